What follows belongs to an exercise in optimizing a design on an open flow for small area, a short achievable clock period and few clock cycles per item; a production flow would make more cautious choices.
At most, simulation tests tie the RTL to the original design; equivalence was not proved.
Order is by start time. A run may have started before the one above it ended, and the first run may already hold edits.
Some runs may be left out. An edit can pass the tests and still lose a function that they never use.
Function not checked in runs 2 to 4, 13, 24, 26 and 28: the RTL went through the layout flow alone.

**config.mk**
```make
export PLATFORM = sky130hd
export DESIGN_NAME = npu_requant
export DESIGN_NICKNAME = npu_requant
export VERILOG_FILES = /design/flow/design.v
export SDC_FILE = /design/flow/constraint.sdc
export NUM_CORES = 4
export LEC_CHECK = 0
export CAP_MARGIN = 20
export CORE_MARGIN = 2
export CORE_UTILIZATION = 40
export SLEW_MARGIN = 20
```
**constraint.sdc**
```tcl
create_clock -name core_clock -period 10.0 [get_ports {clk_i}]
set_input_delay 2.0000 -clock core_clock [delete_from_list [all_inputs] [get_ports {clk_i}]]
set_output_delay 2.0000 -clock core_clock [all_outputs]
set_load 0.01 [all_outputs]
```
**design.v**
```verilog
module npu_requant #(
  localparam int M_LEN  = 32,
  localparam int S_LEN  = 32,
  localparam int SH_LEN = 5
) (
  input  logic              clk_i,
  input  logic              rstn_i,
  input  logic              clear_i,
  input  logic [M_LEN-1:0]  acc_i,
  input  logic [S_LEN-1:0]  mult_i,
  input  logic [SH_LEN-1:0] shift_i,
  input  logic              valid_i,
  output logic              ready_o,
  output logic [M_LEN-1:0]  data_o,
  output logic              valid_o,
  input  logic              ready_i
);
  localparam int P_LEN = M_LEN + S_LEN;
  localparam logic [M_LEN-1:0]  ACC_MIN  = {1'b1, {(M_LEN-1){1'b0}}};
  localparam logic [S_LEN-1:0]  MULT_MIN = {1'b1, {(S_LEN-1){1'b0}}};
  localparam logic [P_LEN-1:0]  RND_H    = {{(P_LEN-31){1'b0}}, 1'b1, 30'd0};
  localparam logic [32:0]       H_MAX    = 33'h0_7FFF_FFFF;
  localparam logic [SH_LEN-1:0] SH_ONE   = {{(SH_LEN-1){1'b0}}, 1'b1};
  localparam logic signed [35:0] R_MAX   = 36'sh0_7FFF_FFFF;
  localparam logic signed [35:0] R_MIN   = 36'shF_8000_0000;
  logic en;
  logic signed [M_LEN-1:0] acc1_q;
  logic signed [S_LEN-1:0] mult1_q;
  logic [SH_LEN-1:0]       sh1_q;
  logic                    v1_q;
  logic signed [P_LEN-1:0] prod2_d, prod2_q;
  logic                    ovf2_d, ovf2_q;
  logic [SH_LEN-1:0]       sh2_q;
  logic                    v2_q;
  logic [M_LEN-1:0]        data_d, data_q;
  logic                    v3_q;
  logic [P_LEN-1:0]        p_mag;
  logic [32:0]             h_mag;
  logic                    h_neg;
  logic [33:0]             rnd;
  logic [33:0]             r_mag;
  logic signed [35:0]      r_val;
  assign en      = ready_i | ~v3_q;
  assign ready_o = en;
  assign valid_o = v3_q;
  assign data_o  = data_q;
  assign prod2_d = $signed({{(P_LEN-M_LEN){acc1_q[M_LEN-1]}}, acc1_q}) *
                   $signed({{(P_LEN-S_LEN){mult1_q[S_LEN-1]}}, mult1_q});
  assign ovf2_d  = (acc1_q == ACC_MIN) && (mult1_q == MULT_MIN);
  always_comb begin
    p_mag = prod2_q[P_LEN-1] ? -prod2_q : prod2_q;
    h_mag = 33'((p_mag + RND_H) >> 31);
    h_neg = prod2_q[P_LEN-1] & ~ovf2_q;
    if (ovf2_q) begin
      h_mag = H_MAX;
    end
    rnd   = (sh2_q == '0) ? 34'd0 : (34'd1 << (sh2_q - SH_ONE));
    r_mag = ({1'b0, h_mag} + rnd) >> sh2_q;
    r_val = h_neg ? -$signed({2'b00, r_mag}) : $signed({2'b00, r_mag});
    if (r_val > R_MAX) begin
      data_d = R_MAX[M_LEN-1:0];
    end else if (r_val < R_MIN) begin
      data_d = R_MIN[M_LEN-1:0];
    end else begin
      data_d = r_val[M_LEN-1:0];
    end
  end
  always_ff @(posedge clk_i or negedge rstn_i) begin
    if (!rstn_i) begin
      acc1_q  <= '0;
      mult1_q <= '0;
      sh1_q   <= '0;
      prod2_q <= '0;
      ovf2_q  <= 1'b0;
      sh2_q   <= '0;
      data_q  <= '0;
    end else begin
      if (en) begin
        acc1_q  <= acc_i;
        mult1_q <= mult_i;
        sh1_q   <= shift_i;
        prod2_q <= prod2_d;
        ovf2_q  <= ovf2_d;
        sh2_q   <= sh1_q;
      end
      if (en && !clear_i) begin
        data_q <= data_d;
      end
    end
  end
  always_ff @(posedge clk_i or negedge rstn_i) begin
    if (!rstn_i) begin
      v1_q <= 1'b0;
      v2_q <= 1'b0;
      v3_q <= 1'b0;
    end else if (clear_i) begin
      v1_q <= 1'b0;
      v2_q <= 1'b0;
      v3_q <= 1'b0;
    end else if (en) begin
      v1_q <= valid_i;
      v2_q <= v1_q;
      v3_q <= v2_q;
    end
  end
endmodule
```
**run.sh**
```bash
#!/bin/bash
# synth_recipe.tcl (not shown) runs the flow's synth.tcl, then flattens the netlist and writes it again
# the make line also repeats each setting of config.mk as NAME=value (left out here)
make -C /OpenROAD-flow-scripts/flow DESIGN_CONFIG=/design/flow/config.mk WORK_HOME=/design/flow/orfs CLKGATE_MAP_FILE= SYNTH_SCRIPT=/design/flow/synth_recipe.tcl finish
```
==> results.json, run 1 <==
{
  "via_count": 40200,
  "setup_viol": 0,
  "synth.largest_area_cell": "fa_1",
  "cts_tree": "done",
  "crit_end": "prod2_q[55]",
  "r2r_setup_slack_ns": 0.57,
  "syn_area_um2": 50400,
  "wl_per_cell_um": 21.1,
  "outcome": "finished clean",
  "multi_input_comb_area_um2": 40400,
  "register_area_um2": 4360,
  "start_util_pct": 40.2,
  "ys_seq_area_share_pct": 8.64,
  "ys_warn_count": 1,
  "cts_buffer_depth": 2,
  "worstPathRequired_ns": 10.38,
  "holdBufCountCts": 0,
  "path_common_cell": "fa_1",
  "layout.nets": 7235,
  "synth_edf_count": 0,
  "critPathLaunch": "acc1_q[12]",
  "grt_overflow": 0,
  "die-width_um": 359,
  "port-buffer-count": 107,
  "hold_path.class": "reg2reg",
  "rows": 130,
  "drtAntennaViolNets": 0,
  "clock-sinks": 174,
  "die-area_um2": 129000,
  "grt_pass1_wl_um": 249000,
  "fp.coreArea_um2": 125000,
  "fillCellCount": 12400,
  "drive_gt1_share_pct": 5.18,
  "reg2reg_depth": 32,
  "synth-async-reset-ratio_pct": 100,
  "drt-initial-drc-count": 3280,
  "r2r-end": "prod2_q[55]",
  "clkTransAtPathRegs_ns": 0.09,
  "grtUsageTotal_pct": 25.0,
  "finClkSkew_ns": 0.0217,
  "synth_nets": 7288,
  "synth_area_leaders": "fa_1 43%, nand2_1 8.8%, dfrtp_1 8.6%, inv_1 8.5%, ha_1 5.4%",
  "cts_made_buffers": 17,
  "grt_pass1_vias": 42100,
  "syn-mean-instance-area_um2": 8.53,
  "cts-root-buf": "clkbuf_16",
  "viasPerCell": 5.34,
  "rsz0062_at_grt": "false",
  "syn_inst": 5913,
  "synth_seq_cells": 174,
  "syn_to_final_growth_pct": 7.55,
  "grt_antenna_before_repair": 4,
  "ys_types": 100,
  "hold_viol": 0,
  "drv_slew": 0,
  "synth_ff_type": "dfrtp_1",
  "min_period_ns": 9.43,
  "maxSlewHeadroom_pct": 28.5,
  "drc": 0,
  "setup_tns_ns": 0,
  "netlist.area_leader.share_pct": 43.0,
  "path_max_fanout": 16,
  "drtPass1Iterations": 6,
  "dp_hpwl_um": 130000,
  "die_y_um": 359,
  "endpoint_kind": "flop",
  "cap_violations": 0,
  "pin_count": 108,
  "arrival_ns": 9.81,
  "critPathLaunchType": "flop",
  "r2r-start": "acc1_q[12]",
  "criticalPathCategory": "reg2reg",
  "cts-resized-gates": 0,
  "drt-total-wl_um": 159000,
  "htree_levels": 4,
  "post_cts_buffers": 0,
  "clkLatencyLatePin_ns": 0.55,
  "slowest_stage": "dfrtp_1",
  "fmax_mhz": 106,
  "max_stage_delay_ns": 0.83,
  "worst_pin_slew_ns": 1.06,
  "final.period_utilization_pct": 94.3,
  "grt_max_degree": 87,
  "gp_congestion": 0.949
}
==> worst min-delay path by stage <==
| stage | depth (start not counted) | slack [ns] | to | startpoint |
|---|---|---|---|---|
| after global routing | 2 | 0.51 | sh1_q[2] | sh1_q[2] |
| after detailed placement | 2 | 0.46 | sh1_q[3] | sh1_q[3] |
| after CTS | 2 | 0.48 | sh1_q[3] | sh1_q[3] |
| after global placement | 2 | 0.45 | prod2_q[3] | prod2_q[3] |
| after floorplan | 2 | 0.44 | sh1_q[0] | sh1_q[0] |
| final | 2 | 0.48 | sh1_q[3] | sh1_q[3] |
==> cells in the final DEF, fill, tap and decap left out, types with 8 or more instances in the layout <==
cell | synthesis | routed
a21oi_1 | 171 | 171
o31ai_1 | 18 | 18
nor3_1 | 54 | 53
a21o_1 | 59 | 59
a31oi_1 | 34 | 34
mux2i_1 | 24 | 24
and3_1 | 16 | 16
a211oi_1 | 32 | 32
o21ai_0 | 112 | 112
nand4_1 | 27 | 27
ha_1 | 218 | 218
and2_1 | 279 | 279
clkdlybuf4s50_1 | 0 | 106
nor2_1 | 238 | 238
xnor2_1 | 97 | 97
and4_1 | 9 | 9
nand2b_1 | 76 | 75
nor2b_1 | 23 | 22
dfrtp_1 | 174 | 166
o21a_1 | 12 | 12
nand3_1 | 48 | 48
dfrtp_2 | 0 | 8
o22ai_1 | 11 | 11
xor2_1 | 71 | 71
o21bai_1 | 12 | 12
nand2_1 | 1186 | 1186
inv_1 | 1147 | 1146
or2_2 | 14 | 14
mux2_2 | 10 | 10
o311ai_2 | 29 | 29
buf_4 | 4 | 168
o211ai_1 | 24 | 24
or3_1 | 23 | 23
nor4_1 | 44 | 44
fa_1 | 1083 | 1083
a41oi_1 | 10 | 10
clkbuf_16 | 0 | 17
a2111oi_0 | 8 | 8
a221oi_1 | 10 | 10
==> registers in the layout, summed over array words and instances, names as in the netlist <==
signal and count:
v1_q 1, acc1_q 32, v3_q 1, v2_q 1, sh1_q 5, data_q 32
prod2_q 64, sh2_q 5, ovf2_q 1, mult1_q 32
==> metrics by stage <==
step                      std cells  utilization (%)  hold WS (ns)  worst slack (ns)  instance area, µm²
after floorplan                5913                -         0.439              1.62               50400
after global placement         7491             42.7         0.453             0.710               53600
after detailed placement       7491             42.7         0.459             0.574               53600
after CTS                      7523             43.2         0.476             0.569               54200
after global routing           7523             43.2         0.506            0.0110               54200
final                          7527             43.2         0.476             0.567               54200
==> layer usage <==
metal | GRT usage [%] | wire length, µm | share of wire [%] | vias to the layer above
met2 | 38.9 | 70500 | 44 | 1603
met5 | 0 | 13 | 0.0082 | -
met1 | 35.0 | 69700 | 44 | 20400
met3 | 5.77 | 13900 | 8.8 | 252
met4 | 7.13 | 4580 | 2.9 | 2
li1 | - | - | - | 17900
==> synth_stat cells, drive strengths merged, types with 45 or more instances <==
library cell and number:
nand2 1187, inv 1147, fa 1083, clkbuf 325, and2 281, nor2 238, ha 218, dfrtp 174
a21oi 171, o21ai 113, xnor2 97, nand2b 76, xor2 71, a21o 59, nor3 58, nand3 48
nor4 45
==> critical path: cells and delay by family (launching register included) <==
kind | cells | cell delay, ns
AOI/OAI and AO/OA | 13 | 3.23
xor gates and xnor gates | 1 | 0.16
adders and majority gates | 9 | 4.16
buffers and inverters | 6 | 0.45
DFF | 1 | 0.83
and+or+nand+nor | 3 | 0.42
==> layout make-up <==
type                       count  share of cell area, %
multi-input combinational   4238                   74.5
timing repair buffer         279                   4.46
inverter                    1150                   7.97
antenna                        4                 0.0185
sequential                   174                   8.05
clock inverter                15                  0.404
clock buffer                  17                  0.784
tap                         1650                   3.81
==> logic make-up after synthesis <==
kind of cell | Yosys count | share of synthesized area [%]
flops | 174 | 8.64
simple gates | 2073 | 18.7
mux | 37 | 0.834
other cells | 1 | 0.00744
buf+inv | 1501 | 11.3
compound gates | 655 | 9.21
xor+xnor | 168 | 2.92
fa+ha+maj | 1304 | 48.5
Testbench counts, summed over its fixed seeds: cycles 8,012, items 8,000.
Power of run 1 is left out: the tool's default activity adds up to more than one toggle a clock period on the data nets, which glitch-free logic cannot reach.
==> run 2: changes to the inputs <==
==> design.v (replaced) <==
module npu_requant #(
  localparam int M_LEN  = 32,
  localparam int S_LEN  = 32,
  localparam int SH_LEN = 5
) (
  input  logic              clk_i,
  input  logic              rstn_i,
  input  logic              clear_i,
  input  logic [M_LEN-1:0]  acc_i,
  input  logic [S_LEN-1:0]  mult_i,
  input  logic [SH_LEN-1:0] shift_i,
  input  logic              valid_i,
  output logic              ready_o,
  output logic [M_LEN-1:0]  data_o,
  output logic              valid_o,
  input  logic              ready_i
);
  localparam int L = 16;   
  logic en;
  assign en      = ready_i;
  assign ready_o = ready_i;
  logic [31:0]   acc1_q, mult1_q;
  logic [4:0]    sh1_q, sh2_q;
  logic [63:L]   a2_q, b2_q;
  logic          cl2_q;
  logic [31:0]   data3_q;
  logic          v1_q, v2_q, v3_q;
  logic [31:0] pp [16];
  logic [15:0] ppn;
  logic [15:0] bneg, one, two;
  logic [31:1] oh;
  logic        negp, g;
  logic [63:0] ta, tb;
  always_comb begin
    for (int i = 0; i < 16; i++) begin
      logic y0, y1, y2;
      y0  = (i == 0) ? 1'b0 : mult1_q[2*i-1];
      y1  = mult1_q[2*i];
      y2  = mult1_q[2*i+1];
      one[i]  = y1 ^ y0;
      two[i]  = (y2 & ~y1 & ~y0) | (~y2 & y1 & y0);
      bneg[i] = y2;
    end
    for (int s = 1; s < 32; s++) begin
      oh[s] = (sh1_q == 5'(s));
    end
  end
  assign negp = acc1_q[31] ^ mult1_q[31];
  assign g    = negp & (sh1_q != 5'd0);
  for (genvar i = 0; i < 16; i++) begin : g_row
    assign pp[i][0] = bneg[i] ^ (one[i] & acc1_q[0]);
    for (genvar j = 1; j < 32; j++) begin : g_bit
      rq_bsel u_sel (.x1(acc1_q[j]), .x2(acc1_q[j-1]), .one(one[i]), .two(two[i]),
                     .neg(bneg[i]), .p(pp[i][j]));
    end
    rq_bseln u_seln (.x1(acc1_q[31]), .x2(acc1_q[31]), .one(one[i]), .two(two[i]),
                     .neg(bneg[i]), .pn(ppn[i]));
  end
  logic t1, t2, t3, t4, t5, t6, t7, t8, t9, t10, t11, t12, t13, t14, t15, t16;
  logic t17, t18, t19, t20, t21, t22, t23, t24, t25, t26, t27, t28, t29, t30, t31, t32;
  logic t33, t34, t35, t36, t37, t38, t39, t40, t41, t42, t43, t44, t45, t46, t47, t48;
  logic t49, t50, t51, t52, t53, t54, t55, t56, t57, t58, t59, t60, t61, t62, t63, t64;
  logic t65, t66, t67, t68, t69, t70, t71, t72, t73, t74, t75, t76, t77, t78, t79, t80;
  logic t81, t82, t83, t84, t85, t86, t87, t88, t89, t90, t91, t92, t93, t94, t95, t96;
  logic t97, t98, t99, t100, t101, t102, t103, t104, t105, t106, t107, t108, t109, t110, t111, t112;
  logic t113, t114, t115, t116, t117, t118, t119, t120, t121, t122, t123, t124, t125, t126, t127, t128;
  logic t129, t130, t131, t132, t133, t134, t135, t136, t137, t138, t139, t140, t141, t142, t143, t144;
  logic t145, t146, t147, t148, t149, t150, t151, t152, t153, t154, t155, t156, t157, t158, t159, t160;
  logic t161, t162, t163, t164, t165, t166, t167, t168, t169, t170, t171, t172, t173, t174, t175, t176;
  logic t177, t178, t179, t180, t181, t182, t183, t184, t185, t186, t187, t188, t189, t190, t191, t192;
  logic t193, t194, t195, t196, t197, t198, t199, t200, t201, t202, t203, t204, t205, t206, t207, t208;
  logic t209, t210, t211, t212, t213, t214, t215, t216, t217, t218, t219, t220, t221, t222, t223, t224;
  logic t225, t226, t227, t228, t229, t230, t231, t232, t233, t234, t235, t236, t237, t238, t239, t240;
  logic t241, t242, t243, t244, t245, t246, t247, t248, t249, t250, t251, t252, t253, t254, t255, t256;
  logic t257, t258, t259, t260, t261, t262, t263, t264, t265, t266, t267, t268, t269, t270, t271, t272;
  logic t273, t274, t275, t276, t277, t278, t279, t280, t281, t282, t283, t284, t285, t286, t287, t288;
  logic t289, t290, t291, t292, t293, t294, t295, t296, t297, t298, t299, t300, t301, t302, t303, t304;
  logic t305, t306, t307, t308, t309, t310, t311, t312, t313, t314, t315, t316, t317, t318, t319, t320;
  logic t321, t322, t323, t324, t325, t326, t327, t328, t329, t330, t331, t332, t333, t334, t335, t336;
  logic t337, t338, t339, t340, t341, t342, t343, t344, t345, t346, t347, t348, t349, t350, t351, t352;
  logic t353, t354, t355, t356, t357, t358, t359, t360, t361, t362, t363, t364, t365, t366, t367, t368;
  logic t369, t370, t371, t372, t373, t374, t375, t376, t377, t378, t379, t380, t381, t382, t383, t384;
  logic t385, t386, t387, t388, t389, t390, t391, t392, t393, t394, t395, t396, t397, t398, t399, t400;
  logic t401, t402, t403, t404, t405, t406, t407, t408, t409, t410, t411, t412, t413, t414, t415, t416;
  logic t417, t418, t419, t420, t421, t422, t423, t424, t425, t426, t427, t428, t429, t430, t431, t432;
  logic t433, t434, t435, t436, t437, t438, t439, t440, t441, t442, t443, t444, t445, t446, t447, t448;
  logic t449, t450, t451, t452, t453, t454, t455, t456, t457, t458, t459, t460, t461, t462, t463, t464;
  logic t465, t466, t467, t468, t469, t470, t471, t472, t473, t474, t475, t476, t477, t478, t479, t480;
  logic t481, t482, t483, t484, t485, t486, t487, t488, t489, t490, t491, t492, t493, t494, t495, t496;
  logic t497, t498, t499, t500, t501, t502, t503, t504, t505, t506, t507, t508, t509, t510, t511, t512;
  logic t513, t514, t515, t516, t517, t518, t519, t520, t521, t522, t523, t524, t525, t526, t527, t528;
  logic t529, t530, t531, t532, t533, t534, t535, t536, t537, t538, t539, t540, t541, t542, t543, t544;
  logic t545, t546, t547, t548, t549, t550, t551, t552, t553, t554, t555, t556, t557, t558, t559, t560;
  logic t561, t562, t563, t564, t565, t566, t567, t568, t569, t570, t571, t572, t573, t574, t575, t576;
  logic t577, t578, t579, t580, t581, t582, t583, t584, t585, t586, t587, t588, t589, t590, t591, t592;
  logic t593, t594, t595, t596, t597, t598, t599, t600, t601, t602, t603, t604, t605, t606, t607, t608;
  logic t609, t610, t611, t612, t613, t614, t615, t616, t617, t618, t619, t620, t621, t622, t623, t624;
  logic t625, t626, t627, t628, t629, t630, t631, t632, t633, t634, t635, t636, t637, t638, t639, t640;
  logic t641, t642, t643, t644, t645, t646, t647, t648, t649, t650, t651, t652, t653, t654, t655, t656;
  logic t657, t658, t659, t660, t661, t662, t663, t664, t665, t666, t667, t668, t669, t670, t671, t672;
  logic t673, t674, t675, t676, t677, t678, t679, t680, t681, t682, t683, t684, t685, t686, t687, t688;
  logic t689, t690, t691, t692, t693, t694, t695, t696, t697, t698, t699, t700, t701, t702, t703, t704;
  logic t705, t706, t707, t708, t709, t710, t711, t712, t713, t714, t715, t716, t717, t718, t719, t720;
  logic t721, t722, t723, t724, t725, t726, t727, t728, t729, t730, t731, t732, t733, t734, t735, t736;
  logic t737, t738, t739, t740, t741, t742, t743, t744, t745, t746, t747, t748, t749, t750, t751, t752;
  logic t753, t754, t755, t756, t757, t758, t759, t760, t761, t762, t763, t764, t765, t766, t767, t768;
  logic t769, t770, t771, t772, t773, t774, t775, t776, t777, t778, t779, t780, t781, t782, t783, t784;
  logic t785, t786, t787, t788, t789, t790, t791, t792, t793, t794, t795, t796, t797, t798, t799, t800;
  logic t801, t802, t803, t804, t805, t806, t807, t808, t809, t810, t811, t812, t813, t814, t815, t816;
  logic t817, t818, t819, t820, t821, t822, t823, t824, t825, t826, t827, t828, t829, t830, t831, t832;
  logic t833, t834, t835, t836, t837, t838, t839, t840, t841, t842, t843, t844, t845, t846, t847, t848;
  logic t849, t850, t851, t852, t853, t854, t855, t856, t857, t858, t859, t860, t861, t862, t863, t864;
  logic t865, t866, t867, t868, t869, t870, t871, t872, t873, t874, t875, t876, t877, t878, t879, t880;
  logic t881, t882, t883, t884, t885, t886, t887, t888, t889, t890, t891, t892, t893, t894, t895, t896;
  logic t897, t898, t899, t900, t901, t902, t903, t904, t905, t906, t907, t908, t909, t910, t911, t912;
  logic t913, t914, t915, t916, t917, t918, t919, t920, t921, t922, t923, t924, t925, t926, t927, t928;
  logic t929, t930, t931, t932, t933, t934, t935, t936, t937, t938, t939, t940, t941, t942, t943, t944;
  logic t945, t946, t947, t948, t949, t950, t951, t952, t953, t954, t955, t956, t957, t958, t959, t960;
  logic t961, t962, t963, t964, t965, t966, t967, t968, t969, t970, t971, t972, t973, t974, t975, t976;
  logic t977, t978, t979, t980, t981, t982, t983, t984, t985, t986, t987, t988, t989, t990, t991, t992;
  logic t993, t994, t995, t996, t997, t998, t999, t1000, t1001, t1002, t1003, t1004, t1005, t1006, t1007, t1008;
  logic t1009, t1010, t1011, t1012, t1013, t1014, t1015, t1016, t1017, t1018, t1019, t1020, t1021, t1022, t1023, t1024;
  logic t1025, t1026, t1027, t1028, t1029, t1030, t1031, t1032, t1033, t1034, t1035, t1036, t1037, t1038, t1039, t1040;
  logic t1041, t1042, t1043, t1044, t1045, t1046, t1047, t1048, t1049, t1050, t1051, t1052, t1053, t1054, t1055, t1056;
  logic t1057, t1058, t1059, t1060, t1061, t1062, t1063, t1064, t1065, t1066, t1067, t1068, t1069, t1070, t1071, t1072;
  logic t1073, t1074, t1075, t1076, t1077, t1078, t1079, t1080, t1081, t1082, t1083, t1084, t1085, t1086;
  assign t1 = ~bneg[11];
  assign t2 = bneg[11];
  assign t3 = ~pp[0][23];
  assign t4 = pp[0][23];
  assign t5 = ~(bneg[12] ^ pp[0][24]);
  assign t6 = bneg[12] | pp[0][24];
  rq_ha u_t7 (.a(pp[1][22]), .b(pp[2][20]), .s(t7), .co(t8));
  assign t9 = ~(pp[0][25] ^ pp[1][23]);
  assign t10 = pp[0][25] | pp[1][23];
  rq_ha u_t11 (.a(pp[2][21]), .b(pp[3][19]), .s(t11), .co(t12));
  assign t13 = ~(bneg[13] ^ pp[0][26]);
  assign t14 = bneg[13] | pp[0][26];
  rq_fa u_t15 (.a(pp[1][24]), .b(pp[2][22]), .c(pp[3][20]), .s(t15), .co(t16));
  rq_ha u_t17 (.a(pp[4][18]), .b(pp[5][16]), .s(t17), .co(t18));
  assign t19 = ~(pp[0][27] ^ pp[1][25]);
  assign t20 = pp[0][27] | pp[1][25];
  rq_fa u_t21 (.a(pp[2][23]), .b(pp[3][21]), .c(pp[4][19]), .s(t21), .co(t22));
  rq_ha u_t23 (.a(pp[5][17]), .b(pp[6][15]), .s(t23), .co(t24));
  assign t25 = ~(bneg[14] ^ pp[0][28]);
  assign t26 = bneg[14] | pp[0][28];
  rq_fa u_t27 (.a(pp[1][26]), .b(pp[2][24]), .c(pp[3][22]), .s(t27), .co(t28));
  rq_fa u_t29 (.a(pp[4][20]), .b(pp[5][18]), .c(pp[6][16]), .s(t29), .co(t30));
  rq_ha u_t31 (.a(pp[7][14]), .b(pp[8][12]), .s(t31), .co(t32));
  assign t33 = ~(pp[0][29] ^ pp[1][27]);
  assign t34 = pp[0][29] | pp[1][27];
  rq_fa u_t35 (.a(pp[2][25]), .b(pp[3][23]), .c(pp[4][21]), .s(t35), .co(t36));
  rq_fa u_t37 (.a(pp[5][19]), .b(pp[6][17]), .c(pp[7][15]), .s(t37), .co(t38));
  rq_ha u_t39 (.a(pp[8][13]), .b(pp[9][11]), .s(t39), .co(t40));
  rq_fa u_t41 (.a(bneg[15]), .b(pp[0][30]), .c(pp[1][28]), .s(t41), .co(t42));
  rq_fa u_t43 (.a(pp[2][26]), .b(pp[3][24]), .c(pp[4][22]), .s(t43), .co(t44));
  rq_fa u_t45 (.a(pp[5][20]), .b(pp[6][18]), .c(pp[7][16]), .s(t45), .co(t46));
  rq_fa u_t47 (.a(pp[8][14]), .b(pp[9][12]), .c(pp[10][10]), .s(t47), .co(t48));
  assign t49 = ~(~g ^ oh[1]);
  assign t50 = ~g | oh[1];
  rq_fa u_t51 (.a(pp[0][31]), .b(pp[1][29]), .c(pp[2][27]), .s(t51), .co(t52));
  rq_fa u_t53 (.a(pp[3][25]), .b(pp[4][23]), .c(pp[5][21]), .s(t53), .co(t54));
  rq_fa u_t55 (.a(pp[6][19]), .b(pp[7][17]), .c(pp[8][15]), .s(t55), .co(t56));
  rq_fa u_t57 (.a(pp[9][13]), .b(pp[10][11]), .c(pp[11][9]), .s(t57), .co(t58));
  rq_fa u_t59 (.a(oh[2]), .b(ppn[0]), .c(pp[1][30]), .s(t59), .co(t60));
  rq_fa u_t61 (.a(pp[2][28]), .b(pp[3][26]), .c(pp[4][24]), .s(t61), .co(t62));
  rq_fa u_t63 (.a(pp[5][22]), .b(pp[6][20]), .c(pp[7][18]), .s(t63), .co(t64));
  rq_fa u_t65 (.a(pp[8][16]), .b(pp[9][14]), .c(pp[10][12]), .s(t65), .co(t66));
  rq_ha u_t67 (.a(pp[11][10]), .b(pp[12][8]), .s(t67), .co(t68));
  assign t69 = ~(oh[3] ^ pp[1][31]);
  assign t70 = oh[3] | pp[1][31];
  rq_fa u_t71 (.a(pp[2][29]), .b(pp[3][27]), .c(pp[4][25]), .s(t71), .co(t72));
  rq_fa u_t73 (.a(pp[5][23]), .b(pp[6][21]), .c(pp[7][19]), .s(t73), .co(t74));
  rq_fa u_t75 (.a(pp[8][17]), .b(pp[9][15]), .c(pp[10][13]), .s(t75), .co(t76));
  rq_ha u_t77 (.a(pp[11][11]), .b(pp[12][9]), .s(t77), .co(t78));
  rq_fa u_t79 (.a(oh[4]), .b(ppn[1]), .c(pp[2][30]), .s(t79), .co(t80));
  rq_fa u_t81 (.a(pp[3][28]), .b(pp[4][26]), .c(pp[5][24]), .s(t81), .co(t82));
  rq_fa u_t83 (.a(pp[6][22]), .b(pp[7][20]), .c(pp[8][18]), .s(t83), .co(t84));
  rq_fa u_t85 (.a(pp[9][16]), .b(pp[10][14]), .c(pp[11][12]), .s(t85), .co(t86));
  assign t87 = ~(oh[5] ^ pp[2][31]);
  assign t88 = oh[5] | pp[2][31];
  rq_fa u_t89 (.a(pp[3][29]), .b(pp[4][27]), .c(pp[5][25]), .s(t89), .co(t90));
  rq_fa u_t91 (.a(pp[6][23]), .b(pp[7][21]), .c(pp[8][19]), .s(t91), .co(t92));
  rq_ha u_t93 (.a(pp[9][17]), .b(pp[10][15]), .s(t93), .co(t94));
  rq_fa u_t95 (.a(oh[6]), .b(ppn[2]), .c(pp[3][30]), .s(t95), .co(t96));
  rq_fa u_t97 (.a(pp[4][28]), .b(pp[5][26]), .c(pp[6][24]), .s(t97), .co(t98));
  rq_fa u_t99 (.a(pp[7][22]), .b(pp[8][20]), .c(pp[9][18]), .s(t99), .co(t100));
  assign t101 = ~(oh[7] ^ pp[3][31]);
  assign t102 = oh[7] | pp[3][31];
  rq_fa u_t103 (.a(pp[4][29]), .b(pp[5][27]), .c(pp[6][25]), .s(t103), .co(t104));
  rq_ha u_t105 (.a(pp[7][23]), .b(pp[8][21]), .s(t105), .co(t106));
  rq_fa u_t107 (.a(oh[8]), .b(ppn[3]), .c(pp[4][30]), .s(t107), .co(t108));
  rq_fa u_t109 (.a(pp[5][28]), .b(pp[6][26]), .c(pp[7][24]), .s(t109), .co(t110));
  assign t111 = ~(oh[9] ^ pp[4][31]);
  assign t112 = oh[9] | pp[4][31];
  rq_ha u_t113 (.a(pp[5][29]), .b(pp[6][27]), .s(t113), .co(t114));
  rq_fa u_t115 (.a(oh[10]), .b(ppn[4]), .c(pp[5][30]), .s(t115), .co(t116));
  assign t117 = ~oh[11];
  assign t118 = oh[11];
  assign t119 = ~bneg[7];
  assign t120 = bneg[7];
  assign t121 = ~pp[0][15];
  assign t122 = pp[0][15];
  assign t123 = ~(bneg[8] ^ pp[0][16]);
  assign t124 = bneg[8] | pp[0][16];
  rq_ha u_t125 (.a(pp[1][14]), .b(pp[2][12]), .s(t125), .co(t126));
  assign t127 = ~(pp[0][17] ^ pp[1][15]);
  assign t128 = pp[0][17] | pp[1][15];
  rq_ha u_t129 (.a(pp[2][13]), .b(pp[3][11]), .s(t129), .co(t130));
  assign t131 = ~(bneg[9] ^ pp[0][18]);
  assign t132 = bneg[9] | pp[0][18];
  rq_fa u_t133 (.a(pp[1][16]), .b(pp[2][14]), .c(pp[3][12]), .s(t133), .co(t134));
  rq_ha u_t135 (.a(pp[4][10]), .b(pp[5][8]), .s(t135), .co(t136));
  assign t137 = ~(pp[0][19] ^ pp[1][17]);
  assign t138 = pp[0][19] | pp[1][17];
  rq_fa u_t139 (.a(pp[2][15]), .b(pp[3][13]), .c(pp[4][11]), .s(t139), .co(t140));
  rq_ha u_t141 (.a(pp[5][9]), .b(pp[6][7]), .s(t141), .co(t142));
  assign t143 = ~(bneg[10] ^ pp[0][20]);
  assign t144 = bneg[10] | pp[0][20];
  rq_fa u_t145 (.a(pp[1][18]), .b(pp[2][16]), .c(pp[3][14]), .s(t145), .co(t146));
  rq_fa u_t147 (.a(pp[4][12]), .b(pp[5][10]), .c(pp[6][8]), .s(t147), .co(t148));
  rq_ha u_t149 (.a(pp[7][6]), .b(pp[8][4]), .s(t149), .co(t150));
  assign t151 = ~(pp[0][21] ^ pp[1][19]);
  assign t152 = pp[0][21] | pp[1][19];
  rq_fa u_t153 (.a(pp[2][17]), .b(pp[3][15]), .c(pp[4][13]), .s(t153), .co(t154));
  rq_fa u_t155 (.a(pp[5][11]), .b(pp[6][9]), .c(pp[7][7]), .s(t155), .co(t156));
  rq_ha u_t157 (.a(pp[8][5]), .b(pp[9][3]), .s(t157), .co(t158));
  rq_fa u_t159 (.a(t1), .b(pp[0][22]), .c(pp[1][20]), .s(t159), .co(t160));
  rq_fa u_t161 (.a(pp[2][18]), .b(pp[3][16]), .c(pp[4][14]), .s(t161), .co(t162));
  rq_fa u_t163 (.a(pp[5][12]), .b(pp[6][10]), .c(pp[7][8]), .s(t163), .co(t164));
  rq_fa u_t165 (.a(pp[8][6]), .b(pp[9][4]), .c(pp[10][2]), .s(t165), .co(t166));
  rq_fa u_t167 (.a(t2), .b(pp[1][21]), .c(pp[2][19]), .s(t167), .co(t168));
  rq_fa u_t169 (.a(pp[3][17]), .b(pp[4][15]), .c(pp[5][13]), .s(t169), .co(t170));
  rq_fa u_t171 (.a(pp[6][11]), .b(pp[7][9]), .c(pp[8][7]), .s(t171), .co(t172));
  rq_fa u_t173 (.a(pp[9][5]), .b(pp[10][3]), .c(pp[11][1]), .s(t173), .co(t174));
  rq_fa u_t175 (.a(pp[3][18]), .b(pp[4][16]), .c(pp[5][14]), .s(t175), .co(t176));
  rq_fa u_t177 (.a(pp[6][12]), .b(pp[7][10]), .c(pp[8][8]), .s(t177), .co(t178));
  rq_fa u_t179 (.a(pp[9][6]), .b(pp[10][4]), .c(pp[11][2]), .s(t179), .co(t180));
  rq_fa u_t181 (.a(pp[12][0]), .b(t4), .c(t5), .s(t181), .co(t182));
  rq_fa u_t183 (.a(pp[4][17]), .b(pp[5][15]), .c(pp[6][13]), .s(t183), .co(t184));
  rq_fa u_t185 (.a(pp[7][11]), .b(pp[8][9]), .c(pp[9][7]), .s(t185), .co(t186));
  rq_fa u_t187 (.a(pp[10][5]), .b(pp[11][3]), .c(pp[12][1]), .s(t187), .co(t188));
  rq_fa u_t189 (.a(t9), .b(t6), .c(t8), .s(t189), .co(t190));
  rq_fa u_t191 (.a(pp[6][14]), .b(pp[7][12]), .c(pp[8][10]), .s(t191), .co(t192));
  rq_fa u_t193 (.a(pp[9][8]), .b(pp[10][6]), .c(pp[11][4]), .s(t193), .co(t194));
  rq_fa u_t195 (.a(pp[12][2]), .b(pp[13][0]), .c(t13), .s(t195), .co(t196));
  rq_fa u_t197 (.a(t10), .b(t12), .c(t17), .s(t197), .co(t198));
  rq_fa u_t199 (.a(pp[7][13]), .b(pp[8][11]), .c(pp[9][9]), .s(t199), .co(t200));
  rq_fa u_t201 (.a(pp[10][7]), .b(pp[11][5]), .c(pp[12][3]), .s(t201), .co(t202));
  rq_fa u_t203 (.a(pp[13][1]), .b(t19), .c(t14), .s(t203), .co(t204));
  rq_fa u_t205 (.a(t18), .b(t23), .c(t16), .s(t205), .co(t206));
  rq_fa u_t207 (.a(pp[9][10]), .b(pp[10][8]), .c(pp[11][6]), .s(t207), .co(t208));
  rq_fa u_t209 (.a(pp[12][4]), .b(pp[13][2]), .c(pp[14][0]), .s(t209), .co(t210));
  rq_fa u_t211 (.a(t25), .b(t20), .c(t24), .s(t211), .co(t212));
  rq_fa u_t213 (.a(t31), .b(t22), .c(t27), .s(t213), .co(t214));
  rq_fa u_t215 (.a(pp[10][9]), .b(pp[11][7]), .c(pp[12][5]), .s(t215), .co(t216));
  rq_fa u_t217 (.a(pp[13][3]), .b(pp[14][1]), .c(t33), .s(t217), .co(t218));
  rq_fa u_t219 (.a(t26), .b(t32), .c(t39), .s(t219), .co(t220));
  rq_fa u_t221 (.a(t28), .b(t30), .c(t35), .s(t221), .co(t222));
  rq_fa u_t223 (.a(pp[11][8]), .b(pp[12][6]), .c(pp[13][4]), .s(t223), .co(t224));
  rq_fa u_t225 (.a(pp[14][2]), .b(pp[15][0]), .c(t34), .s(t225), .co(t226));
  rq_fa u_t227 (.a(t40), .b(t36), .c(t38), .s(t227), .co(t228));
  rq_fa u_t229 (.a(t41), .b(t43), .c(t45), .s(t229), .co(t230));
  rq_fa u_t231 (.a(t49), .b(pp[12][7]), .c(pp[13][5]), .s(t231), .co(t232));
  rq_fa u_t233 (.a(pp[14][3]), .b(pp[15][1]), .c(t42), .s(t233), .co(t234));
  rq_fa u_t235 (.a(t44), .b(t46), .c(t48), .s(t235), .co(t236));
  rq_fa u_t237 (.a(t51), .b(t53), .c(t55), .s(t237), .co(t238));
  rq_fa u_t239 (.a(t50), .b(pp[13][6]), .c(pp[14][4]), .s(t239), .co(t240));
  rq_fa u_t241 (.a(pp[15][2]), .b(t67), .c(t52), .s(t241), .co(t242));
  rq_fa u_t243 (.a(t54), .b(t56), .c(t58), .s(t243), .co(t244));
  rq_fa u_t245 (.a(t59), .b(t61), .c(t63), .s(t245), .co(t246));
  rq_fa u_t247 (.a(pp[13][7]), .b(pp[14][5]), .c(pp[15][3]), .s(t247), .co(t248));
  rq_fa u_t249 (.a(t69), .b(t68), .c(t77), .s(t249), .co(t250));
  rq_fa u_t251 (.a(t60), .b(t62), .c(t64), .s(t251), .co(t252));
  rq_fa u_t253 (.a(t66), .b(t71), .c(t73), .s(t253), .co(t254));
  rq_fa u_t255 (.a(pp[12][10]), .b(pp[13][8]), .c(pp[14][6]), .s(t255), .co(t256));
  rq_fa u_t257 (.a(pp[15][4]), .b(t70), .c(t78), .s(t257), .co(t258));
  rq_fa u_t259 (.a(t72), .b(t74), .c(t76), .s(t259), .co(t260));
  rq_fa u_t261 (.a(t79), .b(t81), .c(t83), .s(t261), .co(t262));
  rq_fa u_t263 (.a(pp[11][13]), .b(pp[12][11]), .c(pp[13][9]), .s(t263), .co(t264));
  rq_fa u_t265 (.a(pp[14][7]), .b(pp[15][5]), .c(t87), .s(t265), .co(t266));
  rq_fa u_t267 (.a(t93), .b(t80), .c(t82), .s(t267), .co(t268));
  rq_fa u_t269 (.a(t84), .b(t86), .c(t89), .s(t269), .co(t270));
  rq_fa u_t271 (.a(pp[10][16]), .b(pp[11][14]), .c(pp[12][12]), .s(t271), .co(t272));
  rq_fa u_t273 (.a(pp[13][10]), .b(pp[14][8]), .c(pp[15][6]), .s(t273), .co(t274));
  rq_fa u_t275 (.a(t88), .b(t94), .c(t90), .s(t275), .co(t276));
  rq_fa u_t277 (.a(t92), .b(t95), .c(t97), .s(t277), .co(t278));
  rq_fa u_t279 (.a(pp[9][19]), .b(pp[10][17]), .c(pp[11][15]), .s(t279), .co(t280));
  rq_fa u_t281 (.a(pp[12][13]), .b(pp[13][11]), .c(pp[14][9]), .s(t281), .co(t282));
  rq_fa u_t283 (.a(pp[15][7]), .b(t101), .c(t105), .s(t283), .co(t284));
  rq_fa u_t285 (.a(t96), .b(t98), .c(t100), .s(t285), .co(t286));
  rq_fa u_t287 (.a(pp[8][22]), .b(pp[9][20]), .c(pp[10][18]), .s(t287), .co(t288));
  rq_fa u_t289 (.a(pp[11][16]), .b(pp[12][14]), .c(pp[13][12]), .s(t289), .co(t290));
  rq_fa u_t291 (.a(pp[14][10]), .b(pp[15][8]), .c(t102), .s(t291), .co(t292));
  rq_fa u_t293 (.a(t106), .b(t104), .c(t107), .s(t293), .co(t294));
  rq_fa u_t295 (.a(pp[7][25]), .b(pp[8][23]), .c(pp[9][21]), .s(t295), .co(t296));
  rq_fa u_t297 (.a(pp[10][19]), .b(pp[11][17]), .c(pp[12][15]), .s(t297), .co(t298));
  rq_fa u_t299 (.a(pp[13][13]), .b(pp[14][11]), .c(pp[15][9]), .s(t299), .co(t300));
  rq_fa u_t301 (.a(t111), .b(t113), .c(t108), .s(t301), .co(t302));
  rq_fa u_t303 (.a(pp[6][28]), .b(pp[7][26]), .c(pp[8][24]), .s(t303), .co(t304));
  rq_fa u_t305 (.a(pp[9][22]), .b(pp[10][20]), .c(pp[11][18]), .s(t305), .co(t306));
  rq_fa u_t307 (.a(pp[12][16]), .b(pp[13][14]), .c(pp[14][12]), .s(t307), .co(t308));
  rq_fa u_t309 (.a(pp[15][10]), .b(t112), .c(t114), .s(t309), .co(t310));
  rq_fa u_t311 (.a(t117), .b(pp[5][31]), .c(pp[6][29]), .s(t311), .co(t312));
  rq_fa u_t313 (.a(pp[7][27]), .b(pp[8][25]), .c(pp[9][23]), .s(t313), .co(t314));
  rq_fa u_t315 (.a(pp[10][21]), .b(pp[11][19]), .c(pp[12][17]), .s(t315), .co(t316));
  rq_fa u_t317 (.a(pp[13][15]), .b(pp[14][13]), .c(pp[15][11]), .s(t317), .co(t318));
  rq_fa u_t319 (.a(oh[12]), .b(t118), .c(ppn[5]), .s(t319), .co(t320));
  rq_fa u_t321 (.a(pp[6][30]), .b(pp[7][28]), .c(pp[8][26]), .s(t321), .co(t322));
  rq_fa u_t323 (.a(pp[9][24]), .b(pp[10][22]), .c(pp[11][20]), .s(t323), .co(t324));
  rq_fa u_t325 (.a(pp[12][18]), .b(pp[13][16]), .c(pp[14][14]), .s(t325), .co(t326));
  assign t327 = ~(oh[13] ^ pp[6][31]);
  assign t328 = oh[13] | pp[6][31];
  rq_fa u_t329 (.a(pp[7][29]), .b(pp[8][27]), .c(pp[9][25]), .s(t329), .co(t330));
  rq_fa u_t331 (.a(pp[10][23]), .b(pp[11][21]), .c(pp[12][19]), .s(t331), .co(t332));
  rq_ha u_t333 (.a(pp[13][17]), .b(pp[14][15]), .s(t333), .co(t334));
  rq_fa u_t335 (.a(oh[14]), .b(ppn[6]), .c(pp[7][30]), .s(t335), .co(t336));
  rq_fa u_t337 (.a(pp[8][28]), .b(pp[9][26]), .c(pp[10][24]), .s(t337), .co(t338));
  rq_fa u_t339 (.a(pp[11][22]), .b(pp[12][20]), .c(pp[13][18]), .s(t339), .co(t340));
  assign t341 = ~(oh[15] ^ pp[7][31]);
  assign t342 = oh[15] | pp[7][31];
  rq_fa u_t343 (.a(pp[8][29]), .b(pp[9][27]), .c(pp[10][25]), .s(t343), .co(t344));
  rq_ha u_t345 (.a(pp[11][23]), .b(pp[12][21]), .s(t345), .co(t346));
  rq_fa u_t347 (.a(oh[16]), .b(ppn[7]), .c(pp[8][30]), .s(t347), .co(t348));
  rq_fa u_t349 (.a(pp[9][28]), .b(pp[10][26]), .c(pp[11][24]), .s(t349), .co(t350));
  assign t351 = ~(oh[17] ^ pp[8][31]);
  assign t352 = oh[17] | pp[8][31];
  rq_ha u_t353 (.a(pp[9][29]), .b(pp[10][27]), .s(t353), .co(t354));
  rq_fa u_t355 (.a(oh[18]), .b(ppn[8]), .c(pp[9][30]), .s(t355), .co(t356));
  assign t357 = ~oh[19];
  assign t358 = oh[19];
  assign t359 = ~bneg[4];
  assign t360 = bneg[4];
  assign t361 = ~pp[0][9];
  assign t362 = pp[0][9];
  assign t363 = ~(bneg[5] ^ pp[0][10]);
  assign t364 = bneg[5] | pp[0][10];
  rq_ha u_t365 (.a(pp[1][8]), .b(pp[2][6]), .s(t365), .co(t366));
  assign t367 = ~(pp[0][11] ^ pp[1][9]);
  assign t368 = pp[0][11] | pp[1][9];
  rq_ha u_t369 (.a(pp[2][7]), .b(pp[3][5]), .s(t369), .co(t370));
  assign t371 = ~(bneg[6] ^ pp[0][12]);
  assign t372 = bneg[6] | pp[0][12];
  rq_fa u_t373 (.a(pp[1][10]), .b(pp[2][8]), .c(pp[3][6]), .s(t373), .co(t374));
  rq_ha u_t375 (.a(pp[4][4]), .b(pp[5][2]), .s(t375), .co(t376));
  assign t377 = ~(pp[0][13] ^ pp[1][11]);
  assign t378 = pp[0][13] | pp[1][11];
  rq_fa u_t379 (.a(pp[2][9]), .b(pp[3][7]), .c(pp[4][5]), .s(t379), .co(t380));
  rq_ha u_t381 (.a(pp[5][3]), .b(pp[6][1]), .s(t381), .co(t382));
  rq_fa u_t383 (.a(t119), .b(pp[0][14]), .c(pp[1][12]), .s(t383), .co(t384));
  rq_fa u_t385 (.a(pp[2][10]), .b(pp[3][8]), .c(pp[4][6]), .s(t385), .co(t386));
  rq_fa u_t387 (.a(pp[5][4]), .b(pp[6][2]), .c(pp[7][0]), .s(t387), .co(t388));
  rq_fa u_t389 (.a(t120), .b(pp[1][13]), .c(pp[2][11]), .s(t389), .co(t390));
  rq_fa u_t391 (.a(pp[3][9]), .b(pp[4][7]), .c(pp[5][5]), .s(t391), .co(t392));
  rq_fa u_t393 (.a(pp[6][3]), .b(pp[7][1]), .c(t121), .s(t393), .co(t394));
  rq_fa u_t395 (.a(pp[3][10]), .b(pp[4][8]), .c(pp[5][6]), .s(t395), .co(t396));
  rq_fa u_t397 (.a(pp[6][4]), .b(pp[7][2]), .c(pp[8][0]), .s(t397), .co(t398));
  rq_fa u_t399 (.a(t122), .b(t123), .c(t125), .s(t399), .co(t400));
  rq_fa u_t401 (.a(pp[4][9]), .b(pp[5][7]), .c(pp[6][5]), .s(t401), .co(t402));
  rq_fa u_t403 (.a(pp[7][3]), .b(pp[8][1]), .c(t127), .s(t403), .co(t404));
  rq_fa u_t405 (.a(t124), .b(t126), .c(t129), .s(t405), .co(t406));
  rq_fa u_t407 (.a(pp[6][6]), .b(pp[7][4]), .c(pp[8][2]), .s(t407), .co(t408));
  rq_fa u_t409 (.a(pp[9][0]), .b(t131), .c(t128), .s(t409), .co(t410));
  rq_fa u_t411 (.a(t130), .b(t135), .c(t133), .s(t411), .co(t412));
  rq_fa u_t413 (.a(pp[7][5]), .b(pp[8][3]), .c(pp[9][1]), .s(t413), .co(t414));
  rq_fa u_t415 (.a(t137), .b(t132), .c(t136), .s(t415), .co(t416));
  rq_fa u_t417 (.a(t141), .b(t134), .c(t139), .s(t417), .co(t418));
  rq_fa u_t419 (.a(pp[9][2]), .b(pp[10][0]), .c(t143), .s(t419), .co(t420));
  rq_fa u_t421 (.a(t138), .b(t142), .c(t149), .s(t421), .co(t422));
  rq_fa u_t423 (.a(t140), .b(t145), .c(t147), .s(t423), .co(t424));
  rq_fa u_t425 (.a(pp[10][1]), .b(t151), .c(t144), .s(t425), .co(t426));
  rq_fa u_t427 (.a(t150), .b(t157), .c(t146), .s(t427), .co(t428));
  rq_fa u_t429 (.a(t148), .b(t153), .c(t155), .s(t429), .co(t430));
  rq_fa u_t431 (.a(pp[11][0]), .b(t152), .c(t158), .s(t431), .co(t432));
  rq_fa u_t433 (.a(t154), .b(t156), .c(t159), .s(t433), .co(t434));
  rq_fa u_t435 (.a(t161), .b(t163), .c(t165), .s(t435), .co(t436));
  rq_fa u_t437 (.a(t3), .b(t160), .c(t162), .s(t437), .co(t438));
  rq_fa u_t439 (.a(t164), .b(t166), .c(t167), .s(t439), .co(t440));
  rq_fa u_t441 (.a(t169), .b(t171), .c(t173), .s(t441), .co(t442));
  rq_fa u_t443 (.a(t7), .b(t168), .c(t170), .s(t443), .co(t444));
  rq_fa u_t445 (.a(t172), .b(t174), .c(t175), .s(t445), .co(t446));
  rq_fa u_t447 (.a(t177), .b(t179), .c(t181), .s(t447), .co(t448));
  rq_fa u_t449 (.a(t11), .b(t176), .c(t178), .s(t449), .co(t450));
  rq_fa u_t451 (.a(t180), .b(t183), .c(t185), .s(t451), .co(t452));
  rq_fa u_t453 (.a(t187), .b(t182), .c(t189), .s(t453), .co(t454));
  rq_fa u_t455 (.a(t184), .b(t186), .c(t188), .s(t455), .co(t456));
  rq_fa u_t457 (.a(t15), .b(t191), .c(t193), .s(t457), .co(t458));
  rq_fa u_t459 (.a(t190), .b(t195), .c(t197), .s(t459), .co(t460));
  rq_fa u_t461 (.a(t192), .b(t194), .c(t21), .s(t461), .co(t462));
  rq_fa u_t463 (.a(t199), .b(t201), .c(t196), .s(t463), .co(t464));
  rq_fa u_t465 (.a(t203), .b(t198), .c(t205), .s(t465), .co(t466));
  rq_fa u_t467 (.a(t200), .b(t202), .c(t29), .s(t467), .co(t468));
  rq_fa u_t469 (.a(t207), .b(t209), .c(t204), .s(t469), .co(t470));
  rq_fa u_t471 (.a(t211), .b(t206), .c(t213), .s(t471), .co(t472));
  rq_fa u_t473 (.a(t208), .b(t210), .c(t37), .s(t473), .co(t474));
  rq_fa u_t475 (.a(t215), .b(t212), .c(t217), .s(t475), .co(t476));
  rq_fa u_t477 (.a(t219), .b(t214), .c(t221), .s(t477), .co(t478));
  rq_fa u_t479 (.a(t216), .b(t47), .c(t223), .s(t479), .co(t480));
  rq_fa u_t481 (.a(t218), .b(t225), .c(t220), .s(t481), .co(t482));
  rq_fa u_t483 (.a(t222), .b(t227), .c(t229), .s(t483), .co(t484));
  rq_fa u_t485 (.a(t224), .b(t57), .c(t231), .s(t485), .co(t486));
  rq_fa u_t487 (.a(t226), .b(t228), .c(t230), .s(t487), .co(t488));
  rq_fa u_t489 (.a(t233), .b(t235), .c(t237), .s(t489), .co(t490));
  rq_fa u_t491 (.a(t232), .b(t65), .c(t239), .s(t491), .co(t492));
  rq_fa u_t493 (.a(t234), .b(t236), .c(t238), .s(t493), .co(t494));
  rq_fa u_t495 (.a(t241), .b(t243), .c(t245), .s(t495), .co(t496));
  rq_fa u_t497 (.a(t240), .b(t75), .c(t247), .s(t497), .co(t498));
  rq_fa u_t499 (.a(t242), .b(t244), .c(t249), .s(t499), .co(t500));
  rq_fa u_t501 (.a(t246), .b(t251), .c(t253), .s(t501), .co(t502));
  rq_fa u_t503 (.a(t248), .b(t85), .c(t255), .s(t503), .co(t504));
  rq_fa u_t505 (.a(t250), .b(t257), .c(t252), .s(t505), .co(t506));
  rq_fa u_t507 (.a(t254), .b(t259), .c(t261), .s(t507), .co(t508));
  rq_fa u_t509 (.a(t256), .b(t91), .c(t263), .s(t509), .co(t510));
  rq_fa u_t511 (.a(t258), .b(t265), .c(t260), .s(t511), .co(t512));
  rq_fa u_t513 (.a(t262), .b(t267), .c(t269), .s(t513), .co(t514));
  rq_fa u_t515 (.a(t264), .b(t99), .c(t271), .s(t515), .co(t516));
  rq_fa u_t517 (.a(t273), .b(t266), .c(t268), .s(t517), .co(t518));
  rq_fa u_t519 (.a(t270), .b(t275), .c(t277), .s(t519), .co(t520));
  rq_fa u_t521 (.a(t272), .b(t274), .c(t103), .s(t521), .co(t522));
  rq_fa u_t523 (.a(t279), .b(t281), .c(t276), .s(t523), .co(t524));
  rq_fa u_t525 (.a(t283), .b(t278), .c(t285), .s(t525), .co(t526));
  rq_fa u_t527 (.a(t280), .b(t282), .c(t109), .s(t527), .co(t528));
  rq_fa u_t529 (.a(t287), .b(t289), .c(t291), .s(t529), .co(t530));
  rq_fa u_t531 (.a(t284), .b(t286), .c(t293), .s(t531), .co(t532));
  rq_fa u_t533 (.a(t110), .b(t288), .c(t290), .s(t533), .co(t534));
  rq_fa u_t535 (.a(t295), .b(t297), .c(t299), .s(t535), .co(t536));
  rq_fa u_t537 (.a(t292), .b(t294), .c(t301), .s(t537), .co(t538));
  rq_fa u_t539 (.a(t296), .b(t298), .c(t300), .s(t539), .co(t540));
  rq_fa u_t541 (.a(t115), .b(t303), .c(t305), .s(t541), .co(t542));
  rq_fa u_t543 (.a(t307), .b(t309), .c(t302), .s(t543), .co(t544));
  rq_fa u_t545 (.a(t116), .b(t304), .c(t306), .s(t545), .co(t546));
  rq_fa u_t547 (.a(t308), .b(t311), .c(t313), .s(t547), .co(t548));
  rq_fa u_t549 (.a(t315), .b(t317), .c(t310), .s(t549), .co(t550));
  rq_fa u_t551 (.a(pp[15][12]), .b(t312), .c(t314), .s(t551), .co(t552));
  rq_fa u_t553 (.a(t316), .b(t318), .c(t319), .s(t553), .co(t554));
  rq_fa u_t555 (.a(t321), .b(t323), .c(t325), .s(t555), .co(t556));
  rq_fa u_t557 (.a(pp[15][13]), .b(t327), .c(t333), .s(t557), .co(t558));
  rq_fa u_t559 (.a(t320), .b(t322), .c(t324), .s(t559), .co(t560));
  rq_fa u_t561 (.a(t326), .b(t329), .c(t331), .s(t561), .co(t562));
  rq_fa u_t563 (.a(pp[14][16]), .b(pp[15][14]), .c(t328), .s(t563), .co(t564));
  rq_fa u_t565 (.a(t334), .b(t330), .c(t332), .s(t565), .co(t566));
  rq_fa u_t567 (.a(t335), .b(t337), .c(t339), .s(t567), .co(t568));
  rq_fa u_t569 (.a(pp[13][19]), .b(pp[14][17]), .c(pp[15][15]), .s(t569), .co(t570));
  rq_fa u_t571 (.a(t341), .b(t345), .c(t336), .s(t571), .co(t572));
  rq_fa u_t573 (.a(t338), .b(t340), .c(t343), .s(t573), .co(t574));
  rq_fa u_t575 (.a(pp[12][22]), .b(pp[13][20]), .c(pp[14][18]), .s(t575), .co(t576));
  rq_fa u_t577 (.a(pp[15][16]), .b(t342), .c(t346), .s(t577), .co(t578));
  rq_fa u_t579 (.a(t344), .b(t347), .c(t349), .s(t579), .co(t580));
  rq_fa u_t581 (.a(pp[11][25]), .b(pp[12][23]), .c(pp[13][21]), .s(t581), .co(t582));
  rq_fa u_t583 (.a(pp[14][19]), .b(pp[15][17]), .c(t351), .s(t583), .co(t584));
  rq_fa u_t585 (.a(t353), .b(t348), .c(t350), .s(t585), .co(t586));
  rq_fa u_t587 (.a(pp[10][28]), .b(pp[11][26]), .c(pp[12][24]), .s(t587), .co(t588));
  rq_fa u_t589 (.a(pp[13][22]), .b(pp[14][20]), .c(pp[15][18]), .s(t589), .co(t590));
  rq_fa u_t591 (.a(t352), .b(t354), .c(t355), .s(t591), .co(t592));
  rq_fa u_t593 (.a(t357), .b(pp[9][31]), .c(pp[10][29]), .s(t593), .co(t594));
  rq_fa u_t595 (.a(pp[11][27]), .b(pp[12][25]), .c(pp[13][23]), .s(t595), .co(t596));
  rq_fa u_t597 (.a(pp[14][21]), .b(pp[15][19]), .c(t356), .s(t597), .co(t598));
  rq_fa u_t599 (.a(oh[20]), .b(t358), .c(ppn[9]), .s(t599), .co(t600));
  rq_fa u_t601 (.a(pp[10][30]), .b(pp[11][28]), .c(pp[12][26]), .s(t601), .co(t602));
  rq_fa u_t603 (.a(pp[13][24]), .b(pp[14][22]), .c(pp[15][20]), .s(t603), .co(t604));
  assign t605 = ~(oh[21] ^ pp[10][31]);
  assign t606 = oh[21] | pp[10][31];
  rq_fa u_t607 (.a(pp[11][29]), .b(pp[12][27]), .c(pp[13][25]), .s(t607), .co(t608));
  rq_ha u_t609 (.a(pp[14][23]), .b(pp[15][21]), .s(t609), .co(t610));
  rq_fa u_t611 (.a(oh[22]), .b(ppn[10]), .c(pp[11][30]), .s(t611), .co(t612));
  rq_fa u_t613 (.a(pp[12][28]), .b(pp[13][26]), .c(pp[14][24]), .s(t613), .co(t614));
  assign t615 = ~(oh[23] ^ pp[11][31]);
  assign t616 = oh[23] | pp[11][31];
  rq_ha u_t617 (.a(pp[12][29]), .b(pp[13][27]), .s(t617), .co(t618));
  rq_fa u_t619 (.a(oh[24]), .b(ppn[11]), .c(pp[12][30]), .s(t619), .co(t620));
  assign t621 = ~oh[25];
  assign t622 = oh[25];
  assign t623 = ~bneg[2];
  assign t624 = bneg[2];
  assign t625 = ~pp[0][5];
  assign t626 = pp[0][5];
  assign t627 = ~(bneg[3] ^ pp[0][6]);
  assign t628 = bneg[3] | pp[0][6];
  rq_ha u_t629 (.a(pp[1][4]), .b(pp[2][2]), .s(t629), .co(t630));
  assign t631 = ~(pp[0][7] ^ pp[1][5]);
  assign t632 = pp[0][7] | pp[1][5];
  rq_ha u_t633 (.a(pp[2][3]), .b(pp[3][1]), .s(t633), .co(t634));
  rq_fa u_t635 (.a(t359), .b(pp[0][8]), .c(pp[1][6]), .s(t635), .co(t636));
  rq_fa u_t637 (.a(pp[2][4]), .b(pp[3][2]), .c(pp[4][0]), .s(t637), .co(t638));
  rq_fa u_t639 (.a(t360), .b(pp[1][7]), .c(pp[2][5]), .s(t639), .co(t640));
  rq_fa u_t641 (.a(pp[3][3]), .b(pp[4][1]), .c(t361), .s(t641), .co(t642));
  rq_fa u_t643 (.a(pp[3][4]), .b(pp[4][2]), .c(pp[5][0]), .s(t643), .co(t644));
  rq_fa u_t645 (.a(t362), .b(t363), .c(t365), .s(t645), .co(t646));
  rq_fa u_t647 (.a(pp[4][3]), .b(pp[5][1]), .c(t367), .s(t647), .co(t648));
  rq_fa u_t649 (.a(t364), .b(t366), .c(t369), .s(t649), .co(t650));
  rq_fa u_t651 (.a(pp[6][0]), .b(t371), .c(t368), .s(t651), .co(t652));
  rq_fa u_t653 (.a(t370), .b(t375), .c(t373), .s(t653), .co(t654));
  rq_fa u_t655 (.a(t377), .b(t372), .c(t376), .s(t655), .co(t656));
  rq_fa u_t657 (.a(t381), .b(t374), .c(t379), .s(t657), .co(t658));
  rq_fa u_t659 (.a(t378), .b(t382), .c(t380), .s(t659), .co(t660));
  rq_fa u_t661 (.a(t383), .b(t385), .c(t387), .s(t661), .co(t662));
  rq_fa u_t663 (.a(t384), .b(t386), .c(t388), .s(t663), .co(t664));
  rq_fa u_t665 (.a(t389), .b(t391), .c(t393), .s(t665), .co(t666));
  rq_fa u_t667 (.a(t390), .b(t392), .c(t394), .s(t667), .co(t668));
  rq_fa u_t669 (.a(t395), .b(t397), .c(t399), .s(t669), .co(t670));
  rq_fa u_t671 (.a(t396), .b(t398), .c(t401), .s(t671), .co(t672));
  rq_fa u_t673 (.a(t403), .b(t400), .c(t405), .s(t673), .co(t674));
  rq_fa u_t675 (.a(t402), .b(t407), .c(t404), .s(t675), .co(t676));
  rq_fa u_t677 (.a(t409), .b(t406), .c(t411), .s(t677), .co(t678));
  rq_fa u_t679 (.a(t408), .b(t413), .c(t410), .s(t679), .co(t680));
  rq_fa u_t681 (.a(t415), .b(t412), .c(t417), .s(t681), .co(t682));
  rq_fa u_t683 (.a(t414), .b(t416), .c(t419), .s(t683), .co(t684));
  rq_fa u_t685 (.a(t421), .b(t418), .c(t423), .s(t685), .co(t686));
  rq_fa u_t687 (.a(t420), .b(t425), .c(t422), .s(t687), .co(t688));
  rq_fa u_t689 (.a(t424), .b(t427), .c(t429), .s(t689), .co(t690));
  rq_fa u_t691 (.a(t426), .b(t431), .c(t428), .s(t691), .co(t692));
  rq_fa u_t693 (.a(t430), .b(t433), .c(t435), .s(t693), .co(t694));
  rq_fa u_t695 (.a(t432), .b(t434), .c(t436), .s(t695), .co(t696));
  rq_fa u_t697 (.a(t437), .b(t439), .c(t441), .s(t697), .co(t698));
  rq_fa u_t699 (.a(t438), .b(t440), .c(t442), .s(t699), .co(t700));
  rq_fa u_t701 (.a(t443), .b(t445), .c(t447), .s(t701), .co(t702));
  rq_fa u_t703 (.a(t444), .b(t446), .c(t449), .s(t703), .co(t704));
  rq_fa u_t705 (.a(t451), .b(t448), .c(t453), .s(t705), .co(t706));
  rq_fa u_t707 (.a(t450), .b(t452), .c(t455), .s(t707), .co(t708));
  rq_fa u_t709 (.a(t457), .b(t454), .c(t459), .s(t709), .co(t710));
  rq_fa u_t711 (.a(t456), .b(t458), .c(t461), .s(t711), .co(t712));
  rq_fa u_t713 (.a(t463), .b(t460), .c(t465), .s(t713), .co(t714));
  rq_fa u_t715 (.a(t462), .b(t464), .c(t467), .s(t715), .co(t716));
  rq_fa u_t717 (.a(t469), .b(t466), .c(t471), .s(t717), .co(t718));
  rq_fa u_t719 (.a(t468), .b(t470), .c(t473), .s(t719), .co(t720));
  rq_fa u_t721 (.a(t475), .b(t472), .c(t477), .s(t721), .co(t722));
  rq_fa u_t723 (.a(t474), .b(t479), .c(t476), .s(t723), .co(t724));
  rq_fa u_t725 (.a(t481), .b(t478), .c(t483), .s(t725), .co(t726));
  rq_fa u_t727 (.a(t480), .b(t485), .c(t482), .s(t727), .co(t728));
  rq_fa u_t729 (.a(t484), .b(t487), .c(t489), .s(t729), .co(t730));
  rq_fa u_t731 (.a(t486), .b(t491), .c(t488), .s(t731), .co(t732));
  rq_fa u_t733 (.a(t490), .b(t493), .c(t495), .s(t733), .co(t734));
  rq_fa u_t735 (.a(t492), .b(t497), .c(t494), .s(t735), .co(t736));
  rq_fa u_t737 (.a(t499), .b(t496), .c(t501), .s(t737), .co(t738));
  rq_fa u_t739 (.a(t498), .b(t503), .c(t500), .s(t739), .co(t740));
  rq_fa u_t741 (.a(t505), .b(t502), .c(t507), .s(t741), .co(t742));
  rq_fa u_t743 (.a(t504), .b(t509), .c(t506), .s(t743), .co(t744));
  rq_fa u_t745 (.a(t511), .b(t508), .c(t513), .s(t745), .co(t746));
  rq_fa u_t747 (.a(t510), .b(t515), .c(t512), .s(t747), .co(t748));
  rq_fa u_t749 (.a(t517), .b(t514), .c(t519), .s(t749), .co(t750));
  rq_fa u_t751 (.a(t516), .b(t521), .c(t518), .s(t751), .co(t752));
  rq_fa u_t753 (.a(t523), .b(t520), .c(t525), .s(t753), .co(t754));
  rq_fa u_t755 (.a(t522), .b(t527), .c(t524), .s(t755), .co(t756));
  rq_fa u_t757 (.a(t529), .b(t526), .c(t531), .s(t757), .co(t758));
  rq_fa u_t759 (.a(t528), .b(t533), .c(t535), .s(t759), .co(t760));
  rq_fa u_t761 (.a(t530), .b(t532), .c(t537), .s(t761), .co(t762));
  rq_fa u_t763 (.a(t534), .b(t536), .c(t539), .s(t763), .co(t764));
  rq_fa u_t765 (.a(t541), .b(t538), .c(t543), .s(t765), .co(t766));
  rq_fa u_t767 (.a(t540), .b(t542), .c(t545), .s(t767), .co(t768));
  rq_fa u_t769 (.a(t547), .b(t549), .c(t544), .s(t769), .co(t770));
  rq_fa u_t771 (.a(t546), .b(t548), .c(t551), .s(t771), .co(t772));
  rq_fa u_t773 (.a(t553), .b(t555), .c(t550), .s(t773), .co(t774));
  rq_fa u_t775 (.a(t552), .b(t557), .c(t554), .s(t775), .co(t776));
  rq_fa u_t777 (.a(t556), .b(t559), .c(t561), .s(t777), .co(t778));
  rq_fa u_t779 (.a(t563), .b(t558), .c(t560), .s(t779), .co(t780));
  rq_fa u_t781 (.a(t562), .b(t565), .c(t567), .s(t781), .co(t782));
  rq_fa u_t783 (.a(t569), .b(t564), .c(t566), .s(t783), .co(t784));
  rq_fa u_t785 (.a(t568), .b(t571), .c(t573), .s(t785), .co(t786));
  rq_fa u_t787 (.a(t570), .b(t575), .c(t577), .s(t787), .co(t788));
  rq_fa u_t789 (.a(t572), .b(t574), .c(t579), .s(t789), .co(t790));
  rq_fa u_t791 (.a(t576), .b(t581), .c(t578), .s(t791), .co(t792));
  rq_fa u_t793 (.a(t583), .b(t580), .c(t585), .s(t793), .co(t794));
  rq_fa u_t795 (.a(t582), .b(t587), .c(t589), .s(t795), .co(t796));
  rq_fa u_t797 (.a(t584), .b(t586), .c(t591), .s(t797), .co(t798));
  rq_fa u_t799 (.a(t588), .b(t590), .c(t593), .s(t799), .co(t800));
  rq_fa u_t801 (.a(t595), .b(t592), .c(t597), .s(t801), .co(t802));
  rq_fa u_t803 (.a(t594), .b(t596), .c(t599), .s(t803), .co(t804));
  rq_fa u_t805 (.a(t601), .b(t603), .c(t598), .s(t805), .co(t806));
  rq_fa u_t807 (.a(t605), .b(t609), .c(t600), .s(t807), .co(t808));
  rq_fa u_t809 (.a(t602), .b(t604), .c(t607), .s(t809), .co(t810));
  rq_fa u_t811 (.a(pp[15][22]), .b(t606), .c(t610), .s(t811), .co(t812));
  rq_fa u_t813 (.a(t608), .b(t611), .c(t613), .s(t813), .co(t814));
  rq_fa u_t815 (.a(pp[14][25]), .b(pp[15][23]), .c(t615), .s(t815), .co(t816));
  rq_fa u_t817 (.a(t617), .b(t612), .c(t614), .s(t817), .co(t818));
  rq_fa u_t819 (.a(pp[13][28]), .b(pp[14][26]), .c(pp[15][24]), .s(t819), .co(t820));
  rq_fa u_t821 (.a(t616), .b(t618), .c(t619), .s(t821), .co(t822));
  rq_fa u_t823 (.a(t621), .b(pp[12][31]), .c(pp[13][29]), .s(t823), .co(t824));
  rq_fa u_t825 (.a(pp[14][27]), .b(pp[15][25]), .c(t620), .s(t825), .co(t826));
  rq_fa u_t827 (.a(oh[26]), .b(t622), .c(ppn[12]), .s(t827), .co(t828));
  rq_fa u_t829 (.a(pp[13][30]), .b(pp[14][28]), .c(pp[15][26]), .s(t829), .co(t830));
  assign t831 = ~(oh[27] ^ pp[13][31]);
  assign t832 = oh[27] | pp[13][31];
  rq_ha u_t833 (.a(pp[14][29]), .b(pp[15][27]), .s(t833), .co(t834));
  rq_fa u_t835 (.a(oh[28]), .b(ppn[13]), .c(pp[14][30]), .s(t835), .co(t836));
  assign t837 = ~oh[29];
  assign t838 = oh[29];
  assign t839 = ~bneg[0];
  assign t840 = bneg[0];
  assign t841 = ~bneg[1];
  assign t842 = bneg[1];
  assign t843 = ~pp[0][3];
  assign t844 = pp[0][3];
  rq_fa u_t845 (.a(t623), .b(pp[0][4]), .c(pp[1][2]), .s(t845), .co(t846));
  rq_fa u_t847 (.a(t624), .b(pp[1][3]), .c(pp[2][1]), .s(t847), .co(t848));
  rq_fa u_t849 (.a(pp[3][0]), .b(t626), .c(t627), .s(t849), .co(t850));
  rq_fa u_t851 (.a(t631), .b(t628), .c(t630), .s(t851), .co(t852));
  rq_fa u_t853 (.a(t632), .b(t634), .c(t635), .s(t853), .co(t854));
  rq_fa u_t855 (.a(t636), .b(t638), .c(t639), .s(t855), .co(t856));
  rq_fa u_t857 (.a(t640), .b(t642), .c(t643), .s(t857), .co(t858));
  rq_fa u_t859 (.a(t644), .b(t647), .c(t646), .s(t859), .co(t860));
  rq_fa u_t861 (.a(t648), .b(t651), .c(t650), .s(t861), .co(t862));
  rq_fa u_t863 (.a(t652), .b(t655), .c(t654), .s(t863), .co(t864));
  rq_fa u_t865 (.a(t656), .b(t658), .c(t659), .s(t865), .co(t866));
  rq_fa u_t867 (.a(t660), .b(t662), .c(t663), .s(t867), .co(t868));
  rq_fa u_t869 (.a(t664), .b(t666), .c(t667), .s(t869), .co(t870));
  rq_fa u_t871 (.a(t668), .b(t671), .c(t670), .s(t871), .co(t872));
  rq_fa u_t873 (.a(t672), .b(t675), .c(t674), .s(t873), .co(t874));
  rq_fa u_t875 (.a(t676), .b(t679), .c(t678), .s(t875), .co(t876));
  rq_fa u_t877 (.a(t680), .b(t683), .c(t682), .s(t877), .co(t878));
  rq_fa u_t879 (.a(t684), .b(t687), .c(t686), .s(t879), .co(t880));
  rq_fa u_t881 (.a(t688), .b(t691), .c(t690), .s(t881), .co(t882));
  rq_fa u_t883 (.a(t692), .b(t694), .c(t695), .s(t883), .co(t884));
  rq_fa u_t885 (.a(t696), .b(t698), .c(t699), .s(t885), .co(t886));
  rq_fa u_t887 (.a(t700), .b(t703), .c(t702), .s(t887), .co(t888));
  rq_fa u_t889 (.a(t704), .b(t707), .c(t706), .s(t889), .co(t890));
  rq_fa u_t891 (.a(t708), .b(t711), .c(t710), .s(t891), .co(t892));
  rq_fa u_t893 (.a(t712), .b(t715), .c(t714), .s(t893), .co(t894));
  rq_fa u_t895 (.a(t716), .b(t719), .c(t718), .s(t895), .co(t896));
  rq_fa u_t897 (.a(t720), .b(t723), .c(t722), .s(t897), .co(t898));
  rq_fa u_t899 (.a(t724), .b(t727), .c(t726), .s(t899), .co(t900));
  rq_fa u_t901 (.a(t728), .b(t731), .c(t730), .s(t901), .co(t902));
  rq_fa u_t903 (.a(t732), .b(t735), .c(t734), .s(t903), .co(t904));
  rq_fa u_t905 (.a(t736), .b(t739), .c(t738), .s(t905), .co(t906));
  rq_fa u_t907 (.a(t740), .b(t743), .c(t742), .s(t907), .co(t908));
  rq_fa u_t909 (.a(t744), .b(t747), .c(t746), .s(t909), .co(t910));
  rq_fa u_t911 (.a(t748), .b(t751), .c(t750), .s(t911), .co(t912));
  rq_fa u_t913 (.a(t752), .b(t755), .c(t754), .s(t913), .co(t914));
  rq_fa u_t915 (.a(t759), .b(t756), .c(t758), .s(t915), .co(t916));
  rq_fa u_t917 (.a(t760), .b(t763), .c(t762), .s(t917), .co(t918));
  rq_fa u_t919 (.a(t764), .b(t767), .c(t766), .s(t919), .co(t920));
  rq_fa u_t921 (.a(t768), .b(t771), .c(t773), .s(t921), .co(t922));
  rq_fa u_t923 (.a(t772), .b(t775), .c(t774), .s(t923), .co(t924));
  rq_fa u_t925 (.a(t776), .b(t779), .c(t778), .s(t925), .co(t926));
  rq_fa u_t927 (.a(t780), .b(t783), .c(t782), .s(t927), .co(t928));
  rq_fa u_t929 (.a(t784), .b(t787), .c(t786), .s(t929), .co(t930));
  rq_fa u_t931 (.a(t788), .b(t791), .c(t790), .s(t931), .co(t932));
  rq_fa u_t933 (.a(t795), .b(t792), .c(t794), .s(t933), .co(t934));
  rq_fa u_t935 (.a(t796), .b(t799), .c(t798), .s(t935), .co(t936));
  rq_fa u_t937 (.a(t800), .b(t803), .c(t802), .s(t937), .co(t938));
  rq_fa u_t939 (.a(t804), .b(t807), .c(t809), .s(t939), .co(t940));
  rq_fa u_t941 (.a(t811), .b(t808), .c(t810), .s(t941), .co(t942));
  rq_fa u_t943 (.a(t812), .b(t815), .c(t814), .s(t943), .co(t944));
  rq_fa u_t945 (.a(t819), .b(t816), .c(t818), .s(t945), .co(t946));
  rq_fa u_t947 (.a(t820), .b(t823), .c(t822), .s(t947), .co(t948));
  rq_fa u_t949 (.a(t824), .b(t827), .c(t829), .s(t949), .co(t950));
  rq_fa u_t951 (.a(t831), .b(t833), .c(t828), .s(t951), .co(t952));
  rq_fa u_t953 (.a(pp[15][28]), .b(t832), .c(t834), .s(t953), .co(t954));
  rq_fa u_t955 (.a(t837), .b(pp[14][31]), .c(pp[15][29]), .s(t955), .co(t956));
  rq_fa u_t957 (.a(oh[30]), .b(t838), .c(ppn[14]), .s(t957), .co(t958));
  assign t959 = ~oh[31];
  assign t960 = oh[31];
  rq_ha u_t961 (.a(t839), .b(~negp), .s(t961), .co(t962));
  assign t963 = ~(t840 ^ pp[0][1]);
  assign t964 = t840 | pp[0][1];
  rq_fa u_t965 (.a(t841), .b(pp[0][2]), .c(pp[1][0]), .s(t965), .co(t966));
  rq_fa u_t967 (.a(t842), .b(pp[1][1]), .c(t843), .s(t967), .co(t968));
  rq_fa u_t969 (.a(pp[2][0]), .b(t844), .c(t845), .s(t969), .co(t970));
  rq_fa u_t971 (.a(t625), .b(t846), .c(t847), .s(t971), .co(t972));
  rq_fa u_t973 (.a(t629), .b(t848), .c(t849), .s(t973), .co(t974));
  rq_fa u_t975 (.a(t633), .b(t850), .c(t851), .s(t975), .co(t976));
  rq_fa u_t977 (.a(t637), .b(t852), .c(t853), .s(t977), .co(t978));
  rq_fa u_t979 (.a(t641), .b(t854), .c(t855), .s(t979), .co(t980));
  rq_fa u_t981 (.a(t645), .b(t856), .c(t857), .s(t981), .co(t982));
  rq_fa u_t983 (.a(t649), .b(t858), .c(t859), .s(t983), .co(t984));
  rq_fa u_t985 (.a(t653), .b(t860), .c(t861), .s(t985), .co(t986));
  rq_fa u_t987 (.a(t657), .b(t862), .c(t863), .s(t987), .co(t988));
  rq_fa u_t989 (.a(t661), .b(t864), .c(t865), .s(t989), .co(t990));
  rq_fa u_t991 (.a(t665), .b(t866), .c(t867), .s(t991), .co(t992));
  rq_fa u_t993 (.a(t669), .b(t868), .c(t869), .s(t993), .co(t994));
  rq_fa u_t995 (.a(t673), .b(t870), .c(t871), .s(t995), .co(t996));
  rq_fa u_t997 (.a(t677), .b(t872), .c(t873), .s(t997), .co(t998));
  rq_fa u_t999 (.a(t681), .b(t874), .c(t875), .s(t999), .co(t1000));
  rq_fa u_t1001 (.a(t685), .b(t876), .c(t877), .s(t1001), .co(t1002));
  rq_fa u_t1003 (.a(t689), .b(t878), .c(t879), .s(t1003), .co(t1004));
  rq_fa u_t1005 (.a(t693), .b(t880), .c(t881), .s(t1005), .co(t1006));
  rq_fa u_t1007 (.a(t697), .b(t882), .c(t883), .s(t1007), .co(t1008));
  rq_fa u_t1009 (.a(t701), .b(t884), .c(t885), .s(t1009), .co(t1010));
  rq_fa u_t1011 (.a(t705), .b(t886), .c(t887), .s(t1011), .co(t1012));
  rq_fa u_t1013 (.a(t709), .b(t888), .c(t889), .s(t1013), .co(t1014));
  rq_fa u_t1015 (.a(t713), .b(t890), .c(t891), .s(t1015), .co(t1016));
  rq_fa u_t1017 (.a(t717), .b(t892), .c(t893), .s(t1017), .co(t1018));
  rq_fa u_t1019 (.a(t721), .b(t894), .c(t895), .s(t1019), .co(t1020));
  rq_fa u_t1021 (.a(t725), .b(t896), .c(t897), .s(t1021), .co(t1022));
  rq_fa u_t1023 (.a(t729), .b(t898), .c(t899), .s(t1023), .co(t1024));
  rq_fa u_t1025 (.a(t733), .b(t900), .c(t901), .s(t1025), .co(t1026));
  rq_fa u_t1027 (.a(t737), .b(t902), .c(t903), .s(t1027), .co(t1028));
  rq_fa u_t1029 (.a(t741), .b(t904), .c(t905), .s(t1029), .co(t1030));
  rq_fa u_t1031 (.a(t745), .b(t906), .c(t907), .s(t1031), .co(t1032));
  rq_fa u_t1033 (.a(t749), .b(t908), .c(t909), .s(t1033), .co(t1034));
  rq_fa u_t1035 (.a(t753), .b(t910), .c(t911), .s(t1035), .co(t1036));
  rq_fa u_t1037 (.a(t757), .b(t912), .c(t913), .s(t1037), .co(t1038));
  rq_fa u_t1039 (.a(t761), .b(t914), .c(t915), .s(t1039), .co(t1040));
  rq_fa u_t1041 (.a(t765), .b(t916), .c(t917), .s(t1041), .co(t1042));
  rq_fa u_t1043 (.a(t769), .b(t918), .c(t919), .s(t1043), .co(t1044));
  rq_fa u_t1045 (.a(t770), .b(t921), .c(t920), .s(t1045), .co(t1046));
  rq_fa u_t1047 (.a(t777), .b(t922), .c(t923), .s(t1047), .co(t1048));
  rq_fa u_t1049 (.a(t781), .b(t924), .c(t925), .s(t1049), .co(t1050));
  rq_fa u_t1051 (.a(t785), .b(t926), .c(t927), .s(t1051), .co(t1052));
  rq_fa u_t1053 (.a(t789), .b(t928), .c(t929), .s(t1053), .co(t1054));
  rq_fa u_t1055 (.a(t793), .b(t930), .c(t931), .s(t1055), .co(t1056));
  rq_fa u_t1057 (.a(t797), .b(t932), .c(t933), .s(t1057), .co(t1058));
  rq_fa u_t1059 (.a(t801), .b(t934), .c(t935), .s(t1059), .co(t1060));
  rq_fa u_t1061 (.a(t805), .b(t936), .c(t937), .s(t1061), .co(t1062));
  rq_fa u_t1063 (.a(t806), .b(t939), .c(t938), .s(t1063), .co(t1064));
  rq_fa u_t1065 (.a(t813), .b(t940), .c(t941), .s(t1065), .co(t1066));
  rq_fa u_t1067 (.a(t817), .b(t942), .c(t943), .s(t1067), .co(t1068));
  rq_fa u_t1069 (.a(t821), .b(t944), .c(t945), .s(t1069), .co(t1070));
  rq_fa u_t1071 (.a(t825), .b(t946), .c(t947), .s(t1071), .co(t1072));
  rq_fa u_t1073 (.a(t826), .b(t949), .c(t948), .s(t1073), .co(t1074));
  rq_fa u_t1075 (.a(t830), .b(t950), .c(t951), .s(t1075), .co(t1076));
  rq_fa u_t1077 (.a(t835), .b(t953), .c(t952), .s(t1077), .co(t1078));
  rq_fa u_t1079 (.a(t836), .b(t955), .c(t954), .s(t1079), .co(t1080));
  rq_fa u_t1081 (.a(pp[15][30]), .b(t956), .c(t957), .s(t1081), .co(t1082));
  rq_fa u_t1083 (.a(t959), .b(pp[15][31]), .c(t958), .s(t1083), .co(t1084));
  rq_ha u_t1085 (.a(t960), .b(ppn[15]), .s(t1085), .co(t1086));
  assign ta = {1'b1, t1085, t1082, t1081, t1079, t1076, t1075, t1072, t1070, t1068, t1066, t1065, t1062, t1060, t1058, t1056, t1054, t1052, t1050, t1048, t1047, t1044, t1042, t1040, t1038, t1036, t1034, t1032, t1030, t1028, t1026, t1024, t1022, t1020, t1018, t1016, t1014, t1012, t1010, t1008, t1006, t1004, t1002, t1000, t998, t996, t994, t992, t990, t988, t986, t984, t982, t980, t978, t976, t974, t972, t970, t968, t966, t964, t962, t961};
  assign tb = {t1086, t1084, t1083, t1080, t1078, t1077, t1074, t1073, t1071, t1069, t1067, t1064, t1063, t1061, t1059, t1057, t1055, t1053, t1051, t1049, t1046, t1045, t1043, t1041, t1039, t1037, t1035, t1033, t1031, t1029, t1027, t1025, t1023, t1021, t1019, t1017, t1015, t1013, t1011, t1009, t1007, t1005, t1003, t1001, t999, t997, t995, t993, t991, t989, t987, t985, t983, t981, t979, t977, t975, t973, t971, t969, t967, t965, t963, pp[0][0]};
  logic cl;
  generate
    if (L > 0) begin : g_low
      logic [L:0] lsum;
      assign lsum = {1'b0, ta[L-1:0]} + {1'b0, tb[L-1:0]};
      assign cl   = lsum[L];
    end else begin : g_nolow
      assign cl = 1'b0;
    end
  endgenerate
  logic [63:L] u;
  logic [32:0] h, shr;
  logic        sat;
  assign u    = a2_q + b2_q + {{(63-L){1'b0}}, cl2_q};
  assign h    = u[63:31];
  assign shr  = $signed(h) >>> sh2_q;
  assign sat  = (sh2_q == 5'd0) & ~h[32] & h[31];
  assign data_o  = data3_q;
  assign valid_o = v3_q;
  always_ff @(posedge clk_i) begin
    if (en) begin
      acc1_q  <= acc_i;
      mult1_q <= mult_i;
      sh1_q   <= shift_i;
      a2_q    <= ta[63:L];
      b2_q    <= tb[63:L];
      cl2_q   <= cl;
      sh2_q   <= sh1_q;
      data3_q <= {shr[31] & ~sat, shr[30:0] | {31{sat}}};
    end
  end
  always_ff @(posedge clk_i or negedge rstn_i) begin
    if (!rstn_i) begin
      v1_q <= 1'b0;
      v2_q <= 1'b0;
      v3_q <= 1'b0;
    end else if (clear_i) begin
      v1_q <= 1'b0;
      v2_q <= 1'b0;
      v3_q <= 1'b0;
    end else if (en) begin
      v1_q <= valid_i;
      v2_q <= v1_q;
      v3_q <= v2_q;
    end
  end
endmodule
module rq_fa (input logic a, input logic b, input logic c, output logic s, output logic co);
  assign s  = a ^ b ^ c;
  assign co = (a & b) | (a & c) | (b & c);
endmodule
module rq_ha (input logic a, input logic b, output logic s, output logic co);
  assign s  = a ^ b;
  assign co = a & b;
endmodule
module rq_bsel (input logic x1, input logic x2, input logic one, input logic two, input logic neg,
                output logic p);
  assign p = neg ^ ((one & x1) | (two & x2));
endmodule
module rq_bseln (input logic x1, input logic x2, input logic one, input logic two, input logic neg,
                 output logic pn);
  assign pn = ~(neg ^ ((one & x1) | (two & x2)));
endmodule
--- a/config.mk
+++ b/config.mk
@@ -11 +11,3 @@
 export SLEW_MARGIN = 20
+export SYNTH_HIERARCHICAL = 1
+export SYNTH_MINIMUM_KEEP_SIZE = 0
==> results.json, run 2 <==
{
  "outcome": "finished clean",
  "gp_congestion": 0.900,
  "dp_hpwl_um": 79200,
  "grt_max_degree": 69,
  "synth.largest_area_cell": "fa_1",
  "reg2reg_depth": 16,
  "maxSlewHeadroom_pct": 27.3,
  "multi_input_comb_area_um2": 28100,
  "setup_viol": 0,
  "drive_gt1_share_pct": 23.9,
  "syn_area_um2": 34600,
  "hold_path.class": "reg2reg",
  "hold-path-endpoint": "v2_q",
  "rows": 107,
  "cts_buffer_depth": 3,
  "htree_levels": 1,
  "cts_tree": "done",
  "path_max_fanout": 22,
  "grt_overflow": 0,
  "netlist.area_leader.share_pct": 27.0,
  "syn-mean-instance-area_um2": 11.7,
  "drc": 0,
  "largest_reg_flops": 48,
  "critPathLaunchType": "flop",
  "endpoint_kind": "flop",
  "top_register": "b2_q",
  "die-area_um2": 88800,
  "fp.coreArea_um2": 85400,
  "syn_to_final_growth_pct": 12.6,
  "drt-initial-drc-count": 2206,
  "die_y_um": 298,
  "grt_pass1_wl_um": 174000,
  "die-width_um": 298,
  "r2r-start": "mult1_q[13]",
  "reg_top3": "b2_q: 48 flops, a2_q: 47 flops",
  "synthTopCellsByCount": "529 x xnor2_1, 512 x a22oi_2, 466 x fa_1, 202 x edfxtp_1, 140 x nand2_1",
  "cts-root-buf": "clkbuf_16",
  "clkTransAtPathRegs_ns": 0.06,
  "synth_ff_type": "edfxtp_1",
  "worstPathRequired_ns": 10.35,
  "rsz0062_at_grt": "false",
  "setup_tns_ns": 0,
  "via_count": 26000,
  "wl_per_cell_um": 26.6,
  "synth_edf_count": 202,
  "cts_made_buffers": 28,
  "ys_types": 95,
  "pin_count": 108,
  "worst_pin_slew_ns": 1.09,
  "synthMostInstantiatedCell": "xnor2_1",
  "holdBufCountCts": 0,
  "finClkSkew_ns": 0.0297,
  "drtAntennaViolNets": 0,
  "num_antenna_cells": 0,
  "ys_warn_count": 9,
  "worstHoldStart": "v2_q",
  "grtUsageTotal_pct": 25.6,
  "r2r-end": "cl2_q",
  "post_cts_buffers": 0,
  "drt-total-wl_um": 114000,
  "final.period_utilization_pct": 60.8,
  "drtPass1Iterations": 5,
  "grt_pass1_vias": 26900,
  "cap_violations": 0,
  "synth_nets": 3614,
  "fillCellCount": 7999,
  "port-buffer-count": 107,
  "layout_common_cells": "529 x xnor2_1, 512 x a22oi_2, 466 x fa_1",
  "clock-sinks": 205,
  "hold_depth": 2,
  "fmax_mhz": 164,
  "arrival_ns": 6.43,
  "synth_area_leaders": "fa_1 27%, a22oi_2 19%, edfxtp_1 18%, xnor2_1 13%, ha_1 4.5%",
  "clkLatencyLatePin_ns": 0.63,
  "syn_inst": 2951,
  "register_area_um2": 6140,
  "drv_slew": 0,
  "synth_seq_cells": 205,
  "min_period_ns": 6.08,
  "start_util_pct": 40.5,
  "viasPerCell": 6.07,
  "grt_antenna_before_repair": 0,
  "hold_viol": 0,
  "synth-async-reset-ratio_pct": 1.46,
  "ys_seq_area_share_pct": 17.8,
  "final_common_cell": "xnor2_1",
  "layout.nets": 3781,
  "cts-resized-gates": 0,
  "r2r_setup_slack_ns": 3.92,
  "criticalPathCategory": "reg2reg"
}
## run 2: changes by cell type after synthesis, sizes merged, moves of 39 or more
cell    delta
nand2   -1047
inv     -1013
fa       -617
a22oi    +510
xnor2    +432
and2     -272
clkbuf   -266
edfxtp   +202
dfrtp    -171
nor2     -132
ha        -95
a21oi     -89
nand2b    -63
nor4      -39
## run 2: worst max-delay path by stage
stage	start	end	slack, ns	cells after the start
3_3_place_gp	mult1_q[13]	cl2_q	3.97	16
3_5_place_dp	mult1_q[13]	cl2_q	3.92	16
2_1_floorplan	mult1_q[5]	cl2_q	1.51	14
6_report	mult1_q[13]	cl2_q	3.92	16
5_1_grt	mult1_q[13]	cl2_q	3.58	16
4_1_cts	mult1_q[13]	cl2_q	3.88	16
## run 2: layout make-up
cell class,count,share of cell area [%]
Multi-Input combinational cell,2539,72.1
Tap cell,1144,3.68
Inverter,136,1.31
Clock buffer,35,1.94
Timing Repair Buffer,208,4.71
Sequential cell,205,15.8
Clock inverter,16,0.476
## run 2: Yosys stat by module, one instance, submodules excluded
module	cells inside	times used	flip-flops and latches	area (µm²)
rq_fa	1	466	0	20.0
npu_requant	1430	1	205	14000
rq_ha	1	31	0	12.5
rq_bsel	2	496	0	21.3
rq_bseln	2	16	0	21.3
## run 2: critical path, cell delays in order, from the launching register on
cell	delay, ns
edfxtp_1	0.92
inv_1	0.14
or3_1	0.45
o21ai_4	0.21
buf_4	0.50
a22oi_2	0.11
xnor2_1	0.17
ha_1	0.33
fa_1	0.45
fa_1	0.53
fa_1	0.42
ha_1	0.30
a211o_1	0.31
or3_1	0.33
a2111oi_0	0.41
o21a_1	0.19
a211oi_1	0.05
## run 2: layer usage
layer | vias to the layer above | global-route usage (%) | wire length [µm]
met2 | 1124 | 40.3 | 51600
li1 | 11200 | - | -
met1 | 13400 | 35.2 | 49200
met4 | 0 | 9.24 | 4360
met5 | - | 0 | 0
met3 | 202 | 4.62 | 8780
## run 2: cell families after synthesis
| family | synth area share [%] |
|---|---|
| DFF | 17.8 |
| xor gates and xnor gates | 14.4 |
| muxes | 1.95 |
| AOI/OAI and AO/OA | 26.0 |
| buffers and inverters | 2.34 |
| and+or+nand+nor | 6.12 |
| adders and majority gates | 31.4 |
## run 2: stage by stage
step / setup slack (ns) / area, µm² / cells / hold slack (ns) / utilization, %
floorplan: 1.51 / 34600 / 2951 / 0.464 / -
global placement: 3.97 / 38000 / 4232 / 0.504 / 44.5
detailed placement: 3.92 / 38000 / 4232 / 0.517 / 44.5
CTS: 3.88 / 38900 / 4283 / 0.531 / 45.6
global route: 3.58 / 38900 / 4283 / 0.552 / 45.6
finish: 3.92 / 38900 / 4283 / 0.519 / 45.6
Power of run 2 is not shown: the default activity estimate is doubtful for this run.
==> run 3: changes to the inputs <==
--- a/config.mk
+++ b/config.mk
@@ -10,2 +10,3 @@
 export CORE_UTILIZATION = 40
+export SETUP_SLACK_MARGIN = 5
 export SLEW_MARGIN = 20
==> results.json, run 3 <==
{
  "grtUsageTotal_pct": 28.5,
  "drive_gt1_share_pct": 32.8,
  "fillCellCount": 7597,
  "synth_seq_cells": 205,
  "max_stage_delay_ns": 1.05,
  "reg2reg_depth": 10,
  "die-area_um2": 88800,
  "r2r-end": "b2_q[32]",
  "holdBufCountCts": 0,
  "place_ws_ns": 4.07,
  "ys_types": 95,
  "viasPerCell": 6.34,
  "placed_cell_area_um2": 38400,
  "cts_made_buffers": 28,
  "final.period_utilization_pct": 50.3,
  "wl_per_cell_um": 29.7,
  "synth-async-reset-ratio_pct": 1.46,
  "grt_pass1_vias": 28800,
  "critPathLaunchType": "flop",
  "die_y_um": 298,
  "crit_chain": "buf_6 -> xnor2_1 -> a21oi_1 -> ha_1 -> inv_1 -> fa_1 -> fa_1 -> fa_1 -> fa_2 -> fa_2",
  "grt_use_met1_pct": 37.8,
  "finClkSkew_ns": 0.0339,
  "reg_top3": "b2_q: 48 flops, a2_q: 47 flops",
  "pin_count": 108,
  "setup_tns_ns": 0,
  "synthTopCellsByCount": "529 x xnor2_1, 512 x a22oi_2, 466 x fa_1, 202 x edfxtp_1, 140 x nand2_1",
  "drt-total-wl_um": 131000,
  "criticalPathCategory": "reg2reg",
  "grt_max_degree": 71,
  "final_cell_area_um2": 41600,
  "rows": 107,
  "syn_to_final_growth_pct": 20.2,
  "met2_usage_pct": 45.1,
  "gp_congestion": 0.910,
  "cap_violations": 0,
  "drv_slew": 0,
  "die-width_um": 298,
  "clkLatencyLatePin_ns": 0.62,
  "ys_seq_area_share_pct": 17.8,
  "worst-path-stages": 10,
  "rsz0062_at_grt": "true",
  "arrival_ns": 5.38,
  "min_period_ns": 5.03,
  "maxSlewHeadroom_pct": 15.5,
  "netlist.area_leader.share_pct": 27.0,
  "dp_hpwl_um": 83200,
  "worst_pin_slew_ns": 1.26,
  "port-buffer-count": 107,
  "grt_busiest_layer": "met2",
  "setup_viol": 0,
  "syn_area_um2": 34600,
  "final_util_pct": 48.7,
  "endpoint_kind": "flop",
  "cts_buffer_depth": 3,
  "crit_family": "adder cells",
  "drt-initial-drc-count": 2809,
  "syn_inst": 2951,
  "grt_use_met3_pct": 5.34,
  "drtPass1Iterations": 7,
  "hold_viol": 0,
  "largest_reg_flops": 48,
  "grt_antenna_before_repair": 2,
  "cts-root-buf": "clkbuf_16",
  "drtAntennaViolNets": 0,
  "drc": 0,
  "fp.coreArea_um2": 85400,
  "hold_path.class": "reg2reg",
  "grt_overflow": 0,
  "setup_ws_ns": 4.97,
  "synth_ff_type": "edfxtp_1",
  "htree_levels": 1,
  "path_buf_inv": 2,
  "top_register": "b2_q",
  "via_count": 28000,
  "start_util_pct": 40.5,
  "layout_common_cells": "512 x a22oi_2, 510 x xnor2_1, 304 x fa_1",
  "slowest_stage": "xnor2_1",
  "synth_nets": 3614,
  "grt_pass1_wl_um": 191000,
  "synth_edf_count": 202,
  "path_common_cell": "fa_1",
  "r2r_setup_slack_ns": 4.97,
  "clkTransAtPathRegs_ns": 0.06,
  "synth.largest_area_cell": "fa_1",
  "outcome": "finished clean",
  "synthMostInstantiatedCell": "xnor2_1",
  "fmax_mhz": 199,
  "worstPathRequired_ns": 10.35,
  "ys_warn_count": 9,
  "clock-sinks": 205,
  "layout.nets": 3910,
  "r2r-start": "mult1_q[31]",
  "final_common_cell": "a22oi_2",
  "path_max_fanout": 37,
  "critPathLaunch": "mult1_q[31]",
  "syn-mean-instance-area_um2": 11.7,
  "crit_end": "b2_q[32]",
  "synth_area_leaders": "fa_1 27%, a22oi_2 19%, edfxtp_1 18%, xnor2_1 13%, ha_1 4.5%",
  "cts_tree": "done"
}
## run 3: cell counts after synthesis
Identical to the previous run, type by type.
## run 3: worst min path at each step
stage	from	endpoint	slack [ns]	cells after the start
2_1_floorplan	sh1_q[3]	sh2_q[3]	0.46	0
3_3_place_gp	v2_q	v2_q	0.50	2
3_5_place_dp	v1_q	v1_q	0.52	2
4_1_cts	v1_q	v1_q	0.53	2
5_1_grt	v1_q	v1_q	0.58	2
6_report	v1_q	v1_q	0.53	2
## run 3: cell families (layout without fill, tap and decap cells)
family | after synthesis | after routing | synth area share, %
multiplexers | 54 | 54 | 1.95
adder cells (fa/ha/maj) | 589 | 589 | 31.4
flip-flops | 205 | 205 | 17.8
buffers and inverters | 207 | 525 | 2.34
XOR/XNOR | 568 | 568 | 14.4
AND/OR/NAND/NOR | 438 | 438 | 6.12
AO/OA/AOI/OAI | 890 | 890 | 26.0
other | 0 | 2 | 0
## run 3: area by class of cell
cell class                 instances  area (µm²)  area share, %
sequential                       205        6140           14.8
antenna                            2        5.00         0.0120
timing repair buffer             337        3830           9.22
multi-input combinational       2539       28700           69.1
clock buffer                      29         726           1.75
inverter                         136         510           1.23
tap                             1144        1430           3.44
clock inverter                    23         216          0.521
## run 3: timing repair
item	CTS	global route
endpoints found under the setup margin	71	28
setup buffers	44	57
gates resized for setup	86	46
pin swaps	5	20
gates cloned	14	13
## run 3: per-module statistics from Yosys, one instance, submodules excluded
module	flops+latches	cells inside
npu_requant	205	1430
rq_bsel	0	2
rq_ha	0	1
rq_bseln	0	2
rq_fa	0	1
## run 3: per-stage QoR
step | hold WS, ns | instances
6_report | 0.531 | 4415
5_1_grt | 0.578 | 4413
4_1_cts | 0.529 | 4343
3_5_place_dp | 0.515 | 4233
3_3_place_gp | 0.502 | 4233
2_1_floorplan | 0.464 | 2951
## run 3: worst register-to-register path: cells and delay by family (launching register included)
family / cells / cell delay [ns]
AOI/OAI and AO/OA: 1 / 0.12
xor gates and xnor gates: 1 / 1.07
adders and majority gates: 6 / 2.87
buffers and inverters: 2 / 0.35
DFF: 1 / 0.38
## run 3: per-layer routing
layer	vias up	routed length (µm)	share of wire, %
met5	-	13	0.0099
met4	2	7280	5.6
met3	379	12200	9.3
met2	1608	59500	45
met1	14500	52000	40
li1	11500	-	-
Power of run 3 is not shown: the default activity estimate is doubtful for this run.
==> run 4: changes to the inputs <==
--- a/design.v
+++ b/design.v
@@ -17,3 +17,3 @@
 );
-  localparam int L = 16;   
+  localparam int L = 10;   
   logic en;
@@ -21,3 +21,3 @@
   assign ready_o = ready_i;
-  logic [31:0]   acc1_q, mult1_q;
+  logic [31:0]   accn1_q, mult1_q;   
   logic [4:0]    sh1_q, sh2_q;
@@ -29,3 +29,4 @@
   logic [15:0] ppn;
-  logic [15:0] bneg, one, two;
+  logic [15:0] bneg, onen, twon;
+  logic [32:0] sel [16];
   logic [31:1] oh;
@@ -39,4 +40,4 @@
       y2  = mult1_q[2*i+1];
-      one[i]  = y1 ^ y0;
-      two[i]  = (y2 & ~y1 & ~y0) | (~y2 & y1 & y0);
+      onen[i] = ~(y1 ^ y0);
+      twon[i] = ~((y2 & ~y1 & ~y0) | (~y2 & y1 & y0));
       bneg[i] = y2;
@@ -47,12 +48,14 @@
   end
-  assign negp = acc1_q[31] ^ mult1_q[31];
+  assign negp = ~accn1_q[31] ^ mult1_q[31];
   assign g    = negp & (sh1_q != 5'd0);
   for (genvar i = 0; i < 16; i++) begin : g_row
-    assign pp[i][0] = bneg[i] ^ (one[i] & acc1_q[0]);
-    for (genvar j = 1; j < 32; j++) begin : g_bit
-      rq_bsel u_sel (.x1(acc1_q[j]), .x2(acc1_q[j-1]), .one(one[i]), .two(two[i]),
-                     .neg(bneg[i]), .p(pp[i][j]));
+    assign sel[i][0] = ~(onen[i] | accn1_q[0]);
+    for (genvar j = 1; j < 33; j++) begin : g_bit
+      rq_bsel u_sel (.x1n(accn1_q[(j < 32) ? j : 31]), .x2n(accn1_q[j-1]), .onen(onen[i]),
+                     .twon(twon[i]), .s(sel[i][j]));
     end
-    rq_bseln u_seln (.x1(acc1_q[31]), .x2(acc1_q[31]), .one(one[i]), .two(two[i]),
-                     .neg(bneg[i]), .pn(ppn[i]));
+    for (genvar j = 0; j < 32; j++) begin : g_neg
+      rq_xor u_neg (.a(sel[i][j]), .b(bneg[i]), .y(pp[i][j]));
+    end
+    rq_xnor u_negn (.a(sel[i][32]), .b(bneg[i]), .y(ppn[i]));
   end
@@ -738,3 +741,3 @@
     if (en) begin
-      acc1_q  <= acc_i;
+      accn1_q <= ~acc_i;
       mult1_q <= mult_i;
@@ -772,9 +775,11 @@
 endmodule
-module rq_bsel (input logic x1, input logic x2, input logic one, input logic two, input logic neg,
-                output logic p);
-  assign p = neg ^ ((one & x1) | (two & x2));
+module rq_bsel (input logic x1n, input logic x2n, input logic onen, input logic twon,
+                output logic s);
+  assign s = ~((onen | x1n) & (twon | x2n));
+endmodule
+module rq_xor (input logic a, input logic b, output logic y);
+  assign y = a ^ b;
 endmodule
-module rq_bseln (input logic x1, input logic x2, input logic one, input logic two, input logic neg,
-                 output logic pn);
-  assign pn = ~(neg ^ ((one & x1) | (two & x2)));
+module rq_xnor (input logic a, input logic b, output logic y);
+  assign y = ~(a ^ b);
 endmodule
==> results.json, run 4 <==
{
  "grt_overflow": 0,
  "final.period_utilization_pct": 49.5,
  "die-area_um2": 82500,
  "clkTransAtPathRegs_ns": 0.06,
  "finClkSkew_ns": 0.0422,
  "grt_pass1_vias": 27300,
  "dp_cells": 4235,
  "drv_slew": 0,
  "max_stage_delay_ns": 0.59,
  "port-buffer-count": 107,
  "fmax_mhz": 202,
  "setup_tns_ns": 0,
  "fp.coreArea_um2": 79300,
  "htree_levels": 1,
  "cts-root-buf": "clkbuf_16",
  "drc": 0,
  "min_period_ns": 4.95,
  "holdBufCountCts": 0,
  "drive_gt1_share_pct": 10.8,
  "top_register": "b2_q",
  "synth.largest_area_cell": "fa_1",
  "layout.nets": 3899,
  "synth_nets": 3707,
  "slowest_stage": "fa_2",
  "worstPathRequired_ns": 10.34,
  "arrival_ns": 5.29,
  "maxSlewHeadroom_pct": 22.9,
  "gp_congestion": 0.969,
  "cap_violations": 0,
  "ys_warn_count": 10,
  "synthTopCellsByCount": "521 x o22ai_1, 521 x xor2_1, 466 x fa_1, 214 x edfxtp_1, 181 x inv_1",
  "crit_chain": "buf_8 -> xnor2_2 -> buf_4 -> o22ai_1 -> xnor2_1 -> fa_1 -> fa_2 -> fa_1 -> fa_2 -> fa_1 -> fa_2",
  "drt-initial-drc-count": 3236,
  "layout_common_cells": "521 x o22ai_1, 521 x xor2_1, 362 x fa_1",
  "hold_path.class": "reg2reg",
  "via_count": 27200,
  "outcome": "finished clean",
  "start_util_pct": 40.5,
  "viasPerCell": 6.32,
  "netlist.area_leader.share_pct": 29.1,
  "pin_count": 108,
  "largest_reg_flops": 54,
  "clkLatencyLatePin_ns": 0.63,
  "endpoint_kind": "flop",
  "dp_hpwl_um": 76400,
  "synth_ff_type": "edfxtp_1",
  "die_y_um": 287,
  "die-width_um": 287,
  "syn-mean-instance-area_um2": 10.5,
  "synth-async-reset-ratio_pct": 1.38,
  "cts_tree": "done",
  "wl_per_cell_um": 26.6,
  "drt-total-wl_um": 115000,
  "ys_types": 93,
  "ys_seq_area_share_pct": 20.3,
  "setup_viol": 0,
  "criticalPathCategory": "reg2reg",
  "synth_seq_cells": 217,
  "path_max_fanout": 38,
  "syn_area_um2": 32100,
  "synth_edf_count": 214,
  "rows": 103,
  "syn_inst": 3044,
  "stdcell_count": 4308,
  "critPathLaunchType": "flop",
  "cts_made_buffers": 28,
  "worst_pin_slew_ns": 1.13,
  "reg_top3": "b2_q: 54 flops, a2_q: 53 flops",
  "hold_viol": 0,
  "synth_area_leaders": "fa_1 29%, edfxtp_1 20%, xor2_1 14%, o22ai_1 10%, ha_1 4.8%",
  "grt_pass1_wl_um": 172000,
  "cts_buffer_depth": 3,
  "drtPass1Iterations": 7,
  "grt_max_degree": 63,
  "syn_to_final_growth_pct": 14.1,
  "clock-sinks": 217,
  "drtAntennaViolNets": 0,
  "rsz0062_at_grt": "false",
  "grtUsageTotal_pct": 27.3,
  "grt_antenna_before_repair": 7
}
==> run 4: final timing paths <==
path	end	cells after the start	startpoint	slack [ns]
worst min register to register	v3_q	2	v3_q	0.53
min in group asynchronous	v3_q	1	rstn_i	1.57
worst max-delay path	b2_q[35]	11	mult1_q[1]	5.05
worst min-delay path	v3_q	2	v3_q	0.53
max in group asynchronous	v2_q	1	rstn_i	8.29
worst max register to register	b2_q[35]	11	mult1_q[1]	5.05
==> run 4: metrics by stage <==
| step | setup WS (ns) | instance area [µm²] | utilization [%] | hold slack [ns] |
|---|---|---|---|---|
| 2_1_floorplan | 3.90 | 32400 | - | 0.486 |
| 3_3_place_gp | 4.71 | 35300 | 44.6 | 0.505 |
| 5_1_grt | 5.00 | 36600 | 46.2 | 0.550 |
| 6_report | 5.05 | 36600 | 46.2 | 0.530 |
| 3_5_place_dp | 4.66 | 35300 | 44.6 | 0.521 |
| 4_1_cts | 5.00 | 36300 | 45.8 | 0.535 |
==> run 4: critical path, delay by kind of cell (launching register included) <==
kind            cells  cell delay, ns
flops               1            0.35
compound gates      1            0.17
buf+inv             2            0.76
xor+xnor            2            0.48
fa+ha+maj           6            2.86
==> run 4: final cells by class <==
cell class              count  area (µm²)
diodes                      4        10.0
clock buffers              33         719
clock inverters            15         113
fillers                  7415       42700
inverters                 182         683
multi-input cells        2587       25100
flip-flops and latches    217        6500
well taps                1050        1310
repair buffers            220        2170
==> run 4: cell families (layout without fill, tap and decap cells) <==
logic type	Yosys count	after routing	share of synthesized area, %
AO/OA/AOI/OAI	897	897	18.0
adder cells (fa/ha/maj)	589	589	33.9
XOR/XNOR	571	571	15.6
AND/OR/NAND/NOR	474	474	7.23
buffers and inverters	240	450	2.95
flip-flops	217	217	20.3
multiplexers	56	56	2.12
other	0	4	0
==> run 4: what timing repair did <==
item,in CTS,in global routing
pin swaps,0,1
cloned,0,3
gates resized for setup,22,32
setup buffers,10,8
endpoints found under the setup margin,31,31
==> run 4: Yosys stat by module, one instance, submodules excluded <==
module / times used / cell area, µm² / cells / flops+latches
npu_requant: 1 / 14500 / 1507 / 217
rq_bsel: 512 / 6.26 / 1 / 0
rq_fa: 466 / 20.0 / 1 / 0
rq_ha: 31 / 12.5 / 1 / 0
rq_xnor: 16 / 8.76 / 1 / 0
rq_xor: 512 / 8.76 / 1 / 0
==> run 4: metal layers <==
| layer | global-route usage, % | wire [µm] |
|---|---|---|
| met1 | 36.4 | 45800 |
| met5 | 0.291 | 156 |
| met2 | 42.3 | 50700 |
| met4 | 9.97 | 4760 |
| met3 | 7.51 | 13200 |
Power of run 4 is left out: the tool's default activity adds up to more than one toggle a clock period on the data nets, which glitch-free logic cannot reach.
==> run 5: changes to the inputs <==
--- a/design.v
+++ b/design.v
@@ -17,3 +17,3 @@
 );
-  localparam int L = 10;   
+  localparam int L = 16;   
   logic en;
==> results.json, run 5 <==
{
  "top_register": "b2_q",
  "die-area_um2": 81700,
  "cts_buffer_depth": 3,
  "hold_path.class": "reg2reg",
  "netlist.area_leader.share_pct": 29.3,
  "synth.largest_area_cell": "fa_1",
  "fp.coreArea_um2": 78900,
  "cts_made_buffers": 28,
  "endpoint_kind": "flop",
  "cts_tree": "done",
  "drt-total-wl_um": 118000,
  "grt_antenna_before_repair": 0,
  "drc": 0,
  "synth_nets": 3691,
  "grt_use_met1_pct": 38.0,
  "worstPathRequired_ns": 10.37,
  "setup_viol": 0,
  "syn_inst": 3028,
  "synth_seq_cells": 205,
  "final.period_utilization_pct": 49.3,
  "pin_count": 108,
  "synth_comb_area_leader": "adder cells",
  "drive_gt1_share_pct": 11.7,
  "grtUsageTotal_pct": 28.5,
  "die-width_um": 286,
  "critPathLaunchType": "flop",
  "via_count": 27700,
  "arrival_ns": 5.30,
  "grt_busiest_layer": "met2",
  "ys_seq_area_share_pct": 19.3,
  "grt_overflow": 0,
  "grt_max_degree": 65,
  "final_common_cell": "o22ai_1",
  "synth-simple-area-share_pct": 7.07,
  "start_util_pct": 40.3,
  "finClkSkew_ns": 0.0231,
  "maxSlewHeadroom_pct": 32.5,
  "stdcell_count": 4282,
  "hold_viol": 0,
  "ys_warn_count": 10,
  "gp_congestion": 0.925,
  "port-buffer-count": 107,
  "fmax_mhz": 203,
  "synthTopCellsByCount": "523 x o22ai_1, 521 x xor2_1, 466 x fa_1, 202 x edfxtp_1, 173 x inv_1",
  "drtPass1Iterations": 7,
  "clkTransAtPathRegs_ns": 0.07,
  "reg_top3": "b2_q: 48 flops, a2_q: 47 flops",
  "setup_tns_ns": 0,
  "rsz0062_at_grt": "false",
  "layout_common_cells": "523 x o22ai_1, 521 x xor2_1, 365 x fa_1",
  "holdBufCountCts": 0,
  "num_antenna_cells": 0,
  "wl_per_cell_um": 27.6,
  "grt_use_met3_pct": 6.23,
  "clock-sinks": 205,
  "drtAntennaViolNets": 0,
  "synth_area_leaders": "fa_1 29%, edfxtp_1 19%, xor2_1 14%, o22ai_1 10%, ha_1 4.8%",
  "grt_pass1_vias": 27800,
  "cts-root-buf": "clkbuf_16",
  "synthXorXnorAreaFrac_pct": 15.6,
  "syn-mean-instance-area_um2": 10.5,
  "synthAdderAreaFrac_pct": 34.2,
  "viasPerCell": 6.46,
  "dp_hpwl_um": 77400,
  "ys_types": 103,
  "dp_cells": 4213,
  "rows": 103,
  "layout.nets": 3873,
  "worst_pin_slew_ns": 0.998,
  "clkLatencyLatePin_ns": 0.63,
  "die_y_um": 286,
  "met2_usage_pct": 44.5,
  "synthMostInstantiatedCell": "o22ai_1",
  "largest_reg_flops": 48,
  "drv_slew": 0,
  "drt-initial-drc-count": 3201,
  "grt_pass1_wl_um": 178000,
  "criticalPathCategory": "reg2reg",
  "outcome": "finished clean",
  "htree_levels": 1,
  "path_max_fanout": 33,
  "synth_edf_count": 202,
  "muxShareOfSynthArea_pct": 1.40,
  "min_period_ns": 4.93,
  "synth_ff_type": "edfxtp_1",
  "cap_violations": 0,
  "syn_area_um2": 31800,
  "fillCellCount": 7483,
  "syn_to_final_growth_pct": 14.8,
  "synth-async-reset-ratio_pct": 1.46,
  "synth_compound_area_share_pct": 19.2
}
[run 5: critical path: stages (launching register included)]
cell and delay, ns:
edfxtp_1 0.32, buf_4 0.38, buf_4 0.43, xnor2_2 0.15, buf_4 0.46, o22ai_1 0.16, xor2_1 0.18, fa_1 0.51
fa_2 0.57, fa_2 0.45, fa_2 0.55, fa_2 0.44
[run 5: what timing repair did]
item | CTS | global route
setup buffers | 9 | 4
setup endpoints to repair | 52 | 29
resized for setup | 34 | 36
cloned | 0 | 4
endpoints found under the hold margin | 0 | 0
[run 5: cell type report]
cell class | count | area (µm²) | share of cell area (%)
multi-input cells | 2573 | 25100 | 68.8
flip-flops and latches | 205 | 6140 | 16.8
well taps | 1050 | 1310 | 3.60
inverters | 175 | 657 | 1.80
clock inverters | 23 | 283 | 0.775
repair buffers | 227 | 2290 | 6.27
clock buffers | 29 | 704 | 1.93
[run 5: through the flow]
| stage | setup slack, ns | instance area [µm²] | hold slack [ns] | utilization [%] |
|---|---|---|---|---|
| 2_1_floorplan | 3.90 | 32100 | 0.486 | - |
| 3_3_place_gp | 4.47 | 35000 | 0.503 | 44.4 |
| 3_5_place_dp | 4.42 | 35000 | 0.528 | 44.4 |
| 4_1_cts | 5.00 | 36300 | 0.543 | 46.0 |
| 5_1_grt | 4.99 | 36500 | 0.575 | 46.3 |
| 6_report | 5.07 | 36500 | 0.528 | 46.3 |
[run 5: per-layer routing]
metal | vias up | share of wire (%)
li1 | 11600 | -
met1 | 13900 | 39
met2 | 1845 | 45
met3 | 342 | 11
met4 | 0 | 4.7
met5 | - | 0
[run 5: cells by family after synthesis]
kind of cell | Yosys count
compound gates | 928
mux | 37
fa+ha+maj | 589
flops | 205
xor+xnor | 566
simple gates | 453
buf+inv | 250
[run 5: modules after synthesis, one instance, submodules excluded]
module | cells | flops+latches
npu_requant | 1491 | 205
rq_bsel | 1 | 0
rq_fa | 1 | 0
rq_ha | 1 | 0
rq_xnor | 1 | 0
rq_xor | 1 | 0
[run 5: worst paths after layout]
kind | startpoint | to | slack (ns) | depth (start not counted)
max | mult1_q[27] | b2_q[42] | 5.07 | 11
min | v3_q | v3_q | 0.53 | 2
max reg2reg | mult1_q[27] | b2_q[42] | 5.07 | 11
min reg2reg | v3_q | v3_q | 0.53 | 2
max in group asynchronous | rstn_i | v2_q | 8.31 | 1
min in group asynchronous | rstn_i | v1_q | 1.55 | 1
Testbench counts for the RTL of run 5, summed over its fixed seeds: cycles 8,012, items 8,000.
Power of run 5 is not shown: the default activity estimate is doubtful for this run.
==> run 6: changes to the inputs <==
--- a/design.v
+++ b/design.v
@@ -21,3 +21,17 @@
   assign ready_o = ready_i;
-  logic [31:0]   accn1_q, mult1_q;   
+  logic [15:0] one_d, two_d, neg_d;
+  always_comb begin
+    for (int i = 0; i < 16; i++) begin
+      logic y0, y1, y2;
+      y0 = (i == 0) ? 1'b0 : mult_i[2*i-1];
+      y1 = mult_i[2*i];
+      y2 = mult_i[2*i+1];
+      one_d[i] = y1 ^ y0;
+      two_d[i] = (y2 & ~y1 & ~y0) | (~y2 & y1 & y0);
+      neg_d[i] = y2;
+    end
+  end
+  logic [31:0]   accn1_q;             
+  logic [15:0]   onen1_q, twon1_q;    
+  logic [15:0]   neg1_q;              
   logic [4:0]    sh1_q, sh2_q;
@@ -29,3 +43,2 @@
   logic [15:0] ppn;
-  logic [15:0] bneg, onen, twon;
   logic [32:0] sel [16];
@@ -35,11 +48,2 @@
   always_comb begin
-    for (int i = 0; i < 16; i++) begin
-      logic y0, y1, y2;
-      y0  = (i == 0) ? 1'b0 : mult1_q[2*i-1];
-      y1  = mult1_q[2*i];
-      y2  = mult1_q[2*i+1];
-      onen[i] = ~(y1 ^ y0);
-      twon[i] = ~((y2 & ~y1 & ~y0) | (~y2 & y1 & y0));
-      bneg[i] = y2;
-    end
     for (int s = 1; s < 32; s++) begin
@@ -48,14 +52,14 @@
   end
-  assign negp = ~accn1_q[31] ^ mult1_q[31];
+  assign negp = ~accn1_q[31] ^ neg1_q[15];
   assign g    = negp & (sh1_q != 5'd0);
   for (genvar i = 0; i < 16; i++) begin : g_row
-    assign sel[i][0] = ~(onen[i] | accn1_q[0]);
+    assign sel[i][0] = ~(onen1_q[i] | accn1_q[0]);
     for (genvar j = 1; j < 33; j++) begin : g_bit
-      rq_bsel u_sel (.x1n(accn1_q[(j < 32) ? j : 31]), .x2n(accn1_q[j-1]), .onen(onen[i]),
-                     .twon(twon[i]), .s(sel[i][j]));
+      rq_bsel u_sel (.x1n(accn1_q[(j < 32) ? j : 31]), .x2n(accn1_q[j-1]), .onen(onen1_q[i]),
+                     .twon(twon1_q[i]), .s(sel[i][j]));
     end
     for (genvar j = 0; j < 32; j++) begin : g_neg
-      rq_xor u_neg (.a(sel[i][j]), .b(bneg[i]), .y(pp[i][j]));
+      rq_xor u_neg (.a(sel[i][j]), .b(neg1_q[i]), .y(pp[i][j]));
     end
-    rq_xnor u_negn (.a(sel[i][32]), .b(bneg[i]), .y(ppn[i]));
+    rq_xnor u_negn (.a(sel[i][32]), .b(neg1_q[i]), .y(ppn[i]));
   end
@@ -129,8 +133,8 @@
   logic t1073, t1074, t1075, t1076, t1077, t1078, t1079, t1080, t1081, t1082, t1083, t1084, t1085, t1086;
-  assign t1 = ~bneg[11];
-  assign t2 = bneg[11];
+  assign t1 = ~neg1_q[11];
+  assign t2 = neg1_q[11];
   assign t3 = ~pp[0][23];
   assign t4 = pp[0][23];
-  assign t5 = ~(bneg[12] ^ pp[0][24]);
-  assign t6 = bneg[12] | pp[0][24];
+  assign t5 = ~(neg1_q[12] ^ pp[0][24]);
+  assign t6 = neg1_q[12] | pp[0][24];
   rq_ha u_t7 (.a(pp[1][22]), .b(pp[2][20]), .s(t7), .co(t8));
@@ -139,4 +143,4 @@
   rq_ha u_t11 (.a(pp[2][21]), .b(pp[3][19]), .s(t11), .co(t12));
-  assign t13 = ~(bneg[13] ^ pp[0][26]);
-  assign t14 = bneg[13] | pp[0][26];
+  assign t13 = ~(neg1_q[13] ^ pp[0][26]);
+  assign t14 = neg1_q[13] | pp[0][26];
   rq_fa u_t15 (.a(pp[1][24]), .b(pp[2][22]), .c(pp[3][20]), .s(t15), .co(t16));
@@ -147,4 +151,4 @@
   rq_ha u_t23 (.a(pp[5][17]), .b(pp[6][15]), .s(t23), .co(t24));
-  assign t25 = ~(bneg[14] ^ pp[0][28]);
-  assign t26 = bneg[14] | pp[0][28];
+  assign t25 = ~(neg1_q[14] ^ pp[0][28]);
+  assign t26 = neg1_q[14] | pp[0][28];
   rq_fa u_t27 (.a(pp[1][26]), .b(pp[2][24]), .c(pp[3][22]), .s(t27), .co(t28));
@@ -157,3 +161,3 @@
   rq_ha u_t39 (.a(pp[8][13]), .b(pp[9][11]), .s(t39), .co(t40));
-  rq_fa u_t41 (.a(bneg[15]), .b(pp[0][30]), .c(pp[1][28]), .s(t41), .co(t42));
+  rq_fa u_t41 (.a(neg1_q[15]), .b(pp[0][30]), .c(pp[1][28]), .s(t41), .co(t42));
   rq_fa u_t43 (.a(pp[2][26]), .b(pp[3][24]), .c(pp[4][22]), .s(t43), .co(t44));
@@ -202,8 +206,8 @@
   assign t118 = oh[11];
-  assign t119 = ~bneg[7];
-  assign t120 = bneg[7];
+  assign t119 = ~neg1_q[7];
+  assign t120 = neg1_q[7];
   assign t121 = ~pp[0][15];
   assign t122 = pp[0][15];
-  assign t123 = ~(bneg[8] ^ pp[0][16]);
-  assign t124 = bneg[8] | pp[0][16];
+  assign t123 = ~(neg1_q[8] ^ pp[0][16]);
+  assign t124 = neg1_q[8] | pp[0][16];
   rq_ha u_t125 (.a(pp[1][14]), .b(pp[2][12]), .s(t125), .co(t126));
@@ -212,4 +216,4 @@
   rq_ha u_t129 (.a(pp[2][13]), .b(pp[3][11]), .s(t129), .co(t130));
-  assign t131 = ~(bneg[9] ^ pp[0][18]);
-  assign t132 = bneg[9] | pp[0][18];
+  assign t131 = ~(neg1_q[9] ^ pp[0][18]);
+  assign t132 = neg1_q[9] | pp[0][18];
   rq_fa u_t133 (.a(pp[1][16]), .b(pp[2][14]), .c(pp[3][12]), .s(t133), .co(t134));
@@ -220,4 +224,4 @@
   rq_ha u_t141 (.a(pp[5][9]), .b(pp[6][7]), .s(t141), .co(t142));
-  assign t143 = ~(bneg[10] ^ pp[0][20]);
-  assign t144 = bneg[10] | pp[0][20];
+  assign t143 = ~(neg1_q[10] ^ pp[0][20]);
+  assign t144 = neg1_q[10] | pp[0][20];
   rq_fa u_t145 (.a(pp[1][18]), .b(pp[2][16]), .c(pp[3][14]), .s(t145), .co(t146));
@@ -270,4 +274,4 @@
   rq_fa u_t237 (.a(t51), .b(t53), .c(t55), .s(t237), .co(t238));
-  rq_fa u_t239 (.a(t50), .b(pp[13][6]), .c(pp[14][4]), .s(t239), .co(t240));
-  rq_fa u_t241 (.a(pp[15][2]), .b(t67), .c(t52), .s(t241), .co(t242));
+  rq_fa u_t239 (.a(pp[13][6]), .b(pp[14][4]), .c(pp[15][2]), .s(t239), .co(t240));
+  rq_fa u_t241 (.a(t50), .b(t67), .c(t52), .s(t241), .co(t242));
   rq_fa u_t243 (.a(t54), .b(t56), .c(t58), .s(t243), .co(t244));
@@ -334,8 +338,8 @@
   assign t358 = oh[19];
-  assign t359 = ~bneg[4];
-  assign t360 = bneg[4];
+  assign t359 = ~neg1_q[4];
+  assign t360 = neg1_q[4];
   assign t361 = ~pp[0][9];
   assign t362 = pp[0][9];
-  assign t363 = ~(bneg[5] ^ pp[0][10]);
-  assign t364 = bneg[5] | pp[0][10];
+  assign t363 = ~(neg1_q[5] ^ pp[0][10]);
+  assign t364 = neg1_q[5] | pp[0][10];
   rq_ha u_t365 (.a(pp[1][8]), .b(pp[2][6]), .s(t365), .co(t366));
@@ -344,4 +348,4 @@
   rq_ha u_t369 (.a(pp[2][7]), .b(pp[3][5]), .s(t369), .co(t370));
-  assign t371 = ~(bneg[6] ^ pp[0][12]);
-  assign t372 = bneg[6] | pp[0][12];
+  assign t371 = ~(neg1_q[6] ^ pp[0][12]);
+  assign t372 = neg1_q[6] | pp[0][12];
   rq_fa u_t373 (.a(pp[1][10]), .b(pp[2][8]), .c(pp[3][6]), .s(t373), .co(t374));
@@ -393,3 +397,3 @@
   rq_fa u_t463 (.a(t199), .b(t201), .c(t196), .s(t463), .co(t464));
-  rq_fa u_t465 (.a(t203), .b(t198), .c(t205), .s(t465), .co(t466));
+  rq_fa u_t465 (.a(t198), .b(t203), .c(t205), .s(t465), .co(t466));
   rq_fa u_t467 (.a(t200), .b(t202), .c(t29), .s(t467), .co(t468));
@@ -401,3 +405,3 @@
   rq_fa u_t479 (.a(t216), .b(t47), .c(t223), .s(t479), .co(t480));
-  rq_fa u_t481 (.a(t218), .b(t225), .c(t220), .s(t481), .co(t482));
+  rq_fa u_t481 (.a(t218), .b(t220), .c(t225), .s(t481), .co(t482));
   rq_fa u_t483 (.a(t222), .b(t227), .c(t229), .s(t483), .co(t484));
@@ -425,4 +429,4 @@
   rq_fa u_t527 (.a(t280), .b(t282), .c(t109), .s(t527), .co(t528));
-  rq_fa u_t529 (.a(t287), .b(t289), .c(t291), .s(t529), .co(t530));
-  rq_fa u_t531 (.a(t284), .b(t286), .c(t293), .s(t531), .co(t532));
+  rq_fa u_t529 (.a(t287), .b(t289), .c(t284), .s(t529), .co(t530));
+  rq_fa u_t531 (.a(t291), .b(t286), .c(t293), .s(t531), .co(t532));
   rq_fa u_t533 (.a(t110), .b(t288), .c(t290), .s(t533), .co(t534));
@@ -475,8 +479,8 @@
   assign t622 = oh[25];
-  assign t623 = ~bneg[2];
-  assign t624 = bneg[2];
+  assign t623 = ~neg1_q[2];
+  assign t624 = neg1_q[2];
   assign t625 = ~pp[0][5];
   assign t626 = pp[0][5];
-  assign t627 = ~(bneg[3] ^ pp[0][6]);
-  assign t628 = bneg[3] | pp[0][6];
+  assign t627 = ~(neg1_q[3] ^ pp[0][6]);
+  assign t628 = neg1_q[3] | pp[0][6];
   rq_ha u_t629 (.a(pp[1][4]), .b(pp[2][2]), .s(t629), .co(t630));
@@ -506,3 +510,3 @@
   rq_fa u_t675 (.a(t402), .b(t407), .c(t404), .s(t675), .co(t676));
-  rq_fa u_t677 (.a(t409), .b(t406), .c(t411), .s(t677), .co(t678));
+  rq_fa u_t677 (.a(t406), .b(t409), .c(t411), .s(t677), .co(t678));
   rq_fa u_t679 (.a(t408), .b(t413), .c(t410), .s(t679), .co(t680));
@@ -511,3 +515,3 @@
   rq_fa u_t685 (.a(t421), .b(t418), .c(t423), .s(t685), .co(t686));
-  rq_fa u_t687 (.a(t420), .b(t425), .c(t422), .s(t687), .co(t688));
+  rq_fa u_t687 (.a(t420), .b(t422), .c(t425), .s(t687), .co(t688));
   rq_fa u_t689 (.a(t424), .b(t427), .c(t429), .s(t689), .co(t690));
@@ -557,3 +561,3 @@
   rq_fa u_t777 (.a(t556), .b(t559), .c(t561), .s(t777), .co(t778));
-  rq_fa u_t779 (.a(t563), .b(t558), .c(t560), .s(t779), .co(t780));
+  rq_fa u_t779 (.a(t558), .b(t563), .c(t560), .s(t779), .co(t780));
   rq_fa u_t781 (.a(t562), .b(t565), .c(t567), .s(t781), .co(t782));
@@ -589,6 +593,6 @@
   assign t838 = oh[29];
-  assign t839 = ~bneg[0];
-  assign t840 = bneg[0];
-  assign t841 = ~bneg[1];
-  assign t842 = bneg[1];
+  assign t839 = ~neg1_q[0];
+  assign t840 = neg1_q[0];
+  assign t841 = ~neg1_q[1];
+  assign t842 = neg1_q[1];
   assign t843 = ~pp[0][3];
@@ -603,3 +607,3 @@
   rq_fa u_t859 (.a(t644), .b(t647), .c(t646), .s(t859), .co(t860));
-  rq_fa u_t861 (.a(t648), .b(t651), .c(t650), .s(t861), .co(t862));
+  rq_fa u_t861 (.a(t648), .b(t650), .c(t651), .s(t861), .co(t862));
   rq_fa u_t863 (.a(t652), .b(t655), .c(t654), .s(t863), .co(t864));
@@ -718,21 +722,186 @@
   rq_ha u_t1085 (.a(t960), .b(ppn[15]), .s(t1085), .co(t1086));
-  assign ta = {1'b1, t1085, t1082, t1081, t1079, t1076, t1075, t1072, t1070, t1068, t1066, t1065, t1062, t1060, t1058, t1056, t1054, t1052, t1050, t1048, t1047, t1044, t1042, t1040, t1038, t1036, t1034, t1032, t1030, t1028, t1026, t1024, t1022, t1020, t1018, t1016, t1014, t1012, t1010, t1008, t1006, t1004, t1002, t1000, t998, t996, t994, t992, t990, t988, t986, t984, t982, t980, t978, t976, t974, t972, t970, t968, t966, t964, t962, t961};
-  assign tb = {t1086, t1084, t1083, t1080, t1078, t1077, t1074, t1073, t1071, t1069, t1067, t1064, t1063, t1061, t1059, t1057, t1055, t1053, t1051, t1049, t1046, t1045, t1043, t1041, t1039, t1037, t1035, t1033, t1031, t1029, t1027, t1025, t1023, t1021, t1019, t1017, t1015, t1013, t1011, t1009, t1007, t1005, t1003, t1001, t999, t997, t995, t993, t991, t989, t987, t985, t983, t981, t979, t977, t975, t973, t971, t969, t967, t965, t963, pp[0][0]};
+  assign ta = {1'b1, t1085, t1082, t1081, t1079, t1076, t1075, t1072, t1070, t1068, t1066, t1065, t1062, t1060, t1058, t1056, t1054, t1052, t1050, t1048, t1047, t1044, t1042, t1040, t1038, t1036, t1034, t1032, t1030, t1028, t1026, t1024, t1022, t1020, t1018, t1016, t1014, t1012, t1010, t1008, t1006, t1004, t1002, t1000, t998, t996, t994, t992, t990, t988, t986, t984, t982, t980, t978, t976, t974, t972, t970, t968, t966, t964, t962, pp[0][0]};
+  assign tb = {t1086, t1084, t1083, t1080, t1078, t1077, t1074, t1073, t1071, t1069, t1067, t1064, t1063, t1061, t1059, t1057, t1055, t1053, t1051, t1049, t1046, t1045, t1043, t1041, t1039, t1037, t1035, t1033, t1031, t1029, t1027, t1025, t1023, t1021, t1019, t1017, t1015, t1013, t1011, t1009, t1007, t1005, t1003, t1001, t999, t997, t995, t993, t991, t989, t987, t985, t983, t981, t979, t977, t975, t973, t971, t969, t967, t965, t963, t961};
   logic cl;
-  generate
-    if (L > 0) begin : g_low
-      logic [L:0] lsum;
-      assign lsum = {1'b0, ta[L-1:0]} + {1'b0, tb[L-1:0]};
-      assign cl   = lsum[L];
-    end else begin : g_nolow
-      assign cl = 1'b0;
-    end
-  endgenerate
+  logic [L:0] lsum;
+  assign lsum = {1'b0, ta[L-1:0]} + {1'b0, tb[L-1:0]};
+  assign cl   = lsum[L];
   logic [63:L] u;
-  logic [32:0] h, shr;
+  logic [32:0] h;
+  logic [31:0] dq_d;
   logic        sat;
-  assign u    = a2_q + b2_q + {{(63-L){1'b0}}, cl2_q};
-  assign h    = u[63:31];
-  assign shr  = $signed(h) >>> sh2_q;
-  assign sat  = (sh2_q == 5'd0) & ~h[32] & h[31];
+  assign u   = a2_q + b2_q + {{(63-L){1'b0}}, cl2_q};
+  assign h   = u[63:31];
+  assign sat = (sh2_q == 5'd0) & ~h[32] & h[31];
+  logic [32:0] sv0, sv1, sv2, sv3, sv4, sv5;   
+  assign sv0 = h;
+  rq_mux2i u_sh0_0 (.a(sv0[0]), .b(sv0[1]), .s(sh2_q[0]), .yn(sv1[0]));
+  rq_mux2i u_sh0_1 (.a(sv0[1]), .b(sv0[2]), .s(sh2_q[0]), .yn(sv1[1]));
+  rq_mux2i u_sh0_2 (.a(sv0[2]), .b(sv0[3]), .s(sh2_q[0]), .yn(sv1[2]));
+  rq_mux2i u_sh0_3 (.a(sv0[3]), .b(sv0[4]), .s(sh2_q[0]), .yn(sv1[3]));
+  rq_mux2i u_sh0_4 (.a(sv0[4]), .b(sv0[5]), .s(sh2_q[0]), .yn(sv1[4]));
+  rq_mux2i u_sh0_5 (.a(sv0[5]), .b(sv0[6]), .s(sh2_q[0]), .yn(sv1[5]));
+  rq_mux2i u_sh0_6 (.a(sv0[6]), .b(sv0[7]), .s(sh2_q[0]), .yn(sv1[6]));
+  rq_mux2i u_sh0_7 (.a(sv0[7]), .b(sv0[8]), .s(sh2_q[0]), .yn(sv1[7]));
+  rq_mux2i u_sh0_8 (.a(sv0[8]), .b(sv0[9]), .s(sh2_q[0]), .yn(sv1[8]));
+  rq_mux2i u_sh0_9 (.a(sv0[9]), .b(sv0[10]), .s(sh2_q[0]), .yn(sv1[9]));
+  rq_mux2i u_sh0_10 (.a(sv0[10]), .b(sv0[11]), .s(sh2_q[0]), .yn(sv1[10]));
+  rq_mux2i u_sh0_11 (.a(sv0[11]), .b(sv0[12]), .s(sh2_q[0]), .yn(sv1[11]));
+  rq_mux2i u_sh0_12 (.a(sv0[12]), .b(sv0[13]), .s(sh2_q[0]), .yn(sv1[12]));
+  rq_mux2i u_sh0_13 (.a(sv0[13]), .b(sv0[14]), .s(sh2_q[0]), .yn(sv1[13]));
+  rq_mux2i u_sh0_14 (.a(sv0[14]), .b(sv0[15]), .s(sh2_q[0]), .yn(sv1[14]));
+  rq_mux2i u_sh0_15 (.a(sv0[15]), .b(sv0[16]), .s(sh2_q[0]), .yn(sv1[15]));
+  rq_mux2i u_sh0_16 (.a(sv0[16]), .b(sv0[17]), .s(sh2_q[0]), .yn(sv1[16]));
+  rq_mux2i u_sh0_17 (.a(sv0[17]), .b(sv0[18]), .s(sh2_q[0]), .yn(sv1[17]));
+  rq_mux2i u_sh0_18 (.a(sv0[18]), .b(sv0[19]), .s(sh2_q[0]), .yn(sv1[18]));
+  rq_mux2i u_sh0_19 (.a(sv0[19]), .b(sv0[20]), .s(sh2_q[0]), .yn(sv1[19]));
+  rq_mux2i u_sh0_20 (.a(sv0[20]), .b(sv0[21]), .s(sh2_q[0]), .yn(sv1[20]));
+  rq_mux2i u_sh0_21 (.a(sv0[21]), .b(sv0[22]), .s(sh2_q[0]), .yn(sv1[21]));
+  rq_mux2i u_sh0_22 (.a(sv0[22]), .b(sv0[23]), .s(sh2_q[0]), .yn(sv1[22]));
+  rq_mux2i u_sh0_23 (.a(sv0[23]), .b(sv0[24]), .s(sh2_q[0]), .yn(sv1[23]));
+  rq_mux2i u_sh0_24 (.a(sv0[24]), .b(sv0[25]), .s(sh2_q[0]), .yn(sv1[24]));
+  rq_mux2i u_sh0_25 (.a(sv0[25]), .b(sv0[26]), .s(sh2_q[0]), .yn(sv1[25]));
+  rq_mux2i u_sh0_26 (.a(sv0[26]), .b(sv0[27]), .s(sh2_q[0]), .yn(sv1[26]));
+  rq_mux2i u_sh0_27 (.a(sv0[27]), .b(sv0[28]), .s(sh2_q[0]), .yn(sv1[27]));
+  rq_mux2i u_sh0_28 (.a(sv0[28]), .b(sv0[29]), .s(sh2_q[0]), .yn(sv1[28]));
+  rq_mux2i u_sh0_29 (.a(sv0[29]), .b(sv0[30]), .s(sh2_q[0]), .yn(sv1[29]));
+  rq_mux2i u_sh0_30 (.a(sv0[30]), .b(sv0[31]), .s(sh2_q[0]), .yn(sv1[30]));
+  rq_mux2i u_sh0_31 (.a(sv0[31]), .b(sv0[32]), .s(sh2_q[0]), .yn(sv1[31]));
+  assign sv1[32] = ~sv0[32];
+  rq_mux2i u_sh1_0 (.a(sv1[0]), .b(sv1[2]), .s(sh2_q[1]), .yn(sv2[0]));
+  rq_mux2i u_sh1_1 (.a(sv1[1]), .b(sv1[3]), .s(sh2_q[1]), .yn(sv2[1]));
+  rq_mux2i u_sh1_2 (.a(sv1[2]), .b(sv1[4]), .s(sh2_q[1]), .yn(sv2[2]));
+  rq_mux2i u_sh1_3 (.a(sv1[3]), .b(sv1[5]), .s(sh2_q[1]), .yn(sv2[3]));
+  rq_mux2i u_sh1_4 (.a(sv1[4]), .b(sv1[6]), .s(sh2_q[1]), .yn(sv2[4]));
+  rq_mux2i u_sh1_5 (.a(sv1[5]), .b(sv1[7]), .s(sh2_q[1]), .yn(sv2[5]));
+  rq_mux2i u_sh1_6 (.a(sv1[6]), .b(sv1[8]), .s(sh2_q[1]), .yn(sv2[6]));
+  rq_mux2i u_sh1_7 (.a(sv1[7]), .b(sv1[9]), .s(sh2_q[1]), .yn(sv2[7]));
+  rq_mux2i u_sh1_8 (.a(sv1[8]), .b(sv1[10]), .s(sh2_q[1]), .yn(sv2[8]));
+  rq_mux2i u_sh1_9 (.a(sv1[9]), .b(sv1[11]), .s(sh2_q[1]), .yn(sv2[9]));
+  rq_mux2i u_sh1_10 (.a(sv1[10]), .b(sv1[12]), .s(sh2_q[1]), .yn(sv2[10]));
+  rq_mux2i u_sh1_11 (.a(sv1[11]), .b(sv1[13]), .s(sh2_q[1]), .yn(sv2[11]));
+  rq_mux2i u_sh1_12 (.a(sv1[12]), .b(sv1[14]), .s(sh2_q[1]), .yn(sv2[12]));
+  rq_mux2i u_sh1_13 (.a(sv1[13]), .b(sv1[15]), .s(sh2_q[1]), .yn(sv2[13]));
+  rq_mux2i u_sh1_14 (.a(sv1[14]), .b(sv1[16]), .s(sh2_q[1]), .yn(sv2[14]));
+  rq_mux2i u_sh1_15 (.a(sv1[15]), .b(sv1[17]), .s(sh2_q[1]), .yn(sv2[15]));
+  rq_mux2i u_sh1_16 (.a(sv1[16]), .b(sv1[18]), .s(sh2_q[1]), .yn(sv2[16]));
+  rq_mux2i u_sh1_17 (.a(sv1[17]), .b(sv1[19]), .s(sh2_q[1]), .yn(sv2[17]));
+  rq_mux2i u_sh1_18 (.a(sv1[18]), .b(sv1[20]), .s(sh2_q[1]), .yn(sv2[18]));
+  rq_mux2i u_sh1_19 (.a(sv1[19]), .b(sv1[21]), .s(sh2_q[1]), .yn(sv2[19]));
+  rq_mux2i u_sh1_20 (.a(sv1[20]), .b(sv1[22]), .s(sh2_q[1]), .yn(sv2[20]));
+  rq_mux2i u_sh1_21 (.a(sv1[21]), .b(sv1[23]), .s(sh2_q[1]), .yn(sv2[21]));
+  rq_mux2i u_sh1_22 (.a(sv1[22]), .b(sv1[24]), .s(sh2_q[1]), .yn(sv2[22]));
+  rq_mux2i u_sh1_23 (.a(sv1[23]), .b(sv1[25]), .s(sh2_q[1]), .yn(sv2[23]));
+  rq_mux2i u_sh1_24 (.a(sv1[24]), .b(sv1[26]), .s(sh2_q[1]), .yn(sv2[24]));
+  rq_mux2i u_sh1_25 (.a(sv1[25]), .b(sv1[27]), .s(sh2_q[1]), .yn(sv2[25]));
+  rq_mux2i u_sh1_26 (.a(sv1[26]), .b(sv1[28]), .s(sh2_q[1]), .yn(sv2[26]));
+  rq_mux2i u_sh1_27 (.a(sv1[27]), .b(sv1[29]), .s(sh2_q[1]), .yn(sv2[27]));
+  rq_mux2i u_sh1_28 (.a(sv1[28]), .b(sv1[30]), .s(sh2_q[1]), .yn(sv2[28]));
+  rq_mux2i u_sh1_29 (.a(sv1[29]), .b(sv1[31]), .s(sh2_q[1]), .yn(sv2[29]));
+  rq_mux2i u_sh1_30 (.a(sv1[30]), .b(sv1[32]), .s(sh2_q[1]), .yn(sv2[30]));
+  rq_mux2i u_sh1_31 (.a(sv1[31]), .b(sv1[32]), .s(sh2_q[1]), .yn(sv2[31]));
+  assign sv2[32] = ~sv1[32];
+  rq_mux2i u_sh2_0 (.a(sv2[0]), .b(sv2[4]), .s(sh2_q[2]), .yn(sv3[0]));
+  rq_mux2i u_sh2_1 (.a(sv2[1]), .b(sv2[5]), .s(sh2_q[2]), .yn(sv3[1]));
+  rq_mux2i u_sh2_2 (.a(sv2[2]), .b(sv2[6]), .s(sh2_q[2]), .yn(sv3[2]));
+  rq_mux2i u_sh2_3 (.a(sv2[3]), .b(sv2[7]), .s(sh2_q[2]), .yn(sv3[3]));
+  rq_mux2i u_sh2_4 (.a(sv2[4]), .b(sv2[8]), .s(sh2_q[2]), .yn(sv3[4]));
+  rq_mux2i u_sh2_5 (.a(sv2[5]), .b(sv2[9]), .s(sh2_q[2]), .yn(sv3[5]));
+  rq_mux2i u_sh2_6 (.a(sv2[6]), .b(sv2[10]), .s(sh2_q[2]), .yn(sv3[6]));
+  rq_mux2i u_sh2_7 (.a(sv2[7]), .b(sv2[11]), .s(sh2_q[2]), .yn(sv3[7]));
+  rq_mux2i u_sh2_8 (.a(sv2[8]), .b(sv2[12]), .s(sh2_q[2]), .yn(sv3[8]));
+  rq_mux2i u_sh2_9 (.a(sv2[9]), .b(sv2[13]), .s(sh2_q[2]), .yn(sv3[9]));
+  rq_mux2i u_sh2_10 (.a(sv2[10]), .b(sv2[14]), .s(sh2_q[2]), .yn(sv3[10]));
+  rq_mux2i u_sh2_11 (.a(sv2[11]), .b(sv2[15]), .s(sh2_q[2]), .yn(sv3[11]));
+  rq_mux2i u_sh2_12 (.a(sv2[12]), .b(sv2[16]), .s(sh2_q[2]), .yn(sv3[12]));
+  rq_mux2i u_sh2_13 (.a(sv2[13]), .b(sv2[17]), .s(sh2_q[2]), .yn(sv3[13]));
+  rq_mux2i u_sh2_14 (.a(sv2[14]), .b(sv2[18]), .s(sh2_q[2]), .yn(sv3[14]));
+  rq_mux2i u_sh2_15 (.a(sv2[15]), .b(sv2[19]), .s(sh2_q[2]), .yn(sv3[15]));
+  rq_mux2i u_sh2_16 (.a(sv2[16]), .b(sv2[20]), .s(sh2_q[2]), .yn(sv3[16]));
+  rq_mux2i u_sh2_17 (.a(sv2[17]), .b(sv2[21]), .s(sh2_q[2]), .yn(sv3[17]));
+  rq_mux2i u_sh2_18 (.a(sv2[18]), .b(sv2[22]), .s(sh2_q[2]), .yn(sv3[18]));
+  rq_mux2i u_sh2_19 (.a(sv2[19]), .b(sv2[23]), .s(sh2_q[2]), .yn(sv3[19]));
+  rq_mux2i u_sh2_20 (.a(sv2[20]), .b(sv2[24]), .s(sh2_q[2]), .yn(sv3[20]));
+  rq_mux2i u_sh2_21 (.a(sv2[21]), .b(sv2[25]), .s(sh2_q[2]), .yn(sv3[21]));
+  rq_mux2i u_sh2_22 (.a(sv2[22]), .b(sv2[26]), .s(sh2_q[2]), .yn(sv3[22]));
+  rq_mux2i u_sh2_23 (.a(sv2[23]), .b(sv2[27]), .s(sh2_q[2]), .yn(sv3[23]));
+  rq_mux2i u_sh2_24 (.a(sv2[24]), .b(sv2[28]), .s(sh2_q[2]), .yn(sv3[24]));
+  rq_mux2i u_sh2_25 (.a(sv2[25]), .b(sv2[29]), .s(sh2_q[2]), .yn(sv3[25]));
+  rq_mux2i u_sh2_26 (.a(sv2[26]), .b(sv2[30]), .s(sh2_q[2]), .yn(sv3[26]));
+  rq_mux2i u_sh2_27 (.a(sv2[27]), .b(sv2[31]), .s(sh2_q[2]), .yn(sv3[27]));
+  rq_mux2i u_sh2_28 (.a(sv2[28]), .b(sv2[32]), .s(sh2_q[2]), .yn(sv3[28]));
+  rq_mux2i u_sh2_29 (.a(sv2[29]), .b(sv2[32]), .s(sh2_q[2]), .yn(sv3[29]));
+  rq_mux2i u_sh2_30 (.a(sv2[30]), .b(sv2[32]), .s(sh2_q[2]), .yn(sv3[30]));
+  rq_mux2i u_sh2_31 (.a(sv2[31]), .b(sv2[32]), .s(sh2_q[2]), .yn(sv3[31]));
+  assign sv3[32] = ~sv2[32];
+  rq_mux2i u_sh3_0 (.a(sv3[0]), .b(sv3[8]), .s(sh2_q[3]), .yn(sv4[0]));
+  rq_mux2i u_sh3_1 (.a(sv3[1]), .b(sv3[9]), .s(sh2_q[3]), .yn(sv4[1]));
+  rq_mux2i u_sh3_2 (.a(sv3[2]), .b(sv3[10]), .s(sh2_q[3]), .yn(sv4[2]));
+  rq_mux2i u_sh3_3 (.a(sv3[3]), .b(sv3[11]), .s(sh2_q[3]), .yn(sv4[3]));
+  rq_mux2i u_sh3_4 (.a(sv3[4]), .b(sv3[12]), .s(sh2_q[3]), .yn(sv4[4]));
+  rq_mux2i u_sh3_5 (.a(sv3[5]), .b(sv3[13]), .s(sh2_q[3]), .yn(sv4[5]));
+  rq_mux2i u_sh3_6 (.a(sv3[6]), .b(sv3[14]), .s(sh2_q[3]), .yn(sv4[6]));
+  rq_mux2i u_sh3_7 (.a(sv3[7]), .b(sv3[15]), .s(sh2_q[3]), .yn(sv4[7]));
+  rq_mux2i u_sh3_8 (.a(sv3[8]), .b(sv3[16]), .s(sh2_q[3]), .yn(sv4[8]));
+  rq_mux2i u_sh3_9 (.a(sv3[9]), .b(sv3[17]), .s(sh2_q[3]), .yn(sv4[9]));
+  rq_mux2i u_sh3_10 (.a(sv3[10]), .b(sv3[18]), .s(sh2_q[3]), .yn(sv4[10]));
+  rq_mux2i u_sh3_11 (.a(sv3[11]), .b(sv3[19]), .s(sh2_q[3]), .yn(sv4[11]));
+  rq_mux2i u_sh3_12 (.a(sv3[12]), .b(sv3[20]), .s(sh2_q[3]), .yn(sv4[12]));
+  rq_mux2i u_sh3_13 (.a(sv3[13]), .b(sv3[21]), .s(sh2_q[3]), .yn(sv4[13]));
+  rq_mux2i u_sh3_14 (.a(sv3[14]), .b(sv3[22]), .s(sh2_q[3]), .yn(sv4[14]));
+  rq_mux2i u_sh3_15 (.a(sv3[15]), .b(sv3[23]), .s(sh2_q[3]), .yn(sv4[15]));
+  rq_mux2i u_sh3_16 (.a(sv3[16]), .b(sv3[24]), .s(sh2_q[3]), .yn(sv4[16]));
+  rq_mux2i u_sh3_17 (.a(sv3[17]), .b(sv3[25]), .s(sh2_q[3]), .yn(sv4[17]));
+  rq_mux2i u_sh3_18 (.a(sv3[18]), .b(sv3[26]), .s(sh2_q[3]), .yn(sv4[18]));
+  rq_mux2i u_sh3_19 (.a(sv3[19]), .b(sv3[27]), .s(sh2_q[3]), .yn(sv4[19]));
+  rq_mux2i u_sh3_20 (.a(sv3[20]), .b(sv3[28]), .s(sh2_q[3]), .yn(sv4[20]));
+  rq_mux2i u_sh3_21 (.a(sv3[21]), .b(sv3[29]), .s(sh2_q[3]), .yn(sv4[21]));
+  rq_mux2i u_sh3_22 (.a(sv3[22]), .b(sv3[30]), .s(sh2_q[3]), .yn(sv4[22]));
+  rq_mux2i u_sh3_23 (.a(sv3[23]), .b(sv3[31]), .s(sh2_q[3]), .yn(sv4[23]));
+  rq_mux2i u_sh3_24 (.a(sv3[24]), .b(sv3[32]), .s(sh2_q[3]), .yn(sv4[24]));
+  rq_mux2i u_sh3_25 (.a(sv3[25]), .b(sv3[32]), .s(sh2_q[3]), .yn(sv4[25]));
+  rq_mux2i u_sh3_26 (.a(sv3[26]), .b(sv3[32]), .s(sh2_q[3]), .yn(sv4[26]));
+  rq_mux2i u_sh3_27 (.a(sv3[27]), .b(sv3[32]), .s(sh2_q[3]), .yn(sv4[27]));
+  rq_mux2i u_sh3_28 (.a(sv3[28]), .b(sv3[32]), .s(sh2_q[3]), .yn(sv4[28]));
+  rq_mux2i u_sh3_29 (.a(sv3[29]), .b(sv3[32]), .s(sh2_q[3]), .yn(sv4[29]));
+  rq_mux2i u_sh3_30 (.a(sv3[30]), .b(sv3[32]), .s(sh2_q[3]), .yn(sv4[30]));
+  rq_mux2i u_sh3_31 (.a(sv3[31]), .b(sv3[32]), .s(sh2_q[3]), .yn(sv4[31]));
+  assign sv4[32] = ~sv3[32];
+  rq_mux2i u_sh4_0 (.a(sv4[0]), .b(sv4[16]), .s(sh2_q[4]), .yn(sv5[0]));
+  rq_mux2i u_sh4_1 (.a(sv4[1]), .b(sv4[17]), .s(sh2_q[4]), .yn(sv5[1]));
+  rq_mux2i u_sh4_2 (.a(sv4[2]), .b(sv4[18]), .s(sh2_q[4]), .yn(sv5[2]));
+  rq_mux2i u_sh4_3 (.a(sv4[3]), .b(sv4[19]), .s(sh2_q[4]), .yn(sv5[3]));
+  rq_mux2i u_sh4_4 (.a(sv4[4]), .b(sv4[20]), .s(sh2_q[4]), .yn(sv5[4]));
+  rq_mux2i u_sh4_5 (.a(sv4[5]), .b(sv4[21]), .s(sh2_q[4]), .yn(sv5[5]));
+  rq_mux2i u_sh4_6 (.a(sv4[6]), .b(sv4[22]), .s(sh2_q[4]), .yn(sv5[6]));
+  rq_mux2i u_sh4_7 (.a(sv4[7]), .b(sv4[23]), .s(sh2_q[4]), .yn(sv5[7]));
+  rq_mux2i u_sh4_8 (.a(sv4[8]), .b(sv4[24]), .s(sh2_q[4]), .yn(sv5[8]));
+  rq_mux2i u_sh4_9 (.a(sv4[9]), .b(sv4[25]), .s(sh2_q[4]), .yn(sv5[9]));
+  rq_mux2i u_sh4_10 (.a(sv4[10]), .b(sv4[26]), .s(sh2_q[4]), .yn(sv5[10]));
+  rq_mux2i u_sh4_11 (.a(sv4[11]), .b(sv4[27]), .s(sh2_q[4]), .yn(sv5[11]));
+  rq_mux2i u_sh4_12 (.a(sv4[12]), .b(sv4[28]), .s(sh2_q[4]), .yn(sv5[12]));
+  rq_mux2i u_sh4_13 (.a(sv4[13]), .b(sv4[29]), .s(sh2_q[4]), .yn(sv5[13]));
+  rq_mux2i u_sh4_14 (.a(sv4[14]), .b(sv4[30]), .s(sh2_q[4]), .yn(sv5[14]));
+  rq_mux2i u_sh4_15 (.a(sv4[15]), .b(sv4[31]), .s(sh2_q[4]), .yn(sv5[15]));
+  rq_mux2i u_sh4_16 (.a(sv4[16]), .b(sv4[32]), .s(sh2_q[4]), .yn(sv5[16]));
+  rq_mux2i u_sh4_17 (.a(sv4[17]), .b(sv4[32]), .s(sh2_q[4]), .yn(sv5[17]));
+  rq_mux2i u_sh4_18 (.a(sv4[18]), .b(sv4[32]), .s(sh2_q[4]), .yn(sv5[18]));
+  rq_mux2i u_sh4_19 (.a(sv4[19]), .b(sv4[32]), .s(sh2_q[4]), .yn(sv5[19]));
+  rq_mux2i u_sh4_20 (.a(sv4[20]), .b(sv4[32]), .s(sh2_q[4]), .yn(sv5[20]));
+  rq_mux2i u_sh4_21 (.a(sv4[21]), .b(sv4[32]), .s(sh2_q[4]), .yn(sv5[21]));
+  rq_mux2i u_sh4_22 (.a(sv4[22]), .b(sv4[32]), .s(sh2_q[4]), .yn(sv5[22]));
+  rq_mux2i u_sh4_23 (.a(sv4[23]), .b(sv4[32]), .s(sh2_q[4]), .yn(sv5[23]));
+  rq_mux2i u_sh4_24 (.a(sv4[24]), .b(sv4[32]), .s(sh2_q[4]), .yn(sv5[24]));
+  rq_mux2i u_sh4_25 (.a(sv4[25]), .b(sv4[32]), .s(sh2_q[4]), .yn(sv5[25]));
+  rq_mux2i u_sh4_26 (.a(sv4[26]), .b(sv4[32]), .s(sh2_q[4]), .yn(sv5[26]));
+  rq_mux2i u_sh4_27 (.a(sv4[27]), .b(sv4[32]), .s(sh2_q[4]), .yn(sv5[27]));
+  rq_mux2i u_sh4_28 (.a(sv4[28]), .b(sv4[32]), .s(sh2_q[4]), .yn(sv5[28]));
+  rq_mux2i u_sh4_29 (.a(sv4[29]), .b(sv4[32]), .s(sh2_q[4]), .yn(sv5[29]));
+  rq_mux2i u_sh4_30 (.a(sv4[30]), .b(sv4[32]), .s(sh2_q[4]), .yn(sv5[30]));
+  rq_mux2i u_sh4_31 (.a(sv4[31]), .b(sv4[32]), .s(sh2_q[4]), .yn(sv5[31]));
+  assign sv5[32] = ~sv4[32];
+  for (genvar j = 0; j < 31; j++) begin : g_sat
+    rq_nand2 u_o (.a(sv5[j]), .b(~sat), .y(dq_d[j]));
+  end
+  rq_nor2 u_o31 (.a(sv5[31]), .b(sat), .y(dq_d[31]));
   assign data_o  = data3_q;
@@ -742,3 +911,5 @@
       accn1_q <= ~acc_i;
-      mult1_q <= mult_i;
+      onen1_q <= ~one_d;
+      twon1_q <= ~two_d;
+      neg1_q  <= neg_d;
       sh1_q   <= shift_i;
@@ -748,3 +919,3 @@
       sh2_q   <= sh1_q;
-      data3_q <= {shr[31] & ~sat, shr[30:0] | {31{sat}}};
+      data3_q <= dq_d;
     end
@@ -785 +956,10 @@
 endmodule
+module rq_mux2i (input logic a, input logic b, input logic s, output logic yn);
+  assign yn = ~(s ? b : a);
+endmodule
+module rq_nand2 (input logic a, input logic b, output logic y);
+  assign y = ~(a & b);
+endmodule
+module rq_nor2 (input logic a, input logic b, output logic y);
+  assign y = ~(a | b);
+endmodule
==> results.json, run 6 <==
{
  "ys_types": 62,
  "syn_inst": 2661,
  "fmax_mhz": 204,
  "htree_levels": 1,
  "synth_nets": 3324,
  "ys_seq_area_share_pct": 21.9,
  "setup_tns_ns": 0,
  "crit_chain": "buf_16 -> clkdlybuf4s50_1",
  "layout.nets": 3535,
  "worst-path-stages": 2,
  "cap_violations": 0,
  "grtUsageTotal_pct": 26.1,
  "drive_gt1_share_pct": 5.85,
  "pin_count": 108,
  "die-area_um2": 77900,
  "drtPass1Iterations": 6,
  "cts_made_buffers": 27,
  "largest_reg_flops": 48,
  "syn_area_um2": 30300,
  "hold_depth": 2,
  "hold_viol": 0,
  "endpoint_kind": "output pin",
  "synth_seq_cells": 221,
  "synthTopCellsByCount": "523 x xor2_1, 516 x o22ai_1, 466 x fa_1, 218 x edfxtp_1, 173 x inv_1",
  "worstHoldStart": "v3_q",
  "gp_congestion": 0.899,
  "fp.coreArea_um2": 74700,
  "hold_path.class": "reg2reg",
  "drc": 0,
  "start_util_pct": 40.5,
  "drt-total-wl_um": 103000,
  "critPathLaunch": "ready_i",
  "grt_pass1_vias": 26300,
  "finClkSkew_ns": 0.0259,
  "final.period_utilization_pct": 49.1,
  "clkLatencyLatePin_ns": 0.58,
  "reg_top3": "b2_q: 48 flops, a2_q: 47 flops",
  "netlist.area_leader.share_pct": 30.8,
  "grt_pass1_wl_um": 156000,
  "dp_hpwl_um": 63600,
  "syn_to_final_growth_pct": 12.5,
  "rows": 100,
  "r2r-start": "b2_q[21]",
  "synthMostInstantiatedCell": "xor2_1",
  "die-width_um": 279,
  "cts_tree": "done",
  "path_max_fanout": 77,
  "die_y_um": 279,
  "drtAntennaViolNets": 0,
  "synth_area_leaders": "fa_1 31%, edfxtp_1 22%, xor2_1 15%, o22ai_1 11%, mux2i_1 5.4%",
  "drv_slew": 0,
  "final_common_cell": "xor2_1",
  "min_period_ns": 4.91,
  "synth_ff_type": "edfxtp_1",
  "port-buffer-count": 107,
  "critPathLaunchType": "input pin",
  "setup_viol": 0,
  "cts-root-buf": "clkbuf_16",
  "maxSlewHeadroom_pct": 33.3,
  "clock-sinks": 221,
  "grt_max_degree": 79,
  "path_buf_inv": 2,
  "grt_overflow": 0,
  "slowest_stage": "clkdlybuf4s50_1",
  "grt_antenna_before_repair": 2,
  "holdBufCountCts": 0,
  "r2r-end": "data3_q[4]",
  "clkTransAtPathRegs_ns": 0.06,
  "top_register": "b2_q",
  "synth-async-reset-ratio_pct": 1.36,
  "synth_edf_count": 218,
  "worst_pin_slew_ns": 0.997,
  "syn-mean-instance-area_um2": 11.4,
  "layout_common_cells": "523 x xor2_1, 516 x o22ai_1, 466 x fa_1",
  "ys_warn_count": 10,
  "post_cts_buffers": 0,
  "reg2reg_depth": 16,
  "worstPathRequired_ns": 8.00,
  "criticalPathCategory": "in2out",
  "r2r_setup_slack_ns": 5.37,
  "crit_family": "buffers and inverters",
  "viasPerCell": 6.39,
  "cts_buffer_depth": 3,
  "hold-path-endpoint": "v3_q",
  "drt-initial-drc-count": 2647,
  "via_count": 24700,
  "wl_per_cell_um": 26.6,
  "arrival_ns": 2.91,
  "max_stage_delay_ns": 0.61,
  "synth.largest_area_cell": "fa_1",
  "outcome": "finished clean",
  "rsz0062_at_grt": "false"
}
==> run 6: cell types whose count changed after synthesis, sizes merged, moves of 24 or more <==
cell	before	now
nor3	38	12
o21ai	86	22
nand4	35	9
mux2i	24	164
buf	34	1
nand2	123	99
clkbuf	41	17
a21oi	115	65
nor2	122	91
==> run 6: how the worst max path moves through the flow <==
stage / end
after global routing: ready_o
after floorplan: b2_q[31]
final: ready_o
after CTS: ready_o
after global placement: ready_o
after detailed placement: ready_o
==> run 6: worst reg2reg max path, cell delays in order, from the launching register on <==
cell,delay [ns]
edfxtp_1,0.38
ha_1,0.31
a21oi_2,0.21
o22ai_1,0.12
o22ai_1,0.47
o21ai_1,0.33
a221oi_2,0.42
nor2_1,0.18
nor3b_4,0.35
mux2i_1,0.25
o2111ai_1,0.16
mux2i_1,0.38
mux2i_1,0.17
mux2i_1,0.22
mux2i_1,0.12
mux2i_1,0.15
nand2_1,0.07
==> run 6: kinds of logic after synthesis <==
kind of cell	Yosys count	synth area share, %
fa+ha+maj	589	35.9
mux	164	5.42
simple gates	262	3.91
buf+inv	191	2.38
xor+xnor	574	16.6
flops	221	21.9
compound gates	660	13.9
==> run 6: per-module statistics from Yosys, one instance, submodules excluded <==
| module | cell area, µm² | flops+latches | copies in the design |
|---|---|---|---|
| rq_xor | 8.76 | 0 | 512 |
| rq_xnor | 8.76 | 0 | 16 |
| rq_ha | 12.5 | 0 | 31 |
| rq_bsel | 6.26 | 0 | 512 |
| rq_nor2 | 3.75 | 0 | 1 |
| rq_mux2i | 10.0 | 0 | 160 |
| rq_fa | 20.0 | 0 | 466 |
| npu_requant | 11000 | 221 | 1 |
| rq_nand2 | 3.75 | 0 | 31 |
==> run 6: per-layer routing <==
| metal | wire, µm | GRT usage, % | share of wire, % | up-vias |
|---|---|---|---|---|
| met1 | 39600 | 33.6 | 39 | 12300 |
| met2 | 45700 | 40.5 | 45 | 1756 |
| met4 | 5400 | 12.9 | 5.3 | 4 |
| li1 | - | - | - | 10100 |
| met3 | 11800 | 7.06 | 12 | 463 |
| met5 | 111 | 0 | 0.11 | - |
==> run 6: through the flow <==
step                      instance area (µm²)  utilization [%]  cells  worst slack, ns  hold WS (ns)
after floorplan                         30300                -   2661             5.45         0.464
after global placement                  33200             44.4   3811             4.88         0.503
after detailed placement                33200             44.4   3811             4.87         0.526
after CTS                               34000             45.6   3857             5.02         0.530
after global routing                    34100             45.6   3857             5.03         0.579
final                                   34100             45.6   3860             5.09         0.532
==> run 6: layout make-up <==
cell class | instances | area, µm²
fillers | 6865 | 40600
repair buffers | 199 | 1780
inverters | 173 | 653
multi-input cells | 2249 | 23000
clock buffers | 28 | 679
flip-flops and latches | 221 | 6620
diodes | 3 | 7.51
repair inverters | 1 | 5.00
clock inverters | 17 | 151
well taps | 969 | 1210
==> run 6: repair_timing <==
action	CTS	global route
gates resized for setup	3	2
gates cloned	1	0
setup endpoints to repair	9	30
Testbench counts for the RTL of run 6, summed over its fixed seeds: cycles 8,012, items 8,000.
Power of run 6 is not shown: the default activity estimate is doubtful for this run.
==> run 7: changes to the inputs <==
==> flow/run.sh (new file) <==
#!/bin/bash
# The standard ORFS layout (standard.sh) with different repair settings:
#   SETUP_SLACK_MARGIN=5.6 "BUFFER_PORTS_ARGS=-buffer_cell sky130_fd_sc_hd__buf_1"
# All of the flow's output goes to standard.log; ORFS keeps each step's log under orfs/logs.
set -euo pipefail
bash standard.sh SETUP_SLACK_MARGIN=5.6 "BUFFER_PORTS_ARGS=-buffer_cell sky130_fd_sc_hd__buf_1" finish > standard.log 2>&1
==> standard.sh (new file) <==
#!/bin/bash
# synth_recipe.tcl (not shown) runs the flow's synth.tcl, then flattens the netlist and writes it again
# the make line also repeats each setting of config.mk as NAME=value (left out here)
make -C /OpenROAD-flow-scripts/flow DESIGN_CONFIG=/design/flow/config.mk WORK_HOME=/design/flow/orfs CLKGATE_MAP_FILE= SYNTH_SCRIPT=/design/flow/synth_recipe.tcl "${@:-finish}"
--- a/config.mk
+++ b/config.mk
@@ -10,2 +10,3 @@
 export CORE_UTILIZATION = 40
+export CTS_BUF_LIST = sky130_fd_sc_hd__clkbuf_8
 export SETUP_SLACK_MARGIN = 5
removed: run.sh
==> results.json, run 7 <==
{
  "outcome": "finished clean",
  "synthTopCellsByCount": "523 x xor2_1, 516 x o22ai_1, 466 x fa_1, 218 x edfxtp_1, 173 x inv_1",
  "final_common_cell": "xor2_1",
  "whs_ns": 0.549,
  "pin_count": 108,
  "layout_common_cells": "523 x xor2_1, 514 x o22ai_1, 452 x fa_1",
  "syn_to_final_growth_pct": 11.3,
  "htree_levels": 2,
  "fmax_mhz": 228,
  "grt_overflow": 0,
  "clkTransAtPathRegs_ns": 0.06,
  "fp.coreArea_um2": 74700,
  "multi_input_comb_area_um2": 23200,
  "wl_per_cell_um": 26.4,
  "path_max_fanout": 33,
  "ys_seq_area_share_pct": 21.9,
  "register_area_um2": 6620,
  "synthXorXnorAreaFrac_pct": 16.6,
  "worstPathRequired_ns": 10.34,
  "synth_seq_cells": 221,
  "viasPerCell": 6.29,
  "ys_warn_count": 10,
  "clkLatencyLatePin_ns": 0.60,
  "start_util_pct": 40.5,
  "die-area_um2": 77900,
  "synth_edf_count": 218,
  "synthMostInstantiatedCell": "xor2_1",
  "cts-root-buf": "clkbuf_8",
  "synth_comb_area_leader": "adder cells",
  "top_register": "b2_q",
  "grt_max_degree": 73,
  "setup_ws_ns": 5.61,
  "synth_ff_type": "edfxtp_1",
  "drt-total-wl_um": 103000,
  "cts_tree": "done",
  "cts_buffer_depth": 3,
  "setup_viol": 0,
  "hold-path-endpoint": "v3_q",
  "synth.largest_area_cell": "fa_1",
  "rsz0062_at_grt": "true",
  "netlist.area_leader.share_pct": 30.8,
  "syn-mean-instance-area_um2": 11.4,
  "gp_congestion": 0.909,
  "synth_compound_area_share_pct": 13.9,
  "port-buffer-count": 107,
  "hold_depth": 2,
  "criticalPathCategory": "reg2reg",
  "fillCellCount": 6849,
  "clock-sinks": 221,
  "layout.nets": 3564,
  "crit_chain": "buf_4 -> o22ai_1 -> xor2_1 -> fa_1 -> fa_1 -> fa_1 -> fa_1 -> fa_1 -> fa_1",
  "final_util_pct": 45.1,
  "via_count": 24500,
  "drc": 0,
  "path_common_cell": "fa_1",
  "path_buf_inv": 1,
  "max_stage_delay_ns": 0.60,
  "reg2reg_depth": 9,
  "r2r-end": "b2_q[34]",
  "final.period_utilization_pct": 43.9,
  "grtUsageTotal_pct": 26.1,
  "largest_reg_flops": 48,
  "synth-simple-area-share_pct": 3.91,
  "r2r_setup_slack_ns": 5.61,
  "die_y_um": 279,
  "maxSlewHeadroom_pct": 31.2,
  "drtPass1Iterations": 6,
  "drive_gt1_share_pct": 7.86,
  "place_ws_ns": 5.09,
  "syn_area_um2": 30300,
  "grt_antenna_before_repair": 1,
  "hold_path.class": "reg2reg",
  "endpoint_kind": "flop",
  "rows": 100,
  "r2r-start": "onen1_q[10]",
  "worst_pin_slew_ns": 1.03,
  "slowest_stage": "fa_1",
  "ys_types": 62,
  "drt-initial-drc-count": 2798,
  "cts_made_buffers": 40,
  "syn_inst": 2661,
  "drtAntennaViolNets": 0,
  "muxShareOfSynthArea_pct": 5.42,
  "synthAdderAreaFrac_pct": 35.9,
  "worstHoldStart": "v3_q",
  "synth-async-reset-ratio_pct": 1.36,
  "synth_area_leaders": "fa_1 31%, edfxtp_1 22%, xor2_1 15%, o22ai_1 11%, mux2i_1 5.4%",
  "drv_slew": 0,
  "reg_top3": "b2_q: 48 flops, a2_q: 47 flops",
  "cap_violations": 0,
  "hold_viol": 0,
  "crit_family": "adder cells",
  "critPathLaunchType": "flop",
  "dp_hpwl_um": 65500,
  "arrival_ns": 4.73,
  "setup_tns_ns": 0,
  "min_period_ns": 4.39,
  "synth_nets": 3324,
  "die-width_um": 279,
  "grt_pass1_vias": 26300,
  "finClkSkew_ns": 0.0175,
  "grt_pass1_wl_um": 156000
}
==> run 7: cell counts after synthesis <==
Identical to the previous run, type by type.
==> run 7: how the worst max path moves through the flow <==
stage | start | to | cells after the start
finish | onen1_q[10] | b2_q[34] | 9
global route | a2_q[5] | data3_q[4] | 16
CTS | a2_q[7] | data3_q[4] | 16
detailed placement | a2_q[2] | data3_q[11] | 16
global placement | a2_q[2] | data3_q[1] | 16
floorplan | accn1_q[31] | b2_q[34] | 8
==> run 7: timing repair <==
item,4_1_cts,5_1_grt
setup endpoints to repair,63,54
resized for setup,12,42
gates cloned,1,1
hold buffers,0,0
pin swaps,1,10
setup buffers,11,8
==> run 7: layout make-up <==
cell class              instances  area share, %
flip-flops and latches        221           19.6
clock buffers                  40           1.63
diodes                          1        0.00742
well taps                     969           3.60
repair inverters                1         0.0148
inverters                     173           1.94
multi-input cells            2249           68.7
clock inverters                29          0.601
repair buffers                215           3.91
==> run 7: worst register-to-register path, delay by kind of cell (launching register included) <==
| kind | cells | cell delay (ns) |
|---|---|---|
| DFF | 1 | 0.32 |
| adders and majority gates | 6 | 2.93 |
| AOI/OAI and AO/OA | 1 | 0.18 |
| buffers and inverters | 1 | 0.53 |
| xor gates and xnor gates | 1 | 0.18 |
==> run 7: Yosys stat by module (local to each module, per instance) <==
module	flip-flops and latches	cell area [µm²]	cells	times used
rq_nor2	0	3.75	1	1
rq_bsel	0	6.26	1	512
npu_requant	221	11000	932	1
rq_mux2i	0	10.0	1	160
rq_ha	0	12.5	1	31
rq_nand2	0	3.75	1	31
rq_xor	0	8.76	1	512
rq_fa	0	20.0	1	466
rq_xnor	0	8.76	1	16
==> run 7: per-stage QoR <==
stage	instance area, µm²	std cells
6_report	33700	3898
5_1_grt	33700	3898
4_1_cts	33400	3888
3_5_place_dp	32500	3807
3_3_place_gp	32500	3807
2_1_floorplan	30300	2661
==> run 7: cell families (layout without fill, tap and decap cells) <==
family | Yosys count | in the layout
buf+inv | 191 | 458
mux | 164 | 164
compound gates | 660 | 660
flops | 221 | 221
fa+ha+maj | 589 | 589
other cells | 0 | 1
simple gates | 262 | 262
xor+xnor | 574 | 574
==> run 7: per-layer routing <==
| layer | track usage, % | share of wire, % | vias to the layer above | wire length (µm) |
|---|---|---|---|---|
| met1 | 34.0 | 39 | 12200 | 40300 |
| met2 | 40.0 | 44 | 1748 | 45600 |
| li1 | - | - | 10200 | - |
| met5 | 0 | 0 | - | 0 |
| met4 | 11.6 | 4.5 | 0 | 4610 |
| met3 | 8.08 | 12 | 382 | 12600 |
Power of run 7 is not shown: the default activity estimate is doubtful for this run.
==> run 8: changes to the inputs <==
--- a/config.mk
+++ b/config.mk
@@ -10,3 +10,4 @@
 export CORE_UTILIZATION = 40
-export CTS_BUF_LIST = sky130_fd_sc_hd__clkbuf_8
+export CTS_BUF_LIST = sky130_fd_sc_hd__clkbuf_4 sky130_fd_sc_hd__clkbuf_8
+export CTS_CLUSTER_SIZE = 30
 export SETUP_SLACK_MARGIN = 5
==> results.json, run 8 <==
{
  "gp_congestion": 0.909,
  "worstPathRequired_ns": 10.34,
  "path_common_cell": "fa_1",
  "holdBufCountCts": 0,
  "path_max_fanout": 33,
  "ys_seq_area_share_pct": 21.9,
  "crit_family": "adder cells",
  "slowest_stage": "fa_1",
  "finClkSkew_ns": 0.0169,
  "synthTopCellsByCount": "523 x xor2_1, 516 x o22ai_1, 466 x fa_1, 218 x edfxtp_1, 173 x inv_1",
  "max_stage_delay_ns": 0.60,
  "drt-initial-drc-count": 2558,
  "reg_top3": "b2_q: 48 flops, a2_q: 47 flops",
  "ys_types": 62,
  "htree_levels": 2,
  "setup_viol": 0,
  "min_period_ns": 4.39,
  "hold_depth": 2,
  "via_count": 24600,
  "hold-path-endpoint": "v3_q",
  "grtUsageTotal_pct": 26.1,
  "synth_ff_type": "edfxtp_1",
  "maxSlewHeadroom_pct": 30.4,
  "r2r_setup_slack_ns": 5.61,
  "hold_path.class": "reg2reg",
  "drv_slew": 0,
  "synth_nets": 3324,
  "drc": 0,
  "drive_gt1_share_pct": 8.06,
  "path_buf_inv": 1,
  "die-area_um2": 77900,
  "syn-mean-instance-area_um2": 11.4,
  "crit_chain": "buf_4 -> o22ai_1 -> xor2_1 -> fa_1 -> fa_1 -> fa_1 -> fa_1 -> fa_1 -> fa_1",
  "pin_count": 108,
  "port-buffer-count": 107,
  "grt_pass1_wl_um": 156000,
  "grt_overflow": 0,
  "layout_common_cells": "523 x xor2_1, 514 x o22ai_1, 452 x fa_1",
  "grt_max_degree": 73,
  "clkLatencyLatePin_ns": 0.60,
  "synthMostInstantiatedCell": "xor2_1",
  "start_util_pct": 40.5,
  "final_common_cell": "xor2_1",
  "syn_area_um2": 30300,
  "synth_seq_cells": 221,
  "worstHoldStart": "v3_q",
  "synth_area_leaders": "fa_1 31%, edfxtp_1 22%, xor2_1 15%, o22ai_1 11%, mux2i_1 5.4%",
  "die_y_um": 279,
  "arrival_ns": 4.73,
  "viasPerCell": 6.30,
  "wl_per_cell_um": 26.4,
  "fp.coreArea_um2": 74700,
  "r2r-end": "b2_q[34]",
  "syn_to_final_growth_pct": 11.4,
  "fillCellCount": 6850,
  "r2r-start": "onen1_q[10]",
  "die-width_um": 279,
  "rows": 100,
  "met2_usage_pct": 40.0,
  "drt-total-wl_um": 103000,
  "cap_violations": 0,
  "grt_use_met1_pct": 34.0,
  "critPathLaunchType": "flop",
  "setup_tns_ns": 0,
  "largest_reg_flops": 48,
  "hold_viol": 0,
  "final.period_utilization_pct": 43.9,
  "cts-root-buf": "clkbuf_8",
  "fmax_mhz": 228,
  "clkTransAtPathRegs_ns": 0.06,
  "cts_made_buffers": 40,
  "reg2reg_depth": 9,
  "outcome": "finished clean",
  "worst_pin_slew_ns": 1.04,
  "netlist.area_leader.share_pct": 30.8,
  "grt_pass1_vias": 26300,
  "ys_warn_count": 10,
  "grt_antenna_before_repair": 1,
  "synth.largest_area_cell": "fa_1",
  "cts_buffer_depth": 3,
  "cts_tree": "done",
  "grt_busiest_layer": "met2",
  "drtAntennaViolNets": 0,
  "criticalPathCategory": "reg2reg",
  "synth_edf_count": 218,
  "syn_inst": 2661,
  "clock-sinks": 221,
  "layout.nets": 3564,
  "rsz0062_at_grt": "true",
  "top_register": "b2_q",
  "drtPass1Iterations": 9,
  "grt_use_met3_pct": 8.10,
  "dp_hpwl_um": 65500,
  "endpoint_kind": "flop",
  "synth-async-reset-ratio_pct": 1.36
}
[run 8: cell counts after synthesis]
No cell type changed its count.
[run 8: kinds of logic (layout without fill, tap and decap cells)]
| group | after synthesis | count (layout) | share of synthesized area [%] |
|---|---|---|---|
| fa+ha+maj | 589 | 589 | 35.9 |
| other cells | 0 | 1 | 0 |
| compound gates | 660 | 660 | 13.9 |
| buf+inv | 191 | 458 | 2.38 |
| flops | 221 | 221 | 21.9 |
| mux | 164 | 164 | 5.42 |
| xor+xnor | 574 | 574 | 16.6 |
| simple gates | 262 | 262 | 3.91 |
[run 8: cell type report]
cell class              instances  area [µm²]  share of cell area (%)
multi-input cells            2249       23200                    68.6
flip-flops and latches        221        6620                    19.6
repair buffers                215        1320                    3.91
well taps                     969        1210                    3.59
inverters                     173         653                    1.94
clock buffers                  46         596                    1.77
clock inverters                23         180                   0.534
repair inverters                1        5.00                  0.0148
diodes                          1        2.50                 0.00742
[run 8: worst max-delay path by stage]
stage           startpoint           to  slack (ns)  depth (start not counted)
3_5_place_dp       a2_q[2]  data3_q[11]        5.09                         16
5_1_grt            a2_q[5]   data3_q[4]        5.55                         16
2_1_floorplan  accn1_q[31]     b2_q[34]        5.48                          8
6_report       onen1_q[10]     b2_q[34]        5.61                          9
3_3_place_gp       a2_q[2]   data3_q[1]        5.16                         16
4_1_cts            a2_q[7]   data3_q[4]        5.61                         16
[run 8: tightest hold or removal path: cells and delay by family (launching register included)]
| kind | cells | cell delay, ns |
|---|---|---|
| flops | 1 | 0.35 |
| simple gates | 1 | 0.08 |
| mux | 1 | 0.07 |
[run 8: modules after synthesis (local to each module, per instance)]
module,flip-flops and latches,copies in the design,cell area (µm²)
rq_bsel,0,512,6.26
rq_xnor,0,16,8.76
rq_nor2,0,1,3.75
rq_nand2,0,31,3.75
rq_fa,0,466,20.0
rq_ha,0,31,12.5
rq_mux2i,0,160,10.0
rq_xor,0,512,8.76
npu_requant,221,1,11000
[run 8: metrics by stage]
stage          util [%]  setup WS, ns  cell area (µm²)  instances  hold WS, ns
2_1_floorplan         -          5.48            30300       2661        0.464
3_3_place_gp       43.6          5.16            32500       3807        0.503
3_5_place_dp       43.6          5.09            32500       3807        0.544
4_1_cts            44.8          5.61            33500       3888        0.559
5_1_grt            45.2          5.55            33700       3898        0.576
6_report           45.2          5.61            33700       3898        0.548
[run 8: timing repair]
item	CTS	global route
setup endpoints to repair	63	54
pin swaps	1	10
gates resized for setup	12	42
gates cloned	1	1
setup buffers	11	8
[run 8: routing by layer]
| layer | vias up | routed length, µm |
|---|---|---|
| li1 | 10200 | - |
| met1 | 12200 | 40000 |
| met2 | 1803 | 45600 |
| met3 | 412 | 12600 |
| met4 | 0 | 4780 |
| met5 | - | 0 |
Power of run 8 is not shown: the default activity estimate is doubtful for this run.
==> run 9: changes to the inputs <==
--- a/config.mk
+++ b/config.mk
@@ -10,4 +10,2 @@
 export CORE_UTILIZATION = 40
-export CTS_BUF_LIST = sky130_fd_sc_hd__clkbuf_4 sky130_fd_sc_hd__clkbuf_8
-export CTS_CLUSTER_SIZE = 30
 export SETUP_SLACK_MARGIN = 5
==> results.json, run 9 <==
{
  "dr.max_layer_used": "met4",
  "rows": 100,
  "drt-total-wl_um": 103000,
  "die-area_um2": 77900,
  "critPathLaunchType": "flop",
  "min_period_ns": 4.38,
  "synth_nets": 3324,
  "ys_seq_area_share_pct": 21.9,
  "worst_pin_slew_ns": 1.02,
  "synth-simple-area-share_pct": 3.91,
  "synthTopCellsByCount": "523 x xor2_1, 516 x o22ai_1, 466 x fa_1, 218 x edfxtp_1, 173 x inv_1",
  "final.period_utilization_pct": 43.8,
  "max_stage_delay_ns": 0.60,
  "htree_levels": 1,
  "path_common_cell": "fa_1",
  "rsz0062_at_grt": "false",
  "final_cell_area_um2": 33900,
  "port-buffer-count": 107,
  "fmax_mhz": 228,
  "synth_edf_count": 218,
  "drive_gt1_share_pct": 7.47,
  "holdBufCountCts": 0,
  "layout_common_cells": "522 x xor2_1, 513 x o22ai_1, 452 x fa_1",
  "top_register": "b2_q",
  "maxSlewHeadroom_pct": 31.9,
  "viasPerCell": 6.33,
  "cts_buffer_depth": 3,
  "grtUsageTotal_pct": 26.1,
  "outcome": "finished clean",
  "reg_top3": "b2_q: 48 flops, a2_q: 47 flops",
  "slowest_stage": "fa_1",
  "cts_made_buffers": 27,
  "syn_to_final_growth_pct": 11.9,
  "grt_pass1_vias": 26200,
  "worstPathRequired_ns": 10.31,
  "fillCellCount": 6818,
  "hold_path.class": "reg2reg",
  "syn_inst": 2661,
  "ys_types": 62,
  "drtAntennaViolNets": 0,
  "synthMostInstantiatedCell": "xor2_1",
  "synth_area_leaders": "fa_1 31%, edfxtp_1 22%, xor2_1 15%, o22ai_1 11%, mux2i_1 5.4%",
  "largest_reg_flops": 48,
  "clkTransAtPathRegs_ns": 0.06,
  "layout.nets": 3547,
  "die_y_um": 279,
  "crit_chain": "buf_4 -> o22ai_1 -> xor2_1 -> fa_1 -> fa_1 -> fa_1 -> fa_1 -> fa_1 -> fa_1",
  "path_buf_inv": 1,
  "wl_per_cell_um": 26.6,
  "drv_slew": 0,
  "muxShareOfSynthArea_pct": 5.42,
  "cts_tree": "done",
  "r2r-end": "b2_q[34]",
  "pin_count": 108,
  "gp_congestion": 0.909,
  "hold-path-endpoint": "v3_q",
  "syn-mean-instance-area_um2": 11.4,
  "wl_met1_um": 41100,
  "setup_tns_ns": 0,
  "via_count": 24500,
  "criticalPathCategory": "reg2reg",
  "synth_comb_area_leader": "adder cells",
  "routed-wl-met2_um": 45600,
  "die-width_um": 279,
  "placed_cell_area_um2": 32500,
  "synth-async-reset-ratio_pct": 1.36,
  "dr_wl_met3_um": 11900,
  "crit_family": "adder cells",
  "syn_area_um2": 30300,
  "hold_depth": 2,
  "path_max_fanout": 32,
  "endpoint_kind": "flop",
  "final_common_cell": "xor2_1",
  "synthXorXnorAreaFrac_pct": 16.6,
  "r2r-start": "twon1_q[8]",
  "setup_viol": 0,
  "drt-initial-drc-count": 3029,
  "clkLatencyLatePin_ns": 0.59,
  "hold_viol": 0,
  "finClkSkew_ns": 0.0317,
  "drc": 0,
  "cts-root-buf": "clkbuf_16",
  "grt_antenna_before_repair": 0,
  "synth.largest_area_cell": "fa_1",
  "grt_pass1_wl_um": 156000,
  "synth_compound_area_share_pct": 13.9,
  "synth_ff_type": "edfxtp_1",
  "netlist.area_leader.share_pct": 30.8,
  "worstHoldStart": "v3_q",
  "clock-sinks": 221,
  "synth_seq_cells": 221,
  "fp.coreArea_um2": 74700,
  "cap_violations": 0,
  "grt_max_degree": 73,
  "synthAdderAreaFrac_pct": 35.9,
  "start_util_pct": 40.5,
  "reg2reg_depth": 9,
  "arrival_ns": 4.69,
  "dp_hpwl_um": 65500,
  "ys_warn_count": 10,
  "r2r_setup_slack_ns": 5.62,
  "grt_overflow": 0,
  "drtPass1Iterations": 6
}
-- run 9: Yosys stat by module (local to each module, per instance) --
module       times used  cell area [µm²]
rq_xnor              16             8.76
rq_xor              512             8.76
rq_fa               466             20.0
rq_mux2i            160             10.0
rq_nor2               1             3.75
npu_requant           1            11000
rq_nand2             31             3.75
rq_ha                31             12.5
rq_bsel             512             6.26
-- run 9: stage by stage --
| step | cells | util [%] | hold slack [ns] | setup slack [ns] |
|---|---|---|---|---|
| floorplan | 2661 | - | 0.464 | 5.48 |
| global placement | 3807 | 43.6 | 0.503 | 5.16 |
| detailed placement | 3807 | 43.6 | 0.544 | 5.09 |
| CTS | 3868 | 45.0 | 0.560 | 5.61 |
| global route | 3874 | 45.4 | 0.576 | 5.58 |
| finish | 3876 | 45.4 | 0.546 | 5.62 |
-- run 9: kinds of logic after synthesis --
group	Yosys count
XOR/XNOR	574
adder cells (fa/ha/maj)	589
buffers and inverters	191
AO/OA/AOI/OAI	660
multiplexers	164
AND/OR/NAND/NOR	262
flip-flops	221
-- run 9: tightest hold or removal path, cell delays in order, from the launching register on --
cell and delay, ns:
dfrtp_1 0.35, mux2i_1 0.07, nor2_1 0.08
-- run 9: metal layers --
metal,track usage (%),vias to the layer above
met5,0,-
met4,10.8,0
met3,7.74,381
met2,40.3,1720
met1,34.3,12300
li1,-,10100
-- run 9: worst max-delay path by stage --
stage	from	endpoint	slack [ns]	cells after the start
finish	twon1_q[8]	b2_q[34]	5.62	9
global route	a2_q[5]	data3_q[4]	5.58	16
CTS	a2_q[7]	data3_q[4]	5.61	16
detailed placement	a2_q[2]	data3_q[11]	5.09	16
global placement	a2_q[2]	data3_q[1]	5.16	16
floorplan	accn1_q[31]	b2_q[34]	5.48	8
-- run 9: area by class of cell --
type | count | area (µm²) | share of cell area, %
Clock inverter | 18 | 214 | 0.631
Antenna cell | 2 | 5.00 | 0.0148
Sequential cell | 221 | 6620 | 19.5
Tap cell | 969 | 1210 | 3.58
Multi-Input combinational cell | 2249 | 23200 | 68.4
Timing Repair inverter | 1 | 5.00 | 0.0148
Timing Repair Buffer | 211 | 1300 | 3.84
Clock buffer | 32 | 694 | 2.05
Inverter | 173 | 653 | 1.93
-- run 9: what timing repair did --
item | in CTS | in global routing
setup endpoints to repair | 62 | 54
cloned | 1 | 1
pin swaps | 1 | 8
gates resized for setup | 12 | 51
setup buffers | 10 | 5
Power of run 9 is not shown: the default activity estimate is doubtful for this run.
==> run 10: changes to the inputs <==
--- a/design.v
+++ b/design.v
@@ -728,3 +728,2 @@
   assign cl   = lsum[L];
-  logic [63:L] u;
   logic [32:0] h;
@@ -732,4 +731,462 @@
   logic        sat;
-  assign u   = a2_q + b2_q + {{(63-L){1'b0}}, cl2_q};
-  assign h   = u[63:31];
+  logic ad_p1;
+  logic ad_g2;
+  rq_ha u_ad_p1 (.a(a2_q[16]), .b(b2_q[16]), .s(ad_p1), .co(ad_g2));
+  logic ad_p3;
+  logic ad_g4;
+  rq_ha u_ad_p3 (.a(a2_q[17]), .b(b2_q[17]), .s(ad_p3), .co(ad_g4));
+  logic ad_p5;
+  logic ad_g6;
+  rq_ha u_ad_p5 (.a(a2_q[18]), .b(b2_q[18]), .s(ad_p5), .co(ad_g6));
+  logic ad_p7;
+  logic ad_g8;
+  rq_ha u_ad_p7 (.a(a2_q[19]), .b(b2_q[19]), .s(ad_p7), .co(ad_g8));
+  logic ad_p9;
+  logic ad_g10;
+  rq_ha u_ad_p9 (.a(a2_q[20]), .b(b2_q[20]), .s(ad_p9), .co(ad_g10));
+  logic ad_p11;
+  logic ad_g12;
+  rq_ha u_ad_p11 (.a(a2_q[21]), .b(b2_q[21]), .s(ad_p11), .co(ad_g12));
+  logic ad_p13;
+  logic ad_g14;
+  rq_ha u_ad_p13 (.a(a2_q[22]), .b(b2_q[22]), .s(ad_p13), .co(ad_g14));
+  logic ad_p15;
+  logic ad_g16;
+  rq_ha u_ad_p15 (.a(a2_q[23]), .b(b2_q[23]), .s(ad_p15), .co(ad_g16));
+  logic ad_p17;
+  logic ad_g18;
+  rq_ha u_ad_p17 (.a(a2_q[24]), .b(b2_q[24]), .s(ad_p17), .co(ad_g18));
+  logic ad_p19;
+  logic ad_g20;
+  rq_ha u_ad_p19 (.a(a2_q[25]), .b(b2_q[25]), .s(ad_p19), .co(ad_g20));
+  logic ad_p21;
+  logic ad_g22;
+  rq_ha u_ad_p21 (.a(a2_q[26]), .b(b2_q[26]), .s(ad_p21), .co(ad_g22));
+  logic ad_p23;
+  logic ad_g24;
+  rq_ha u_ad_p23 (.a(a2_q[27]), .b(b2_q[27]), .s(ad_p23), .co(ad_g24));
+  logic ad_p25;
+  logic ad_g26;
+  rq_ha u_ad_p25 (.a(a2_q[28]), .b(b2_q[28]), .s(ad_p25), .co(ad_g26));
+  logic ad_p27;
+  logic ad_g28;
+  rq_ha u_ad_p27 (.a(a2_q[29]), .b(b2_q[29]), .s(ad_p27), .co(ad_g28));
+  logic ad_p29;
+  logic ad_g30;
+  rq_ha u_ad_p29 (.a(a2_q[30]), .b(b2_q[30]), .s(ad_p29), .co(ad_g30));
+  logic ad_p31;
+  logic ad_g32;
+  rq_ha u_ad_p31 (.a(a2_q[31]), .b(b2_q[31]), .s(ad_p31), .co(ad_g32));
+  logic ad_p33;
+  logic ad_g34;
+  rq_ha u_ad_p33 (.a(a2_q[32]), .b(b2_q[32]), .s(ad_p33), .co(ad_g34));
+  logic ad_p35;
+  logic ad_g36;
+  rq_ha u_ad_p35 (.a(a2_q[33]), .b(b2_q[33]), .s(ad_p35), .co(ad_g36));
+  logic ad_p37;
+  logic ad_g38;
+  rq_ha u_ad_p37 (.a(a2_q[34]), .b(b2_q[34]), .s(ad_p37), .co(ad_g38));
+  logic ad_p39;
+  logic ad_g40;
+  rq_ha u_ad_p39 (.a(a2_q[35]), .b(b2_q[35]), .s(ad_p39), .co(ad_g40));
+  logic ad_p41;
+  logic ad_g42;
+  rq_ha u_ad_p41 (.a(a2_q[36]), .b(b2_q[36]), .s(ad_p41), .co(ad_g42));
+  logic ad_p43;
+  logic ad_g44;
+  rq_ha u_ad_p43 (.a(a2_q[37]), .b(b2_q[37]), .s(ad_p43), .co(ad_g44));
+  logic ad_p45;
+  logic ad_g46;
+  rq_ha u_ad_p45 (.a(a2_q[38]), .b(b2_q[38]), .s(ad_p45), .co(ad_g46));
+  logic ad_p47;
+  logic ad_g48;
+  rq_ha u_ad_p47 (.a(a2_q[39]), .b(b2_q[39]), .s(ad_p47), .co(ad_g48));
+  logic ad_p49;
+  logic ad_g50;
+  rq_ha u_ad_p49 (.a(a2_q[40]), .b(b2_q[40]), .s(ad_p49), .co(ad_g50));
+  logic ad_p51;
+  logic ad_g52;
+  rq_ha u_ad_p51 (.a(a2_q[41]), .b(b2_q[41]), .s(ad_p51), .co(ad_g52));
+  logic ad_p53;
+  logic ad_g54;
+  rq_ha u_ad_p53 (.a(a2_q[42]), .b(b2_q[42]), .s(ad_p53), .co(ad_g54));
+  logic ad_p55;
+  logic ad_g56;
+  rq_ha u_ad_p55 (.a(a2_q[43]), .b(b2_q[43]), .s(ad_p55), .co(ad_g56));
+  logic ad_p57;
+  logic ad_g58;
+  rq_ha u_ad_p57 (.a(a2_q[44]), .b(b2_q[44]), .s(ad_p57), .co(ad_g58));
+  logic ad_p59;
+  logic ad_g60;
+  rq_ha u_ad_p59 (.a(a2_q[45]), .b(b2_q[45]), .s(ad_p59), .co(ad_g60));
+  logic ad_p61;
+  logic ad_g62;
+  rq_ha u_ad_p61 (.a(a2_q[46]), .b(b2_q[46]), .s(ad_p61), .co(ad_g62));
+  logic ad_p63;
+  logic ad_g64;
+  rq_ha u_ad_p63 (.a(a2_q[47]), .b(b2_q[47]), .s(ad_p63), .co(ad_g64));
+  logic ad_p65;
+  logic ad_g66;
+  rq_ha u_ad_p65 (.a(a2_q[48]), .b(b2_q[48]), .s(ad_p65), .co(ad_g66));
+  logic ad_p67;
+  logic ad_g68;
+  rq_ha u_ad_p67 (.a(a2_q[49]), .b(b2_q[49]), .s(ad_p67), .co(ad_g68));
+  logic ad_p69;
+  logic ad_g70;
+  rq_ha u_ad_p69 (.a(a2_q[50]), .b(b2_q[50]), .s(ad_p69), .co(ad_g70));
+  logic ad_p71;
+  logic ad_g72;
+  rq_ha u_ad_p71 (.a(a2_q[51]), .b(b2_q[51]), .s(ad_p71), .co(ad_g72));
+  logic ad_p73;
+  logic ad_g74;
+  rq_ha u_ad_p73 (.a(a2_q[52]), .b(b2_q[52]), .s(ad_p73), .co(ad_g74));
+  logic ad_p75;
+  logic ad_g76;
+  rq_ha u_ad_p75 (.a(a2_q[53]), .b(b2_q[53]), .s(ad_p75), .co(ad_g76));
+  logic ad_p77;
+  logic ad_g78;
+  rq_ha u_ad_p77 (.a(a2_q[54]), .b(b2_q[54]), .s(ad_p77), .co(ad_g78));
+  logic ad_p79;
+  logic ad_g80;
+  rq_ha u_ad_p79 (.a(a2_q[55]), .b(b2_q[55]), .s(ad_p79), .co(ad_g80));
+  logic ad_p81;
+  logic ad_g82;
+  rq_ha u_ad_p81 (.a(a2_q[56]), .b(b2_q[56]), .s(ad_p81), .co(ad_g82));
+  logic ad_p83;
+  logic ad_g84;
+  rq_ha u_ad_p83 (.a(a2_q[57]), .b(b2_q[57]), .s(ad_p83), .co(ad_g84));
+  logic ad_p85;
+  logic ad_g86;
+  rq_ha u_ad_p85 (.a(a2_q[58]), .b(b2_q[58]), .s(ad_p85), .co(ad_g86));
+  logic ad_p87;
+  logic ad_g88;
+  rq_ha u_ad_p87 (.a(a2_q[59]), .b(b2_q[59]), .s(ad_p87), .co(ad_g88));
+  logic ad_p89;
+  logic ad_g90;
+  rq_ha u_ad_p89 (.a(a2_q[60]), .b(b2_q[60]), .s(ad_p89), .co(ad_g90));
+  logic ad_p91;
+  logic ad_g92;
+  rq_ha u_ad_p91 (.a(a2_q[61]), .b(b2_q[61]), .s(ad_p91), .co(ad_g92));
+  logic ad_p93;
+  logic ad_g94;
+  rq_ha u_ad_p93 (.a(a2_q[62]), .b(b2_q[62]), .s(ad_p93), .co(ad_g94));
+  logic ad_p95;
+  rq_ha u_ad_p95 (.a(a2_q[63]), .b(b2_q[63]), .s(ad_p95), .co(ad_g96));
+  logic ad_g97;
+  rq_aoi21 u_ad_g97 (.a1(ad_p1), .a2(cl2_q), .b1(ad_g2), .yn(ad_g97));
+  logic ad_i98;
+  rq_inv u_ad_i98 (.a(ad_g97), .yn(ad_i98));
+  logic ad_g99;
+  rq_aoi21 u_ad_g99 (.a1(ad_p3), .a2(ad_i98), .b1(ad_g4), .yn(ad_g99));
+  logic ad_g100;
+  rq_aoi21 u_ad_g100 (.a1(ad_p7), .a2(ad_g6), .b1(ad_g8), .yn(ad_g100));
+  logic ad_p101;
+  rq_nand2 u_ad_p101 (.a(ad_p7), .b(ad_p5), .y(ad_p101));
+  logic ad_g102;
+  rq_aoi21 u_ad_g102 (.a1(ad_p11), .a2(ad_g10), .b1(ad_g12), .yn(ad_g102));
+  logic ad_p103;
+  rq_nand2 u_ad_p103 (.a(ad_p11), .b(ad_p9), .y(ad_p103));
+  logic ad_g104;
+  rq_aoi21 u_ad_g104 (.a1(ad_p15), .a2(ad_g14), .b1(ad_g16), .yn(ad_g104));
+  logic ad_p105;
+  rq_nand2 u_ad_p105 (.a(ad_p15), .b(ad_p13), .y(ad_p105));
+  logic ad_g106;
+  rq_aoi21 u_ad_g106 (.a1(ad_p19), .a2(ad_g18), .b1(ad_g20), .yn(ad_g106));
+  logic ad_p107;
+  rq_nand2 u_ad_p107 (.a(ad_p19), .b(ad_p17), .y(ad_p107));
+  logic ad_g108;
+  rq_aoi21 u_ad_g108 (.a1(ad_p23), .a2(ad_g22), .b1(ad_g24), .yn(ad_g108));
+  logic ad_p109;
+  rq_nand2 u_ad_p109 (.a(ad_p23), .b(ad_p21), .y(ad_p109));
+  logic ad_g110;
+  rq_aoi21 u_ad_g110 (.a1(ad_p27), .a2(ad_g26), .b1(ad_g28), .yn(ad_g110));
+  logic ad_p111;
+  rq_nand2 u_ad_p111 (.a(ad_p27), .b(ad_p25), .y(ad_p111));
+  logic ad_g112;
+  rq_aoi21 u_ad_g112 (.a1(ad_p31), .a2(ad_g30), .b1(ad_g32), .yn(ad_g112));
+  logic ad_p113;
+  rq_nand2 u_ad_p113 (.a(ad_p31), .b(ad_p29), .y(ad_p113));
+  logic ad_g114;
+  rq_aoi21 u_ad_g114 (.a1(ad_p35), .a2(ad_g34), .b1(ad_g36), .yn(ad_g114));
+  logic ad_p115;
+  rq_nand2 u_ad_p115 (.a(ad_p35), .b(ad_p33), .y(ad_p115));
+  logic ad_g116;
+  rq_aoi21 u_ad_g116 (.a1(ad_p39), .a2(ad_g38), .b1(ad_g40), .yn(ad_g116));
+  logic ad_p117;
+  rq_nand2 u_ad_p117 (.a(ad_p39), .b(ad_p37), .y(ad_p117));
+  logic ad_g118;
+  rq_aoi21 u_ad_g118 (.a1(ad_p43), .a2(ad_g42), .b1(ad_g44), .yn(ad_g118));
+  logic ad_p119;
+  rq_nand2 u_ad_p119 (.a(ad_p43), .b(ad_p41), .y(ad_p119));
+  logic ad_g120;
+  rq_aoi21 u_ad_g120 (.a1(ad_p47), .a2(ad_g46), .b1(ad_g48), .yn(ad_g120));
+  logic ad_p121;
+  rq_nand2 u_ad_p121 (.a(ad_p47), .b(ad_p45), .y(ad_p121));
+  logic ad_g122;
+  rq_aoi21 u_ad_g122 (.a1(ad_p51), .a2(ad_g50), .b1(ad_g52), .yn(ad_g122));
+  logic ad_p123;
+  rq_nand2 u_ad_p123 (.a(ad_p51), .b(ad_p49), .y(ad_p123));
+  logic ad_g124;
+  rq_aoi21 u_ad_g124 (.a1(ad_p55), .a2(ad_g54), .b1(ad_g56), .yn(ad_g124));
+  logic ad_p125;
+  rq_nand2 u_ad_p125 (.a(ad_p55), .b(ad_p53), .y(ad_p125));
+  logic ad_g126;
+  rq_aoi21 u_ad_g126 (.a1(ad_p59), .a2(ad_g58), .b1(ad_g60), .yn(ad_g126));
+  logic ad_p127;
+  rq_nand2 u_ad_p127 (.a(ad_p59), .b(ad_p57), .y(ad_p127));
+  logic ad_g128;
+  rq_aoi21 u_ad_g128 (.a1(ad_p63), .a2(ad_g62), .b1(ad_g64), .yn(ad_g128));
+  logic ad_p129;
+  rq_nand2 u_ad_p129 (.a(ad_p63), .b(ad_p61), .y(ad_p129));
+  logic ad_g130;
+  rq_aoi21 u_ad_g130 (.a1(ad_p67), .a2(ad_g66), .b1(ad_g68), .yn(ad_g130));
+  logic ad_p131;
+  rq_nand2 u_ad_p131 (.a(ad_p67), .b(ad_p65), .y(ad_p131));
+  logic ad_g132;
+  rq_aoi21 u_ad_g132 (.a1(ad_p71), .a2(ad_g70), .b1(ad_g72), .yn(ad_g132));
+  logic ad_p133;
+  rq_nand2 u_ad_p133 (.a(ad_p71), .b(ad_p69), .y(ad_p133));
+  logic ad_g134;
+  rq_aoi21 u_ad_g134 (.a1(ad_p75), .a2(ad_g74), .b1(ad_g76), .yn(ad_g134));
+  logic ad_p135;
+  rq_nand2 u_ad_p135 (.a(ad_p75), .b(ad_p73), .y(ad_p135));
+  logic ad_g136;
+  rq_aoi21 u_ad_g136 (.a1(ad_p79), .a2(ad_g78), .b1(ad_g80), .yn(ad_g136));
+  logic ad_p137;
+  rq_nand2 u_ad_p137 (.a(ad_p79), .b(ad_p77), .y(ad_p137));
+  logic ad_g138;
+  rq_aoi21 u_ad_g138 (.a1(ad_p83), .a2(ad_g82), .b1(ad_g84), .yn(ad_g138));
+  logic ad_p139;
+  rq_nand2 u_ad_p139 (.a(ad_p83), .b(ad_p81), .y(ad_p139));
+  logic ad_g140;
+  rq_aoi21 u_ad_g140 (.a1(ad_p87), .a2(ad_g86), .b1(ad_g88), .yn(ad_g140));
+  logic ad_p141;
+  rq_nand2 u_ad_p141 (.a(ad_p87), .b(ad_p85), .y(ad_p141));
+  logic ad_g142;
+  rq_aoi21 u_ad_g142 (.a1(ad_p91), .a2(ad_g90), .b1(ad_g92), .yn(ad_g142));
+  logic ad_p143;
+  rq_nand2 u_ad_p143 (.a(ad_p91), .b(ad_p89), .y(ad_p143));
+  logic ad_g146;
+  rq_oai21 u_ad_g146 (.a1(ad_p101), .a2(ad_g99), .b1(ad_g100), .y(ad_g146));
+  logic ad_g147;
+  rq_oai21 u_ad_g147 (.a1(ad_p105), .a2(ad_g102), .b1(ad_g104), .y(ad_g147));
+  logic ad_p148;
+  rq_nor2 u_ad_p148 (.a(ad_p105), .b(ad_p103), .y(ad_p148));
+  logic ad_g149;
+  rq_oai21 u_ad_g149 (.a1(ad_p109), .a2(ad_g106), .b1(ad_g108), .y(ad_g149));
+  logic ad_p150;
+  rq_nor2 u_ad_p150 (.a(ad_p109), .b(ad_p107), .y(ad_p150));
+  logic ad_g151;
+  rq_oai21 u_ad_g151 (.a1(ad_p113), .a2(ad_g110), .b1(ad_g112), .y(ad_g151));
+  logic ad_p152;
+  rq_nor2 u_ad_p152 (.a(ad_p113), .b(ad_p111), .y(ad_p152));
+  logic ad_g153;
+  rq_oai21 u_ad_g153 (.a1(ad_p117), .a2(ad_g114), .b1(ad_g116), .y(ad_g153));
+  logic ad_p154;
+  rq_nor2 u_ad_p154 (.a(ad_p117), .b(ad_p115), .y(ad_p154));
+  logic ad_g155;
+  rq_oai21 u_ad_g155 (.a1(ad_p121), .a2(ad_g118), .b1(ad_g120), .y(ad_g155));
+  logic ad_p156;
+  rq_nor2 u_ad_p156 (.a(ad_p121), .b(ad_p119), .y(ad_p156));
+  logic ad_g157;
+  rq_oai21 u_ad_g157 (.a1(ad_p125), .a2(ad_g122), .b1(ad_g124), .y(ad_g157));
+  logic ad_p158;
+  rq_nor2 u_ad_p158 (.a(ad_p125), .b(ad_p123), .y(ad_p158));
+  logic ad_g159;
+  rq_oai21 u_ad_g159 (.a1(ad_p129), .a2(ad_g126), .b1(ad_g128), .y(ad_g159));
+  logic ad_p160;
+  rq_nor2 u_ad_p160 (.a(ad_p129), .b(ad_p127), .y(ad_p160));
+  logic ad_g161;
+  rq_oai21 u_ad_g161 (.a1(ad_p133), .a2(ad_g130), .b1(ad_g132), .y(ad_g161));
+  logic ad_p162;
+  rq_nor2 u_ad_p162 (.a(ad_p133), .b(ad_p131), .y(ad_p162));
+  logic ad_g163;
+  rq_oai21 u_ad_g163 (.a1(ad_p137), .a2(ad_g134), .b1(ad_g136), .y(ad_g163));
+  logic ad_p164;
+  rq_nor2 u_ad_p164 (.a(ad_p137), .b(ad_p135), .y(ad_p164));
+  logic ad_g165;
+  rq_oai21 u_ad_g165 (.a1(ad_p141), .a2(ad_g138), .b1(ad_g140), .y(ad_g165));
+  logic ad_p166;
+  rq_nor2 u_ad_p166 (.a(ad_p141), .b(ad_p139), .y(ad_p166));
+  logic ad_g169;
+  rq_aoi21 u_ad_g169 (.a1(ad_p148), .a2(ad_g146), .b1(ad_g147), .yn(ad_g169));
+  logic ad_g170;
+  rq_aoi21 u_ad_g170 (.a1(ad_p152), .a2(ad_g149), .b1(ad_g151), .yn(ad_g170));
+  logic ad_p171;
+  rq_nand2 u_ad_p171 (.a(ad_p152), .b(ad_p150), .y(ad_p171));
+  logic ad_g172;
+  rq_aoi21 u_ad_g172 (.a1(ad_p156), .a2(ad_g153), .b1(ad_g155), .yn(ad_g172));
+  logic ad_p173;
+  rq_nand2 u_ad_p173 (.a(ad_p156), .b(ad_p154), .y(ad_p173));
+  logic ad_g174;
+  rq_aoi21 u_ad_g174 (.a1(ad_p160), .a2(ad_g157), .b1(ad_g159), .yn(ad_g174));
+  logic ad_p175;
+  rq_nand2 u_ad_p175 (.a(ad_p160), .b(ad_p158), .y(ad_p175));
+  logic ad_g176;
+  rq_aoi21 u_ad_g176 (.a1(ad_p164), .a2(ad_g161), .b1(ad_g163), .yn(ad_g176));
+  logic ad_p177;
+  rq_nand2 u_ad_p177 (.a(ad_p164), .b(ad_p162), .y(ad_p177));
+  logic ad_g180;
+  rq_oai21 u_ad_g180 (.a1(ad_p171), .a2(ad_g169), .b1(ad_g170), .y(ad_g180));
+  logic ad_g181;
+  rq_oai21 u_ad_g181 (.a1(ad_p175), .a2(ad_g172), .b1(ad_g174), .y(ad_g181));
+  logic ad_p182;
+  rq_nor2 u_ad_p182 (.a(ad_p175), .b(ad_p173), .y(ad_p182));
+  logic ad_g185;
+  rq_aoi21 u_ad_g185 (.a1(ad_p182), .a2(ad_g180), .b1(ad_g181), .yn(ad_g185));
+  logic ad_i188;
+  rq_inv u_ad_i188 (.a(ad_g180), .yn(ad_i188));
+  logic ad_g189;
+  rq_oai21 u_ad_g189 (.a1(ad_p173), .a2(ad_i188), .b1(ad_g172), .y(ad_g189));
+  logic ad_g190;
+  rq_oai21 u_ad_g190 (.a1(ad_p177), .a2(ad_g185), .b1(ad_g176), .y(ad_g190));
+  logic ad_i191;
+  rq_inv u_ad_i191 (.a(ad_g169), .yn(ad_i191));
+  logic ad_g192;
+  rq_aoi21 u_ad_g192 (.a1(ad_p150), .a2(ad_i191), .b1(ad_g149), .yn(ad_g192));
+  logic ad_g193;
+  rq_aoi21 u_ad_g193 (.a1(ad_p154), .a2(ad_g180), .b1(ad_g153), .yn(ad_g193));
+  logic ad_g194;
+  rq_aoi21 u_ad_g194 (.a1(ad_p158), .a2(ad_g189), .b1(ad_g157), .yn(ad_g194));
+  logic ad_i195;
+  rq_inv u_ad_i195 (.a(ad_g185), .yn(ad_i195));
+  logic ad_g196;
+  rq_aoi21 u_ad_g196 (.a1(ad_p162), .a2(ad_i195), .b1(ad_g161), .yn(ad_g196));
+  logic ad_g197;
+  rq_aoi21 u_ad_g197 (.a1(ad_p166), .a2(ad_g190), .b1(ad_g165), .yn(ad_g197));
+  logic ad_g201;
+  rq_oai21 u_ad_g201 (.a1(ad_p111), .a2(ad_g192), .b1(ad_g110), .y(ad_g201));
+  logic ad_i202;
+  rq_inv u_ad_i202 (.a(ad_g180), .yn(ad_i202));
+  logic ad_g203;
+  rq_oai21 u_ad_g203 (.a1(ad_p115), .a2(ad_i202), .b1(ad_g114), .y(ad_g203));
+  logic ad_g204;
+  rq_oai21 u_ad_g204 (.a1(ad_p119), .a2(ad_g193), .b1(ad_g118), .y(ad_g204));
+  logic ad_i205;
+  rq_inv u_ad_i205 (.a(ad_g189), .yn(ad_i205));
+  logic ad_g206;
+  rq_oai21 u_ad_g206 (.a1(ad_p123), .a2(ad_i205), .b1(ad_g122), .y(ad_g206));
+  logic ad_g207;
+  rq_oai21 u_ad_g207 (.a1(ad_p127), .a2(ad_g194), .b1(ad_g126), .y(ad_g207));
+  logic ad_g208;
+  rq_oai21 u_ad_g208 (.a1(ad_p131), .a2(ad_g185), .b1(ad_g130), .y(ad_g208));
+  logic ad_g209;
+  rq_oai21 u_ad_g209 (.a1(ad_p135), .a2(ad_g196), .b1(ad_g134), .y(ad_g209));
+  logic ad_i210;
+  rq_inv u_ad_i210 (.a(ad_g190), .yn(ad_i210));
+  logic ad_g211;
+  rq_oai21 u_ad_g211 (.a1(ad_p139), .a2(ad_i210), .b1(ad_g138), .y(ad_g211));
+  logic ad_g212;
+  rq_oai21 u_ad_g212 (.a1(ad_p143), .a2(ad_g197), .b1(ad_g142), .y(ad_g212));
+  logic ad_g222;
+  rq_aoi21 u_ad_g222 (.a1(ad_p29), .a2(ad_g201), .b1(ad_g30), .yn(ad_g222));
+  logic ad_g223;
+  rq_aoi21 u_ad_g223 (.a1(ad_p33), .a2(ad_g180), .b1(ad_g34), .yn(ad_g223));
+  logic ad_g224;
+  rq_aoi21 u_ad_g224 (.a1(ad_p37), .a2(ad_g203), .b1(ad_g38), .yn(ad_g224));
+  logic ad_i225;
+  rq_inv u_ad_i225 (.a(ad_g193), .yn(ad_i225));
+  logic ad_g226;
+  rq_aoi21 u_ad_g226 (.a1(ad_p41), .a2(ad_i225), .b1(ad_g42), .yn(ad_g226));
+  logic ad_g227;
+  rq_aoi21 u_ad_g227 (.a1(ad_p45), .a2(ad_g204), .b1(ad_g46), .yn(ad_g227));
+  logic ad_g228;
+  rq_aoi21 u_ad_g228 (.a1(ad_p49), .a2(ad_g189), .b1(ad_g50), .yn(ad_g228));
+  logic ad_g229;
+  rq_aoi21 u_ad_g229 (.a1(ad_p53), .a2(ad_g206), .b1(ad_g54), .yn(ad_g229));
+  logic ad_i230;
+  rq_inv u_ad_i230 (.a(ad_g194), .yn(ad_i230));
+  logic ad_g231;
+  rq_aoi21 u_ad_g231 (.a1(ad_p57), .a2(ad_i230), .b1(ad_g58), .yn(ad_g231));
+  logic ad_g232;
+  rq_aoi21 u_ad_g232 (.a1(ad_p61), .a2(ad_g207), .b1(ad_g62), .yn(ad_g232));
+  logic ad_i233;
+  rq_inv u_ad_i233 (.a(ad_g185), .yn(ad_i233));
+  logic ad_g234;
+  rq_aoi21 u_ad_g234 (.a1(ad_p65), .a2(ad_i233), .b1(ad_g66), .yn(ad_g234));
+  logic ad_g235;
+  rq_aoi21 u_ad_g235 (.a1(ad_p69), .a2(ad_g208), .b1(ad_g70), .yn(ad_g235));
+  logic ad_i236;
+  rq_inv u_ad_i236 (.a(ad_g196), .yn(ad_i236));
+  logic ad_g237;
+  rq_aoi21 u_ad_g237 (.a1(ad_p73), .a2(ad_i236), .b1(ad_g74), .yn(ad_g237));
+  logic ad_g238;
+  rq_aoi21 u_ad_g238 (.a1(ad_p77), .a2(ad_g209), .b1(ad_g78), .yn(ad_g238));
+  logic ad_g239;
+  rq_aoi21 u_ad_g239 (.a1(ad_p81), .a2(ad_g190), .b1(ad_g82), .yn(ad_g239));
+  logic ad_g240;
+  rq_aoi21 u_ad_g240 (.a1(ad_p85), .a2(ad_g211), .b1(ad_g86), .yn(ad_g240));
+  logic ad_i241;
+  rq_inv u_ad_i241 (.a(ad_g197), .yn(ad_i241));
+  logic ad_g242;
+  rq_aoi21 u_ad_g242 (.a1(ad_p89), .a2(ad_i241), .b1(ad_g90), .yn(ad_g242));
+  logic ad_g243;
+  rq_aoi21 u_ad_g243 (.a1(ad_p93), .a2(ad_g212), .b1(ad_g94), .yn(ad_g243));
+  logic ad_s244;
+  rq_xnor u_ad_s244 (.a(ad_p31), .b(ad_g222), .y(ad_s244));
+  logic ad_s245;
+  rq_xor u_ad_s245 (.a(ad_p33), .b(ad_g180), .y(ad_s245));
+  logic ad_s246;
+  rq_xnor u_ad_s246 (.a(ad_p35), .b(ad_g223), .y(ad_s246));
+  logic ad_s247;
+  rq_xor u_ad_s247 (.a(ad_p37), .b(ad_g203), .y(ad_s247));
+  logic ad_s248;
+  rq_xnor u_ad_s248 (.a(ad_p39), .b(ad_g224), .y(ad_s248));
+  logic ad_s249;
+  rq_xnor u_ad_s249 (.a(ad_p41), .b(ad_g193), .y(ad_s249));
+  logic ad_s250;
+  rq_xnor u_ad_s250 (.a(ad_p43), .b(ad_g226), .y(ad_s250));
+  logic ad_s251;
+  rq_xor u_ad_s251 (.a(ad_p45), .b(ad_g204), .y(ad_s251));
+  logic ad_s252;
+  rq_xnor u_ad_s252 (.a(ad_p47), .b(ad_g227), .y(ad_s252));
+  logic ad_s253;
+  rq_xor u_ad_s253 (.a(ad_p49), .b(ad_g189), .y(ad_s253));
+  logic ad_s254;
+  rq_xnor u_ad_s254 (.a(ad_p51), .b(ad_g228), .y(ad_s254));
+  logic ad_s255;
+  rq_xor u_ad_s255 (.a(ad_p53), .b(ad_g206), .y(ad_s255));
+  logic ad_s256;
+  rq_xnor u_ad_s256 (.a(ad_p55), .b(ad_g229), .y(ad_s256));
+  logic ad_s257;
+  rq_xnor u_ad_s257 (.a(ad_p57), .b(ad_g194), .y(ad_s257));
+  logic ad_s258;
+  rq_xnor u_ad_s258 (.a(ad_p59), .b(ad_g231), .y(ad_s258));
+  logic ad_s259;
+  rq_xor u_ad_s259 (.a(ad_p61), .b(ad_g207), .y(ad_s259));
+  logic ad_s260;
+  rq_xnor u_ad_s260 (.a(ad_p63), .b(ad_g232), .y(ad_s260));
+  logic ad_s261;
+  rq_xnor u_ad_s261 (.a(ad_p65), .b(ad_g185), .y(ad_s261));
+  logic ad_s262;
+  rq_xnor u_ad_s262 (.a(ad_p67), .b(ad_g234), .y(ad_s262));
+  logic ad_s263;
+  rq_xor u_ad_s263 (.a(ad_p69), .b(ad_g208), .y(ad_s263));
+  logic ad_s264;
+  rq_xnor u_ad_s264 (.a(ad_p71), .b(ad_g235), .y(ad_s264));
+  logic ad_s265;
+  rq_xnor u_ad_s265 (.a(ad_p73), .b(ad_g196), .y(ad_s265));
+  logic ad_s266;
+  rq_xnor u_ad_s266 (.a(ad_p75), .b(ad_g237), .y(ad_s266));
+  logic ad_s267;
+  rq_xor u_ad_s267 (.a(ad_p77), .b(ad_g209), .y(ad_s267));
+  logic ad_s268;
+  rq_xnor u_ad_s268 (.a(ad_p79), .b(ad_g238), .y(ad_s268));
+  logic ad_s269;
+  rq_xor u_ad_s269 (.a(ad_p81), .b(ad_g190), .y(ad_s269));
+  logic ad_s270;
+  rq_xnor u_ad_s270 (.a(ad_p83), .b(ad_g239), .y(ad_s270));
+  logic ad_s271;
+  rq_xor u_ad_s271 (.a(ad_p85), .b(ad_g211), .y(ad_s271));
+  logic ad_s272;
+  rq_xnor u_ad_s272 (.a(ad_p87), .b(ad_g240), .y(ad_s272));
+  logic ad_s273;
+  rq_xnor u_ad_s273 (.a(ad_p89), .b(ad_g197), .y(ad_s273));
+  logic ad_s274;
+  rq_xnor u_ad_s274 (.a(ad_p91), .b(ad_g242), .y(ad_s274));
+  logic ad_s275;
+  rq_xor u_ad_s275 (.a(ad_p93), .b(ad_g212), .y(ad_s275));
+  logic ad_s276;
+  rq_xnor u_ad_s276 (.a(ad_p95), .b(ad_g243), .y(ad_s276));
+  assign h = {ad_s276, ad_s275, ad_s274, ad_s273, ad_s272, ad_s271, ad_s270, ad_s269, ad_s268, ad_s267, ad_s266, ad_s265, ad_s264, ad_s263, ad_s262, ad_s261, ad_s260, ad_s259, ad_s258, ad_s257, ad_s256, ad_s255, ad_s254, ad_s253, ad_s252, ad_s251, ad_s250, ad_s249, ad_s248, ad_s247, ad_s246, ad_s245, ad_s244};
   assign sat = (sh2_q == 5'd0) & ~h[32] & h[31];
@@ -965 +1422,10 @@
 endmodule
+module rq_aoi21 (input logic a1, input logic a2, input logic b1, output logic yn);
+  assign yn = ~((a1 & a2) | b1);
+endmodule
+module rq_oai21 (input logic a1, input logic a2, input logic b1, output logic y);
+  assign y = ~((a1 | a2) & b1);
+endmodule
+module rq_inv (input logic a, output logic yn);
+  assign yn = ~a;
+endmodule
--- a/config.mk
+++ b/config.mk
@@ -7,7 +7,8 @@
 export LEC_CHECK = 0
-export CAP_MARGIN = 20
+export CAP_MARGIN = 10
 export CORE_MARGIN = 2
-export CORE_UTILIZATION = 40
+export CORE_UTILIZATION = 50
+export CTS_BUF_LIST = sky130_fd_sc_hd__clkbuf_8
 export SETUP_SLACK_MARGIN = 5
-export SLEW_MARGIN = 20
+export SLEW_MARGIN = 10
 export SYNTH_HIERARCHICAL = 1
==> results.json, run 10 <==
{
  "hold_depth": 2,
  "arrival_ns": 4.78,
  "grt_overflow": 0,
  "drv_slew": 0,
  "grt_antenna_before_repair": 1,
  "critPathLaunchType": "flop",
  "muxShareOfSynthArea_pct": 5.50,
  "synth_area_leaders": "fa_1 31%, edfxtp_1 22%, xor2_1 15%, o22ai_1 11%, mux2i_1 5.5%",
  "setup_viol": 0,
  "reg2reg_depth": 9,
  "layout_common_cells": "524 x xor2_1, 511 x o22ai_1, 451 x fa_1",
  "top_register": "b2_q",
  "htree_levels": 2,
  "syn-mean-instance-area_um2": 11.7,
  "syn_to_final_growth_pct": 10.8,
  "grtUsageTotal_pct": 32.3,
  "outcome": "finished clean",
  "die-area_um2": 61300,
  "hold_path.class": "reg2reg",
  "syn_inst": 2545,
  "cap_violations": 0,
  "hold_viol": 0,
  "finClkSkew_ns": 0.0586,
  "wl_per_cell_um": 27.5,
  "clkTransAtPathRegs_ns": 0.06,
  "final.period_utilization_pct": 43.9,
  "grt_max_degree": 70,
  "cts_buffer_depth": 3,
  "synthXorXnorAreaFrac_pct": 17.0,
  "grt_pass1_vias": 25100,
  "synthAdderAreaFrac_pct": 36.7,
  "max_stage_delay_ns": 0.58,
  "largest_reg_flops": 48,
  "synth_ff_type": "edfxtp_1",
  "die_y_um": 248,
  "crit_family": "adder cells",
  "dp_hpwl_um": 60500,
  "drc": 0,
  "via_count": 23600,
  "clkLatencyLatePin_ns": 0.67,
  "reg_top3": "b2_q: 48 flops, a2_q: 47 flops",
  "cts_made_buffers": 41,
  "drive_gt1_share_pct": 8.74,
  "synthMostInstantiatedCell": "xor2_1",
  "clock-sinks": 221,
  "endpoint_kind": "flop",
  "gp_congestion": 0.884,
  "grt_pass1_wl_um": 149000,
  "path_max_fanout": 32,
  "setup_tns_ns": 0,
  "viasPerCell": 6.58,
  "drt-total-wl_um": 98500,
  "slowest_stage": "fa_1",
  "worst_pin_slew_ns": 0.892,
  "synth_seq_cells": 221,
  "port-buffer-count": 107,
  "fp.coreArea_um2": 58800,
  "ys_warn_count": 12,
  "pin_count": 108,
  "maxSlewHeadroom_pct": 40.5,
  "ys_types": 41,
  "synth_edf_count": 218,
  "min_period_ns": 4.39,
  "netlist.area_leader.share_pct": 31.4,
  "rows": 89,
  "synth_nets": 3209,
  "synth_compound_area_share_pct": 13.3,
  "start_util_pct": 50.5,
  "r2r-start": "accn1_q[16]",
  "cts_tree": "done",
  "crit_chain": "buf_4 -> o22ai_1 -> xor2_1 -> fa_1 -> fa_1 -> fa_1 -> fa_1 -> fa_1 -> fa_1",
  "r2r_setup_slack_ns": 5.61,
  "die-width_um": 248,
  "synth-async-reset-ratio_pct": 1.36,
  "path_common_cell": "fa_1",
  "ys_seq_area_share_pct": 22.3,
  "synthTopCellsByCount": "524 x xor2_1, 512 x o22ai_1, 466 x fa_1, 218 x edfxtp_1, 168 x inv_1",
  "drtAntennaViolNets": 0,
  "syn_area_um2": 29700,
  "cts-root-buf": "clkbuf_8",
  "path_buf_inv": 1,
  "drtPass1Iterations": 6,
  "criticalPathCategory": "reg2reg",
  "worstHoldStart": "v2_q",
  "layout.nets": 3447,
  "r2r-end": "b2_q[36]",
  "fmax_mhz": 228,
  "hold-path-endpoint": "v2_q",
  "final_common_cell": "xor2_1",
  "synth.largest_area_cell": "fa_1",
  "synth_comb_area_leader": "adder cells",
  "drt-initial-drc-count": 2826,
  "worstPathRequired_ns": 10.39,
  "rsz0062_at_grt": "true",
  "synth-simple-area-share_pct": 2.81
}
## run 10: area by class of cell
cell class,count,area (µm²)
multi-input cells,2145,22500
fillers,5095,25900
diodes,1,2.50
flip-flops and latches,221,6620
inverters,170,642
well taps,773,967
repair buffers,203,1220
clock buffers,41,564
repair inverters,1,5.00
clock inverters,33,375
## run 10: routing by layer
layer / up-vias / wire length [µm] / global-route usage [%]
met5: - / 9 / 0
met4: 2 / 4270 / 13.5
li1: 9696 / - / -
met1: 11900 / 38400 / 43.0
met3: 398 / 12800 / 10.9
met2: 1663 / 43000 / 48.2
## run 10: worst reg2reg max path, delay by kind of cell, from the launching register on
kind,cells,cell delay [ns]
DFF,1,0.33
adders and majority gates,6,2.92
xor gates and xnor gates,1,0.19
buffers and inverters,1,0.47
AOI/OAI and AO/OA,1,0.22
## run 10: repair_timing
action | 4_1_cts | 5_1_grt
setup endpoints to repair | 38 | 49
gates cloned | 0 | 2
hold buffers | 0 | 0
setup buffers | 0 | 2
gates resized for setup | 6 | 29
hold endpoints to repair | 0 | 0
pin swaps | 0 | 2
## run 10: worst max-delay path by stage
stage / slack (ns) / end / cells past startpoint / start
finish: 5.61 / b2_q[36] / 9 / accn1_q[16]
global route: 5.58 / data3_q[18] / 21 / a2_q[0]
CTS: 5.55 / ready_o / 2 / ready_i
detailed placement: 5.24 / ready_o / 2 / ready_i
global placement: 5.26 / ready_o / 2 / ready_i
floorplan: 5.48 / b2_q[34] / 8 / accn1_q[31]
## run 10: logic make-up (layout without fill, tap and decap cells)
logic type      Yosys count  count (layout)
simple gates            197             197
buf+inv                 179             448
fa+ha+maj               590             590
other cells               1               2
flops                   221             221
xor+xnor                577             577
compound gates          617             617
mux                     163             163
## run 10: modules after synthesis, one instance, submodules excluded, a selection
module / cells / copies in the design / area [µm²] / flops+latches
rq_ha: 1 / 79 / 12.5 / 0
npu_requant: 610 / 1 / 8750 / 221
rq_xor: 1 / 523 / 8.76 / 0
rq_bsel: 1 / 512 / 6.26 / 0
rq_aoi21: 1 / 52 / 8.76 / 0
rq_oai21: 1 / 24 / 5.00 / 0
## run 10: stage by stage
| stage | worst slack (ns) | utilization [%] | cells | hold WS (ns) | area [µm²] |
|---|---|---|---|---|---|
| 3_3_place_gp | 5.26 | 54.0 | 3509 | 0.503 | 31700 |
| 4_1_cts | 5.55 | 55.7 | 3583 | 0.550 | 32700 |
| 5_1_grt | 5.58 | 55.9 | 3587 | 0.580 | 32900 |
| 6_report | 5.61 | 55.9 | 3588 | 0.542 | 32900 |
| 3_5_place_dp | 5.24 | 54.0 | 3509 | 0.515 | 31700 |
| 2_1_floorplan | 5.48 | - | 2545 | 0.474 | 29700 |
Testbench counts for the RTL of run 10, summed over its fixed seeds: cycles 8,012, items 8,000.
Power of run 10 is not shown: the default activity estimate is doubtful for this run.
==> run 11: changes to the inputs <==
==> flow/run.sh (replaced) <==
#!/bin/bash
# The standard ORFS layout (standard.sh) with different repair settings:
#   SETUP_SLACK_MARGIN=5.7 "BUFFER_PORTS_ARGS=-buffer_cell sky130_fd_sc_hd__buf_1"
# All of the flow's output goes to standard.log; ORFS keeps each step's log under orfs/logs.
set -euo pipefail
bash standard.sh SETUP_SLACK_MARGIN=5.7 "BUFFER_PORTS_ARGS=-buffer_cell sky130_fd_sc_hd__buf_1" finish > standard.log 2>&1
--- a/config.mk
+++ b/config.mk
@@ -7,8 +7,8 @@
 export LEC_CHECK = 0
-export CAP_MARGIN = 10
+export CAP_MARGIN = 5
 export CORE_MARGIN = 2
-export CORE_UTILIZATION = 50
+export CORE_UTILIZATION = 60
 export CTS_BUF_LIST = sky130_fd_sc_hd__clkbuf_8
 export SETUP_SLACK_MARGIN = 5
-export SLEW_MARGIN = 10
+export SLEW_MARGIN = 5
 export SYNTH_HIERARCHICAL = 1
==> results.json, run 11 <==
{
  "rsz0062_at_grt": "true",
  "cts_buffer_depth": 3,
  "fp.coreArea_um2": 48800,
  "endpoint_kind": "flop",
  "holdBufCountCts": 0,
  "top_register": "b2_q",
  "min_period_ns": 4.25,
  "grt_antenna_before_repair": 1,
  "grt_max_degree": 82,
  "grt_pass1_vias": 25200,
  "synth_ff_type": "edfxtp_1",
  "viasPerCell": 6.89,
  "path_max_fanout": 15,
  "synth_nets": 3209,
  "register_area_um2": 6620,
  "setup_viol": 0,
  "placed_cell_area_um2": 31600,
  "finClkSkew_ns": 0.0281,
  "clkLatencyLatePin_ns": 0.62,
  "multi_input_comb_area_um2": 22600,
  "fillCellCount": 3829,
  "r2r_setup_slack_ns": 5.75,
  "drt-total-wl_um": 97400,
  "synth-async-reset-ratio_pct": 1.36,
  "ys_seq_area_share_pct": 22.3,
  "port-buffer-count": 107,
  "grtUsageTotal_pct": 38.3,
  "via_count": 24000,
  "grt_pass1_wl_um": 147000,
  "drtAntennaViolNets": 0,
  "drtPass1Iterations": 7,
  "largest_reg_flops": 48,
  "drt-initial-drc-count": 3394,
  "die-area_um2": 51200,
  "syn_area_um2": 29700,
  "crit_family": "adder cells",
  "slowest_stage": "fa_2",
  "grt_overflow": 0,
  "netlist.area_leader.share_pct": 31.4,
  "critPathLaunchType": "flop",
  "layout_common_cells": "523 x xor2_1, 505 x o22ai_1, 444 x fa_1",
  "cap_violations": 0,
  "synth.largest_area_cell": "fa_1",
  "start_util_pct": 60.7,
  "ys_types": 41,
  "arrival_ns": 4.60,
  "gp_congestion": 0.917,
  "clock-sinks": 221,
  "max_stage_delay_ns": 0.55,
  "synth_seq_cells": 221,
  "syn_to_final_growth_pct": 11.6,
  "syn_inst": 2545,
  "final_cell_area_um2": 33100,
  "rows": 81,
  "drc": 0,
  "worst_pin_slew_ns": 0.910,
  "setup_tns_ns": 0,
  "synth_edf_count": 218,
  "die_y_um": 226,
  "cts-root-buf": "clkbuf_8",
  "cts_tree": "done",
  "wl_per_cell_um": 27.9,
  "reg_top3": "b2_q: 48 flops, a2_q: 47 flops",
  "path_buf_inv": 1,
  "maxSlewHeadroom_pct": 39.3,
  "die-width_um": 226,
  "layout.nets": 3460,
  "worstPathRequired_ns": 10.35,
  "synth_area_leaders": "fa_1 31%, edfxtp_1 22%, xor2_1 15%, o22ai_1 11%, mux2i_1 5.5%",
  "pin_count": 108,
  "synthTopCellsByCount": "524 x xor2_1, 512 x o22ai_1, 466 x fa_1, 218 x edfxtp_1, 168 x inv_1",
  "dp_hpwl_um": 59100,
  "clkTransAtPathRegs_ns": 0.06,
  "outcome": "finished clean",
  "hold_viol": 0,
  "hold_path.class": "reg2reg",
  "ys_warn_count": 12,
  "final.period_utilization_pct": 42.5,
  "drive_gt1_share_pct": 9.38,
  "final_util_pct": 67.8,
  "syn-mean-instance-area_um2": 11.7,
  "fmax_mhz": 235,
  "crit_chain": "buf_4 -> or3b_1 -> nor2_2 -> fa_1 -> fa_2 -> fa_2 -> fa_2 -> fa_1 -> fa_1",
  "drv_slew": 0,
  "final_common_cell": "xor2_1",
  "cts_made_buffers": 40,
  "htree_levels": 2,
  "synthMostInstantiatedCell": "xor2_1",
  "criticalPathCategory": "reg2reg"
}
[run 11: cell types whose count changed in the layout (fill, tap and decap cells not counted), sizes merged, moves of 3 or more]
cell      change
inv           +6
clkinv        -3
clkbuf        +7
clkinvlp      -3
bufinv        -7
buf           +9
[run 11: worst paths after layout]
kind	endpoint	from	cells past startpoint
worst max-delay path	b2_q[39]	sh1_q[2]	9
worst min-delay path	v2_q	v2_q	2
worst max register to register	b2_q[39]	sh1_q[2]	9
worst min register to register	v2_q	v2_q	2
max in group asynchronous	v2_q	rstn_i	1
min in group asynchronous	v1_q	rstn_i	1
[run 11: per-stage QoR]
step           worst slack (ns)  cells  hold WS (ns)
2_1_floorplan              5.48   2545         0.474
3_3_place_gp               4.67   3399         0.508
3_5_place_dp               4.54   3399         0.515
4_1_cts                    5.70   3472         0.529
5_1_grt                    5.69   3488         0.545
6_report                   5.75   3489         0.526
[run 11: layout make-up]
type                            instances  area share [%]
Multi-Input combinational cell       2146            68.2
Sequential cell                       221            20.0
Timing Repair Buffer                  217            5.10
Tap cell                              664            2.51
Inverter                              170            1.93
Clock buffer                           43            1.79
Clock inverter                         27           0.431
Antenna cell                            1         0.00756
[run 11: cell families (layout without fill, tap and decap cells)]
kind of cell    after synthesis  after routing  synth area share [%]
mux                         163            163                  5.50
other cells                   1              2                0.0126
flops                       221            221                  22.3
compound gates              617            617                  13.3
xor+xnor                    577            578                  17.0
buf+inv                     179            457                  2.30
simple gates                197            197                  2.81
fa+ha+maj                   590            590                  36.7
[run 11: metal layers]
metal | GRT usage [%] | wire length (µm)
met1 | 51.5 | 36700
met2 | 57.5 | 42700
met3 | 11.2 | 12800
met4 | 18.1 | 5130
met5 | 0 | 11
[run 11: repair_timing]
item | in CTS | in global routing
setup buffers | 2 | 12
gates resized for setup | 28 | 106
gates cloned | 1 | 4
endpoints found under the setup margin | 124 | 122
pin swaps | 1 | 7
[run 11: worst min-delay path: stages, from the launching register on]
cell,delay (ns)
dfrtp_1,0.34
mux2i_1,0.07
nor2_1,0.08
[run 11: modules after synthesis, one instance, submodules excluded, excerpt]
module | cells | area [µm²]
rq_inv | 1 | 3.75
rq_ha | 1 | 12.5
rq_nor2 | 1 | 3.75
npu_requant | 610 | 8750
rq_fa | 1 | 20.0
rq_aoi21 | 1 | 8.76
rq_nand2 | 1 | 3.75
rq_mux2i | 1 | 10.0
rq_xor | 1 | 8.76
rq_bsel | 1 | 6.26
Power of run 11 is not shown: the default activity estimate is doubtful for this run.
==> run 12: changes to the inputs <==
==> flow/run.sh (replaced) <==
#!/bin/bash
# The standard ORFS layout (standard.sh) with different repair settings:
#   SETUP_SLACK_MARGIN=5.6 "BUFFER_PORTS_ARGS=-buffer_cell sky130_fd_sc_hd__buf_1" "CTS_ARGS=-sink_clustering_enable -repair_clock_nets -buf_list sky130_fd_sc_hd__clkbuf_8 -dont_use_dummy_load" RECOVER_POWER=100
# All of the flow's output goes to standard.log; ORFS keeps each step's log under orfs/logs.
set -euo pipefail
bash standard.sh SETUP_SLACK_MARGIN=5.6 "BUFFER_PORTS_ARGS=-buffer_cell sky130_fd_sc_hd__buf_1" "CTS_ARGS=-sink_clustering_enable -repair_clock_nets -buf_list sky130_fd_sc_hd__clkbuf_8 -dont_use_dummy_load" RECOVER_POWER=100 finish > standard.log 2>&1
--- a/config.mk
+++ b/config.mk
@@ -7,8 +7,8 @@
 export LEC_CHECK = 0
-export CAP_MARGIN = 5
+export CAP_MARGIN = 10
 export CORE_MARGIN = 2
-export CORE_UTILIZATION = 60
+export CORE_UTILIZATION = 50
 export CTS_BUF_LIST = sky130_fd_sc_hd__clkbuf_8
 export SETUP_SLACK_MARGIN = 5
-export SLEW_MARGIN = 5
+export SLEW_MARGIN = 10
 export SYNTH_HIERARCHICAL = 1
==> results.json, run 12 <==
{
  "grt_pass1_vias": 25000,
  "die-area_um2": 61300,
  "worstHoldStart": "v1_q",
  "gp_congestion": 0.884,
  "largest_reg_flops": 48,
  "crit_family": "compound AO/OA/AOI/OAI gates",
  "criticalPathCategory": "reg2reg",
  "layout.nets": 3446,
  "netlist.area_leader.share_pct": 31.4,
  "clkLatencyLatePin_ns": 0.61,
  "drc": 0,
  "endpoint_kind": "flop",
  "cts_made_buffers": 41,
  "path_common_cell": "a21oi_1",
  "r2r-start": "a2_q[0]",
  "num_antenna_cells": 0,
  "via_count": 23500,
  "syn_area_um2": 29700,
  "synth_comb_area_leader": "adder cells",
  "synth_ff_type": "edfxtp_1",
  "final_util_pct": 55.1,
  "synth-simple-area-share_pct": 2.81,
  "finClkSkew_ns": 0.0426,
  "holdBufCountCts": 0,
  "path_buf_inv": 4,
  "maxSlewHeadroom_pct": -130,
  "drive_gt1_share_pct": 7.09,
  "top_register": "b2_q",
  "syn_inst": 2545,
  "worstPathRequired_ns": 10.46,
  "final_common_cell": "xor2_1",
  "synthMostInstantiatedCell": "xor2_1",
  "fp.coreArea_um2": 58800,
  "cts_buffer_depth": 3,
  "slowest_stage": "clkbuf_1",
  "path_max_fanout": 24,
  "synth_compound_area_share_pct": 13.3,
  "drt-total-wl_um": 98300,
  "drv_slew": 152,
  "dp_hpwl_um": 60500,
  "synthTopCellsByCount": "524 x xor2_1, 512 x o22ai_1, 466 x fa_1, 218 x edfxtp_1, 168 x inv_1",
  "critPathLaunch": "a2_q[0]",
  "synth.largest_area_cell": "fa_1",
  "syn-mean-instance-area_um2": 11.7,
  "synthXorXnorAreaFrac_pct": 17.0,
  "ys_types": 41,
  "synth_seq_cells": 221,
  "synth_area_leaders": "fa_1 31%, edfxtp_1 22%, xor2_1 15%, o22ai_1 11%, mux2i_1 5.5%",
  "hold_viol": 0,
  "fmax_mhz": 160,
  "synth_edf_count": 218,
  "critPathLaunchType": "flop",
  "synth_nets": 3209,
  "grt_pass1_wl_um": 149000,
  "muxShareOfSynthArea_pct": 5.50,
  "final.period_utilization_pct": 62.6,
  "setup_viol": 0,
  "grtUsageTotal_pct": 32.2,
  "ys_warn_count": 12,
  "setup_tns_ns": 0,
  "rsz0062_at_grt": "true",
  "die_y_um": 248,
  "synth-async-reset-ratio_pct": 1.36,
  "setup_ws_ns": 3.74,
  "worst_pin_slew_ns": 3.45,
  "ys_seq_area_share_pct": 22.3,
  "grt_antenna_before_repair": 1,
  "synthAdderAreaFrac_pct": 36.7,
  "clock-sinks": 221,
  "syn_to_final_growth_pct": 9.13,
  "cts_tree": "done",
  "max_stage_delay_ns": 0.78,
  "viasPerCell": 6.62,
  "min_period_ns": 6.26,
  "start_util_pct": 50.5,
  "clkTransAtPathRegs_ns": 0.05,
  "wl_per_cell_um": 27.7,
  "cts-root-buf": "clkbuf_8",
  "cap_violations": 3,
  "rows": 89,
  "drt-initial-drc-count": 2665,
  "port-buffer-count": 107,
  "place_ws_ns": 5.24,
  "layout_common_cells": "524 x xor2_1, 511 x o22ai_1, 456 x fa_1",
  "die-width_um": 248,
  "drtPass1Iterations": 8,
  "pin_count": 108,
  "crit_chain": "ha_1 -> a21oi_1 -> inv_1 -> a21oi_1 -> o21ai_0 -> a21oi_1 -> o21ai_0 -> clkbuf_1 -> a21oi_1 -> o21ai_0 -> a21oi_1 -> o21ai_0 -> a21oi_2 -> xnor2_2 -> clkbuf_1 -> clkinvlp_2 -> mux2i_1 -> mux2i_1 -> mux2i_1 -> mux2i_1 -> nand2_1",
  "htree_levels": 2,
  "violations": "capacitance limit, slew limit",
  "outcome": "finished with violations",
  "hold_path.class": "reg2reg",
  "arrival_ns": 6.72,
  "grt_overflow": 0,
  "drtAntennaViolNets": 0,
  "grt_max_degree": 70,
  "reg_top3": "b2_q: 48 flops, a2_q: 47 flops"
}
[run 12: changes by cell type in the layout (fill, tap and decap cells not counted), moves of 15 or more]
cell / before / now
buf_4: 34 / 60
clkbuf_1: 0 / 25
buf_1: 106 / 91
buf_6: 54 / 26
[run 12: stage by stage]
stage / instance area (µm²) / hold WS [ns] / std cells
after floorplan: 29700 / 0.474 / 2545
after global placement: 31700 / 0.503 / 3509
after detailed placement: 31700 / 0.515 / 3509
after CTS: 32300 / 0.526 / 3550
after global routing: 32400 / 0.564 / 3553
final: 32400 / 0.526 / 3553
[run 12: kinds of logic after synthesis]
family                     count (synthesis)
DFF                                      221
and+or+nand+nor                          197
adders and majority gates                590
AOI/OAI and AO/OA                        617
xor gates and xnor gates                 577
other                                      1
buffers and inverters                    179
muxes                                    163
[run 12: tightest hold or removal path, cell delays in order, from the launching register on]
cell	delay [ns]
dfrtp_1	0.35
mux2i_1	0.07
nor2_1	0.07
[run 12: worst paths after layout]
check	depth (start not counted)	slack, ns	to
max	21	3.74	data3_q[23]
min	2	0.53	v1_q
max reg2reg	21	3.74	data3_q[23]
min reg2reg	2	0.53	v1_q
max in group asynchronous	1	8.62	v1_q
min in group asynchronous	1	1.22	v3_q
[run 12: area by class of cell]
class                      count  area (µm²)
multi-input combinational   2145       22400
clock buffer                  41         564
tap                          773         967
timing repair inverter         1        5.00
inverter                     170         639
sequential                   221        6620
fill                        5138       26400
timing repair buffer         202        1180
[run 12: routing by layer]
| metal | share of wire (%) | GRT usage (%) |
|---|---|---|
| met1 | 39 | 42.9 |
| met2 | 44 | 48.4 |
| met3 | 13 | 11.1 |
| met4 | 4.2 | 12.5 |
| met5 | 0.012 | 0 |
[run 12: per-module statistics from Yosys (local to each module, per instance)]
module       cells  flip-flops and latches
rq_xnor          1                       0
rq_fa            1                       0
rq_inv           1                       0
rq_mux2i         1                       0
rq_ha            1                       0
rq_xor           1                       0
npu_requant    610                     221
rq_bsel          1                       0
rq_nand2         1                       0
rq_aoi21         1                       0
rq_nor2          1                       0
rq_oai21         1                       0
[run 12: timing repair]
action / 4_1_cts / 5_1_grt
pin swaps: 0 / 2
resized for setup: 6 / 33
gates cloned: 0 / 2
endpoints found under the setup margin: 40 / 47
setup buffers: 0 / 1
endpoints found under the hold margin: 0 / 0
Power of run 12 is not shown: the default activity estimate is doubtful for this run.
==> run 13: changes to the inputs <==
--- a/design.v
+++ b/design.v
@@ -21,3 +21,6 @@
   assign ready_o = ready_i;
-  logic [15:0] one_d, two_d, neg_d;
+  logic [31:0]   accn1_q;             
+  logic [31:0]   mult1_q;
+  logic [15:0]   onen1_q, twon1_q;    
+  logic [15:0]   neg1_q;              
   always_comb begin
@@ -25,13 +28,10 @@
       logic y0, y1, y2;
-      y0 = (i == 0) ? 1'b0 : mult_i[2*i-1];
-      y1 = mult_i[2*i];
-      y2 = mult_i[2*i+1];
-      one_d[i] = y1 ^ y0;
-      two_d[i] = (y2 & ~y1 & ~y0) | (~y2 & y1 & y0);
-      neg_d[i] = y2;
+      y0 = (i == 0) ? 1'b0 : mult1_q[2*i-1];
+      y1 = mult1_q[2*i];
+      y2 = mult1_q[2*i+1];
+      onen1_q[i] = ~(y1 ^ y0);
+      twon1_q[i] = ~((y2 & ~y1 & ~y0) | (~y2 & y1 & y0));
+      neg1_q[i]  = y2;
     end
   end
-  logic [31:0]   accn1_q;             
-  logic [15:0]   onen1_q, twon1_q;    
-  logic [15:0]   neg1_q;              
   logic [4:0]    sh1_q, sh2_q;
@@ -1368,5 +1368,3 @@
       accn1_q <= ~acc_i;
-      onen1_q <= ~one_d;
-      twon1_q <= ~two_d;
-      neg1_q  <= neg_d;
+      mult1_q <= mult_i;
       sh1_q   <= shift_i;
==> flow/run.sh (replaced) <==
#!/bin/bash
# The standard ORFS layout (standard.sh) with different repair settings:
#   SETUP_SLACK_MARGIN=5.7 "BUFFER_PORTS_ARGS=-buffer_cell sky130_fd_sc_hd__buf_1"
# All of the flow's output goes to standard.log; ORFS keeps each step's log under orfs/logs.
set -euo pipefail
bash standard.sh SETUP_SLACK_MARGIN=5.7 "BUFFER_PORTS_ARGS=-buffer_cell sky130_fd_sc_hd__buf_1" finish > standard.log 2>&1
--- a/config.mk
+++ b/config.mk
@@ -7,8 +7,8 @@
 export LEC_CHECK = 0
-export CAP_MARGIN = 10
+export CAP_MARGIN = 5
 export CORE_MARGIN = 2
-export CORE_UTILIZATION = 50
+export CORE_UTILIZATION = 60
 export CTS_BUF_LIST = sky130_fd_sc_hd__clkbuf_8
 export SETUP_SLACK_MARGIN = 5
-export SLEW_MARGIN = 10
+export SLEW_MARGIN = 5
 export SYNTH_HIERARCHICAL = 1
==> results.json, run 13 <==
{
  "synth.largest_area_cell": "fa_1",
  "rsz0062_at_grt": "true",
  "viasPerCell": 7.32,
  "min_period_ns": 4.83,
  "die-area_um2": 50400,
  "synth_area_leaders": "fa_1 32%, edfxtp_1 21%, xor2_1 16%, o22ai_1 11%, mux2i_1 5.6%",
  "cts_buffer_depth": 3,
  "setup_tns_ns": 0,
  "fp.coreArea_um2": 47800,
  "grt_overflow": 0,
  "cap_violations": 0,
  "synthMostInstantiatedCell": "xor2_1",
  "drt-initial-drc-count": 4192,
  "cts_made_buffers": 40,
  "clkLatencyLatePin_ns": 0.70,
  "port-buffer-count": 107,
  "grt_use_met3_pct": 23.9,
  "drv_slew": 0,
  "place_ws_ns": 4.28,
  "syn_inst": 2515,
  "outcome": "finished clean",
  "arrival_ns": 5.23,
  "synth_ff_type": "edfxtp_1",
  "ys_seq_area_share_pct": 21.0,
  "die_y_um": 225,
  "layout.nets": 3633,
  "ys_warn_count": 12,
  "synth_edf_count": 202,
  "grtUsageTotal_pct": 47.1,
  "htree_levels": 2,
  "maxSlewHeadroom_pct": 45.2,
  "setup_ws_ns": 5.17,
  "hold_viol": 0,
  "endpoint_kind": "flop",
  "criticalPathCategory": "reg2reg",
  "setup_viol": 0,
  "via_count": 26500,
  "ys_types": 42,
  "synth_seq_cells": 205,
  "grt_use_met1_pct": 58.6,
  "cts-root-buf": "clkbuf_8",
  "drive_gt1_share_pct": 27.2,
  "reg_top3": "b2_q: 48 flops, a2_q: 47 flops",
  "syn_to_final_growth_pct": 26.9,
  "syn-mean-instance-area_um2": 11.6,
  "rows": 80,
  "drtAntennaViolNets": 0,
  "fmax_mhz": 207,
  "r2r_setup_slack_ns": 5.17,
  "grt_antenna_before_repair": 7,
  "hold_path.class": "reg2reg",
  "critPathLaunchType": "flop",
  "layout_common_cells": "498 x xor2_1, 446 x o22ai_1, 256 x fa_1",
  "drtPass1Iterations": 12,
  "top_register": "b2_q",
  "clkTransAtPathRegs_ns": 0.07,
  "gp_congestion": 0.945,
  "wl_per_cell_um": 33.6,
  "final_common_cell": "xor2_1",
  "die-width_um": 225,
  "grt_max_degree": 123,
  "met2_usage_pct": 64.8,
  "start_util_pct": 61.0,
  "clock-sinks": 205,
  "finClkSkew_ns": 0.0978,
  "worst_pin_slew_ns": 0.822,
  "grt_busiest_layer": "met2",
  "synth_nets": 3179,
  "netlist.area_leader.share_pct": 32.0,
  "drc": 0,
  "drt-total-wl_um": 121000,
  "cts_tree": "done",
  "largest_reg_flops": 48,
  "grt_pass1_wl_um": 172000,
  "synth-async-reset-ratio_pct": 1.46,
  "syn_area_um2": 29200,
  "holdBufCountCts": 0,
  "grt_pass1_vias": 27400,
  "synthTopCellsByCount": "524 x xor2_1, 512 x o22ai_1, 466 x fa_1, 202 x edfxtp_1, 168 x inv_1",
  "path_max_fanout": 33,
  "worstPathRequired_ns": 10.40,
  "pin_count": 108,
  "final.period_utilization_pct": 48.3,
  "dp_hpwl_um": 63400
}
[run 13: cell types whose count changed in the layout (fill, tap and decap cells not counted), sizes merged, moves of 5 or more]
cell | previous run | this run
and3 | 1 | 10
buf | 177 | 399
bufbuf | 0 | 17
clkbuf | 66 | 46
clkinv | 0 | 14
edfxtp | 218 | 202
inv | 169 | 180
nand2 | 93 | 79
nor2 | 77 | 58
nor2b | 1 | 6
nor3 | 2 | 7
[run 13: cell type report]
class,count,area (µm²)
diodes,4,10.0
clock buffers,41,564
clock inverters,30,186
fillers,2971,10800
inverters,170,669
multi-input cells,2131,24300
flip-flops and latches,205,6140
well taps,615,769
repair buffers,421,4380
[run 13: metal layers]
metal	share of wire, %	vias to the layer above
li1	-	10100
met1	34	12900
met2	40	2630
met3	18	841
met4	8.3	16
met5	0.34	-
[run 13: path summary, 6_finish.rpt]
kind / depth (start not counted) / end / from
worst max-delay path: 11 / b2_q[35] / mult1_q[11]
worst min-delay path: 2 / v3_q / v3_q
worst max register to register: 11 / b2_q[35] / mult1_q[11]
worst min register to register: 2 / v3_q / v3_q
max in group asynchronous: 1 / v1_q / rstn_i
min in group asynchronous: 1 / v2_q / rstn_i
[run 13: per-stage QoR]
step / hold slack (ns) / utilization, % / instances / area, µm²
after CTS: 0.527 / 75.0 / 3571 / 35900
final: 0.534 / 77.4 / 3617 / 37000
after floorplan: 0.474 / - / 2515 / 29500
after detailed placement: 0.514 / 65.8 / 3321 / 31500
after global routing: 0.575 / 77.4 / 3613 / 37000
after global placement: 0.503 / 65.8 / 3321 / 31500
[run 13: kinds of logic (layout without fill, tap and decap cells)]
logic type / Yosys count / in the layout / share of synthesized area, %
AOI/OAI and AO/OA: 617 / 617 / 13.6
DFF: 205 / 205 / 21.0
xor gates and xnor gates: 577 / 577 / 17.3
other: 1 / 5 / 0.0129
buffers and inverters: 179 / 662 / 2.33
and+or+nand+nor: 183 / 183 / 2.84
adders and majority gates: 590 / 590 / 37.3
muxes: 163 / 163 / 5.59
[run 13: repair_timing]
action                     in CTS  in global routing
pin swaps                     145                113
cloned                         30                  2
setup buffers                 149                 40
resized for setup             351                144
setup endpoints to repair     118                101
[run 13: modules after synthesis, one instance, submodules excluded]
module | flip-flops and latches | cell area (µm²) | cells inside
npu_requant | 205 | 8260 | 580
rq_fa | 0 | 20.0 | 1
rq_ha | 0 | 12.5 | 1
rq_mux2i | 0 | 10.0 | 1
rq_aoi21 | 0 | 8.76 | 1
rq_xnor | 0 | 8.76 | 1
rq_xor | 0 | 8.76 | 1
rq_bsel | 0 | 6.26 | 1
rq_oai21 | 0 | 5.00 | 1
rq_inv | 0 | 3.75 | 1
rq_nand2 | 0 | 3.75 | 1
rq_nor2 | 0 | 3.75 | 1
[run 13: critical path: stages (launching register included)]
cell and delay (ns):
edfxtp_1 0.42, buf_6 0.16, xnor2_2 0.15, buf_8 0.37, o22ai_1 0.19, xor2_1 0.30
fa_2 0.51, fa_2 0.61, fa_2 0.45, fa_2 0.36, fa_2 0.56, fa_2 0.44
Power of run 13 is not shown: the default activity estimate is doubtful for this run.
==> run 14: changes to the inputs <==
--- a/design.v
+++ b/design.v
@@ -21,6 +21,3 @@
   assign ready_o = ready_i;
-  logic [31:0]   accn1_q;             
-  logic [31:0]   mult1_q;
-  logic [15:0]   onen1_q, twon1_q;    
-  logic [15:0]   neg1_q;              
+  logic [15:0] one_d, two_d, neg_d;
   always_comb begin
@@ -28,10 +25,13 @@
       logic y0, y1, y2;
-      y0 = (i == 0) ? 1'b0 : mult1_q[2*i-1];
-      y1 = mult1_q[2*i];
-      y2 = mult1_q[2*i+1];
-      onen1_q[i] = ~(y1 ^ y0);
-      twon1_q[i] = ~((y2 & ~y1 & ~y0) | (~y2 & y1 & y0));
-      neg1_q[i]  = y2;
+      y0 = (i == 0) ? 1'b0 : mult_i[2*i-1];
+      y1 = mult_i[2*i];
+      y2 = mult_i[2*i+1];
+      one_d[i] = y1 ^ y0;
+      two_d[i] = (y2 & ~y1 & ~y0) | (~y2 & y1 & y0);
+      neg_d[i] = y2;
     end
   end
+  logic [31:0]   accn1_q;             
+  logic [15:0]   onen1_q, twon1_q;    
+  logic [15:0]   neg1_q;              
   logic [4:0]    sh1_q, sh2_q;
@@ -1368,3 +1368,5 @@
       accn1_q <= ~acc_i;
-      mult1_q <= mult_i;
+      onen1_q <= ~one_d;
+      twon1_q <= ~two_d;
+      neg1_q  <= neg_d;
       sh1_q   <= shift_i;
==> flow/run.sh (replaced) <==
#!/bin/bash
# The standard ORFS layout (standard.sh) with different repair settings:
#   SETUP_SLACK_MARGIN=5.8 "BUFFER_PORTS_ARGS=-buffer_cell sky130_fd_sc_hd__buf_1" "CTS_ARGS=-sink_clustering_enable -repair_clock_nets -buf_list sky130_fd_sc_hd__clkbuf_8 -dont_use_dummy_load"
# All of the flow's output goes to standard.log; ORFS keeps each step's log under orfs/logs.
set -euo pipefail
bash standard.sh SETUP_SLACK_MARGIN=5.8 "BUFFER_PORTS_ARGS=-buffer_cell sky130_fd_sc_hd__buf_1" "CTS_ARGS=-sink_clustering_enable -repair_clock_nets -buf_list sky130_fd_sc_hd__clkbuf_8 -dont_use_dummy_load" finish > standard.log 2>&1
==> results.json, run 14 <==
{
  "outcome": "finished clean",
  "setup_tns_ns": 0,
  "ys_warn_count": 12,
  "netlist.area_leader.share_pct": 31.4,
  "reg2reg_depth": 9,
  "worst-path-stages": 2,
  "synth.largest_area_cell": "fa_1",
  "pin_count": 108,
  "rows": 81,
  "die_y_um": 226,
  "fmax_mhz": 236,
  "holdBufCountCts": 0,
  "syn_area_um2": 29700,
  "setup_viol": 0,
  "viasPerCell": 6.95,
  "grt_use_met1_pct": 51.3,
  "worst_pin_slew_ns": 0.977,
  "cap_violations": 0,
  "max_stage_delay_ns": 0.12,
  "final_common_cell": "xor2_1",
  "gp_congestion": 0.875,
  "drive_gt1_share_pct": 12.0,
  "top_register": "b2_q",
  "cts_tree": "done",
  "synth_edf_count": 218,
  "drtAntennaViolNets": 0,
  "syn_inst": 2545,
  "die-area_um2": 51200,
  "cts_made_buffers": 41,
  "met2_usage_pct": 59.6,
  "ys_types": 41,
  "maxSlewHeadroom_pct": 34.8,
  "synthTopCellsByCount": "524 x xor2_1, 512 x o22ai_1, 466 x fa_1, 218 x edfxtp_1, 168 x inv_1",
  "finClkSkew_ns": 0.0646,
  "grt_pass1_vias": 25300,
  "worstPathRequired_ns": 8.00,
  "largest_reg_flops": 48,
  "clkTransAtPathRegs_ns": 0.06,
  "worstHoldStart": "v1_q",
  "hold_depth": 2,
  "r2r-end": "b2_q[35]",
  "syn-mean-instance-area_um2": 11.7,
  "fp.coreArea_um2": 48800,
  "endpoint_kind": "output pin",
  "drtPass1Iterations": 7,
  "wl_per_cell_um": 29.1,
  "grt_max_degree": 76,
  "clock-sinks": 221,
  "grt_use_met3_pct": 11.9,
  "path_buf_inv": 2,
  "synth_nets": 3209,
  "final.period_utilization_pct": 42.3,
  "rsz0062_at_grt": "true",
  "via_count": 24200,
  "die-width_um": 226,
  "ys_seq_area_share_pct": 22.3,
  "drt-initial-drc-count": 3142,
  "htree_levels": 2,
  "grt_pass1_wl_um": 150000,
  "drt-total-wl_um": 101000,
  "grtUsageTotal_pct": 39.2,
  "synth_seq_cells": 221,
  "port-buffer-count": 107,
  "cts_buffer_depth": 3,
  "start_util_pct": 60.7,
  "grt_busiest_layer": "met2",
  "drc": 0,
  "r2r_setup_slack_ns": 5.78,
  "crit_family": "buffers and inverters",
  "drv_slew": 0,
  "layout.nets": 3486,
  "clkLatencyLatePin_ns": 0.64,
  "min_period_ns": 4.23,
  "synth_area_leaders": "fa_1 31%, edfxtp_1 22%, xor2_1 15%, o22ai_1 11%, mux2i_1 5.5%",
  "synthMostInstantiatedCell": "xor2_1",
  "cts-root-buf": "clkbuf_8",
  "hold_path.class": "reg2reg",
  "crit_chain": "clkbuf_16 -> buf_6",
  "grt_overflow": 0,
  "path_max_fanout": 2,
  "hold_viol": 0,
  "synth-async-reset-ratio_pct": 1.36,
  "r2r-start": "accn1_q[26]",
  "slowest_stage": "clkbuf_16",
  "syn_to_final_growth_pct": 14.0,
  "dp_hpwl_um": 60100,
  "reg_top3": "b2_q: 48 flops, a2_q: 47 flops",
  "grt_antenna_before_repair": 1,
  "synth_ff_type": "edfxtp_1",
  "hold-path-endpoint": "v1_q",
  "critPathLaunchType": "input pin",
  "arrival_ns": 2.23,
  "criticalPathCategory": "in2out",
  "layout_common_cells": "512 x xor2_1, 476 x o22ai_1, 432 x fa_1"
}
run 14: worst max-delay path by stage:
stage	from	end	slack [ns]
3_3_place_gp	a2_q[0]	data3_q[31]	5.24
2_1_floorplan	accn1_q[31]	b2_q[34]	5.48
6_report	ready_i	ready_o	5.77
3_5_place_dp	a2_q[0]	data3_q[23]	5.03
4_1_cts	ready_i	ready_o	5.77
5_1_grt	accn1_q[28]	b2_q[35]	5.72
run 14: area by class of cell:
| class | count | area [µm²] |
|---|---|---|
| inverter | 170 | 638 |
| clock buffer | 41 | 564 |
| sequential | 221 | 6620 |
| timing repair buffer | 242 | 2250 |
| multi-input combinational | 2146 | 22900 |
| tap | 664 | 831 |
| fill | 3704 | 15000 |
| antenna | 1 | 2.50 |
run 14: cell families (layout without fill, tap and decap cells):
group | count (synthesis) | after routing | share of synthesized area (%)
flip-flops | 221 | 221 | 22.3
adder cells (fa/ha/maj) | 590 | 590 | 36.7
multiplexers | 163 | 163 | 5.50
buffers and inverters | 179 | 453 | 2.30
XOR/XNOR | 577 | 578 | 17.0
other | 1 | 2 | 0.0126
AND/OR/NAND/NOR | 197 | 197 | 2.81
AO/OA/AOI/OAI | 617 | 617 | 13.3
run 14: metrics by stage:
stage / setup WS (ns) / instance area, µm² / std cells / hold WS, ns / util (%)
after floorplan: 5.48 / 29700 / 2545 / 0.474 / -
after global placement: 5.24 / 31600 / 3401 / 0.507 / 64.8
final: 5.77 / 33800 / 3485 / 0.538 / 69.3
after CTS: 5.77 / 32700 / 3451 / 0.539 / 66.9
after detailed placement: 5.03 / 31600 / 3401 / 0.524 / 64.8
after global routing: 5.72 / 33800 / 3484 / 0.577 / 69.2
run 14: per-module statistics from Yosys (local to each module, per instance), excerpt:
module,flops+latches,area (µm²)
rq_nor2,0,3.75
rq_inv,0,3.75
npu_requant,221,8750
rq_mux2i,0,10.0
rq_ha,0,12.5
rq_xor,0,8.76
rq_oai21,0,5.00
rq_fa,0,20.0
rq_nand2,0,3.75
run 14: repair_timing:
item / CTS / global route
pin swaps: 2 / 15
setup endpoints to repair: 55 / 57
setup buffers: 4 / 25
gates resized for setup: 81 / 189
cloned: 5 / 8
run 14: routing by layer:
layer  vias up  wire length [µm]  part of all wire [%]
li1       9739                 -                     -
met1     12000             37400                    37
met2      1949             44500                    44
met3       491             13800                    14
met4         0              5640                   5.6
met5         -                 0                     0
Testbench counts for the RTL of run 14, summed over its fixed seeds: cycles 8,012, items 8,000.
Power of run 14 is not shown: the default activity estimate is doubtful for this run.
==> run 15: changes to the inputs <==
==> flow/run.sh (replaced) <==
#!/bin/bash
# The standard ORFS layout (standard.sh) with different repair settings:
#   SETUP_SLACK_MARGIN=5.7 "BUFFER_PORTS_ARGS=-buffer_cell sky130_fd_sc_hd__buf_1" "CTS_ARGS=-sink_clustering_enable -repair_clock_nets -buf_list sky130_fd_sc_hd__clkbuf_8 -dont_use_dummy_load"
# All of the flow's output goes to standard.log; ORFS keeps each step's log under orfs/logs.
set -euo pipefail
bash standard.sh SETUP_SLACK_MARGIN=5.7 "BUFFER_PORTS_ARGS=-buffer_cell sky130_fd_sc_hd__buf_1" "CTS_ARGS=-sink_clustering_enable -repair_clock_nets -buf_list sky130_fd_sc_hd__clkbuf_8 -dont_use_dummy_load" finish > standard.log 2>&1
==> results.json, run 15 <==
{
  "outcome": "finished clean",
  "synth_ff_type": "edfxtp_1",
  "setup_tns_ns": 0,
  "finClkSkew_ns": 0.0452,
  "path_max_fanout": 8,
  "path_buf_inv": 0,
  "r2r_setup_slack_ns": 5.69,
  "grtUsageTotal_pct": 38.2,
  "pin_count": 108,
  "drt-total-wl_um": 96200,
  "cap_violations": 0,
  "netlist.area_leader.share_pct": 31.4,
  "rows": 81,
  "gp_congestion": 0.917,
  "setup_viol": 0,
  "synthXorXnorAreaFrac_pct": 17.0,
  "synth.largest_area_cell": "fa_1",
  "final.period_utilization_pct": 43.1,
  "r2r-start": "sh1_q[1]",
  "die-width_um": 226,
  "worst-path-stages": 8,
  "holdBufCountCts": 0,
  "start_util_pct": 60.7,
  "r2r-end": "b2_q[36]",
  "worst_pin_slew_ns": 0.901,
  "clkTransAtPathRegs_ns": 0.06,
  "grt_overflow": 0,
  "synth_comb_area_leader": "adder cells",
  "arrival_ns": 4.66,
  "layout.nets": 3452,
  "cts-root-buf": "clkbuf_8",
  "synth_area_leaders": "fa_1 31%, edfxtp_1 22%, xor2_1 15%, o22ai_1 11%, mux2i_1 5.5%",
  "via_count": 23900,
  "synth_seq_cells": 221,
  "synth-simple-area-share_pct": 2.81,
  "syn-mean-instance-area_um2": 11.7,
  "slowest_stage": "fa_1",
  "ys_types": 41,
  "grt_pass1_wl_um": 147000,
  "cts_made_buffers": 40,
  "cts_tree": "done",
  "min_period_ns": 4.31,
  "reg_top3": "b2_q: 48 flops, a2_q: 47 flops",
  "drtPass1Iterations": 6,
  "criticalPathCategory": "reg2reg",
  "fmax_mhz": 232,
  "dp_hpwl_um": 59100,
  "grt_antenna_before_repair": 1,
  "die-area_um2": 51200,
  "muxShareOfSynthArea_pct": 5.50,
  "syn_to_final_growth_pct": 10.4,
  "drive_gt1_share_pct": 8.87,
  "synth_edf_count": 218,
  "largest_reg_flops": 48,
  "drc": 0,
  "synth_compound_area_share_pct": 13.3,
  "syn_inst": 2545,
  "synthMostInstantiatedCell": "xor2_1",
  "rsz0062_at_grt": "true",
  "hold_viol": 0,
  "drtAntennaViolNets": 0,
  "path_common_cell": "fa_1",
  "fillCellCount": 3870,
  "crit_end": "b2_q[36]",
  "worstPathRequired_ns": 10.36,
  "drv_slew": 0,
  "wl_per_cell_um": 27.9,
  "syn_area_um2": 29700,
  "max_stage_delay_ns": 0.57,
  "cts_buffer_depth": 3,
  "synth_nets": 3209,
  "die_y_um": 226,
  "top_register": "b2_q",
  "reg2reg_depth": 8,
  "htree_levels": 2,
  "synthAdderAreaFrac_pct": 36.7,
  "crit_chain": "or2_4 -> nor2_1 -> fa_1 -> fa_1 -> fa_1 -> fa_1 -> fa_1 -> fa_1",
  "final_common_cell": "xor2_1",
  "ys_warn_count": 12,
  "synthTopCellsByCount": "524 x xor2_1, 512 x o22ai_1, 466 x fa_1, 218 x edfxtp_1, 168 x inv_1",
  "crit_family": "adder cells",
  "layout_common_cells": "523 x xor2_1, 504 x o22ai_1, 445 x fa_1",
  "critPathLaunch": "sh1_q[1]",
  "clkLatencyLatePin_ns": 0.62,
  "drt-initial-drc-count": 3114,
  "synth-async-reset-ratio_pct": 1.36,
  "maxSlewHeadroom_pct": 39.9,
  "port-buffer-count": 107,
  "clock-sinks": 221,
  "viasPerCell": 6.92,
  "grt_pass1_vias": 25200,
  "fp.coreArea_um2": 48800,
  "grt_max_degree": 82,
  "ys_seq_area_share_pct": 22.3,
  "critPathLaunchType": "flop",
  "whs_ns": 0.527,
  "hold_path.class": "reg2reg",
  "endpoint_kind": "flop"
}
-- run 15: cell counts after synthesis --
Identical to the previous run, type by type.
-- run 15: worst min-delay path by stage --
stage	start	end	slack, ns	cells past startpoint
2_1_floorplan	sh1_q[4]	sh2_q[4]	0.47	0
3_3_place_gp	v1_q	v1_q	0.51	2
3_5_place_dp	v2_q	v2_q	0.52	2
4_1_cts	v2_q	v2_q	0.53	2
5_1_grt	v2_q	v2_q	0.54	2
6_report	v2_q	v2_q	0.53	2
-- run 15: what timing repair did --
| item | in CTS | in global routing |
|---|---|---|
| gates resized for setup | 33 | 83 |
| pin swaps | 2 | 5 |
| hold endpoints to repair | 0 | 0 |
| cloned | 1 | 1 |
| setup endpoints to repair | 126 | 120 |
| setup buffers | 2 | 7 |
-- run 15: cells by family (layout without fill, tap and decap cells) --
group                    after synthesis  after routing
AO/OA/AOI/OAI                        617            617
AND/OR/NAND/NOR                      197            197
flip-flops                           221            221
adder cells (fa/ha/maj)              590            590
multiplexers                         163            163
XOR/XNOR                             577            578
buffers and inverters                179            419
other                                  1              2
-- run 15: modules after synthesis (local to each module, per instance) --
| module | area, µm² | cells inside |
|---|---|---|
| rq_xor | 8.76 | 1 |
| rq_bsel | 6.26 | 1 |
| rq_mux2i | 10.0 | 1 |
| rq_inv | 3.75 | 1 |
| rq_oai21 | 5.00 | 1 |
| rq_fa | 20.0 | 1 |
| rq_aoi21 | 8.76 | 1 |
| rq_nor2 | 3.75 | 1 |
| rq_xnor | 8.76 | 1 |
| rq_ha | 12.5 | 1 |
| rq_nand2 | 3.75 | 1 |
| npu_requant | 8750 | 610 |
-- run 15: layout make-up --
class	instances	area [µm²]	share of cell area, %
antenna	1	2.50	0.00764
clock buffer	40	551	1.68
inverter	170	642	1.96
multi-input combinational	2146	22600	69.0
sequential	221	6620	20.2
tap	664	831	2.54
timing repair buffer	209	1510	4.60
-- run 15: per-stage QoR --
step	cells	worst slack [ns]	util, %	cell area [µm²]
after detailed placement	3399	4.54	64.7	31600
after global routing	3450	5.59	67.0	32700
after global placement	3399	4.67	64.7	31600
final	3451	5.69	67.0	32700
after CTS	3442	5.69	66.2	32300
after floorplan	2545	5.48	-	29700
-- run 15: worst min-delay path: cells and delay by family (launching register included) --
family	cells	cell delay, ns
AND/OR/NAND/NOR	1	0.08
multiplexers	1	0.07
flip-flops	1	0.34
-- run 15: per-layer routing --
layer	track usage, %	share of wire, %	vias up
met5	0	0	-
met4	18.2	4.7	0
met3	11.7	13	452
met2	57.2	44	1968
met1	51.0	38	11800
li1	-	-	9665
Power of run 15 is not shown: the default activity estimate is doubtful for this run.
==> run 16: changes to the inputs <==
--- a/config.mk
+++ b/config.mk
@@ -11,2 +11,3 @@
 export CTS_BUF_LIST = sky130_fd_sc_hd__clkbuf_8
+export GPL_TIMING_DRIVEN = 0
 export SETUP_SLACK_MARGIN = 5
==> results.json, run 16 <==
{
  "outcome": "finished clean",
  "endpoint_kind": "flop",
  "rows": 81,
  "cts_made_buffers": 42,
  "layout_common_cells": "517 x xor2_1, 486 x o22ai_1, 434 x fa_1",
  "rsz0062_at_grt": "true",
  "syn_inst": 2545,
  "holdBufCountCts": 0,
  "drtPass1Iterations": 10,
  "synth_seq_cells": 221,
  "path_common_cell": "fa_1",
  "synthXorXnorAreaFrac_pct": 17.0,
  "pin_count": 108,
  "synth_ff_type": "edfxtp_1",
  "synth_comb_area_leader": "adder cells",
  "cts_tree": "done",
  "ys_seq_area_share_pct": 22.3,
  "wl_per_cell_um": 31.8,
  "die-area_um2": 51200,
  "largest_reg_flops": 48,
  "critPathLaunchType": "flop",
  "synth-async-reset-ratio_pct": 1.36,
  "cap_violations": 0,
  "grtUsageTotal_pct": 43.3,
  "die-width_um": 226,
  "dp_hpwl_um": 74900,
  "synth_compound_area_share_pct": 13.3,
  "synth.largest_area_cell": "fa_1",
  "drive_gt1_share_pct": 18.3,
  "synth_nets": 3209,
  "synth_edf_count": 218,
  "slowest_stage": "xor2_1",
  "synthMostInstantiatedCell": "xor2_1",
  "hold_viol": 0,
  "reg_top3": "b2_q: 48 flops, a2_q: 47 flops",
  "final_common_cell": "xor2_1",
  "drtAntennaViolNets": 0,
  "die_y_um": 226,
  "viasPerCell": 7.25,
  "top_register": "b2_q",
  "setup_viol": 0,
  "crit_chain": "buf_16 -> o22ai_1 -> xor2_1 -> fa_1 -> fa_2 -> fa_1 -> fa_1 -> ha_1 -> a21o_1 -> a21o_1 -> a221oi_2 -> o21ai_1",
  "place_ws_ns": 4.32,
  "maxSlewHeadroom_pct": 34.5,
  "htree_levels": 2,
  "drv_slew": 0,
  "min_period_ns": 4.88,
  "final.period_utilization_pct": 48.8,
  "layout.nets": 3722,
  "syn_to_final_growth_pct": 26.8,
  "ys_types": 41,
  "grt_pass1_vias": 27400,
  "grt_antenna_before_repair": 2,
  "max_stage_delay_ns": 0.68,
  "ys_warn_count": 12,
  "port-buffer-count": 107,
  "clkTransAtPathRegs_ns": 0.06,
  "fillCellCount": 3087,
  "r2r_setup_slack_ns": 5.12,
  "clock-sinks": 221,
  "clkLatencyLatePin_ns": 0.64,
  "drt-total-wl_um": 118000,
  "whs_ns": 0.545,
  "syn_area_um2": 29700,
  "grt_overflow": 0,
  "finClkSkew_ns": 0.0398,
  "hold_path.class": "reg2reg",
  "synth-simple-area-share_pct": 2.81,
  "start_util_pct": 60.7,
  "syn-mean-instance-area_um2": 11.7,
  "cts-root-buf": "clkbuf_8",
  "drt-initial-drc-count": 4340,
  "fp.coreArea_um2": 48800,
  "synth_area_leaders": "fa_1 31%, edfxtp_1 22%, xor2_1 15%, o22ai_1 11%, mux2i_1 5.5%",
  "setup_ws_ns": 5.12,
  "worst_pin_slew_ns": 0.982,
  "cts_buffer_depth": 3,
  "muxShareOfSynthArea_pct": 5.50,
  "worstPathRequired_ns": 10.33,
  "via_count": 27000,
  "synthAdderAreaFrac_pct": 36.7,
  "criticalPathCategory": "reg2reg",
  "gp_congestion": 0.888,
  "synthTopCellsByCount": "524 x xor2_1, 512 x o22ai_1, 466 x fa_1, 218 x edfxtp_1, 168 x inv_1",
  "fmax_mhz": 205,
  "path_max_fanout": 15,
  "grt_max_degree": 42,
  "drc": 0,
  "netlist.area_leader.share_pct": 31.4,
  "grt_pass1_wl_um": 164000,
  "arrival_ns": 5.21
}
[run 16: changes by cell type in the layout (fill, tap and decap cells not counted), sizes merged]
| cell | delta |
|---|---|
| buf | +252 |
| clkbuf | +18 |
[run 16: repair_timing]
action	in CTS	in global routing
resized for setup	30	92
pin swaps	4	70
setup buffers	125	104
gates cloned	1	4
setup endpoints to repair	77	59
[run 16: worst max-delay path: cells and delay by family (launching register included)]
family | cells | cell delay (ns)
AO/OA/AOI/OAI | 5 | 1.03
XOR/XNOR | 1 | 0.68
adder cells (fa/ha/maj) | 5 | 2.19
buffers and inverters | 1 | 0.21
flip-flops | 1 | 0.47
[run 16: cell families after synthesis]
family,count (synthesis)
compound gates,617
xor+xnor,577
fa+ha+maj,590
buf+inv,179
flops,221
mux,163
other cells,1
simple gates,197
[run 16: path summary, 6_finish.rpt]
check	cells after the start	to	from
hold reg to reg	2	v3_q	v2_q
setup reg to reg	12	cl2_q	accn1_q[8]
hold / removal	2	v3_q	v2_q
min in group asynchronous	1	v1_q	rstn_i
max in group asynchronous	1	v2_q	rstn_i
setup / recovery	12	cl2_q	accn1_q[8]
[run 16: cell type report]
type / instances / area, µm² / area share [%]
Multi-Input combinational cell: 2146 / 22900 / 60.9
Sequential cell: 221 / 6620 / 17.6
Timing Repair Buffer: 468 / 5950 / 15.8
Tap cell: 664 / 831 / 2.21
Inverter: 170 / 642 / 1.71
Clock buffer: 42 / 578 / 1.54
Buffer: 9 / 77.6 / 0.206
Antenna cell: 1 / 2.50 / 0.00665
[run 16: modules after synthesis (local to each module, per instance)]
module	cells inside	area [µm²]	copies in the design
npu_requant	610	8750	1
rq_nand2	1	3.75	57
rq_aoi21	1	8.76	52
rq_inv	1	3.75	12
rq_xor	1	8.76	523
rq_mux2i	1	10.0	160
rq_nor2	1	3.75	12
rq_xnor	1	8.76	38
rq_ha	1	12.5	79
rq_oai21	1	5.00	24
rq_bsel	1	6.26	512
rq_fa	1	20.0	466
[run 16: metrics by stage]
step,utilization (%),TNS (ns),cells,cell area (µm²)
after floorplan,-,0,2545,29700
after global placement,63.4,-210.23,3316,31000
after detailed placement,70.3,0,3444,34300
after CTS,74.3,0,3612,36300
after global routing,77.0,0,3721,37600
final,77.0,0,3721,37600
[run 16: routing by layer]
metal | up-vias | part of all wire (%) | global-route usage [%]
met1 | 13100 | 33 | 54.5
met2 | 2745 | 43 | 65.3
met4 | 2 | 8.5 | 26.1
met5 | - | 0.011 | 0
li1 | 10200 | - | -
met3 | 938 | 15 | 14.1
Power of run 16 is not shown: the default activity estimate is doubtful for this run.
==> run 17: changes to the inputs <==
--- a/config.mk
+++ b/config.mk
@@ -11,3 +11,2 @@
 export CTS_BUF_LIST = sky130_fd_sc_hd__clkbuf_8
-export GPL_TIMING_DRIVEN = 0
 export SETUP_SLACK_MARGIN = 5
@@ -16 +15,2 @@
 export SYNTH_MINIMUM_KEEP_SIZE = 0
+export TNS_END_PERCENT = 0
==> results.json, run 17 <==
{
  "cap_violations": 0,
  "synthMostInstantiatedCell": "xor2_1",
  "synth-async-reset-ratio_pct": 1.36,
  "syn_area_um2": 29700,
  "hold-path-endpoint": "v1_q",
  "hold_depth": 2,
  "grt_max_degree": 74,
  "fp.coreArea_um2": 48800,
  "path_buf_inv": 1,
  "synth.largest_area_cell": "fa_1",
  "grt_antenna_before_repair": 1,
  "max_stage_delay_ns": 0.55,
  "dp_hpwl_um": 60300,
  "die_y_um": 226,
  "criticalPathCategory": "reg2reg",
  "maxSlewHeadroom_pct": 33.0,
  "wl_per_cell_um": 28.5,
  "synth_ff_type": "edfxtp_1",
  "cts_made_buffers": 41,
  "start_util_pct": 60.7,
  "synth_comb_area_leader": "adder cells",
  "syn-mean-instance-area_um2": 11.7,
  "cts-root-buf": "clkbuf_8",
  "endpoint_kind": "flop",
  "synth_compound_area_share_pct": 13.3,
  "setup_tns_ns": 0,
  "clkLatencyLatePin_ns": 0.62,
  "hold_viol": 0,
  "r2r-end": "b2_q[37]",
  "setup_viol": 0,
  "rsz0062_at_grt": "true",
  "fillCellCount": 3804,
  "crit_family": "adder cells",
  "port-buffer-count": 107,
  "clock-sinks": 221,
  "cts_buffer_depth": 3,
  "netlist.area_leader.share_pct": 31.4,
  "holdBufCountCts": 0,
  "pin_count": 108,
  "cts_tree": "done",
  "via_count": 23900,
  "critPathLaunchType": "flop",
  "fmax_mhz": 233,
  "slowest_stage": "fa_1",
  "wl_met1_um": 36800,
  "synth-simple-area-share_pct": 2.81,
  "outcome": "finished clean",
  "finClkSkew_ns": 0.0498,
  "reg2reg_depth": 10,
  "drt-initial-drc-count": 3401,
  "min_period_ns": 4.29,
  "top_register": "b2_q",
  "drtPass1Iterations": 6,
  "drv_slew": 0,
  "worst_pin_slew_ns": 1.00,
  "syn_inst": 2545,
  "drc": 0,
  "grt_overflow": 0,
  "path_common_cell": "fa_1",
  "r2r_setup_slack_ns": 5.71,
  "worstPathRequired_ns": 10.34,
  "layout.nets": 3455,
  "reg_top3": "b2_q: 48 flops, a2_q: 47 flops",
  "htree_levels": 2,
  "rows": 81,
  "grtUsageTotal_pct": 39.5,
  "drtAntennaViolNets": 0,
  "path_max_fanout": 5,
  "r2r-start": "sh1_q[3]",
  "gp_congestion": 0.884,
  "drt-total-wl_um": 98500,
  "synthTopCellsByCount": "524 x xor2_1, 512 x o22ai_1, 466 x fa_1, 218 x edfxtp_1, 168 x inv_1",
  "die-width_um": 226,
  "arrival_ns": 4.63,
  "ys_seq_area_share_pct": 22.3,
  "synthXorXnorAreaFrac_pct": 17.0,
  "ys_warn_count": 12,
  "drive_gt1_share_pct": 8.35,
  "synth_edf_count": 218,
  "final.period_utilization_pct": 42.9,
  "dr_wl_met3_um": 13100,
  "syn_to_final_growth_pct": 10.4,
  "synth_area_leaders": "fa_1 31%, edfxtp_1 22%, xor2_1 15%, o22ai_1 11%, mux2i_1 5.5%",
  "grt_pass1_wl_um": 150000,
  "clkTransAtPathRegs_ns": 0.06,
  "hold_path.class": "reg2reg",
  "synth_nets": 3209,
  "ys_types": 41,
  "viasPerCell": 6.93,
  "routed-wl-met2_um": 43200,
  "crit_chain": "buf_4 -> nor2_1 -> nand2_1 -> nor2_1 -> fa_1 -> fa_1 -> fa_1 -> fa_1 -> fa_1 -> fa_1",
  "dr.max_layer_used": "met4",
  "final_common_cell": "xor2_1",
  "muxShareOfSynthArea_pct": 5.50,
  "die-area_um2": 51200,
  "synthAdderAreaFrac_pct": 36.7,
  "worstHoldStart": "v1_q",
  "layout_common_cells": "523 x xor2_1, 504 x o22ai_1, 463 x fa_1",
  "synth_seq_cells": 221,
  "grt_pass1_vias": 25400,
  "largest_reg_flops": 48
}
==> run 17: cell counts after synthesis <==
Identical to the previous run, type by type.
==> run 17: per-stage QoR <==
step	cells	setup slack, ns	hold WS (ns)	area (µm²)	util [%]
2_1_floorplan	2545	5.48	0.474	29700	-
3_3_place_gp	3399	5.39	0.503	31600	64.6
3_5_place_dp	3399	5.34	0.532	31600	64.6
4_1_cts	3444	5.54	0.544	32200	65.8
5_1_grt	3454	5.65	0.572	32700	67.0
6_report	3454	5.71	0.533	32700	67.0
==> run 17: layout make-up <==
type / instances / area (µm²) / area share (%)
flip-flops and latches: 221 / 6620 / 20.2
repair buffers: 212 / 1580 / 4.82
well taps: 664 / 831 / 2.54
inverters: 170 / 642 / 1.96
diodes: 1 / 2.50 / 0.00764
clock buffers: 41 / 564 / 1.72
multi-input cells: 2145 / 22500 / 68.7
==> run 17: logic make-up (layout without fill, tap and decap cells) <==
family | Yosys count | in the layout
other | 1 | 2
AOI/OAI and AO/OA | 617 | 617
xor gates and xnor gates | 577 | 577
buffers and inverters | 179 | 423
adders and majority gates | 590 | 590
muxes | 163 | 163
DFF | 221 | 221
and+or+nand+nor | 197 | 197
==> run 17: timing repair <==
action                                  in CTS  in global routing
resized for setup                            3                147
endpoints found under the hold margin        0                  0
cloned                                       0                  1
pin swaps                                    0                  2
endpoints found under the setup margin      61                 64
setup buffers                                4                  8
==> run 17: tightest hold or removal path, delay by kind of cell (launching register included) <==
kind | cells | cell delay, ns
muxes | 1 | 0.07
and+or+nand+nor | 1 | 0.08
DFF | 1 | 0.34
==> run 17: how the worst max path moves through the flow <==
stage	from	to	slack, ns	depth (start not counted)
2_1_floorplan	accn1_q[31]	b2_q[35]	5.48	8
3_3_place_gp	b2_q[23]	data3_q[31]	5.39	16
3_5_place_dp	a2_q[7]	data3_q[18]	5.34	15
4_1_cts	ready_i	ready_o	5.54	2
5_1_grt	accn1_q[28]	b2_q[31]	5.65	9
6_report	sh1_q[3]	b2_q[37]	5.71	10
==> run 17: per-layer routing <==
layer | vias to the layer above | track usage [%]
li1 | 9673 | -
met1 | 11900 | 52.7
met2 | 1924 | 57.8
met3 | 440 | 13.0
met4 | 0 | 20.2
met5 | - | 0
==> run 17: Yosys stat by module, one instance, submodules excluded <==
module / flip-flops and latches / cells / cell area, µm²
rq_nand2: 0 / 1 / 3.75
rq_aoi21: 0 / 1 / 8.76
rq_xor: 0 / 1 / 8.76
npu_requant: 221 / 610 / 8750
rq_oai21: 0 / 1 / 5.00
rq_ha: 0 / 1 / 12.5
rq_mux2i: 0 / 1 / 10.0
rq_fa: 0 / 1 / 20.0
rq_bsel: 0 / 1 / 6.26
rq_nor2: 0 / 1 / 3.75
rq_inv: 0 / 1 / 3.75
rq_xnor: 0 / 1 / 8.76
Power of run 17 is not shown: the default activity estimate is doubtful for this run.
==> run 18: changes to the inputs <==
==> flow/run.sh (replaced) <==
#!/bin/bash
# The standard ORFS layout (standard.sh) with different repair settings:
#   SETUP_SLACK_MARGIN=5.8 "BUFFER_PORTS_ARGS=-buffer_cell sky130_fd_sc_hd__buf_1" "CTS_ARGS=-sink_clustering_enable -repair_clock_nets -buf_list sky130_fd_sc_hd__clkbuf_8 -dont_use_dummy_load"
# All of the flow's output goes to standard.log; ORFS keeps each step's log under orfs/logs.
set -euo pipefail
bash standard.sh SETUP_SLACK_MARGIN=5.8 "BUFFER_PORTS_ARGS=-buffer_cell sky130_fd_sc_hd__buf_1" "CTS_ARGS=-sink_clustering_enable -repair_clock_nets -buf_list sky130_fd_sc_hd__clkbuf_8 -dont_use_dummy_load" finish > standard.log 2>&1
==> results.json, run 18 <==
{
  "criticalPathCategory": "reg2reg",
  "synth-async-reset-ratio_pct": 1.36,
  "reg2reg_depth": 9,
  "cap_violations": 0,
  "wl_per_cell_um": 29.1,
  "synthTopCellsByCount": "524 x xor2_1, 512 x o22ai_1, 466 x fa_1, 218 x edfxtp_1, 168 x inv_1",
  "synth_ff_type": "edfxtp_1",
  "htree_levels": 2,
  "hold_depth": 2,
  "top_register": "b2_q",
  "worstHoldStart": "v1_q",
  "synth.largest_area_cell": "fa_1",
  "grt_pass1_vias": 25500,
  "grt_pass1_wl_um": 151000,
  "max_stage_delay_ns": 0.58,
  "synth_nets": 3209,
  "holdBufCountCts": 0,
  "grt_overflow": 0,
  "drive_gt1_share_pct": 10.9,
  "synth_area_leaders": "fa_1 31%, edfxtp_1 22%, xor2_1 15%, o22ai_1 11%, mux2i_1 5.5%",
  "viasPerCell": 6.98,
  "syn_to_final_growth_pct": 13.6,
  "die_y_um": 226,
  "routed-wl-met2_um": 43700,
  "r2r-start": "sh1_q[3]",
  "ys_seq_area_share_pct": 22.3,
  "hold_viol": 0,
  "placed_cell_area_um2": 31600,
  "layout_common_cells": "517 x xor2_1, 476 x o22ai_1, 456 x fa_1",
  "start_util_pct": 60.7,
  "drtAntennaViolNets": 0,
  "cts_buffer_depth": 3,
  "syn-mean-instance-area_um2": 11.7,
  "largest_reg_flops": 48,
  "cts-root-buf": "clkbuf_8",
  "finClkSkew_ns": 0.0574,
  "netlist.area_leader.share_pct": 31.4,
  "drv_slew": 0,
  "dr_wl_met3_um": 13900,
  "synth_edf_count": 218,
  "clkTransAtPathRegs_ns": 0.06,
  "endpoint_kind": "flop",
  "fmax_mhz": 231,
  "dp_hpwl_um": 60300,
  "wl_met1_um": 37500,
  "slowest_stage": "edfxtp_1",
  "drtPass1Iterations": 9,
  "final_common_cell": "xor2_1",
  "critPathLaunchType": "flop",
  "grt_max_degree": 74,
  "fillCellCount": 3706,
  "hold-path-endpoint": "v1_q",
  "rows": 81,
  "rsz0062_at_grt": "true",
  "path_buf_inv": 0,
  "synth_seq_cells": 221,
  "syn_area_um2": 29700,
  "grt_antenna_before_repair": 1,
  "setup_viol": 0,
  "clock-sinks": 221,
  "grtUsageTotal_pct": 39.6,
  "r2r-end": "b2_q[37]",
  "reg_top3": "b2_q: 48 flops, a2_q: 47 flops",
  "syn_inst": 2545,
  "ys_warn_count": 12,
  "maxSlewHeadroom_pct": 31.7,
  "layout.nets": 3484,
  "crit_family": "adder cells",
  "path_max_fanout": 7,
  "r2r_setup_slack_ns": 5.66,
  "synthMostInstantiatedCell": "xor2_1",
  "cts_tree": "done",
  "arrival_ns": 4.67,
  "die-width_um": 226,
  "final_cell_area_um2": 33700,
  "crit_chain": "nor2_1 -> nand2_1 -> nor2_4 -> fa_1 -> fa_1 -> fa_1 -> fa_1 -> fa_1 -> fa_1",
  "worstPathRequired_ns": 10.33,
  "clkLatencyLatePin_ns": 0.62,
  "worst_pin_slew_ns": 1.02,
  "path_common_cell": "fa_1",
  "via_count": 24300,
  "pin_count": 108,
  "final.period_utilization_pct": 43.4,
  "drt-initial-drc-count": 3261,
  "ys_types": 41,
  "drc": 0,
  "outcome": "finished clean",
  "drt-total-wl_um": 101000,
  "min_period_ns": 4.34,
  "cts_made_buffers": 41,
  "hold_path.class": "reg2reg",
  "gp_congestion": 0.884,
  "port-buffer-count": 107,
  "setup_tns_ns": 0,
  "dr.max_layer_used": "met4",
  "die-area_um2": 51200,
  "fp.coreArea_um2": 48800
}
[run 18: cell counts after synthesis]
Identical to the previous run, type by type.
[run 18: modules after synthesis, one instance, submodules excluded, excerpt]
module | cell area, µm² | times used
rq_oai21 | 5.00 | 24
rq_xnor | 8.76 | 38
rq_aoi21 | 8.76 | 52
rq_inv | 3.75 | 12
rq_nand2 | 3.75 | 57
rq_bsel | 6.26 | 512
[run 18: timing repair]
action | in CTS | in global routing
gates resized for setup | 101 | 177
cloned | 1 | 9
setup buffers | 6 | 26
hold endpoints to repair | 0 | 0
endpoints found under the setup margin | 65 | 61
pin swaps | 5 | 29
[run 18: how the worst max path moves through the flow]
| stage | startpoint | endpoint | slack, ns | cells after the start |
|---|---|---|---|---|
| CTS | onen1_q[9] | b2_q[36] | 5.76 | 9 |
| floorplan | accn1_q[31] | b2_q[35] | 5.48 | 8 |
| finish | sh1_q[3] | b2_q[37] | 5.66 | 9 |
| global route | accn1_q[5] | cl2_q | 5.69 | 11 |
| detailed placement | a2_q[7] | data3_q[18] | 5.34 | 15 |
| global placement | b2_q[23] | data3_q[31] | 5.39 | 16 |
[run 18: metrics by stage]
step | hold slack [ns] | setup WS (ns) | utilization [%] | cells
after CTS | 0.544 | 5.76 | 66.7 | 3447
after global routing | 0.592 | 5.69 | 69.0 | 3483
final | 0.537 | 5.66 | 69.0 | 3483
after global placement | 0.503 | 5.39 | 64.6 | 3399
after floorplan | 0.474 | 5.48 | - | 2545
after detailed placement | 0.532 | 5.34 | 64.6 | 3399
[run 18: logic make-up after synthesis]
logic type               count (synthesis)  synth area share [%]
other                                    1                0.0126
multiplexers                           163                  5.50
flip-flops                             221                  22.3
AND/OR/NAND/NOR                        197                  2.81
XOR/XNOR                               577                  17.0
adder cells (fa/ha/maj)                590                  36.7
AO/OA/AOI/OAI                          617                  13.3
buffers and inverters                  179                  2.30
[run 18: layer usage]
| layer | vias up | global-route usage (%) |
|---|---|---|
| met5 | - | 0.293 |
| met4 | 0 | 20.6 |
| met2 | 2059 | 58.1 |
| li1 | 9717 | - |
| met3 | 511 | 12.9 |
| met1 | 12000 | 52.7 |
[run 18: layout make-up]
| type | count | area [µm²] | area share [%] |
|---|---|---|---|
| antenna | 1 | 2.50 | 0.00742 |
| clock buffer | 41 | 564 | 1.67 |
| inverter | 170 | 642 | 1.90 |
| multi-input combinational | 2145 | 22800 | 67.6 |
| sequential | 221 | 6620 | 19.6 |
| tap | 664 | 831 | 2.46 |
| timing repair buffer | 241 | 2260 | 6.69 |
[run 18: worst reg2reg max path, cell delays in order, from the launching register on]
cell and delay [ns]:
edfxtp_1 0.58, nor2_1 0.23, nand2_1 0.16, nor2_4 0.18, fa_1 0.46, fa_1 0.57
fa_1 0.46, fa_1 0.43, fa_1 0.55, fa_1 0.45
Power of run 18 is not shown: the default activity estimate is doubtful for this run.
==> run 19: changes to the inputs <==
==> flow/run.sh (replaced) <==
#!/bin/bash
# The standard ORFS layout (standard.sh) with different repair settings:
#   SETUP_SLACK_MARGIN=5.7 "BUFFER_PORTS_ARGS=-buffer_cell sky130_fd_sc_hd__buf_1" "CTS_ARGS=-sink_clustering_enable -repair_clock_nets -buf_list sky130_fd_sc_hd__clkbuf_8 -dont_use_dummy_load"
# All of the flow's output goes to standard.log; ORFS keeps each step's log under orfs/logs.
set -euo pipefail
bash standard.sh SETUP_SLACK_MARGIN=5.7 "BUFFER_PORTS_ARGS=-buffer_cell sky130_fd_sc_hd__buf_1" "CTS_ARGS=-sink_clustering_enable -repair_clock_nets -buf_list sky130_fd_sc_hd__clkbuf_8 -dont_use_dummy_load" finish > standard.log 2>&1
--- a/config.mk
+++ b/config.mk
@@ -9,4 +9,5 @@
 export CORE_MARGIN = 2
-export CORE_UTILIZATION = 60
+export CORE_UTILIZATION = 70
 export CTS_BUF_LIST = sky130_fd_sc_hd__clkbuf_8
+export PLACE_DENSITY = 0.8
 export SETUP_SLACK_MARGIN = 5
@@ -15,2 +16 @@
 export SYNTH_MINIMUM_KEEP_SIZE = 0
-export TNS_END_PERCENT = 0
==> results.json, run 19 <==
{
  "max_stage_delay_ns": 0.58,
  "final_common_cell": "xor2_1",
  "synth_edf_count": 218,
  "hold_viol": 0,
  "rsz0062_at_grt": "true",
  "setup_viol": 0,
  "drive_gt1_share_pct": 10.3,
  "syn_to_final_growth_pct": 11.6,
  "register_area_um2": 6620,
  "critPathLaunch": "accn1_q[11]",
  "largest_reg_flops": 48,
  "reg_top3": "b2_q: 48 flops, a2_q: 47 flops",
  "maxSlewHeadroom_pct": 35.6,
  "die-area_um2": 44000,
  "synth_nets": 3209,
  "cts-root-buf": "clkbuf_8",
  "synthTopCellsByCount": "524 x xor2_1, 512 x o22ai_1, 466 x fa_1, 218 x edfxtp_1, 168 x inv_1",
  "clkTransAtPathRegs_ns": 0.06,
  "place_ws_ns": 4.81,
  "drc": 0,
  "cts_buffer_depth": 3,
  "drv_slew": 0,
  "synthMostInstantiatedCell": "xor2_1",
  "fmax_mhz": 232,
  "r2r-start": "accn1_q[11]",
  "grt_pass1_vias": 26200,
  "stdcell_count": 3349,
  "wl_per_cell_um": 29.2,
  "drt-total-wl_um": 97700,
  "num_antenna_cells": 0,
  "port-buffer-count": 107,
  "syn-mean-instance-area_um2": 11.7,
  "reg2reg_depth": 10,
  "slowest_stage": "fa_1",
  "finClkSkew_ns": 0.0937,
  "start_util_pct": 70.9,
  "drt-initial-drc-count": 4220,
  "path_buf_inv": 2,
  "crit_family": "adder cells",
  "multi_input_comb_area_um2": 22700,
  "clkLatencyLatePin_ns": 0.64,
  "crit_chain": "buf_12 -> buf_4 -> o22ai_1 -> xor2_1 -> fa_1 -> fa_1 -> fa_1 -> fa_1 -> fa_1 -> fa_1",
  "final.period_utilization_pct": 43.1,
  "ys_warn_count": 12,
  "grt_pass1_wl_um": 145000,
  "criticalPathCategory": "reg2reg",
  "grtUsageTotal_pct": 43.5,
  "worst_pin_slew_ns": 0.965,
  "layout.nets": 3476,
  "ys_seq_area_share_pct": 22.3,
  "path_max_fanout": 9,
  "critPathLaunchType": "flop",
  "rows": 75,
  "via_count": 25100,
  "synth-async-reset-ratio_pct": 1.36,
  "synth.largest_area_cell": "fa_1",
  "htree_levels": 2,
  "pin_count": 108,
  "ys_types": 41,
  "final_cell_area_um2": 33100,
  "endpoint_kind": "flop",
  "drtPass1Iterations": 9,
  "grt_max_degree": 77,
  "die_y_um": 210,
  "placed_cell_area_um2": 31500,
  "dp_hpwl_um": 58000,
  "path_common_cell": "fa_1",
  "cts_made_buffers": 40,
  "dp_cells": 3273,
  "holdBufCountCts": 0,
  "netlist.area_leader.share_pct": 31.4,
  "fillCellCount": 2582,
  "hold_depth": 2,
  "syn_area_um2": 29700,
  "drtAntennaViolNets": 0,
  "synth_seq_cells": 221,
  "min_period_ns": 4.31,
  "setup_tns_ns": 0,
  "synth_area_leaders": "fa_1 31%, edfxtp_1 22%, xor2_1 15%, o22ai_1 11%, mux2i_1 5.5%",
  "gp_congestion": 0.947,
  "grt_antenna_before_repair": 0,
  "syn_inst": 2545,
  "top_register": "b2_q",
  "hold_path.class": "reg2reg",
  "clock-sinks": 221,
  "die-width_um": 210,
  "outcome": "finished clean",
  "fp.coreArea_um2": 41900,
  "cap_violations": 0,
  "worst-path-stages": 10,
  "grt_overflow": 0,
  "worstPathRequired_ns": 10.37,
  "layout_common_cells": "519 x xor2_1, 496 x o22ai_1, 444 x fa_1",
  "viasPerCell": 7.49,
  "cts_tree": "done",
  "worstHoldStart": "v3_q",
  "synth_ff_type": "edfxtp_1",
  "setup_ws_ns": 5.69,
  "arrival_ns": 4.68
}
[run 19: modules after synthesis (local to each module, per instance)]
module,flip-flops and latches,copies in the design,cells
rq_mux2i,0,160,1
rq_inv,0,12,1
rq_ha,0,79,1
rq_nor2,0,12,1
rq_oai21,0,24,1
rq_xor,0,523,1
rq_fa,0,466,1
rq_bsel,0,512,1
rq_nand2,0,57,1
rq_aoi21,0,52,1
npu_requant,221,1,610
rq_xnor,0,38,1
[run 19: kinds of logic after synthesis]
| group | Yosys count | synth area share (%) |
|---|---|---|
| multiplexers | 163 | 5.50 |
| XOR/XNOR | 577 | 17.0 |
| adder cells (fa/ha/maj) | 590 | 36.7 |
| flip-flops | 221 | 22.3 |
| AND/OR/NAND/NOR | 197 | 2.81 |
| other | 1 | 0.0126 |
| buffers and inverters | 179 | 2.30 |
| AO/OA/AOI/OAI | 617 | 13.3 |
[run 19: final cells by class]
class,count,share of cell area [%]
clock buffer,40,1.66
inverter,170,1.94
multi-input combinational,2146,68.5
sequential,221,20.0
tap,539,2.04
timing repair buffer,233,5.83
[run 19: worst reg2reg max path: stages (launching register included)]
cell and delay (ns):
edfxtp_1 0.44, buf_12 0.18, buf_4 0.21, o22ai_1 0.22, xor2_1 0.15, fa_1 0.49, fa_1 0.58, fa_1 0.43
fa_1 0.42, fa_1 0.53, fa_1 0.42
[run 19: timing repair]
| item | 4_1_cts | 5_1_grt |
|---|---|---|
| cloned | 3 | 5 |
| pin swaps | 1 | 11 |
| setup buffers | 1 | 27 |
| setup endpoints to repair | 47 | 49 |
| resized for setup | 39 | 146 |
[run 19: worst paths after layout]
path                                 end  slack, ns
worst max register to register  b2_q[34]       5.69
worst min-delay path                v3_q       0.54
max in group asynchronous           v1_q       8.66
min in group asynchronous           v3_q       1.18
worst max-delay path            b2_q[34]       5.69
worst min register to register      v3_q       0.54
[run 19: metrics by stage]
stage	hold WS, ns	utilization, %
final	0.541	79.1
after global routing	0.579	79.1
after floorplan	0.474	-
after detailed placement	0.529	75.2
after global placement	0.502	75.2
after CTS	0.544	77.0
[run 19: layer usage]
metal | track usage, % | routed length (µm) | part of all wire (%) | up-vias
met5 | 0.111 | 89 | 0.091 | -
met4 | 24.0 | 6670 | 6.8 | 4
met1 | 55.0 | 32300 | 33 | 12000
li1 | - | - | - | 9725
met2 | 64.2 | 41400 | 42 | 2657
met3 | 17.5 | 17200 | 18 | 734
Power of run 19 is not shown: the default activity estimate is doubtful for this run.
==> run 20: changes to the inputs <==
--- a/config.mk
+++ b/config.mk
@@ -9,5 +9,5 @@
 export CORE_MARGIN = 2
-export CORE_UTILIZATION = 70
+export CORE_UTILIZATION = 60
 export CTS_BUF_LIST = sky130_fd_sc_hd__clkbuf_8
-export PLACE_DENSITY = 0.8
+export PLACE_DENSITY = 0.75
 export SETUP_SLACK_MARGIN = 5
==> results.json, run 20 <==
{
  "grt_pass1_wl_um": 146000,
  "top_register": "b2_q",
  "start_util_pct": 60.7,
  "drt-initial-drc-count": 3350,
  "fillCellCount": 3690,
  "reg_top3": "b2_q: 48 flops, a2_q: 47 flops",
  "hold_viol": 0,
  "clock-sinks": 221,
  "path_max_fanout": 2,
  "netlist.area_leader.share_pct": 31.4,
  "outcome": "finished clean",
  "syn_inst": 2545,
  "hold_path.class": "reg2reg",
  "rsz0062_at_grt": "true",
  "grt_antenna_before_repair": 1,
  "gp_congestion": 0.912,
  "ys_seq_area_share_pct": 22.3,
  "synth_nets": 3209,
  "whs_ns": 0.534,
  "htree_levels": 2,
  "finClkSkew_ns": 0.0449,
  "final_common_cell": "xor2_1",
  "critPathLaunchType": "input pin",
  "cts_made_buffers": 40,
  "syn-mean-instance-area_um2": 11.7,
  "arrival_ns": 2.35,
  "synth-async-reset-ratio_pct": 1.36,
  "worst_pin_slew_ns": 1.13,
  "clkTransAtPathRegs_ns": 0.05,
  "wl_per_cell_um": 27.9,
  "synth.largest_area_cell": "fa_1",
  "rows": 81,
  "grt_overflow": 0,
  "drtAntennaViolNets": 0,
  "syn_area_um2": 29700,
  "register_area_um2": 6620,
  "dp_hpwl_um": 57900,
  "ys_types": 41,
  "cap_violations": 0,
  "fp.coreArea_um2": 48800,
  "syn_to_final_growth_pct": 10.7,
  "cts-root-buf": "clkbuf_8",
  "largest_reg_flops": 48,
  "cts_buffer_depth": 3,
  "die-area_um2": 51200,
  "die-width_um": 226,
  "synth_edf_count": 218,
  "synth_seq_cells": 221,
  "final.period_utilization_pct": 43.5,
  "via_count": 24500,
  "drt-total-wl_um": 96200,
  "fmax_mhz": 230,
  "pin_count": 108,
  "drc": 0,
  "setup_viol": 0,
  "multi_input_comb_area_um2": 22600,
  "grt_max_degree": 84,
  "worstPathRequired_ns": 8.00,
  "ys_warn_count": 12,
  "synthTopCellsByCount": "524 x xor2_1, 512 x o22ai_1, 466 x fa_1, 218 x edfxtp_1, 168 x inv_1",
  "layout_common_cells": "522 x xor2_1, 506 x o22ai_1, 443 x fa_1",
  "setup_tns_ns": 0,
  "viasPerCell": 7.09,
  "criticalPathCategory": "in2out",
  "drtPass1Iterations": 7,
  "layout.nets": 3451,
  "min_period_ns": 4.35,
  "synthMostInstantiatedCell": "xor2_1",
  "port-buffer-count": 107,
  "die_y_um": 226,
  "synth_ff_type": "edfxtp_1",
  "maxSlewHeadroom_pct": 24.5,
  "endpoint_kind": "output pin",
  "drv_slew": 0,
  "cts_tree": "done",
  "grtUsageTotal_pct": 38.0,
  "clkLatencyLatePin_ns": 0.63,
  "grt_pass1_vias": 25900,
  "synth_area_leaders": "fa_1 31%, edfxtp_1 22%, xor2_1 15%, o22ai_1 11%, mux2i_1 5.5%",
  "drive_gt1_share_pct": 8.87
}
## run 20: cell counts after synthesis
No cell type changed its count.
## run 20: final cells by class
| type | count | area share, % |
|---|---|---|
| multi-input combinational | 2146 | 68.8 |
| sequential | 221 | 20.2 |
| timing repair buffer | 208 | 4.88 |
| tap | 664 | 2.53 |
| inverter | 170 | 1.96 |
| clock buffer | 40 | 1.68 |
| antenna | 1 | 0.00762 |
## run 20: worst paths after layout
kind	from	endpoint	depth (start not counted)	slack, ns
hold reg to reg	v2_q	v2_q	2	0.53
hold / removal	v2_q	v2_q	2	0.53
setup / recovery	ready_i	ready_o	3	5.65
min in group asynchronous	rstn_i	v2_q	1	1.20
setup reg to reg	accn1_q[22]	b2_q[38]	9	5.73
max in group asynchronous	rstn_i	v1_q	1	8.65
## run 20: what timing repair did
action,in CTS,in global routing
endpoints found under the setup margin,114,57
setup buffers,2,4
hold buffers,0,0
pin swaps,1,3
gates resized for setup,17,112
cloned,4,0
## run 20: worst max-delay path, stage by stage
cell and delay [ns]:
clkbuf_16 0.12, buf_16 0.12, buf_6 0.11
## run 20: stage by stage
step           std cells  setup WS [ns]  instance area, µm²  utilization (%)
2_1_floorplan       2545           5.48               29700                -
3_3_place_gp        3399           4.85               31600             64.7
3_5_place_dp        3399           4.78               31600             64.7
4_1_cts             3445           5.65               32400             66.3
5_1_grt             3449           5.64               32800             67.2
6_report            3450           5.65               32800             67.2
## run 20: logic make-up (layout without fill, tap and decap cells)
logic type               Yosys count  count (layout)  synth area share (%)
AO/OA/AOI/OAI                    617             617                  13.3
XOR/XNOR                         577             578                  17.0
adder cells (fa/ha/maj)          590             590                  36.7
buffers and inverters            179             418                  2.30
flip-flops                       221             221                  22.3
multiplexers                     163             163                  5.50
other                              1               2                0.0126
AND/OR/NAND/NOR                  197             197                  2.81
## run 20: routing by layer
layer  up-vias  share of wire [%]  GRT usage, %
li1       9667                  -             -
met1     11900                 34          46.6
met2      2319                 44          58.2
met3       607                 15          14.0
met4         0                6.9          21.4
met5         -                  0             0
## run 20: per-module statistics from Yosys, one instance, submodules excluded, a selection
module | cells inside | cell area (µm²) | flip-flops and latches | copies in the design
rq_nand2 | 1 | 3.75 | 0 | 57
rq_nor2 | 1 | 3.75 | 0 | 12
rq_xnor | 1 | 8.76 | 0 | 38
rq_bsel | 1 | 6.26 | 0 | 512
rq_inv | 1 | 3.75 | 0 | 12
rq_ha | 1 | 12.5 | 0 | 79
rq_aoi21 | 1 | 8.76 | 0 | 52
Power of run 20 is not shown: the default activity estimate is doubtful for this run.
==> run 21: changes to the inputs <==
==> flow/run.sh (replaced) <==
#!/bin/bash
# The standard ORFS layout (standard.sh) with different repair settings:
#   SETUP_SLACK_MARGIN=5.7 "BUFFER_PORTS_ARGS=-buffer_cell sky130_fd_sc_hd__buf_1" "CTS_ARGS=-sink_clustering_enable -repair_clock_nets -buf_list sky130_fd_sc_hd__clkbuf_8 -dont_use_dummy_load -sink_clustering_size 12 -sink_clustering_max_diameter 100"
# All of the flow's output goes to standard.log; ORFS keeps each step's log under orfs/logs.
set -euo pipefail
bash standard.sh SETUP_SLACK_MARGIN=5.7 "BUFFER_PORTS_ARGS=-buffer_cell sky130_fd_sc_hd__buf_1" "CTS_ARGS=-sink_clustering_enable -repair_clock_nets -buf_list sky130_fd_sc_hd__clkbuf_8 -dont_use_dummy_load -sink_clustering_size 12 -sink_clustering_max_diameter 100" finish > standard.log 2>&1
--- a/config.mk
+++ b/config.mk
@@ -11,3 +11,2 @@
 export CTS_BUF_LIST = sky130_fd_sc_hd__clkbuf_8
-export PLACE_DENSITY = 0.75
 export SETUP_SLACK_MARGIN = 5
==> results.json, run 21 <==
{
  "cap_violations": 0,
  "wl_met1_um": 36800,
  "r2r_setup_slack_ns": 5.74,
  "maxSlewHeadroom_pct": 39.1,
  "cts_buffer_depth": 3,
  "synthMostInstantiatedCell": "xor2_1",
  "crit_chain": "buf_4 -> o22ai_1 -> xor2_1 -> fa_1 -> fa_1 -> fa_1 -> fa_1 -> fa_1 -> fa_1",
  "die_y_um": 226,
  "path_max_fanout": 32,
  "finClkSkew_ns": 0.0313,
  "gp_congestion": 0.917,
  "clkTransAtPathRegs_ns": 0.09,
  "endpoint_kind": "flop",
  "outcome": "finished clean",
  "clkLatencyLatePin_ns": 0.61,
  "pin_count": 108,
  "ys_types": 41,
  "synth-async-reset-ratio_pct": 1.36,
  "die-width_um": 226,
  "layout_common_cells": "522 x xor2_1, 505 x o22ai_1, 442 x fa_1",
  "fp.coreArea_um2": 48800,
  "grt_antenna_before_repair": 0,
  "r2r-start": "twon1_q[11]",
  "worst_pin_slew_ns": 0.913,
  "cts-root-buf": "clkbuf_8",
  "cts_made_buffers": 22,
  "synth_ff_type": "edfxtp_1",
  "dp_hpwl_um": 59100,
  "grt_overflow": 0,
  "dr_wl_met3_um": 12900,
  "worstPathRequired_ns": 10.35,
  "syn_area_um2": 29700,
  "drive_gt1_share_pct": 8.78,
  "wl_per_cell_um": 28.3,
  "hold_viol": 0,
  "hold_depth": 2,
  "critPathLaunchType": "flop",
  "grt_max_degree": 82,
  "min_period_ns": 4.26,
  "setup_viol": 0,
  "drc": 0,
  "syn_inst": 2545,
  "hold-path-endpoint": "v2_q",
  "slowest_stage": "fa_1",
  "drt-total-wl_um": 97400,
  "drv_slew": 0,
  "r2r-end": "b2_q[36]",
  "synth_seq_cells": 221,
  "hold_path.class": "reg2reg",
  "htree_levels": 1,
  "multi_input_comb_area_um2": 22600,
  "cts_tree": "done",
  "start_util_pct": 60.7,
  "grt_pass1_wl_um": 147000,
  "fillCellCount": 3871,
  "crit_family": "adder cells",
  "die-area_um2": 51200,
  "reg_top3": "b2_q: 48 flops, a2_q: 47 flops",
  "largest_reg_flops": 48,
  "fmax_mhz": 235,
  "synth.largest_area_cell": "fa_1",
  "routed-wl-met2_um": 42600,
  "via_count": 23800,
  "synth_edf_count": 218,
  "final.period_utilization_pct": 42.6,
  "setup_tns_ns": 0,
  "ys_seq_area_share_pct": 22.3,
  "criticalPathCategory": "reg2reg",
  "path_buf_inv": 1,
  "layout.nets": 3446,
  "dr.max_layer_used": "met5",
  "register_area_um2": 6620,
  "drtAntennaViolNets": 0,
  "worstHoldStart": "v2_q",
  "clock-sinks": 221,
  "final_common_cell": "xor2_1",
  "grtUsageTotal_pct": 38.1,
  "synth_nets": 3209,
  "rows": 81,
  "synth_area_leaders": "fa_1 31%, edfxtp_1 22%, xor2_1 15%, o22ai_1 11%, mux2i_1 5.5%",
  "reg2reg_depth": 9,
  "top_register": "b2_q",
  "viasPerCell": 6.92,
  "arrival_ns": 4.61,
  "drtPass1Iterations": 8,
  "rsz0062_at_grt": "false",
  "port-buffer-count": 107,
  "drt-initial-drc-count": 3136,
  "path_common_cell": "fa_1",
  "grt_pass1_vias": 25100,
  "ys_warn_count": 12,
  "netlist.area_leader.share_pct": 31.4,
  "syn-mean-instance-area_um2": 11.7,
  "max_stage_delay_ns": 0.55,
  "synthTopCellsByCount": "524 x xor2_1, 512 x o22ai_1, 466 x fa_1, 218 x edfxtp_1, 168 x inv_1",
  "syn_to_final_growth_pct": 10.2
}
-- run 21: cell types whose count changed in the layout (fill, tap and decap cells not counted), sizes merged --
cell and change:
clkinvlp -1, inv +1, clkbuf -12, buf +10, bufbuf -3
-- run 21: through the flow --
stage	hold slack, ns	instance area, µm²	setup WS (ns)	util (%)	cells
6_report	0.532	32700	5.74	66.9	3445
2_1_floorplan	0.474	29700	5.48	-	2545
3_5_place_dp	0.515	31600	4.54	64.7	3399
5_1_grt	0.552	32700	5.68	66.9	3444
4_1_cts	0.534	32100	5.70	65.7	3425
3_3_place_gp	0.508	31600	4.67	64.7	3399
-- run 21: worst max path at each step --
stage                startpoint           to  slack, ns  cells after the start
floorplan           accn1_q[31]     b2_q[34]       5.48                      8
global placement        a2_q[0]  data3_q[31]       4.67                     19
detailed placement      a2_q[0]  data3_q[30]       4.54                     19
CTS                   neg1_q[1]        cl2_q       5.70                     10
global route        accn1_q[30]     b2_q[37]       5.68                      9
finish              twon1_q[11]     b2_q[36]       5.74                      9
-- run 21: layout make-up --
class,instances,area share [%]
sequential,221,20.2
inverter,170,1.95
timing repair buffer,221,5.23
clock buffer,22,0.926
tap,664,2.54
multi-input combinational,2146,69.1
antenna,1,0.00765
-- run 21: metal layers --
layer | up-vias | GRT usage [%]
li1 | 9653 | -
met1 | 11800 | 51.3
met2 | 1962 | 57.6
met3 | 462 | 11.1
met4 | 2 | 16.6
met5 | - | 0
-- run 21: modules after synthesis (local to each module, per instance) --
module       flops+latches  cell area [µm²]
rq_mux2i                 0             10.0
npu_requant            221             8750
rq_xnor                  0             8.76
rq_bsel                  0             6.26
rq_nand2                 0             3.75
rq_fa                    0             20.0
rq_nor2                  0             3.75
rq_aoi21                 0             8.76
rq_oai21                 0             5.00
rq_ha                    0             12.5
rq_inv                   0             3.75
rq_xor                   0             8.76
-- run 21: cell families after synthesis --
logic type | count (synthesis) | synth area share (%)
and+or+nand+nor | 197 | 2.81
DFF | 221 | 22.3
adders and majority gates | 590 | 36.7
xor gates and xnor gates | 577 | 17.0
other | 1 | 0.0126
buffers and inverters | 179 | 2.30
AOI/OAI and AO/OA | 617 | 13.3
muxes | 163 | 5.50
-- run 21: tightest hold or removal path, delay by kind of cell, from the launching register on --
kind / cells / cell delay, ns
multiplexers: 1 / 0.07
AND/OR/NAND/NOR: 1 / 0.08
flip-flops: 1 / 0.35
-- run 21: what timing repair did --
action                                  in CTS  in global routing
pin swaps                                    1                  8
gates resized for setup                     32                104
endpoints found under the setup margin     125                123
cloned                                       1                  4
setup buffers                                3                 15
hold buffers                                 0                  0
Power of run 21 is not shown: the default activity estimate is doubtful for this run.
==> run 22: changes to the inputs <==
==> flow/run.sh (replaced) <==
#!/bin/bash
# The standard ORFS layout (standard.sh) with different repair settings:
#   SETUP_SLACK_MARGIN=5.7 "BUFFER_PORTS_ARGS=-buffer_cell sky130_fd_sc_hd__buf_1" "CTS_ARGS=-sink_clustering_enable -repair_clock_nets -buf_list sky130_fd_sc_hd__clkbuf_8 -dont_use_dummy_load"
# All of the flow's output goes to standard.log; ORFS keeps each step's log under orfs/logs.
set -euo pipefail
bash standard.sh SETUP_SLACK_MARGIN=5.7 "BUFFER_PORTS_ARGS=-buffer_cell sky130_fd_sc_hd__buf_1" "CTS_ARGS=-sink_clustering_enable -repair_clock_nets -buf_list sky130_fd_sc_hd__clkbuf_8 -dont_use_dummy_load" finish > standard.log 2>&1
--- a/config.mk
+++ b/config.mk
@@ -9,3 +9,3 @@
 export CORE_MARGIN = 2
-export CORE_UTILIZATION = 60
+export CORE_UTILIZATION = 65
 export CTS_BUF_LIST = sky130_fd_sc_hd__clkbuf_8
==> results.json, run 22 <==
{
  "cap_violations": 0,
  "via_count": 24100,
  "final_common_cell": "xor2_1",
  "drt-initial-drc-count": 3490,
  "syn_to_final_growth_pct": 9.82,
  "worst_pin_slew_ns": 0.949,
  "viasPerCell": 7.13,
  "hold_path.class": "reg2reg",
  "wl_per_cell_um": 28.2,
  "die-area_um2": 47400,
  "grtUsageTotal_pct": 40.8,
  "clkLatencyLatePin_ns": 0.63,
  "synth_ff_type": "edfxtp_1",
  "drt-total-wl_um": 95600,
  "endpoint_kind": "output pin",
  "drtAntennaViolNets": 0,
  "synthMostInstantiatedCell": "xor2_1",
  "reg_top3": "b2_q: 48 flops, a2_q: 47 flops",
  "largest_reg_flops": 48,
  "synth-async-reset-ratio_pct": 1.36,
  "arrival_ns": 2.29,
  "setup_tns_ns": 0,
  "synth.largest_area_cell": "fa_1",
  "grt_pass1_wl_um": 145000,
  "grt_max_degree": 73,
  "ys_warn_count": 12,
  "drive_gt1_share_pct": 8.58,
  "num_antenna_cells": 0,
  "layout_common_cells": "524 x xor2_1, 507 x o22ai_1, 445 x fa_1",
  "max_stage_delay_ns": 0.16,
  "drtPass1Iterations": 7,
  "grt_overflow": 0,
  "critPathLaunchType": "input pin",
  "synth_edf_count": 218,
  "criticalPathCategory": "in2out",
  "syn-mean-instance-area_um2": 11.7,
  "setup_viol": 0,
  "ys_seq_area_share_pct": 22.3,
  "dp_hpwl_um": 59100,
  "final.period_utilization_pct": 42.9,
  "hold_viol": 0,
  "die-width_um": 218,
  "fmax_mhz": 233,
  "layout.nets": 3451,
  "crit_family": "buffers and inverters",
  "cts_buffer_depth": 3,
  "htree_levels": 2,
  "rows": 78,
  "rsz0062_at_grt": "false",
  "synth_area_leaders": "fa_1 31%, edfxtp_1 22%, xor2_1 15%, o22ai_1 11%, mux2i_1 5.5%",
  "grt_pass1_vias": 25500,
  "grt_antenna_before_repair": 0,
  "maxSlewHeadroom_pct": 36.8,
  "min_period_ns": 4.29,
  "ys_types": 41,
  "die_y_um": 218,
  "syn_inst": 2545,
  "slowest_stage": "clkbuf_16",
  "clkTransAtPathRegs_ns": 0.05,
  "fp.coreArea_um2": 45200,
  "cts_made_buffers": 40,
  "path_max_fanout": 17,
  "netlist.area_leader.share_pct": 31.4,
  "path_buf_inv": 2,
  "cts-root-buf": "clkbuf_8",
  "gp_congestion": 0.873,
  "cts_tree": "done",
  "start_util_pct": 65.6,
  "worstPathRequired_ns": 8.00,
  "synth_nets": 3209,
  "pin_count": 108,
  "port-buffer-count": 107,
  "synthTopCellsByCount": "524 x xor2_1, 512 x o22ai_1, 466 x fa_1, 218 x edfxtp_1, 168 x inv_1",
  "synth_seq_cells": 221,
  "holdBufCountCts": 0,
  "syn_area_um2": 29700,
  "drc": 0,
  "clock-sinks": 221,
  "top_register": "b2_q",
  "finClkSkew_ns": 0.0513,
  "outcome": "finished clean",
  "drv_slew": 0,
  "crit_chain": "clkbuf_16 -> buf_6"
}
-- run 22: layout make-up --
cell class | instances | area (µm²)
well taps | 600 | 751
clock buffers | 40 | 551
repair buffers | 209 | 1520
multi-input cells | 2145 | 22500
fillers | 3300 | 12600
flip-flops and latches | 221 | 6620
inverters | 170 | 642
-- run 22: routing by layer --
layer / global-route usage [%] / share of wire, % / wire, µm / vias to the layer above
met5: 0.729 / 0 / 0 / -
met4: 20.4 / 6.0 / 5730 / 0
met3: 13.9 / 14 / 13500 / 532
met2: 61.9 / 44 / 42300 / 2105
met1: 52.3 / 36 / 34000 / 11800
li1: - / - / - / 9672
-- run 22: through the flow --
stage | instance area (µm²) | hold slack, ns | cells | worst slack [ns] | util [%]
final | 32600 | 0.568 | 3385 | 5.71 | 72.1
after floorplan | 29700 | 0.474 | 2545 | 5.48 | -
after detailed placement | 31600 | 0.559 | 3337 | 5.55 | 69.8
after CTS | 32200 | 0.574 | 3379 | 5.70 | 71.2
after global routing | 32600 | 0.607 | 3385 | 5.69 | 72.1
after global placement | 31600 | 0.508 | 3337 | 5.57 | 69.8
-- run 22: path summary, 6_finish.rpt --
| check | slack [ns] | from | end | cells after the start |
|---|---|---|---|---|
| setup / recovery | 5.71 | ready_i | ready_o | 2 |
| max in group asynchronous | 8.68 | rstn_i | v2_q | 1 |
| hold / removal | 0.57 | v2_q | v2_q | 2 |
| setup reg to reg | 5.74 | accn1_q[25] | b2_q[31] | 9 |
| hold reg to reg | 0.57 | v2_q | v2_q | 2 |
| min in group asynchronous | 1.17 | rstn_i | v3_q | 1 |
-- run 22: cell families after synthesis --
kind of cell    Yosys count  share of synthesized area, %
fa+ha+maj               590                          36.7
flops                   221                          22.3
compound gates          617                          13.3
other cells               1                        0.0126
xor+xnor                577                          17.0
simple gates            197                          2.81
buf+inv                 179                          2.30
mux                     163                          5.50
-- run 22: timing repair --
item	CTS	global route
resized for setup	7	102
setup endpoints to repair	35	50
cloned	0	1
setup buffers	2	5
pin swaps	0	4
-- run 22: Yosys stat by module, one instance, submodules excluded, a selection --
module,flops+latches,area [µm²],copies in the design
npu_requant,221,8750,1
rq_mux2i,0,10.0,160
rq_aoi21,0,8.76,52
rq_nor2,0,3.75,12
rq_ha,0,12.5,79
rq_xor,0,8.76,523
rq_bsel,0,6.26,512
rq_nand2,0,3.75,57
Power of run 22 is not shown: the default activity estimate is doubtful for this run.
==> run 23: changes to the inputs <==
==> flow/run.sh (replaced) <==
#!/bin/bash
# The standard ORFS layout (standard.sh) with different repair settings:
#   SETUP_SLACK_MARGIN=5.7 "BUFFER_PORTS_ARGS=-buffer_cell sky130_fd_sc_hd__buf_1" "CTS_ARGS=-sink_clustering_enable -repair_clock_nets -buf_list sky130_fd_sc_hd__clkbuf_8 -dont_use_dummy_load -sink_clustering_size 16 -sink_clustering_max_diameter 110"
# All of the flow's output goes to standard.log; ORFS keeps each step's log under orfs/logs.
set -euo pipefail
bash standard.sh SETUP_SLACK_MARGIN=5.7 "BUFFER_PORTS_ARGS=-buffer_cell sky130_fd_sc_hd__buf_1" "CTS_ARGS=-sink_clustering_enable -repair_clock_nets -buf_list sky130_fd_sc_hd__clkbuf_8 -dont_use_dummy_load -sink_clustering_size 16 -sink_clustering_max_diameter 110" finish > standard.log 2>&1
--- a/config.mk
+++ b/config.mk
@@ -9,3 +9,3 @@
 export CORE_MARGIN = 2
-export CORE_UTILIZATION = 65
+export CORE_UTILIZATION = 60
 export CTS_BUF_LIST = sky130_fd_sc_hd__clkbuf_8
==> results.json, run 23 <==
{
  "outcome": "finished clean",
  "fp.coreArea_um2": 48800,
  "clkLatencyLatePin_ns": 0.60,
  "die-area_um2": 51200,
  "netlist.area_leader.share_pct": 31.4,
  "top_register": "b2_q",
  "syn_area_um2": 29700,
  "synthMostInstantiatedCell": "xor2_1",
  "path_common_cell": "fa_1",
  "r2r-end": "b2_q[31]",
  "cts_tree": "done",
  "critPathLaunch": "accn1_q[21]",
  "drive_gt1_share_pct": 8.61,
  "drt-total-wl_um": 97300,
  "hold_viol": 0,
  "dp_hpwl_um": 59100,
  "htree_levels": 1,
  "crit_chain": "buf_6 -> o22ai_1 -> xor2_1 -> fa_1 -> fa_2 -> fa_1 -> fa_2 -> fa_1 -> fa_1",
  "rsz0062_at_grt": "true",
  "grt_max_degree": 82,
  "hold_path.class": "reg2reg",
  "endpoint_kind": "flop",
  "syn-mean-instance-area_um2": 11.7,
  "drtPass1Iterations": 6,
  "viasPerCell": 6.91,
  "ys_types": 41,
  "finClkSkew_ns": 0.0485,
  "syn_to_final_growth_pct": 10.2,
  "worstPathRequired_ns": 10.32,
  "die-width_um": 226,
  "maxSlewHeadroom_pct": 40.2,
  "drc": 0,
  "placed_cell_area_um2": 31600,
  "holdBufCountCts": 0,
  "synth_seq_cells": 221,
  "path_buf_inv": 1,
  "worst_pin_slew_ns": 0.896,
  "rows": 81,
  "synth_nets": 3209,
  "crit_family": "adder cells",
  "r2r_setup_slack_ns": 5.72,
  "syn_inst": 2545,
  "ys_seq_area_share_pct": 22.3,
  "drv_slew": 0,
  "worstHoldStart": "v2_q",
  "worst-path-stages": 9,
  "largest_reg_flops": 48,
  "ys_warn_count": 12,
  "critPathLaunchType": "flop",
  "drt-initial-drc-count": 3160,
  "clkTransAtPathRegs_ns": 0.12,
  "reg_top3": "b2_q: 48 flops, a2_q: 47 flops",
  "via_count": 23800,
  "slowest_stage": "fa_1",
  "final_common_cell": "xor2_1",
  "gp_congestion": 0.917,
  "wl_per_cell_um": 28.3,
  "port-buffer-count": 107,
  "cap_violations": 0,
  "final.period_utilization_pct": 42.8,
  "reg2reg_depth": 9,
  "stdcell_count": 3439,
  "final_util_pct": 66.9,
  "max_stage_delay_ns": 0.63,
  "path_max_fanout": 32,
  "r2r-start": "accn1_q[21]",
  "layout_common_cells": "522 x xor2_1, 503 x o22ai_1, 443 x fa_1",
  "clock-sinks": 221,
  "final_cell_area_um2": 32700,
  "synth_edf_count": 218,
  "drtAntennaViolNets": 0,
  "start_util_pct": 60.7,
  "synth_ff_type": "edfxtp_1",
  "setup_viol": 0,
  "synthTopCellsByCount": "524 x xor2_1, 512 x o22ai_1, 466 x fa_1, 218 x edfxtp_1, 168 x inv_1",
  "grt_pass1_wl_um": 147000,
  "cts_buffer_depth": 3,
  "synth.largest_area_cell": "fa_1",
  "cts-root-buf": "clkbuf_8",
  "layout.nets": 3441,
  "fmax_mhz": 233,
  "setup_tns_ns": 0,
  "pin_count": 108,
  "cts_made_buffers": 18,
  "synth-async-reset-ratio_pct": 1.36,
  "min_period_ns": 4.28,
  "die_y_um": 226,
  "grt_overflow": 0,
  "arrival_ns": 4.61,
  "grtUsageTotal_pct": 38.1,
  "crit_end": "b2_q[31]",
  "dp_cells": 3399,
  "num_antenna_cells": 0,
  "grt_antenna_before_repair": 0,
  "synth_area_leaders": "fa_1 31%, edfxtp_1 22%, xor2_1 15%, o22ai_1 11%, mux2i_1 5.5%",
  "grt_pass1_vias": 25100,
  "criticalPathCategory": "reg2reg"
}
[run 23: final cells by class]
type	instances	area, µm²
Timing Repair Buffer	220	1740
Multi-Input combinational cell	2146	22600
Inverter	170	638
Tap cell	664	831
Clock buffer	18	248
Sequential cell	221	6620
Fill cell	3879	16200
[run 23: modules after synthesis, one instance, submodules excluded, excerpt]
module,cells inside,cell area [µm²],flops+latches
npu_requant,610,8750,221
rq_ha,1,12.5,0
rq_xor,1,8.76,0
rq_xnor,1,8.76,0
rq_aoi21,1,8.76,0
rq_bsel,1,6.26,0
rq_oai21,1,5.00,0
rq_inv,1,3.75,0
[run 23: cells by family (layout without fill, tap and decap cells)]
family | Yosys count | after routing | share of synthesized area [%]
AO/OA/AOI/OAI | 617 | 617 | 13.3
XOR/XNOR | 577 | 578 | 17.0
adder cells (fa/ha/maj) | 590 | 590 | 36.7
buffers and inverters | 179 | 408 | 2.30
flip-flops | 221 | 221 | 22.3
multiplexers | 163 | 163 | 5.50
other | 1 | 1 | 0.0126
AND/OR/NAND/NOR | 197 | 197 | 2.81
[run 23: routing by layer]
metal	track usage (%)	vias to the layer above	share of wire, %
li1	-	9648	-
met1	51.4	11700	37
met2	57.7	1967	44
met3	10.9	472	14
met4	16.4	0	5.2
met5	0	-	0
[run 23: worst min-delay path by stage]
stage,endpoint,slack (ns),cells past startpoint
global route,v2_q,0.56,2
detailed placement,v2_q,0.52,2
global placement,v1_q,0.51,2
CTS,v2_q,0.54,2
finish,v2_q,0.54,2
floorplan,sh2_q[4],0.47,0
[run 23: what timing repair did]
item / in CTS / in global routing
setup buffers: 3 / 13
endpoints found under the setup margin: 126 / 120
cloned: 1 / 5
gates resized for setup: 46 / 95
pin swaps: 1 / 7
[run 23: worst min-delay path, stage by stage, from the launching register on]
cell and delay, ns:
dfrtp_1 0.36, mux2i_1 0.07, nor2_1 0.08
[run 23: metrics by stage]
step                hold WS (ns)  setup slack (ns)
finish                     0.537              5.72
global placement           0.508              4.67
floorplan                  0.474              5.48
CTS                        0.538              5.70
detailed placement         0.515              4.54
global route               0.556              5.68
Power of run 23 is not shown: the default activity estimate is doubtful for this run.
--- run 24: outline of the changes from run 23 ---
design.v: 1431 -> 1394 lines; modules unchanged: 11
  npu_requant: edited, 1395 -> 1358 lines, shown in part
==> module npu_requant, changes in run 24, first 40 of 769 lines <==
@@ -17,3 +17,3 @@
 );
-  localparam int L = 16;   
+  localparam int L = 23;   
   logic en;
@@ -724,6 +724,12 @@
   assign tb = {t1086, t1084, t1083, t1080, t1078, t1077, t1074, t1073, t1071, t1069, t1067, t1064, t1063, t1061, t1059, t1057, t1055, t1053, t1051, t1049, t1046, t1045, t1043, t1041, t1039, t1037, t1035, t1033, t1031, t1029, t1027, t1025, t1023, t1021, t1019, t1017, t1015, t1013, t1011, t1009, t1007, t1005, t1003, t1001, t999, t997, t995, t993, t991, t989, t987, t985, t983, t981, t979, t977, t975, t973, t971, t969, t967, t965, t963, t961};
-  logic cl;
-  logic [L:0] lsum;
-  assign lsum = {1'b0, ta[L-1:0]} + {1'b0, tb[L-1:0]};
-  assign cl   = lsum[L];
+  localparam int M = 16;
+  logic cl, cm, gm, pm;
+  logic [M:0] lsum;
+  logic [L-M:0] msum;
+  assign lsum = {1'b0, ta[M-1:0]} + {1'b0, tb[M-1:0]};
+  assign cm   = lsum[M];
+  assign msum = {1'b0, ta[L-1:M]} + {1'b0, tb[L-1:M]};
+  assign gm   = msum[L-M];
+  assign pm   = &(ta[L-1:M] ^ tb[L-1:M]);
+  assign cl   = gm | (pm & cm);
   logic [32:0] h;
@@ -733,460 +739,417 @@
   logic ad_g2;
-  rq_ha u_ad_p1 (.a(a2_q[16]), .b(b2_q[16]), .s(ad_p1), .co(ad_g2));
+  rq_ha u_ad_p1 (.a(a2_q[23]), .b(b2_q[23]), .s(ad_p1), .co(ad_g2));
   logic ad_p3;
   logic ad_g4;
-  rq_ha u_ad_p3 (.a(a2_q[17]), .b(b2_q[17]), .s(ad_p3), .co(ad_g4));
+  rq_ha u_ad_p3 (.a(a2_q[24]), .b(b2_q[24]), .s(ad_p3), .co(ad_g4));
   logic ad_p5;
   logic ad_g6;
-  rq_ha u_ad_p5 (.a(a2_q[18]), .b(b2_q[18]), .s(ad_p5), .co(ad_g6));
+  rq_ha u_ad_p5 (.a(a2_q[25]), .b(b2_q[25]), .s(ad_p5), .co(ad_g6));
   logic ad_p7;
   logic ad_g8;
-  rq_ha u_ad_p7 (.a(a2_q[19]), .b(b2_q[19]), .s(ad_p7), .co(ad_g8));
+  rq_ha u_ad_p7 (.a(a2_q[26]), .b(b2_q[26]), .s(ad_p7), .co(ad_g8));
   logic ad_p9;
   logic ad_g10;
==> flow/run.sh (replaced) <==
#!/bin/bash
# The standard ORFS layout (standard.sh) with different repair settings:
#   SETUP_SLACK_MARGIN=5.7 "BUFFER_PORTS_ARGS=-buffer_cell sky130_fd_sc_hd__buf_1" "CTS_ARGS=-sink_clustering_enable -repair_clock_nets -buf_list sky130_fd_sc_hd__clkbuf_8 -dont_use_dummy_load -sink_clustering_size 12 -sink_clustering_max_diameter 100"
# All of the flow's output goes to standard.log; ORFS keeps each step's log under orfs/logs.
set -euo pipefail
bash standard.sh SETUP_SLACK_MARGIN=5.7 "BUFFER_PORTS_ARGS=-buffer_cell sky130_fd_sc_hd__buf_1" "CTS_ARGS=-sink_clustering_enable -repair_clock_nets -buf_list sky130_fd_sc_hd__clkbuf_8 -dont_use_dummy_load -sink_clustering_size 12 -sink_clustering_max_diameter 100" finish > standard.log 2>&1
==> results.json, run 24 <==
{
  "r2r-start": "accn1_q[10]",
  "largest_reg_flops": 41,
  "drt-total-wl_um": 101000,
  "rsz0062_at_grt": "true",
  "synth-async-reset-ratio_pct": 1.45,
  "pin_count": 108,
  "arrival_ns": 4.90,
  "clkTransAtPathRegs_ns": 0.10,
  "syn_area_um2": 29200,
  "clock-sinks": 207,
  "path_max_fanout": 5,
  "synth_ff_type": "edfxtp_1",
  "setup_viol": 0,
  "synth_nets": 3195,
  "syn_to_final_growth_pct": 15.7,
  "hold_viol": 0,
  "synthTopCellsByCount": "524 x xor2_1, 512 x o22ai_1, 466 x fa_1, 204 x edfxtp_1, 171 x inv_1",
  "grt_antenna_before_repair": 3,
  "cap_violations": 0,
  "synth_seq_cells": 207,
  "drt-initial-drc-count": 3048,
  "reg_top3": "b2_q: 41 flops, a2_q: 40 flops",
  "synthMostInstantiatedCell": "xor2_1",
  "grt_overflow": 0,
  "final_cell_area_um2": 33800,
  "layout_common_cells": "511 x xor2_1, 464 x o22ai_1, 401 x fa_1",
  "maxSlewHeadroom_pct": 41.9,
  "reg2reg_depth": 14,
  "cts_made_buffers": 21,
  "grtUsageTotal_pct": 38.1,
  "ys_warn_count": 12,
  "finClkSkew_ns": 0.0430,
  "syn-mean-instance-area_um2": 11.5,
  "syn_inst": 2531,
  "drc": 0,
  "worst-path-stages": 14,
  "path_common_cell": "fa_1",
  "endpoint_kind": "flop",
  "netlist.area_leader.share_pct": 31.9,
  "drtPass1Iterations": 7,
  "r2r_setup_slack_ns": 5.44,
  "criticalPathCategory": "reg2reg",
  "setup_tns_ns": 0,
  "slowest_stage": "fa_1",
  "path_buf_inv": 2,
  "cts-root-buf": "clkbuf_8",
  "rows": 80,
  "grt_max_degree": 68,
  "hold_path.class": "reg2reg",
  "synth_edf_count": 204,
  "dp_hpwl_um": 59700,
  "r2r-end": "cl2_q",
  "viasPerCell": 7.03,
  "final_common_cell": "xor2_1",
  "die-width_um": 225,
  "routed-wl-met2_um": 44400,
  "via_count": 24300,
  "dr_wl_met3_um": 14400,
  "drv_slew": 0,
  "wl_met1_um": 37300,
  "clkLatencyLatePin_ns": 0.60,
  "ys_types": 39,
  "die-area_um2": 50500,
  "outcome": "finished clean",
  "min_period_ns": 4.56,
  "crit_end": "cl2_q",
  "die_y_um": 225,
  "drive_gt1_share_pct": 14.4,
  "ys_seq_area_share_pct": 21.2,
  "critPathLaunch": "accn1_q[10]",
  "cts_tree": "done",
  "wl_per_cell_um": 29.4,
  "port-buffer-count": 107,
  "synth.largest_area_cell": "fa_1",
  "layout.nets": 3504,
  "grt_pass1_vias": 25100,
  "fmax_mhz": 219,
  "holdBufCountCts": 0,
  "dr.max_layer_used": "met5",
  "start_util_pct": 60.9,
  "fp.coreArea_um2": 47900,
  "crit_chain": "buf_4 -> clkbuf_16 -> o22ai_2 -> xor2_1 -> fa_1 -> fa_1 -> fa_2 -> fa_1 -> fa_1 -> ha_4 -> nand2_1 -> nor3_2 -> a221oi_2 -> o211ai_1",
  "worstPathRequired_ns": 10.35,
  "gp_congestion": 0.952,
  "cts_buffer_depth": 3,
  "critPathLaunchType": "flop",
  "grt_pass1_wl_um": 145000,
  "placed_cell_area_um2": 31200,
  "crit_family": "adder cells",
  "synth_area_leaders": "fa_1 32%, edfxtp_1 21%, xor2_1 16%, o22ai_1 11%, mux2i_1 5.6%",
  "drtAntennaViolNets": 0,
  "top_register": "b2_q",
  "max_stage_delay_ns": 0.55,
  "htree_levels": 1,
  "worst_pin_slew_ns": 0.872,
  "final.period_utilization_pct": 45.6
}
## run 24: modules after synthesis, one instance, submodules excluded
module       copies in the design  cell area (µm²)
rq_xor                        523             8.76
rq_oai21                       22             5.00
rq_inv                         12             3.75
rq_ha                          72             12.5
rq_nor2                        11             3.75
rq_nand2                       54             3.75
rq_bsel                       512             6.26
npu_requant                     1             8460
rq_mux2i                      160             10.0
rq_aoi21                       47             8.76
rq_xnor                        38             8.76
rq_fa                         466             20.0
## run 24: stage by stage
stage          hold WS (ns)  setup WS (ns)  instances  util, %
5_1_grt               0.603           5.33       3454     70.5
3_3_place_gp          0.502           5.06       3334     65.0
3_5_place_dp          0.530           4.95       3334     65.0
4_1_cts               0.550           5.56       3379     67.0
6_report              0.560           5.44       3454     70.5
2_1_floorplan         0.476           5.21       2531        -
## run 24: timing repair
item / 4_1_cts / 5_1_grt
gates resized for setup: 95 / 168
setup endpoints to repair: 73 / 44
gates cloned: 3 / 20
setup buffers: 21 / 54
pin swaps: 7 / 48
## run 24: worst min path at each step
stage               startpoint        to  slack (ns)  cells after the start
global placement          v2_q      v2_q        0.50                      2
CTS                       v3_q      v3_q        0.55                      2
floorplan             sh1_q[3]  sh2_q[3]        0.48                      0
detailed placement        v3_q      v3_q        0.53                      2
global route              v2_q      v2_q        0.60                      2
finish                    v1_q      v2_q        0.56                      2
## run 24: routing by layer
layer,vias to the layer above,GRT usage [%]
met3,472,10.9
met5,-,0
met4,6,15.9
met2,1925,59.4
li1,9757,-
met1,12100,50.2
## run 24: tightest hold or removal path, cell delays in order (launching register included)
cell,delay (ns)
dfrtp_1,0.35
mux2i_1,0.08
nor2_1,0.09
## run 24: area by class of cell
type                            count  area [µm²]
Clock buffer                       21         289
Inverter                          171         642
Fill cell                        3530       14100
Tap cell                          615         769
Antenna cell                        1        2.50
Multi-Input combinational cell   2145       23100
Timing Repair Buffer              294        2790
Sequential cell                   207        6200
## run 24: cell families after synthesis
group,Yosys count,share of synthesized area (%)
flops,207,21.2
fa+ha+maj,590,37.2
buf+inv,180,2.34
other cells,1,0.0128
compound gates,614,13.4
xor+xnor,577,17.3
mux,163,5.58
simple gates,199,2.88
Power of run 24 is not shown: the default activity estimate is doubtful for this run.
==> run 25: changes to the inputs <==
==> design.v: back to that of run 10 <==
--- a/config.mk
+++ b/config.mk
@@ -9,3 +9,3 @@
 export CORE_MARGIN = 2
-export CORE_UTILIZATION = 60
+export CORE_UTILIZATION = 65
 export CTS_BUF_LIST = sky130_fd_sc_hd__clkbuf_8
==> results.json, run 25 <==
{
  "synth_ff_type": "edfxtp_1",
  "critPathLaunchType": "input pin",
  "placed_cell_area_um2": 31600,
  "synthXorXnorAreaFrac_pct": 17.0,
  "grt_antenna_before_repair": 1,
  "setup_viol": 0,
  "clkLatencyLatePin_ns": 0.65,
  "grt_pass1_wl_um": 144000,
  "top_register": "b2_q",
  "min_period_ns": 4.29,
  "path_max_fanout": 17,
  "synthAdderAreaFrac_pct": 36.7,
  "drv_slew": 0,
  "worstPathRequired_ns": 8.00,
  "syn-mean-instance-area_um2": 11.7,
  "cts_buffer_depth": 3,
  "syn_area_um2": 29700,
  "fmax_mhz": 233,
  "clkTransAtPathRegs_ns": 0.08,
  "grt_overflow": 0,
  "grt_max_degree": 73,
  "syn_to_final_growth_pct": 8.84,
  "cts_made_buffers": 22,
  "synth.largest_area_cell": "fa_1",
  "drtPass1Iterations": 9,
  "die_y_um": 218,
  "synth_seq_cells": 221,
  "synth_compound_area_share_pct": 13.3,
  "synth-async-reset-ratio_pct": 1.36,
  "outcome": "finished clean",
  "port-buffer-count": 107,
  "max_stage_delay_ns": 0.16,
  "die-area_um2": 47400,
  "start_util_pct": 65.6,
  "die-width_um": 218,
  "synthMostInstantiatedCell": "xor2_1",
  "finClkSkew_ns": 0.0474,
  "netlist.area_leader.share_pct": 31.4,
  "largest_reg_flops": 48,
  "rsz0062_at_grt": "true",
  "syn_inst": 2545,
  "slowest_stage": "clkbuf_16",
  "final_cell_area_um2": 32300,
  "endpoint_kind": "output pin",
  "synth_nets": 3209,
  "wl_per_cell_um": 28.1,
  "fillCellCount": 3322,
  "rows": 78,
  "synth_comb_area_leader": "adder cells",
  "maxSlewHeadroom_pct": 36.8,
  "drt-total-wl_um": 94600,
  "layout.nets": 3430,
  "drc": 0,
  "crit_family": "buffers and inverters",
  "cts-root-buf": "clkbuf_8",
  "grtUsageTotal_pct": 40.4,
  "grt_pass1_vias": 25200,
  "clock-sinks": 221,
  "path_buf_inv": 2,
  "synthTopCellsByCount": "524 x xor2_1, 512 x o22ai_1, 466 x fa_1, 218 x edfxtp_1, 168 x inv_1",
  "htree_levels": 1,
  "setup_tns_ns": 0,
  "ys_warn_count": 12,
  "pin_count": 108,
  "drt-initial-drc-count": 3069,
  "drive_gt1_share_pct": 7.89,
  "cts_tree": "done",
  "viasPerCell": 7.10,
  "muxShareOfSynthArea_pct": 5.50,
  "ys_types": 41,
  "reg_top3": "b2_q: 48 flops, a2_q: 47 flops",
  "via_count": 23900,
  "synth-simple-area-share_pct": 2.81,
  "hold_viol": 0,
  "hold_path.class": "reg2reg",
  "synth_edf_count": 218,
  "fp.coreArea_um2": 45200,
  "final_common_cell": "xor2_1",
  "synth_area_leaders": "fa_1 31%, edfxtp_1 22%, xor2_1 15%, o22ai_1 11%, mux2i_1 5.5%",
  "drtAntennaViolNets": 0,
  "final_util_pct": 71.5,
  "layout_common_cells": "524 x xor2_1, 508 x o22ai_1, 445 x fa_1",
  "cap_violations": 0,
  "final.period_utilization_pct": 42.9,
  "gp_congestion": 0.873,
  "dp_hpwl_um": 59100,
  "arrival_ns": 2.29,
  "worst_pin_slew_ns": 0.948,
  "crit_chain": "clkbuf_16 -> buf_6",
  "ys_seq_area_share_pct": 22.3,
  "criticalPathCategory": "in2out"
}
==> run 25: cells by family after synthesis <==
kind of cell	after synthesis
adders and majority gates	590
buffers and inverters	179
other	1
xor gates and xnor gates	577
AOI/OAI and AO/OA	617
DFF	221
and+or+nand+nor	197
muxes	163
==> run 25: stage by stage <==
stage | hold WS (ns) | std cells | setup WS, ns
2_1_floorplan | 0.474 | 2545 | 5.48
3_3_place_gp | 0.508 | 3337 | 5.57
3_5_place_dp | 0.559 | 3337 | 5.55
4_1_cts | 0.577 | 3363 | 5.71
5_1_grt | 0.612 | 3364 | 5.69
6_report | 0.577 | 3365 | 5.71
==> run 25: final timing paths <==
check / cells past startpoint / from / end / slack (ns)
hold reg to reg: 2 / v1_q / v2_q / 0.58
setup reg to reg: 9 / accn1_q[15] / b2_q[36] / 5.76
setup / recovery: 2 / ready_i / ready_o / 5.71
hold / removal: 2 / v1_q / v2_q / 0.58
max in group asynchronous: 1 / rstn_i / v1_q / 8.67
min in group asynchronous: 1 / rstn_i / v3_q / 1.18
==> run 25: layer usage <==
layer | routed length [µm] | global-route usage, %
met1 | 33900 | 52.3
met2 | 42100 | 62.3
met3 | 13500 | 13.1
met4 | 5090 | 18.5
met5 | 0 | 0.729
==> run 25: what timing repair did <==
item / in CTS / in global routing
setup buffers: 4 / 1
setup endpoints to repair: 34 / 53
hold buffers: 0 / 0
resized for setup: 7 / 99
pin swaps: 0 / 3
gates cloned: 0 / 0
==> run 25: area by class of cell <==
type                            instances  area [µm²]  area share (%)
Tap cell                              600         751            2.33
Inverter                              170         642            1.99
Sequential cell                       221        6620            20.5
Clock buffer                           22         303           0.938
Antenna cell                            1        2.50         0.00775
Timing Repair Buffer                  206        1470            4.56
Multi-Input combinational cell       2145       22500            69.7
==> run 25: modules after synthesis (local to each module, per instance) <==
module       flip-flops and latches  area (µm²)  cells inside
npu_requant                     221        8750           610
rq_fa                             0        20.0             1
rq_ha                             0        12.5             1
rq_mux2i                          0        10.0             1
rq_aoi21                          0        8.76             1
rq_xnor                           0        8.76             1
rq_xor                            0        8.76             1
rq_bsel                           0        6.26             1
rq_oai21                          0        5.00             1
rq_inv                            0        3.75             1
rq_nand2                          0        3.75             1
rq_nor2                           0        3.75             1
Testbench counts for the RTL of run 25, summed over its fixed seeds: cycles 8,012, items 8,000.
Power of run 25 is not shown: the default activity estimate is doubtful for this run.
--- run 26: outline of the changes from run 25 ---
design.v: 1431 -> 1343 lines; modules unchanged: 11
  npu_requant: edited, 1395 -> 1307 lines, shown in part
==> module npu_requant, changes in run 26, first 42 of 739 lines <==
@@ -17,3 +17,3 @@
 );
-  localparam int L = 16;   
+  localparam int L = 19;   
   logic en;
@@ -37,3 +37,4 @@
   logic [4:0]    sh1_q, sh2_q;
-  logic [63:L]   a2_q, b2_q;
+  logic [55:L]   a2_q, b2_q;
+  logic [63:56]   hs2_q;              
   logic          cl2_q;
@@ -724,6 +725,12 @@
   assign tb = {t1086, t1084, t1083, t1080, t1078, t1077, t1074, t1073, t1071, t1069, t1067, t1064, t1063, t1061, t1059, t1057, t1055, t1053, t1051, t1049, t1046, t1045, t1043, t1041, t1039, t1037, t1035, t1033, t1031, t1029, t1027, t1025, t1023, t1021, t1019, t1017, t1015, t1013, t1011, t1009, t1007, t1005, t1003, t1001, t999, t997, t995, t993, t991, t989, t987, t985, t983, t981, t979, t977, t975, t973, t971, t969, t967, t965, t963, t961};
-  logic cl;
-  logic [L:0] lsum;
-  assign lsum = {1'b0, ta[L-1:0]} + {1'b0, tb[L-1:0]};
-  assign cl   = lsum[L];
+  localparam int M = 16;
+  logic cl, cm, gm, pm;
+  logic [M:0] lsum;
+  logic [L-M:0] msum;
+  assign lsum = {1'b0, ta[M-1:0]} + {1'b0, tb[M-1:0]};
+  assign cm   = lsum[M];
+  assign msum = {1'b0, ta[L-1:M]} + {1'b0, tb[L-1:M]};
+  assign gm   = msum[L-M];
+  assign pm   = &(ta[L-1:M] ^ tb[L-1:M]);
+  assign cl   = gm | (pm & cm);
   logic [32:0] h;
@@ -733,460 +740,364 @@
   logic ad_g2;
-  rq_ha u_ad_p1 (.a(a2_q[16]), .b(b2_q[16]), .s(ad_p1), .co(ad_g2));
+  rq_ha u_ad_p1 (.a(a2_q[19]), .b(b2_q[19]), .s(ad_p1), .co(ad_g2));
   logic ad_p3;
   logic ad_g4;
-  rq_ha u_ad_p3 (.a(a2_q[17]), .b(b2_q[17]), .s(ad_p3), .co(ad_g4));
+  rq_ha u_ad_p3 (.a(a2_q[20]), .b(b2_q[20]), .s(ad_p3), .co(ad_g4));
   logic ad_p5;
   logic ad_g6;
-  rq_ha u_ad_p5 (.a(a2_q[18]), .b(b2_q[18]), .s(ad_p5), .co(ad_g6));
+  rq_ha u_ad_p5 (.a(a2_q[21]), .b(b2_q[21]), .s(ad_p5), .co(ad_g6));
   logic ad_p7;
   logic ad_g8;
==> results.json, run 26 <==
{
  "reg_top3": "a2_q: 37 flops, b2_q: 37 flops",
  "critPathLaunchType": "flop",
  "grt_overflow": 0,
  "whs_ns": 0.519,
  "synthMostInstantiatedCell": "xor2_1",
  "die-area_um2": 46900,
  "setup_tns_ns": 0,
  "grt_busiest_layer": "met2",
  "hold_viol": 0,
  "dp_cells": 3340,
  "cts_buffer_depth": 3,
  "worstPathRequired_ns": 10.29,
  "netlist.area_leader.share_pct": 31.8,
  "worstHoldStart": "v2_q",
  "worst_pin_slew_ns": 1.03,
  "fp.coreArea_um2": 44400,
  "criticalPathCategory": "reg2reg",
  "synth-async-reset-ratio_pct": 1.44,
  "final.period_utilization_pct": 44.6,
  "arrival_ns": 4.76,
  "drv_slew": 0,
  "cts_made_buffers": 22,
  "drtAntennaViolNets": 0,
  "syn_to_final_growth_pct": 12.8,
  "wl_per_cell_um": 29.6,
  "clock-sinks": 208,
  "cts-root-buf": "clkbuf_8",
  "grt_max_degree": 76,
  "final_common_cell": "xor2_1",
  "grt_antenna_before_repair": 1,
  "r2r-start": "accn1_q[13]",
  "hold_path.class": "reg2reg",
  "final_util_pct": 74.6,
  "start_util_pct": 66.2,
  "rsz0062_at_grt": "true",
  "port-buffer-count": 107,
  "maxSlewHeadroom_pct": 31.1,
  "endpoint_kind": "flop",
  "synth_seq_cells": 208,
  "die_y_um": 217,
  "gp_congestion": 0.905,
  "pin_count": 108,
  "max_stage_delay_ns": 0.53,
  "die-width_um": 217,
  "clkTransAtPathRegs_ns": 0.09,
  "synth_nets": 3223,
  "setup_viol": 0,
  "ys_seq_area_share_pct": 21.2,
  "crit_chain": "buf_8 -> o22ai_1 -> xor2_1 -> ha_1 -> fa_1 -> fa_2 -> fa_1 -> fa_1 -> ha_2 -> a211oi_2 -> o21ai_2 -> o32ai_2 -> a21oi_2",
  "clkLatencyLatePin_ns": 0.61,
  "cts_tree": "done",
  "dp_hpwl_um": 59200,
  "drt-total-wl_um": 101000,
  "path_common_cell": "fa_1",
  "grtUsageTotal_pct": 42.5,
  "r2r_setup_slack_ns": 5.54,
  "rows": 77,
  "cap_violations": 0,
  "outcome": "finished clean",
  "syn_area_um2": 29400,
  "path_max_fanout": 32,
  "grt_pass1_vias": 26300,
  "fmax_mhz": 224,
  "htree_levels": 1,
  "synthTopCellsByCount": "525 x xor2_1, 512 x o22ai_1, 467 x fa_1, 205 x edfxtp_1, 179 x inv_1",
  "via_count": 24800,
  "grt_use_met1_pct": 54.2,
  "synth.largest_area_cell": "fa_1",
  "viasPerCell": 7.26,
  "synth_area_leaders": "fa_1 32%, edfxtp_1 21%, xor2_1 16%, o22ai_1 11%, mux2i_1 5.6%",
  "layout.nets": 3489,
  "grt_pass1_wl_um": 151000,
  "drt-initial-drc-count": 3335,
  "stdcell_count": 3416,
  "synth_edf_count": 205,
  "critPathLaunch": "accn1_q[13]",
  "slowest_stage": "fa_1",
  "min_period_ns": 4.46,
  "syn-mean-instance-area_um2": 11.5,
  "grt_use_met3_pct": 15.0,
  "met2_usage_pct": 63.8,
  "synth_ff_type": "edfxtp_1",
  "ys_warn_count": 10,
  "holdBufCountCts": 0,
  "drtPass1Iterations": 9,
  "ys_types": 46,
  "drive_gt1_share_pct": 10.8,
  "drc": 0,
  "layout_common_cells": "520 x xor2_1, 501 x o22ai_1, 430 x fa_1",
  "syn_inst": 2557,
  "finClkSkew_ns": 0.0522
}
-- run 26: cell types whose count changed after synthesis, moves of 4 or more --
cell	previous run	this run
nor2_1	77	84
or2_2	0	4
o21ai_1	25	18
or2_1	4	0
a21oi_1	19	24
inv_1	168	179
edfxtp_1	218	205
nand3_1	2	6
a21oi_2	52	41
-- run 26: cell families (layout without fill, tap and decap cells) --
logic type	count (synthesis)	in the layout	share of synthesized area, %
compound gates	614	614	13.3
xor+xnor	579	579	17.3
fa+ha+maj	592	592	37.1
buf+inv	188	451	2.42
flops	208	208	21.2
mux	163	163	5.55
other cells	0	3	0
simple gates	213	214	3.07
-- run 26: routing by layer --
metal / part of all wire, % / wire length (µm)
met1: 35 / 35100
met2: 44 / 44100
met3: 15 / 15500
met4: 6.2 / 6300
met5: 0.079 / 80
-- run 26: per-module statistics from Yosys (local to each module, per instance), excerpt --
module       cell area (µm²)  copies in the design  flops+latches  cells inside
npu_requant             8840                     1            208           666
rq_xnor                 8.76                    33              0             1
rq_bsel                 6.26                   512              0             1
rq_oai21                5.00                    18              0             1
rq_inv                  3.75                    12              0             1
rq_nand2                3.75                    51              0             1
rq_nor2                 3.75                    10              0             1
-- run 26: cell type report --
class                      count  area [µm²]
sequential                   208        6230
fill                        3141       11300
multi-input combinational   2162       22900
tap                          592         741
timing repair inverter         1        5.00
inverter                     179         677
timing repair buffer         249        2270
clock buffer                  22         303
antenna                        3        7.51
-- run 26: what timing repair did --
| item | 4_1_cts | 5_1_grt |
|---|---|---|
| pin swaps | 12 | 21 |
| setup buffers | 14 | 23 |
| resized for setup | 84 | 141 |
| endpoints found under the setup margin | 57 | 58 |
| gates cloned | 7 | 7 |
-- run 26: worst paths after layout --
kind	to	cells past startpoint
min in group asynchronous	v1_q	1
max in group asynchronous	v2_q	1
min reg2reg	v3_q	2
max	cl2_q	13
min	v3_q	2
max reg2reg	cl2_q	13
-- run 26: metrics by stage --
stage | worst slack [ns] | instance area [µm²]
floorplan | 5.46 | 29500
global placement | 4.92 | 31300
detailed placement | 4.81 | 31300
CTS | 5.58 | 32300
global route | 5.41 | 33100
finish | 5.54 | 33100
-- run 26: critical path: cells and delay by family, from the launching register on --
kind / cells / cell delay (ns)
xor+xnor: 1 / 0.18
compound gates: 5 / 0.90
buf+inv: 1 / 0.32
fa+ha+maj: 6 / 2.43
flops: 1 / 0.34
Power of run 26 is not shown: the default activity estimate is doubtful for this run.
==> run 27: changes to the inputs <==
==> design.v: back to that of run 10 <==
--- a/config.mk
+++ b/config.mk
@@ -7,3 +7,3 @@
 export LEC_CHECK = 0
-export CAP_MARGIN = 5
+export CAP_MARGIN = 0
 export CORE_MARGIN = 2
@@ -12,3 +12,3 @@
 export SETUP_SLACK_MARGIN = 5
-export SLEW_MARGIN = 5
+export SLEW_MARGIN = 0
 export SYNTH_HIERARCHICAL = 1
==> results.json, run 27 <==
{
  "setup_viol": 0,
  "clock-sinks": 221,
  "synthMostInstantiatedCell": "xor2_1",
  "finClkSkew_ns": 0.0474,
  "drv_slew": 0,
  "die-area_um2": 47400,
  "grt_pass1_vias": 25200,
  "viasPerCell": 7.10,
  "cts_tree": "done",
  "r2r-start": "accn1_q[15]",
  "worstPathRequired_ns": 8.00,
  "criticalPathCategory": "in2out",
  "via_count": 23900,
  "synth_edf_count": 218,
  "largest_reg_flops": 48,
  "synth_nets": 3209,
  "reg_top3": "b2_q: 48 flops, a2_q: 47 flops",
  "wl_per_cell_um": 28.1,
  "cts-root-buf": "clkbuf_8",
  "reg2reg_depth": 9,
  "grt_overflow": 0,
  "crit_chain": "clkbuf_16 -> buf_6",
  "min_period_ns": 4.29,
  "top_register": "b2_q",
  "fillCellCount": 3322,
  "dp_cells": 3337,
  "whs_ns": 0.577,
  "cts_made_buffers": 22,
  "critPathLaunch": "ready_i",
  "cts_buffer_depth": 3,
  "drive_gt1_share_pct": 7.89,
  "rows": 78,
  "path_max_fanout": 17,
  "dp_hpwl_um": 59100,
  "synth-async-reset-ratio_pct": 1.36,
  "arrival_ns": 2.29,
  "drtPass1Iterations": 9,
  "htree_levels": 1,
  "holdBufCountCts": 0,
  "r2r_setup_slack_ns": 5.76,
  "endpoint_kind": "output pin",
  "critPathLaunchType": "input pin",
  "syn_inst": 2545,
  "ys_warn_count": 12,
  "pin_count": 108,
  "crit_family": "buffers and inverters",
  "ys_seq_area_share_pct": 22.3,
  "grt_max_degree": 73,
  "cap_violations": 0,
  "syn_to_final_growth_pct": 8.84,
  "grt_antenna_before_repair": 1,
  "fp.coreArea_um2": 45200,
  "start_util_pct": 65.6,
  "synth_ff_type": "edfxtp_1",
  "layout.nets": 3430,
  "max_stage_delay_ns": 0.16,
  "clkLatencyLatePin_ns": 0.65,
  "hold_viol": 0,
  "netlist.area_leader.share_pct": 31.4,
  "maxSlewHeadroom_pct": 36.8,
  "port-buffer-count": 107,
  "drtAntennaViolNets": 0,
  "die_y_um": 218,
  "synthTopCellsByCount": "524 x xor2_1, 512 x o22ai_1, 466 x fa_1, 218 x edfxtp_1, 168 x inv_1",
  "setup_tns_ns": 0,
  "slowest_stage": "clkbuf_16",
  "synth_area_leaders": "fa_1 31%, edfxtp_1 22%, xor2_1 15%, o22ai_1 11%, mux2i_1 5.5%",
  "crit_end": "ready_o",
  "syn-mean-instance-area_um2": 11.7,
  "worst_pin_slew_ns": 0.948,
  "stdcell_count": 3365,
  "r2r-end": "b2_q[36]",
  "layout_common_cells": "524 x xor2_1, 508 x o22ai_1, 445 x fa_1",
  "gp_congestion": 0.873,
  "fmax_mhz": 233,
  "synth_seq_cells": 221,
  "grt_pass1_wl_um": 144000,
  "worst-path-stages": 2,
  "worstHoldStart": "v1_q",
  "clkTransAtPathRegs_ns": 0.08,
  "synth.largest_area_cell": "fa_1",
  "syn_area_um2": 29700,
  "die-width_um": 218,
  "hold_path.class": "reg2reg",
  "drt-initial-drc-count": 3069,
  "rsz0062_at_grt": "true",
  "final_common_cell": "xor2_1",
  "path_buf_inv": 2,
  "drc": 0,
  "final.period_utilization_pct": 42.9,
  "drt-total-wl_um": 94600,
  "grtUsageTotal_pct": 40.4,
  "ys_types": 41,
  "outcome": "finished clean"
}
-- run 27: changes by cell type in the layout (fill, tap and decap cells not counted), sizes merged, moves of 4 or more --
cell and delta:
nor2 -7, a21oi +6, buf -27, clkbuf -10, o21ai +4, bufbuf -6, inv -9, nand3 -5
edfxtp +13
-- run 27: cell families after synthesis --
kind of cell               after synthesis  share of synthesized area (%)
AOI/OAI and AO/OA                      617                           13.3
xor gates and xnor gates               577                           17.0
adders and majority gates              590                           36.7
buffers and inverters                  179                           2.30
DFF                                    221                           22.3
muxes                                  163                           5.50
other                                    1                         0.0126
and+or+nand+nor                        197                           2.81
-- run 27: repair_timing --
item / CTS / global route
pin swaps: 0 / 3
gates resized for setup: 7 / 99
endpoints found under the setup margin: 34 / 53
setup buffers: 4 / 1
endpoints found under the hold margin: 0 / 0
-- run 27: metal layers --
metal  GRT usage, %  up-vias  part of all wire (%)
met3           13.1      501                    14
met5          0.729        -                     0
met2           62.3     2073                    44
met1           52.3    11700                    36
li1               -     9630                     -
met4           18.5        0                   5.4
-- run 27: per-stage QoR --
step | area (µm²) | util [%] | setup WS (ns)
floorplan | 29700 | - | 5.48
global placement | 31600 | 69.8 | 5.57
detailed placement | 31600 | 69.8 | 5.55
CTS | 31900 | 70.6 | 5.71
global route | 32300 | 71.4 | 5.69
finish | 32300 | 71.5 | 5.71
-- run 27: modules after synthesis, one instance, submodules excluded, excerpt --
module | cells inside | flip-flops and latches | cell area, µm²
rq_ha | 1 | 0 | 12.5
rq_nor2 | 1 | 0 | 3.75
rq_inv | 1 | 0 | 3.75
rq_oai21 | 1 | 0 | 5.00
rq_nand2 | 1 | 0 | 3.75
rq_xor | 1 | 0 | 8.76
npu_requant | 610 | 221 | 8750
rq_bsel | 1 | 0 | 6.26
rq_xnor | 1 | 0 | 8.76
rq_fa | 1 | 0 | 20.0
rq_mux2i | 1 | 0 | 10.0
-- run 27: worst min path at each step --
stage	end	slack, ns	depth (start not counted)
2_1_floorplan	sh2_q[4]	0.47	0
3_3_place_gp	v1_q	0.51	2
3_5_place_dp	v2_q	0.56	2
4_1_cts	v2_q	0.58	2
5_1_grt	v2_q	0.61	2
6_report	v2_q	0.58	2
-- run 27: layout make-up --
cell class              instances  area (µm²)  area share [%]
multi-input cells            2145       22500            69.7
clock buffers                  22         303           0.938
repair buffers                206        1470            4.56
flip-flops and latches        221        6620            20.5
well taps                     600         751            2.33
diodes                          1        2.50         0.00775
inverters                     170         642            1.99
Testbench counts for the RTL of run 27, summed over its fixed seeds: cycles 8,012, items 8,000.
Power of run 27 is not shown: the default activity estimate is doubtful for this run.
==> run 28: changes to the inputs <==
--- a/design.v
+++ b/design.v
@@ -37,3 +37,4 @@
   logic [4:0]    sh1_q, sh2_q;
-  logic [63:L]   a2_q, b2_q;
+  logic [55:L]   a2_q, b2_q;
+  logic [63:56]   hs2_q;              
   logic          cl2_q;
@@ -851,342 +852,271 @@
   rq_ha u_ad_p79 (.a(a2_q[55]), .b(b2_q[55]), .s(ad_p79), .co(ad_g80));
-  logic ad_p81;
-  logic ad_g82;
-  rq_ha u_ad_p81 (.a(a2_q[56]), .b(b2_q[56]), .s(ad_p81), .co(ad_g82));
-  logic ad_p83;
+  logic ad_g81;
+  rq_aoi21 u_ad_g81 (.a1(ad_p1), .a2(cl2_q), .b1(ad_g2), .yn(ad_g81));
+  logic ad_i82;
+  rq_inv u_ad_i82 (.a(ad_g81), .yn(ad_i82));
+  logic ad_g83;
+  rq_aoi21 u_ad_g83 (.a1(ad_p3), .a2(ad_i82), .b1(ad_g4), .yn(ad_g83));
   logic ad_g84;
-  rq_ha u_ad_p83 (.a(a2_q[57]), .b(b2_q[57]), .s(ad_p83), .co(ad_g84));
+  rq_aoi21 u_ad_g84 (.a1(ad_p7), .a2(ad_g6), .b1(ad_g8), .yn(ad_g84));
   logic ad_p85;
+  rq_nand2 u_ad_p85 (.a(ad_p7), .b(ad_p5), .y(ad_p85));
   logic ad_g86;
-  rq_ha u_ad_p85 (.a(a2_q[58]), .b(b2_q[58]), .s(ad_p85), .co(ad_g86));
+  rq_aoi21 u_ad_g86 (.a1(ad_p11), .a2(ad_g10), .b1(ad_g12), .yn(ad_g86));
   logic ad_p87;
+  rq_nand2 u_ad_p87 (.a(ad_p11), .b(ad_p9), .y(ad_p87));
   logic ad_g88;
-  rq_ha u_ad_p87 (.a(a2_q[59]), .b(b2_q[59]), .s(ad_p87), .co(ad_g88));
+  rq_aoi21 u_ad_g88 (.a1(ad_p15), .a2(ad_g14), .b1(ad_g16), .yn(ad_g88));
   logic ad_p89;
+  rq_nand2 u_ad_p89 (.a(ad_p15), .b(ad_p13), .y(ad_p89));
   logic ad_g90;
-  rq_ha u_ad_p89 (.a(a2_q[60]), .b(b2_q[60]), .s(ad_p89), .co(ad_g90));
+  rq_aoi21 u_ad_g90 (.a1(ad_p19), .a2(ad_g18), .b1(ad_g20), .yn(ad_g90));
   logic ad_p91;
+  rq_nand2 u_ad_p91 (.a(ad_p19), .b(ad_p17), .y(ad_p91));
   logic ad_g92;
-  rq_ha u_ad_p91 (.a(a2_q[61]), .b(b2_q[61]), .s(ad_p91), .co(ad_g92));
+  rq_aoi21 u_ad_g92 (.a1(ad_p23), .a2(ad_g22), .b1(ad_g24), .yn(ad_g92));
   logic ad_p93;
+  rq_nand2 u_ad_p93 (.a(ad_p23), .b(ad_p21), .y(ad_p93));
   logic ad_g94;
-  rq_ha u_ad_p93 (.a(a2_q[62]), .b(b2_q[62]), .s(ad_p93), .co(ad_g94));
+  rq_aoi21 u_ad_g94 (.a1(ad_p27), .a2(ad_g26), .b1(ad_g28), .yn(ad_g94));
   logic ad_p95;
-  rq_ha u_ad_p95 (.a(a2_q[63]), .b(b2_q[63]), .s(ad_p95), .co(ad_g96));
-  logic ad_g97;
-  rq_aoi21 u_ad_g97 (.a1(ad_p1), .a2(cl2_q), .b1(ad_g2), .yn(ad_g97));
-  logic ad_i98;
-  rq_inv u_ad_i98 (.a(ad_g97), .yn(ad_i98));
-  logic ad_g99;
-  rq_aoi21 u_ad_g99 (.a1(ad_p3), .a2(ad_i98), .b1(ad_g4), .yn(ad_g99));
+  rq_nand2 u_ad_p95 (.a(ad_p27), .b(ad_p25), .y(ad_p95));
+  logic ad_g96;
+  rq_aoi21 u_ad_g96 (.a1(ad_p31), .a2(ad_g30), .b1(ad_g32), .yn(ad_g96));
+  logic ad_p97;
+  rq_nand2 u_ad_p97 (.a(ad_p31), .b(ad_p29), .y(ad_p97));
+  logic ad_g98;
+  rq_aoi21 u_ad_g98 (.a1(ad_p35), .a2(ad_g34), .b1(ad_g36), .yn(ad_g98));
+  logic ad_p99;
+  rq_nand2 u_ad_p99 (.a(ad_p35), .b(ad_p33), .y(ad_p99));
   logic ad_g100;
-  rq_aoi21 u_ad_g100 (.a1(ad_p7), .a2(ad_g6), .b1(ad_g8), .yn(ad_g100));
+  rq_aoi21 u_ad_g100 (.a1(ad_p39), .a2(ad_g38), .b1(ad_g40), .yn(ad_g100));
   logic ad_p101;
-  rq_nand2 u_ad_p101 (.a(ad_p7), .b(ad_p5), .y(ad_p101));
+  rq_nand2 u_ad_p101 (.a(ad_p39), .b(ad_p37), .y(ad_p101));
   logic ad_g102;
-  rq_aoi21 u_ad_g102 (.a1(ad_p11), .a2(ad_g10), .b1(ad_g12), .yn(ad_g102));
+  rq_aoi21 u_ad_g102 (.a1(ad_p43), .a2(ad_g42), .b1(ad_g44), .yn(ad_g102));
   logic ad_p103;
-  rq_nand2 u_ad_p103 (.a(ad_p11), .b(ad_p9), .y(ad_p103));
+  rq_nand2 u_ad_p103 (.a(ad_p43), .b(ad_p41), .y(ad_p103));
   logic ad_g104;
-  rq_aoi21 u_ad_g104 (.a1(ad_p15), .a2(ad_g14), .b1(ad_g16), .yn(ad_g104));
+  rq_aoi21 u_ad_g104 (.a1(ad_p47), .a2(ad_g46), .b1(ad_g48), .yn(ad_g104));
   logic ad_p105;
-  rq_nand2 u_ad_p105 (.a(ad_p15), .b(ad_p13), .y(ad_p105));
+  rq_nand2 u_ad_p105 (.a(ad_p47), .b(ad_p45), .y(ad_p105));
   logic ad_g106;
-  rq_aoi21 u_ad_g106 (.a1(ad_p19), .a2(ad_g18), .b1(ad_g20), .yn(ad_g106));
+  rq_aoi21 u_ad_g106 (.a1(ad_p51), .a2(ad_g50), .b1(ad_g52), .yn(ad_g106));
   logic ad_p107;
-  rq_nand2 u_ad_p107 (.a(ad_p19), .b(ad_p17), .y(ad_p107));
+  rq_nand2 u_ad_p107 (.a(ad_p51), .b(ad_p49), .y(ad_p107));
   logic ad_g108;
-  rq_aoi21 u_ad_g108 (.a1(ad_p23), .a2(ad_g22), .b1(ad_g24), .yn(ad_g108));
+  rq_aoi21 u_ad_g108 (.a1(ad_p55), .a2(ad_g54), .b1(ad_g56), .yn(ad_g108));
   logic ad_p109;
-  rq_nand2 u_ad_p109 (.a(ad_p23), .b(ad_p21), .y(ad_p109));
+  rq_nand2 u_ad_p109 (.a(ad_p55), .b(ad_p53), .y(ad_p109));
   logic ad_g110;
-  rq_aoi21 u_ad_g110 (.a1(ad_p27), .a2(ad_g26), .b1(ad_g28), .yn(ad_g110));
+  rq_aoi21 u_ad_g110 (.a1(ad_p59), .a2(ad_g58), .b1(ad_g60), .yn(ad_g110));
   logic ad_p111;
-  rq_nand2 u_ad_p111 (.a(ad_p27), .b(ad_p25), .y(ad_p111));
+  rq_nand2 u_ad_p111 (.a(ad_p59), .b(ad_p57), .y(ad_p111));
   logic ad_g112;
-  rq_aoi21 u_ad_g112 (.a1(ad_p31), .a2(ad_g30), .b1(ad_g32), .yn(ad_g112));
+  rq_aoi21 u_ad_g112 (.a1(ad_p63), .a2(ad_g62), .b1(ad_g64), .yn(ad_g112));
   logic ad_p113;
-  rq_nand2 u_ad_p113 (.a(ad_p31), .b(ad_p29), .y(ad_p113));
+  rq_nand2 u_ad_p113 (.a(ad_p63), .b(ad_p61), .y(ad_p113));
   logic ad_g114;
-  rq_aoi21 u_ad_g114 (.a1(ad_p35), .a2(ad_g34), .b1(ad_g36), .yn(ad_g114));
+  rq_aoi21 u_ad_g114 (.a1(ad_p67), .a2(ad_g66), .b1(ad_g68), .yn(ad_g114));
   logic ad_p115;
-  rq_nand2 u_ad_p115 (.a(ad_p35), .b(ad_p33), .y(ad_p115));
+  rq_nand2 u_ad_p115 (.a(ad_p67), .b(ad_p65), .y(ad_p115));
   logic ad_g116;
-  rq_aoi21 u_ad_g116 (.a1(ad_p39), .a2(ad_g38), .b1(ad_g40), .yn(ad_g116));
+  rq_aoi21 u_ad_g116 (.a1(ad_p71), .a2(ad_g70), .b1(ad_g72), .yn(ad_g116));
   logic ad_p117;
-  rq_nand2 u_ad_p117 (.a(ad_p39), .b(ad_p37), .y(ad_p117));
+  rq_nand2 u_ad_p117 (.a(ad_p71), .b(ad_p69), .y(ad_p117));
   logic ad_g118;
-  rq_aoi21 u_ad_g118 (.a1(ad_p43), .a2(ad_g42), .b1(ad_g44), .yn(ad_g118));
+  rq_aoi21 u_ad_g118 (.a1(ad_p75), .a2(ad_g74), .b1(ad_g76), .yn(ad_g118));
   logic ad_p119;
-  rq_nand2 u_ad_p119 (.a(ad_p43), .b(ad_p41), .y(ad_p119));
+  rq_nand2 u_ad_p119 (.a(ad_p75), .b(ad_p73), .y(ad_p119));
   logic ad_g120;
-  rq_aoi21 u_ad_g120 (.a1(ad_p47), .a2(ad_g46), .b1(ad_g48), .yn(ad_g120));
+  rq_aoi21 u_ad_g120 (.a1(ad_p79), .a2(ad_g78), .b1(ad_g80), .yn(ad_g120));
   logic ad_p121;
-  rq_nand2 u_ad_p121 (.a(ad_p47), .b(ad_p45), .y(ad_p121));
+  rq_nand2 u_ad_p121 (.a(ad_p79), .b(ad_p77), .y(ad_p121));
   logic ad_g122;
-  rq_aoi21 u_ad_g122 (.a1(ad_p51), .a2(ad_g50), .b1(ad_g52), .yn(ad_g122));
-  logic ad_p123;
-  rq_nand2 u_ad_p123 (.a(ad_p51), .b(ad_p49), .y(ad_p123));
-  logic ad_g124;
-  rq_aoi21 u_ad_g124 (.a1(ad_p55), .a2(ad_g54), .b1(ad_g56), .yn(ad_g124));
-  logic ad_p125;
-  rq_nand2 u_ad_p125 (.a(ad_p55), .b(ad_p53), .y(ad_p125));
-  logic ad_g126;
-  rq_aoi21 u_ad_g126 (.a1(ad_p59), .a2(ad_g58), .b1(ad_g60), .yn(ad_g126));
-  logic ad_p127;
-  rq_nand2 u_ad_p127 (.a(ad_p59), .b(ad_p57), .y(ad_p127));
-  logic ad_g128;
-  rq_aoi21 u_ad_g128 (.a1(ad_p63), .a2(ad_g62), .b1(ad_g64), .yn(ad_g128));
-  logic ad_p129;
-  rq_nand2 u_ad_p129 (.a(ad_p63), .b(ad_p61), .y(ad_p129));
-  logic ad_g130;
-  rq_aoi21 u_ad_g130 (.a1(ad_p67), .a2(ad_g66), .b1(ad_g68), .yn(ad_g130));
-  logic ad_p131;
-  rq_nand2 u_ad_p131 (.a(ad_p67), .b(ad_p65), .y(ad_p131));
-  logic ad_g132;
-  rq_aoi21 u_ad_g132 (.a1(ad_p71), .a2(ad_g70), .b1(ad_g72), .yn(ad_g132));
-  logic ad_p133;
-  rq_nand2 u_ad_p133 (.a(ad_p71), .b(ad_p69), .y(ad_p133));
-  logic ad_g134;
-  rq_aoi21 u_ad_g134 (.a1(ad_p75), .a2(ad_g74), .b1(ad_g76), .yn(ad_g134));
-  logic ad_p135;
-  rq_nand2 u_ad_p135 (.a(ad_p75), .b(ad_p73), .y(ad_p135));
-  logic ad_g136;
-  rq_aoi21 u_ad_g136 (.a1(ad_p79), .a2(ad_g78), .b1(ad_g80), .yn(ad_g136));
-  logic ad_p137;
-  rq_nand2 u_ad_p137 (.a(ad_p79), .b(ad_p77), .y(ad_p137));
-  logic ad_g138;
-  rq_aoi21 u_ad_g138 (.a1(ad_p83), .a2(ad_g82), .b1(ad_g84), .yn(ad_g138));
-  logic ad_p139;
-  rq_nand2 u_ad_p139 (.a(ad_p83), .b(ad_p81), .y(ad_p139));
-  logic ad_g140;
-  rq_aoi21 u_ad_g140 (.a1(ad_p87), .a2(ad_g86), .b1(ad_g88), .yn(ad_g140));
-  logic ad_p141;
-  rq_nand2 u_ad_p141 (.a(ad_p87), .b(ad_p85), .y(ad_p141));
+  rq_oai21 u_ad_g122 (.a1(ad_p85), .a2(ad_g83), .b1(ad_g84), .y(ad_g122));
+  logic ad_g123;
+  rq_oai21 u_ad_g123 (.a1(ad_p89), .a2(ad_g86), .b1(ad_g88), .y(ad_g123));
+  logic ad_p124;
+  rq_nor2 u_ad_p124 (.a(ad_p89), .b(ad_p87), .y(ad_p124));
+  logic ad_g125;
+  rq_oai21 u_ad_g125 (.a1(ad_p93), .a2(ad_g90), .b1(ad_g92), .y(ad_g125));
+  logic ad_p126;
+  rq_nor2 u_ad_p126 (.a(ad_p93), .b(ad_p91), .y(ad_p126));
+  logic ad_g127;
+  rq_oai21 u_ad_g127 (.a1(ad_p97), .a2(ad_g94), .b1(ad_g96), .y(ad_g127));
+  logic ad_p128;
+  rq_nor2 u_ad_p128 (.a(ad_p97), .b(ad_p95), .y(ad_p128));
+  logic ad_g129;
+  rq_oai21 u_ad_g129 (.a1(ad_p101), .a2(ad_g98), .b1(ad_g100), .y(ad_g129));
+  logic ad_p130;
+  rq_nor2 u_ad_p130 (.a(ad_p101), .b(ad_p99), .y(ad_p130));
+  logic ad_g131;
+  rq_oai21 u_ad_g131 (.a1(ad_p105), .a2(ad_g102), .b1(ad_g104), .y(ad_g131));
+  logic ad_p132;
+  rq_nor2 u_ad_p132 (.a(ad_p105), .b(ad_p103), .y(ad_p132));
+  logic ad_g133;
+  rq_oai21 u_ad_g133 (.a1(ad_p109), .a2(ad_g106), .b1(ad_g108), .y(ad_g133));
+  logic ad_p134;
+  rq_nor2 u_ad_p134 (.a(ad_p109), .b(ad_p107), .y(ad_p134));
+  logic ad_g135;
+  rq_oai21 u_ad_g135 (.a1(ad_p113), .a2(ad_g110), .b1(ad_g112), .y(ad_g135));
+  logic ad_p136;
+  rq_nor2 u_ad_p136 (.a(ad_p113), .b(ad_p111), .y(ad_p136));
+  logic ad_g137;
+  rq_oai21 u_ad_g137 (.a1(ad_p117), .a2(ad_g114), .b1(ad_g116), .y(ad_g137));
+  logic ad_p138;
+  rq_nor2 u_ad_p138 (.a(ad_p117), .b(ad_p115), .y(ad_p138));
+  logic ad_g139;
+  rq_oai21 u_ad_g139 (.a1(ad_p121), .a2(ad_g118), .b1(ad_g120), .y(ad_g139));
+  logic ad_p140;
+  rq_nor2 u_ad_p140 (.a(ad_p121), .b(ad_p119), .y(ad_p140));
+  logic ad_g141;
+  rq_aoi21 u_ad_g141 (.a1(ad_p124), .a2(ad_g122), .b1(ad_g123), .yn(ad_g141));
   logic ad_g142;
-  rq_aoi21 u_ad_g142 (.a1(ad_p91), .a2(ad_g90), .b1(ad_g92), .yn(ad_g142));
+  rq_aoi21 u_ad_g142 (.a1(ad_p128), .a2(ad_g125), .b1(ad_g127), .yn(ad_g142));
   logic ad_p143;
-  rq_nand2 u_ad_p143 (.a(ad_p91), .b(ad_p89), .y(ad_p143));
+  rq_nand2 u_ad_p143 (.a(ad_p128), .b(ad_p126), .y(ad_p143));
+  logic ad_g144;
+  rq_aoi21 u_ad_g144 (.a1(ad_p132), .a2(ad_g129), .b1(ad_g131), .yn(ad_g144));
+  logic ad_p145;
+  rq_nand2 u_ad_p145 (.a(ad_p132), .b(ad_p130), .y(ad_p145));
   logic ad_g146;
-  rq_oai21 u_ad_g146 (.a1(ad_p101), .a2(ad_g99), .b1(ad_g100), .y(ad_g146));
-  logic ad_g147;
-  rq_oai21 u_ad_g147 (.a1(ad_p105), .a2(ad_g102), .b1(ad_g104), .y(ad_g147));
-  logic ad_p148;
-  rq_nor2 u_ad_p148 (.a(ad_p105), .b(ad_p103), .y(ad_p148));
-  logic ad_g149;
-  rq_oai21 u_ad_g149 (.a1(ad_p109), .a2(ad_g106), .b1(ad_g108), .y(ad_g149));
-  logic ad_p150;
-  rq_nor2 u_ad_p150 (.a(ad_p109), .b(ad_p107), .y(ad_p150));
+  rq_aoi21 u_ad_g146 (.a1(ad_p136), .a2(ad_g133), .b1(ad_g135), .yn(ad_g146));
+  logic ad_p147;
+  rq_nand2 u_ad_p147 (.a(ad_p136), .b(ad_p134), .y(ad_p147));
+  logic ad_g148;
+  rq_aoi21 u_ad_g148 (.a1(ad_p140), .a2(ad_g137), .b1(ad_g139), .yn(ad_g148));
+  logic ad_p149;
+  rq_nand2 u_ad_p149 (.a(ad_p140), .b(ad_p138), .y(ad_p149));
+  logic ad_g150;
+  rq_oai21 u_ad_g150 (.a1(ad_p143), .a2(ad_g141), .b1(ad_g142), .y(ad_g150));
   logic ad_g151;
-  rq_oai21 u_ad_g151 (.a1(ad_p113), .a2(ad_g110), .b1(ad_g112), .y(ad_g151));
+  rq_oai21 u_ad_g151 (.a1(ad_p147), .a2(ad_g144), .b1(ad_g146), .y(ad_g151));
   logic ad_p152;
-  rq_nor2 u_ad_p152 (.a(ad_p113), .b(ad_p111), .y(ad_p152));
+  rq_nor2 u_ad_p152 (.a(ad_p147), .b(ad_p145), .y(ad_p152));
   logic ad_g153;
-  rq_oai21 u_ad_g153 (.a1(ad_p117), .a2(ad_g114), .b1(ad_g116), .y(ad_g153));
-  logic ad_p154;
-  rq_nor2 u_ad_p154 (.a(ad_p117), .b(ad_p115), .y(ad_p154));
+  rq_aoi21 u_ad_g153 (.a1(ad_p152), .a2(ad_g150), .b1(ad_g151), .yn(ad_g153));
+  logic ad_i154;
+  rq_inv u_ad_i154 (.a(ad_g150), .yn(ad_i154));
   logic ad_g155;
-  rq_oai21 u_ad_g155 (.a1(ad_p121), .a2(ad_g118), .b1(ad_g120), .y(ad_g155));
-  logic ad_p156;
-  rq_nor2 u_ad_p156 (.a(ad_p121), .b(ad_p119), .y(ad_p156));
-  logic ad_g157;
-  rq_oai21 u_ad_g157 (.a1(ad_p125), .a2(ad_g122), .b1(ad_g124), .y(ad_g157));
-  logic ad_p158;
-  rq_nor2 u_ad_p158 (.a(ad_p125), .b(ad_p123), .y(ad_p158));
+  rq_oai21 u_ad_g155 (.a1(ad_p145), .a2(ad_i154), .b1(ad_g144), .y(ad_g155));
+  logic ad_g156;
+  rq_oai21 u_ad_g156 (.a1(ad_p149), .a2(ad_g153), .b1(ad_g148), .y(ad_g156));
+  logic ad_i157;
+  rq_inv u_ad_i157 (.a(ad_g141), .yn(ad_i157));
+  logic ad_g158;
+  rq_aoi21 u_ad_g158 (.a1(ad_p126), .a2(ad_i157), .b1(ad_g125), .yn(ad_g158));
   logic ad_g159;
-  rq_oai21 u_ad_g159 (.a1(ad_p129), .a2(ad_g126), .b1(ad_g128), .y(ad_g159));
-  logic ad_p160;
-  rq_nor2 u_ad_p160 (.a(ad_p129), .b(ad_p127), .y(ad_p160));
-  logic ad_g161;
-  rq_oai21 u_ad_g161 (.a1(ad_p133), .a2(ad_g130), .b1(ad_g132), .y(ad_g161));
-  logic ad_p162;
-  rq_nor2 u_ad_p162 (.a(ad_p133), .b(ad_p131), .y(ad_p162));
-  logic ad_g163;
-  rq_oai21 u_ad_g163 (.a1(ad_p137), .a2(ad_g134), .b1(ad_g136), .y(ad_g163));
-  logic ad_p164;
-  rq_nor2 u_ad_p164 (.a(ad_p137), .b(ad_p135), .y(ad_p164));
-  logic ad_g165;
-  rq_oai21 u_ad_g165 (.a1(ad_p141), .a2(ad_g138), .b1(ad_g140), .y(ad_g165));
-  logic ad_p166;
-  rq_nor2 u_ad_p166 (.a(ad_p141), .b(ad_p139), .y(ad_p166));
+  rq_aoi21 u_ad_g159 (.a1(ad_p130), .a2(ad_g150), .b1(ad_g129), .yn(ad_g159));
+  logic ad_g160;
+  rq_aoi21 u_ad_g160 (.a1(ad_p134), .a2(ad_g155), .b1(ad_g133), .yn(ad_g160));
+  logic ad_i161;
+  rq_inv u_ad_i161 (.a(ad_g153), .yn(ad_i161));
+  logic ad_g162;
+  rq_aoi21 u_ad_g162 (.a1(ad_p138), .a2(ad_i161), .b1(ad_g137), .yn(ad_g162));
+  logic ad_g166;
+  rq_oai21 u_ad_g166 (.a1(ad_p95), .a2(ad_g158), .b1(ad_g94), .y(ad_g166));
+  logic ad_i167;
+  rq_inv u_ad_i167 (.a(ad_g150), .yn(ad_i167));
+  logic ad_g168;
+  rq_oai21 u_ad_g168 (.a1(ad_p99), .a2(ad_i167), .b1(ad_g98), .y(ad_g168));
   logic ad_g169;
-  rq_aoi21 u_ad_g169 (.a1(ad_p148), .a2(ad_g146), .b1(ad_g147), .yn(ad_g169));
-  logic ad_g170;
-  rq_aoi21 u_ad_g170 (.a1(ad_p152), .a2(ad_g149), .b1(ad_g151), .yn(ad_g170));
-  logic ad_p171;
-  rq_nand2 u_ad_p171 (.a(ad_p152), .b(ad_p150), .y(ad_p171));
+  rq_oai21 u_ad_g169 (.a1(ad_p103), .a2(ad_g159), .b1(ad_g102), .y(ad_g169));
+  logic ad_i170;
+  rq_inv u_ad_i170 (.a(ad_g155), .yn(ad_i170));
+  logic ad_g171;
+  rq_oai21 u_ad_g171 (.a1(ad_p107), .a2(ad_i170), .b1(ad_g106), .y(ad_g171));
   logic ad_g172;
-  rq_aoi21 u_ad_g172 (.a1(ad_p156), .a2(ad_g153), .b1(ad_g155), .yn(ad_g172));
-  logic ad_p173;
-  rq_nand2 u_ad_p173 (.a(ad_p156), .b(ad_p154), .y(ad_p173));
+  rq_oai21 u_ad_g172 (.a1(ad_p111), .a2(ad_g160), .b1(ad_g110), .y(ad_g172));
+  logic ad_g173;
+  rq_oai21 u_ad_g173 (.a1(ad_p115), .a2(ad_g153), .b1(ad_g114), .y(ad_g173));
   logic ad_g174;
-  rq_aoi21 u_ad_g174 (.a1(ad_p160), .a2(ad_g157), .b1(ad_g159), .yn(ad_g174));
-  logic ad_p175;
-  rq_nand2 u_ad_p175 (.a(ad_p160), .b(ad_p158), .y(ad_p175));
-  logic ad_g176;
-  rq_aoi21 u_ad_g176 (.a1(ad_p164), .a2(ad_g161), .b1(ad_g163), .yn(ad_g176));
-  logic ad_p177;
-  rq_nand2 u_ad_p177 (.a(ad_p164), .b(ad_p162), .y(ad_p177));
-  logic ad_g180;
-  rq_oai21 u_ad_g180 (.a1(ad_p171), .a2(ad_g169), .b1(ad_g170), .y(ad_g180));
-  logic ad_g181;
-  rq_oai21 u_ad_g181 (.a1(ad_p175), .a2(ad_g172), .b1(ad_g174), .y(ad_g181));
-  logic ad_p182;
-  rq_nor2 u_ad_p182 (.a(ad_p175), .b(ad_p173), .y(ad_p182));
+  rq_oai21 u_ad_g174 (.a1(ad_p119), .a2(ad_g162), .b1(ad_g118), .y(ad_g174));
+  logic ad_g184;
+  rq_aoi21 u_ad_g184 (.a1(ad_p29), .a2(ad_g166), .b1(ad_g30), .yn(ad_g184));
   logic ad_g185;
-  rq_aoi21 u_ad_g185 (.a1(ad_p182), .a2(ad_g180), .b1(ad_g181), .yn(ad_g185));
-  logic ad_i188;
-  rq_inv u_ad_i188 (.a(ad_g180), .yn(ad_i188));
+  rq_aoi21 u_ad_g185 (.a1(ad_p33), .a2(ad_g150), .b1(ad_g34), .yn(ad_g185));
+  logic ad_g186;
+  rq_aoi21 u_ad_g186 (.a1(ad_p37), .a2(ad_g168), .b1(ad_g38), .yn(ad_g186));
+  logic ad_i187;
+  rq_inv u_ad_i187 (.a(ad_g159), .yn(ad_i187));
+  logic ad_g188;
+  rq_aoi21 u_ad_g188 (.a1(ad_p41), .a2(ad_i187), .b1(ad_g42), .yn(ad_g188));
   logic ad_g189;
-  rq_oai21 u_ad_g189 (.a1(ad_p173), .a2(ad_i188), .b1(ad_g172), .y(ad_g189));
+  rq_aoi21 u_ad_g189 (.a1(ad_p45), .a2(ad_g169), .b1(ad_g46), .yn(ad_g189));
   logic ad_g190;
-  rq_oai21 u_ad_g190 (.a1(ad_p177), .a2(ad_g185), .b1(ad_g176), .y(ad_g190));
-  logic ad_i191;
-  rq_inv u_ad_i191 (.a(ad_g169), .yn(ad_i191));
-  logic ad_g192;
-  rq_aoi21 u_ad_g192 (.a1(ad_p150), .a2(ad_i191), .b1(ad_g149), .yn(ad_g192));
+  rq_aoi21 u_ad_g190 (.a1(ad_p49), .a2(ad_g155), .b1(ad_g50), .yn(ad_g190));
+  logic ad_g191;
+  rq_aoi21 u_ad_g191 (.a1(ad_p53), .a2(ad_g171), .b1(ad_g54), .yn(ad_g191));
+  logic ad_i192;
+  rq_inv u_ad_i192 (.a(ad_g160), .yn(ad_i192));
   logic ad_g193;
-  rq_aoi21 u_ad_g193 (.a1(ad_p154), .a2(ad_g180), .b1(ad_g153), .yn(ad_g193));
+  rq_aoi21 u_ad_g193 (.a1(ad_p57), .a2(ad_i192), .b1(ad_g58), .yn(ad_g193));
   logic ad_g194;
-  rq_aoi21 u_ad_g194 (.a1(ad_p158), .a2(ad_g189), .b1(ad_g157), .yn(ad_g194));
+  rq_aoi21 u_ad_g194 (.a1(ad_p61), .a2(ad_g172), .b1(ad_g62), .yn(ad_g194));
   logic ad_i195;
-  rq_inv u_ad_i195 (.a(ad_g185), .yn(ad_i195));
+  rq_inv u_ad_i195 (.a(ad_g153), .yn(ad_i195));
   logic ad_g196;
-  rq_aoi21 u_ad_g196 (.a1(ad_p162), .a2(ad_i195), .b1(ad_g161), .yn(ad_g196));
+  rq_aoi21 u_ad_g196 (.a1(ad_p65), .a2(ad_i195), .b1(ad_g66), .yn(ad_g196));
   logic ad_g197;
-  rq_aoi21 u_ad_g197 (.a1(ad_p166), .a2(ad_g190), .b1(ad_g165), .yn(ad_g197));
-  logic ad_g201;
-  rq_oai21 u_ad_g201 (.a1(ad_p111), .a2(ad_g192), .b1(ad_g110), .y(ad_g201));
-  logic ad_i202;
-  rq_inv u_ad_i202 (.a(ad_g180), .yn(ad_i202));
-  logic ad_g203;
-  rq_oai21 u_ad_g203 (.a1(ad_p115), .a2(ad_i202), .b1(ad_g114), .y(ad_g203));
-  logic ad_g204;
-  rq_oai21 u_ad_g204 (.a1(ad_p119), .a2(ad_g193), .b1(ad_g118), .y(ad_g204));
-  logic ad_i205;
-  rq_inv u_ad_i205 (.a(ad_g189), .yn(ad_i205));
-  logic ad_g206;
-  rq_oai21 u_ad_g206 (.a1(ad_p123), .a2(ad_i205), .b1(ad_g122), .y(ad_g206));
-  logic ad_g207;
-  rq_oai21 u_ad_g207 (.a1(ad_p127), .a2(ad_g194), .b1(ad_g126), .y(ad_g207));
-  logic ad_g208;
-  rq_oai21 u_ad_g208 (.a1(ad_p131), .a2(ad_g185), .b1(ad_g130), .y(ad_g208));
-  logic ad_g209;
-  rq_oai21 u_ad_g209 (.a1(ad_p135), .a2(ad_g196), .b1(ad_g134), .y(ad_g209));
-  logic ad_i210;
-  rq_inv u_ad_i210 (.a(ad_g190), .yn(ad_i210));
-  logic ad_g211;
-  rq_oai21 u_ad_g211 (.a1(ad_p139), .a2(ad_i210), .b1(ad_g138), .y(ad_g211));
-  logic ad_g212;
-  rq_oai21 u_ad_g212 (.a1(ad_p143), .a2(ad_g197), .b1(ad_g142), .y(ad_g212));
-  logic ad_g222;
-  rq_aoi21 u_ad_g222 (.a1(ad_p29), .a2(ad_g201), .b1(ad_g30), .yn(ad_g222));
-  logic ad_g223;
-  rq_aoi21 u_ad_g223 (.a1(ad_p33), .a2(ad_g180), .b1(ad_g34), .yn(ad_g223));
-  logic ad_g224;
-  rq_aoi21 u_ad_g224 (.a1(ad_p37), .a2(ad_g203), .b1(ad_g38), .yn(ad_g224));
-  logic ad_i225;
-  rq_inv u_ad_i225 (.a(ad_g193), .yn(ad_i225));
-  logic ad_g226;
-  rq_aoi21 u_ad_g226 (.a1(ad_p41), .a2(ad_i225), .b1(ad_g42), .yn(ad_g226));
-  logic ad_g227;
-  rq_aoi21 u_ad_g227 (.a1(ad_p45), .a2(ad_g204), .b1(ad_g46), .yn(ad_g227));
-  logic ad_g228;
-  rq_aoi21 u_ad_g228 (.a1(ad_p49), .a2(ad_g189), .b1(ad_g50), .yn(ad_g228));
-  logic ad_g229;
-  rq_aoi21 u_ad_g229 (.a1(ad_p53), .a2(ad_g206), .b1(ad_g54), .yn(ad_g229));
-  logic ad_i230;
-  rq_inv u_ad_i230 (.a(ad_g194), .yn(ad_i230));
-  logic ad_g231;
-  rq_aoi21 u_ad_g231 (.a1(ad_p57), .a2(ad_i230), .b1(ad_g58), .yn(ad_g231));
-  logic ad_g232;
-  rq_aoi21 u_ad_g232 (.a1(ad_p61), .a2(ad_g207), .b1(ad_g62), .yn(ad_g232));
-  logic ad_i233;
-  rq_inv u_ad_i233 (.a(ad_g185), .yn(ad_i233));
-  logic ad_g234;
-  rq_aoi21 u_ad_g234 (.a1(ad_p65), .a2(ad_i233), .b1(ad_g66), .yn(ad_g234));
-  logic ad_g235;
-  rq_aoi21 u_ad_g235 (.a1(ad_p69), .a2(ad_g208), .b1(ad_g70), .yn(ad_g235));
-  logic ad_i236;
-  rq_inv u_ad_i236 (.a(ad_g196), .yn(ad_i236));
-  logic ad_g237;
-  rq_aoi21 u_ad_g237 (.a1(ad_p73), .a2(ad_i236), .b1(ad_g74), .yn(ad_g237));
-  logic ad_g238;
-  rq_aoi21 u_ad_g238 (.a1(ad_p77), .a2(ad_g209), .b1(ad_g78), .yn(ad_g238));
-  logic ad_g239;
-  rq_aoi21 u_ad_g239 (.a1(ad_p81), .a2(ad_g190), .b1(ad_g82), .yn(ad_g239));
-  logic ad_g240;
-  rq_aoi21 u_ad_g240 (.a1(ad_p85), .a2(ad_g211), .b1(ad_g86), .yn(ad_g240));
-  logic ad_i241;
-  rq_inv u_ad_i241 (.a(ad_g197), .yn(ad_i241));
-  logic ad_g242;
-  rq_aoi21 u_ad_g242 (.a1(ad_p89), .a2(ad_i241), .b1(ad_g90), .yn(ad_g242));
-  logic ad_g243;
-  rq_aoi21 u_ad_g243 (.a1(ad_p93), .a2(ad_g212), .b1(ad_g94), .yn(ad_g243));
-  logic ad_s244;
-  rq_xnor u_ad_s244 (.a(ad_p31), .b(ad_g222), .y(ad_s244));
-  logic ad_s245;
-  rq_xor u_ad_s245 (.a(ad_p33), .b(ad_g180), .y(ad_s245));
-  logic ad_s246;
-  rq_xnor u_ad_s246 (.a(ad_p35), .b(ad_g223), .y(ad_s246));
-  logic ad_s247;
-  rq_xor u_ad_s247 (.a(ad_p37), .b(ad_g203), .y(ad_s247));
-  logic ad_s248;
-  rq_xnor u_ad_s248 (.a(ad_p39), .b(ad_g224), .y(ad_s248));
-  logic ad_s249;
-  rq_xnor u_ad_s249 (.a(ad_p41), .b(ad_g193), .y(ad_s249));
-  logic ad_s250;
-  rq_xnor u_ad_s250 (.a(ad_p43), .b(ad_g226), .y(ad_s250));
-  logic ad_s251;
-  rq_xor u_ad_s251 (.a(ad_p45), .b(ad_g204), .y(ad_s251));
-  logic ad_s252;
-  rq_xnor u_ad_s252 (.a(ad_p47), .b(ad_g227), .y(ad_s252));
-  logic ad_s253;
-  rq_xor u_ad_s253 (.a(ad_p49), .b(ad_g189), .y(ad_s253));
-  logic ad_s254;
-  rq_xnor u_ad_s254 (.a(ad_p51), .b(ad_g228), .y(ad_s254));
-  logic ad_s255;
-  rq_xor u_ad_s255 (.a(ad_p53), .b(ad_g206), .y(ad_s255));
-  logic ad_s256;
-  rq_xnor u_ad_s256 (.a(ad_p55), .b(ad_g229), .y(ad_s256));
-  logic ad_s257;
-  rq_xnor u_ad_s257 (.a(ad_p57), .b(ad_g194), .y(ad_s257));
-  logic ad_s258;
-  rq_xnor u_ad_s258 (.a(ad_p59), .b(ad_g231), .y(ad_s258));
-  logic ad_s259;
-  rq_xor u_ad_s259 (.a(ad_p61), .b(ad_g207), .y(ad_s259));
-  logic ad_s260;
-  rq_xnor u_ad_s260 (.a(ad_p63), .b(ad_g232), .y(ad_s260));
-  logic ad_s261;
-  rq_xnor u_ad_s261 (.a(ad_p65), .b(ad_g185), .y(ad_s261));
-  logic ad_s262;
-  rq_xnor u_ad_s262 (.a(ad_p67), .b(ad_g234), .y(ad_s262));
-  logic ad_s263;
-  rq_xor u_ad_s263 (.a(ad_p69), .b(ad_g208), .y(ad_s263));
-  logic ad_s264;
-  rq_xnor u_ad_s264 (.a(ad_p71), .b(ad_g235), .y(ad_s264));
-  logic ad_s265;
-  rq_xnor u_ad_s265 (.a(ad_p73), .b(ad_g196), .y(ad_s265));
-  logic ad_s266;
-  rq_xnor u_ad_s266 (.a(ad_p75), .b(ad_g237), .y(ad_s266));
-  logic ad_s267;
-  rq_xor u_ad_s267 (.a(ad_p77), .b(ad_g209), .y(ad_s267));
-  logic ad_s268;
-  rq_xnor u_ad_s268 (.a(ad_p79), .b(ad_g238), .y(ad_s268));
-  logic ad_s269;
-  rq_xor u_ad_s269 (.a(ad_p81), .b(ad_g190), .y(ad_s269));
-  logic ad_s270;
-  rq_xnor u_ad_s270 (.a(ad_p83), .b(ad_g239), .y(ad_s270));
-  logic ad_s271;
-  rq_xor u_ad_s271 (.a(ad_p85), .b(ad_g211), .y(ad_s271));
-  logic ad_s272;
-  rq_xnor u_ad_s272 (.a(ad_p87), .b(ad_g240), .y(ad_s272));
-  logic ad_s273;
-  rq_xnor u_ad_s273 (.a(ad_p89), .b(ad_g197), .y(ad_s273));
-  logic ad_s274;
-  rq_xnor u_ad_s274 (.a(ad_p91), .b(ad_g242), .y(ad_s274));
-  logic ad_s275;
-  rq_xor u_ad_s275 (.a(ad_p93), .b(ad_g212), .y(ad_s275));
-  logic ad_s276;
-  rq_xnor u_ad_s276 (.a(ad_p95), .b(ad_g243), .y(ad_s276));
-  assign h = {ad_s276, ad_s275, ad_s274, ad_s273, ad_s272, ad_s271, ad_s270, ad_s269, ad_s268, ad_s267, ad_s266, ad_s265, ad_s264, ad_s263, ad_s262, ad_s261, ad_s260, ad_s259, ad_s258, ad_s257, ad_s256, ad_s255, ad_s254, ad_s253, ad_s252, ad_s251, ad_s250, ad_s249, ad_s248, ad_s247, ad_s246, ad_s245, ad_s244};
+  rq_aoi21 u_ad_g197 (.a1(ad_p69), .a2(ad_g173), .b1(ad_g70), .yn(ad_g197));
+  logic ad_i198;
+  rq_inv u_ad_i198 (.a(ad_g162), .yn(ad_i198));
+  logic ad_g199;
+  rq_aoi21 u_ad_g199 (.a1(ad_p73), .a2(ad_i198), .b1(ad_g74), .yn(ad_g199));
+  logic ad_g200;
+  rq_aoi21 u_ad_g200 (.a1(ad_p77), .a2(ad_g174), .b1(ad_g78), .yn(ad_g200));
+  logic ad_s201;
+  rq_xnor u_ad_s201 (.a(ad_p31), .b(ad_g184), .y(ad_s201));
+  logic ad_s202;
+  rq_xor u_ad_s202 (.a(ad_p33), .b(ad_g150), .y(ad_s202));
+  logic ad_s203;
+  rq_xnor u_ad_s203 (.a(ad_p35), .b(ad_g185), .y(ad_s203));
+  logic ad_s204;
+  rq_xor u_ad_s204 (.a(ad_p37), .b(ad_g168), .y(ad_s204));
+  logic ad_s205;
+  rq_xnor u_ad_s205 (.a(ad_p39), .b(ad_g186), .y(ad_s205));
+  logic ad_s206;
+  rq_xnor u_ad_s206 (.a(ad_p41), .b(ad_g159), .y(ad_s206));
+  logic ad_s207;
+  rq_xnor u_ad_s207 (.a(ad_p43), .b(ad_g188), .y(ad_s207));
+  logic ad_s208;
+  rq_xor u_ad_s208 (.a(ad_p45), .b(ad_g169), .y(ad_s208));
+  logic ad_s209;
+  rq_xnor u_ad_s209 (.a(ad_p47), .b(ad_g189), .y(ad_s209));
+  logic ad_s210;
+  rq_xor u_ad_s210 (.a(ad_p49), .b(ad_g155), .y(ad_s210));
+  logic ad_s211;
+  rq_xnor u_ad_s211 (.a(ad_p51), .b(ad_g190), .y(ad_s211));
+  logic ad_s212;
+  rq_xor u_ad_s212 (.a(ad_p53), .b(ad_g171), .y(ad_s212));
+  logic ad_s213;
+  rq_xnor u_ad_s213 (.a(ad_p55), .b(ad_g191), .y(ad_s213));
+  logic ad_s214;
+  rq_xnor u_ad_s214 (.a(ad_p57), .b(ad_g160), .y(ad_s214));
+  logic ad_s215;
+  rq_xnor u_ad_s215 (.a(ad_p59), .b(ad_g193), .y(ad_s215));
+  logic ad_s216;
+  rq_xor u_ad_s216 (.a(ad_p61), .b(ad_g172), .y(ad_s216));
+  logic ad_s217;
+  rq_xnor u_ad_s217 (.a(ad_p63), .b(ad_g194), .y(ad_s217));
+  logic ad_s218;
+  rq_xnor u_ad_s218 (.a(ad_p65), .b(ad_g153), .y(ad_s218));
+  logic ad_s219;
+  rq_xnor u_ad_s219 (.a(ad_p67), .b(ad_g196), .y(ad_s219));
+  logic ad_s220;
+  rq_xor u_ad_s220 (.a(ad_p69), .b(ad_g173), .y(ad_s220));
+  logic ad_s221;
+  rq_xnor u_ad_s221 (.a(ad_p71), .b(ad_g197), .y(ad_s221));
+  logic ad_s222;
+  rq_xnor u_ad_s222 (.a(ad_p73), .b(ad_g162), .y(ad_s222));
+  logic ad_s223;
+  rq_xnor u_ad_s223 (.a(ad_p75), .b(ad_g199), .y(ad_s223));
+  logic ad_s224;
+  rq_xor u_ad_s224 (.a(ad_p77), .b(ad_g174), .y(ad_s224));
+  logic ad_s225;
+  rq_xnor u_ad_s225 (.a(ad_p79), .b(ad_g200), .y(ad_s225));
+  logic [63:56] hsum;
+  assign hsum = hs2_q + {{(7){1'b0}}, ad_g156};
+  assign h = {hsum, ad_s225, ad_s224, ad_s223, ad_s222, ad_s221, ad_s220, ad_s219, ad_s218, ad_s217, ad_s216, ad_s215, ad_s214, ad_s213, ad_s212, ad_s211, ad_s210, ad_s209, ad_s208, ad_s207, ad_s206, ad_s205, ad_s204, ad_s203, ad_s202, ad_s201};
   assign sat = (sh2_q == 5'd0) & ~h[32] & h[31];
@@ -1372,4 +1302,5 @@
       sh1_q   <= shift_i;
-      a2_q    <= ta[63:L];
-      b2_q    <= tb[63:L];
+      a2_q    <= ta[55:L];
+      b2_q    <= tb[55:L];
+      hs2_q   <= ta[63:56] + tb[63:56];
       cl2_q   <= cl;
--- a/config.mk
+++ b/config.mk
@@ -7,3 +7,3 @@
 export LEC_CHECK = 0
-export CAP_MARGIN = 0
+export CAP_MARGIN = 5
 export CORE_MARGIN = 2
@@ -12,3 +12,3 @@
 export SETUP_SLACK_MARGIN = 5
-export SLEW_MARGIN = 0
+export SLEW_MARGIN = 5
 export SYNTH_HIERARCHICAL = 1
==> results.json, run 28 <==
{
  "hold_viol": 0,
  "synth-async-reset-ratio_pct": 1.40,
  "synth.largest_area_cell": "fa_1",
  "final_cell_area_um2": 32600,
  "cts_buffer_depth": 3,
  "cts_tree": "done",
  "grt_pass1_vias": 25400,
  "placed_cell_area_um2": 31500,
  "grt_busiest_layer": "met2",
  "layout_common_cells": "524 x xor2_1, 504 x o22ai_1, 430 x fa_1",
  "worstPathRequired_ns": 10.34,
  "synthTopCellsByCount": "525 x xor2_1, 512 x o22ai_1, 467 x fa_1, 211 x edfxtp_1, 173 x inv_1",
  "met2_usage_pct": 61.1,
  "drtAntennaViolNets": 0,
  "synthMostInstantiatedCell": "xor2_1",
  "cap_violations": 0,
  "syn_inst": 2562,
  "ys_seq_area_share_pct": 21.7,
  "drive_gt1_share_pct": 8.95,
  "final_util_pct": 72.2,
  "clkTransAtPathRegs_ns": 0.08,
  "worst_pin_slew_ns": 1.08,
  "grt_max_degree": 186,
  "final_common_cell": "xor2_1",
  "reg_top3": "a2_q: 40 flops, b2_q: 40 flops",
  "criticalPathCategory": "reg2reg",
  "drc": 0,
  "synth_ff_type": "edfxtp_1",
  "setup_viol": 0,
  "endpoint_kind": "flop",
  "setup_tns_ns": 0,
  "synth_area_leaders": "fa_1 32%, edfxtp_1 21%, xor2_1 16%, o22ai_1 11%, mux2i_1 5.5%",
  "clock-sinks": 214,
  "die_y_um": 217,
  "htree_levels": 1,
  "drt-total-wl_um": 97300,
  "fp.coreArea_um2": 45200,
  "finClkSkew_ns": 0.0370,
  "dp_hpwl_um": 58400,
  "layout.nets": 3460,
  "ys_warn_count": 10,
  "synth_seq_cells": 214,
  "syn_to_final_growth_pct": 10.3,
  "die-area_um2": 47200,
  "ys_types": 45,
  "synth_nets": 3228,
  "cts_made_buffers": 22,
  "via_count": 24300,
  "syn-mean-instance-area_um2": 11.5,
  "start_util_pct": 65.5,
  "arrival_ns": 4.66,
  "port-buffer-count": 107,
  "grt_overflow": 0,
  "critPathLaunchType": "flop",
  "grt_antenna_before_repair": 0,
  "outcome": "finished clean",
  "hold_path.class": "reg2reg",
  "rows": 78,
  "syn_area_um2": 29600,
  "gp_congestion": 0.903,
  "grtUsageTotal_pct": 41.2,
  "rsz0062_at_grt": "true",
  "pin_count": 108,
  "viasPerCell": 7.16,
  "holdBufCountCts": 0,
  "drv_slew": 0,
  "clkLatencyLatePin_ns": 0.62,
  "path_max_fanout": 32,
  "maxSlewHeadroom_pct": 27.8,
  "netlist.area_leader.share_pct": 31.6,
  "min_period_ns": 4.32,
  "grt_pass1_wl_um": 146000,
  "grt_use_met1_pct": 53.3,
  "drtPass1Iterations": 9,
  "wl_per_cell_um": 28.7,
  "fmax_mhz": 232,
  "drt-initial-drc-count": 3335,
  "final.period_utilization_pct": 43.2,
  "grt_use_met3_pct": 16.8,
  "die-width_um": 217,
  "synth_edf_count": 211,
  "cts-root-buf": "clkbuf_8"
}
==> run 28: cell types whose count changed in the layout (fill, tap and decap cells not counted), moves of 7 or more <==
cell      delta
a21oi_2      -8
buf_4        -8
fa_2        +16
fa_1        -15
buf_8        +7
edfxtp_1     -7
==> run 28: layer usage <==
metal  up-vias  share of wire (%)
met2      2143                 43
li1       9711                  -
met1     11900                 36
met4         0                5.4
met5         -                  0
met3       513                 15
==> run 28: cells by family after synthesis <==
kind of cell,synth area share [%]
multiplexers,5.51
AO/OA/AOI/OAI,13.3
XOR/XNOR,17.2
AND/OR/NAND/NOR,3.14
adder cells (fa/ha/maj),36.9
buffers and inverters,2.33
flip-flops,21.7
==> run 28: final timing paths <==
path / from / end / slack (ns) / cells past startpoint
min reg2reg: v1_q / v1_q / 0.56 / 2
max in group asynchronous: rstn_i / v3_q / 8.66 / 1
min in group asynchronous: rstn_i / v2_q / 1.18 / 1
max reg2reg: twon1_q[4] / b2_q[33] / 5.68 / 9
max: twon1_q[4] / b2_q[33] / 5.68 / 9
min: v1_q / v1_q / 0.56 / 2
==> run 28: per-module statistics from Yosys, one instance, submodules excluded <==
module | cell area (µm²) | times used | cells | flip-flops and latches
rq_ha | 12.5 | 71 | 1 | 0
rq_bsel | 6.26 | 512 | 1 | 0
rq_mux2i | 10.0 | 160 | 1 | 0
rq_oai21 | 5.00 | 21 | 1 | 0
rq_nand2 | 3.75 | 54 | 1 | 0
rq_nor2 | 3.75 | 11 | 1 | 0
rq_inv | 3.75 | 10 | 1 | 0
rq_xor | 8.76 | 520 | 1 | 0
rq_fa | 20.0 | 466 | 1 | 0
rq_xnor | 8.76 | 33 | 1 | 0
rq_aoi21 | 8.76 | 44 | 1 | 0
npu_requant | 8950 | 1 | 660 | 214
==> run 28: worst max-delay path, stage by stage, from the launching register on <==
cell and delay, ns:
edfxtp_1 0.39, clkbuf_8 0.27, o22ai_1 0.21, xor2_1 0.21, fa_1 0.48, fa_1 0.58, fa_1 0.47, fa_1 0.43
fa_1 0.54, fa_1 0.43
==> run 28: timing repair <==
item / in CTS / in global routing
gates resized for setup: 28 / 133
pin swaps: 2 / 5
cloned: 3 / 3
setup endpoints to repair: 63 / 60
setup buffers: 3 / 12
==> run 28: per-stage QoR <==
step	worst slack, ns	cells	hold slack [ns]
CTS	5.68	3377	0.549
global placement	4.59	3349	0.502
detailed placement	4.41	3349	0.533
finish	5.68	3393	0.563
global route	5.65	3392	0.577
floorplan	5.46	2562	0.460
==> run 28: final cells by class <==
type	instances	area, µm²
Multi-Input combinational cell	2167	22800
Fill cell	3289	12600
Sequential cell	214	6410
Timing Repair Buffer	215	1730
Tap cell	600	751
Inverter	173	653
Clock buffer	22	303
Timing Repair inverter	1	5.00
Antenna cell	1	2.50
Power of run 28 is not shown: the default activity estimate is doubtful for this run.
==> run 29: changes to the inputs <==
==> design.v: back to that of run 10 <==
==> flow/run.sh (replaced) <==
#!/bin/bash
# The standard ORFS layout (standard.sh) with different repair settings:
#   SETUP_SLACK_MARGIN=5.75 "BUFFER_PORTS_ARGS=-buffer_cell sky130_fd_sc_hd__buf_1" "CTS_ARGS=-sink_clustering_enable -repair_clock_nets -buf_list sky130_fd_sc_hd__clkbuf_8 -dont_use_dummy_load -sink_clustering_size 12 -sink_clustering_max_diameter 100"
# All of the flow's output goes to standard.log; ORFS keeps each step's log under orfs/logs.
set -euo pipefail
bash standard.sh SETUP_SLACK_MARGIN=5.75 "BUFFER_PORTS_ARGS=-buffer_cell sky130_fd_sc_hd__buf_1" "CTS_ARGS=-sink_clustering_enable -repair_clock_nets -buf_list sky130_fd_sc_hd__clkbuf_8 -dont_use_dummy_load -sink_clustering_size 12 -sink_clustering_max_diameter 100" finish > standard.log 2>&1
==> results.json, run 29 <==
{
  "synth.largest_area_cell": "fa_1",
  "drtAntennaViolNets": 0,
  "dp_hpwl_um": 58200,
  "reg2reg_depth": 10,
  "path_max_fanout": 49,
  "drt-initial-drc-count": 3564,
  "holdBufCountCts": 0,
  "synth_area_leaders": "fa_1 31%, edfxtp_1 22%, xor2_1 15%, o22ai_1 11%, mux2i_1 5.5%",
  "fmax_mhz": 235,
  "arrival_ns": 4.61,
  "worstPathRequired_ns": 10.35,
  "ys_types": 41,
  "drc": 0,
  "synth-async-reset-ratio_pct": 1.36,
  "top_register": "b2_q",
  "rows": 78,
  "htree_levels": 1,
  "die_y_um": 218,
  "crit_chain": "buf_12 -> xor2_2 -> a21oi_1 -> ha_1 -> inv_1 -> fa_2 -> fa_2 -> fa_1 -> fa_1 -> fa_1",
  "setup_tns_ns": 0,
  "syn_to_final_growth_pct": 10.9,
  "hold_depth": 2,
  "grtUsageTotal_pct": 40.6,
  "cts_buffer_depth": 3,
  "synth_ff_type": "edfxtp_1",
  "cap_violations": 0,
  "finClkSkew_ns": 0.0284,
  "path_common_cell": "fa_1",
  "grt_pass1_vias": 25500,
  "dr.max_layer_used": "met4",
  "die-area_um2": 47400,
  "worst_pin_slew_ns": 0.812,
  "viasPerCell": 7.12,
  "routed-wl-met2_um": 42400,
  "synthMostInstantiatedCell": "xor2_1",
  "endpoint_kind": "flop",
  "wl_met1_um": 34700,
  "netlist.area_leader.share_pct": 31.4,
  "worst-path-stages": 10,
  "drv_slew": 0,
  "grt_pass1_wl_um": 145000,
  "layout.nets": 3452,
  "port-buffer-count": 107,
  "setup_viol": 0,
  "clock-sinks": 221,
  "pin_count": 108,
  "final.period_utilization_pct": 42.6,
  "synth_seq_cells": 221,
  "max_stage_delay_ns": 0.59,
  "grt_antenna_before_repair": 0,
  "reg_top3": "b2_q: 48 flops, a2_q: 47 flops",
  "dr_wl_met3_um": 14000,
  "final_common_cell": "xor2_1",
  "ys_seq_area_share_pct": 22.3,
  "hold_path.class": "reg2reg",
  "synth_nets": 3209,
  "stdcell_count": 3386,
  "dp_cells": 3336,
  "clkTransAtPathRegs_ns": 0.08,
  "syn_area_um2": 29700,
  "slowest_stage": "fa_2",
  "layout_common_cells": "518 x xor2_1, 496 x o22ai_1, 441 x fa_1",
  "grt_overflow": 0,
  "critPathLaunchType": "flop",
  "syn-mean-instance-area_um2": 11.7,
  "cts_made_buffers": 22,
  "start_util_pct": 65.6,
  "fp.coreArea_um2": 45200,
  "cts_tree": "done",
  "hold_viol": 0,
  "ys_warn_count": 12,
  "cts-root-buf": "clkbuf_8",
  "synthTopCellsByCount": "524 x xor2_1, 512 x o22ai_1, 466 x fa_1, 218 x edfxtp_1, 168 x inv_1",
  "num_antenna_cells": 0,
  "drtPass1Iterations": 8,
  "wl_per_cell_um": 28.6,
  "whs_ns": 0.530,
  "die-width_um": 218,
  "placed_cell_area_um2": 31500,
  "syn_inst": 2545,
  "gp_congestion": 0.907,
  "clkLatencyLatePin_ns": 0.62,
  "drt-total-wl_um": 96700,
  "min_period_ns": 4.26,
  "outcome": "finished clean",
  "rsz0062_at_grt": "true",
  "crit_family": "adder cells",
  "synth_edf_count": 218,
  "via_count": 24100,
  "maxSlewHeadroom_pct": 45.9,
  "path_buf_inv": 2,
  "final_cell_area_um2": 32900,
  "drive_gt1_share_pct": 9.69,
  "grt_max_degree": 65,
  "criticalPathCategory": "reg2reg",
  "largest_reg_flops": 48
}
-- run 29: cell count changes in the layout (fill, tap and decap cells not counted), moves of 4 or more --
cell      change
nand3_1       -4
buf_6        -16
nor2_1        -5
xor2_1        -6
buf_12        +7
buf_4        +20
edfxtp_1      +7
fa_1         +11
fa_2         -12
o22ai_2       +7
inv_1         -6
xor2_2        +5
a21oi_2       +6
o22ai_1       -8
-- run 29: final timing paths --
path                                  start        to  slack (ns)
worst max register to register  accn1_q[31]  b2_q[31]        5.74
min in group asynchronous            rstn_i      v2_q        1.19
worst max-delay path            accn1_q[31]  b2_q[31]        5.74
max in group asynchronous            rstn_i      v3_q        8.65
worst min register to register         v3_q      v3_q        0.53
worst min-delay path                   v3_q      v3_q        0.53
-- run 29: area by class of cell --
| class | count | area, µm² |
|---|---|---|
| Fill cell | 3255 | 12300 |
| Multi-Input combinational cell | 2145 | 22700 |
| Sequential cell | 221 | 6620 |
| Timing Repair Buffer | 228 | 1910 |
| Tap cell | 600 | 751 |
| Clock buffer | 22 | 303 |
| Inverter | 170 | 642 |
-- run 29: cells by family (layout without fill, tap and decap cells) --
group | after synthesis | count (layout) | synth area share (%)
AO/OA/AOI/OAI | 617 | 617 | 13.3
XOR/XNOR | 577 | 577 | 17.0
adder cells (fa/ha/maj) | 590 | 590 | 36.7
buffers and inverters | 179 | 420 | 2.30
flip-flops | 221 | 221 | 22.3
multiplexers | 163 | 163 | 5.50
other | 1 | 1 | 0.0126
AND/OR/NAND/NOR | 197 | 197 | 2.81
-- run 29: modules after synthesis, one instance, submodules excluded, excerpt --
| module | copies in the design | area (µm²) |
|---|---|---|
| npu_requant | 1 | 8750 |
| rq_ha | 79 | 12.5 |
| rq_nor2 | 12 | 3.75 |
| rq_xnor | 38 | 8.76 |
| rq_bsel | 512 | 6.26 |
| rq_oai21 | 24 | 5.00 |
| rq_aoi21 | 52 | 8.76 |
| rq_fa | 466 | 20.0 |
| rq_nand2 | 57 | 3.75 |
| rq_xor | 523 | 8.76 |
-- run 29: tightest hold or removal path: stages (launching register included) --
cell     delay, ns
dfrtp_1       0.35
mux2i_1       0.07
nor2_1        0.08
-- run 29: metrics by stage --
stage	worst slack [ns]	utilization [%]
detailed placement	5.13	69.8
CTS	5.62	70.8
floorplan	5.48	-
global route	5.64	72.8
global placement	5.17	69.8
finish	5.74	72.8
-- run 29: routing by layer --
layer	up-vias	global-route usage (%)
li1	9678	-
met4	0	18.1
met3	521	11.4
met2	2085	62.2
met1	11800	54.5
met5	-	0
-- run 29: repair_timing --
| item | 4_1_cts | 5_1_grt |
|---|---|---|
| setup buffers | 6 | 14 |
| pin swaps | 0 | 10 |
| gates cloned | 1 | 7 |
| endpoints found under the setup margin | 51 | 56 |
| resized for setup | 21 | 173 |
Testbench counts for the RTL of run 29, summed over its fixed seeds: cycles 8,012, items 8,000.
Power of run 29 is not shown: the default activity estimate is doubtful for this run.
==> run 30: changes to the inputs <==
==> flow/run.sh (replaced) <==
#!/bin/bash
# The standard ORFS layout (standard.sh) with different repair settings:
#   SETUP_SLACK_MARGIN=5.7 "BUFFER_PORTS_ARGS=-buffer_cell sky130_fd_sc_hd__buf_1" "CTS_ARGS=-sink_clustering_enable -repair_clock_nets -buf_list sky130_fd_sc_hd__clkbuf_8 -dont_use_dummy_load -sink_clustering_size 12 -sink_clustering_max_diameter 100"
# All of the flow's output goes to standard.log; ORFS keeps each step's log under orfs/logs.
set -euo pipefail
bash standard.sh SETUP_SLACK_MARGIN=5.7 "BUFFER_PORTS_ARGS=-buffer_cell sky130_fd_sc_hd__buf_1" "CTS_ARGS=-sink_clustering_enable -repair_clock_nets -buf_list sky130_fd_sc_hd__clkbuf_8 -dont_use_dummy_load -sink_clustering_size 12 -sink_clustering_max_diameter 100" finish > standard.log 2>&1
--- a/config.mk
+++ b/config.mk
@@ -9,3 +9,3 @@
 export CORE_MARGIN = 2
-export CORE_UTILIZATION = 65
+export CORE_UTILIZATION = 68
 export CTS_BUF_LIST = sky130_fd_sc_hd__clkbuf_8
==> results.json, run 30 <==
{
  "synth_area_leaders": "fa_1 31%, edfxtp_1 22%, xor2_1 15%, o22ai_1 11%, mux2i_1 5.5%",
  "drt-initial-drc-count": 3630,
  "top_register": "b2_q",
  "ys_seq_area_share_pct": 22.3,
  "synth-async-reset-ratio_pct": 1.36,
  "htree_levels": 1,
  "worstPathRequired_ns": 8.00,
  "setup_viol": 0,
  "synth_seq_cells": 221,
  "synth_edf_count": 218,
  "finClkSkew_ns": 0.0381,
  "grtUsageTotal_pct": 42.2,
  "synth_ff_type": "edfxtp_1",
  "cts-root-buf": "clkbuf_8",
  "port-buffer-count": 107,
  "cts_tree": "done",
  "layout.nets": 3446,
  "drtAntennaViolNets": 0,
  "hold_path.class": "reg2reg",
  "ys_types": 41,
  "rows": 76,
  "syn-mean-instance-area_um2": 11.7,
  "die-width_um": 213,
  "holdBufCountCts": 0,
  "pin_count": 108,
  "synth_nets": 3209,
  "critPathLaunchType": "input pin",
  "cts_buffer_depth": 3,
  "die-area_um2": 45300,
  "rsz0062_at_grt": "true",
  "synth.largest_area_cell": "fa_1",
  "syn_area_um2": 29700,
  "start_util_pct": 68.9,
  "drv_slew": 0,
  "synthMostInstantiatedCell": "xor2_1",
  "drtPass1Iterations": 7,
  "gp_congestion": 0.923,
  "reg_top3": "b2_q: 48 flops, a2_q: 47 flops",
  "grt_overflow": 0,
  "via_count": 24200,
  "final_common_cell": "xor2_1",
  "drive_gt1_share_pct": 8.78,
  "maxSlewHeadroom_pct": 38.4,
  "fp.coreArea_um2": 43100,
  "min_period_ns": 4.33,
  "dp_hpwl_um": 57600,
  "num_antenna_cells": 0,
  "ys_warn_count": 12,
  "hold_viol": 0,
  "clkLatencyLatePin_ns": 0.61,
  "wl_per_cell_um": 28.2,
  "drc": 0,
  "grt_antenna_before_repair": 0,
  "largest_reg_flops": 48,
  "clkTransAtPathRegs_ns": 0.08,
  "viasPerCell": 7.20,
  "netlist.area_leader.share_pct": 31.4,
  "cts_made_buffers": 22,
  "drt-total-wl_um": 94900,
  "cap_violations": 0,
  "grt_pass1_vias": 25500,
  "grt_max_degree": 76,
  "layout_common_cells": "523 x xor2_1, 504 x o22ai_1, 444 x fa_1",
  "die_y_um": 213,
  "arrival_ns": 2.33,
  "synthTopCellsByCount": "524 x xor2_1, 512 x o22ai_1, 466 x fa_1, 218 x edfxtp_1, 168 x inv_1",
  "final.period_utilization_pct": 43.3,
  "path_max_fanout": 2,
  "syn_inst": 2545,
  "fillCellCount": 3011,
  "endpoint_kind": "output pin",
  "outcome": "finished clean",
  "fmax_mhz": 231,
  "setup_tns_ns": 0,
  "clock-sinks": 221,
  "criticalPathCategory": "in2out",
  "syn_to_final_growth_pct": 10.0,
  "worst_pin_slew_ns": 0.925,
  "grt_pass1_wl_um": 144000
}
-- run 30: critical path: stages --
cell	delay, ns
buf_12	0.11
buf_16	0.11
buf_6	0.11
-- run 30: worst paths after layout --
kind                              from  endpoint  slack (ns)  cells past startpoint
setup reg to reg           accn1_q[16]  b2_q[36]        5.69                      9
min in group asynchronous       rstn_i      v3_q        1.20                      1
setup / recovery               ready_i   ready_o        5.67                      3
hold reg to reg                   v3_q      v3_q        0.54                      2
max in group asynchronous       rstn_i      v2_q        8.64                      1
hold / removal                    v3_q      v3_q        0.54                      2
-- run 30: repair_timing --
item,CTS,global route
resized for setup,26,108
gates cloned,4,3
setup buffers,0,15
pin swaps,1,6
setup endpoints to repair,50,53
-- run 30: layout make-up --
cell class	count	area (µm²)	area share, %
Multi-Input combinational cell	2146	22600	69.2
Sequential cell	221	6620	20.3
Timing Repair Buffer	221	1760	5.39
Tap cell	585	732	2.24
Inverter	170	638	1.96
Clock buffer	22	303	0.928
-- run 30: cell families after synthesis --
group	Yosys count	synth area share (%)
compound gates	617	13.3
fa+ha+maj	590	36.7
xor+xnor	577	17.0
flops	221	22.3
simple gates	197	2.81
buf+inv	179	2.30
mux	163	5.50
other cells	1	0.0126
-- run 30: Yosys stat by module (local to each module, per instance) --
module | copies in the design | cells inside | area [µm²] | flops+latches
rq_xor | 523 | 1 | 8.76 | 0
npu_requant | 1 | 610 | 8750 | 221
rq_oai21 | 24 | 1 | 5.00 | 0
rq_fa | 466 | 1 | 20.0 | 0
rq_xnor | 38 | 1 | 8.76 | 0
rq_nand2 | 57 | 1 | 3.75 | 0
rq_nor2 | 12 | 1 | 3.75 | 0
rq_aoi21 | 52 | 1 | 8.76 | 0
rq_inv | 12 | 1 | 3.75 | 0
rq_mux2i | 160 | 1 | 10.0 | 0
rq_ha | 79 | 1 | 12.5 | 0
rq_bsel | 512 | 1 | 6.26 | 0
-- run 30: metal layers --
layer,vias to the layer above,track usage [%],routed length (µm)
met5,-,0.667,40
met4,2,19.8,5780
met3,561,14.4,14100
met2,2153,64.5,41400
met1,11800,54.5,33500
li1,9662,-,-
-- run 30: stage by stage --
| step | utilization [%] | hold WS, ns | cell area, µm² | cells | setup WS [ns] |
|---|---|---|---|---|---|
| 2_1_floorplan | - | 0.474 | 29700 | 2545 | 5.48 |
| 3_3_place_gp | 73.2 | 0.505 | 31500 | 3321 | 4.91 |
| 3_5_place_dp | 73.2 | 0.511 | 31500 | 3321 | 4.88 |
| 4_1_cts | 74.4 | 0.538 | 32100 | 3347 | 5.52 |
| 5_1_grt | 75.8 | 0.600 | 32600 | 3365 | 5.67 |
| 6_report | 75.8 | 0.538 | 32600 | 3365 | 5.67 |
Power of run 30 is not shown: the default activity estimate is doubtful for this run.
==> run 31: changes to the inputs <==
==> flow/run.sh (replaced) <==
#!/bin/bash
# The standard ORFS layout (standard.sh) with different repair settings:
#   SETUP_SLACK_MARGIN=5.7 "BUFFER_PORTS_ARGS=-buffer_cell sky130_fd_sc_hd__buf_1" "CTS_ARGS=-sink_clustering_enable -repair_clock_nets -buf_list sky130_fd_sc_hd__clkbuf_8 -dont_use_dummy_load -sink_clustering_size 10 -sink_clustering_max_diameter 90"
# All of the flow's output goes to standard.log; ORFS keeps each step's log under orfs/logs.
set -euo pipefail
bash standard.sh SETUP_SLACK_MARGIN=5.7 "BUFFER_PORTS_ARGS=-buffer_cell sky130_fd_sc_hd__buf_1" "CTS_ARGS=-sink_clustering_enable -repair_clock_nets -buf_list sky130_fd_sc_hd__clkbuf_8 -dont_use_dummy_load -sink_clustering_size 10 -sink_clustering_max_diameter 90" finish > standard.log 2>&1
--- a/config.mk
+++ b/config.mk
@@ -9,3 +9,3 @@
 export CORE_MARGIN = 2
-export CORE_UTILIZATION = 68
+export CORE_UTILIZATION = 65
 export CTS_BUF_LIST = sky130_fd_sc_hd__clkbuf_8
==> results.json, run 31 <==
{
  "pin_count": 108,
  "syn_to_final_growth_pct": 9.95,
  "final_common_cell": "xor2_1",
  "hold_viol": 0,
  "fp.coreArea_um2": 45200,
  "synth_nets": 3209,
  "stdcell_count": 3371,
  "synth_edf_count": 218,
  "arrival_ns": 4.63,
  "drtAntennaViolNets": 0,
  "critPathLaunchType": "flop",
  "die-width_um": 218,
  "grtUsageTotal_pct": 40.4,
  "synth_comb_area_leader": "adder cells",
  "rows": 78,
  "hold_path.class": "reg2reg",
  "clkTransAtPathRegs_ns": 0.08,
  "synthAdderAreaFrac_pct": 36.7,
  "ys_warn_count": 12,
  "min_period_ns": 4.30,
  "finClkSkew_ns": 0.111,
  "r2r_setup_slack_ns": 5.70,
  "setup_tns_ns": 0,
  "holdBufCountCts": 0,
  "synth.largest_area_cell": "fa_1",
  "synth_seq_cells": 221,
  "path_common_cell": "fa_1",
  "cts-root-buf": "clkbuf_8",
  "synth_ff_type": "edfxtp_1",
  "die-area_um2": 47400,
  "synthMostInstantiatedCell": "xor2_1",
  "synth_compound_area_share_pct": 13.3,
  "top_register": "b2_q",
  "drt-initial-drc-count": 3147,
  "final_cell_area_um2": 32600,
  "crit_chain": "buf_12 -> o22ai_1 -> xor2_1 -> fa_1 -> fa_1 -> fa_1 -> fa_2 -> fa_1 -> fa_1",
  "drt-total-wl_um": 94800,
  "drive_gt1_share_pct": 8.81,
  "synthTopCellsByCount": "524 x xor2_1, 512 x o22ai_1, 466 x fa_1, 218 x edfxtp_1, 168 x inv_1",
  "outcome": "finished clean",
  "maxSlewHeadroom_pct": 36.6,
  "endpoint_kind": "flop",
  "wl_per_cell_um": 28.1,
  "fmax_mhz": 233,
  "via_count": 23900,
  "grt_overflow": 0,
  "worst_pin_slew_ns": 0.951,
  "layout_common_cells": "520 x xor2_1, 498 x o22ai_1, 444 x fa_1",
  "reg_top3": "b2_q: 48 flops, a2_q: 47 flops",
  "drtPass1Iterations": 6,
  "worstPathRequired_ns": 10.33,
  "drc": 0,
  "netlist.area_leader.share_pct": 31.4,
  "num_antenna_cells": 0,
  "ys_seq_area_share_pct": 22.3,
  "htree_levels": 1,
  "grt_antenna_before_repair": 1,
  "cts_made_buffers": 27,
  "viasPerCell": 7.09,
  "path_max_fanout": 32,
  "grt_pass1_vias": 25400,
  "die_y_um": 218,
  "muxShareOfSynthArea_pct": 5.50,
  "cts_buffer_depth": 3,
  "synthXorXnorAreaFrac_pct": 17.0,
  "synth-async-reset-ratio_pct": 1.36,
  "dp_hpwl_um": 59100,
  "drv_slew": 0,
  "dp_cells": 3337,
  "clkLatencyLatePin_ns": 0.67,
  "layout.nets": 3437,
  "syn_inst": 2545,
  "placed_cell_area_um2": 31600,
  "grt_max_degree": 73,
  "criticalPathCategory": "reg2reg",
  "final_util_pct": 72.2,
  "synth-simple-area-share_pct": 2.81,
  "slowest_stage": "fa_1",
  "syn_area_um2": 29700,
  "largest_reg_flops": 48,
  "ys_types": 41,
  "start_util_pct": 65.6,
  "max_stage_delay_ns": 0.55,
  "gp_congestion": 0.873,
  "rsz0062_at_grt": "true",
  "crit_family": "adder cells",
  "final.period_utilization_pct": 43.0,
  "cts_tree": "done",
  "setup_viol": 0,
  "cap_violations": 0,
  "syn-mean-instance-area_um2": 11.7,
  "grt_pass1_wl_um": 144000,
  "port-buffer-count": 107,
  "path_buf_inv": 1,
  "clock-sinks": 221,
  "synth_area_leaders": "fa_1 31%, edfxtp_1 22%, xor2_1 15%, o22ai_1 11%, mux2i_1 5.5%"
}
## run 31: layer usage
metal,routed length [µm],vias to the layer above,GRT usage (%)
met5,17,-,0.729
met4,5180,2,19.7
met3,13400,470,12.9
met2,42400,2047,61.9
met1,33700,11800,52.3
li1,-,9631,-
## run 31: worst paths after layout
path,cells past startpoint,end,start
setup / recovery,9,b2_q[31],accn1_q[24]
hold / removal,0,sh2_q[2],sh1_q[2]
setup reg to reg,9,b2_q[31],accn1_q[24]
hold reg to reg,0,sh2_q[2],sh1_q[2]
max in group asynchronous,1,v2_q,rstn_i
min in group asynchronous,1,v3_q,rstn_i
## run 31: cells by family (layout without fill, tap and decap cells)
kind of cell | count (synthesis) | after routing
buffers and inverters | 179 | 405
AO/OA/AOI/OAI | 617 | 617
other | 1 | 1
XOR/XNOR | 577 | 577
adder cells (fa/ha/maj) | 590 | 590
AND/OR/NAND/NOR | 197 | 197
flip-flops | 221 | 221
multiplexers | 163 | 163
## run 31: worst register-to-register path, stage by stage (launching register included)
cell and delay, ns:
edfxtp_1 0.42, buf_12 0.20, o22ai_1 0.28, xor2_1 0.23
fa_1 0.49, fa_1 0.55, fa_1 0.45, fa_2 0.38
fa_1 0.54, fa_1 0.43
## run 31: final cells by class
| cell class | instances | area, µm² |
|---|---|---|
| multi-input cells | 2145 | 22600 |
| fillers | 3261 | 12600 |
| flip-flops and latches | 221 | 6620 |
| repair buffers | 208 | 1610 |
| well taps | 600 | 751 |
| inverters | 170 | 642 |
| clock buffers | 27 | 372 |
## run 31: modules after synthesis (local to each module, per instance), a selection
module       cells inside  area [µm²]  times used
rq_mux2i                1        10.0         160
rq_nor2                 1        3.75          12
rq_bsel                 1        6.26         512
rq_inv                  1        3.75          12
rq_ha                   1        12.5          79
rq_xor                  1        8.76         523
rq_nand2                1        3.75          57
rq_aoi21                1        8.76          52
rq_xnor                 1        8.76          38
rq_oai21                1        5.00          24
npu_requant           610        8750           1
## run 31: repair_timing
action | in CTS | in global routing
pin swaps | 0 | 11
endpoints found under the setup margin | 41 | 52
setup buffers | 2 | 4
gates resized for setup | 17 | 154
cloned | 0 | 1
## run 31: stage by stage
step,setup slack (ns),hold WS [ns]
finish,5.70,0.539
global route,5.67,0.541
CTS,5.70,0.582
detailed placement,5.55,0.559
global placement,5.57,0.508
floorplan,5.48,0.474
Power of run 31 is not shown: the default activity estimate is doubtful for this run.
==> run 32: changes to the inputs <==
==> flow/run.sh (replaced) <==
#!/bin/bash
# The standard ORFS layout (standard.sh) with different repair settings:
#   SETUP_SLACK_MARGIN=5.7 "BUFFER_PORTS_ARGS=-buffer_cell sky130_fd_sc_hd__buf_1" "CTS_ARGS=-sink_clustering_enable -repair_clock_nets -buf_list sky130_fd_sc_hd__clkbuf_8 -dont_use_dummy_load -sink_clustering_size 12 -sink_clustering_max_diameter 100"
# All of the flow's output goes to standard.log; ORFS keeps each step's log under orfs/logs.
set -euo pipefail
bash standard.sh SETUP_SLACK_MARGIN=5.7 "BUFFER_PORTS_ARGS=-buffer_cell sky130_fd_sc_hd__buf_1" "CTS_ARGS=-sink_clustering_enable -repair_clock_nets -buf_list sky130_fd_sc_hd__clkbuf_8 -dont_use_dummy_load -sink_clustering_size 12 -sink_clustering_max_diameter 100" finish > standard.log 2>&1
--- a/config.mk
+++ b/config.mk
@@ -9,3 +9,3 @@
 export CORE_MARGIN = 2
-export CORE_UTILIZATION = 65
+export CORE_UTILIZATION = 62
 export CTS_BUF_LIST = sky130_fd_sc_hd__clkbuf_8
==> results.json, run 32 <==
{
  "fp.coreArea_um2": 47400,
  "syn_area_um2": 29700,
  "die-area_um2": 49600,
  "multi_input_comb_area_um2": 22600,
  "worstHoldStart": "v2_q",
  "path_max_fanout": 15,
  "rsz0062_at_grt": "true",
  "synth-async-reset-ratio_pct": 1.36,
  "synth_area_leaders": "fa_1 31%, edfxtp_1 22%, xor2_1 15%, o22ai_1 11%, mux2i_1 5.5%",
  "cts_tree": "done",
  "maxSlewHeadroom_pct": 37.2,
  "top_register": "b2_q",
  "cts_buffer_depth": 3,
  "endpoint_kind": "flop",
  "port-buffer-count": 107,
  "viasPerCell": 7.09,
  "netlist.area_leader.share_pct": 31.4,
  "drive_gt1_share_pct": 8.94,
  "outcome": "finished clean",
  "dp_hpwl_um": 59700,
  "largest_reg_flops": 48,
  "grt_pass1_vias": 25400,
  "synthTopCellsByCount": "524 x xor2_1, 512 x o22ai_1, 466 x fa_1, 218 x edfxtp_1, 168 x inv_1",
  "grtUsageTotal_pct": 39.8,
  "cap_violations": 0,
  "grt_max_degree": 75,
  "final_common_cell": "xor2_1",
  "layout_common_cells": "523 x xor2_1, 499 x o22ai_1, 440 x fa_1",
  "grt_antenna_before_repair": 1,
  "hold-path-endpoint": "v2_q",
  "r2r-end": "b2_q[39]",
  "holdBufCountCts": 0,
  "htree_levels": 1,
  "synth_seq_cells": 221,
  "criticalPathCategory": "reg2reg",
  "synth.largest_area_cell": "fa_1",
  "die_y_um": 223,
  "pin_count": 108,
  "ys_warn_count": 12,
  "worstPathRequired_ns": 10.36,
  "clkTransAtPathRegs_ns": 0.08,
  "final.period_utilization_pct": 42.7,
  "reg2reg_depth": 9,
  "synth_edf_count": 218,
  "dr.max_layer_used": "met5",
  "synth_ff_type": "edfxtp_1",
  "min_period_ns": 4.27,
  "finClkSkew_ns": 0.0586,
  "hold_depth": 2,
  "syn_to_final_growth_pct": 10.0,
  "layout.nets": 3441,
  "fillCellCount": 3681,
  "gp_congestion": 0.886,
  "r2r_setup_slack_ns": 5.73,
  "clkLatencyLatePin_ns": 0.64,
  "cts_made_buffers": 24,
  "arrival_ns": 4.63,
  "routed-wl-met2_um": 43900,
  "start_util_pct": 62.5,
  "synth_nets": 3209,
  "whs_ns": 0.552,
  "worst_pin_slew_ns": 0.941,
  "reg_top3": "b2_q: 48 flops, a2_q: 47 flops",
  "drtPass1Iterations": 6,
  "hold_viol": 0,
  "cts-root-buf": "clkbuf_8",
  "fmax_mhz": 234,
  "syn_inst": 2545,
  "r2r-start": "sh1_q[2]",
  "setup_ws_ns": 5.73,
  "ys_types": 41,
  "setup_viol": 0,
  "syn-mean-instance-area_um2": 11.7,
  "synthMostInstantiatedCell": "xor2_1",
  "rows": 80,
  "drtAntennaViolNets": 0,
  "place_ws_ns": 4.34,
  "via_count": 24000,
  "register_area_um2": 6620,
  "critPathLaunchType": "flop",
  "wl_met1_um": 36600,
  "dr_wl_met3_um": 12900,
  "clock-sinks": 221,
  "drt-total-wl_um": 98100,
  "drt-initial-drc-count": 3082,
  "grt_pass1_wl_um": 149000,
  "die-width_um": 223,
  "ys_seq_area_share_pct": 22.3,
  "grt_overflow": 0,
  "drc": 0,
  "drv_slew": 0,
  "wl_per_cell_um": 28.9,
  "setup_tns_ns": 0,
  "hold_path.class": "reg2reg"
}
-- run 32: worst max-delay path, stage by stage (launching register included) --
cell	delay (ns)
edfxtp_1	0.37
buf_4	0.24
or3b_1	0.42
nor2_2	0.17
fa_1	0.46
fa_2	0.55
fa_2	0.44
fa_2	0.38
fa_1	0.51
fa_1	0.46
-- run 32: kinds of logic after synthesis --
kind of cell / share of synthesized area (%)
buf+inv: 2.30
mux: 5.50
flops: 22.3
fa+ha+maj: 36.7
xor+xnor: 17.0
compound gates: 13.3
other cells: 0.0126
simple gates: 2.81
-- run 32: cell type report --
cell class | count | share of cell area [%]
inverters | 170 | 1.97
clock buffers | 24 | 1.01
flip-flops and latches | 221 | 20.3
repair buffers | 214 | 5.00
well taps | 615 | 2.36
diodes | 1 | 0.00767
multi-input cells | 2146 | 69.4
-- run 32: worst max-delay path by stage --
stage,start,to,slack (ns),depth (start not counted)
2_1_floorplan,accn1_q[31],b2_q[34],5.48,8
3_3_place_gp,a2_q[0],data3_q[31],4.63,19
3_5_place_dp,b2_q[16],data3_q[22],4.34,19
4_1_cts,accn1_q[27],b2_q[31],5.70,9
5_1_grt,accn1_q[25],b2_q[32],5.66,9
6_report,sh1_q[2],b2_q[39],5.73,9
-- run 32: modules after synthesis (local to each module, per instance), a selection --
module | area (µm²) | cells
npu_requant | 8750 | 610
rq_fa | 20.0 | 1
rq_mux2i | 10.0 | 1
rq_xor | 8.76 | 1
rq_aoi21 | 8.76 | 1
rq_bsel | 6.26 | 1
rq_oai21 | 5.00 | 1
rq_nand2 | 3.75 | 1
rq_inv | 3.75 | 1
-- run 32: metrics by stage --
step,std cells,instance area [µm²],util (%)
global route,3391,32600,68.8
CTS,3381,32200,67.9
detailed placement,3350,31600,66.5
finish,3391,32600,68.8
floorplan,2545,29700,-
global placement,3350,31600,66.5
-- run 32: repair_timing --
| item | 4_1_cts | 5_1_grt |
|---|---|---|
| setup buffers | 5 | 8 |
| resized for setup | 52 | 104 |
| pin swaps | 2 | 5 |
| cloned | 2 | 1 |
| endpoints found under the setup margin | 50 | 47 |
-- run 32: per-layer routing --
layer	vias up	track usage, %
met1	11900	52.4
met3	419	11.1
met5	-	0
met2	2018	60.8
li1	9652	-
met4	2	19.8
Power of run 32 is not shown: the default activity estimate is doubtful for this run.
==> run 33: changes to the inputs <==
==> flow/run.sh (replaced) <==
#!/bin/bash
# The standard ORFS layout (standard.sh) with different repair settings:
#   SETUP_SLACK_MARGIN=5.7 SKIP_GATE_CLONING=1 "BUFFER_PORTS_ARGS=-buffer_cell sky130_fd_sc_hd__buf_1" "CTS_ARGS=-sink_clustering_enable -repair_clock_nets -buf_list sky130_fd_sc_hd__clkbuf_8 -dont_use_dummy_load -sink_clustering_size 12 -sink_clustering_max_diameter 100"
# All of the flow's output goes to standard.log; ORFS keeps each step's log under orfs/logs.
set -euo pipefail
bash standard.sh SETUP_SLACK_MARGIN=5.7 SKIP_GATE_CLONING=1 "BUFFER_PORTS_ARGS=-buffer_cell sky130_fd_sc_hd__buf_1" "CTS_ARGS=-sink_clustering_enable -repair_clock_nets -buf_list sky130_fd_sc_hd__clkbuf_8 -dont_use_dummy_load -sink_clustering_size 12 -sink_clustering_max_diameter 100" finish > standard.log 2>&1
--- a/config.mk
+++ b/config.mk
@@ -9,3 +9,3 @@
 export CORE_MARGIN = 2
-export CORE_UTILIZATION = 62
+export CORE_UTILIZATION = 65
 export CTS_BUF_LIST = sky130_fd_sc_hd__clkbuf_8
==> results.json, run 33 <==
{
  "rows": 78,
  "rsz0062_at_grt": "true",
  "drt-total-wl_um": 94600,
  "syn_to_final_growth_pct": 8.84,
  "drv_slew": 0,
  "endpoint_kind": "output pin",
  "grt_pass1_vias": 25200,
  "setup_tns_ns": 0,
  "via_count": 23900,
  "port-buffer-count": 107,
  "ys_seq_area_share_pct": 22.3,
  "ys_types": 41,
  "die-area_um2": 47400,
  "clkLatencyLatePin_ns": 0.65,
  "drtAntennaViolNets": 0,
  "layout.nets": 3430,
  "crit_family": "buffers and inverters",
  "syn_area_um2": 29700,
  "die_y_um": 218,
  "ys_warn_count": 12,
  "grt_pass1_wl_um": 144000,
  "wl_per_cell_um": 28.1,
  "fmax_mhz": 233,
  "htree_levels": 1,
  "cts_made_buffers": 22,
  "grtUsageTotal_pct": 40.4,
  "cap_violations": 0,
  "hold_path.class": "reg2reg",
  "crit_chain": "clkbuf_16 -> buf_6",
  "maxSlewHeadroom_pct": 36.8,
  "synth_nets": 3209,
  "setup_viol": 0,
  "min_period_ns": 4.29,
  "start_util_pct": 65.6,
  "hold-path-endpoint": "v2_q",
  "synthMostInstantiatedCell": "xor2_1",
  "grt_max_degree": 73,
  "finClkSkew_ns": 0.0474,
  "layout_common_cells": "524 x xor2_1, 508 x o22ai_1, 445 x fa_1",
  "critPathLaunchType": "input pin",
  "cts-root-buf": "clkbuf_8",
  "criticalPathCategory": "in2out",
  "final_common_cell": "xor2_1",
  "setup_ws_ns": 5.71,
  "synth_edf_count": 218,
  "reg_top3": "b2_q: 48 flops, a2_q: 47 flops",
  "viasPerCell": 7.10,
  "largest_reg_flops": 48,
  "final.period_utilization_pct": 42.9,
  "clkTransAtPathRegs_ns": 0.08,
  "r2r-start": "accn1_q[15]",
  "grt_antenna_before_repair": 1,
  "path_buf_inv": 2,
  "drc": 0,
  "synth_ff_type": "edfxtp_1",
  "max_stage_delay_ns": 0.16,
  "dp_hpwl_um": 59100,
  "placed_cell_area_um2": 31600,
  "holdBufCountCts": 0,
  "netlist.area_leader.share_pct": 31.4,
  "syn_inst": 2545,
  "grt_overflow": 0,
  "dp_cells": 3337,
  "drt-initial-drc-count": 3069,
  "slowest_stage": "clkbuf_16",
  "worstPathRequired_ns": 8.00,
  "drive_gt1_share_pct": 7.89,
  "synth.largest_area_cell": "fa_1",
  "synth_area_leaders": "fa_1 31%, edfxtp_1 22%, xor2_1 15%, o22ai_1 11%, mux2i_1 5.5%",
  "place_ws_ns": 5.55,
  "r2r-end": "b2_q[36]",
  "cts_buffer_depth": 3,
  "die-width_um": 218,
  "syn-mean-instance-area_um2": 11.7,
  "final_cell_area_um2": 32300,
  "drtPass1Iterations": 9,
  "synthTopCellsByCount": "524 x xor2_1, 512 x o22ai_1, 466 x fa_1, 218 x edfxtp_1, 168 x inv_1",
  "path_max_fanout": 17,
  "hold_viol": 0,
  "synth_seq_cells": 221,
  "reg2reg_depth": 9,
  "worstHoldStart": "v1_q",
  "synth-async-reset-ratio_pct": 1.36,
  "clock-sinks": 221,
  "hold_depth": 2,
  "top_register": "b2_q",
  "gp_congestion": 0.873,
  "fp.coreArea_um2": 45200,
  "pin_count": 108,
  "cts_tree": "done",
  "stdcell_count": 3365,
  "outcome": "finished clean",
  "arrival_ns": 2.29,
  "worst_pin_slew_ns": 0.948,
  "r2r_setup_slack_ns": 5.76
}
run 33: cell counts after synthesis:
No cell type changed its count.
run 33: worst max-delay path by stage:
stage / start / end / slack [ns] / depth (start not counted)
6_report: ready_i / ready_o / 5.71 / 2
5_1_grt: accn1_q[13] / cl2_q / 5.69 / 14
4_1_cts: ready_i / ready_o / 5.71 / 2
3_5_place_dp: b2_q[16] / data3_q[28] / 5.55 / 18
3_3_place_gp: ready_i / ready_o / 5.57 / 2
2_1_floorplan: accn1_q[31] / b2_q[34] / 5.48 / 8
run 33: cell families (layout without fill, tap and decap cells):
family | after synthesis | count (layout) | share of synthesized area (%)
simple gates | 197 | 197 | 2.81
flops | 221 | 221 | 22.3
buf+inv | 179 | 398 | 2.30
fa+ha+maj | 590 | 590 | 36.7
xor+xnor | 577 | 577 | 17.0
other cells | 1 | 2 | 0.0126
mux | 163 | 163 | 5.50
compound gates | 617 | 617 | 13.3
run 33: area by class of cell:
cell class | instances | area (µm²)
Antenna cell | 1 | 2.50
Clock buffer | 22 | 303
Fill cell | 3322 | 12900
Inverter | 170 | 642
Multi-Input combinational cell | 2145 | 22500
Sequential cell | 221 | 6620
Tap cell | 600 | 751
Timing Repair Buffer | 206 | 1470
run 33: repair_timing:
action / in CTS / in global routing
setup buffers: 4 / 1
setup endpoints to repair: 34 / 53
pin swaps: 0 / 3
gates resized for setup: 7 / 99
run 33: Yosys stat by module (local to each module, per instance):
module | cell area [µm²] | flip-flops and latches | times used
rq_nand2 | 3.75 | 0 | 57
rq_mux2i | 10.0 | 0 | 160
rq_aoi21 | 8.76 | 0 | 52
rq_bsel | 6.26 | 0 | 512
rq_inv | 3.75 | 0 | 12
npu_requant | 8750 | 221 | 1
rq_nor2 | 3.75 | 0 | 12
rq_oai21 | 5.00 | 0 | 24
rq_fa | 20.0 | 0 | 466
rq_ha | 12.5 | 0 | 79
rq_xor | 8.76 | 0 | 523
rq_xnor | 8.76 | 0 | 38
run 33: metal layers:
metal,share of wire (%),GRT usage (%)
met5,0,0.729
met4,5.4,18.5
met3,14,13.1
met2,44,62.3
met1,36,52.3
run 33: worst min-delay path: stages, from the launching register on:
cell	delay (ns)
dfrtp_1	0.36
mux2i_1	0.08
nor2_1	0.10
run 33: through the flow:
step	util (%)	hold WS, ns
floorplan	-	0.474
global placement	69.8	0.508
detailed placement	69.8	0.559
CTS	70.6	0.577
global route	71.4	0.612
finish	71.5	0.577
Power of run 33 is not shown: the default activity estimate is doubtful for this run.
==> run 34: changes to the inputs <==
==> flow/run.sh (replaced) <==
#!/bin/bash
# The standard ORFS layout (standard.sh) with different repair settings:
#   SETUP_SLACK_MARGIN=5.67 "BUFFER_PORTS_ARGS=-buffer_cell sky130_fd_sc_hd__buf_1" "CTS_ARGS=-sink_clustering_enable -repair_clock_nets -buf_list sky130_fd_sc_hd__clkbuf_8 -dont_use_dummy_load -sink_clustering_size 12 -sink_clustering_max_diameter 100"
# All of the flow's output goes to standard.log; ORFS keeps each step's log under orfs/logs.
set -euo pipefail
bash standard.sh SETUP_SLACK_MARGIN=5.67 "BUFFER_PORTS_ARGS=-buffer_cell sky130_fd_sc_hd__buf_1" "CTS_ARGS=-sink_clustering_enable -repair_clock_nets -buf_list sky130_fd_sc_hd__clkbuf_8 -dont_use_dummy_load -sink_clustering_size 12 -sink_clustering_max_diameter 100" finish > standard.log 2>&1
==> results.json, run 34 <==
{
  "outcome": "finished clean",
  "ys_types": 41,
  "grt_overflow": 0,
  "cts_tree": "done",
  "setup_tns_ns": 0,
  "synth_seq_cells": 221,
  "synthMostInstantiatedCell": "xor2_1",
  "cts_buffer_depth": 3,
  "syn-mean-instance-area_um2": 11.7,
  "r2r_setup_slack_ns": 5.71,
  "die-area_um2": 47400,
  "worstPathRequired_ns": 8.00,
  "port-buffer-count": 107,
  "grt_busiest_layer": "met2",
  "synth_ff_type": "edfxtp_1",
  "cap_violations": 0,
  "htree_levels": 1,
  "holdBufCountCts": 0,
  "critPathLaunchType": "input pin",
  "hold_depth": 2,
  "synthTopCellsByCount": "524 x xor2_1, 512 x o22ai_1, 466 x fa_1, 218 x edfxtp_1, 168 x inv_1",
  "final_common_cell": "xor2_1",
  "worst_pin_slew_ns": 1.17,
  "drive_gt1_share_pct": 8.48,
  "hold_path.class": "reg2reg",
  "synth.largest_area_cell": "fa_1",
  "setup_viol": 0,
  "cts-root-buf": "clkbuf_8",
  "drtPass1Iterations": 9,
  "syn_inst": 2545,
  "layout_common_cells": "523 x xor2_1, 505 x o22ai_1, 443 x fa_1",
  "grt_pass1_wl_um": 147000,
  "met2_usage_pct": 60.9,
  "fmax_mhz": 232,
  "start_util_pct": 65.6,
  "grt_use_met1_pct": 54.5,
  "drt-total-wl_um": 95700,
  "arrival_ns": 2.31,
  "viasPerCell": 7.13,
  "gp_congestion": 0.903,
  "ys_warn_count": 12,
  "clock-sinks": 221,
  "die_y_um": 218,
  "pin_count": 108,
  "largest_reg_flops": 48,
  "crit_family": "buffers and inverters",
  "register_area_um2": 6620,
  "crit_chain": "clkbuf_16 -> buf_6",
  "grt_use_met3_pct": 15.0,
  "top_register": "b2_q",
  "grtUsageTotal_pct": 41.1,
  "maxSlewHeadroom_pct": 21.8,
  "slowest_stage": "clkbuf_16",
  "criticalPathCategory": "in2out",
  "cts_made_buffers": 22,
  "drc": 0,
  "reg_top3": "b2_q: 48 flops, a2_q: 47 flops",
  "fp.coreArea_um2": 45200,
  "synth_area_leaders": "fa_1 31%, edfxtp_1 22%, xor2_1 15%, o22ai_1 11%, mux2i_1 5.5%",
  "endpoint_kind": "output pin",
  "die-width_um": 218,
  "r2r-start": "accn1_q[31]",
  "synth-async-reset-ratio_pct": 1.36,
  "path_buf_inv": 2,
  "ys_seq_area_share_pct": 22.3,
  "dp_hpwl_um": 58500,
  "final.period_utilization_pct": 43.1,
  "drt-initial-drc-count": 3491,
  "netlist.area_leader.share_pct": 31.4,
  "synth_edf_count": 218,
  "clkLatencyLatePin_ns": 0.61,
  "multi_input_comb_area_um2": 22600,
  "layout.nets": 3436,
  "grt_pass1_vias": 25600,
  "syn_to_final_growth_pct": 9.40,
  "via_count": 24000,
  "fillCellCount": 3279,
  "min_period_ns": 4.31,
  "grt_antenna_before_repair": 0,
  "clkTransAtPathRegs_ns": 0.08,
  "finClkSkew_ns": 0.0379,
  "max_stage_delay_ns": 0.17,
  "r2r-end": "b2_q[31]",
  "hold-path-endpoint": "v2_q",
  "worstHoldStart": "v2_q",
  "hold_viol": 0,
  "rows": 78,
  "drv_slew": 0,
  "reg2reg_depth": 10,
  "drtAntennaViolNets": 0,
  "rsz0062_at_grt": "false",
  "syn_area_um2": 29700,
  "wl_per_cell_um": 28.4,
  "path_max_fanout": 16,
  "synth_nets": 3209,
  "grt_max_degree": 89
}
run 34: cell families (layout without fill, tap and decap cells):
group / after synthesis / count (layout) / share of synthesized area (%)
xor+xnor: 577 / 578 / 17.0
buf+inv: 179 / 403 / 2.30
compound gates: 617 / 617 / 13.3
simple gates: 197 / 197 / 2.81
flops: 221 / 221 / 22.3
other cells: 1 / 2 / 0.0126
fa+ha+maj: 590 / 590 / 36.7
mux: 163 / 163 / 5.50
run 34: layout make-up:
| type | instances | share of cell area, % |
|---|---|---|
| Antenna cell | 1 | 0.00771 |
| Timing Repair Buffer | 211 | 4.73 |
| Tap cell | 600 | 2.31 |
| Clock buffer | 22 | 0.933 |
| Sequential cell | 221 | 20.4 |
| Multi-Input combinational cell | 2146 | 69.6 |
| Inverter | 170 | 1.98 |
run 34: timing repair:
action                                  4_1_cts  5_1_grt
gates resized for setup                      19      108
setup buffers                                 1       11
pin swaps                                     1        4
cloned                                        3        0
endpoints found under the setup margin       53       53
run 34: how the worst max path moves through the flow:
stage                startpoint          end  slack, ns  depth (start not counted)
floorplan           accn1_q[31]     b2_q[34]       5.48                          8
global placement        a2_q[0]  data3_q[23]       4.77                         19
detailed placement      a2_q[0]  data3_q[23]       4.57                         19
CTS                     ready_i      ready_o       5.67                          2
global route         onen1_q[1]        cl2_q       5.67                         14
finish                  ready_i      ready_o       5.69                          2
run 34: modules after synthesis, one instance, submodules excluded:
module	cell area, µm²	flops+latches	cells inside
npu_requant	8750	221	610
rq_aoi21	8.76	0	1
rq_bsel	6.26	0	1
rq_fa	20.0	0	1
rq_ha	12.5	0	1
rq_inv	3.75	0	1
rq_mux2i	10.0	0	1
rq_nand2	3.75	0	1
rq_nor2	3.75	0	1
rq_oai21	5.00	0	1
rq_xnor	8.76	0	1
rq_xor	8.76	0	1
run 34: routing by layer:
metal  share of wire (%)  wire [µm]
met4                 5.0       4800
met3                  15      14200
met2                  44      41700
met1                  37      35000
met5               0.054         52
run 34: stage by stage:
step | worst slack [ns] | area (µm²) | util [%] | instances | hold slack [ns]
3_3_place_gp | 4.77 | 31500 | 69.8 | 3333 | 0.503
3_5_place_dp | 4.57 | 31500 | 69.8 | 3333 | 0.515
2_1_floorplan | 5.48 | 29700 | - | 2545 | 0.474
6_report | 5.69 | 32500 | 71.8 | 3371 | 0.542
5_1_grt | 5.67 | 32400 | 71.8 | 3370 | 0.560
4_1_cts | 5.67 | 32000 | 70.7 | 3359 | 0.535
Power of run 34 is not shown: the default activity estimate is doubtful for this run.

-- separate check: timing with driven ports --
No port has a modelled driver above. Below, the same layouts with a new extraction and two added sets of constraints. Step 1 sets driving cells, clkbuf_16 on the clock port and buf_2 on the other inputs (assumed; they add their load-dependent delay and slew). Step 2, shift: input delay + t, output delay - t, t = (earliest + latest rising clock arrival at the registers) / 2. This alone moves slack from input paths to output paths. a / b / c = no drivers / after step 1 / after step 2; a / b = the first two.
| run | shift t [ns] | setup WS [ns] | cell pins on the clock port's net |
|---|---|---|---|
| run 1 | 0.609 | 0.567 / 0.567 / 0.567 | 1 |
| run 2 | 0.679 | 3.919 / 3.919 / 3.919 | 1 |
| run 3 | 0.661 | 4.972 / 4.972 / 4.972 | 1 |
| run 4 | 0.668 | 5.050 / 5.050 / 5.050 | 1 |
| run 5 | 0.682 | 5.069 / 5.063 / 5.063 | 1 |
| run 6 | 0.634 | 5.092 / 5.001 / 5.001 | 1 |
| run 7 | 0.649 | 5.605 / 5.565 / 5.565 | 1 |
| run 8 | 0.649 | 5.609 / 5.565 / 5.565 | 1 |
| run 9 | 0.647 | 5.618 / 5.554 / 5.554 | 1 |
| run 10 | 0.692 | 5.608 / 5.472 / 5.472 | 1 |
| run 11 | 0.665 | 5.746 / 5.731 / 5.400 | 1 |
| run 12 | 0.647 | 3.737 / 3.737 / 3.223 | 1 |
| run 13 | 0.706 | 5.167 / 5.167 / 5.167 | 1 |
| run 14 | 0.661 | 5.767 / 5.687 / 5.603 | 1 |
| run 15 | 0.657 | 5.691 / 5.691 / 5.398 | 1 |
| run 16 | 0.686 | 5.119 / 5.119 / 5.119 | 1 |
| run 17 | 0.660 | 5.710 / 5.668 / 5.668 | 1 |
| run 18 | 0.655 | 5.664 / 5.664 / 5.664 | 1 |
| run 19 | 0.656 | 5.686 / 5.483 / 5.483 | 1 |
| run 20 | 0.665 | 5.651 / 5.611 / 5.417 | 1 |
| run 21 | 0.651 | 5.738 / 5.732 / 5.438 | 1 |
| run 22 | 0.661 | 5.712 / 5.673 / 5.673 | 1 |
| run 23 | 0.637 | 5.716 / 5.716 / 5.399 | 1 |
| run 24 | 0.639 | 5.443 / 5.443 / 5.443 | 1 |
| run 25 | 0.686 | 5.712 / 5.672 / 5.672 | 1 |
| run 26 | 0.645 | 5.538 / 5.538 / 5.538 | 1 |
| run 27 | 0.686 | 5.712 / 5.672 / 5.672 | 1 |
| run 28 | 0.653 | 5.681 / 5.681 / 5.681 | 1 |
| run 29 | 0.661 | 5.738 / 5.611 / 5.610 | 1 |
| run 30 | 0.644 | 5.669 / 5.616 / 5.616 | 1 |
| run 31 | 0.674 | 5.701 / 5.673 / 5.673 | 1 |
| run 32 | 0.665 | 5.731 / 5.655 / 5.476 | 1 |
| run 33 | 0.686 | 5.712 / 5.672 / 5.672 | 1 |
| run 34 | 0.651 | 5.691 / 5.508 / 5.508 | 1 |
For run 12, which loses most, drivers alone change the setup slack by 0.000 ns; drivers and shift together by -0.514 ns.
